Background: an optimization exercise with open tools, aiming at small area, a short achievable clock period and few clock cycles per item. Do not read the settings as production practice.
RTL that was checked went through simulation tests only; none was proved equivalent to the original.
Runs are listed by start time; runs that overlapped did not see each other's results, and the first one shown may already differ from the original design.
Not every run is shown, and edits may drop behaviour that the tests do not exercise.
The RTL of runs 1 to 4, 6 to 11, 23 to 25 and 27 to 31 was laid out without a check of its function.
Power and IR drop assume default switching activity.

==> flow/design.v <==
`default_nettype none
module exec_prefix_add #(
    parameter int N = 32
) (
    input  logic [N-1:0] a,
    input  logic [N-1:0] b,
    input  logic         cin,
    output logic [N-1:0] sum,
    output logic         cout
);
    logic [N-1:0] g0, p0, g, p;
    assign p0 = a ^ b;
    always_comb begin
        g0    = a & b;
        g0[0] = (a[0] & b[0]) | (p0[0] & cin);
    end
    always_comb begin
        g = g0;
        p = p0;
        for (int step = 1; step < N; step = step * 2) begin
            for (int i = 0; i < N; i++) begin
                if ((i / step) % 2 == 1) begin
                    g[i] = g[i] | (p[i] & g[(i / step) * step - 1]);
                    p[i] = p[i] & p[(i / step) * step - 1];
                end
            end
        end
    end
    assign sum  = p0 ^ {g[N-2:0], cin};
    assign cout = g[N-1];
endmodule
module exec_less_than #(
    parameter int N = 32
) (
    input  logic [N-1:0] a,
    input  logic [N-1:0] b,
    output logic         lt
);
    logic [N-1:0] g, p;
    always_comb begin
        g = a & ~b;
        p = a ^ ~b;
        g[0] = g[0] | p[0];    
        for (int step = 1; step < N; step = step * 2) begin
            for (int i = 2 * step - 1; i < N; i = i + 2 * step) begin
                g[i] = g[i] | (p[i] & g[i - step]);
                p[i] = p[i] & p[i - step];
            end
        end
    end
    assign lt = ~g[N-1];
endmodule
`default_nettype wire
`default_nettype none
module exec_mul_csa (
    input  logic [33:0] s_in,
    input  logic [33:0] c_in,
    input  logic [31:0] a,
    input  logic [8:0]  b9,
    input  logic [7:0]  corr_a,
    input  logic [7:0]  corr_b,
    output logic [41:0] sum_out,
    output logic [41:0] carry_out
);
    logic [3:0]  one, two, neg, nneg;
    logic [32:0] row0, row1, row2, row3;
    logic [33:0] a2;
    assign a2 = {1'b0, a, 1'b0};
    always_comb begin
        for (int i = 0; i < 4; i++) begin
            one[i]  = b9[2*i+1] ^ b9[2*i];
            two[i]  = (b9[2*i+2] & ~b9[2*i+1] & ~b9[2*i]) | (~b9[2*i+2] & b9[2*i+1] & b9[2*i]);
            neg[i]  = b9[2*i+2];
            nneg[i] = ~b9[2*i+2];
        end
        for (int k = 0; k < 33; k++) begin
            row0[k] = ((one[0] & a2[k+1]) | (two[0] & a2[k])) ^ neg[0];
            row1[k] = ((one[1] & a2[k+1]) | (two[1] & a2[k])) ^ neg[1];
            row2[k] = ((one[2] & a2[k+1]) | (two[2] & a2[k])) ^ neg[2];
            row3[k] = ((one[3] & a2[k+1]) | (two[3] & a2[k])) ^ neg[3];
        end
    end
    logic fs0, fc0, fs1, fc1, fs2, fc2, fs3, fc3, fs4, fc4, fs5, fc5, fs6, fc6, fs7, fc7, fs8, fc8, fs9, fc9, fs10, fc10, fs11, fc11, fs12, fc12, fs13, fc13, fs14, fc14, fs15, fc15, fs16, fc16, fs17, fc17, fs18, fc18, fs19, fc19, fs20, fc20, fs21, fc21, fs22, fc22, fs23, fc23, fs24, fc24, fs25, fc25, fs26, fc26, fs27, fc27, fs28, fc28, fs29, fc29, fs30, fc30, fs31, fc31, fs32, fc32, fs33, fc33, fs34, fc34, fs35, fc35, fs36, fc36, fs37, fc37, fs38, fc38, fs39, fc39, fs40, fc40, fs41, fc41, fs42, fc42, fs43, fc43, fs44, fc44, fs45, fc45, fs46, fc46, fs47, fc47, fs48, fc48, fs49, fc49, fs50, fc50, fs51, fc51, fs52, fc52, fs53, fc53, fs54, fc54, fs55, fc55, fs56, fc56, fs57, fc57, fs58, fc58, fs59, fc59, fs60, fc60, fs61, fc61, fs62, fc62, fs63, fc63, fs64, fc64, fs65, fc65, fs66, fc66, fs67, fc67, fs68, fc68, fs69, fc69, fs70, fc70, fs71, fc71, fs72, fc72, fs73, fc73, fs74, fc74, fs75, fc75, fs76, fc76, fs77, fc77, fs78, fc78, fs79, fc79, fs80, fc80, fs81, fc81, fs82, fc82, fs83, fc83, fs84, fc84, fs85, fc85, fs86, fc86, fs87, fc87, fs88, fc88, fs89, fc89, fs90, fc90, fs91, fc91, fs92, fc92, fs93, fc93, fs94, fc94, fs95, fc95, fs96, fc96, fs97, fc97, fs98, fc98, fs99, fc99, fs100, fc100, fs101, fc101, fs102, fc102, fs103, fc103, fs104, fc104, fs105, fc105, fs106, fc106, fs107, fc107, fs108, fc108, fs109, fc109, fs110, fc110, fs111, fc111, fs112, fc112, fs113, fc113, fs114, fc114, fs115, fc115, fs116, fc116, fs117, fc117, fs118, fc118, fs119, fc119, fs120, fc120, fs121, fc121, fs122, fc122, fs123, fc123, fs124, fc124, fs125, fc125, fs126, fc126, fs127, fc127, fs128, fc128, fs129, fc129, fs130, fc130, fs131, fc131, fs132, fc132, fs133, fc133, fs134, fc134, fs135, fc135, fs136, fc136, fs137, fc137, fs138, fc138, fs139, fc139, fs140, fc140, fs141, fc141, fs142, fc142, fs143, fc143, fs144, fc144, fs145, fc145;
    logic hs0, hc0, hs1, hc1, hs2, hc2, hs3, hc3, hs4, hc4, hs5, hc5, hs6, hc6, hs7, hc7, hs8, hc8, hs9, hc9, hs10, hc10, hs11, hc11, hs12, hc12, hs13, hc13, hs14, hc14, hs15, hc15, hs16, hc16, hs17, hc17, hs18, hc18, hs19, hc19, hs20, hc20, hs21, hc21, hs22, hc22, hs23, hc23, hs24, hc24, hs25, hc25, hs26, hc26, hs27, hc27, hs28, hc28, hs29, hc29, hs30, hc30, hs31, hc31;
    assign fs0 = s_in[0] ^ c_in[0] ^ nneg[0];
    assign fc0 = (s_in[0] & c_in[0]) | (s_in[0] & nneg[0]) | (c_in[0] & nneg[0]);
    assign fs1 = s_in[1] ^ c_in[1] ^ neg[0];
    assign fc1 = (s_in[1] & c_in[1]) | (s_in[1] & neg[0]) | (c_in[1] & neg[0]);
    assign hs0 = row0[1] ^ fc0;
    assign hc0 = row0[1] & fc0;
    assign fs2 = s_in[2] ^ c_in[2] ^ nneg[1];
    assign fc2 = (s_in[2] & c_in[2]) | (s_in[2] & nneg[1]) | (c_in[2] & nneg[1]);
    assign fs3 = row0[2] ^ row1[0] ^ fc1;
    assign fc3 = (row0[2] & row1[0]) | (row0[2] & fc1) | (row1[0] & fc1);
    assign hs1 = fs2 ^ hc0;
    assign hc1 = fs2 & hc0;
    assign fs4 = s_in[3] ^ c_in[3] ^ neg[1];
    assign fc4 = (s_in[3] & c_in[3]) | (s_in[3] & neg[1]) | (c_in[3] & neg[1]);
    assign fs5 = row0[3] ^ row1[1] ^ fc2;
    assign fc5 = (row0[3] & row1[1]) | (row0[3] & fc2) | (row1[1] & fc2);
    assign fs6 = fs4 ^ fc3 ^ fs5;
    assign fc6 = (fs4 & fc3) | (fs4 & fs5) | (fc3 & fs5);
    assign fs7 = s_in[4] ^ c_in[4] ^ nneg[2];
    assign fc7 = (s_in[4] & c_in[4]) | (s_in[4] & nneg[2]) | (c_in[4] & nneg[2]);
    assign fs8 = row0[4] ^ row1[2] ^ row2[0];
    assign fc8 = (row0[4] & row1[2]) | (row0[4] & row2[0]) | (row1[2] & row2[0]);
    assign fs9 = fc4 ^ fs7 ^ fc5;
    assign fc9 = (fc4 & fs7) | (fc4 & fc5) | (fs7 & fc5);
    assign hs2 = fs8 ^ fs9;
    assign hc2 = fs8 & fs9;
    assign fs10 = s_in[5] ^ c_in[5] ^ neg[2];
    assign fc10 = (s_in[5] & c_in[5]) | (s_in[5] & neg[2]) | (c_in[5] & neg[2]);
    assign fs11 = row0[5] ^ row1[3] ^ row2[1];
    assign fc11 = (row0[5] & row1[3]) | (row0[5] & row2[1]) | (row1[3] & row2[1]);
    assign fs12 = fc7 ^ fs10 ^ fc8;
    assign fc12 = (fc7 & fs10) | (fc7 & fc8) | (fs10 & fc8);
    assign fs13 = fs11 ^ fc9 ^ fs12;
    assign fc13 = (fs11 & fc9) | (fs11 & fs12) | (fc9 & fs12);
    assign fs14 = s_in[6] ^ c_in[6] ^ nneg[3];
    assign fc14 = (s_in[6] & c_in[6]) | (s_in[6] & nneg[3]) | (c_in[6] & nneg[3]);
    assign fs15 = row0[6] ^ row1[4] ^ row2[2];
    assign fc15 = (row0[6] & row1[4]) | (row0[6] & row2[2]) | (row1[4] & row2[2]);
    assign fs16 = row3[0] ^ fc10 ^ fs14;
    assign fc16 = (row3[0] & fc10) | (row3[0] & fs14) | (fc10 & fs14);
    assign fs17 = fc11 ^ fs15 ^ fs16;
    assign fc17 = (fc11 & fs15) | (fc11 & fs16) | (fs15 & fs16);
    assign hs3 = fc12 ^ fs17;
    assign hc3 = fc12 & fs17;
    assign fs18 = s_in[7] ^ c_in[7] ^ neg[3];
    assign fc18 = (s_in[7] & c_in[7]) | (s_in[7] & neg[3]) | (c_in[7] & neg[3]);
    assign fs19 = row0[7] ^ row1[5] ^ row2[3];
    assign fc19 = (row0[7] & row1[5]) | (row0[7] & row2[3]) | (row1[5] & row2[3]);
    assign fs20 = row3[1] ^ fc14 ^ fs18;
    assign fc20 = (row3[1] & fc14) | (row3[1] & fs18) | (fc14 & fs18);
    assign fs21 = fc15 ^ fs19 ^ fc16;
    assign fc21 = (fc15 & fs19) | (fc15 & fc16) | (fs19 & fc16);
    assign fs22 = fs20 ^ fs21 ^ fc17;
    assign fc22 = (fs20 & fs21) | (fs20 & fc17) | (fs21 & fc17);
    assign fs23 = s_in[8] ^ c_in[8] ^ row0[8];
    assign fc23 = (s_in[8] & c_in[8]) | (s_in[8] & row0[8]) | (c_in[8] & row0[8]);
    assign fs24 = row1[6] ^ row2[4] ^ row3[2];
    assign fc24 = (row1[6] & row2[4]) | (row1[6] & row3[2]) | (row2[4] & row3[2]);
    assign fs25 = fc18 ^ fc19 ^ fs23;
    assign fc25 = (fc18 & fc19) | (fc18 & fs23) | (fc19 & fs23);
    assign fs26 = fs24 ^ fc20 ^ fc21;
    assign fc26 = (fs24 & fc20) | (fs24 & fc21) | (fc20 & fc21);
    assign hs4 = fs25 ^ fs26;
    assign hc4 = fs25 & fs26;
    assign fs27 = s_in[9] ^ c_in[9] ^ row0[9];
    assign fc27 = (s_in[9] & c_in[9]) | (s_in[9] & row0[9]) | (c_in[9] & row0[9]);
    assign fs28 = row1[7] ^ row2[5] ^ row3[3];
    assign fc28 = (row1[7] & row2[5]) | (row1[7] & row3[3]) | (row2[5] & row3[3]);
    assign fs29 = fc23 ^ fc24 ^ fs27;
    assign fc29 = (fc23 & fc24) | (fc23 & fs27) | (fc24 & fs27);
    assign fs30 = fs28 ^ fc25 ^ fs29;
    assign fc30 = (fs28 & fc25) | (fs28 & fs29) | (fc25 & fs29);
    assign hs5 = fc26 ^ fs30;
    assign hc5 = fc26 & fs30;
    assign fs31 = s_in[10] ^ c_in[10] ^ row0[10];
    assign fc31 = (s_in[10] & c_in[10]) | (s_in[10] & row0[10]) | (c_in[10] & row0[10]);
    assign fs32 = row1[8] ^ row2[6] ^ row3[4];
    assign fc32 = (row1[8] & row2[6]) | (row1[8] & row3[4]) | (row2[6] & row3[4]);
    assign fs33 = fc27 ^ fc28 ^ fs31;
    assign fc33 = (fc27 & fc28) | (fc27 & fs31) | (fc28 & fs31);
    assign fs34 = fs32 ^ fc29 ^ fs33;
    assign fc34 = (fs32 & fc29) | (fs32 & fs33) | (fc29 & fs33);
    assign hs6 = fc30 ^ fs34;
    assign hc6 = fc30 & fs34;
    assign fs35 = s_in[11] ^ c_in[11] ^ row0[11];
    assign fc35 = (s_in[11] & c_in[11]) | (s_in[11] & row0[11]) | (c_in[11] & row0[11]);
    assign fs36 = row1[9] ^ row2[7] ^ row3[5];
    assign fc36 = (row1[9] & row2[7]) | (row1[9] & row3[5]) | (row2[7] & row3[5]);
    assign fs37 = fc31 ^ fc32 ^ fs35;
    assign fc37 = (fc31 & fc32) | (fc31 & fs35) | (fc32 & fs35);
    assign fs38 = fs36 ^ fc33 ^ fs37;
    assign fc38 = (fs36 & fc33) | (fs36 & fs37) | (fc33 & fs37);
    assign hs7 = fc34 ^ fs38;
    assign hc7 = fc34 & fs38;
    assign fs39 = s_in[12] ^ c_in[12] ^ row0[12];
    assign fc39 = (s_in[12] & c_in[12]) | (s_in[12] & row0[12]) | (c_in[12] & row0[12]);
    assign fs40 = row1[10] ^ row2[8] ^ row3[6];
    assign fc40 = (row1[10] & row2[8]) | (row1[10] & row3[6]) | (row2[8] & row3[6]);
    assign fs41 = fc35 ^ fc36 ^ fs39;
    assign fc41 = (fc35 & fc36) | (fc35 & fs39) | (fc36 & fs39);
    assign fs42 = fs40 ^ fc37 ^ fs41;
    assign fc42 = (fs40 & fc37) | (fs40 & fs41) | (fc37 & fs41);
    assign hs8 = fc38 ^ fs42;
    assign hc8 = fc38 & fs42;
    assign fs43 = s_in[13] ^ c_in[13] ^ row0[13];
    assign fc43 = (s_in[13] & c_in[13]) | (s_in[13] & row0[13]) | (c_in[13] & row0[13]);
    assign fs44 = row1[11] ^ row2[9] ^ row3[7];
    assign fc44 = (row1[11] & row2[9]) | (row1[11] & row3[7]) | (row2[9] & row3[7]);
    assign fs45 = fc39 ^ fc40 ^ fs43;
    assign fc45 = (fc39 & fc40) | (fc39 & fs43) | (fc40 & fs43);
    assign fs46 = fs44 ^ fc41 ^ fs45;
    assign fc46 = (fs44 & fc41) | (fs44 & fs45) | (fc41 & fs45);
    assign hs9 = fc42 ^ fs46;
    assign hc9 = fc42 & fs46;
    assign fs47 = s_in[14] ^ c_in[14] ^ row0[14];
    assign fc47 = (s_in[14] & c_in[14]) | (s_in[14] & row0[14]) | (c_in[14] & row0[14]);
    assign fs48 = row1[12] ^ row2[10] ^ row3[8];
    assign fc48 = (row1[12] & row2[10]) | (row1[12] & row3[8]) | (row2[10] & row3[8]);
    assign fs49 = fc43 ^ fc44 ^ fs47;
    assign fc49 = (fc43 & fc44) | (fc43 & fs47) | (fc44 & fs47);
    assign fs50 = fs48 ^ fc45 ^ fs49;
    assign fc50 = (fs48 & fc45) | (fs48 & fs49) | (fc45 & fs49);
    assign hs10 = fc46 ^ fs50;
    assign hc10 = fc46 & fs50;
    assign fs51 = s_in[15] ^ c_in[15] ^ row0[15];
    assign fc51 = (s_in[15] & c_in[15]) | (s_in[15] & row0[15]) | (c_in[15] & row0[15]);
    assign fs52 = row1[13] ^ row2[11] ^ row3[9];
    assign fc52 = (row1[13] & row2[11]) | (row1[13] & row3[9]) | (row2[11] & row3[9]);
    assign fs53 = fc47 ^ fc48 ^ fs51;
    assign fc53 = (fc47 & fc48) | (fc47 & fs51) | (fc48 & fs51);
    assign fs54 = fs52 ^ fc49 ^ fs53;
    assign fc54 = (fs52 & fc49) | (fs52 & fs53) | (fc49 & fs53);
    assign hs11 = fc50 ^ fs54;
    assign hc11 = fc50 & fs54;
    assign fs55 = s_in[16] ^ c_in[16] ^ row0[16];
    assign fc55 = (s_in[16] & c_in[16]) | (s_in[16] & row0[16]) | (c_in[16] & row0[16]);
    assign fs56 = row1[14] ^ row2[12] ^ row3[10];
    assign fc56 = (row1[14] & row2[12]) | (row1[14] & row3[10]) | (row2[12] & row3[10]);
    assign fs57 = fc51 ^ fc52 ^ fs55;
    assign fc57 = (fc51 & fc52) | (fc51 & fs55) | (fc52 & fs55);
    assign fs58 = fs56 ^ fc53 ^ fs57;
    assign fc58 = (fs56 & fc53) | (fs56 & fs57) | (fc53 & fs57);
    assign hs12 = fc54 ^ fs58;
    assign hc12 = fc54 & fs58;
    assign fs59 = s_in[17] ^ c_in[17] ^ row0[17];
    assign fc59 = (s_in[17] & c_in[17]) | (s_in[17] & row0[17]) | (c_in[17] & row0[17]);
    assign fs60 = row1[15] ^ row2[13] ^ row3[11];
    assign fc60 = (row1[15] & row2[13]) | (row1[15] & row3[11]) | (row2[13] & row3[11]);
    assign fs61 = fc55 ^ fc56 ^ fs59;
    assign fc61 = (fc55 & fc56) | (fc55 & fs59) | (fc56 & fs59);
    assign fs62 = fs60 ^ fc57 ^ fs61;
    assign fc62 = (fs60 & fc57) | (fs60 & fs61) | (fc57 & fs61);
    assign hs13 = fc58 ^ fs62;
    assign hc13 = fc58 & fs62;
    assign fs63 = s_in[18] ^ c_in[18] ^ row0[18];
    assign fc63 = (s_in[18] & c_in[18]) | (s_in[18] & row0[18]) | (c_in[18] & row0[18]);
    assign fs64 = row1[16] ^ row2[14] ^ row3[12];
    assign fc64 = (row1[16] & row2[14]) | (row1[16] & row3[12]) | (row2[14] & row3[12]);
    assign fs65 = fc59 ^ fc60 ^ fs63;
    assign fc65 = (fc59 & fc60) | (fc59 & fs63) | (fc60 & fs63);
    assign fs66 = fs64 ^ fc61 ^ fs65;
    assign fc66 = (fs64 & fc61) | (fs64 & fs65) | (fc61 & fs65);
    assign hs14 = fc62 ^ fs66;
    assign hc14 = fc62 & fs66;
    assign fs67 = s_in[19] ^ c_in[19] ^ row0[19];
    assign fc67 = (s_in[19] & c_in[19]) | (s_in[19] & row0[19]) | (c_in[19] & row0[19]);
    assign fs68 = row1[17] ^ row2[15] ^ row3[13];
    assign fc68 = (row1[17] & row2[15]) | (row1[17] & row3[13]) | (row2[15] & row3[13]);
    assign fs69 = fc63 ^ fc64 ^ fs67;
    assign fc69 = (fc63 & fc64) | (fc63 & fs67) | (fc64 & fs67);
    assign fs70 = fs68 ^ fc65 ^ fs69;
    assign fc70 = (fs68 & fc65) | (fs68 & fs69) | (fc65 & fs69);
    assign hs15 = fc66 ^ fs70;
    assign hc15 = fc66 & fs70;
    assign fs71 = s_in[20] ^ c_in[20] ^ row0[20];
    assign fc71 = (s_in[20] & c_in[20]) | (s_in[20] & row0[20]) | (c_in[20] & row0[20]);
    assign fs72 = row1[18] ^ row2[16] ^ row3[14];
    assign fc72 = (row1[18] & row2[16]) | (row1[18] & row3[14]) | (row2[16] & row3[14]);
    assign fs73 = fc67 ^ fc68 ^ fs71;
    assign fc73 = (fc67 & fc68) | (fc67 & fs71) | (fc68 & fs71);
    assign fs74 = fs72 ^ fc69 ^ fs73;
    assign fc74 = (fs72 & fc69) | (fs72 & fs73) | (fc69 & fs73);
    assign hs16 = fc70 ^ fs74;
    assign hc16 = fc70 & fs74;
    assign fs75 = s_in[21] ^ c_in[21] ^ row0[21];
    assign fc75 = (s_in[21] & c_in[21]) | (s_in[21] & row0[21]) | (c_in[21] & row0[21]);
    assign fs76 = row1[19] ^ row2[17] ^ row3[15];
    assign fc76 = (row1[19] & row2[17]) | (row1[19] & row3[15]) | (row2[17] & row3[15]);
    assign fs77 = fc71 ^ fc72 ^ fs75;
    assign fc77 = (fc71 & fc72) | (fc71 & fs75) | (fc72 & fs75);
    assign fs78 = fs76 ^ fc73 ^ fs77;
    assign fc78 = (fs76 & fc73) | (fs76 & fs77) | (fc73 & fs77);
    assign hs17 = fc74 ^ fs78;
    assign hc17 = fc74 & fs78;
    assign fs79 = s_in[22] ^ c_in[22] ^ row0[22];
    assign fc79 = (s_in[22] & c_in[22]) | (s_in[22] & row0[22]) | (c_in[22] & row0[22]);
    assign fs80 = row1[20] ^ row2[18] ^ row3[16];
    assign fc80 = (row1[20] & row2[18]) | (row1[20] & row3[16]) | (row2[18] & row3[16]);
    assign fs81 = fc75 ^ fc76 ^ fs79;
    assign fc81 = (fc75 & fc76) | (fc75 & fs79) | (fc76 & fs79);
    assign fs82 = fs80 ^ fc77 ^ fs81;
    assign fc82 = (fs80 & fc77) | (fs80 & fs81) | (fc77 & fs81);
    assign hs18 = fc78 ^ fs82;
    assign hc18 = fc78 & fs82;
    assign fs83 = s_in[23] ^ c_in[23] ^ row0[23];
    assign fc83 = (s_in[23] & c_in[23]) | (s_in[23] & row0[23]) | (c_in[23] & row0[23]);
    assign fs84 = row1[21] ^ row2[19] ^ row3[17];
    assign fc84 = (row1[21] & row2[19]) | (row1[21] & row3[17]) | (row2[19] & row3[17]);
    assign fs85 = fc79 ^ fc80 ^ fs83;
    assign fc85 = (fc79 & fc80) | (fc79 & fs83) | (fc80 & fs83);
    assign fs86 = fs84 ^ fc81 ^ fs85;
    assign fc86 = (fs84 & fc81) | (fs84 & fs85) | (fc81 & fs85);
    assign hs19 = fc82 ^ fs86;
    assign hc19 = fc82 & fs86;
    assign fs87 = s_in[24] ^ c_in[24] ^ row0[24];
    assign fc87 = (s_in[24] & c_in[24]) | (s_in[24] & row0[24]) | (c_in[24] & row0[24]);
    assign fs88 = row1[22] ^ row2[20] ^ row3[18];
    assign fc88 = (row1[22] & row2[20]) | (row1[22] & row3[18]) | (row2[20] & row3[18]);
    assign fs89 = fc83 ^ fc84 ^ fs87;
    assign fc89 = (fc83 & fc84) | (fc83 & fs87) | (fc84 & fs87);
    assign fs90 = fs88 ^ fc85 ^ fs89;
    assign fc90 = (fs88 & fc85) | (fs88 & fs89) | (fc85 & fs89);
    assign hs20 = fc86 ^ fs90;
    assign hc20 = fc86 & fs90;
    assign fs91 = s_in[25] ^ c_in[25] ^ row0[25];
    assign fc91 = (s_in[25] & c_in[25]) | (s_in[25] & row0[25]) | (c_in[25] & row0[25]);
    assign fs92 = row1[23] ^ row2[21] ^ row3[19];
    assign fc92 = (row1[23] & row2[21]) | (row1[23] & row3[19]) | (row2[21] & row3[19]);
    assign fs93 = fc87 ^ fc88 ^ fs91;
    assign fc93 = (fc87 & fc88) | (fc87 & fs91) | (fc88 & fs91);
    assign fs94 = fs92 ^ fc89 ^ fs93;
    assign fc94 = (fs92 & fc89) | (fs92 & fs93) | (fc89 & fs93);
    assign hs21 = fc90 ^ fs94;
    assign hc21 = fc90 & fs94;
    assign fs95 = s_in[26] ^ c_in[26] ^ row0[26];
    assign fc95 = (s_in[26] & c_in[26]) | (s_in[26] & row0[26]) | (c_in[26] & row0[26]);
    assign fs96 = row1[24] ^ row2[22] ^ row3[20];
    assign fc96 = (row1[24] & row2[22]) | (row1[24] & row3[20]) | (row2[22] & row3[20]);
    assign fs97 = fc91 ^ fc92 ^ fs95;
    assign fc97 = (fc91 & fc92) | (fc91 & fs95) | (fc92 & fs95);
    assign fs98 = fs96 ^ fc93 ^ fs97;
    assign fc98 = (fs96 & fc93) | (fs96 & fs97) | (fc93 & fs97);
    assign hs22 = fc94 ^ fs98;
    assign hc22 = fc94 & fs98;
    assign fs99 = s_in[27] ^ c_in[27] ^ row0[27];
    assign fc99 = (s_in[27] & c_in[27]) | (s_in[27] & row0[27]) | (c_in[27] & row0[27]);
    assign fs100 = row1[25] ^ row2[23] ^ row3[21];
    assign fc100 = (row1[25] & row2[23]) | (row1[25] & row3[21]) | (row2[23] & row3[21]);
    assign fs101 = fc95 ^ fc96 ^ fs99;
    assign fc101 = (fc95 & fc96) | (fc95 & fs99) | (fc96 & fs99);
    assign fs102 = fs100 ^ fc97 ^ fs101;
    assign fc102 = (fs100 & fc97) | (fs100 & fs101) | (fc97 & fs101);
    assign hs23 = fc98 ^ fs102;
    assign hc23 = fc98 & fs102;
    assign fs103 = s_in[28] ^ c_in[28] ^ row0[28];
    assign fc103 = (s_in[28] & c_in[28]) | (s_in[28] & row0[28]) | (c_in[28] & row0[28]);
    assign fs104 = row1[26] ^ row2[24] ^ row3[22];
    assign fc104 = (row1[26] & row2[24]) | (row1[26] & row3[22]) | (row2[24] & row3[22]);
    assign fs105 = fc99 ^ fc100 ^ fs103;
    assign fc105 = (fc99 & fc100) | (fc99 & fs103) | (fc100 & fs103);
    assign fs106 = fs104 ^ fc101 ^ fs105;
    assign fc106 = (fs104 & fc101) | (fs104 & fs105) | (fc101 & fs105);
    assign hs24 = fc102 ^ fs106;
    assign hc24 = fc102 & fs106;
    assign fs107 = s_in[29] ^ c_in[29] ^ row0[29];
    assign fc107 = (s_in[29] & c_in[29]) | (s_in[29] & row0[29]) | (c_in[29] & row0[29]);
    assign fs108 = row1[27] ^ row2[25] ^ row3[23];
    assign fc108 = (row1[27] & row2[25]) | (row1[27] & row3[23]) | (row2[25] & row3[23]);
    assign fs109 = fc103 ^ fc104 ^ fs107;
    assign fc109 = (fc103 & fc104) | (fc103 & fs107) | (fc104 & fs107);
    assign fs110 = fs108 ^ fc105 ^ fs109;
    assign fc110 = (fs108 & fc105) | (fs108 & fs109) | (fc105 & fs109);
    assign hs25 = fc106 ^ fs110;
    assign hc25 = fc106 & fs110;
    assign fs111 = s_in[30] ^ c_in[30] ^ row0[30];
    assign fc111 = (s_in[30] & c_in[30]) | (s_in[30] & row0[30]) | (c_in[30] & row0[30]);
    assign fs112 = row1[28] ^ row2[26] ^ row3[24];
    assign fc112 = (row1[28] & row2[26]) | (row1[28] & row3[24]) | (row2[26] & row3[24]);
    assign fs113 = fc107 ^ fc108 ^ fs111;
    assign fc113 = (fc107 & fc108) | (fc107 & fs111) | (fc108 & fs111);
    assign fs114 = fs112 ^ fc109 ^ fs113;
    assign fc114 = (fs112 & fc109) | (fs112 & fs113) | (fc109 & fs113);
    assign hs26 = fc110 ^ fs114;
    assign hc26 = fc110 & fs114;
    assign fs115 = s_in[31] ^ c_in[31] ^ row0[31];
    assign fc115 = (s_in[31] & c_in[31]) | (s_in[31] & row0[31]) | (c_in[31] & row0[31]);
    assign fs116 = row1[29] ^ row2[27] ^ row3[25];
    assign fc116 = (row1[29] & row2[27]) | (row1[29] & row3[25]) | (row2[27] & row3[25]);
    assign fs117 = fc111 ^ fc112 ^ fs115;
    assign fc117 = (fc111 & fc112) | (fc111 & fs115) | (fc112 & fs115);
    assign fs118 = fs116 ^ fc113 ^ fs117;
    assign fc118 = (fs116 & fc113) | (fs116 & fs117) | (fc113 & fs117);
    assign hs27 = fc114 ^ fs118;
    assign hc27 = fc114 & fs118;
    assign fs119 = s_in[32] ^ c_in[32] ^ corr_a[0];
    assign fc119 = (s_in[32] & c_in[32]) | (s_in[32] & corr_a[0]) | (c_in[32] & corr_a[0]);
    assign fs120 = corr_b[0] ^ row0[32] ^ row1[30];
    assign fc120 = (corr_b[0] & row0[32]) | (corr_b[0] & row1[30]) | (row0[32] & row1[30]);
    assign fs121 = row2[28] ^ row3[26] ^ fs119;
    assign fc121 = (row2[28] & row3[26]) | (row2[28] & fs119) | (row3[26] & fs119);
    assign fs122 = fc115 ^ fc116 ^ fs120;
    assign fc122 = (fc115 & fc116) | (fc115 & fs120) | (fc116 & fs120);
    assign fs123 = fs121 ^ fc117 ^ fs122;
    assign fc123 = (fs121 & fc117) | (fs121 & fs122) | (fc117 & fs122);
    assign hs28 = fc118 ^ fs123;
    assign hc28 = fc118 & fs123;
    assign fs124 = s_in[33] ^ c_in[33] ^ nneg[0];
    assign fc124 = (s_in[33] & c_in[33]) | (s_in[33] & nneg[0]) | (c_in[33] & nneg[0]);
    assign fs125 = corr_a[1] ^ corr_b[1] ^ row1[31];
    assign fc125 = (corr_a[1] & corr_b[1]) | (corr_a[1] & row1[31]) | (corr_b[1] & row1[31]);
    assign fs126 = row2[29] ^ row3[27] ^ fs124;
    assign fc126 = (row2[29] & row3[27]) | (row2[29] & fs124) | (row3[27] & fs124);
    assign fs127 = fc119 ^ fc120 ^ fs125;
    assign fc127 = (fc119 & fc120) | (fc119 & fs125) | (fc120 & fs125);
    assign fs128 = fs126 ^ fc121 ^ fc122;
    assign fc128 = (fs126 & fc121) | (fs126 & fc122) | (fc121 & fc122);
    assign fs129 = fs127 ^ fc123 ^ fs128;
    assign fc129 = (fs127 & fc123) | (fs127 & fs128) | (fc123 & fs128);
    assign fs130 = corr_a[2] ^ corr_b[2] ^ row1[32];
    assign fc130 = (corr_a[2] & corr_b[2]) | (corr_a[2] & row1[32]) | (corr_b[2] & row1[32]);
    assign fs131 = row2[30] ^ row3[28] ^ fc124;
    assign fc131 = (row2[30] & row3[28]) | (row2[30] & fc124) | (row3[28] & fc124);
    assign fs132 = fc125 ^ fs130 ^ fc126;
    assign fc132 = (fc125 & fs130) | (fc125 & fc126) | (fs130 & fc126);
    assign fs133 = fs131 ^ fc127 ^ fs132;
    assign fc133 = (fs131 & fc127) | (fs131 & fs132) | (fc127 & fs132);
    assign hs29 = fc128 ^ fs133;
    assign hc29 = fc128 & fs133;
    assign fs134 = nneg[1] ^ corr_a[3] ^ corr_b[3];
    assign fc134 = (nneg[1] & corr_a[3]) | (nneg[1] & corr_b[3]) | (corr_a[3] & corr_b[3]);
    assign fs135 = row2[31] ^ row3[29] ^ fs134;
    assign fc135 = (row2[31] & row3[29]) | (row2[31] & fs134) | (row3[29] & fs134);
    assign fs136 = fc130 ^ fc131 ^ fs135;
    assign fc136 = (fc130 & fc131) | (fc130 & fs135) | (fc131 & fs135);
    assign fs137 = fc132 ^ fs136 ^ fc133;
    assign fc137 = (fc132 & fs136) | (fc132 & fc133) | (fs136 & fc133);
    assign fs138 = corr_a[4] ^ corr_b[4] ^ row2[32];
    assign fc138 = (corr_a[4] & corr_b[4]) | (corr_a[4] & row2[32]) | (corr_b[4] & row2[32]);
    assign fs139 = row3[30] ^ fc134 ^ fs138;
    assign fc139 = (row3[30] & fc134) | (row3[30] & fs138) | (fc134 & fs138);
    assign fs140 = fc135 ^ fs139 ^ fc136;
    assign fc140 = (fc135 & fs139) | (fc135 & fc136) | (fs139 & fc136);
    assign fs141 = nneg[2] ^ corr_a[5] ^ corr_b[5];
    assign fc141 = (nneg[2] & corr_a[5]) | (nneg[2] & corr_b[5]) | (corr_a[5] & corr_b[5]);
    assign fs142 = row3[31] ^ fs141 ^ fc138;
    assign fc142 = (row3[31] & fs141) | (row3[31] & fc138) | (fs141 & fc138);
    assign hs30 = fc139 ^ fs142;
    assign hc30 = fc139 & fs142;
    assign fs143 = corr_a[6] ^ corr_b[6] ^ row3[32];
    assign fc143 = (corr_a[6] & corr_b[6]) | (corr_a[6] & row3[32]) | (corr_b[6] & row3[32]);
    assign fs144 = fc141 ^ fs143 ^ fc142;
    assign fc144 = (fc141 & fs143) | (fc141 & fc142) | (fs143 & fc142);
    assign fs145 = nneg[3] ^ corr_a[7] ^ corr_b[7];
    assign fc145 = (nneg[3] & corr_a[7]) | (nneg[3] & corr_b[7]) | (corr_a[7] & corr_b[7]);
    assign hs31 = fs145 ^ fc143;
    assign hc31 = fs145 & fc143;
    assign sum_out[0] = row0[0];
    assign carry_out[0] = fs0;
    assign sum_out[1] = fs1;
    assign carry_out[1] = hs0;
    assign sum_out[2] = fs3;
    assign carry_out[2] = hs1;
    assign sum_out[3] = hc1;
    assign carry_out[3] = fs6;
    assign sum_out[4] = fc6;
    assign carry_out[4] = hs2;
    assign sum_out[5] = hc2;
    assign carry_out[5] = fs13;
    assign sum_out[6] = fc13;
    assign carry_out[6] = hs3;
    assign sum_out[7] = hc3;
    assign carry_out[7] = fs22;
    assign sum_out[8] = fc22;
    assign carry_out[8] = hs4;
    assign sum_out[9] = hc4;
    assign carry_out[9] = hs5;
    assign sum_out[10] = hc5;
    assign carry_out[10] = hs6;
    assign sum_out[11] = hc6;
    assign carry_out[11] = hs7;
    assign sum_out[12] = hc7;
    assign carry_out[12] = hs8;
    assign sum_out[13] = hc8;
    assign carry_out[13] = hs9;
    assign sum_out[14] = hc9;
    assign carry_out[14] = hs10;
    assign sum_out[15] = hc10;
    assign carry_out[15] = hs11;
    assign sum_out[16] = hc11;
    assign carry_out[16] = hs12;
    assign sum_out[17] = hc12;
    assign carry_out[17] = hs13;
    assign sum_out[18] = hc13;
    assign carry_out[18] = hs14;
    assign sum_out[19] = hc14;
    assign carry_out[19] = hs15;
    assign sum_out[20] = hc15;
    assign carry_out[20] = hs16;
    assign sum_out[21] = hc16;
    assign carry_out[21] = hs17;
    assign sum_out[22] = hc17;
    assign carry_out[22] = hs18;
    assign sum_out[23] = hc18;
    assign carry_out[23] = hs19;
    assign sum_out[24] = hc19;
    assign carry_out[24] = hs20;
    assign sum_out[25] = hc20;
    assign carry_out[25] = hs21;
    assign sum_out[26] = hc21;
    assign carry_out[26] = hs22;
    assign sum_out[27] = hc22;
    assign carry_out[27] = hs23;
    assign sum_out[28] = hc23;
    assign carry_out[28] = hs24;
    assign sum_out[29] = hc24;
    assign carry_out[29] = hs25;
    assign sum_out[30] = hc25;
    assign carry_out[30] = hs26;
    assign sum_out[31] = hc26;
    assign carry_out[31] = hs27;
    assign sum_out[32] = hc27;
    assign carry_out[32] = hs28;
    assign sum_out[33] = hc28;
    assign carry_out[33] = fs129;
    assign sum_out[34] = hs29;
    assign carry_out[34] = fc129;
    assign sum_out[35] = hc29;
    assign carry_out[35] = fs137;
    assign sum_out[36] = fs140;
    assign carry_out[36] = fc137;
    assign sum_out[37] = hs30;
    assign carry_out[37] = fc140;
    assign sum_out[38] = hc30;
    assign carry_out[38] = fs144;
    assign sum_out[39] = hs31;
    assign carry_out[39] = fc144;
    assign sum_out[40] = fc145;
    assign carry_out[40] = hc31;
    assign sum_out[41] = 1'b0;
    assign carry_out[41] = 1'b0;
endmodule
`default_nettype wire
`default_nettype none
module exec_stage (
    input  logic        clock,
    input  logic        reset,
    input  logic        issue_valid,
    input  logic [1:0]  issue_fu,
    input  logic [3:0]  issue_func,
    input  logic [1:0]  opa_select,
    input  logic [2:0]  opb_select,
    input  logic [31:0] inst,
    input  logic [31:0] pc,
    input  logic [31:0] rs1_value,
    input  logic [31:0] rs2_value,
    input  logic [4:0]  issue_tag,
    input  logic        complete_credit,
    output logic [2:0]  fu_free,
    output logic        complete_valid,
    output logic [1:0]  complete_fu,
    output logic [4:0]  complete_tag,
    output logic [31:0] complete_result,
    output logic        complete_take
);
    localparam logic [3:0] ALU_ADD = 4'd0, ALU_SUB = 4'd1, ALU_AND = 4'd2, ALU_OR = 4'd3,
                           ALU_XOR = 4'd4, ALU_SLT = 4'd5, ALU_SLTU = 4'd6, ALU_SLL = 4'd7,
                           ALU_SRL = 4'd8, ALU_SRA = 4'd9;
    localparam logic [3:0] MUL = 4'd10, MULH = 4'd11, MULHSU = 4'd12;
    localparam logic [6:0] OPCODE_JAL  = 7'b1101111;
    localparam logic [6:0] OPCODE_JALR = 7'b1100111;
    logic [31:0] opa, opb;
    always_comb begin
        case (opa_select)
            2'd0:    opa = rs1_value;
            2'd1:    opa = pc + 32'd4;
            2'd2:    opa = pc;
            default: opa = '0;
        endcase
    end
    always_comb begin
        case (opb_select)
            3'd0:    opb = rs2_value;
            3'd1:    opb = {{20{inst[31]}}, inst[31:20]};
            3'd2:    opb = {{20{inst[31]}}, inst[31:25], inst[11:7]};
            3'd3:    opb = {{19{inst[31]}}, inst[31], inst[7], inst[30:25], inst[11:8], 1'b0};
            3'd4:    opb = {inst[31:12], 12'b0};
            3'd5:    opb = {{11{inst[31]}}, inst[31], inst[19:12], inst[20], inst[30:21], 1'b0};
            default: opb = '0;
        endcase
    end
    logic rs_eq, rs_ltu, rs_lt, cond_take, in_jal, in_jalr;
    exec_less_than #(.N(32)) u_rs_ltu (.a(rs1_value), .b(rs2_value), .lt(rs_ltu));
    assign rs_eq   = (rs1_value == rs2_value);
    assign rs_lt   = (rs1_value[31] ^ rs2_value[31]) ? rs1_value[31] : rs_ltu;
    assign in_jal  = (inst[6:0] == OPCODE_JAL);
    assign in_jalr = (inst[6:0] == OPCODE_JALR);
    always_comb begin
        case (inst[14:12])
            3'b000:  cond_take = rs_eq;
            3'b001:  cond_take = ~rs_eq;
            3'b100:  cond_take = rs_lt;
            3'b101:  cond_take = ~rs_lt;
            3'b110:  cond_take = rs_ltu;
            3'b111:  cond_take = ~rs_ltu;
            default: cond_take = 1'b0;
        endcase
    end
    logic        x_v, x_br, x_take, x_jalr;
    logic [3:0]  x_f;
    logic [4:0]  x_tag;
    logic [31:0] x_a, x_b;
    always_ff @(posedge clock) begin
        if (reset) x_v <= 1'b0;
        else       x_v <= issue_valid && (issue_fu != 2'd1);
    end
    always_ff @(posedge clock) begin
        x_br   <= issue_fu[1];
        x_f    <= issue_func;
        x_tag  <= issue_tag;
        x_a    <= opa;
        x_b    <= opb;
        x_take <= in_jal | in_jalr | cond_take;
        x_jalr <= in_jalr;
    end
    logic        x_sub;
    logic [31:0] x_sum;
    logic        x_cout, x_ltu, x_lt;
    logic        x_shl;
    logic [31:0] sh_in, sh_out, sh_rev;
    logic [31:0] x_alu, x_res;
    assign x_sub = !x_br && (x_f != ALU_ADD);
    exec_prefix_add #(.N(32)) u_add (
        .a(x_a), .b(x_b ^ {32{x_sub}}), .cin(x_sub), .sum(x_sum), .cout(x_cout)
    );
    assign x_ltu = ~x_cout;
    assign x_lt  = (x_a[31] ^ x_b[31]) ? x_a[31] : x_ltu;
    assign x_shl = (x_f == ALU_SLL);
    always_comb begin
        for (int i = 0; i < 32; i++) sh_in[i] = x_shl ? x_a[31-i] : x_a[i];
    end
    assign sh_out = $unsigned($signed({(x_f == ALU_SRA) & x_a[31], sh_in}) >>> x_b[4:0]);
    always_comb begin
        for (int i = 0; i < 32; i++) sh_rev[i] = sh_out[31-i];
    end
    always_comb begin
        case (x_f)
            ALU_ADD, ALU_SUB: x_alu = x_sum;
            ALU_AND:  x_alu = x_a & x_b;
            ALU_OR:   x_alu = x_a | x_b;
            ALU_XOR:  x_alu = x_a ^ x_b;
            ALU_SLT:  x_alu = {31'b0, x_lt};
            ALU_SLTU: x_alu = {31'b0, x_ltu};
            ALU_SLL:  x_alu = sh_rev;
            default:  x_alu = sh_out;
        endcase
    end
    assign x_res = x_br ? {x_sum[31:1], x_sum[0] & ~x_jalr} : x_alu;
    logic        pa_v, pb_v, mh_v;
    logic        m_busy;
    logic [1:0]  m_cnt;
    logic [1:0]  credits;
    logic        m_last, m_move;
    logic        grant_x, grant_pa, grant_pb, grant_mul, granted;
    assign m_last = m_busy && (m_cnt == 2'd3);
    always_comb begin
        grant_x   = 1'b0;
        grant_pa  = 1'b0;
        grant_pb  = 1'b0;
        grant_mul = 1'b0;
        if (credits != 2'd0) begin
            if (mh_v && m_last) grant_mul = 1'b1;    
            else if (pa_v)      grant_pa  = 1'b1;
            else if (pb_v)      grant_pb  = 1'b1;
            else if (x_v)       grant_x   = 1'b1;
            else if (mh_v)      grant_mul = 1'b1;
        end
    end
    assign granted = grant_x | grant_pa | grant_pb | grant_mul;
    assign m_move  = m_last && (!mh_v || grant_mul);
    assign fu_free = {(grant_x & x_br) | grant_pb, m_move, (grant_x & ~x_br) | grant_pa};
    logic [31:0] pa_res, pb_res;
    logic [4:0]  pa_tag, pb_tag;
    logic        pb_take;
    logic        park_a, park_b;
    assign park_a = x_v && !x_br && !grant_x;
    assign park_b = x_v &&  x_br && !grant_x;
    always_ff @(posedge clock) begin
        if (reset) begin
            pa_v <= 1'b0;
            pb_v <= 1'b0;
        end else begin
            if (park_a)        pa_v <= 1'b1;
            else if (grant_pa) pa_v <= 1'b0;
            if (park_b)        pb_v <= 1'b1;
            else if (grant_pb) pb_v <= 1'b0;
        end
    end
    always_ff @(posedge clock) begin
        if (park_a) begin
            pa_res <= x_res;
            pa_tag <= x_tag;
        end
        if (park_b) begin
            pb_res  <= x_res;
            pb_tag  <= x_tag;
            pb_take <= x_take;
        end
    end
    logic [31:0] m_a, m_b;
    logic        m_a32, m_uext, m_bp;
    logic [33:0] m_s, m_c;
    logic        m_ci;
    logic        m_hi;
    logic [4:0]  m_tag;
    logic [31:0] mh_s, mh_c;
    logic        mh_ci, mh_hi;
    logic [4:0]  mh_tag;
    logic [31:0] mh_res;
    logic        m_free;
    logic        in_asgn, in_bsgn, in_a32, in_uext;
    assign in_asgn = (issue_func == MUL) || (issue_func == MULH) || (issue_func == MULHSU);
    assign in_bsgn = (issue_func == MUL) || (issue_func == MULH);
    assign in_a32  = in_asgn & opa[31];
    assign in_uext = ~in_bsgn & opb[31];
    assign m_free = !m_busy || m_move;
    logic [7:0]  m_abyte, m_corr_a, m_corr_b;
    logic [41:0] m_sum, m_carry;
    logic [7:0]  m_low;
    logic        m_cout;
    always_comb begin
        case (m_cnt)
            2'd0:    m_abyte = m_a[7:0];
            2'd1:    m_abyte = m_a[15:8];
            2'd2:    m_abyte = m_a[23:16];
            default: m_abyte = m_a[31:24];
        endcase
    end
    assign m_corr_a = {8{m_uext}} & m_abyte;
    assign m_corr_b = {8{m_a32}} & ~m_b[7:0];
    exec_mul_csa u_csa (
        .s_in(m_s), .c_in(m_c), .a(m_a), .b9({m_b[7:0], m_bp}), .corr_a(m_corr_a), .corr_b(m_corr_b),
        .sum_out(m_sum), .carry_out(m_carry)
    );
    assign {m_cout, m_low} = {1'b0, m_sum[7:0]} + {1'b0, m_carry[7:0]} + {8'b0, m_ci};
    always_ff @(posedge clock) begin
        if (reset) begin
            m_busy <= 1'b0;
        end else if (m_free) begin
            m_busy <= issue_valid && (issue_fu == 2'd1);
        end
    end
    always_ff @(posedge clock) begin
        if (m_free) begin
            m_cnt <= 2'd0;
            m_a   <= opa;
            m_b   <= opb;
            m_a32  <= in_a32;
            m_uext <= in_uext;
            m_bp   <= 1'b0;
            m_s    <= 34'h0AAAAAAAB;
            m_c    <= {1'b0, in_a32, 32'b0};
            m_ci  <= 1'b0;
            m_hi  <= (issue_func != MUL);
            m_tag <= issue_tag;
        end else if (!m_last) begin
            m_cnt <= m_cnt + 2'd1;
            m_s   <= m_sum[41:8];
            m_c   <= m_carry[41:8];
            m_ci  <= m_cout;
            m_b   <= {m_low, m_b[31:8]};
            m_bp  <= m_b[7];
        end
    end
    always_ff @(posedge clock) begin
        if (reset)          mh_v <= 1'b0;
        else if (m_move)    mh_v <= 1'b1;
        else if (grant_mul) mh_v <= 1'b0;
    end
    always_ff @(posedge clock) begin
        if (m_move) begin
            if (m_hi) begin
                mh_s  <= m_sum[39:8];
                mh_c  <= m_carry[39:8];
                mh_ci <= m_cout;
            end else begin
                mh_s  <= {m_low, m_b[31:8]};
                mh_c  <= 32'b0;
                mh_ci <= 1'b0;
            end
            mh_hi  <= m_hi;
            mh_tag <= m_tag;
        end
    end
    logic [31:0] mh_k, mh_x, mh_y;
    assign mh_k = {16{1'b0, mh_hi}};
    assign mh_x = mh_s ^ mh_c ^ mh_k;
    assign mh_y = {(mh_s[30:0] & mh_c[30:0]) | (mh_s[30:0] & mh_k[30:0]) | (mh_c[30:0] & mh_k[30:0]),
                   mh_ci};
    exec_prefix_add #(.N(32)) u_mh_add (
        .a(mh_x), .b(mh_y), .cin(1'b0), .sum(mh_res), .cout()
    );
    always_ff @(posedge clock) begin
        if (reset) begin
            credits        <= 2'd2;
            complete_valid <= 1'b0;
        end else begin
            credits        <= credits + {1'b0, complete_credit} - {1'b0, granted};
            complete_valid <= granted;
        end
    end
    always_ff @(posedge clock) begin
        complete_fu     <= grant_x ? {x_br, 1'b0} : grant_pa ? 2'd0 : grant_pb ? 2'd2 : 2'd1;
        complete_tag    <= grant_x ? x_tag : grant_pa ? pa_tag : grant_pb ? pb_tag : mh_tag;
        complete_result <= grant_x ? x_res : grant_pa ? pa_res : grant_pb ? pb_res : mh_res;
        complete_take   <= grant_x ? (x_br & x_take) : grant_pb & pb_take;
    end
endmodule
`default_nettype wire
==> flow/run.sh <==
#!/bin/bash
# synth_recipe.tcl (not shown) runs the flow's synth.tcl, then flattens the netlist and writes it again
# the make line also repeats each setting of config.mk as NAME=value (left out here)
make -C /OpenROAD-flow-scripts/flow DESIGN_CONFIG=/design/flow/config.mk WORK_HOME=/design/flow/orfs CLKGATE_MAP_FILE= SYNTH_SCRIPT=/design/flow/synth_recipe.tcl finish
==> flow/config.mk <==
export PLATFORM = sky130hd
export DESIGN_NAME = exec_stage
export DESIGN_NICKNAME = exec_stage
export VERILOG_FILES = /design/flow/design.v
export SDC_FILE = /design/flow/constraint.sdc
export NUM_CORES = 4
export LEC_CHECK = 0
export CAP_MARGIN = 20
export CORE_MARGIN = 2
export CORE_UTILIZATION = 40
export PLACE_DENSITY = 0.5
export SETUP_SLACK_MARGIN = 5
export SLEW_MARGIN = 20
==> flow/constraint.sdc <==
create_clock -name core_clock -period 8.0 [get_ports {clock}]
set_input_delay 1.6000 -clock core_clock [delete_from_list [all_inputs] [get_ports {clock}]]
set_output_delay 1.6000 -clock core_clock [all_outputs]
set_load 0.01 [all_outputs]
==> impl_metrics.py, run 1 <==
metrics = {
    "sta": {
        "fin_crit_ns": 4.165,
        "maxSlewHeadroom_pct": 26.52,
        "rsz0062_at_grt": "true",
        "worstMarginPinSlew_ns": 1.102,
        "final_hold_viol_count": 0,
        "period_share_pct": 52.07,
        "hold_slack_ns": 0.4200,
        "drv_slew": 0,
        "setup_viol": 0,
        "final.setup.tns_ns": 0,
        "clock_skew_ns": 0.05329,
        "max_freq_mhz": 240.1,
    },
    "yosys": {
        "synthesis.yosys.warnings": 4,
        "synthAdderAreaFrac_pct": 20.13,
        "async_flop_share_pct": 0,
        "synth_cells": 3760,
        "yosysTopAreaCell": "edfxtp_1",
        "postSynthAreaPerCell_um2": 8.840,
        "synth_edf_count": 219,
        "synth_seq_area_share_pct": 31.41,
        "muxShareOfSynthArea_pct": 6.000,
        "synth_xor_xnor_area_share_pct": 2.605,
        "synth_ff_type": "edfxtp_1",
        "syn_area_mm2": 0.03324,
        "synthSimpleGateAreaFrac_pct": 14.18,
        "synthTopCellsByArea": "edfxtp_1 20%, dfxtp_1 12%, fa_1 10%",
        "synth_top_area_share_pct": 19.78,
        "synth_cell_type_count": 77,
        "synth_compound_area_share_pct": 19.73,
        "ys_ff_latch": 412,
        "synth_comb_area_leader": "adder cells",
    },
    "critical_path": {
        "cp-start-kind": "flip-flop",
        "critPathMaxFanout": 7,
        "crit_path_end_kind": "flip-flop",
        "rr_endpoint": "pb_res[28]",
        "r2r_cells": 19,
        "crit_arrival_ns": 4.55,
        "crit_start": "x_f[3]",
        "rrSetupSlack_ns": 3.83,
        "r2r_start": "x_f[3]",
        "cp.required_ns": 8.38,
        "critPathKind": "reg2reg",
    },
    "place": {
        "portBuffers": 191,
        "hpwl_mm": 106.1,
        "dp_cells": 4767,
        "finalWeightedCongestion": 0.9743,
    },
    "cts": {
        "cts.path.max_buffers": 3,
        "cts_tree": "done",
        "htreeDepth": 2,
        "clk_latency_ns": 0.63,
        "cts_root_buf": "clkbuf_16",
        "cts_sinks": 412,
        "clkTransAtPathRegs_ns": 0.07,
        "cts_hold_buf": 0,
        "numCtsBuffers": 49,
    },
    "flow_run": {
        "cap_viol_max_count": 0,
    },
    "routing": {
        "drc": 0,
        "drt_iter0_markers": 3666,
        "drt-pass1-iter-count": 8,
        "antenna_left": 0,
        "wl_per_cell_um": 29.57,
        "vias": 32670,
        "viasPerCell": 6.190,
        "wl_mm": 156.1,
    },
    "floorplan": {
        "die_y_um": 292.3,
        "rows": 105,
        "io_pins": 192,
        "floorplan.initialDensity_pct": 40.42,
        "dieArea_mm2": 0.08542,
        "die_w_um": 292.3,
        "core-area_mm2": 0.08224,
    },
    "cells_and_area": {
        "fill_cells": 7145,
        "nNetsFinal": 4705,
        "fin_cells": 5278,
        "utilization_pct": 56.65,
        "drive_gt1_share_pct": 34.59,
        "layout.cells.most_common_list": "407 x nand2_1, 314 x nor2_1, 289 x buf_4, 230 x a21oi_1, 219 x edfxtp_1",
        "area_delta_synth_final_pct": 40.16,
        "final_common_cell": "nand2_1",
    },
    "status": {
        "status": "timing/DRC/antenna clean",
    },
    "power_and_ir_drop": {
        "p_leak_nw": 18.77,
        "total_power_mw": 15.99,
        "power_density_mw_per_mm2": 343.2,
        "ir_drop_v": 0.0004066,
    },
    "worst_hold_path": {
        "hold_path.class": "reg2reg",
        "whs_path_depth": 0,
        "worstHoldStart": "m_tag[0]",
        "holdPathEnd": "mh_tag[0]",
    },
    "global_route": {
        "antenna_found_initial": 3,
        "grt_overflow": 0,
        "grt_usage_pct": 35.29,
        "grt_max_degree": 72,
        "grt_pass1_wl_mm": 221.4,
        "first_global_vias": 31440,
    },
}
[metal layers]
| metal | part of all wire (%) | wire, um | track usage (%) | vias up |
|---|---|---|---|---|
| li1 | - | - | - | 14260 |
| met3 | 8.7 | 13540 | 6.692 | 400 |
| met2 | 44 | 69260 | 55.26 | 1801 |
| met1 | 42 | 64990 | 48.03 | 16210 |
| met5 | 0 | 0 | 0 | - |
| met4 | 5.3 | 8256 | 14.48 | 0 |
[worst max-delay path by stage]
stage and endpoint:
4_1_cts complete_result[17], 3_3_place_gp mh_s[30], 3_5_place_dp pb_res[28], 2_1_floorplan m_b[31]
6_report pb_res[28], 5_1_grt pb_res[28]
[kinds of logic after synthesis]
group | Yosys count
AND/OR/NAND/NOR | 1095
adder cells (fa/ha/maj) | 444
multiplexers | 144
flip-flops | 412
AO/OA/AOI/OAI | 1055
buffers and inverters | 512
XOR/XNOR | 98
[cell type report]
cell class | count | area [um^2] | share of cell area (%)
multi-input cells | 2847 | 25350 | 54.41
flip-flops and latches | 412 | 10470 | 22.47
repair buffers | 656 | 6962 | 14.94
clock buffers | 68 | 1380 | 2.962
well taps | 1070 | 1339 | 2.874
inverters | 200 | 835.8 | 1.794
clock inverters | 24 | 252.7 | 0.5425
diodes | 1 | 2.502 | 0.005371
[state kept, by name, indices dropped and copies added, names as in the netlist, 32 cells and up]
signal	cells
pa_res	32
m_c	33
x_b	32
x_a	32
mh_c	32
m_b	32
m_s	33
complete_result	32
pb_res	32
mh_s	32
m_a	32
[synthesized netlist by cell type, types with 8 or more instances]
cell / n
a22oi_1: 59
a21oi_1: 344
a222oi_1: 17
nand3_1: 41
mux2_2: 32
o22ai_1: 92
o31ai_1: 12
o211ai_1: 35
and2_1: 52
nand4_1: 11
dfxtp_1: 193
nor3_1: 36
nand2b_1: 16
nand2_1: 496
inv_1: 192
a211oi_1: 23
o21a_1: 16
buf_2: 13
nor2b_1: 30
a31oi_1: 22
nor2_1: 341
a22o_1: 12
o221ai_1: 12
xnor2_1: 70
edfxtp_1: 219
or3_1: 13
ha_1: 222
mux4_2: 41
o21ai_0: 242
a221oi_1: 71
maj3_1: 53
clkbuf_1: 246
fa_1: 169
buf_1: 47
a221o_1: 8
xor2_1: 27
and3_1: 29
a21o_1: 33
mux2i_1: 71
[critical path, stage by stage, from the launching register on]
cell,delay [ns]
dfxtp_4,0.36
buf_8,0.12
or3_4,0.35
nor2_4,0.13
nor2_4,0.07
buf_12,0.18
xnor2_2,0.14
ha_1,0.31
o211ai_1,0.11
o211ai_1,0.39
buf_4,0.18
nand4_1,0.16
a211oi_2,0.25
o211ai_1,0.13
buf_4,0.17
a21oi_4,0.19
a31oi_4,0.06
a221oi_2,0.35
a311oi_2,0.08
buf_4,0.19
[metrics by stage]
step	cell area [um^2]	setup slack [ns]
final	46590	3.835
after global routing	46590	3.723
after CTS	44630	3.904
after detailed placement	36320	2.913
after global placement	36320	3.003
after floorplan	34000	4.170
[report_power, final]
group | switching, mW | internal [mW] | total [mW]
Sequential | 0.289 | 2.74 | 3.03
Clock | 0.985 | 1.29 | 2.28
Combinational | 5.36 | 5.32 | 10.7
Total | 6.64 | 9.35 | 16.0
[repair_timing]
item,in CTS,in global routing
pin swaps,288,209
setup buffers,311,70
cloned,32,5
endpoints found under the setup margin,427,266
resized for setup,984,331
==> run 2: changes to the inputs <==
--- a/flow/design.v
+++ b/flow/design.v
@@ -58,3 +58,5 @@
     input  logic [31:0] a,
-    input  logic [8:0]  b9,
+    input  logic [3:0]  one,
+    input  logic [3:0]  two,
+    input  logic [3:0]  neg,
     input  logic [7:0]  corr_a,
@@ -64,3 +66,3 @@
 );
-    logic [3:0]  one, two, neg, nneg;
+    logic [3:0]  nneg;
     logic [32:0] row0, row1, row2, row3;
@@ -69,8 +71,3 @@
     always_comb begin
-        for (int i = 0; i < 4; i++) begin
-            one[i]  = b9[2*i+1] ^ b9[2*i];
-            two[i]  = (b9[2*i+2] & ~b9[2*i+1] & ~b9[2*i]) | (~b9[2*i+2] & b9[2*i+1] & b9[2*i]);
-            neg[i]  = b9[2*i+2];
-            nneg[i] = ~b9[2*i+2];
-        end
+        nneg = ~neg;
         for (int k = 0; k < 33; k++) begin
@@ -108,4 +105,4 @@
     assign fc9 = (fc4 & fs7) | (fc4 & fc5) | (fs7 & fc5);
-    assign hs2 = fs8 ^ fs9;
-    assign hc2 = fs8 & fs9;
+    assign hs2 = fs8 ^ fc6;
+    assign hc2 = fs8 & fc6;
     assign fs10 = s_in[5] ^ c_in[5] ^ neg[2];
@@ -448,3 +445,3 @@
     assign carry_out[3] = fs6;
-    assign sum_out[4] = fc6;
+    assign sum_out[4] = fs9;
     assign carry_out[4] = hs2;
@@ -591,6 +588,29 @@
     end
-    logic        x_v, x_br, x_take, x_jalr;
-    logic [3:0]  x_f;
+    localparam int S_SUM = 0, S_AND = 1, S_OR = 2, S_XOR = 3, S_SLT = 4, S_SLTU = 5,
+                   S_SL = 6, S_SR = 7;
+    logic        in_sub;
+    logic [7:0]  in_sel;
+    assign in_sub = !issue_fu[1] &&
+                    (issue_func == ALU_SUB || issue_func == ALU_SLT || issue_func == ALU_SLTU);
+    always_comb begin
+        in_sel = '0;
+        if (issue_fu[1]) begin
+            in_sel[S_SUM] = 1'b1;
+        end else begin
+            case (issue_func)
+                ALU_ADD, ALU_SUB: in_sel[S_SUM]  = 1'b1;
+                ALU_AND:          in_sel[S_AND]  = 1'b1;
+                ALU_OR:           in_sel[S_OR]   = 1'b1;
+                ALU_XOR:          in_sel[S_XOR]  = 1'b1;
+                ALU_SLT:          in_sel[S_SLT]  = 1'b1;
+                ALU_SLTU:         in_sel[S_SLTU] = 1'b1;
+                ALU_SLL:          in_sel[S_SL]   = 1'b1;
+                default:          in_sel[S_SR]   = 1'b1;
+            endcase
+        end
+    end
+    logic        x_v, x_br, x_take, x_clr0, x_sub, x_shl, x_sra;
+    logic [7:0]  x_sel;
     logic [4:0]  x_tag;
-    logic [31:0] x_a, x_b;
+    logic [31:0] x_a, x_bx;
     always_ff @(posedge clock) begin
@@ -601,22 +621,21 @@
         x_br   <= issue_fu[1];
-        x_f    <= issue_func;
+        x_sel  <= in_sel;
+        x_sub  <= in_sub;
+        x_shl  <= (issue_func == ALU_SLL);
+        x_sra  <= (issue_func == ALU_SRA);
         x_tag  <= issue_tag;
         x_a    <= opa;
-        x_b    <= opb;
+        x_bx   <= opb ^ {32{in_sub}};
         x_take <= in_jal | in_jalr | cond_take;
-        x_jalr <= in_jalr;
+        x_clr0 <= issue_fu[1] & in_jalr;
     end
-    logic        x_sub;
     logic [31:0] x_sum;
     logic        x_cout, x_ltu, x_lt;
-    logic        x_shl;
     logic [31:0] sh_in, sh_out, sh_rev;
-    logic [31:0] x_alu, x_res;
-    assign x_sub = !x_br && (x_f != ALU_ADD);
+    logic [31:0] x_res;
     exec_prefix_add #(.N(32)) u_add (
-        .a(x_a), .b(x_b ^ {32{x_sub}}), .cin(x_sub), .sum(x_sum), .cout(x_cout)
+        .a(x_a), .b(x_bx), .cin(x_sub), .sum(x_sum), .cout(x_cout)
     );
     assign x_ltu = ~x_cout;
-    assign x_lt  = (x_a[31] ^ x_b[31]) ? x_a[31] : x_ltu;
-    assign x_shl = (x_f == ALU_SLL);
+    assign x_lt  = (x_a[31] ^ ~x_bx[31]) ? x_a[31] : x_ltu;
     always_comb begin
@@ -624,3 +643,3 @@
     end
-    assign sh_out = $unsigned($signed({(x_f == ALU_SRA) & x_a[31], sh_in}) >>> x_b[4:0]);
+    assign sh_out = $unsigned($signed({x_sra & x_a[31], sh_in}) >>> x_bx[4:0]);
     always_comb begin
@@ -628,15 +647,9 @@
     end
-    always_comb begin
-        case (x_f)
-            ALU_ADD, ALU_SUB: x_alu = x_sum;
-            ALU_AND:  x_alu = x_a & x_b;
-            ALU_OR:   x_alu = x_a | x_b;
-            ALU_XOR:  x_alu = x_a ^ x_b;
-            ALU_SLT:  x_alu = {31'b0, x_lt};
-            ALU_SLTU: x_alu = {31'b0, x_ltu};
-            ALU_SLL:  x_alu = sh_rev;
-            default:  x_alu = sh_out;
-        endcase
-    end
-    assign x_res = x_br ? {x_sum[31:1], x_sum[0] & ~x_jalr} : x_alu;
+    assign x_res = ({32{x_sel[S_SUM]}} & {x_sum[31:1], x_sum[0] & ~x_clr0})
+                 | ({32{x_sel[S_AND]}} & (x_a & x_bx))
+                 | ({32{x_sel[S_OR]}}  & (x_a | x_bx))
+                 | ({32{x_sel[S_XOR]}} & (x_a ^ x_bx))
+                 | {31'b0, (x_sel[S_SLT] & x_lt) | (x_sel[S_SLTU] & x_ltu)}
+                 | ({32{x_sel[S_SL]}}  & sh_rev)
+                 | ({32{x_sel[S_SR]}}  & sh_out);
     logic        pa_v, pb_v, mh_v;
@@ -645,5 +658,5 @@
     logic [1:0]  credits;
+    logic        has_credit;
     logic        m_last, m_move;
     logic        grant_x, grant_pa, grant_pb, grant_mul, granted;
-    assign m_last = m_busy && (m_cnt == 2'd3);
     always_comb begin
@@ -653,3 +666,3 @@
         grant_mul = 1'b0;
-        if (credits != 2'd0) begin
+        if (has_credit) begin
             if (mh_v && m_last) grant_mul = 1'b1;    
@@ -693,3 +706,4 @@
     logic [31:0] m_a, m_b;
-    logic        m_a32, m_uext, m_bp;
+    logic        m_a32, m_uext;
+    logic [3:0]  m_one, m_two, m_neg;
     logic [33:0] m_s, m_c;
@@ -724,3 +738,3 @@
     exec_mul_csa u_csa (
-        .s_in(m_s), .c_in(m_c), .a(m_a), .b9({m_b[7:0], m_bp}), .corr_a(m_corr_a), .corr_b(m_corr_b),
+        .s_in(m_s), .c_in(m_c), .a(m_a), .one(m_one), .two(m_two), .neg(m_neg), .corr_a(m_corr_a), .corr_b(m_corr_b),
         .sum_out(m_sum), .carry_out(m_carry)
@@ -728,2 +742,14 @@
     assign {m_cout, m_low} = {1'b0, m_sum[7:0]} + {1'b0, m_carry[7:0]} + {8'b0, m_ci};
+    function automatic logic [11:0] booth(input logic [8:0] b9);
+        logic [3:0] one, two, neg;
+        for (int i = 0; i < 4; i++) begin
+            one[i] = b9[2*i+1] ^ b9[2*i];
+            two[i] = (b9[2*i+2] & ~b9[2*i+1] & ~b9[2*i]) | (~b9[2*i+2] & b9[2*i+1] & b9[2*i]);
+            neg[i] = b9[2*i+2];
+        end
+        booth = {one, two, neg};
+    endfunction
+    logic [11:0] in_booth, m_next_booth;
+    assign in_booth     = booth({opb[7:0], 1'b0});
+    assign m_next_booth = booth(m_b[15:7]);
     always_ff @(posedge clock) begin
@@ -731,4 +757,8 @@
             m_busy <= 1'b0;
+            m_last <= 1'b0;
         end else if (m_free) begin
             m_busy <= issue_valid && (issue_fu == 2'd1);
+            m_last <= 1'b0;
+        end else if (!m_last) begin
+            m_last <= (m_cnt == 2'd2);
         end
@@ -742,3 +772,3 @@
             m_uext <= in_uext;
-            m_bp   <= 1'b0;
+            {m_one, m_two, m_neg} <= in_booth;
             m_s    <= 34'h0AAAAAAAB;
@@ -754,3 +784,3 @@
             m_b   <= {m_low, m_b[31:8]};
-            m_bp  <= m_b[7];
+            {m_one, m_two, m_neg} <= m_next_booth;
         end
@@ -785,2 +815,4 @@
     );
+    logic [1:0] credits_next;
+    assign credits_next = credits + {1'b0, complete_credit} - {1'b0, granted};
     always_ff @(posedge clock) begin
@@ -788,5 +820,7 @@
             credits        <= 2'd2;
+            has_credit     <= 1'b1;
             complete_valid <= 1'b0;
         end else begin
-            credits        <= credits + {1'b0, complete_credit} - {1'b0, granted};
+            credits        <= credits_next;
+            has_credit     <= (credits_next != 2'd0);
             complete_valid <= granted;
--- a/flow/config.mk
+++ b/flow/config.mk
@@ -11,3 +11,3 @@
 export PLACE_DENSITY = 0.5
-export SETUP_SLACK_MARGIN = 5
+export SETUP_SLACK_MARGIN = 4
 export SLEW_MARGIN = 20
==> impl_metrics.py, run 2 <==
metrics = {
    "status": {
        "status": "timing/DRC/antenna clean",
    },
    "place": {
        "portBuffers": 191,
        "dp_cells": 4150,
        "place_area_mm2": 0.03395,
        "hpwl_mm": 92.52,
        "finalWeightedCongestion": 0.9620,
    },
    "cells_and_area": {
        "biggestRegsByFlops": "m_c: 33 flops, m_s: 33 flops",
        "design_area_mm2": 0.03619,
        "fin_cells": 4270,
        "nNetsFinal": 3692,
        "drive_gt1_share_pct": 9.116,
        "area_delta_synth_final_pct": 16.09,
        "layout.cells.most_common_list": "227 x edfxtp_1, 205 x nand2_1, 204 x nor2_1, 195 x dfxtp_1, 193 x xnor2_1",
        "fill_cells": 7349,
        "final_common_cell": "edfxtp_1",
    },
    "cts": {
        "htreeDepth": 2,
        "cts_tree": "done",
        "cts_root_buf": "clkbuf_16",
        "cts_sinks": 428,
        "numCtsBuffers": 50,
        "clkTransAtPathRegs_ns": 0.06,
        "clk_latency_ns": 0.62,
        "cts_hold_buf": 0,
        "cts.path.max_buffers": 3,
    },
    "routing": {
        "drc": 0,
        "antenna_left": 0,
        "wl_mm": 122.5,
        "viasPerCell": 5.996,
        "drt-pass1-iter-count": 8,
        "wl_per_cell_um": 28.69,
        "vias": 25600,
        "drt_iter0_markers": 2626,
    },
    "floorplan": {
        "dieArea_mm2": 0.08020,
        "die_w_um": 283.2,
        "core-area_mm2": 0.07734,
        "io_pins": 192,
        "rows": 102,
        "die_y_um": 283.2,
        "floorplan.initialDensity_pct": 40.31,
    },
    "sta": {
        "max_freq_mhz": 254.0,
        "fin_crit_ns": 3.936,
        "clock_skew_ns": 0.03220,
        "worstMarginPinSlew_ns": 1.085,
        "final_hold_viol_count": 0,
        "setup_viol": 0,
        "rsz0062_at_grt": "true",
        "maxSlewHeadroom_pct": 27.68,
        "period_share_pct": 49.20,
        "final.setup.tns_ns": 0,
        "drv_slew": 0,
    },
    "critical_path": {
        "critPathKind": "reg2reg",
        "crit_start": "m_cnt[0]",
        "cp-start-kind": "flip-flop",
        "crit_cells": 13,
        "r2r_start": "m_cnt[0]",
        "crit_path_end_kind": "flip-flop",
        "critical_path_buf_inv_count": 4,
        "path_cells": "buf_8, inv_4, ha_4, a222oi_1, o21ai_1, and2_1, fa_1, inv_1, fa_2, fa_2, inv_1, ha_2, mux2_2",
        "rrSetupSlack_ns": 4.06,
        "crit_arrival_ns": 4.30,
        "r2r_cells": 13,
        "path_delay_family": "adder cells",
        "cp.required_ns": 8.37,
        "cp-endpoint": "mh_s[25]",
        "crit_slowest_cell": "fa_2",
        "critPathMaxFanout": 8,
        "rr_endpoint": "mh_s[25]",
        "crit_path_max_incr_delay_ns": 0.56,
    },
    "yosys": {
        "async_flop_share_pct": 0,
        "synth_cells": 3087,
        "yosysMostFrequentCell": "edfxtp_1",
        "ys_ff_latch": 428,
        "syn_area_mm2": 0.03118,
        "synth_cell_type_count": 81,
        "postSynthAreaPerCell_um2": 10.10,
        "synth_ff_type": "edfxtp_1",
        "synthesis.yosys.warnings": 4,
        "synth_common_cells": "227 x edfxtp_1, 208 x nor2_1, 206 x nand2_1",
        "yosysTopAreaCell": "edfxtp_1",
        "synth_seq_area_share_pct": 34.77,
        "synthTopCellsByArea": "edfxtp_1 22%, dfxtp_1 13%, fa_1 11%",
        "synth_edf_count": 227,
        "synth_top_area_share_pct": 21.86,
    },
    "global_route": {
        "grt_pass1_wl_mm": 176.7,
        "antenna_found_initial": 8,
        "first_global_vias": 25110,
        "grt_usage_pct": 29.83,
        "grt_overflow": 0,
        "grt_max_degree": 87,
    },
    "power_and_ir_drop": {
        "total_power_mw": 12.39,
        "power_density_mw_per_mm2": 342.3,
        "ir_drop_v": 0.0004551,
        "p_leak_nw": 14.18,
    },
    "flow_run": {
        "cap_viol_max_count": 0,
    },
    "worst_hold_path": {
        "hold_path.class": "reg2reg",
    },
}
==> run 2: worst min-delay path by stage <==
stage / from / end / slack, ns / depth (start not counted)
2_1_floorplan: m_tag[0] / mh_tag[0] / 0.40 / 0
3_3_place_gp: m_tag[3] / mh_tag[3] / 0.40 / 0
3_5_place_dp: m_tag[3] / mh_tag[3] / 0.41 / 0
4_1_cts: m_tag[3] / mh_tag[3] / 0.42 / 0
5_1_grt: m_tag[0] / mh_tag[0] / 0.42 / 0
6_report: m_tag[3] / mh_tag[3] / 0.42 / 0
==> run 2: what timing repair did <==
item | 4_1_cts | 5_1_grt
endpoints found under the setup margin | 76 | 42
setup buffers | 10 | 7
cloned | 3 | 1
resized for setup | 39 | 52
pin swaps | 1 | 12
hold endpoints to repair | 0 | 0
==> run 2: cells by family after synthesis <==
| kind of cell | Yosys count | share of synthesized area (%) |
|---|---|---|
| AND/OR/NAND/NOR | 651 | 9.687 |
| AO/OA/AOI/OAI | 878 | 18.91 |
| flip-flops | 428 | 34.77 |
| buffers and inverters | 417 | 5.177 |
| XOR/XNOR | 219 | 6.152 |
| multiplexers | 133 | 6.726 |
| adder cells (fa/ha/maj) | 361 | 18.58 |
==> run 2: through the flow <==
step           util (%)  setup slack, ns  hold WS [ns]
6_report          46.80            4.064        0.4202
4_1_cts           46.44            4.001        0.4223
5_1_grt           46.80            3.987        0.4247
2_1_floorplan         -            4.086        0.4003
3_5_place_dp      43.89            3.207        0.4088
3_3_place_gp      43.89            3.169        0.4028
==> run 2: layout make-up <==
class / count / area [um^2] / area share (%)
antenna: 5 / 12.51 / 0.03457
clock buffer: 76 / 1481 / 4.093
clock inverter: 18 / 198.9 / 0.5496
inverter: 198 / 763.2 / 2.109
multi-input combinational: 2242 / 18950 / 52.37
sequential: 428 / 10850 / 29.98
tap: 1040 / 1301 / 3.595
timing repair buffer: 263 / 2633 / 7.273
==> run 2: layer usage <==
metal,wire length (um),share of wire [%],GRT usage [%],vias up
li1,-,-,-,11380
met1,52800,43,40.53,12900
met2,57060,47,48.60,1138
met3,8052,6.6,4.275,185
met4,4607,3.8,10.60,0
met5,0,0,0,-
==> run 2: worst register-to-register path: stages, from the launching register on <==
cell,delay (ns)
dfxtp_2,0.33
buf_8,0.14
inv_4,0.06
ha_4,0.18
a222oi_1,0.53
o21ai_1,0.13
and2_1,0.19
fa_1,0.48
inv_1,0.07
fa_2,0.47
fa_2,0.57
inv_1,0.04
ha_2,0.22
mux2_2,0.29
==> run 2: power by group <==
part	leakage [nW]	internal [mW]	switching, mW	total (mW)
sequential	3.90	2.89	0.304	3.20
combinational	9.47	2.89	3.98	6.86
clock	0.818	1.33	1.00	2.33
==> run 3: changes to the inputs <==
--- a/flow/config.mk
+++ b/flow/config.mk
@@ -11,3 +11,4 @@
 export PLACE_DENSITY = 0.5
-export SETUP_SLACK_MARGIN = 4
+export SETUP_SLACK_MARGIN = 5
 export SLEW_MARGIN = 20
+export TNS_END_PERCENT = 0
==> impl_metrics.py, run 3 <==
metrics = {
    "cts": {
        "cts_sinks": 428,
        "clk_latency_ns": 0.62,
        "clkTransAtPathRegs_ns": 0.07,
        "cts_hold_buf": 0,
        "numCtsBuffers": 49,
        "cts_tree": "done",
        "cts.path.max_buffers": 3,
        "cts_root_buf": "clkbuf_16",
        "htreeDepth": 2,
    },
    "yosys": {
        "synth_ff_type": "edfxtp_1",
        "synth_top_area_share_pct": 21.86,
        "synth_cells": 3087,
        "synth_edf_count": 227,
        "synthTopCellsByArea": "edfxtp_1 22%, dfxtp_1 13%, fa_1 11%",
        "postSynthAreaPerCell_um2": 10.10,
        "yosysMostFrequentCell": "edfxtp_1",
        "synth_seq_area_share_pct": 34.77,
        "yosysTopAreaCell": "edfxtp_1",
        "synth_common_cells": "227 x edfxtp_1, 208 x nor2_1, 206 x nand2_1",
        "ys_ff_latch": 428,
        "syn_area_mm2": 0.03118,
        "async_flop_share_pct": 0,
        "synth_cell_type_count": 81,
        "synthesis.yosys.warnings": 4,
    },
    "place": {
        "portBuffers": 191,
        "place_area_mm2": 0.03395,
        "finalWeightedCongestion": 0.9795,
        "hpwl_mm": 92.01,
    },
    "cells_and_area": {
        "layout.cells.most_common_list": "227 x edfxtp_1, 205 x nand2_1, 204 x nor2_1, 188 x dfxtp_1, 186 x xnor2_1",
        "final-seq-area_mm2": 0.01087,
        "area_delta_synth_final_pct": 19.41,
        "biggestRegsByFlops": "m_c: 33 flops, m_s: 33 flops",
        "drive_gt1_share_pct": 12.66,
        "design_area_mm2": 0.03723,
        "nNetsFinal": 3745,
        "final_common_cell": "edfxtp_1",
        "fill_cells": 7222,
        "utilization_pct": 48.14,
        "multi_input_area_mm2": 0.01930,
    },
    "critical_path": {
        "crit_path_end_kind": "flip-flop",
        "path_cells": "inv_1, mux4_2, o21ai_0, mux2i_1, o221a_2, o21ai_0, nand2_1, o21ai_0, o31a_1",
        "crit_path_max_incr_delay_ns": 0.84,
        "rrSetupSlack_ns": 4.12,
        "cp-start-kind": "flip-flop",
        "critPathKind": "reg2reg",
        "critPathMaxFanout": 8,
        "critical_path_buf_inv_count": 1,
        "r2r_cells": 9,
        "crit_slowest_cell": "dfxtp_1",
        "rr_endpoint": "complete_result[15]",
        "r2r_start": "x_a[31]",
        "cpMostUsedCell": "o21ai_0",
        "crit_arrival_ns": 4.40,
        "path_delay_family": "compound AO/OA/AOI/OAI gates",
        "cp.required_ns": 8.52,
    },
    "global_route": {
        "first_global_vias": 25340,
        "grt_pass1_wl_mm": 179.2,
        "grt_max_degree": 92,
        "grt_usage_pct": 30.24,
        "antenna_found_initial": 11,
        "grt_overflow": 0,
    },
    "routing": {
        "drt-pass1-iter-count": 9,
        "antenna_left": 0,
        "wl_met3_mm": 8.371,
        "vias": 26060,
        "top_layer": "met5",
        "viasPerCell": 6.030,
        "route.met2.wl_mm": 58.86,
        "wl_per_cell_um": 28.97,
        "wl_met1_mm": 53.28,
        "wl_mm": 125.2,
        "drc": 0,
        "drt_iter0_markers": 2609,
    },
    "sta": {
        "worstMarginPinSlew_ns": 1.112,
        "fin_crit_ns": 3.882,
        "max_freq_mhz": 257.6,
        "rsz0062_at_grt": "true",
        "setup_viol": 0,
        "maxSlewHeadroom_pct": 25.89,
        "final_hold_viol_count": 0,
        "final.setup.tns_ns": 0,
        "drv_slew": 0,
        "period_share_pct": 48.53,
        "clock_skew_ns": 0.05243,
    },
    "power_and_ir_drop": {
        "switchingPower_mw": 5.402,
        "clkPwrFrac_pct": 18.9,
        "internal_power_mw": 7.354,
        "p_seq_share_pct": 25.1,
        "p_comb_share_pct": 56.1,
        "p_sw_share_pct": 42.35,
        "ir_drop_v": 0.0003070,
        "power_density_mw_per_mm2": 342.6,
        "p_leak_nw": 14.62,
    },
    "floorplan": {
        "die_y_um": 283.2,
        "core-area_mm2": 0.07734,
        "dieArea_mm2": 0.08020,
        "floorplan.initialDensity_pct": 40.31,
        "io_pins": 192,
        "rows": 102,
        "die_w_um": 283.2,
    },
    "worst_hold_path": {
        "holdPathEnd": "mh_tag[3]",
        "whs_path_depth": 0,
        "hold_path.class": "reg2reg",
        "worstHoldStart": "m_tag[3]",
    },
    "status": {
        "status": "timing/DRC/antenna clean",
    },
    "flow_run": {
        "cap_viol_max_count": 0,
    },
}
[run 3: cell counts after synthesis]
No cell type changed its count.
[run 3: layout make-up]
type | count | share of cell area (%)
Tap cell | 1040 | 3.495
Clock inverter | 25 | 0.8167
Sequential cell | 428 | 29.20
Antenna cell | 5 | 0.03361
Timing Repair Buffer | 316 | 8.748
Multi-Input combinational cell | 2243 | 51.85
Clock buffer | 67 | 3.784
Inverter | 198 | 2.080
[run 3: kinds of logic after synthesis]
logic type | Yosys count | share of synthesized area (%)
simple gates | 651 | 9.687
xor+xnor | 219 | 6.152
mux | 133 | 6.726
buf+inv | 417 | 5.177
compound gates | 878 | 18.91
flops | 428 | 34.77
fa+ha+maj | 361 | 18.58
[run 3: repair_timing]
| action | CTS | global route |
|---|---|---|
| setup buffers | 35 | 33 |
| pin swaps | 24 | 38 |
| setup endpoints to repair | 556 | 409 |
| cloned | 7 | 2 |
| gates resized for setup | 114 | 91 |
[run 3: how the worst max path moves through the flow]
stage | start | to | cells after the start
3_5_place_dp | m_last | fu_free[0] | 6
2_1_floorplan | mh_hi | complete_result[31] | 12
5_1_grt | mh_hi | complete_result[14] | 14
6_report | x_a[31] | complete_result[15] | 9
3_3_place_gp | m_last | fu_free[0] | 6
4_1_cts | mh_hi | complete_result[31] | 13
[run 3: per-stage QoR]
step | power (mW) | setup slack, ns | cells | hold WS [ns]
floorplan | 7.023 | 4.425 | 3087 | 0.4003
global placement | 9.727 | 3.172 | 4147 | 0.4022
detailed placement | 9.733 | 3.221 | 4147 | 0.4045
CTS | 12.34 | 4.284 | 4281 | 0.4179
global route | 13.43 | 4.234 | 4322 | 0.4271
finish | 12.76 | 4.118 | 4322 | 0.4177
[run 3: routing by layer]
layer	vias up	GRT usage, %
li1	11480	-
met1	13130	41.27
met2	1208	49.36
met3	245	4.404
met4	2	9.907
met5	-	0
[run 3: power by group through the flow]
stage | Clock [mW] | Sequential, mW | Combinational (mW)
detailed placement | 0 | 3.25 | 6.48
floorplan | 0 | 3.08 | 3.94
global route | 2.52 | 3.22 | 7.69
finish | 2.41 | 3.20 | 7.15
global placement | 0 | 3.25 | 6.48
CTS | 2.43 | 3.20 | 6.70
==> run 4: changes to the inputs <==
--- a/flow/design.v
+++ b/flow/design.v
@@ -654,3 +654,3 @@
                  | ({32{x_sel[S_SR]}}  & sh_out);
-    logic        pa_v, pb_v, mh_v;
+    logic        pa_v, pb_v, r_v;
     logic        m_busy;
@@ -659,3 +659,3 @@
     logic        has_credit;
-    logic        m_last, m_move;
+    logic        m_last, m_first;
     logic        grant_x, grant_pa, grant_pb, grant_mul, granted;
@@ -667,7 +667,7 @@
         if (has_credit) begin
-            if (mh_v && m_last) grant_mul = 1'b1;    
-            else if (pa_v)      grant_pa  = 1'b1;
-            else if (pb_v)      grant_pb  = 1'b1;
-            else if (x_v)       grant_x   = 1'b1;
-            else if (mh_v)      grant_mul = 1'b1;
+            if (r_v && m_busy && m_first) grant_mul = 1'b1;    
+            else if (pa_v)                grant_pa  = 1'b1;
+            else if (pb_v)                grant_pb  = 1'b1;
+            else if (x_v)                 grant_x   = 1'b1;
+            else if (r_v)                 grant_mul = 1'b1;
         end
@@ -675,4 +675,3 @@
     assign granted = grant_x | grant_pa | grant_pb | grant_mul;
-    assign m_move  = m_last && (!mh_v || grant_mul);
-    assign fu_free = {(grant_x & x_br) | grant_pb, m_move, (grant_x & ~x_br) | grant_pa};
+    assign fu_free = {(grant_x & x_br) | grant_pb, m_last, (grant_x & ~x_br) | grant_pa};
     logic [31:0] pa_res, pb_res;
@@ -712,7 +711,6 @@
     logic [4:0]  m_tag;
-    logic [31:0] mh_s, mh_c;
-    logic        mh_ci, mh_hi;
-    logic [4:0]  mh_tag;
+    logic        r_hi;
+    logic [4:0]  r_tag;
     logic [31:0] mh_res;
-    logic        m_free;
+    logic        m_free, m_step;
     logic        in_asgn, in_bsgn, in_a32, in_uext;
@@ -722,4 +720,7 @@
     assign in_uext = ~in_bsgn & opb[31];
-    assign m_free = !m_busy || m_move;
+    assign m_free = !m_busy || m_last;
+    assign m_step = m_busy && (!m_first || !r_v || grant_mul);
     logic [7:0]  m_abyte, m_corr_a, m_corr_b;
+    logic [33:0] m_s_in, m_c_in;
+    logic        m_ci_in;
     logic [41:0] m_sum, m_carry;
@@ -737,7 +738,10 @@
     assign m_corr_b = {8{m_a32}} & ~m_b[7:0];
+    assign m_s_in   = m_first ? 34'h0AAAAAAAB : m_s;
+    assign m_c_in   = m_first ? {1'b0, m_a32, 32'b0} : m_c;
+    assign m_ci_in  = !m_first && m_ci;
     exec_mul_csa u_csa (
-        .s_in(m_s), .c_in(m_c), .a(m_a), .one(m_one), .two(m_two), .neg(m_neg), .corr_a(m_corr_a), .corr_b(m_corr_b),
-        .sum_out(m_sum), .carry_out(m_carry)
+        .s_in(m_s_in), .c_in(m_c_in), .a(m_a), .one(m_one), .two(m_two), .neg(m_neg),
+        .corr_a(m_corr_a), .corr_b(m_corr_b), .sum_out(m_sum), .carry_out(m_carry)
     );
-    assign {m_cout, m_low} = {1'b0, m_sum[7:0]} + {1'b0, m_carry[7:0]} + {8'b0, m_ci};
+    assign {m_cout, m_low} = {1'b0, m_sum[7:0]} + {1'b0, m_carry[7:0]} + {8'b0, m_ci_in};
     function automatic logic [11:0] booth(input logic [8:0] b9);
@@ -758,7 +762,12 @@
             m_last <= 1'b0;
-        end else if (m_free) begin
-            m_busy <= issue_valid && (issue_fu == 2'd1);
-            m_last <= 1'b0;
-        end else if (!m_last) begin
-            m_last <= (m_cnt == 2'd2);
+            r_v    <= 1'b0;
+        end else begin
+            if (m_free) begin
+                m_busy <= issue_valid && (issue_fu == 2'd1);
+                m_last <= 1'b0;
+            end else if (m_step) begin
+                m_last <= (m_cnt == 2'd2);
+            end
+            if (m_last)         r_v <= 1'b1;
+            else if (grant_mul) r_v <= 1'b0;
         end
@@ -767,19 +776,15 @@
         if (m_free) begin
-            m_cnt <= 2'd0;
-            m_a   <= opa;
-            m_b   <= opb;
-            m_a32  <= in_a32;
-            m_uext <= in_uext;
+            m_cnt   <= 2'd0;
+            m_first <= 1'b1;
+            m_a     <= opa;
+            m_b     <= opb;
+            m_a32   <= in_a32;
+            m_uext  <= in_uext;
             {m_one, m_two, m_neg} <= in_booth;
-            m_s    <= 34'h0AAAAAAAB;
-            m_c    <= {1'b0, in_a32, 32'b0};
-            m_ci  <= 1'b0;
-            m_hi  <= (issue_func != MUL);
-            m_tag <= issue_tag;
-        end else if (!m_last) begin
-            m_cnt <= m_cnt + 2'd1;
-            m_s   <= m_sum[41:8];
-            m_c   <= m_carry[41:8];
-            m_ci  <= m_cout;
-            m_b   <= {m_low, m_b[31:8]};
+            m_hi    <= (issue_func != MUL);
+            m_tag   <= issue_tag;
+        end else if (m_step) begin
+            m_cnt   <= m_cnt + 2'd1;
+            m_first <= 1'b0;
+            m_b     <= {m_low, m_b[31:8]};
             {m_one, m_two, m_neg} <= m_next_booth;
@@ -788,19 +793,20 @@
     always_ff @(posedge clock) begin
-        if (reset)          mh_v <= 1'b0;
-        else if (m_move)    mh_v <= 1'b1;
-        else if (grant_mul) mh_v <= 1'b0;
-    end
-    always_ff @(posedge clock) begin
-        if (m_move) begin
-            if (m_hi) begin
-                mh_s  <= m_sum[39:8];
-                mh_c  <= m_carry[39:8];
-                mh_ci <= m_cout;
+        if (m_step) begin
+            if (!m_last) begin
+                m_s  <= m_sum[41:8];
+                m_c  <= m_carry[41:8];
+                m_ci <= m_cout;
+            end else if (m_hi) begin
+                m_s  <= {2'b0, m_sum[39:8]};
+                m_c  <= {2'b0, m_carry[39:8]};
+                m_ci <= m_cout;
             end else begin
-                mh_s  <= {m_low, m_b[31:8]};
-                mh_c  <= 32'b0;
-                mh_ci <= 1'b0;
+                m_s  <= {2'b0, m_low, m_b[31:8]};
+                m_c  <= 34'b0;
+                m_ci <= 1'b0;
             end
-            mh_hi  <= m_hi;
-            mh_tag <= m_tag;
+        end
+        if (m_last) begin
+            r_hi  <= m_hi;
+            r_tag <= m_tag;
         end
@@ -808,6 +814,6 @@
     logic [31:0] mh_k, mh_x, mh_y;
-    assign mh_k = {16{1'b0, mh_hi}};
-    assign mh_x = mh_s ^ mh_c ^ mh_k;
-    assign mh_y = {(mh_s[30:0] & mh_c[30:0]) | (mh_s[30:0] & mh_k[30:0]) | (mh_c[30:0] & mh_k[30:0]),
-                   mh_ci};
+    assign mh_k = {16{1'b0, r_hi}};
+    assign mh_x = m_s[31:0] ^ m_c[31:0] ^ mh_k;
+    assign mh_y = {(m_s[30:0] & m_c[30:0]) | (m_s[30:0] & mh_k[30:0]) | (m_c[30:0] & mh_k[30:0]),
+                   m_ci};
     exec_prefix_add #(.N(32)) u_mh_add (
@@ -830,3 +836,3 @@
         complete_fu     <= grant_x ? {x_br, 1'b0} : grant_pa ? 2'd0 : grant_pb ? 2'd2 : 2'd1;
-        complete_tag    <= grant_x ? x_tag : grant_pa ? pa_tag : grant_pb ? pb_tag : mh_tag;
+        complete_tag    <= grant_x ? x_tag : grant_pa ? pa_tag : grant_pb ? pb_tag : r_tag;
         complete_result <= grant_x ? x_res : grant_pa ? pa_res : grant_pb ? pb_res : mh_res;
--- a/flow/config.mk
+++ b/flow/config.mk
@@ -11,4 +11,3 @@
 export PLACE_DENSITY = 0.5
-export SETUP_SLACK_MARGIN = 5
+export SETUP_SLACK_MARGIN = 4
 export SLEW_MARGIN = 20
-export TNS_END_PERCENT = 0
==> impl_metrics.py, run 4 <==
metrics = {
    "cts": {
        "cts_tree": "done",
        "cts_hold_buf": 0,
        "cts_sinks": 364,
        "cts_root_buf": "clkbuf_16",
        "clk_latency_ns": 0.59,
        "numCtsBuffers": 45,
        "clkTransAtPathRegs_ns": 0.06,
        "htreeDepth": 2,
        "cts.path.max_buffers": 3,
    },
    "critical_path": {
        "crit_slowest_cell": "clkdlybuf4s50_1",
        "crit_start": "opa_select[0]",
        "cp-start-kind": "primary input",
        "critPathMaxFanout": 30,
        "critPathKind": "in2reg",
        "rrSetupSlack_ns": 4.12,
        "rr_endpoint": "m_c[25]",
        "path_cells": "clkdlybuf4s50_1, nand2b_1, o22ai_1",
        "crit_path_end_kind": "flip-flop",
        "r2r_cells": 12,
        "cp.required_ns": 8.28,
        "crit_arrival_ns": 4.32,
        "r2r_start": "m_cnt[0]",
        "crit_path_max_incr_delay_ns": 1.03,
    },
    "yosys": {
        "postSynthAreaPerCell_um2": 9.275,
        "yosysTopAreaCell": "edfxtp_1",
        "syn_area_mm2": 0.02996,
        "synth_ff_type": "edfxtp_1",
        "ys_ff_latch": 364,
        "yosysMostFrequentCell": "inv_1",
        "synth_edf_count": 228,
        "synth_cell_type_count": 87,
        "synth_seq_area_share_pct": 31.94,
        "synth_top_area_share_pct": 22.85,
        "synth_common_cells": "328 x inv_1, 303 x nand2_1, 228 x edfxtp_1",
        "synth_cells": 3230,
        "synthesis.yosys.warnings": 4,
        "async_flop_share_pct": 0,
        "synthTopCellsByArea": "edfxtp_1 23%, fa_1 11%, dfxtp_1 9.1%",
    },
    "routing": {
        "drt_iter0_markers": 2481,
        "vias": 25420,
        "drt-pass1-iter-count": 10,
        "antenna_left": 0,
        "wl_mm": 119.7,
        "wl_per_cell_um": 27.55,
        "drc": 0,
        "viasPerCell": 5.852,
    },
    "cells_and_area": {
        "nNetsFinal": 3843,
        "final_common_cell": "inv_1",
        "fill_cells": 7143,
        "drive_gt1_share_pct": 8.158,
        "utilization_pct": 46.84,
        "biggestRegsByFlops": "m_c: 33 flops, m_s: 33 flops",
        "multi_input_area_mm2": 0.01851,
        "fin_cells": 4344,
        "area_delta_synth_final_pct": 16.20,
        "design_area_mm2": 0.03481,
        "final-seq-area_mm2": 0.009577,
        "layout.cells.most_common_list": "327 x inv_1, 300 x nand2_1, 228 x edfxtp_1, 213 x a21oi_1, 209 x nor2_1",
    },
    "place": {
        "portBuffers": 191,
        "hpwl_mm": 93.64,
        "place_area_mm2": 0.03262,
        "dp_cells": 4227,
        "finalWeightedCongestion": 0.9456,
    },
    "power_and_ir_drop": {
        "power_density_mw_per_mm2": 334.8,
        "ir_drop_v": 0.0002230,
        "p_seq_share_pct": 25.5,
        "switchingPower_mw": 5.057,
        "clkPwrFrac_pct": 18.4,
        "p_sw_share_pct": 43.39,
        "internal_power_mw": 6.598,
        "p_comb_share_pct": 56.1,
        "p_leak_nw": 14.20,
    },
    "worst_hold_path": {
        "hold_path.class": "reg2reg",
        "holdPathEnd": "r_tag[0]",
        "worstHoldStart": "m_tag[0]",
        "whs_path_depth": 0,
    },
    "sta": {
        "setup_viol": 0,
        "final_hold_viol_count": 0,
        "period_share_pct": 50.47,
        "max_freq_mhz": 247.7,
        "maxSlewHeadroom_pct": 27.67,
        "rsz0062_at_grt": "true",
        "hold_slack_ns": 0.4165,
        "worstMarginPinSlew_ns": 1.085,
        "fin_crit_ns": 4.037,
        "clock_skew_ns": 0.02362,
        "final.setup.tns_ns": 0,
        "drv_slew": 0,
    },
    "floorplan": {
        "core-area_mm2": 0.07432,
        "rows": 100,
        "io_pins": 192,
        "die_w_um": 277.7,
        "floorplan.initialDensity_pct": 40.31,
        "dieArea_mm2": 0.07710,
        "die_y_um": 277.7,
    },
    "global_route": {
        "grt_overflow": 0,
        "grt_usage_pct": 30.41,
        "grt_max_degree": 70,
        "antenna_found_initial": 5,
        "grt_pass1_wl_mm": 172.5,
        "first_global_vias": 24950,
    },
    "status": {
        "status": "timing/DRC/antenna clean",
    },
    "flow_run": {
        "cap_viol_max_count": 0,
    },
}
==> run 4: cell count changes after synthesis, moves of 10 or more <==
cell	previous run	this run
nand2b_1	15	38
o22a_1	28	12
nor3_1	30	40
nor2b_1	30	56
a21oi_1	188	216
nand2_1	206	303
mux2_2	36	18
o21ai_1	6	19
dfxtp_1	201	136
a221o_1	24	11
a22o_1	45	6
inv_1	191	328
mux4_1	22	3
==> run 4: per-layer routing <==
layer | global-route usage, % | part of all wire, % | vias up
li1 | - | - | 11430
met1 | 41.86 | 43 | 12580
met2 | 46.92 | 44 | 1208
met3 | 5.702 | 8.1 | 207
met4 | 12.79 | 5.0 | 4
met5 | 0 | 0.020 | -
==> run 4: timing repair <==
item / CTS / global route
setup buffers: 8 / 18
cloned: 1 / 2
pin swaps: 2 / 7
gates resized for setup: 33 / 56
setup endpoints to repair: 61 / 86
==> run 4: final cells by class <==
cell class	count	share of cell area [%]
tap	969	3.483
multi-input combinational	2320	53.16
timing repair inverter	1	0.01438
sequential	364	27.51
antenna	4	0.02875
inverter	336	3.713
clock buffer	64	3.971
clock inverter	20	0.5139
timing repair buffer	266	7.605
==> run 4: per-stage QoR <==
stage	power [mW]	setup WS, ns
finish	11.65	3.963
global route	12.46	3.939
CTS	11.58	4.002
detailed placement	9.345	3.103
global placement	9.295	3.037
floorplan	6.887	4.067
==> run 4: worst max-delay path by stage <==
stage                       to  cells past startpoint
floorplan              m_b[31]                     16
global placement       m_a[28]                     11
detailed placement     m_a[28]                     11
CTS                 fu_free[2]                      6
global route            m_a[7]                      5
finish                  m_a[3]                      3
==> run 4: power groups by stage <==
| stage | clock network [mW] | logic (mW) | registers, mW |
|---|---|---|---|
| after floorplan | 0 | 4.08 | 2.81 |
| final | 2.15 | 6.53 | 2.97 |
| after global routing | 2.25 | 7.22 | 2.99 |
| after CTS | 2.19 | 6.42 | 2.97 |
| after global placement | 0 | 6.29 | 3.01 |
| after detailed placement | 0 | 6.33 | 3.01 |
==> run 4: worst max-delay path: cells and delay by family <==
kind | cells | cell delay, ns
compound gates | 1 | 0.87
simple gates | 1 | 0.80
buf+inv | 1 | 1.03
==> run 4: cells by family (layout without fill, tap and decap cells) <==
| kind of cell | count (synthesis) | after routing | share of synthesized area, % |
|---|---|---|---|
| xor+xnor | 222 | 222 | 6.490 |
| fa+ha+maj | 361 | 361 | 19.34 |
| flops | 364 | 364 | 31.94 |
| buf+inv | 546 | 687 | 7.054 |
| simple gates | 812 | 812 | 12.56 |
| mux | 95 | 95 | 4.807 |
| other cells | 0 | 4 | 0 |
| compound gates | 830 | 830 | 17.81 |
==> run 5: changes to the inputs <==
--- a/flow/design.v
+++ b/flow/design.v
@@ -552,2 +552,6 @@
     logic [31:0] opa, opb;
+    logic [29:0] pc_inc;
+    exec_prefix_add #(.N(30)) u_pc_inc (
+        .a(pc[31:2]), .b(30'b0), .cin(1'b1), .sum(pc_inc), .cout()
+    );
     always_comb begin
@@ -555,3 +559,3 @@
             2'd0:    opa = rs1_value;
-            2'd1:    opa = pc + 32'd4;
+            2'd1:    opa = {pc_inc, pc[1:0]};
             2'd2:    opa = pc;
@@ -612,2 +616,3 @@
     logic        x_v, x_br, x_take, x_clr0, x_sub, x_shl, x_sra;
+    logic [4:0]  x_rot;
     logic [7:0]  x_sel;
@@ -624,2 +629,3 @@
         x_shl  <= (issue_func == ALU_SLL);
+        x_rot  <= (issue_func == ALU_SLL) ? 5'd0 - opb[4:0] : opb[4:0];
         x_sra  <= (issue_func == ALU_SRA);
@@ -633,3 +639,3 @@
     logic        x_cout, x_ltu, x_lt;
-    logic [31:0] sh_in, sh_out, sh_rev;
+    logic [31:0] sh_rot, sh_mask, sh_mask_l, sh_out;
     logic [31:0] x_res;
@@ -641,8 +647,12 @@
     always_comb begin
-        for (int i = 0; i < 32; i++) sh_in[i] = x_shl ? x_a[31-i] : x_a[i];
+        sh_rot = x_a;
+        for (int k = 0; k < 5; k++) begin
+            if (x_rot[k]) sh_rot = 32'({sh_rot, sh_rot} >> (1 << k));
+        end
     end
-    assign sh_out = $unsigned($signed({x_sra & x_a[31], sh_in}) >>> x_bx[4:0]);
     always_comb begin
-        for (int i = 0; i < 32; i++) sh_rev[i] = sh_out[31-i];
+        for (int i = 0; i < 32; i++) sh_mask_l[i] = ({27'b0, x_bx[4:0]} <= i);
+        for (int i = 0; i < 32; i++) sh_mask[i] = x_shl ? sh_mask_l[i] : sh_mask_l[31-i];
     end
+    assign sh_out = (sh_rot & sh_mask) | ({32{x_sra & x_a[31]}} & ~sh_mask);
     assign x_res = ({32{x_sel[S_SUM]}} & {x_sum[31:1], x_sum[0] & ~x_clr0})
@@ -652,4 +662,3 @@
                  | {31'b0, (x_sel[S_SLT] & x_lt) | (x_sel[S_SLTU] & x_ltu)}
-                 | ({32{x_sel[S_SL]}}  & sh_rev)
-                 | ({32{x_sel[S_SR]}}  & sh_out);
+                 | ({32{x_sel[S_SL] | x_sel[S_SR]}} & sh_out);
     logic        pa_v, pb_v, r_v;
@@ -722,3 +731,3 @@
     assign m_step = m_busy && (!m_first || !r_v || grant_mul);
-    logic [7:0]  m_abyte, m_corr_a, m_corr_b;
+    logic [7:0]  m_abyte_next, m_corr_a, m_corr_b;
     logic [33:0] m_s_in, m_c_in;
@@ -730,10 +739,7 @@
         case (m_cnt)
-            2'd0:    m_abyte = m_a[7:0];
-            2'd1:    m_abyte = m_a[15:8];
-            2'd2:    m_abyte = m_a[23:16];
-            default: m_abyte = m_a[31:24];
+            2'd0:    m_abyte_next = m_a[15:8];
+            2'd1:    m_abyte_next = m_a[23:16];
+            default: m_abyte_next = m_a[31:24];
         endcase
     end
-    assign m_corr_a = {8{m_uext}} & m_abyte;
-    assign m_corr_b = {8{m_a32}} & ~m_b[7:0];
     assign m_s_in   = m_first ? 34'h0AAAAAAAB : m_s;
@@ -783,2 +789,4 @@
             {m_one, m_two, m_neg} <= in_booth;
+            m_corr_a <= {8{in_uext}} & opa[7:0];
+            m_corr_b <= {8{in_a32}} & ~opb[7:0];
             m_hi    <= (issue_func != MUL);
@@ -790,2 +798,4 @@
             {m_one, m_two, m_neg} <= m_next_booth;
+            m_corr_a <= {8{m_uext}} & m_abyte_next;
+            m_corr_b <= {8{m_a32}} & ~m_b[15:8];
         end
--- a/flow/config.mk
+++ b/flow/config.mk
@@ -11,3 +11,3 @@
 export PLACE_DENSITY = 0.5
-export SETUP_SLACK_MARGIN = 4
+export SETUP_SLACK_MARGIN = 4.5
 export SLEW_MARGIN = 20
==> impl_metrics.py, run 5 <==
metrics = {
    "status": {
        "status": "timing/DRC/antenna clean",
    },
    "cells_and_area": {
        "diodes": 0,
        "nNetsFinal": 3885,
        "area_delta_synth_final_pct": 20.67,
        "layout.cells.most_common_list": "331 x inv_1, 318 x nand2_1, 240 x edfxtp_1, 179 x ha_1, 178 x a21oi_1",
        "utilization_pct": 48.64,
        "fill_cells": 7076,
        "biggestRegsByFlops": "m_c: 33 flops, m_s: 33 flops",
        "drive_gt1_share_pct": 14.50,
        "final_common_cell": "inv_1",
    },
    "worst_hold_path": {
        "hold_path.class": "reg2reg",
    },
    "cts": {
        "clkTransAtPathRegs_ns": 0.06,
        "cts_tree": "done",
        "clk_latency_ns": 0.61,
        "cts_root_buf": "clkbuf_16",
        "htreeDepth": 2,
        "cts_sinks": 381,
        "numCtsBuffers": 45,
        "cts.path.max_buffers": 3,
    },
    "routing": {
        "antenna_left": 0,
        "drt_iter0_markers": 2618,
        "viasPerCell": 5.892,
        "wl_met3_mm": 8.081,
        "wl_mm": 123.1,
        "drt-pass1-iter-count": 8,
        "wl_per_cell_um": 28.08,
        "wl_met1_mm": 51.33,
        "vias": 25840,
        "drc": 0,
        "top_layer": "met4",
        "route.met2.wl_mm": 57.72,
    },
    "critical_path": {
        "critPathMaxFanout": 6,
        "path_delay_family": "adder cells",
        "cpMostUsedCell": "fa_1",
        "critical_path_buf_inv_count": 4,
        "crit_path_end_kind": "flip-flop",
        "crit_path_max_incr_delay_ns": 0.54,
        "crit_slowest_cell": "fa_1",
        "critPathKind": "reg2reg",
        "path_cells": "buf_8, buf_8, or2_4, fa_1, inv_2, fa_1, inv_2, fa_1, ha_4, a21o_1, a21oi_4, xor2_4, mux2i_1",
        "cp-start-kind": "flip-flop",
        "cp.required_ns": 8.35,
        "crit_arrival_ns": 4.07,
    },
    "power_and_ir_drop": {
        "power_density_mw_per_mm2": 328.3,
        "p_seq_share_pct": 24.7,
        "p_leak_nw": 14.96,
        "internal_power_mw": 7.024,
        "p_sw_share_pct": 41.98,
        "clkPwrFrac_pct": 18.0,
        "ir_drop_v": 0.0002228,
        "p_comb_share_pct": 57.3,
        "switchingPower_mw": 5.083,
    },
    "yosys": {
        "postSynthAreaPerCell_um2": 9.503,
        "synth_ff_type": "edfxtp_1",
        "synth_seq_area_share_pct": 32.82,
        "synth_cell_type_count": 76,
        "synth_common_cells": "340 x inv_1, 323 x nand2_1, 240 x edfxtp_1",
        "synthTopCellsByArea": "edfxtp_1 24%, fa_1 11%, dfxtp_1 9.2%",
        "synth_top_area_share_pct": 23.58,
        "syn_area_mm2": 0.03056,
        "yosysMostFrequentCell": "inv_1",
        "synth_edf_count": 240,
        "ys_ff_latch": 381,
        "yosysTopAreaCell": "edfxtp_1",
        "synthesis.yosys.warnings": 5,
        "async_flop_share_pct": 0,
        "synth_cells": 3216,
    },
    "place": {
        "finalWeightedCongestion": 0.9628,
        "portBuffers": 191,
        "hpwl_mm": 93.72,
    },
    "sta": {
        "period_share_pct": 46.56,
        "final_hold_viol_count": 0,
        "worstMarginPinSlew_ns": 1.069,
        "drv_slew": 0,
        "fin_crit_ns": 3.725,
        "clock_skew_ns": 0.04199,
        "max_freq_mhz": 268.5,
        "rsz0062_at_grt": "true",
        "final.setup.tns_ns": 0,
        "setup_viol": 0,
        "maxSlewHeadroom_pct": 28.74,
    },
    "floorplan": {
        "io_pins": 192,
        "die_y_um": 280.4,
        "floorplan.initialDensity_pct": 40.31,
        "dieArea_mm2": 0.07864,
        "core-area_mm2": 0.07582,
        "rows": 101,
        "die_w_um": 280.4,
    },
    "global_route": {
        "grt_overflow": 0,
        "grt_max_degree": 68,
        "first_global_vias": 25770,
        "grt_usage_pct": 31.01,
        "grt_pass1_wl_mm": 177.4,
        "antenna_found_initial": 2,
    },
    "flow_run": {
        "cap_viol_max_count": 0,
    },
}
[run 5: power groups by stage]
stage	registers (mW)	clock network, mW	logic [mW]
after floorplan	2.86	0	3.88
after global placement	3.06	0	5.91
after detailed placement	3.06	0	5.94
after CTS	3.01	2.21	6.53
after global routing	3.00	2.28	7.61
final	2.99	2.18	6.94
[run 5: area by class of cell]
cell class / count / area, um^2 / area share (%)
inverter: 344 / 1320 / 3.579
multi-input combinational: 2284 / 19490 / 52.85
tap: 978 / 1224 / 3.318
sequential: 381 / 10060 / 27.27
clock buffer: 60 / 1284 / 3.481
timing repair buffer: 314 / 3238 / 8.780
clock inverter: 24 / 266.5 / 0.7226
[run 5: cell families after synthesis]
| group | count (synthesis) | synth area share (%) |
|---|---|---|
| AO/OA/AOI/OAI | 787 | 16.47 |
| AND/OR/NAND/NOR | 756 | 11.40 |
| buffers and inverters | 554 | 7.054 |
| flip-flops | 381 | 32.82 |
| adder cells (fa/ha/maj) | 367 | 19.27 |
| XOR/XNOR | 218 | 6.247 |
| multiplexers | 153 | 6.738 |
[run 5: metrics by stage]
stage / setup WS (ns) / hold WS (ns) / power, mW / cells / instance area (um^2)
finish: 4.275 / 0.4158 / 12.11 / 4385 / 36880
global route: 4.155 / 0.4199 / 12.90 / 4385 / 36880
CTS: 4.278 / 0.4174 / 11.75 / 4357 / 36050
detailed placement: 3.259 / 0.4045 / 9.005 / 4224 / 33360
global placement: 3.291 / 0.4018 / 8.969 / 4224 / 33360
floorplan: 4.388 / 0.4003 / 6.738 / 3216 / 30730
[run 5: what timing repair did]
action	CTS	global route
cloned	7	0
hold buffers	0	0
pin swaps	51	57
setup buffers	42	28
resized for setup	194	127
setup endpoints to repair	271	152
[run 5: worst paths after layout]
check / startpoint / end / slack (ns) / depth (start not counted)
setup reg to reg: m_first / m_b[31] / 4.28 / 13
hold / removal: m_tag[3] / r_tag[3] / 0.42 / 0
setup / recovery: m_first / m_b[31] / 4.28 / 13
hold reg to reg: m_tag[3] / r_tag[3] / 0.42 / 0
[run 5: layer usage]
metal	global-route usage [%]	vias up
met4	13.38	0
li1	-	11470
met3	4.380	230
met5	0	-
met1	41.08	12990
met2	50.61	1145
Testbench counts for the RTL of run 5, summed over its fixed seeds: cycles 39,051, items 32,000.
==> run 6: changes to the inputs <==
--- a/flow/design.v
+++ b/flow/design.v
@@ -575,19 +575,9 @@
     end
-    logic rs_eq, rs_ltu, rs_lt, cond_take, in_jal, in_jalr;
-    exec_less_than #(.N(32)) u_rs_ltu (.a(rs1_value), .b(rs2_value), .lt(rs_ltu));
-    assign rs_eq   = (rs1_value == rs2_value);
-    assign rs_lt   = (rs1_value[31] ^ rs2_value[31]) ? rs1_value[31] : rs_ltu;
-    assign in_jal  = (inst[6:0] == OPCODE_JAL);
-    assign in_jalr = (inst[6:0] == OPCODE_JALR);
-    always_comb begin
-        case (inst[14:12])
-            3'b000:  cond_take = rs_eq;
-            3'b001:  cond_take = ~rs_eq;
-            3'b100:  cond_take = rs_lt;
-            3'b101:  cond_take = ~rs_lt;
-            3'b110:  cond_take = rs_ltu;
-            3'b111:  cond_take = ~rs_ltu;
-            default: cond_take = 1'b0;
-        endcase
-    end
+    logic in_eq_lo, in_eq_hi, in_lt_lo, in_lt_hi, in_jal, in_jalr;
+    exec_less_than #(.N(16)) u_lt_lo (.a(rs1_value[15:0]), .b(rs2_value[15:0]), .lt(in_lt_lo));
+    exec_less_than #(.N(16)) u_lt_hi (.a(rs1_value[31:16]), .b(rs2_value[31:16]), .lt(in_lt_hi));
+    assign in_eq_lo = (rs1_value[15:0] == rs2_value[15:0]);
+    assign in_eq_hi = (rs1_value[31:16] == rs2_value[31:16]);
+    assign in_jal   = (inst[6:0] == OPCODE_JAL);
+    assign in_jalr  = (inst[6:0] == OPCODE_JALR);
     localparam int S_SUM = 0, S_AND = 1, S_OR = 2, S_XOR = 3, S_SLT = 4, S_SLTU = 5,
@@ -615,3 +605,5 @@
     end
-    logic        x_v, x_br, x_take, x_clr0, x_sub, x_shl, x_sra;
+    logic        x_v, x_br, x_jump, x_clr0, x_sub, x_shl, x_sra;
+    logic        x_eq_lo, x_eq_hi, x_lt_lo, x_lt_hi, x_s1, x_s2;
+    logic [2:0]  x_f3;
     logic [4:0]  x_rot;
@@ -634,5 +626,28 @@
         x_bx   <= opb ^ {32{in_sub}};
-        x_take <= in_jal | in_jalr | cond_take;
+        x_jump  <= in_jal | in_jalr;
+        x_f3    <= inst[14:12];
+        x_eq_lo <= in_eq_lo;
+        x_eq_hi <= in_eq_hi;
+        x_lt_lo <= in_lt_lo;
+        x_lt_hi <= in_lt_hi;
+        x_s1    <= rs1_value[31];
+        x_s2    <= rs2_value[31];
         x_clr0 <= issue_fu[1] & in_jalr;
     end
+    logic x_beq, x_bltu, x_blt, x_cond, x_take;
+    assign x_beq  = x_eq_hi & x_eq_lo;
+    assign x_bltu = x_lt_hi | (x_eq_hi & x_lt_lo);
+    assign x_blt  = (x_s1 ^ x_s2) ? x_s1 : x_bltu;
+    always_comb begin
+        case (x_f3)
+            3'b000:  x_cond = x_beq;
+            3'b001:  x_cond = ~x_beq;
+            3'b100:  x_cond = x_blt;
+            3'b101:  x_cond = ~x_blt;
+            3'b110:  x_cond = x_bltu;
+            3'b111:  x_cond = ~x_bltu;
+            default: x_cond = 1'b0;
+        endcase
+    end
+    assign x_take = x_jump | x_cond;
     logic [31:0] x_sum;
@@ -718,2 +733,3 @@
     logic        m_ci;
+    logic [7:0]  m_ls, m_lc;
     logic        m_hi;
@@ -733,3 +749,2 @@
     logic [33:0] m_s_in, m_c_in;
-    logic        m_ci_in;
     logic [41:0] m_sum, m_carry;
@@ -746,3 +761,2 @@
     assign m_c_in   = m_first ? {1'b0, m_a32, 32'b0} : m_c;
-    assign m_ci_in  = !m_first && m_ci;
     exec_mul_csa u_csa (
@@ -751,3 +765,3 @@
     );
-    assign {m_cout, m_low} = {1'b0, m_sum[7:0]} + {1'b0, m_carry[7:0]} + {8'b0, m_ci_in};
+    assign {m_cout, m_low} = {1'b0, m_ls} + {1'b0, m_lc} + {8'b0, m_ci};
     function automatic logic [11:0] booth(input logic [8:0] b9);
@@ -804,15 +818,8 @@
         if (m_step) begin
-            if (!m_last) begin
-                m_s  <= m_sum[41:8];
-                m_c  <= m_carry[41:8];
-                m_ci <= m_cout;
-            end else if (m_hi) begin
-                m_s  <= {2'b0, m_sum[39:8]};
-                m_c  <= {2'b0, m_carry[39:8]};
-                m_ci <= m_cout;
-            end else begin
-                m_s  <= {2'b0, m_low, m_b[31:8]};
-                m_c  <= 34'b0;
-                m_ci <= 1'b0;
-            end
+            m_ls <= m_sum[7:0];
+            m_lc <= m_carry[7:0];
+            m_ci <= !m_first && m_cout;
+            m_c  <= m_carry[41:8];
+            if (m_last && !m_hi) m_s <= {10'b0, m_low, m_b[31:16]};
+            else                 m_s <= m_sum[41:8];
         end
@@ -823,10 +830,13 @@
     end
-    logic [31:0] mh_k, mh_x, mh_y;
-    assign mh_k = {16{1'b0, r_hi}};
-    assign mh_x = m_s[31:0] ^ m_c[31:0] ^ mh_k;
-    assign mh_y = {(m_s[30:0] & m_c[30:0]) | (m_s[30:0] & mh_k[30:0]) | (m_c[30:0] & mh_k[30:0]),
-                   m_ci};
-    exec_prefix_add #(.N(32)) u_mh_add (
-        .a(mh_x), .b(mh_y), .cin(1'b0), .sum(mh_res), .cout()
+    logic [39:0] mh_a, mh_b, mh_k, mh_x, mh_y, mh_sum;
+    assign mh_a = {m_s[31:0], m_ls};
+    assign mh_b = {m_c[31:0], m_lc};
+    assign mh_k = {32'h55555555, 8'h00};
+    assign mh_x = mh_a ^ mh_b ^ mh_k;
+    assign mh_y = {(mh_a[38:0] & mh_b[38:0]) | (mh_a[38:0] & mh_k[38:0]) | (mh_b[38:0] & mh_k[38:0]),
+                   1'b0};
+    exec_prefix_add #(.N(40)) u_mh_add (
+        .a(mh_x), .b(mh_y), .cin(m_ci), .sum(mh_sum), .cout()
     );
+    assign mh_res = r_hi ? mh_sum[39:8] : {mh_sum[7:0], m_s[23:0]};
     logic [1:0] credits_next;
@@ -844,8 +854,13 @@
     end
+    logic [31:0] out_x, out_o;
+    logic        out_selx;
     always_ff @(posedge clock) begin
-        complete_fu     <= grant_x ? {x_br, 1'b0} : grant_pa ? 2'd0 : grant_pb ? 2'd2 : 2'd1;
-        complete_tag    <= grant_x ? x_tag : grant_pa ? pa_tag : grant_pb ? pb_tag : r_tag;
-        complete_result <= grant_x ? x_res : grant_pa ? pa_res : grant_pb ? pb_res : mh_res;
-        complete_take   <= grant_x ? (x_br & x_take) : grant_pb & pb_take;
+        complete_fu   <= grant_x ? {x_br, 1'b0} : grant_pa ? 2'd0 : grant_pb ? 2'd2 : 2'd1;
+        complete_tag  <= grant_x ? x_tag : grant_pa ? pa_tag : grant_pb ? pb_tag : r_tag;
+        complete_take <= grant_x ? (x_br & x_take) : grant_pb & pb_take;
+        out_selx      <= grant_x;
+        out_x         <= x_res;
+        out_o         <= grant_pa ? pa_res : grant_pb ? pb_res : mh_res;
     end
+    assign complete_result = out_selx ? out_x : out_o;
 endmodule
--- a/flow/config.mk
+++ b/flow/config.mk
@@ -11,3 +11,3 @@
 export PLACE_DENSITY = 0.5
-export SETUP_SLACK_MARGIN = 4.5
+export SETUP_SLACK_MARGIN = 4.8
 export SLEW_MARGIN = 20
==> impl_metrics.py, run 6 <==
metrics = {
    "cells_and_area": {
        "layout.cells.most_common_list": "276 x inv_1, 256 x edfxtp_1, 232 x nand2_1, 196 x o21ai_0, 193 x ha_1",
        "drive_gt1_share_pct": 25.38,
        "area_delta_synth_final_pct": 29.36,
        "fill_cells": 6990,
        "biggestRegsByFlops": "m_c: 33 flops, m_s: 33 flops",
        "design_area_mm2": 0.04099,
        "final_common_cell": "inv_1",
        "nNetsFinal": 4020,
    },
    "sta": {
        "setup_viol": 0,
        "period_share_pct": 47.02,
        "max_freq_mhz": 265.8,
        "rsz0062_at_grt": "true",
        "hold_slack_ns": 0.4199,
        "drv_slew": 0,
        "final_hold_viol_count": 0,
        "maxSlewHeadroom_pct": 28.38,
        "clock_skew_ns": 0.02188,
        "final.setup.tns_ns": 0,
        "worstMarginPinSlew_ns": 1.074,
        "fin_crit_ns": 3.762,
    },
    "critical_path": {
        "cp-endpoint": "out_o[30]",
        "path_cells": "ha_2, fa_2, nor2b_4, a221o_1, a311o_2, a31oi_4, o31ai_4, a2111oi_4, nor2_4, a311oi_2, xnor2_2, a221o_1",
        "critPathMaxFanout": 3,
        "crit_path_max_incr_delay_ns": 0.50,
        "r2r_start": "m_ls[4]",
        "crit_arrival_ns": 4.26,
        "cpMostUsedCell": "a221o_1",
        "cp.required_ns": 8.50,
        "crit_cells": 12,
        "r2r_cells": 12,
        "crit_start": "m_ls[4]",
        "critical_path_buf_inv_count": 0,
        "crit_path_end_kind": "flip-flop",
        "rr_endpoint": "out_o[30]",
        "crit_slowest_cell": "a2111oi_4",
        "critPathKind": "reg2reg",
        "path_delay_family": "compound AO/OA/AOI/OAI gates",
        "rrSetupSlack_ns": 4.24,
        "cp-start-kind": "flip-flop",
    },
    "worst_hold_path": {
        "hold_path.class": "reg2reg",
    },
    "yosys": {
        "synthSimpleGateAreaFrac_pct": 9.299,
        "synth_xor_xnor_area_share_pct": 6.329,
        "synth_comb_area_leader": "adder cells",
        "postSynthAreaPerCell_um2": 9.902,
        "syn_area_mm2": 0.03169,
        "synthAdderAreaFrac_pct": 19.01,
        "yosysMostFrequentCell": "inv_1",
        "async_flop_share_pct": 0,
        "synth_compound_area_share_pct": 16.07,
        "synth_cell_type_count": 75,
        "yosysTopAreaCell": "edfxtp_1",
        "muxShareOfSynthArea_pct": 7.301,
        "ys_ff_latch": 439,
        "synthesis.yosys.warnings": 6,
        "synth_cells": 3200,
        "synth_seq_area_share_pct": 35.82,
        "synthTopCellsByArea": "edfxtp_1 24%, dfxtp_1 12%, fa_1 10%",
        "synth_ff_type": "edfxtp_1",
        "synth_top_area_share_pct": 24.26,
        "synth_edf_count": 256,
        "synth_common_cells": "309 x inv_1, 256 x edfxtp_1, 241 x nand2_1",
    },
    "power_and_ir_drop": {
        "ir_drop_v": 0.0001870,
        "total_power_mw": 12.65,
        "internal_power_mw": 7.663,
        "switchingPower_mw": 4.987,
        "p_comb_share_pct": 54.2,
        "power_density_mw_per_mm2": 308.6,
        "p_leak_nw": 16.53,
        "clkPwrFrac_pct": 19.7,
        "p_seq_share_pct": 26.1,
        "p_sw_share_pct": 39.42,
    },
    "global_route": {
        "first_global_vias": 26200,
        "grt_overflow": 0,
        "antenna_found_initial": 5,
        "grt_pass1_wl_mm": 180.8,
        "grt_max_degree": 73,
        "grt_usage_pct": 30.48,
    },
    "floorplan": {
        "io_pins": 192,
        "rows": 103,
        "core-area_mm2": 0.07874,
        "die_w_um": 285.5,
        "die_y_um": 285.5,
        "floorplan.initialDensity_pct": 40.24,
        "dieArea_mm2": 0.08149,
    },
    "routing": {
        "wl_mm": 127.6,
        "vias": 26160,
        "drt-pass1-iter-count": 6,
        "antenna_left": 0,
        "drt_iter0_markers": 2510,
        "wl_per_cell_um": 27.85,
        "drc": 0,
        "viasPerCell": 5.711,
    },
    "cts": {
        "numCtsBuffers": 50,
        "cts_tree": "done",
        "htreeDepth": 2,
        "clk_latency_ns": 0.62,
        "cts_root_buf": "clkbuf_16",
        "cts_hold_buf": 0,
        "clkTransAtPathRegs_ns": 0.06,
        "cts_sinks": 439,
        "cts.path.max_buffers": 3,
    },
    "flow_run": {
        "cap_viol_max_count": 0,
    },
    "place": {
        "finalWeightedCongestion": 0.9674,
        "place_area_mm2": 0.03467,
        "hpwl_mm": 93.95,
        "portBuffers": 191,
    },
    "status": {
        "status": "timing/DRC/antenna clean",
    },
}
-- run 6: cells by family (layout without fill, tap and decap cells) --
group                      count (synthesis)  after routing
and+or+nand+nor                          642            642
adders and majority gates                383            383
xor gates and xnor gates                 229            229
muxes                                    177            177
buffers and inverters                    519            849
other                                      0              1
DFF                                      439            439
AOI/OAI and AO/OA                        811            811
-- run 6: metrics by stage --
stage               setup WS (ns)  cells  util (%)
global placement            3.275   4283     44.02
detailed placement          3.287   4284     44.02
finish                      4.238   4581     52.06
floorplan                   4.490   3200         -
global route                4.049   4581     52.06
CTS                         4.152   4540     50.39
-- run 6: final cells by class --
cell class,count,area [um^2],area share [%]
tap,1050,1314,3.205
timing repair inverter,1,5.005,0.01221
clock buffer,72,1479,3.608
timing repair buffer,438,4845,11.82
inverter,317,1249,3.046
sequential,439,11400,27.82
clock inverter,21,297.8,0.7265
multi-input combinational,2242,20400,49.76
antenna,1,2.502,0.006105
-- run 6: timing repair --
action | in CTS | in global routing
endpoints found under the setup margin | 337 | 211
pin swaps | 148 | 134
gates resized for setup | 597 | 242
setup buffers | 150 | 35
cloned | 13 | 5
-- run 6: routing by layer --
metal	part of all wire, %	routed length (um)	vias up	GRT usage [%]
met2	46	58780	1101	48.88
met3	7.2	9175	211	5.040
met5	0.0055	7	-	0
met4	4.7	5958	2	12.58
li1	-	-	11790	-
met1	42	53650	13060	40.99
-- run 6: worst register-to-register path, stage by stage, from the launching register on --
cell,delay (ns)
edfxtp_1,0.39
ha_2,0.21
fa_2,0.45
nor2b_4,0.15
a221o_1,0.31
a311o_2,0.39
a31oi_4,0.23
o31ai_4,0.13
a2111oi_4,0.51
nor2_4,0.08
a311oi_2,0.28
xnor2_2,0.21
a221o_1,0.33
-- run 6: how the worst min path moves through the flow --
stage / from / to / slack (ns) / depth (start not counted)
after global routing: m_tag[4] / r_tag[4] / 0.43 / 0
final: m_tag[2] / r_tag[2] / 0.42 / 0
after floorplan: m_tag[0] / r_tag[0] / 0.40 / 0
after detailed placement: m_tag[3] / r_tag[3] / 0.41 / 0
after global placement: m_tag[1] / r_tag[1] / 0.40 / 0
after CTS: m_tag[2] / r_tag[2] / 0.42 / 0
-- run 6: power groups by stage --
| stage | registers [mW] | logic [mW] | clock network, mW |
|---|---|---|---|
| 6_report | 3.31 | 6.85 | 2.49 |
| 5_1_grt | 3.33 | 7.38 | 2.61 |
| 4_1_cts | 3.30 | 6.27 | 2.53 |
| 3_5_place_dp | 3.39 | 5.38 | 0 |
| 3_3_place_gp | 3.38 | 5.33 | 0 |
| 2_1_floorplan | 3.17 | 3.34 | 0 |
==> run 7: changes to the inputs <==
--- a/flow/design.v
+++ b/flow/design.v
@@ -685,13 +685,32 @@
     logic        grant_x, grant_pa, grant_pb, grant_mul, granted;
-    always_comb begin
-        grant_x   = 1'b0;
-        grant_pa  = 1'b0;
-        grant_pb  = 1'b0;
-        grant_mul = 1'b0;
-        if (has_credit) begin
-            if (r_v && m_busy && m_first) grant_mul = 1'b1;    
-            else if (pa_v)                grant_pa  = 1'b1;
-            else if (pb_v)                grant_pb  = 1'b1;
-            else if (x_v)                 grant_x   = 1'b1;
-            else if (r_v)                 grant_mul = 1'b1;
+    function automatic logic [3:0] arbitrate(input logic credit, input logic mul_first,
+                                             input logic pa, input logic pb, input logic x,
+                                             input logic mul);
+        arbitrate = 4'b0000;
+        if (credit) begin
+            if (mul_first)  arbitrate = 4'b0001;    
+            else if (pa)    arbitrate = 4'b0100;
+            else if (pb)    arbitrate = 4'b0010;
+            else if (x)     arbitrate = 4'b1000;
+            else if (mul)   arbitrate = 4'b0001;
+        end
+    endfunction
+    logic x_v_n, pa_v_n, pb_v_n, r_v_n, m_busy_n, m_first_n, has_credit_n;
+    logic m_free, m_step;
+    logic park_a, park_b;
+    logic [1:0] credits_next;
+    assign x_v_n        = issue_valid && (issue_fu != 2'd1);
+    assign pa_v_n       = park_a || (pa_v && !grant_pa);
+    assign pb_v_n       = park_b || (pb_v && !grant_pb);
+    assign r_v_n        = m_last || (r_v && !grant_mul);
+    assign m_busy_n     = m_free ? (issue_valid && (issue_fu == 2'd1)) : m_busy;
+    assign m_first_n    = m_free || (m_first && !m_step);
+    assign has_credit_n = (credits_next != 2'd0);
+    always_ff @(posedge clock) begin
+        if (reset) begin
+            {grant_x, grant_pa, grant_pb, grant_mul} <= 4'b0000;
+        end else begin
+            {grant_x, grant_pa, grant_pb, grant_mul} <=
+                arbitrate(has_credit_n, r_v_n && m_busy_n && m_first_n, pa_v_n, pb_v_n, x_v_n,
+                          r_v_n);
         end
@@ -703,3 +722,2 @@
     logic        pb_take;
-    logic        park_a, park_b;
     assign park_a = x_v && !x_br && !grant_x;
@@ -739,3 +757,2 @@
     logic [31:0] mh_res;
-    logic        m_free, m_step;
     logic        in_asgn, in_bsgn, in_a32, in_uext;
@@ -841,3 +858,2 @@
     assign mh_res = r_hi ? mh_sum[39:8] : {mh_sum[7:0], m_s[23:0]};
-    logic [1:0] credits_next;
     assign credits_next = credits + {1'b0, complete_credit} - {1'b0, granted};
==> impl_metrics.py, run 7 <==
metrics = {
    "cells_and_area": {
        "drive_gt1_share_pct": 23.62,
        "fin_cells": 4587,
        "final_common_cell": "inv_1",
        "utilization_pct": 51.55,
        "design_area_mm2": 0.04072,
        "fill_cells": 7092,
        "biggestRegsByFlops": "m_c: 33 flops, m_s: 33 flops",
        "area_delta_synth_final_pct": 27.38,
        "nNetsFinal": 4023,
        "layout.cells.most_common_list": "278 x inv_1, 256 x edfxtp_1, 223 x nand2_1, 200 x ha_1, 193 x a21oi_1",
    },
    "yosys": {
        "async_flop_share_pct": 0,
        "synth_top_area_share_pct": 24.05,
        "synthesis.yosys.warnings": 6,
        "synth_cell_type_count": 81,
        "synth_seq_area_share_pct": 35.69,
        "synthTopCellsByArea": "edfxtp_1 24%, dfxtp_1 12%, fa_1 10%",
        "yosysMostFrequentCell": "inv_1",
        "ys_ff_latch": 442,
        "yosysTopAreaCell": "edfxtp_1",
        "synth_common_cells": "305 x inv_1, 256 x edfxtp_1, 231 x nand2_1",
        "synth_cells": 3230,
        "syn_area_mm2": 0.03197,
        "postSynthAreaPerCell_um2": 9.898,
        "synth_ff_type": "edfxtp_1",
        "synth_edf_count": 256,
    },
    "cts": {
        "numCtsBuffers": 51,
        "cts_hold_buf": 0,
        "clk_latency_ns": 0.63,
        "cts_sinks": 442,
        "cts_root_buf": "clkbuf_16",
        "cts.path.max_buffers": 3,
        "clkTransAtPathRegs_ns": 0.06,
        "htreeDepth": 2,
        "cts_tree": "done",
    },
    "routing": {
        "wl_met1_mm": 52.96,
        "top_layer": "met5",
        "route.met2.wl_mm": 60.13,
        "antenna_left": 0,
        "wl_per_cell_um": 27.21,
        "vias": 26510,
        "drc": 0,
        "viasPerCell": 5.779,
        "wl_met3_mm": 7.084,
        "drt-pass1-iter-count": 5,
        "wl_mm": 124.8,
        "drt_iter0_markers": 2572,
    },
    "critical_path": {
        "path_cells": "ha_1, ha_1, inv_1, fa_2, nand2b_4, a211oi_4, o211ai_1, o31a_1, o21ba_4, o21a_1, fa_2, xnor2_2, nand2_1, o211ai_1, o21ai_1, o21ai_1",
        "crit_cells": 16,
        "rr_endpoint": "out_o[25]",
        "crit_slowest_cell": "edfxtp_1",
        "cp-start-kind": "flip-flop",
        "r2r_start": "m_ls[0]",
        "cp-endpoint": "out_o[25]",
        "crit_path_end_kind": "flip-flop",
        "crit_start": "m_ls[0]",
        "r2r_cells": 16,
        "cp.required_ns": 8.56,
        "crit_path_max_incr_delay_ns": 0.39,
        "critical_path_buf_inv_count": 1,
        "path_delay_family": "compound AO/OA/AOI/OAI gates",
        "critPathMaxFanout": 3,
        "crit_arrival_ns": 4.28,
        "critPathKind": "reg2reg",
        "rrSetupSlack_ns": 4.29,
    },
    "floorplan": {
        "die_y_um": 286.7,
        "die_w_um": 286.7,
        "rows": 103,
        "dieArea_mm2": 0.08220,
        "io_pins": 192,
        "core-area_mm2": 0.07900,
        "floorplan.initialDensity_pct": 40.47,
    },
    "global_route": {
        "grt_overflow": 0,
        "grt_max_degree": 89,
        "antenna_found_initial": 4,
        "grt_usage_pct": 29.40,
        "grt_pass1_wl_mm": 176.4,
        "first_global_vias": 25710,
    },
    "power_and_ir_drop": {
        "ir_drop_v": 0.0001525,
        "power_density_mw_per_mm2": 306.5,
        "total_power_mw": 12.48,
        "p_leak_nw": 16.48,
    },
    "sta": {
        "worst_slack_ns": 4.289,
        "final_hold_viol_count": 0,
        "rsz0062_at_grt": "true",
        "maxSlewHeadroom_pct": 11.02,
        "setup_viol": 0,
        "worstMarginPinSlew_ns": 1.321,
        "clock_skew_ns": 0.06172,
        "drv_slew": 0,
        "final.setup.tns_ns": 0,
        "period_share_pct": 46.38,
        "max_freq_mhz": 269.5,
        "fin_crit_ns": 3.711,
        "hold_slack_ns": 0.4207,
    },
    "place": {
        "place_area_mm2": 0.03487,
        "dp_cells": 4314,
        "hpwl_mm": 92.73,
        "dp_slack_ns": 3.276,
        "portBuffers": 191,
        "finalWeightedCongestion": 0.9337,
    },
    "status": {
        "status": "timing/DRC/antenna clean",
    },
    "flow_run": {
        "cap_viol_max_count": 0,
    },
    "worst_hold_path": {
        "hold_path.class": "reg2reg",
        "whs_path_depth": 0,
    },
}
==> run 7: cell count changes after synthesis, moves of 6 or more <==
cell      delta
o21ai_0     -26
o21ai_1     +22
nor2_1      +19
a21oi_1     +16
clkbuf_1    -15
o21a_1      +12
nand2_1     -10
a31oi_1      -9
o211ai_1     -9
o22ai_1      -9
and3_1       +6
buf_2        +6
nand3_1      -6
==> run 7: layer usage <==
metal | vias up | GRT usage (%)
met5 | - | 0
met4 | 2 | 8.835
met3 | 187 | 3.243
met2 | 1091 | 49.49
met1 | 13350 | 39.79
li1 | 11880 | -
==> run 7: worst min-delay path by stage <==
stage                     endpoint     start
after floorplan           out_selx   grant_x
after global placement    r_tag[4]  m_tag[4]
after detailed placement  r_tag[4]  m_tag[4]
after CTS                 r_tag[1]  m_tag[1]
after global routing      r_tag[4]  m_tag[4]
final                     r_tag[1]  m_tag[1]
==> run 7: cells by family (layout without fill, tap and decap cells) <==
family	count (synthesis)	after routing	share of synthesized area [%]
mux	178	178	7.436
compound gates	832	832	16.27
simple gates	652	653	9.319
fa+ha+maj	383	383	18.84
other cells	0	2	0
flops	442	442	35.69
xor+xnor	225	225	6.164
buf+inv	518	822	6.282
==> run 7: timing repair <==
item | in CTS | in global routing
setup endpoints to repair | 338 | 215
gates cloned | 11 | 9
setup buffers | 106 | 49
pin swaps | 87 | 136
gates resized for setup | 494 | 254
==> run 7: power by group <==
group,internal (mW),switching [mW]
Sequential,3.05,0.306
Combinational,3.05,3.55
Clock,1.48,1.04
==> run 7: final cells by class <==
cell class	instances	area, um^2	area share, %
multi-input combinational	2271	20360	50.01
clock buffer	74	1490	3.659
tap	1050	1314	3.226
inverter	315	1265	3.106
timing repair buffer	410	4474	10.99
sequential	442	11470	28.17
antenna	2	5.005	0.01229
clock inverter	22	332.8	0.8173
timing repair inverter	1	5.005	0.01229
==> run 8: changes to the inputs <==
==> flow/design.v (replaced) <==
`default_nettype none
module exec_prefix_add #(
    parameter int N = 32
) (
    input  logic [N-1:0] a,
    input  logic [N-1:0] b,
    input  logic         cin,
    output logic [N-1:0] sum,
    output logic         cout
);
    logic [N-1:0] g0, p0, g, p;
    assign p0 = a ^ b;
    always_comb begin
        g0    = a & b;
        g0[0] = (a[0] & b[0]) | (p0[0] & cin);
    end
    always_comb begin
        g = g0;
        p = p0;
        for (int step = 1; step < N; step = step * 2) begin
            for (int i = 0; i < N; i++) begin
                if ((i / step) % 2 == 1) begin
                    g[i] = g[i] | (p[i] & g[(i / step) * step - 1]);
                    p[i] = p[i] & p[(i / step) * step - 1];
                end
            end
        end
    end
    assign sum  = p0 ^ {g[N-2:0], cin};
    assign cout = g[N-1];
endmodule
module exec_prefix_pg #(
    parameter int N = 32
) (
    input  logic [N-1:0] g0,
    input  logic [N-1:0] p0,
    input  logic         cin,
    output logic [N-1:0] sum,
    output logic         cout
);
    logic [N-1:0] g, p;
    always_comb begin
        g    = g0;
        p    = p0;
        g[0] = g0[0] | (p0[0] & cin);
        for (int step = 1; step < N; step = step * 2) begin
            for (int i = 0; i < N; i++) begin
                if ((i / step) % 2 == 1) begin
                    g[i] = g[i] | (p[i] & g[(i / step) * step - 1]);
                    p[i] = p[i] & p[(i / step) * step - 1];
                end
            end
        end
    end
    assign sum  = p0 ^ {g[N-2:0], cin};
    assign cout = g[N-1];
endmodule
module exec_less_than #(
    parameter int N = 32
) (
    input  logic [N-1:0] a,
    input  logic [N-1:0] b,
    output logic         lt
);
    logic [N-1:0] g, p;
    always_comb begin
        g = a & ~b;
        p = a ^ ~b;
        g[0] = g[0] | p[0];    
        for (int step = 1; step < N; step = step * 2) begin
            for (int i = 2 * step - 1; i < N; i = i + 2 * step) begin
                g[i] = g[i] | (p[i] & g[i - step]);
                p[i] = p[i] & p[i - step];
            end
        end
    end
    assign lt = ~g[N-1];
endmodule
`default_nettype wire
`default_nettype none
module exec_mul_csa (
    input  logic [33:0] s_in,
    input  logic [33:0] c_in,
    input  logic [31:0] a,
    input  logic [3:0]  one,
    input  logic [3:0]  two,
    input  logic [3:0]  neg,
    input  logic [7:0]  corr_a,
    input  logic [7:0]  corr_b,
    input  logic        klast,
    output logic [41:0] sum_out,
    output logic [41:0] carry_out
);
    logic [3:0]  nneg;
    logic [32:0] row0, row1, row2, row3;
    logic [33:0] a2;
    assign a2 = {1'b0, a, 1'b0};
    always_comb begin
        nneg = ~neg;
        for (int k = 0; k < 33; k++) begin
            row0[k] = ((one[0] & a2[k+1]) | (two[0] & a2[k])) ^ neg[0];
            row1[k] = ((one[1] & a2[k+1]) | (two[1] & a2[k])) ^ neg[1];
            row2[k] = ((one[2] & a2[k+1]) | (two[2] & a2[k])) ^ neg[2];
            row3[k] = ((one[3] & a2[k+1]) | (two[3] & a2[k])) ^ neg[3];
        end
    end
    logic fs0, fc0, fs1, fc1, fs2, fc2, fs3, fc3, fs4, fc4, fs5, fc5, fs6, fc6, fs7, fc7, fs8, fc8, fs9, fc9, fs10, fc10, fs11, fc11, fs12, fc12, fs13, fc13, fs14, fc14, fs15, fc15, fs16, fc16, fs17, fc17, fs18, fc18, fs19, fc19, fs20, fc20, fs21, fc21, fs22, fc22, fs23, fc23, fs24, fc24, fs25, fc25, fs26, fc26, fs27, fc27, fs28, fc28, fs29, fc29, fs30, fc30, fs31, fc31, fs32, fc32, fs33, fc33, fs34, fc34, fs35, fc35, fs36, fc36, fs37, fc37, fs38, fc38, fs39, fc39, fs40, fc40, fs41, fc41, fs42, fc42, fs43, fc43, fs44, fc44, fs45, fc45, fs46, fc46, fs47, fc47, fs48, fc48, fs49, fc49, fs50, fc50, fs51, fc51, fs52, fc52, fs53, fc53, fs54, fc54, fs55, fc55, fs56, fc56, fs57, fc57, fs58, fc58, fs59, fc59, fs60, fc60, fs61, fc61, fs62, fc62, fs63, fc63, fs64, fc64, fs65, fc65, fs66, fc66, fs67, fc67, fs68, fc68, fs69, fc69, fs70, fc70, fs71, fc71, fs72, fc72, fs73, fc73, fs74, fc74, fs75, fc75, fs76, fc76, fs77, fc77, fs78, fc78, fs79, fc79, fs80, fc80, fs81, fc81, fs82, fc82, fs83, fc83, fs84, fc84, fs85, fc85, fs86, fc86, fs87, fc87, fs88, fc88, fs89, fc89, fs90, fc90, fs91, fc91, fs92, fc92, fs93, fc93, fs94, fc94, fs95, fc95, fs96, fc96, fs97, fc97, fs98, fc98, fs99, fc99, fs100, fc100, fs101, fc101, fs102, fc102, fs103, fc103, fs104, fc104, fs105, fc105, fs106, fc106, fs107, fc107, fs108, fc108, fs109, fc109, fs110, fc110, fs111, fc111, fs112, fc112, fs113, fc113, fs114, fc114, fs115, fc115, fs116, fc116, fs117, fc117, fs118, fc118, fs119, fc119, fs120, fc120, fs121, fc121, fs122, fc122, fs123, fc123, fs124, fc124, fs125, fc125, fs126, fc126, fs127, fc127, fs128, fc128, fs129, fc129, fs130, fc130, fs131, fc131, fs132, fc132, fs133, fc133, fs134, fc134, fs135, fc135, fs136, fc136, fs137, fc137, fs138, fc138, fs139, fc139, fs140, fc140, fs141, fc141, fs142, fc142, fs143, fc143, fs144, fc144, fs145, fc145, fs146, fc146, fs147, fc147, fs148, fc148, fs149, fc149, fs150, fc150, fs151, fc151, fs152, fc152, fs153, fc153, fs154, fc154, fs155, fc155, fs156, fc156, fs157, fc157, fs158, fc158, fs159, fc159, fs160, fc160, fs161, fc161;
    logic hs0, hc0, hs1, hc1, hs2, hc2, hs3, hc3, hs4, hc4, hs5, hc5, hs6, hc6, hs7, hc7, hs8, hc8, hs9, hc9, hs10, hc10, hs11, hc11, hs12, hc12, hs13, hc13, hs14, hc14, hs15, hc15, hs16, hc16, hs17, hc17;
    assign fs0 = s_in[0] ^ c_in[0] ^ nneg[0];
    assign fc0 = (s_in[0] & c_in[0]) | (s_in[0] & nneg[0]) | (c_in[0] & nneg[0]);
    assign fs1 = s_in[1] ^ c_in[1] ^ neg[0];
    assign fc1 = (s_in[1] & c_in[1]) | (s_in[1] & neg[0]) | (c_in[1] & neg[0]);
    assign hs0 = row0[1] ^ fc0;
    assign hc0 = row0[1] & fc0;
    assign fs2 = s_in[2] ^ c_in[2] ^ nneg[1];
    assign fc2 = (s_in[2] & c_in[2]) | (s_in[2] & nneg[1]) | (c_in[2] & nneg[1]);
    assign fs3 = row0[2] ^ row1[0] ^ fc1;
    assign fc3 = (row0[2] & row1[0]) | (row0[2] & fc1) | (row1[0] & fc1);
    assign hs1 = fs2 ^ hc0;
    assign hc1 = fs2 & hc0;
    assign fs4 = s_in[3] ^ c_in[3] ^ neg[1];
    assign fc4 = (s_in[3] & c_in[3]) | (s_in[3] & neg[1]) | (c_in[3] & neg[1]);
    assign fs5 = row0[3] ^ row1[1] ^ fc2;
    assign fc5 = (row0[3] & row1[1]) | (row0[3] & fc2) | (row1[1] & fc2);
    assign fs6 = fs4 ^ fc3 ^ fs5;
    assign fc6 = (fs4 & fc3) | (fs4 & fs5) | (fc3 & fs5);
    assign fs7 = s_in[4] ^ c_in[4] ^ nneg[2];
    assign fc7 = (s_in[4] & c_in[4]) | (s_in[4] & nneg[2]) | (c_in[4] & nneg[2]);
    assign fs8 = row0[4] ^ row1[2] ^ row2[0];
    assign fc8 = (row0[4] & row1[2]) | (row0[4] & row2[0]) | (row1[2] & row2[0]);
    assign fs9 = fc4 ^ fs7 ^ fc5;
    assign fc9 = (fc4 & fs7) | (fc4 & fc5) | (fs7 & fc5);
    assign hs2 = fs8 ^ fc6;
    assign hc2 = fs8 & fc6;
    assign fs10 = s_in[5] ^ c_in[5] ^ neg[2];
    assign fc10 = (s_in[5] & c_in[5]) | (s_in[5] & neg[2]) | (c_in[5] & neg[2]);
    assign fs11 = row0[5] ^ row1[3] ^ row2[1];
    assign fc11 = (row0[5] & row1[3]) | (row0[5] & row2[1]) | (row1[3] & row2[1]);
    assign fs12 = fc7 ^ fs10 ^ fc8;
    assign fc12 = (fc7 & fs10) | (fc7 & fc8) | (fs10 & fc8);
    assign fs13 = fs11 ^ fc9 ^ fs12;
    assign fc13 = (fs11 & fc9) | (fs11 & fs12) | (fc9 & fs12);
    assign fs14 = s_in[6] ^ c_in[6] ^ nneg[3];
    assign fc14 = (s_in[6] & c_in[6]) | (s_in[6] & nneg[3]) | (c_in[6] & nneg[3]);
    assign fs15 = row0[6] ^ row1[4] ^ row2[2];
    assign fc15 = (row0[6] & row1[4]) | (row0[6] & row2[2]) | (row1[4] & row2[2]);
    assign fs16 = row3[0] ^ fc10 ^ fs14;
    assign fc16 = (row3[0] & fc10) | (row3[0] & fs14) | (fc10 & fs14);
    assign fs17 = fc11 ^ fs15 ^ fs16;
    assign fc17 = (fc11 & fs15) | (fc11 & fs16) | (fs15 & fs16);
    assign hs3 = fc12 ^ fs17;
    assign hc3 = fc12 & fs17;
    assign fs18 = s_in[7] ^ c_in[7] ^ neg[3];
    assign fc18 = (s_in[7] & c_in[7]) | (s_in[7] & neg[3]) | (c_in[7] & neg[3]);
    assign fs19 = row0[7] ^ row1[5] ^ row2[3];
    assign fc19 = (row0[7] & row1[5]) | (row0[7] & row2[3]) | (row1[5] & row2[3]);
    assign fs20 = row3[1] ^ fc14 ^ fs18;
    assign fc20 = (row3[1] & fc14) | (row3[1] & fs18) | (fc14 & fs18);
    assign fs21 = fc15 ^ fs19 ^ fc16;
    assign fc21 = (fc15 & fs19) | (fc15 & fc16) | (fs19 & fc16);
    assign fs22 = fs20 ^ fs21 ^ fc17;
    assign fc22 = (fs20 & fs21) | (fs20 & fc17) | (fs21 & fc17);
    assign fs23 = s_in[8] ^ c_in[8] ^ klast;
    assign fc23 = (s_in[8] & c_in[8]) | (s_in[8] & klast) | (c_in[8] & klast);
    assign fs24 = row0[8] ^ row1[6] ^ row2[4];
    assign fc24 = (row0[8] & row1[6]) | (row0[8] & row2[4]) | (row1[6] & row2[4]);
    assign fs25 = row3[2] ^ fc18 ^ fs23;
    assign fc25 = (row3[2] & fc18) | (row3[2] & fs23) | (fc18 & fs23);
    assign fs26 = fc19 ^ fs24 ^ fc20;
    assign fc26 = (fc19 & fs24) | (fc19 & fc20) | (fs24 & fc20);
    assign fs27 = fs25 ^ fc21 ^ fs26;
    assign fc27 = (fs25 & fc21) | (fs25 & fs26) | (fc21 & fs26);
    assign fs28 = s_in[9] ^ c_in[9] ^ row0[9];
    assign fc28 = (s_in[9] & c_in[9]) | (s_in[9] & row0[9]) | (c_in[9] & row0[9]);
    assign fs29 = row1[7] ^ row2[5] ^ row3[3];
    assign fc29 = (row1[7] & row2[5]) | (row1[7] & row3[3]) | (row2[5] & row3[3]);
    assign fs30 = fc23 ^ fc24 ^ fs28;
    assign fc30 = (fc23 & fc24) | (fc23 & fs28) | (fc24 & fs28);
    assign fs31 = fs29 ^ fc25 ^ fc26;
    assign fc31 = (fs29 & fc25) | (fs29 & fc26) | (fc25 & fc26);
    assign hs4 = fs30 ^ fc27;
    assign hc4 = fs30 & fc27;
    assign fs32 = s_in[10] ^ c_in[10] ^ klast;
    assign fc32 = (s_in[10] & c_in[10]) | (s_in[10] & klast) | (c_in[10] & klast);
    assign fs33 = row0[10] ^ row1[8] ^ row2[6];
    assign fc33 = (row0[10] & row1[8]) | (row0[10] & row2[6]) | (row1[8] & row2[6]);
    assign fs34 = row3[4] ^ fs32 ^ fc28;
    assign fc34 = (row3[4] & fs32) | (row3[4] & fc28) | (fs32 & fc28);
    assign fs35 = fc29 ^ fs33 ^ fc30;
    assign fc35 = (fc29 & fs33) | (fc29 & fc30) | (fs33 & fc30);
    assign fs36 = fs34 ^ fc31 ^ fs35;
    assign fc36 = (fs34 & fc31) | (fs34 & fs35) | (fc31 & fs35);
    assign fs37 = s_in[11] ^ c_in[11] ^ row0[11];
    assign fc37 = (s_in[11] & c_in[11]) | (s_in[11] & row0[11]) | (c_in[11] & row0[11]);
    assign fs38 = row1[9] ^ row2[7] ^ row3[5];
    assign fc38 = (row1[9] & row2[7]) | (row1[9] & row3[5]) | (row2[7] & row3[5]);
    assign fs39 = fc32 ^ fc33 ^ fs37;
    assign fc39 = (fc32 & fc33) | (fc32 & fs37) | (fc33 & fs37);
    assign fs40 = fs38 ^ fc34 ^ fs39;
    assign fc40 = (fs38 & fc34) | (fs38 & fs39) | (fc34 & fs39);
    assign hs5 = fc35 ^ fs40;
    assign hc5 = fc35 & fs40;
    assign fs41 = s_in[12] ^ c_in[12] ^ klast;
    assign fc41 = (s_in[12] & c_in[12]) | (s_in[12] & klast) | (c_in[12] & klast);
    assign fs42 = row0[12] ^ row1[10] ^ row2[8];
    assign fc42 = (row0[12] & row1[10]) | (row0[12] & row2[8]) | (row1[10] & row2[8]);
    assign fs43 = row3[6] ^ fs41 ^ fc37;
    assign fc43 = (row3[6] & fs41) | (row3[6] & fc37) | (fs41 & fc37);
    assign fs44 = fc38 ^ fs42 ^ fc39;
    assign fc44 = (fc38 & fs42) | (fc38 & fc39) | (fs42 & fc39);
    assign fs45 = fs43 ^ fc40 ^ fs44;
    assign fc45 = (fs43 & fc40) | (fs43 & fs44) | (fc40 & fs44);
    assign fs46 = s_in[13] ^ c_in[13] ^ row0[13];
    assign fc46 = (s_in[13] & c_in[13]) | (s_in[13] & row0[13]) | (c_in[13] & row0[13]);
    assign fs47 = row1[11] ^ row2[9] ^ row3[7];
    assign fc47 = (row1[11] & row2[9]) | (row1[11] & row3[7]) | (row2[9] & row3[7]);
    assign fs48 = fc41 ^ fc42 ^ fs46;
    assign fc48 = (fc41 & fc42) | (fc41 & fs46) | (fc42 & fs46);
    assign fs49 = fs47 ^ fc43 ^ fs48;
    assign fc49 = (fs47 & fc43) | (fs47 & fs48) | (fc43 & fs48);
    assign hs6 = fc44 ^ fs49;
    assign hc6 = fc44 & fs49;
    assign fs50 = s_in[14] ^ c_in[14] ^ klast;
    assign fc50 = (s_in[14] & c_in[14]) | (s_in[14] & klast) | (c_in[14] & klast);
    assign fs51 = row0[14] ^ row1[12] ^ row2[10];
    assign fc51 = (row0[14] & row1[12]) | (row0[14] & row2[10]) | (row1[12] & row2[10]);
    assign fs52 = row3[8] ^ fs50 ^ fc46;
    assign fc52 = (row3[8] & fs50) | (row3[8] & fc46) | (fs50 & fc46);
    assign fs53 = fc47 ^ fs51 ^ fc48;
    assign fc53 = (fc47 & fs51) | (fc47 & fc48) | (fs51 & fc48);
    assign fs54 = fs52 ^ fc49 ^ fs53;
    assign fc54 = (fs52 & fc49) | (fs52 & fs53) | (fc49 & fs53);
    assign fs55 = s_in[15] ^ c_in[15] ^ row0[15];
    assign fc55 = (s_in[15] & c_in[15]) | (s_in[15] & row0[15]) | (c_in[15] & row0[15]);
    assign fs56 = row1[13] ^ row2[11] ^ row3[9];
    assign fc56 = (row1[13] & row2[11]) | (row1[13] & row3[9]) | (row2[11] & row3[9]);
    assign fs57 = fc50 ^ fc51 ^ fs55;
    assign fc57 = (fc50 & fc51) | (fc50 & fs55) | (fc51 & fs55);
    assign fs58 = fs56 ^ fc52 ^ fs57;
    assign fc58 = (fs56 & fc52) | (fs56 & fs57) | (fc52 & fs57);
    assign hs7 = fc53 ^ fs58;
    assign hc7 = fc53 & fs58;
    assign fs59 = s_in[16] ^ c_in[16] ^ klast;
    assign fc59 = (s_in[16] & c_in[16]) | (s_in[16] & klast) | (c_in[16] & klast);
    assign fs60 = row0[16] ^ row1[14] ^ row2[12];
    assign fc60 = (row0[16] & row1[14]) | (row0[16] & row2[12]) | (row1[14] & row2[12]);
    assign fs61 = row3[10] ^ fs59 ^ fc55;
    assign fc61 = (row3[10] & fs59) | (row3[10] & fc55) | (fs59 & fc55);
    assign fs62 = fc56 ^ fs60 ^ fc57;
    assign fc62 = (fc56 & fs60) | (fc56 & fc57) | (fs60 & fc57);
    assign fs63 = fs61 ^ fc58 ^ fs62;
    assign fc63 = (fs61 & fc58) | (fs61 & fs62) | (fc58 & fs62);
    assign fs64 = s_in[17] ^ c_in[17] ^ row0[17];
    assign fc64 = (s_in[17] & c_in[17]) | (s_in[17] & row0[17]) | (c_in[17] & row0[17]);
    assign fs65 = row1[15] ^ row2[13] ^ row3[11];
    assign fc65 = (row1[15] & row2[13]) | (row1[15] & row3[11]) | (row2[13] & row3[11]);
    assign fs66 = fc59 ^ fc60 ^ fs64;
    assign fc66 = (fc59 & fc60) | (fc59 & fs64) | (fc60 & fs64);
    assign fs67 = fs65 ^ fc61 ^ fs66;
    assign fc67 = (fs65 & fc61) | (fs65 & fs66) | (fc61 & fs66);
    assign hs8 = fc62 ^ fs67;
    assign hc8 = fc62 & fs67;
    assign fs68 = s_in[18] ^ c_in[18] ^ klast;
    assign fc68 = (s_in[18] & c_in[18]) | (s_in[18] & klast) | (c_in[18] & klast);
    assign fs69 = row0[18] ^ row1[16] ^ row2[14];
    assign fc69 = (row0[18] & row1[16]) | (row0[18] & row2[14]) | (row1[16] & row2[14]);
    assign fs70 = row3[12] ^ fs68 ^ fc64;
    assign fc70 = (row3[12] & fs68) | (row3[12] & fc64) | (fs68 & fc64);
    assign fs71 = fc65 ^ fs69 ^ fc66;
    assign fc71 = (fc65 & fs69) | (fc65 & fc66) | (fs69 & fc66);
    assign fs72 = fs70 ^ fc67 ^ fs71;
    assign fc72 = (fs70 & fc67) | (fs70 & fs71) | (fc67 & fs71);
    assign fs73 = s_in[19] ^ c_in[19] ^ row0[19];
    assign fc73 = (s_in[19] & c_in[19]) | (s_in[19] & row0[19]) | (c_in[19] & row0[19]);
    assign fs74 = row1[17] ^ row2[15] ^ row3[13];
    assign fc74 = (row1[17] & row2[15]) | (row1[17] & row3[13]) | (row2[15] & row3[13]);
    assign fs75 = fc68 ^ fc69 ^ fs73;
    assign fc75 = (fc68 & fc69) | (fc68 & fs73) | (fc69 & fs73);
    assign fs76 = fs74 ^ fc70 ^ fs75;
    assign fc76 = (fs74 & fc70) | (fs74 & fs75) | (fc70 & fs75);
    assign hs9 = fc71 ^ fs76;
    assign hc9 = fc71 & fs76;
    assign fs77 = s_in[20] ^ c_in[20] ^ klast;
    assign fc77 = (s_in[20] & c_in[20]) | (s_in[20] & klast) | (c_in[20] & klast);
    assign fs78 = row0[20] ^ row1[18] ^ row2[16];
    assign fc78 = (row0[20] & row1[18]) | (row0[20] & row2[16]) | (row1[18] & row2[16]);
    assign fs79 = row3[14] ^ fs77 ^ fc73;
    assign fc79 = (row3[14] & fs77) | (row3[14] & fc73) | (fs77 & fc73);
    assign fs80 = fc74 ^ fs78 ^ fc75;
    assign fc80 = (fc74 & fs78) | (fc74 & fc75) | (fs78 & fc75);
    assign fs81 = fs79 ^ fc76 ^ fs80;
    assign fc81 = (fs79 & fc76) | (fs79 & fs80) | (fc76 & fs80);
    assign fs82 = s_in[21] ^ c_in[21] ^ row0[21];
    assign fc82 = (s_in[21] & c_in[21]) | (s_in[21] & row0[21]) | (c_in[21] & row0[21]);
    assign fs83 = row1[19] ^ row2[17] ^ row3[15];
    assign fc83 = (row1[19] & row2[17]) | (row1[19] & row3[15]) | (row2[17] & row3[15]);
    assign fs84 = fc77 ^ fc78 ^ fs82;
    assign fc84 = (fc77 & fc78) | (fc77 & fs82) | (fc78 & fs82);
    assign fs85 = fs83 ^ fc79 ^ fs84;
    assign fc85 = (fs83 & fc79) | (fs83 & fs84) | (fc79 & fs84);
    assign hs10 = fc80 ^ fs85;
    assign hc10 = fc80 & fs85;
    assign fs86 = s_in[22] ^ c_in[22] ^ klast;
    assign fc86 = (s_in[22] & c_in[22]) | (s_in[22] & klast) | (c_in[22] & klast);
    assign fs87 = row0[22] ^ row1[20] ^ row2[18];
    assign fc87 = (row0[22] & row1[20]) | (row0[22] & row2[18]) | (row1[20] & row2[18]);
    assign fs88 = row3[16] ^ fs86 ^ fc82;
    assign fc88 = (row3[16] & fs86) | (row3[16] & fc82) | (fs86 & fc82);
    assign fs89 = fc83 ^ fs87 ^ fc84;
    assign fc89 = (fc83 & fs87) | (fc83 & fc84) | (fs87 & fc84);
    assign fs90 = fs88 ^ fc85 ^ fs89;
    assign fc90 = (fs88 & fc85) | (fs88 & fs89) | (fc85 & fs89);
    assign fs91 = s_in[23] ^ c_in[23] ^ row0[23];
    assign fc91 = (s_in[23] & c_in[23]) | (s_in[23] & row0[23]) | (c_in[23] & row0[23]);
    assign fs92 = row1[21] ^ row2[19] ^ row3[17];
    assign fc92 = (row1[21] & row2[19]) | (row1[21] & row3[17]) | (row2[19] & row3[17]);
    assign fs93 = fc86 ^ fc87 ^ fs91;
    assign fc93 = (fc86 & fc87) | (fc86 & fs91) | (fc87 & fs91);
    assign fs94 = fs92 ^ fc88 ^ fs93;
    assign fc94 = (fs92 & fc88) | (fs92 & fs93) | (fc88 & fs93);
    assign hs11 = fc89 ^ fs94;
    assign hc11 = fc89 & fs94;
    assign fs95 = s_in[24] ^ c_in[24] ^ klast;
    assign fc95 = (s_in[24] & c_in[24]) | (s_in[24] & klast) | (c_in[24] & klast);
    assign fs96 = row0[24] ^ row1[22] ^ row2[20];
    assign fc96 = (row0[24] & row1[22]) | (row0[24] & row2[20]) | (row1[22] & row2[20]);
    assign fs97 = row3[18] ^ fs95 ^ fc91;
    assign fc97 = (row3[18] & fs95) | (row3[18] & fc91) | (fs95 & fc91);
    assign fs98 = fc92 ^ fs96 ^ fc93;
    assign fc98 = (fc92 & fs96) | (fc92 & fc93) | (fs96 & fc93);
    assign fs99 = fs97 ^ fc94 ^ fs98;
    assign fc99 = (fs97 & fc94) | (fs97 & fs98) | (fc94 & fs98);
    assign fs100 = s_in[25] ^ c_in[25] ^ row0[25];
    assign fc100 = (s_in[25] & c_in[25]) | (s_in[25] & row0[25]) | (c_in[25] & row0[25]);
    assign fs101 = row1[23] ^ row2[21] ^ row3[19];
    assign fc101 = (row1[23] & row2[21]) | (row1[23] & row3[19]) | (row2[21] & row3[19]);
    assign fs102 = fc95 ^ fc96 ^ fs100;
    assign fc102 = (fc95 & fc96) | (fc95 & fs100) | (fc96 & fs100);
    assign fs103 = fs101 ^ fc97 ^ fs102;
    assign fc103 = (fs101 & fc97) | (fs101 & fs102) | (fc97 & fs102);
    assign hs12 = fc98 ^ fs103;
    assign hc12 = fc98 & fs103;
    assign fs104 = s_in[26] ^ c_in[26] ^ klast;
    assign fc104 = (s_in[26] & c_in[26]) | (s_in[26] & klast) | (c_in[26] & klast);
    assign fs105 = row0[26] ^ row1[24] ^ row2[22];
    assign fc105 = (row0[26] & row1[24]) | (row0[26] & row2[22]) | (row1[24] & row2[22]);
    assign fs106 = row3[20] ^ fs104 ^ fc100;
    assign fc106 = (row3[20] & fs104) | (row3[20] & fc100) | (fs104 & fc100);
    assign fs107 = fc101 ^ fs105 ^ fc102;
    assign fc107 = (fc101 & fs105) | (fc101 & fc102) | (fs105 & fc102);
    assign fs108 = fs106 ^ fc103 ^ fs107;
    assign fc108 = (fs106 & fc103) | (fs106 & fs107) | (fc103 & fs107);
    assign fs109 = s_in[27] ^ c_in[27] ^ row0[27];
    assign fc109 = (s_in[27] & c_in[27]) | (s_in[27] & row0[27]) | (c_in[27] & row0[27]);
    assign fs110 = row1[25] ^ row2[23] ^ row3[21];
    assign fc110 = (row1[25] & row2[23]) | (row1[25] & row3[21]) | (row2[23] & row3[21]);
    assign fs111 = fc104 ^ fc105 ^ fs109;
    assign fc111 = (fc104 & fc105) | (fc104 & fs109) | (fc105 & fs109);
    assign fs112 = fs110 ^ fc106 ^ fs111;
    assign fc112 = (fs110 & fc106) | (fs110 & fs111) | (fc106 & fs111);
    assign hs13 = fc107 ^ fs112;
    assign hc13 = fc107 & fs112;
    assign fs113 = s_in[28] ^ c_in[28] ^ klast;
    assign fc113 = (s_in[28] & c_in[28]) | (s_in[28] & klast) | (c_in[28] & klast);
    assign fs114 = row0[28] ^ row1[26] ^ row2[24];
    assign fc114 = (row0[28] & row1[26]) | (row0[28] & row2[24]) | (row1[26] & row2[24]);
    assign fs115 = row3[22] ^ fs113 ^ fc109;
    assign fc115 = (row3[22] & fs113) | (row3[22] & fc109) | (fs113 & fc109);
    assign fs116 = fc110 ^ fs114 ^ fc111;
    assign fc116 = (fc110 & fs114) | (fc110 & fc111) | (fs114 & fc111);
    assign fs117 = fs115 ^ fc112 ^ fs116;
    assign fc117 = (fs115 & fc112) | (fs115 & fs116) | (fc112 & fs116);
    assign fs118 = s_in[29] ^ c_in[29] ^ row0[29];
    assign fc118 = (s_in[29] & c_in[29]) | (s_in[29] & row0[29]) | (c_in[29] & row0[29]);
    assign fs119 = row1[27] ^ row2[25] ^ row3[23];
    assign fc119 = (row1[27] & row2[25]) | (row1[27] & row3[23]) | (row2[25] & row3[23]);
    assign fs120 = fc113 ^ fc114 ^ fs118;
    assign fc120 = (fc113 & fc114) | (fc113 & fs118) | (fc114 & fs118);
    assign fs121 = fs119 ^ fc115 ^ fs120;
    assign fc121 = (fs119 & fc115) | (fs119 & fs120) | (fc115 & fs120);
    assign hs14 = fc116 ^ fs121;
    assign hc14 = fc116 & fs121;
    assign fs122 = s_in[30] ^ c_in[30] ^ klast;
    assign fc122 = (s_in[30] & c_in[30]) | (s_in[30] & klast) | (c_in[30] & klast);
    assign fs123 = row0[30] ^ row1[28] ^ row2[26];
    assign fc123 = (row0[30] & row1[28]) | (row0[30] & row2[26]) | (row1[28] & row2[26]);
    assign fs124 = row3[24] ^ fs122 ^ fc118;
    assign fc124 = (row3[24] & fs122) | (row3[24] & fc118) | (fs122 & fc118);
    assign fs125 = fc119 ^ fs123 ^ fc120;
    assign fc125 = (fc119 & fs123) | (fc119 & fc120) | (fs123 & fc120);
    assign fs126 = fs124 ^ fc121 ^ fs125;
    assign fc126 = (fs124 & fc121) | (fs124 & fs125) | (fc121 & fs125);
    assign fs127 = s_in[31] ^ c_in[31] ^ row0[31];
    assign fc127 = (s_in[31] & c_in[31]) | (s_in[31] & row0[31]) | (c_in[31] & row0[31]);
    assign fs128 = row1[29] ^ row2[27] ^ row3[25];
    assign fc128 = (row1[29] & row2[27]) | (row1[29] & row3[25]) | (row2[27] & row3[25]);
    assign fs129 = fc122 ^ fc123 ^ fs127;
    assign fc129 = (fc122 & fc123) | (fc122 & fs127) | (fc123 & fs127);
    assign fs130 = fs128 ^ fc124 ^ fs129;
    assign fc130 = (fs128 & fc124) | (fs128 & fs129) | (fc124 & fs129);
    assign hs15 = fc125 ^ fs130;
    assign hc15 = fc125 & fs130;
    assign fs131 = s_in[32] ^ c_in[32] ^ corr_a[0];
    assign fc131 = (s_in[32] & c_in[32]) | (s_in[32] & corr_a[0]) | (c_in[32] & corr_a[0]);
    assign fs132 = corr_b[0] ^ klast ^ row0[32];
    assign fc132 = (corr_b[0] & klast) | (corr_b[0] & row0[32]) | (klast & row0[32]);
    assign fs133 = row1[30] ^ row2[28] ^ row3[26];
    assign fc133 = (row1[30] & row2[28]) | (row1[30] & row3[26]) | (row2[28] & row3[26]);
    assign fs134 = fs131 ^ fc127 ^ fc128;
    assign fc134 = (fs131 & fc127) | (fs131 & fc128) | (fc127 & fc128);
    assign fs135 = fs132 ^ fs133 ^ fc129;
    assign fc135 = (fs132 & fs133) | (fs132 & fc129) | (fs133 & fc129);
    assign fs136 = fs134 ^ fc130 ^ fs135;
    assign fc136 = (fs134 & fc130) | (fs134 & fs135) | (fc130 & fs135);
    assign fs137 = s_in[33] ^ c_in[33] ^ nneg[0];
    assign fc137 = (s_in[33] & c_in[33]) | (s_in[33] & nneg[0]) | (c_in[33] & nneg[0]);
    assign fs138 = corr_a[1] ^ corr_b[1] ^ row1[31];
    assign fc138 = (corr_a[1] & corr_b[1]) | (corr_a[1] & row1[31]) | (corr_b[1] & row1[31]);
    assign fs139 = row2[29] ^ row3[27] ^ fs137;
    assign fc139 = (row2[29] & row3[27]) | (row2[29] & fs137) | (row3[27] & fs137);
    assign fs140 = fc131 ^ fc132 ^ fc133;
    assign fc140 = (fc131 & fc132) | (fc131 & fc133) | (fc132 & fc133);
    assign fs141 = fs138 ^ fs139 ^ fc134;
    assign fc141 = (fs138 & fs139) | (fs138 & fc134) | (fs139 & fc134);
    assign fs142 = fs140 ^ fc135 ^ fs141;
    assign fc142 = (fs140 & fc135) | (fs140 & fs141) | (fc135 & fs141);
    assign fs143 = corr_a[2] ^ corr_b[2] ^ klast;
    assign fc143 = (corr_a[2] & corr_b[2]) | (corr_a[2] & klast) | (corr_b[2] & klast);
    assign fs144 = row1[32] ^ row2[30] ^ row3[28];
    assign fc144 = (row1[32] & row2[30]) | (row1[32] & row3[28]) | (row2[30] & row3[28]);
    assign fs145 = fc137 ^ fs143 ^ fc138;
    assign fc145 = (fc137 & fs143) | (fc137 & fc138) | (fs143 & fc138);
    assign fs146 = fs144 ^ fc139 ^ fc140;
    assign fc146 = (fs144 & fc139) | (fs144 & fc140) | (fc139 & fc140);
    assign fs147 = fs145 ^ fc141 ^ fs146;
    assign fc147 = (fs145 & fc141) | (fs145 & fs146) | (fc141 & fs146);
    assign fs148 = nneg[1] ^ corr_a[3] ^ corr_b[3];
    assign fc148 = (nneg[1] & corr_a[3]) | (nneg[1] & corr_b[3]) | (corr_a[3] & corr_b[3]);
    assign fs149 = row2[31] ^ row3[29] ^ fc143;
    assign fc149 = (row2[31] & row3[29]) | (row2[31] & fc143) | (row3[29] & fc143);
    assign fs150 = fs148 ^ fc144 ^ fs149;
    assign fc150 = (fs148 & fc144) | (fs148 & fs149) | (fc144 & fs149);
    assign fs151 = fc145 ^ fc146 ^ fs150;
    assign fc151 = (fc145 & fc146) | (fc145 & fs150) | (fc146 & fs150);
    assign fs152 = corr_a[4] ^ corr_b[4] ^ klast;
    assign fc152 = (corr_a[4] & corr_b[4]) | (corr_a[4] & klast) | (corr_b[4] & klast);
    assign fs153 = row2[32] ^ row3[30] ^ fc148;
    assign fc153 = (row2[32] & row3[30]) | (row2[32] & fc148) | (row3[30] & fc148);
    assign fs154 = fs152 ^ fc149 ^ fs153;
    assign fc154 = (fs152 & fc149) | (fs152 & fs153) | (fc149 & fs153);
    assign hs16 = fc150 ^ fs154;
    assign hc16 = fc150 & fs154;
    assign fs155 = nneg[2] ^ corr_a[5] ^ corr_b[5];
    assign fc155 = (nneg[2] & corr_a[5]) | (nneg[2] & corr_b[5]) | (corr_a[5] & corr_b[5]);
    assign fs156 = row3[31] ^ fc152 ^ fs155;
    assign fc156 = (row3[31] & fc152) | (row3[31] & fs155) | (fc152 & fs155);
    assign fs157 = fc153 ^ fs156 ^ fc154;
    assign fc157 = (fc153 & fs156) | (fc153 & fc154) | (fs156 & fc154);
    assign fs158 = corr_a[6] ^ corr_b[6] ^ klast;
    assign fc158 = (corr_a[6] & corr_b[6]) | (corr_a[6] & klast) | (corr_b[6] & klast);
    assign fs159 = row3[32] ^ fc155 ^ fs158;
    assign fc159 = (row3[32] & fc155) | (row3[32] & fs158) | (fc155 & fs158);
    assign hs17 = fc156 ^ fs159;
    assign hc17 = fc156 & fs159;
    assign fs160 = nneg[3] ^ corr_a[7] ^ corr_b[7];
    assign fc160 = (nneg[3] & corr_a[7]) | (nneg[3] & corr_b[7]) | (corr_a[7] & corr_b[7]);
    assign fs161 = fc158 ^ fs160 ^ fc159;
    assign fc161 = (fc158 & fs160) | (fc158 & fc159) | (fs160 & fc159);
    assign sum_out[0] = row0[0];
    assign carry_out[0] = fs0;
    assign sum_out[1] = fs1;
    assign carry_out[1] = hs0;
    assign sum_out[2] = fs3;
    assign carry_out[2] = hs1;
    assign sum_out[3] = hc1;
    assign carry_out[3] = fs6;
    assign sum_out[4] = fs9;
    assign carry_out[4] = hs2;
    assign sum_out[5] = hc2;
    assign carry_out[5] = fs13;
    assign sum_out[6] = fc13;
    assign carry_out[6] = hs3;
    assign sum_out[7] = hc3;
    assign carry_out[7] = fs22;
    assign sum_out[8] = fc22;
    assign carry_out[8] = fs27;
    assign sum_out[9] = fs31;
    assign carry_out[9] = hs4;
    assign sum_out[10] = hc4;
    assign carry_out[10] = fs36;
    assign sum_out[11] = hs5;
    assign carry_out[11] = fc36;
    assign sum_out[12] = hc5;
    assign carry_out[12] = fs45;
    assign sum_out[13] = hs6;
    assign carry_out[13] = fc45;
    assign sum_out[14] = hc6;
    assign carry_out[14] = fs54;
    assign sum_out[15] = hs7;
    assign carry_out[15] = fc54;
    assign sum_out[16] = hc7;
    assign carry_out[16] = fs63;
    assign sum_out[17] = hs8;
    assign carry_out[17] = fc63;
    assign sum_out[18] = hc8;
    assign carry_out[18] = fs72;
    assign sum_out[19] = hs9;
    assign carry_out[19] = fc72;
    assign sum_out[20] = hc9;
    assign carry_out[20] = fs81;
    assign sum_out[21] = hs10;
    assign carry_out[21] = fc81;
    assign sum_out[22] = hc10;
    assign carry_out[22] = fs90;
    assign sum_out[23] = hs11;
    assign carry_out[23] = fc90;
    assign sum_out[24] = hc11;
    assign carry_out[24] = fs99;
    assign sum_out[25] = hs12;
    assign carry_out[25] = fc99;
    assign sum_out[26] = hc12;
    assign carry_out[26] = fs108;
    assign sum_out[27] = hs13;
    assign carry_out[27] = fc108;
    assign sum_out[28] = hc13;
    assign carry_out[28] = fs117;
    assign sum_out[29] = hs14;
    assign carry_out[29] = fc117;
    assign sum_out[30] = hc14;
    assign carry_out[30] = fs126;
    assign sum_out[31] = hs15;
    assign carry_out[31] = fc126;
    assign sum_out[32] = hc15;
    assign carry_out[32] = fs136;
    assign sum_out[33] = fs142;
    assign carry_out[33] = fc136;
    assign sum_out[34] = fc142;
    assign carry_out[34] = fs147;
    assign sum_out[35] = fc147;
    assign carry_out[35] = fs151;
    assign sum_out[36] = hs16;
    assign carry_out[36] = fc151;
    assign sum_out[37] = hc16;
    assign carry_out[37] = fs157;
    assign sum_out[38] = hs17;
    assign carry_out[38] = fc157;
    assign sum_out[39] = hc17;
    assign carry_out[39] = fs161;
    assign sum_out[40] = fc160;
    assign carry_out[40] = fc161;
    assign sum_out[41] = 1'b0;
    assign carry_out[41] = 1'b0;
endmodule
`default_nettype wire
`default_nettype none
module exec_stage (
    input  logic        clock,
    input  logic        reset,
    input  logic        issue_valid,
    input  logic [1:0]  issue_fu,
    input  logic [3:0]  issue_func,
    input  logic [1:0]  opa_select,
    input  logic [2:0]  opb_select,
    input  logic [31:0] inst,
    input  logic [31:0] pc,
    input  logic [31:0] rs1_value,
    input  logic [31:0] rs2_value,
    input  logic [4:0]  issue_tag,
    input  logic        complete_credit,
    output logic [2:0]  fu_free,
    output logic        complete_valid,
    output logic [1:0]  complete_fu,
    output logic [4:0]  complete_tag,
    output logic [31:0] complete_result,
    output logic        complete_take
);
    localparam logic [3:0] ALU_ADD = 4'd0, ALU_SUB = 4'd1, ALU_AND = 4'd2, ALU_OR = 4'd3,
                           ALU_XOR = 4'd4, ALU_SLT = 4'd5, ALU_SLTU = 4'd6, ALU_SLL = 4'd7,
                           ALU_SRL = 4'd8, ALU_SRA = 4'd9;
    localparam logic [3:0] MUL = 4'd10, MULH = 4'd11, MULHSU = 4'd12;
    localparam logic [6:0] OPCODE_JAL  = 7'b1101111;
    localparam logic [6:0] OPCODE_JALR = 7'b1100111;
    logic [31:0] opa, opb;
    logic [29:0] pc_inc;
    exec_prefix_add #(.N(30)) u_pc_inc (
        .a(pc[31:2]), .b(30'b0), .cin(1'b1), .sum(pc_inc), .cout()
    );
    always_comb begin
        case (opa_select)
            2'd0:    opa = rs1_value;
            2'd1:    opa = {pc_inc, pc[1:0]};
            2'd2:    opa = pc;
            default: opa = '0;
        endcase
    end
    always_comb begin
        case (opb_select)
            3'd0:    opb = rs2_value;
            3'd1:    opb = {{20{inst[31]}}, inst[31:20]};
            3'd2:    opb = {{20{inst[31]}}, inst[31:25], inst[11:7]};
            3'd3:    opb = {{19{inst[31]}}, inst[31], inst[7], inst[30:25], inst[11:8], 1'b0};
            3'd4:    opb = {inst[31:12], 12'b0};
            3'd5:    opb = {{11{inst[31]}}, inst[31], inst[19:12], inst[20], inst[30:21], 1'b0};
            default: opb = '0;
        endcase
    end
    logic in_eq_lo, in_eq_hi, in_lt_lo, in_lt_hi, in_jal, in_jalr;
    exec_less_than #(.N(16)) u_lt_lo (.a(rs1_value[15:0]), .b(rs2_value[15:0]), .lt(in_lt_lo));
    exec_less_than #(.N(16)) u_lt_hi (.a(rs1_value[31:16]), .b(rs2_value[31:16]), .lt(in_lt_hi));
    assign in_eq_lo = (rs1_value[15:0] == rs2_value[15:0]);
    assign in_eq_hi = (rs1_value[31:16] == rs2_value[31:16]);
    assign in_jal   = (inst[6:0] == OPCODE_JAL);
    assign in_jalr  = (inst[6:0] == OPCODE_JALR);
    localparam int S_SUM = 0, S_AND = 1, S_OR = 2, S_XOR = 3, S_SLT = 4, S_SLTU = 5,
                   S_SL = 6, S_SR = 7;
    logic        in_sub;
    logic [7:0]  in_sel;
    assign in_sub = !issue_fu[1] &&
                    (issue_func == ALU_SUB || issue_func == ALU_SLT || issue_func == ALU_SLTU);
    always_comb begin
        in_sel = '0;
        if (issue_fu[1]) begin
            in_sel[S_SUM] = 1'b1;
        end else begin
            case (issue_func)
                ALU_ADD, ALU_SUB: in_sel[S_SUM]  = 1'b1;
                ALU_AND:          in_sel[S_AND]  = 1'b1;
                ALU_OR:           in_sel[S_OR]   = 1'b1;
                ALU_XOR:          in_sel[S_XOR]  = 1'b1;
                ALU_SLT:          in_sel[S_SLT]  = 1'b1;
                ALU_SLTU:         in_sel[S_SLTU] = 1'b1;
                ALU_SLL:          in_sel[S_SL]   = 1'b1;
                default:          in_sel[S_SR]   = 1'b1;
            endcase
        end
    end
    logic        x_v, x_br, x_jump, x_clr0, x_sub, x_shl, x_sra;
    logic        x_eq_lo, x_eq_hi, x_lt_lo, x_lt_hi, x_s1, x_s2;
    logic [2:0]  x_f3;
    logic [4:0]  x_rot;
    logic [7:0]  x_sel;
    logic [4:0]  x_tag;
    logic [31:0] x_a, x_p, x_g;
    logic [4:0]  x_sh;
    logic [31:0] in_bx;
    assign in_bx = opb ^ {32{in_sub}};
    always_ff @(posedge clock) begin
        if (reset) x_v <= 1'b0;
        else       x_v <= issue_valid && (issue_fu != 2'd1);
    end
    always_ff @(posedge clock) begin
        x_br   <= issue_fu[1];
        x_sel  <= in_sel;
        x_sub  <= in_sub;
        x_shl  <= (issue_func == ALU_SLL);
        x_rot  <= (issue_func == ALU_SLL) ? 5'd0 - opb[4:0] : opb[4:0];
        x_sra  <= (issue_func == ALU_SRA);
        x_tag  <= issue_tag;
        x_a    <= opa;
        x_p    <= opa ^ in_bx;
        x_g    <= opa & in_bx;
        x_sh   <= opb[4:0];
        x_jump  <= in_jal | in_jalr;
        x_f3    <= inst[14:12];
        x_eq_lo <= in_eq_lo;
        x_eq_hi <= in_eq_hi;
        x_lt_lo <= in_lt_lo;
        x_lt_hi <= in_lt_hi;
        x_s1    <= rs1_value[31];
        x_s2    <= rs2_value[31];
        x_clr0 <= issue_fu[1] & in_jalr;
    end
    logic x_beq, x_bltu, x_blt, x_cond, x_take;
    assign x_beq  = x_eq_hi & x_eq_lo;
    assign x_bltu = x_lt_hi | (x_eq_hi & x_lt_lo);
    assign x_blt  = (x_s1 ^ x_s2) ? x_s1 : x_bltu;
    always_comb begin
        case (x_f3)
            3'b000:  x_cond = x_beq;
            3'b001:  x_cond = ~x_beq;
            3'b100:  x_cond = x_blt;
            3'b101:  x_cond = ~x_blt;
            3'b110:  x_cond = x_bltu;
            3'b111:  x_cond = ~x_bltu;
            default: x_cond = 1'b0;
        endcase
    end
    assign x_take = x_jump | x_cond;
    logic [31:0] x_sum;
    logic        x_cout, x_ltu, x_lt;
    logic [31:0] sh_rot, sh_mask, sh_mask_l, sh_out;
    logic [31:0] x_res;
    exec_prefix_pg #(.N(32)) u_add (
        .g0(x_g), .p0(x_p), .cin(x_sub), .sum(x_sum), .cout(x_cout)
    );
    assign x_ltu = ~x_cout;
    assign x_lt  = ~x_p[31] ? x_a[31] : x_ltu;
    always_comb begin
        sh_rot = x_a;
        for (int k = 0; k < 5; k++) begin
            if (x_rot[k]) sh_rot = 32'({sh_rot, sh_rot} >> (1 << k));
        end
    end
    always_comb begin
        for (int i = 0; i < 32; i++) sh_mask_l[i] = ({27'b0, x_sh} <= i);
        for (int i = 0; i < 32; i++) sh_mask[i] = x_shl ? sh_mask_l[i] : sh_mask_l[31-i];
    end
    assign sh_out = (sh_rot & sh_mask) | ({32{x_sra & x_a[31]}} & ~sh_mask);
    assign x_res = ({32{x_sel[S_SUM]}} & {x_sum[31:1], x_sum[0] & ~x_clr0})
                 | ({32{x_sel[S_AND]}} & x_g)
                 | ({32{x_sel[S_OR]}}  & (x_g | x_p))
                 | ({32{x_sel[S_XOR]}} & x_p)
                 | {31'b0, (x_sel[S_SLT] & x_lt) | (x_sel[S_SLTU] & x_ltu)}
                 | ({32{x_sel[S_SL] | x_sel[S_SR]}} & sh_out);
    logic        pa_v, pb_v, r_v;
    logic        m_busy;
    logic [1:0]  m_cnt;
    logic [1:0]  credits;
    logic        has_credit;
    logic        m_last, m_first;
    logic        grant_x, grant_pa, grant_pb, grant_mul, granted;
    function automatic logic [3:0] arbitrate(input logic credit, input logic mul_first,
                                             input logic pa, input logic pb, input logic x,
                                             input logic mul);
        arbitrate = 4'b0000;
        if (credit) begin
            if (mul_first)  arbitrate = 4'b0001;    
            else if (pa)    arbitrate = 4'b0100;
            else if (pb)    arbitrate = 4'b0010;
            else if (x)     arbitrate = 4'b1000;
            else if (mul)   arbitrate = 4'b0001;
        end
    endfunction
    logic x_v_n, pa_v_n, pb_v_n, r_v_n, m_busy_n, m_first_n, has_credit_n;
    logic m_free, m_step;
    logic park_a, park_b;
    logic [1:0] credits_next;
    assign x_v_n        = issue_valid && (issue_fu != 2'd1);
    assign pa_v_n       = park_a || (pa_v && !grant_pa);
    assign pb_v_n       = park_b || (pb_v && !grant_pb);
    assign r_v_n        = m_last || (r_v && !grant_mul);
    assign m_busy_n     = m_free ? (issue_valid && (issue_fu == 2'd1)) : m_busy;
    assign m_first_n    = m_free || (m_first && !m_step);
    assign has_credit_n = (credits_next != 2'd0);
    always_ff @(posedge clock) begin
        if (reset) begin
            {grant_x, grant_pa, grant_pb, grant_mul} <= 4'b0000;
        end else begin
            {grant_x, grant_pa, grant_pb, grant_mul} <=
                arbitrate(has_credit_n, r_v_n && m_busy_n && m_first_n, pa_v_n, pb_v_n, x_v_n,
                          r_v_n);
        end
    end
    assign granted = grant_x | grant_pa | grant_pb | grant_mul;
    assign fu_free = {(grant_x & x_br) | grant_pb, m_last, (grant_x & ~x_br) | grant_pa};
    logic [31:0] pa_res, pb_res;
    logic [4:0]  pa_tag, pb_tag;
    logic        pb_take;
    assign park_a = x_v && !x_br && !grant_x;
    assign park_b = x_v &&  x_br && !grant_x;
    always_ff @(posedge clock) begin
        if (reset) begin
            pa_v <= 1'b0;
            pb_v <= 1'b0;
        end else begin
            if (park_a)        pa_v <= 1'b1;
            else if (grant_pa) pa_v <= 1'b0;
            if (park_b)        pb_v <= 1'b1;
            else if (grant_pb) pb_v <= 1'b0;
        end
    end
    always_ff @(posedge clock) begin
        if (park_a) begin
            pa_res <= x_res;
            pa_tag <= x_tag;
        end
        if (park_b) begin
            pb_res  <= x_res;
            pb_tag  <= x_tag;
            pb_take <= x_take;
        end
    end
    logic [31:0] m_a, m_b;
    logic        m_a32, m_uext;
    logic [3:0]  m_one, m_two, m_neg;
    logic [33:0] m_s, m_c;
    logic        m_ci;
    logic [7:0]  m_ls, m_lc;
    logic        m_hi;
    logic [4:0]  m_tag;
    logic        r_hi;
    logic [4:0]  r_tag;
    logic [31:0] mh_res;
    logic        in_asgn, in_bsgn, in_a32, in_uext;
    assign in_asgn = (issue_func == MUL) || (issue_func == MULH) || (issue_func == MULHSU);
    assign in_bsgn = (issue_func == MUL) || (issue_func == MULH);
    assign in_a32  = in_asgn & opa[31];
    assign in_uext = ~in_bsgn & opb[31];
    assign m_free = !m_busy || m_last;
    assign m_step = m_busy && (!m_first || !r_v || grant_mul);
    logic [7:0]  m_abyte_next, m_corr_a, m_corr_b;
    logic [33:0] m_s_in, m_c_in;
    logic [41:0] m_sum, m_carry;
    logic [7:0]  m_low;
    logic        m_cout;
    always_comb begin
        case (m_cnt)
            2'd0:    m_abyte_next = m_a[15:8];
            2'd1:    m_abyte_next = m_a[23:16];
            default: m_abyte_next = m_a[31:24];
        endcase
    end
    assign m_s_in   = m_first ? 34'h0AAAAAAAB : m_s;
    assign m_c_in   = m_first ? {1'b0, m_a32, 32'b0} : m_c;
    exec_mul_csa u_csa (
        .s_in(m_s_in), .c_in(m_c_in), .a(m_a), .one(m_one), .two(m_two), .neg(m_neg),
        .corr_a(m_corr_a), .corr_b(m_corr_b), .klast(m_last),
        .sum_out(m_sum), .carry_out(m_carry)
    );
    assign {m_cout, m_low} = {1'b0, m_ls} + {1'b0, m_lc} + {8'b0, m_ci};
    function automatic logic [11:0] booth(input logic [8:0] b9);
        logic [3:0] one, two, neg;
        for (int i = 0; i < 4; i++) begin
            one[i] = b9[2*i+1] ^ b9[2*i];
            two[i] = (b9[2*i+2] & ~b9[2*i+1] & ~b9[2*i]) | (~b9[2*i+2] & b9[2*i+1] & b9[2*i]);
            neg[i] = b9[2*i+2];
        end
        booth = {one, two, neg};
    endfunction
    logic [11:0] in_booth, m_next_booth;
    assign in_booth     = booth({opb[7:0], 1'b0});
    assign m_next_booth = booth(m_b[15:7]);
    always_ff @(posedge clock) begin
        if (reset) begin
            m_busy <= 1'b0;
            m_last <= 1'b0;
            r_v    <= 1'b0;
        end else begin
            if (m_free) begin
                m_busy <= issue_valid && (issue_fu == 2'd1);
                m_last <= 1'b0;
            end else if (m_step) begin
                m_last <= (m_cnt == 2'd2);
            end
            if (m_last)         r_v <= 1'b1;
            else if (grant_mul) r_v <= 1'b0;
        end
    end
    always_ff @(posedge clock) begin
        if (m_free) begin
            m_cnt   <= 2'd0;
            m_first <= 1'b1;
            m_a     <= opa;
            m_b     <= opb;
            m_a32   <= in_a32;
            m_uext  <= in_uext;
            {m_one, m_two, m_neg} <= in_booth;
            m_corr_a <= {8{in_uext}} & opa[7:0];
            m_corr_b <= {8{in_a32}} & ~opb[7:0];
            m_hi    <= (issue_func != MUL);
            m_tag   <= issue_tag;
        end else if (m_step) begin
            m_cnt   <= m_cnt + 2'd1;
            m_first <= 1'b0;
            m_b     <= {m_low, m_b[31:8]};
            {m_one, m_two, m_neg} <= m_next_booth;
            m_corr_a <= {8{m_uext}} & m_abyte_next;
            m_corr_b <= {8{m_a32}} & ~m_b[15:8];
        end
    end
    always_ff @(posedge clock) begin
        if (m_step) begin
            m_ls <= m_sum[7:0];
            m_lc <= m_carry[7:0];
            m_ci <= !m_first && m_cout;
            m_c  <= m_carry[41:8];
            if (m_last && !m_hi) m_s <= {10'b0, m_low, m_b[31:16]};
            else                 m_s <= m_sum[41:8];
        end
        if (m_last) begin
            r_hi  <= m_hi;
            r_tag <= m_tag;
        end
    end
    logic [39:0] mh_sum;
    exec_prefix_add #(.N(40)) u_mh_add (
        .a({m_s[31:0], m_ls}), .b({m_c[31:0], m_lc}), .cin(m_ci), .sum(mh_sum), .cout()
    );
    assign mh_res = r_hi ? mh_sum[39:8] : {mh_sum[7:0], m_s[23:0]};
    assign credits_next = credits + {1'b0, complete_credit} - {1'b0, granted};
    always_ff @(posedge clock) begin
        if (reset) begin
            credits        <= 2'd2;
            has_credit     <= 1'b1;
            complete_valid <= 1'b0;
        end else begin
            credits        <= credits_next;
            has_credit     <= (credits_next != 2'd0);
            complete_valid <= granted;
        end
    end
    logic [31:0] out_x, out_o;
    logic        out_selx;
    always_ff @(posedge clock) begin
        complete_fu   <= grant_x ? {x_br, 1'b0} : grant_pa ? 2'd0 : grant_pb ? 2'd2 : 2'd1;
        complete_tag  <= grant_x ? x_tag : grant_pa ? pa_tag : grant_pb ? pb_tag : r_tag;
        complete_take <= grant_x ? (x_br & x_take) : grant_pb & pb_take;
        out_selx      <= grant_x;
        out_x         <= x_res;
        out_o         <= grant_pa ? pa_res : grant_pb ? pb_res : mh_res;
    end
    assign complete_result = out_selx ? out_x : out_o;
endmodule
`default_nettype wire
--- a/flow/config.mk
+++ b/flow/config.mk
@@ -11,3 +11,3 @@
 export PLACE_DENSITY = 0.5
-export SETUP_SLACK_MARGIN = 4.8
+export SETUP_SLACK_MARGIN = 4.5
 export SLEW_MARGIN = 20
==> impl_metrics.py, run 8 <==
metrics = {
    "floorplan": {
        "rows": 103,
        "io_pins": 192,
        "die_y_um": 285.1,
        "die_w_um": 285.1,
        "dieArea_mm2": 0.08130,
        "floorplan.initialDensity_pct": 40.22,
        "core-area_mm2": 0.07861,
    },
    "sta": {
        "setup_viol": 0,
        "max_freq_mhz": 281.9,
        "hold_slack_ns": 0.4205,
        "rsz0062_at_grt": "true",
        "final.setup.tns_ns": 0,
        "period_share_pct": 44.34,
        "drv_slew": 0,
        "fin_crit_ns": 3.547,
        "maxSlewHeadroom_pct": 24.21,
        "worstMarginPinSlew_ns": 1.129,
        "final_hold_viol_count": 0,
        "clock_skew_ns": 0.04406,
    },
    "yosys": {
        "synth_common_cells": "256 x edfxtp_1, 240 x inv_1, 222 x dfxtp_1",
        "async_flop_share_pct": 0,
        "yosysMostFrequentCell": "edfxtp_1",
        "synth_seq_area_share_pct": 38.37,
        "synth_top_area_share_pct": 24.32,
        "postSynthAreaPerCell_um2": 10.22,
        "synthesis.yosys.warnings": 6,
        "yosysTopAreaCell": "edfxtp_1",
        "ys_ff_latch": 478,
        "synth_ff_type": "edfxtp_1",
        "synthTopCellsByArea": "edfxtp_1 24%, dfxtp_1 14%, fa_1 11%",
        "synth_edf_count": 256,
        "synth_cells": 3092,
        "syn_area_mm2": 0.03162,
        "synth_cell_type_count": 89,
    },
    "cts": {
        "clkTransAtPathRegs_ns": 0.07,
        "clk_latency_ns": 0.64,
        "htreeDepth": 2,
        "cts_root_buf": "clkbuf_16",
        "cts_tree": "done",
        "cts.path.max_buffers": 3,
        "cts_sinks": 478,
        "cts_hold_buf": 0,
        "numCtsBuffers": 54,
    },
    "cells_and_area": {
        "fill_cells": 7264,
        "utilization_pct": 48.89,
        "area_delta_synth_final_pct": 21.57,
        "layout.cells.most_common_list": "256 x edfxtp_1, 225 x inv_1, 212 x nand2_1, 212 x dfxtp_1, 191 x a21oi_1",
        "drive_gt1_share_pct": 18.10,
        "nNetsFinal": 3758,
        "biggestRegsByFlops": "m_c: 33 flops, m_s: 33 flops",
        "fin_cells": 4400,
        "final_common_cell": "edfxtp_1",
    },
    "routing": {
        "wl_mm": 123.7,
        "drt_iter0_markers": 2615,
        "drt-pass1-iter-count": 8,
        "wl_per_cell_um": 28.11,
        "viasPerCell": 5.817,
        "antenna_left": 0,
        "vias": 25600,
        "drc": 0,
    },
    "worst_hold_path": {
        "hold_path.class": "reg2reg",
    },
    "critical_path": {
        "crit_path_max_incr_delay_ns": 0.52,
        "crit_arrival_ns": 3.91,
        "cpMostUsedCell": "fa_1",
        "critPathKind": "reg2reg",
        "path_cells": "buf_6, clkbuf_16, a22oi_2, xnor2_2, fa_1, fa_1, inv_1, fa_1, inv_1, ha_1, mux2_2",
        "path_delay_family": "adder cells",
        "cp-start-kind": "flip-flop",
        "critPathMaxFanout": 8,
        "cp.required_ns": 8.36,
        "crit_path_end_kind": "flip-flop",
        "crit_slowest_cell": "fa_1",
        "critical_path_buf_inv_count": 4,
    },
    "power_and_ir_drop": {
        "ir_drop_v": 0.0001896,
        "internal_power_mw": 6.908,
        "total_power_mw": 11.21,
        "p_comb_share_pct": 44.6,
        "power_density_mw_per_mm2": 291.8,
        "clkPwrFrac_pct": 23.3,
        "switchingPower_mw": 4.306,
        "p_sw_share_pct": 38.40,
        "p_seq_share_pct": 32.1,
        "p_leak_nw": 15.56,
    },
    "global_route": {
        "grt_overflow": 0,
        "grt_max_degree": 83,
        "first_global_vias": 24970,
        "antenna_found_initial": 7,
        "grt_usage_pct": 29.42,
        "grt_pass1_wl_mm": 174.4,
    },
    "place": {
        "hpwl_mm": 90.77,
        "dp_cells": 4178,
        "portBuffers": 191,
        "finalWeightedCongestion": 0.9491,
    },
    "flow_run": {
        "cap_viol_max_count": 0,
    },
    "status": {
        "status": "timing/DRC/antenna clean",
    },
}
[run 8: cells by family (layout without fill, tap and decap cells)]
kind of cell	Yosys count	count (layout)	share of synthesized area (%)
xor gates and xnor gates	230	230	6.372
buffers and inverters	449	705	5.359
adders and majority gates	307	307	16.12
muxes	198	198	7.907
AOI/OAI and AO/OA	769	769	15.73
other	0	2	0
DFF	478	478	38.37
and+or+nand+nor	661	661	10.15
[run 8: per-stage QoR]
step / setup WS [ns] / area, um^2
CTS: 4.259 / 37450
floorplan: 4.360 / 31690
global placement: 2.814 / 34480
global route: 4.313 / 38430
detailed placement: 3.104 / 34540
finish: 4.453 / 38430
[run 8: worst paths after layout]
check / endpoint / from / slack [ns] / cells past startpoint
hold / removal: r_tag[4] / m_tag[4] / 0.42 / 0
setup / recovery: m_s[5] / m_one[0] / 4.45 / 11
setup reg to reg: m_s[5] / m_one[0] / 4.45 / 11
hold reg to reg: r_tag[4] / m_tag[4] / 0.42 / 0
[run 8: power by group through the flow]
stage | logic [mW] | registers (mW) | clock network, mW
finish | 5.00 | 3.60 | 2.61
global route | 5.47 | 3.62 | 2.75
CTS | 4.78 | 3.61 | 2.66
detailed placement | 4.62 | 3.68 | 0
global placement | 4.59 | 3.67 | 0
floorplan | 2.93 | 3.41 | 0
[run 8: layout make-up]
cell class / instances / area [um^2] / share of cell area (%)
Multi-Input combinational cell: 2165 / 18510 / 48.16
Sequential cell: 478 / 12160 / 31.64
Timing Repair Buffer: 359 / 3616 / 9.408
Clock buffer: 69 / 1554 / 4.043
Tap cell: 1050 / 1314 / 3.418
Inverter: 244 / 949.7 / 2.471
Clock inverter: 32 / 320.3 / 0.8334
Timing Repair inverter: 1 / 7.507 / 0.01953
Antenna cell: 2 / 5.005 / 0.01302
[run 8: timing repair]
item	CTS	global route
setup buffers	59	49
setup endpoints to repair	248	158
hold endpoints to repair	0	0
resized for setup	144	171
pin swaps	27	74
gates cloned	6	5
[run 8: layer usage]
layer	vias up	global-route usage [%]	routed length [um]
li1	11380	-	-
met1	12840	38.65	49660
met2	1130	49.05	60030
met3	241	3.536	8259
met4	4	12.58	5737
met5	-	0	22
[run 8: worst register-to-register path: stages, from the launching register on]
cell and delay [ns]:
edfxtp_1 0.48, buf_6 0.18, clkbuf_16 0.17, a22oi_2 0.20, xnor2_2 0.09, fa_1 0.52
fa_1 0.50, inv_1 0.05, fa_1 0.49, inv_1 0.05, ha_1 0.28, mux2_2 0.26
==> run 9: changes to the inputs <==
--- a/flow/config.mk
+++ b/flow/config.mk
@@ -11,3 +11,3 @@
 export PLACE_DENSITY = 0.5
-export SETUP_SLACK_MARGIN = 4.5
+export SETUP_SLACK_MARGIN = 4.8
 export SLEW_MARGIN = 20
==> impl_metrics.py, run 9 <==
metrics = {
    "critical_path": {
        "rrSetupSlack_ns": 4.53,
        "critPathKind": "reg2reg",
        "crit_slowest_cell": "or4b_4",
        "crit_path_max_incr_delay_ns": 0.51,
        "critical_path_buf_inv_count": 2,
        "cp-start-kind": "flip-flop",
        "r2r_start": "m_c[7]",
        "rr_endpoint": "out_o[30]",
        "r2r_cells": 11,
        "cp.required_ns": 8.59,
        "critPathMaxFanout": 4,
        "path_delay_family": "compound AO/OA/AOI/OAI gates",
        "path_cells": "ha_1, and4_1, nand4_1, a221o_2, buf_4, buf_6, a211oi_4, a311oi_4, o21ai_1, or4b_4, a2bb2oi_2",
        "crit_cells": 11,
        "crit_arrival_ns": 4.06,
        "crit_path_end_kind": "flip-flop",
    },
    "power_and_ir_drop": {
        "p_comb_share_pct": 47.8,
        "p_seq_share_pct": 30.0,
        "internal_power_mw": 7.487,
        "power_density_mw_per_mm2": 294.7,
        "p_leak_nw": 16.41,
        "switchingPower_mw": 4.526,
        "p_sw_share_pct": 37.67,
        "ir_drop_v": 0.0001783,
        "clkPwrFrac_pct": 22.3,
    },
    "yosys": {
        "synth_ff_type": "edfxtp_1",
        "synth_edf_count": 256,
        "synth_top_area_share_pct": 24.32,
        "postSynthAreaPerCell_um2": 10.22,
        "synth_cell_type_count": 89,
        "synth_common_cells": "256 x edfxtp_1, 240 x inv_1, 222 x dfxtp_1",
        "async_flop_share_pct": 0,
        "muxShareOfSynthArea_pct": 7.907,
        "ys_ff_latch": 478,
        "synth_cells": 3092,
        "synth_compound_area_share_pct": 15.73,
        "synth_comb_area_leader": "adder cells",
        "syn_area_mm2": 0.03162,
        "yosysTopAreaCell": "edfxtp_1",
        "synthAdderAreaFrac_pct": 16.12,
        "synthesis.yosys.warnings": 6,
        "synth_seq_area_share_pct": 38.37,
        "yosysMostFrequentCell": "edfxtp_1",
        "synthTopCellsByArea": "edfxtp_1 24%, dfxtp_1 14%, fa_1 11%",
        "synth_xor_xnor_area_share_pct": 6.372,
        "synthSimpleGateAreaFrac_pct": 10.15,
    },
    "sta": {
        "fin_crit_ns": 3.469,
        "final_hold_viol_count": 0,
        "worstMarginPinSlew_ns": 1.093,
        "period_share_pct": 43.37,
        "final.setup.tns_ns": 0,
        "max_freq_mhz": 288.2,
        "setup_viol": 0,
        "clock_skew_ns": 0.08280,
        "drv_slew": 0,
        "maxSlewHeadroom_pct": 27.05,
        "rsz0062_at_grt": "true",
    },
    "cts": {
        "cts_sinks": 478,
        "cts.path.max_buffers": 3,
        "numCtsBuffers": 55,
        "cts_root_buf": "clkbuf_16",
        "clkTransAtPathRegs_ns": 0.06,
        "htreeDepth": 2,
        "cts_tree": "done",
        "clk_latency_ns": 0.66,
    },
    "place": {
        "hpwl_mm": 90.62,
        "finalWeightedCongestion": 0.9061,
        "portBuffers": 191,
    },
    "routing": {
        "vias": 25930,
        "drc": 0,
        "viasPerCell": 5.762,
        "drt_iter0_markers": 2523,
        "antenna_left": 0,
        "drt-pass1-iter-count": 7,
        "wl_mm": 126.3,
        "wl_per_cell_um": 28.08,
    },
    "global_route": {
        "grt_max_degree": 71,
        "first_global_vias": 25730,
        "grt_overflow": 0,
        "grt_pass1_wl_mm": 179.8,
        "grt_usage_pct": 30.43,
        "antenna_found_initial": 5,
    },
    "cells_and_area": {
        "final_common_cell": "edfxtp_1",
        "drive_gt1_share_pct": 25.89,
        "area_delta_synth_final_pct": 28.95,
        "nNetsFinal": 3858,
        "layout.cells.most_common_list": "256 x edfxtp_1, 212 x nand2_1, 210 x dfxtp_1, 191 x inv_1, 178 x a21oi_1",
        "utilization_pct": 51.86,
        "biggestRegsByFlops": "m_c: 33 flops, m_s: 33 flops",
    },
    "floorplan": {
        "core-area_mm2": 0.07861,
        "io_pins": 192,
        "die_w_um": 285.1,
        "floorplan.initialDensity_pct": 40.22,
        "dieArea_mm2": 0.08130,
        "rows": 103,
        "die_y_um": 285.1,
    },
    "worst_hold_path": {
        "holdPathEnd": "r_tag[2]",
        "whs_path_depth": 0,
        "hold_path.class": "reg2reg",
        "worstHoldStart": "m_tag[2]",
    },
    "flow_run": {
        "cap_viol_max_count": 0,
    },
    "status": {
        "status": "timing/DRC/antenna clean",
    },
}
run 9: cell types whose count changed in the layout (fill, tap and decap cells not counted), moves of 24 or more:
cell    before  now
buf_4      127  171
buf_6       12   74
fa_1       155  131
fa_2        12   36
inv_1      225  191
inv_2       10   44
mux2_2      94   47
mux2_4       0   47
run 9: routing by layer:
| metal | share of wire [%] | wire length [um] | vias up | global-route usage, % |
|---|---|---|---|---|
| met5 | 0.010 | 13 | - | 0 |
| met3 | 6.4 | 8093 | 236 | 4.656 |
| met1 | 40 | 50830 | 13050 | 39.07 |
| met4 | 4.7 | 5934 | 2 | 12.72 |
| li1 | - | - | 11600 | - |
| met2 | 49 | 61470 | 1044 | 51.18 |
run 9: layout make-up:
type | instances | area, um^2
clock buffers | 75 | 1511
fillers | 7144 | 37840
multi-input cells | 2165 | 19530
well taps | 1050 | 1314
inverters | 244 | 959.7
diodes | 1 | 2.502
clock inverters | 28 | 416.7
repair buffers | 458 | 4867
flip-flops and latches | 478 | 12160
repair inverters | 1 | 7.507
run 9: cell families after synthesis:
family,Yosys count
AO/OA/AOI/OAI,769
AND/OR/NAND/NOR,661
flip-flops,478
buffers and inverters,449
adder cells (fa/ha/maj),307
XOR/XNOR,230
multiplexers,198
run 9: timing repair:
action / in CTS / in global routing
setup endpoints to repair: 372 / 206
resized for setup: 558 / 217
hold buffers: 0 / 0
pin swaps: 117 / 133
gates cloned: 15 / 2
setup buffers: 153 / 53
run 9: per-stage QoR:
step / setup slack, ns / hold slack (ns) / power (mW) / instance area [um^2] / cells
6_report: 4.531 / 0.4249 / 12.01 / 40770 / 4500
5_1_grt: 4.413 / 0.4413 / 12.64 / 40770 / 4499
4_1_cts: 4.482 / 0.4226 / 11.68 / 39570 / 4444
3_5_place_dp: 3.139 / 0.4052 / 8.375 / 34720 / 4173
3_3_place_gp: 3.207 / 0.4009 / 8.323 / 34700 / 4173
2_1_floorplan: 4.359 / 0.3290 / 6.382 / 32060 / 3092
run 9: worst max path at each step:
| stage | start | to |
|---|---|---|
| final | m_c[7] | out_o[30] |
| after detailed placement | pc[2] | x_p[25] |
| after CTS | m_lc[0] | out_o[24] |
| after global placement | pc[2] | x_p[25] |
| after global routing | m_lc[0] | out_o[24] |
| after floorplan | pc[2] | x_p[28] |
run 9: power groups by stage:
| stage | Sequential [mW] | Clock [mW] | Combinational, mW |
|---|---|---|---|
| after floorplan | 3.41 | 0 | 2.97 |
| after global placement | 3.68 | 0 | 4.65 |
| after detailed placement | 3.68 | 0 | 4.70 |
| after CTS | 3.60 | 2.71 | 5.36 |
| after global routing | 3.62 | 2.81 | 6.20 |
| final | 3.60 | 2.68 | 5.74 |
==> run 10: changes to the inputs <==
--- a/flow/config.mk
+++ b/flow/config.mk
@@ -9,5 +9,5 @@
 export CORE_MARGIN = 2
-export CORE_UTILIZATION = 40
-export PLACE_DENSITY = 0.5
-export SETUP_SLACK_MARGIN = 4.8
+export CORE_UTILIZATION = 55
+export PLACE_DENSITY = 0.65
+export SETUP_SLACK_MARGIN = 4.5
 export SLEW_MARGIN = 20
==> impl_metrics.py, run 10 <==
metrics = {
    "cts": {
        "clk_latency_ns": 0.63,
        "cts_sinks": 478,
        "cts.path.max_buffers": 3,
        "numCtsBuffers": 49,
        "htreeDepth": 2,
        "clkTransAtPathRegs_ns": 0.07,
        "cts_root_buf": "clkbuf_16",
        "cts_tree": "done",
    },
    "yosys": {
        "synthesis.yosys.warnings": 6,
        "yosysMostFrequentCell": "edfxtp_1",
        "synth_top_area_share_pct": 24.32,
        "synth_cell_type_count": 89,
        "synth_cells": 3092,
        "synthTopCellsByArea": "edfxtp_1 24%, dfxtp_1 14%, fa_1 11%",
        "synth_common_cells": "256 x edfxtp_1, 240 x inv_1, 222 x dfxtp_1",
        "synth_ff_type": "edfxtp_1",
        "async_flop_share_pct": 0,
        "postSynthAreaPerCell_um2": 10.22,
        "syn_area_mm2": 0.03162,
        "ys_ff_latch": 478,
        "yosysTopAreaCell": "edfxtp_1",
        "synth_seq_area_share_pct": 38.37,
        "synth_edf_count": 256,
    },
    "power_and_ir_drop": {
        "p_leak_nw": 15.31,
        "clkPwrFrac_pct": 22.3,
        "total_power_mw": 10.95,
        "switchingPower_mw": 4.181,
        "p_comb_share_pct": 44.9,
        "ir_drop_v": 0.0001835,
        "p_sw_share_pct": 38.19,
        "p_seq_share_pct": 32.8,
        "power_density_mw_per_mm2": 291.3,
        "internal_power_mw": 6.766,
    },
    "sta": {
        "final.setup.tns_ns": 0,
        "drv_slew": 0,
        "hold_slack_ns": 0.4150,
        "setup_viol": 0,
        "rsz0062_at_grt": "true",
        "worstMarginPinSlew_ns": 1.095,
        "fin_crit_ns": 3.536,
        "final_hold_viol_count": 0,
        "max_freq_mhz": 282.8,
        "maxSlewHeadroom_pct": 26.98,
        "period_share_pct": 44.20,
        "clock_skew_ns": 0.02911,
    },
    "routing": {
        "drc": 0,
        "vias": 25870,
        "drt_iter0_markers": 3012,
        "wl_mm": 113.6,
        "viasPerCell": 6.339,
        "drt-pass1-iter-count": 7,
        "antenna_left": 0,
        "wl_per_cell_um": 27.84,
    },
    "critical_path": {
        "crit_path_end_kind": "primary output",
        "critPathMaxFanout": 5,
        "crit_arrival_ns": 1.94,
        "crit_start": "out_selx",
        "rrSetupSlack_ns": 4.51,
        "cp.required_ns": 6.40,
        "r2r_cells": 11,
        "rr_endpoint": "m_s[3]",
        "cp-start-kind": "flip-flop",
        "r2r_start": "m_two[0]",
        "critPathKind": "reg2out",
    },
    "cells_and_area": {
        "fin_cells": 4081,
        "fill_cells": 4426,
        "final_common_cell": "edfxtp_1",
        "area_delta_synth_final_pct": 18.89,
        "utilization_pct": 66.40,
        "nNetsFinal": 3735,
        "drive_gt1_share_pct": 16.26,
        "biggestRegsByFlops": "m_c: 33 flops, m_s: 33 flops",
        "layout.cells.most_common_list": "256 x edfxtp_1, 231 x inv_1, 214 x nand2_1, 214 x dfxtp_1, 188 x a21oi_1",
    },
    "floorplan": {
        "floorplan.initialDensity_pct": 55.85,
        "die_w_um": 243.8,
        "dieArea_mm2": 0.05942,
        "core-area_mm2": 0.05660,
        "rows": 87,
        "die_y_um": 243.8,
        "io_pins": 192,
    },
    "global_route": {
        "grt_max_degree": 77,
        "first_global_vias": 25000,
        "globalRouteMet2Util_pct": 59.44,
        "grt_overflow": 0,
        "grt_pass1_wl_mm": 162.4,
        "met3_usage_pct": 6.213,
        "grt_use_met1_pct": 47.75,
        "grt_usage_pct": 37.20,
        "antenna_found_initial": 4,
        "busiest_layer": "met2",
    },
    "status": {
        "status": "timing/DRC/antenna clean",
    },
    "place": {
        "hpwl_mm": 83.45,
        "portBuffers": 191,
        "dp_cells": 3878,
        "finalWeightedCongestion": 1.004,
    },
    "flow_run": {
        "cap_viol_max_count": 0,
    },
    "worst_hold_path": {
        "holdPathEnd": "out_selx",
        "whs_path_depth": 0,
        "worstHoldStart": "grant_x",
        "hold_path.class": "reg2reg",
    },
}
-- run 10: changes by cell type in the layout (fill, tap and decap cells not counted), moves of 39 or more --
| cell | change |
|---|---|
| buf_4 | -53 |
| buf_6 | -65 |
| inv_1 | +40 |
| inv_2 | -39 |
| mux2_2 | +47 |
| mux2_4 | -47 |
-- run 10: worst max-delay path by stage --
stage                          endpoint  slack (ns)  cells past startpoint
global route                    m_s[19]        4.36                     12
finish              complete_result[13]        4.46                      4
floorplan                       x_p[28]        4.36                     10
global placement                x_p[25]        3.32                     11
detailed placement              x_p[25]        3.24                     11
CTS                 complete_result[22]        4.26                      3
-- run 10: layout make-up --
type	count	area, um^2	share of cell area, %
Multi-Input combinational cell	2165	18410	48.97
Sequential cell	478	12150	32.33
Timing Repair Buffer	341	3387	9.011
Clock buffer	73	1476	3.928
Tap cell	756	945.9	2.517
Inverter	244	942.2	2.507
Clock inverter	19	260.3	0.6924
Antenna cell	4	10.01	0.02663
Timing Repair inverter	1	7.507	0.01997
-- run 10: per-stage QoR --
stage          worst slack (ns)  cell area [um^2]
6_report                  4.464             37590
4_1_cts                   4.259             36570
5_1_grt                   4.359             37580
2_1_floorplan             4.360             31690
3_3_place_gp              3.317             34110
3_5_place_dp              3.235             34130
-- run 10: cells by family (layout without fill, tap and decap cells) --
logic type      Yosys count  in the layout  share of synthesized area, %
fa+ha+maj               307            307                         16.12
other cells               0              4                             0
buf+inv                 449            678                         5.359
mux                     198            198                         7.907
xor+xnor                230            230                         6.372
compound gates          769            769                         15.73
simple gates            661            661                         10.15
flops                   478            478                         38.37
-- run 10: power groups by stage --
stage / logic [mW] / clock network, mW / registers [mW]
detailed placement: 4.56 / 0 / 3.66
global placement: 4.48 / 0 / 3.65
global route: 5.33 / 2.56 / 3.62
CTS: 4.69 / 2.46 / 3.60
floorplan: 2.93 / 0 / 3.41
finish: 4.91 / 2.44 / 3.60
-- run 10: critical path: stages (launching register included) --
cell and delay (ns):
dfxtp_4 0.42, buf_16 0.14, buf_12 0.11, mux2_2 0.34, dlygate4sd2_1 0.29
-- run 10: routing by layer --
layer,vias to the layer above,wire length [um]
met3,325,10050
met5,-,0
met1,12740,43180
li1,11350,-
met4,0,7310
met2,1461,53070
-- run 10: repair_timing --
item                                    4_1_cts  5_1_grt
cloned                                        3        4
resized for setup                           121      122
endpoints found under the setup margin      246      143
pin swaps                                    28       50
hold buffers                                  0        0
setup buffers                                44       56
==> run 11: changes to the inputs <==
--- a/flow/design.v
+++ b/flow/design.v
@@ -108,362 +108,182 @@
     logic hs0, hc0, hs1, hc1, hs2, hc2, hs3, hc3, hs4, hc4, hs5, hc5, hs6, hc6, hs7, hc7, hs8, hc8, hs9, hc9, hs10, hc10, hs11, hc11, hs12, hc12, hs13, hc13, hs14, hc14, hs15, hc15, hs16, hc16, hs17, hc17;
-    assign fs0 = s_in[0] ^ c_in[0] ^ nneg[0];
-    assign fc0 = (s_in[0] & c_in[0]) | (s_in[0] & nneg[0]) | (c_in[0] & nneg[0]);
-    assign fs1 = s_in[1] ^ c_in[1] ^ neg[0];
-    assign fc1 = (s_in[1] & c_in[1]) | (s_in[1] & neg[0]) | (c_in[1] & neg[0]);
-    assign hs0 = row0[1] ^ fc0;
-    assign hc0 = row0[1] & fc0;
-    assign fs2 = s_in[2] ^ c_in[2] ^ nneg[1];
-    assign fc2 = (s_in[2] & c_in[2]) | (s_in[2] & nneg[1]) | (c_in[2] & nneg[1]);
-    assign fs3 = row0[2] ^ row1[0] ^ fc1;
-    assign fc3 = (row0[2] & row1[0]) | (row0[2] & fc1) | (row1[0] & fc1);
-    assign hs1 = fs2 ^ hc0;
-    assign hc1 = fs2 & hc0;
-    assign fs4 = s_in[3] ^ c_in[3] ^ neg[1];
-    assign fc4 = (s_in[3] & c_in[3]) | (s_in[3] & neg[1]) | (c_in[3] & neg[1]);
-    assign fs5 = row0[3] ^ row1[1] ^ fc2;
-    assign fc5 = (row0[3] & row1[1]) | (row0[3] & fc2) | (row1[1] & fc2);
-    assign fs6 = fs4 ^ fc3 ^ fs5;
-    assign fc6 = (fs4 & fc3) | (fs4 & fs5) | (fc3 & fs5);
-    assign fs7 = s_in[4] ^ c_in[4] ^ nneg[2];
-    assign fc7 = (s_in[4] & c_in[4]) | (s_in[4] & nneg[2]) | (c_in[4] & nneg[2]);
-    assign fs8 = row0[4] ^ row1[2] ^ row2[0];
-    assign fc8 = (row0[4] & row1[2]) | (row0[4] & row2[0]) | (row1[2] & row2[0]);
-    assign fs9 = fc4 ^ fs7 ^ fc5;
-    assign fc9 = (fc4 & fs7) | (fc4 & fc5) | (fs7 & fc5);
-    assign hs2 = fs8 ^ fc6;
-    assign hc2 = fs8 & fc6;
-    assign fs10 = s_in[5] ^ c_in[5] ^ neg[2];
-    assign fc10 = (s_in[5] & c_in[5]) | (s_in[5] & neg[2]) | (c_in[5] & neg[2]);
-    assign fs11 = row0[5] ^ row1[3] ^ row2[1];
-    assign fc11 = (row0[5] & row1[3]) | (row0[5] & row2[1]) | (row1[3] & row2[1]);
-    assign fs12 = fc7 ^ fs10 ^ fc8;
-    assign fc12 = (fc7 & fs10) | (fc7 & fc8) | (fs10 & fc8);
-    assign fs13 = fs11 ^ fc9 ^ fs12;
-    assign fc13 = (fs11 & fc9) | (fs11 & fs12) | (fc9 & fs12);
-    assign fs14 = s_in[6] ^ c_in[6] ^ nneg[3];
-    assign fc14 = (s_in[6] & c_in[6]) | (s_in[6] & nneg[3]) | (c_in[6] & nneg[3]);
-    assign fs15 = row0[6] ^ row1[4] ^ row2[2];
-    assign fc15 = (row0[6] & row1[4]) | (row0[6] & row2[2]) | (row1[4] & row2[2]);
-    assign fs16 = row3[0] ^ fc10 ^ fs14;
-    assign fc16 = (row3[0] & fc10) | (row3[0] & fs14) | (fc10 & fs14);
-    assign fs17 = fc11 ^ fs15 ^ fs16;
-    assign fc17 = (fc11 & fs15) | (fc11 & fs16) | (fs15 & fs16);
-    assign hs3 = fc12 ^ fs17;
-    assign hc3 = fc12 & fs17;
-    assign fs18 = s_in[7] ^ c_in[7] ^ neg[3];
-    assign fc18 = (s_in[7] & c_in[7]) | (s_in[7] & neg[3]) | (c_in[7] & neg[3]);
-    assign fs19 = row0[7] ^ row1[5] ^ row2[3];
-    assign fc19 = (row0[7] & row1[5]) | (row0[7] & row2[3]) | (row1[5] & row2[3]);
-    assign fs20 = row3[1] ^ fc14 ^ fs18;
-    assign fc20 = (row3[1] & fc14) | (row3[1] & fs18) | (fc14 & fs18);
-    assign fs21 = fc15 ^ fs19 ^ fc16;
-    assign fc21 = (fc15 & fs19) | (fc15 & fc16) | (fs19 & fc16);
-    assign fs22 = fs20 ^ fs21 ^ fc17;
-    assign fc22 = (fs20 & fs21) | (fs20 & fc17) | (fs21 & fc17);
-    assign fs23 = s_in[8] ^ c_in[8] ^ klast;
-    assign fc23 = (s_in[8] & c_in[8]) | (s_in[8] & klast) | (c_in[8] & klast);
-    assign fs24 = row0[8] ^ row1[6] ^ row2[4];
-    assign fc24 = (row0[8] & row1[6]) | (row0[8] & row2[4]) | (row1[6] & row2[4]);
-    assign fs25 = row3[2] ^ fc18 ^ fs23;
-    assign fc25 = (row3[2] & fc18) | (row3[2] & fs23) | (fc18 & fs23);
-    assign fs26 = fc19 ^ fs24 ^ fc20;
-    assign fc26 = (fc19 & fs24) | (fc19 & fc20) | (fs24 & fc20);
-    assign fs27 = fs25 ^ fc21 ^ fs26;
-    assign fc27 = (fs25 & fc21) | (fs25 & fs26) | (fc21 & fs26);
-    assign fs28 = s_in[9] ^ c_in[9] ^ row0[9];
-    assign fc28 = (s_in[9] & c_in[9]) | (s_in[9] & row0[9]) | (c_in[9] & row0[9]);
-    assign fs29 = row1[7] ^ row2[5] ^ row3[3];
-    assign fc29 = (row1[7] & row2[5]) | (row1[7] & row3[3]) | (row2[5] & row3[3]);
-    assign fs30 = fc23 ^ fc24 ^ fs28;
-    assign fc30 = (fc23 & fc24) | (fc23 & fs28) | (fc24 & fs28);
-    assign fs31 = fs29 ^ fc25 ^ fc26;
-    assign fc31 = (fs29 & fc25) | (fs29 & fc26) | (fc25 & fc26);
-    assign hs4 = fs30 ^ fc27;
-    assign hc4 = fs30 & fc27;
-    assign fs32 = s_in[10] ^ c_in[10] ^ klast;
-    assign fc32 = (s_in[10] & c_in[10]) | (s_in[10] & klast) | (c_in[10] & klast);
-    assign fs33 = row0[10] ^ row1[8] ^ row2[6];
-    assign fc33 = (row0[10] & row1[8]) | (row0[10] & row2[6]) | (row1[8] & row2[6]);
-    assign fs34 = row3[4] ^ fs32 ^ fc28;
-    assign fc34 = (row3[4] & fs32) | (row3[4] & fc28) | (fs32 & fc28);
-    assign fs35 = fc29 ^ fs33 ^ fc30;
-    assign fc35 = (fc29 & fs33) | (fc29 & fc30) | (fs33 & fc30);
-    assign fs36 = fs34 ^ fc31 ^ fs35;
-    assign fc36 = (fs34 & fc31) | (fs34 & fs35) | (fc31 & fs35);
-    assign fs37 = s_in[11] ^ c_in[11] ^ row0[11];
-    assign fc37 = (s_in[11] & c_in[11]) | (s_in[11] & row0[11]) | (c_in[11] & row0[11]);
-    assign fs38 = row1[9] ^ row2[7] ^ row3[5];
-    assign fc38 = (row1[9] & row2[7]) | (row1[9] & row3[5]) | (row2[7] & row3[5]);
-    assign fs39 = fc32 ^ fc33 ^ fs37;
-    assign fc39 = (fc32 & fc33) | (fc32 & fs37) | (fc33 & fs37);
-    assign fs40 = fs38 ^ fc34 ^ fs39;
-    assign fc40 = (fs38 & fc34) | (fs38 & fs39) | (fc34 & fs39);
-    assign hs5 = fc35 ^ fs40;
-    assign hc5 = fc35 & fs40;
-    assign fs41 = s_in[12] ^ c_in[12] ^ klast;
-    assign fc41 = (s_in[12] & c_in[12]) | (s_in[12] & klast) | (c_in[12] & klast);
-    assign fs42 = row0[12] ^ row1[10] ^ row2[8];
-    assign fc42 = (row0[12] & row1[10]) | (row0[12] & row2[8]) | (row1[10] & row2[8]);
-    assign fs43 = row3[6] ^ fs41 ^ fc37;
-    assign fc43 = (row3[6] & fs41) | (row3[6] & fc37) | (fs41 & fc37);
-    assign fs44 = fc38 ^ fs42 ^ fc39;
-    assign fc44 = (fc38 & fs42) | (fc38 & fc39) | (fs42 & fc39);
-    assign fs45 = fs43 ^ fc40 ^ fs44;
-    assign fc45 = (fs43 & fc40) | (fs43 & fs44) | (fc40 & fs44);
-    assign fs46 = s_in[13] ^ c_in[13] ^ row0[13];
-    assign fc46 = (s_in[13] & c_in[13]) | (s_in[13] & row0[13]) | (c_in[13] & row0[13]);
-    assign fs47 = row1[11] ^ row2[9] ^ row3[7];
-    assign fc47 = (row1[11] & row2[9]) | (row1[11] & row3[7]) | (row2[9] & row3[7]);
-    assign fs48 = fc41 ^ fc42 ^ fs46;
-    assign fc48 = (fc41 & fc42) | (fc41 & fs46) | (fc42 & fs46);
-    assign fs49 = fs47 ^ fc43 ^ fs48;
-    assign fc49 = (fs47 & fc43) | (fs47 & fs48) | (fc43 & fs48);
-    assign hs6 = fc44 ^ fs49;
-    assign hc6 = fc44 & fs49;
-    assign fs50 = s_in[14] ^ c_in[14] ^ klast;
-    assign fc50 = (s_in[14] & c_in[14]) | (s_in[14] & klast) | (c_in[14] & klast);
-    assign fs51 = row0[14] ^ row1[12] ^ row2[10];
-    assign fc51 = (row0[14] & row1[12]) | (row0[14] & row2[10]) | (row1[12] & row2[10]);
-    assign fs52 = row3[8] ^ fs50 ^ fc46;
-    assign fc52 = (row3[8] & fs50) | (row3[8] & fc46) | (fs50 & fc46);
-    assign fs53 = fc47 ^ fs51 ^ fc48;
-    assign fc53 = (fc47 & fs51) | (fc47 & fc48) | (fs51 & fc48);
-    assign fs54 = fs52 ^ fc49 ^ fs53;
-    assign fc54 = (fs52 & fc49) | (fs52 & fs53) | (fc49 & fs53);
-    assign fs55 = s_in[15] ^ c_in[15] ^ row0[15];
-    assign fc55 = (s_in[15] & c_in[15]) | (s_in[15] & row0[15]) | (c_in[15] & row0[15]);
-    assign fs56 = row1[13] ^ row2[11] ^ row3[9];
-    assign fc56 = (row1[13] & row2[11]) | (row1[13] & row3[9]) | (row2[11] & row3[9]);
-    assign fs57 = fc50 ^ fc51 ^ fs55;
-    assign fc57 = (fc50 & fc51) | (fc50 & fs55) | (fc51 & fs55);
-    assign fs58 = fs56 ^ fc52 ^ fs57;
-    assign fc58 = (fs56 & fc52) | (fs56 & fs57) | (fc52 & fs57);
-    assign hs7 = fc53 ^ fs58;
-    assign hc7 = fc53 & fs58;
-    assign fs59 = s_in[16] ^ c_in[16] ^ klast;
-    assign fc59 = (s_in[16] & c_in[16]) | (s_in[16] & klast) | (c_in[16] & klast);
-    assign fs60 = row0[16] ^ row1[14] ^ row2[12];
-    assign fc60 = (row0[16] & row1[14]) | (row0[16] & row2[12]) | (row1[14] & row2[12]);
-    assign fs61 = row3[10] ^ fs59 ^ fc55;
-    assign fc61 = (row3[10] & fs59) | (row3[10] & fc55) | (fs59 & fc55);
-    assign fs62 = fc56 ^ fs60 ^ fc57;
-    assign fc62 = (fc56 & fs60) | (fc56 & fc57) | (fs60 & fc57);
-    assign fs63 = fs61 ^ fc58 ^ fs62;
-    assign fc63 = (fs61 & fc58) | (fs61 & fs62) | (fc58 & fs62);
-    assign fs64 = s_in[17] ^ c_in[17] ^ row0[17];
-    assign fc64 = (s_in[17] & c_in[17]) | (s_in[17] & row0[17]) | (c_in[17] & row0[17]);
-    assign fs65 = row1[15] ^ row2[13] ^ row3[11];
-    assign fc65 = (row1[15] & row2[13]) | (row1[15] & row3[11]) | (row2[13] & row3[11]);
-    assign fs66 = fc59 ^ fc60 ^ fs64;
-    assign fc66 = (fc59 & fc60) | (fc59 & fs64) | (fc60 & fs64);
-    assign fs67 = fs65 ^ fc61 ^ fs66;
-    assign fc67 = (fs65 & fc61) | (fs65 & fs66) | (fc61 & fs66);
-    assign hs8 = fc62 ^ fs67;
-    assign hc8 = fc62 & fs67;
-    assign fs68 = s_in[18] ^ c_in[18] ^ klast;
-    assign fc68 = (s_in[18] & c_in[18]) | (s_in[18] & klast) | (c_in[18] & klast);
-    assign fs69 = row0[18] ^ row1[16] ^ row2[14];
-    assign fc69 = (row0[18] & row1[16]) | (row0[18] & row2[14]) | (row1[16] & row2[14]);
-    assign fs70 = row3[12] ^ fs68 ^ fc64;
-    assign fc70 = (row3[12] & fs68) | (row3[12] & fc64) | (fs68 & fc64);
-    assign fs71 = fc65 ^ fs69 ^ fc66;
-    assign fc71 = (fc65 & fs69) | (fc65 & fc66) | (fs69 & fc66);
-    assign fs72 = fs70 ^ fc67 ^ fs71;
-    assign fc72 = (fs70 & fc67) | (fs70 & fs71) | (fc67 & fs71);
-    assign fs73 = s_in[19] ^ c_in[19] ^ row0[19];
-    assign fc73 = (s_in[19] & c_in[19]) | (s_in[19] & row0[19]) | (c_in[19] & row0[19]);
-    assign fs74 = row1[17] ^ row2[15] ^ row3[13];
-    assign fc74 = (row1[17] & row2[15]) | (row1[17] & row3[13]) | (row2[15] & row3[13]);
-    assign fs75 = fc68 ^ fc69 ^ fs73;
-    assign fc75 = (fc68 & fc69) | (fc68 & fs73) | (fc69 & fs73);
-    assign fs76 = fs74 ^ fc70 ^ fs75;
-    assign fc76 = (fs74 & fc70) | (fs74 & fs75) | (fc70 & fs75);
-    assign hs9 = fc71 ^ fs76;
-    assign hc9 = fc71 & fs76;
-    assign fs77 = s_in[20] ^ c_in[20] ^ klast;
-    assign fc77 = (s_in[20] & c_in[20]) | (s_in[20] & klast) | (c_in[20] & klast);
-    assign fs78 = row0[20] ^ row1[18] ^ row2[16];
-    assign fc78 = (row0[20] & row1[18]) | (row0[20] & row2[16]) | (row1[18] & row2[16]);
-    assign fs79 = row3[14] ^ fs77 ^ fc73;
-    assign fc79 = (row3[14] & fs77) | (row3[14] & fc73) | (fs77 & fc73);
-    assign fs80 = fc74 ^ fs78 ^ fc75;
-    assign fc80 = (fc74 & fs78) | (fc74 & fc75) | (fs78 & fc75);
-    assign fs81 = fs79 ^ fc76 ^ fs80;
-    assign fc81 = (fs79 & fc76) | (fs79 & fs80) | (fc76 & fs80);
-    assign fs82 = s_in[21] ^ c_in[21] ^ row0[21];
-    assign fc82 = (s_in[21] & c_in[21]) | (s_in[21] & row0[21]) | (c_in[21] & row0[21]);
-    assign fs83 = row1[19] ^ row2[17] ^ row3[15];
-    assign fc83 = (row1[19] & row2[17]) | (row1[19] & row3[15]) | (row2[17] & row3[15]);
-    assign fs84 = fc77 ^ fc78 ^ fs82;
-    assign fc84 = (fc77 & fc78) | (fc77 & fs82) | (fc78 & fs82);
-    assign fs85 = fs83 ^ fc79 ^ fs84;
-    assign fc85 = (fs83 & fc79) | (fs83 & fs84) | (fc79 & fs84);
-    assign hs10 = fc80 ^ fs85;
-    assign hc10 = fc80 & fs85;
-    assign fs86 = s_in[22] ^ c_in[22] ^ klast;
-    assign fc86 = (s_in[22] & c_in[22]) | (s_in[22] & klast) | (c_in[22] & klast);
-    assign fs87 = row0[22] ^ row1[20] ^ row2[18];
-    assign fc87 = (row0[22] & row1[20]) | (row0[22] & row2[18]) | (row1[20] & row2[18]);
-    assign fs88 = row3[16] ^ fs86 ^ fc82;
-    assign fc88 = (row3[16] & fs86) | (row3[16] & fc82) | (fs86 & fc82);
-    assign fs89 = fc83 ^ fs87 ^ fc84;
-    assign fc89 = (fc83 & fs87) | (fc83 & fc84) | (fs87 & fc84);
-    assign fs90 = fs88 ^ fc85 ^ fs89;
-    assign fc90 = (fs88 & fc85) | (fs88 & fs89) | (fc85 & fs89);
-    assign fs91 = s_in[23] ^ c_in[23] ^ row0[23];
-    assign fc91 = (s_in[23] & c_in[23]) | (s_in[23] & row0[23]) | (c_in[23] & row0[23]);
-    assign fs92 = row1[21] ^ row2[19] ^ row3[17];
-    assign fc92 = (row1[21] & row2[19]) | (row1[21] & row3[17]) | (row2[19] & row3[17]);
-    assign fs93 = fc86 ^ fc87 ^ fs91;
-    assign fc93 = (fc86 & fc87) | (fc86 & fs91) | (fc87 & fs91);
-    assign fs94 = fs92 ^ fc88 ^ fs93;
-    assign fc94 = (fs92 & fc88) | (fs92 & fs93) | (fc88 & fs93);
-    assign hs11 = fc89 ^ fs94;
-    assign hc11 = fc89 & fs94;
-    assign fs95 = s_in[24] ^ c_in[24] ^ klast;
-    assign fc95 = (s_in[24] & c_in[24]) | (s_in[24] & klast) | (c_in[24] & klast);
-    assign fs96 = row0[24] ^ row1[22] ^ row2[20];
-    assign fc96 = (row0[24] & row1[22]) | (row0[24] & row2[20]) | (row1[22] & row2[20]);
-    assign fs97 = row3[18] ^ fs95 ^ fc91;
-    assign fc97 = (row3[18] & fs95) | (row3[18] & fc91) | (fs95 & fc91);
-    assign fs98 = fc92 ^ fs96 ^ fc93;
-    assign fc98 = (fc92 & fs96) | (fc92 & fc93) | (fs96 & fc93);
-    assign fs99 = fs97 ^ fc94 ^ fs98;
-    assign fc99 = (fs97 & fc94) | (fs97 & fs98) | (fc94 & fs98);
-    assign fs100 = s_in[25] ^ c_in[25] ^ row0[25];
-    assign fc100 = (s_in[25] & c_in[25]) | (s_in[25] & row0[25]) | (c_in[25] & row0[25]);
-    assign fs101 = row1[23] ^ row2[21] ^ row3[19];
-    assign fc101 = (row1[23] & row2[21]) | (row1[23] & row3[19]) | (row2[21] & row3[19]);
-    assign fs102 = fc95 ^ fc96 ^ fs100;
-    assign fc102 = (fc95 & fc96) | (fc95 & fs100) | (fc96 & fs100);
-    assign fs103 = fs101 ^ fc97 ^ fs102;
-    assign fc103 = (fs101 & fc97) | (fs101 & fs102) | (fc97 & fs102);
-    assign hs12 = fc98 ^ fs103;
-    assign hc12 = fc98 & fs103;
-    assign fs104 = s_in[26] ^ c_in[26] ^ klast;
-    assign fc104 = (s_in[26] & c_in[26]) | (s_in[26] & klast) | (c_in[26] & klast);
-    assign fs105 = row0[26] ^ row1[24] ^ row2[22];
-    assign fc105 = (row0[26] & row1[24]) | (row0[26] & row2[22]) | (row1[24] & row2[22]);
-    assign fs106 = row3[20] ^ fs104 ^ fc100;
-    assign fc106 = (row3[20] & fs104) | (row3[20] & fc100) | (fs104 & fc100);
-    assign fs107 = fc101 ^ fs105 ^ fc102;
-    assign fc107 = (fc101 & fs105) | (fc101 & fc102) | (fs105 & fc102);
-    assign fs108 = fs106 ^ fc103 ^ fs107;
-    assign fc108 = (fs106 & fc103) | (fs106 & fs107) | (fc103 & fs107);
-    assign fs109 = s_in[27] ^ c_in[27] ^ row0[27];
-    assign fc109 = (s_in[27] & c_in[27]) | (s_in[27] & row0[27]) | (c_in[27] & row0[27]);
-    assign fs110 = row1[25] ^ row2[23] ^ row3[21];
-    assign fc110 = (row1[25] & row2[23]) | (row1[25] & row3[21]) | (row2[23] & row3[21]);
-    assign fs111 = fc104 ^ fc105 ^ fs109;
-    assign fc111 = (fc104 & fc105) | (fc104 & fs109) | (fc105 & fs109);
-    assign fs112 = fs110 ^ fc106 ^ fs111;
-    assign fc112 = (fs110 & fc106) | (fs110 & fs111) | (fc106 & fs111);
-    assign hs13 = fc107 ^ fs112;
-    assign hc13 = fc107 & fs112;
-    assign fs113 = s_in[28] ^ c_in[28] ^ klast;
-    assign fc113 = (s_in[28] & c_in[28]) | (s_in[28] & klast) | (c_in[28] & klast);
-    assign fs114 = row0[28] ^ row1[26] ^ row2[24];
-    assign fc114 = (row0[28] & row1[26]) | (row0[28] & row2[24]) | (row1[26] & row2[24]);
-    assign fs115 = row3[22] ^ fs113 ^ fc109;
-    assign fc115 = (row3[22] & fs113) | (row3[22] & fc109) | (fs113 & fc109);
-    assign fs116 = fc110 ^ fs114 ^ fc111;
-    assign fc116 = (fc110 & fs114) | (fc110 & fc111) | (fs114 & fc111);
-    assign fs117 = fs115 ^ fc112 ^ fs116;
-    assign fc117 = (fs115 & fc112) | (fs115 & fs116) | (fc112 & fs116);
-    assign fs118 = s_in[29] ^ c_in[29] ^ row0[29];
-    assign fc118 = (s_in[29] & c_in[29]) | (s_in[29] & row0[29]) | (c_in[29] & row0[29]);
-    assign fs119 = row1[27] ^ row2[25] ^ row3[23];
-    assign fc119 = (row1[27] & row2[25]) | (row1[27] & row3[23]) | (row2[25] & row3[23]);
-    assign fs120 = fc113 ^ fc114 ^ fs118;
-    assign fc120 = (fc113 & fc114) | (fc113 & fs118) | (fc114 & fs118);
-    assign fs121 = fs119 ^ fc115 ^ fs120;
-    assign fc121 = (fs119 & fc115) | (fs119 & fs120) | (fc115 & fs120);
-    assign hs14 = fc116 ^ fs121;
-    assign hc14 = fc116 & fs121;
-    assign fs122 = s_in[30] ^ c_in[30] ^ klast;
-    assign fc122 = (s_in[30] & c_in[30]) | (s_in[30] & klast) | (c_in[30] & klast);
-    assign fs123 = row0[30] ^ row1[28] ^ row2[26];
-    assign fc123 = (row0[30] & row1[28]) | (row0[30] & row2[26]) | (row1[28] & row2[26]);
-    assign fs124 = row3[24] ^ fs122 ^ fc118;
-    assign fc124 = (row3[24] & fs122) | (row3[24] & fc118) | (fs122 & fc118);
-    assign fs125 = fc119 ^ fs123 ^ fc120;
-    assign fc125 = (fc119 & fs123) | (fc119 & fc120) | (fs123 & fc120);
-    assign fs126 = fs124 ^ fc121 ^ fs125;
-    assign fc126 = (fs124 & fc121) | (fs124 & fs125) | (fc121 & fs125);
-    assign fs127 = s_in[31] ^ c_in[31] ^ row0[31];
-    assign fc127 = (s_in[31] & c_in[31]) | (s_in[31] & row0[31]) | (c_in[31] & row0[31]);
-    assign fs128 = row1[29] ^ row2[27] ^ row3[25];
-    assign fc128 = (row1[29] & row2[27]) | (row1[29] & row3[25]) | (row2[27] & row3[25]);
-    assign fs129 = fc122 ^ fc123 ^ fs127;
-    assign fc129 = (fc122 & fc123) | (fc122 & fs127) | (fc123 & fs127);
-    assign fs130 = fs128 ^ fc124 ^ fs129;
-    assign fc130 = (fs128 & fc124) | (fs128 & fs129) | (fc124 & fs129);
-    assign hs15 = fc125 ^ fs130;
-    assign hc15 = fc125 & fs130;
-    assign fs131 = s_in[32] ^ c_in[32] ^ corr_a[0];
-    assign fc131 = (s_in[32] & c_in[32]) | (s_in[32] & corr_a[0]) | (c_in[32] & corr_a[0]);
-    assign fs132 = corr_b[0] ^ klast ^ row0[32];
-    assign fc132 = (corr_b[0] & klast) | (corr_b[0] & row0[32]) | (klast & row0[32]);
-    assign fs133 = row1[30] ^ row2[28] ^ row3[26];
-    assign fc133 = (row1[30] & row2[28]) | (row1[30] & row3[26]) | (row2[28] & row3[26]);
-    assign fs134 = fs131 ^ fc127 ^ fc128;
-    assign fc134 = (fs131 & fc127) | (fs131 & fc128) | (fc127 & fc128);
-    assign fs135 = fs132 ^ fs133 ^ fc129;
-    assign fc135 = (fs132 & fs133) | (fs132 & fc129) | (fs133 & fc129);
-    assign fs136 = fs134 ^ fc130 ^ fs135;
-    assign fc136 = (fs134 & fc130) | (fs134 & fs135) | (fc130 & fs135);
-    assign fs137 = s_in[33] ^ c_in[33] ^ nneg[0];
-    assign fc137 = (s_in[33] & c_in[33]) | (s_in[33] & nneg[0]) | (c_in[33] & nneg[0]);
-    assign fs138 = corr_a[1] ^ corr_b[1] ^ row1[31];
-    assign fc138 = (corr_a[1] & corr_b[1]) | (corr_a[1] & row1[31]) | (corr_b[1] & row1[31]);
-    assign fs139 = row2[29] ^ row3[27] ^ fs137;
-    assign fc139 = (row2[29] & row3[27]) | (row2[29] & fs137) | (row3[27] & fs137);
-    assign fs140 = fc131 ^ fc132 ^ fc133;
-    assign fc140 = (fc131 & fc132) | (fc131 & fc133) | (fc132 & fc133);
-    assign fs141 = fs138 ^ fs139 ^ fc134;
-    assign fc141 = (fs138 & fs139) | (fs138 & fc134) | (fs139 & fc134);
-    assign fs142 = fs140 ^ fc135 ^ fs141;
-    assign fc142 = (fs140 & fc135) | (fs140 & fs141) | (fc135 & fs141);
-    assign fs143 = corr_a[2] ^ corr_b[2] ^ klast;
-    assign fc143 = (corr_a[2] & corr_b[2]) | (corr_a[2] & klast) | (corr_b[2] & klast);
-    assign fs144 = row1[32] ^ row2[30] ^ row3[28];
-    assign fc144 = (row1[32] & row2[30]) | (row1[32] & row3[28]) | (row2[30] & row3[28]);
-    assign fs145 = fc137 ^ fs143 ^ fc138;
-    assign fc145 = (fc137 & fs143) | (fc137 & fc138) | (fs143 & fc138);
-    assign fs146 = fs144 ^ fc139 ^ fc140;
-    assign fc146 = (fs144 & fc139) | (fs144 & fc140) | (fc139 & fc140);
-    assign fs147 = fs145 ^ fc141 ^ fs146;
-    assign fc147 = (fs145 & fc141) | (fs145 & fs146) | (fc141 & fs146);
-    assign fs148 = nneg[1] ^ corr_a[3] ^ corr_b[3];
-    assign fc148 = (nneg[1] & corr_a[3]) | (nneg[1] & corr_b[3]) | (corr_a[3] & corr_b[3]);
-    assign fs149 = row2[31] ^ row3[29] ^ fc143;
-    assign fc149 = (row2[31] & row3[29]) | (row2[31] & fc143) | (row3[29] & fc143);
-    assign fs150 = fs148 ^ fc144 ^ fs149;
-    assign fc150 = (fs148 & fc144) | (fs148 & fs149) | (fc144 & fs149);
-    assign fs151 = fc145 ^ fc146 ^ fs150;
-    assign fc151 = (fc145 & fc146) | (fc145 & fs150) | (fc146 & fs150);
-    assign fs152 = corr_a[4] ^ corr_b[4] ^ klast;
-    assign fc152 = (corr_a[4] & corr_b[4]) | (corr_a[4] & klast) | (corr_b[4] & klast);
-    assign fs153 = row2[32] ^ row3[30] ^ fc148;
-    assign fc153 = (row2[32] & row3[30]) | (row2[32] & fc148) | (row3[30] & fc148);
-    assign fs154 = fs152 ^ fc149 ^ fs153;
-    assign fc154 = (fs152 & fc149) | (fs152 & fs153) | (fc149 & fs153);
-    assign hs16 = fc150 ^ fs154;
-    assign hc16 = fc150 & fs154;
-    assign fs155 = nneg[2] ^ corr_a[5] ^ corr_b[5];
-    assign fc155 = (nneg[2] & corr_a[5]) | (nneg[2] & corr_b[5]) | (corr_a[5] & corr_b[5]);
-    assign fs156 = row3[31] ^ fc152 ^ fs155;
-    assign fc156 = (row3[31] & fc152) | (row3[31] & fs155) | (fc152 & fs155);
-    assign fs157 = fc153 ^ fs156 ^ fc154;
-    assign fc157 = (fc153 & fs156) | (fc153 & fc154) | (fs156 & fc154);
-    assign fs158 = corr_a[6] ^ corr_b[6] ^ klast;
-    assign fc158 = (corr_a[6] & corr_b[6]) | (corr_a[6] & klast) | (corr_b[6] & klast);
-    assign fs159 = row3[32] ^ fc155 ^ fs158;
-    assign fc159 = (row3[32] & fc155) | (row3[32] & fs158) | (fc155 & fs158);
-    assign hs17 = fc156 ^ fs159;
-    assign hc17 = fc156 & fs159;
-    assign fs160 = nneg[3] ^ corr_a[7] ^ corr_b[7];
-    assign fc160 = (nneg[3] & corr_a[7]) | (nneg[3] & corr_b[7]) | (corr_a[7] & corr_b[7]);
-    assign fs161 = fc158 ^ fs160 ^ fc159;
-    assign fc161 = (fc158 & fs160) | (fc158 & fc159) | (fs160 & fc159);
+    exec_fa u_fa0 (.a(s_in[0]), .b(c_in[0]), .c(nneg[0]), .s(fs0), .co(fc0));
+    exec_fa u_fa1 (.a(s_in[1]), .b(c_in[1]), .c(neg[0]), .s(fs1), .co(fc1));
+    exec_ha u_ha0 (.a(row0[1]), .b(fc0), .s(hs0), .c(hc0));
+    exec_fa u_fa2 (.a(s_in[2]), .b(c_in[2]), .c(nneg[1]), .s(fs2), .co(fc2));
+    exec_fa u_fa3 (.a(row0[2]), .b(row1[0]), .c(fc1), .s(fs3), .co(fc3));
+    exec_ha u_ha1 (.a(fs2), .b(hc0), .s(hs1), .c(hc1));
+    exec_fa u_fa4 (.a(s_in[3]), .b(c_in[3]), .c(neg[1]), .s(fs4), .co(fc4));
+    exec_fa u_fa5 (.a(row0[3]), .b(row1[1]), .c(fc2), .s(fs5), .co(fc5));
+    exec_fa u_fa6 (.a(fs4), .b(fc3), .c(fs5), .s(fs6), .co(fc6));
+    exec_fa u_fa7 (.a(s_in[4]), .b(c_in[4]), .c(nneg[2]), .s(fs7), .co(fc7));
+    exec_fa u_fa8 (.a(row0[4]), .b(row1[2]), .c(row2[0]), .s(fs8), .co(fc8));
+    exec_fa u_fa9 (.a(fc4), .b(fs7), .c(fc5), .s(fs9), .co(fc9));
+    exec_ha u_ha2 (.a(fs8), .b(fc6), .s(hs2), .c(hc2));
+    exec_fa u_fa10 (.a(s_in[5]), .b(c_in[5]), .c(neg[2]), .s(fs10), .co(fc10));
+    exec_fa u_fa11 (.a(row0[5]), .b(row1[3]), .c(row2[1]), .s(fs11), .co(fc11));
+    exec_fa u_fa12 (.a(fc7), .b(fs10), .c(fc8), .s(fs12), .co(fc12));
+    exec_fa u_fa13 (.a(fs11), .b(fc9), .c(fs12), .s(fs13), .co(fc13));
+    exec_fa u_fa14 (.a(s_in[6]), .b(c_in[6]), .c(nneg[3]), .s(fs14), .co(fc14));
+    exec_fa u_fa15 (.a(row0[6]), .b(row1[4]), .c(row2[2]), .s(fs15), .co(fc15));
+    exec_fa u_fa16 (.a(row3[0]), .b(fc10), .c(fs14), .s(fs16), .co(fc16));
+    exec_fa u_fa17 (.a(fc11), .b(fs15), .c(fs16), .s(fs17), .co(fc17));
+    exec_ha u_ha3 (.a(fc12), .b(fs17), .s(hs3), .c(hc3));
+    exec_fa u_fa18 (.a(s_in[7]), .b(c_in[7]), .c(neg[3]), .s(fs18), .co(fc18));
+    exec_fa u_fa19 (.a(row0[7]), .b(row1[5]), .c(row2[3]), .s(fs19), .co(fc19));
+    exec_fa u_fa20 (.a(row3[1]), .b(fc14), .c(fs18), .s(fs20), .co(fc20));
+    exec_fa u_fa21 (.a(fc15), .b(fs19), .c(fc16), .s(fs21), .co(fc21));
+    exec_fa u_fa22 (.a(fs20), .b(fs21), .c(fc17), .s(fs22), .co(fc22));
+    exec_fa u_fa23 (.a(s_in[8]), .b(c_in[8]), .c(klast), .s(fs23), .co(fc23));
+    exec_fa u_fa24 (.a(row0[8]), .b(row1[6]), .c(row2[4]), .s(fs24), .co(fc24));
+    exec_fa u_fa25 (.a(row3[2]), .b(fc18), .c(fs23), .s(fs25), .co(fc25));
+    exec_fa u_fa26 (.a(fc19), .b(fs24), .c(fc20), .s(fs26), .co(fc26));
+    exec_fa u_fa27 (.a(fs25), .b(fc21), .c(fs26), .s(fs27), .co(fc27));
+    exec_fa u_fa28 (.a(s_in[9]), .b(c_in[9]), .c(row0[9]), .s(fs28), .co(fc28));
+    exec_fa u_fa29 (.a(row1[7]), .b(row2[5]), .c(row3[3]), .s(fs29), .co(fc29));
+    exec_fa u_fa30 (.a(fc23), .b(fc24), .c(fs28), .s(fs30), .co(fc30));
+    exec_fa u_fa31 (.a(fs29), .b(fc25), .c(fc26), .s(fs31), .co(fc31));
+    exec_ha u_ha4 (.a(fs30), .b(fc27), .s(hs4), .c(hc4));
+    exec_fa u_fa32 (.a(s_in[10]), .b(c_in[10]), .c(klast), .s(fs32), .co(fc32));
+    exec_fa u_fa33 (.a(row0[10]), .b(row1[8]), .c(row2[6]), .s(fs33), .co(fc33));
+    exec_fa u_fa34 (.a(row3[4]), .b(fs32), .c(fc28), .s(fs34), .co(fc34));
+    exec_fa u_fa35 (.a(fc29), .b(fs33), .c(fc30), .s(fs35), .co(fc35));
+    exec_fa u_fa36 (.a(fs34), .b(fc31), .c(fs35), .s(fs36), .co(fc36));
+    exec_fa u_fa37 (.a(s_in[11]), .b(c_in[11]), .c(row0[11]), .s(fs37), .co(fc37));
+    exec_fa u_fa38 (.a(row1[9]), .b(row2[7]), .c(row3[5]), .s(fs38), .co(fc38));
+    exec_fa u_fa39 (.a(fc32), .b(fc33), .c(fs37), .s(fs39), .co(fc39));
+    exec_fa u_fa40 (.a(fs38), .b(fc34), .c(fs39), .s(fs40), .co(fc40));
+    exec_ha u_ha5 (.a(fc35), .b(fs40), .s(hs5), .c(hc5));
+    exec_fa u_fa41 (.a(s_in[12]), .b(c_in[12]), .c(klast), .s(fs41), .co(fc41));
+    exec_fa u_fa42 (.a(row0[12]), .b(row1[10]), .c(row2[8]), .s(fs42), .co(fc42));
+    exec_fa u_fa43 (.a(row3[6]), .b(fs41), .c(fc37), .s(fs43), .co(fc43));
+    exec_fa u_fa44 (.a(fc38), .b(fs42), .c(fc39), .s(fs44), .co(fc44));
+    exec_fa u_fa45 (.a(fs43), .b(fc40), .c(fs44), .s(fs45), .co(fc45));
+    exec_fa u_fa46 (.a(s_in[13]), .b(c_in[13]), .c(row0[13]), .s(fs46), .co(fc46));
+    exec_fa u_fa47 (.a(row1[11]), .b(row2[9]), .c(row3[7]), .s(fs47), .co(fc47));
+    exec_fa u_fa48 (.a(fc41), .b(fc42), .c(fs46), .s(fs48), .co(fc48));
+    exec_fa u_fa49 (.a(fs47), .b(fc43), .c(fs48), .s(fs49), .co(fc49));
+    exec_ha u_ha6 (.a(fc44), .b(fs49), .s(hs6), .c(hc6));
+    exec_fa u_fa50 (.a(s_in[14]), .b(c_in[14]), .c(klast), .s(fs50), .co(fc50));
+    exec_fa u_fa51 (.a(row0[14]), .b(row1[12]), .c(row2[10]), .s(fs51), .co(fc51));
+    exec_fa u_fa52 (.a(row3[8]), .b(fs50), .c(fc46), .s(fs52), .co(fc52));
+    exec_fa u_fa53 (.a(fc47), .b(fs51), .c(fc48), .s(fs53), .co(fc53));
+    exec_fa u_fa54 (.a(fs52), .b(fc49), .c(fs53), .s(fs54), .co(fc54));
+    exec_fa u_fa55 (.a(s_in[15]), .b(c_in[15]), .c(row0[15]), .s(fs55), .co(fc55));
+    exec_fa u_fa56 (.a(row1[13]), .b(row2[11]), .c(row3[9]), .s(fs56), .co(fc56));
+    exec_fa u_fa57 (.a(fc50), .b(fc51), .c(fs55), .s(fs57), .co(fc57));
+    exec_fa u_fa58 (.a(fs56), .b(fc52), .c(fs57), .s(fs58), .co(fc58));
+    exec_ha u_ha7 (.a(fc53), .b(fs58), .s(hs7), .c(hc7));
+    exec_fa u_fa59 (.a(s_in[16]), .b(c_in[16]), .c(klast), .s(fs59), .co(fc59));
+    exec_fa u_fa60 (.a(row0[16]), .b(row1[14]), .c(row2[12]), .s(fs60), .co(fc60));
+    exec_fa u_fa61 (.a(row3[10]), .b(fs59), .c(fc55), .s(fs61), .co(fc61));
+    exec_fa u_fa62 (.a(fc56), .b(fs60), .c(fc57), .s(fs62), .co(fc62));
+    exec_fa u_fa63 (.a(fs61), .b(fc58), .c(fs62), .s(fs63), .co(fc63));
+    exec_fa u_fa64 (.a(s_in[17]), .b(c_in[17]), .c(row0[17]), .s(fs64), .co(fc64));
+    exec_fa u_fa65 (.a(row1[15]), .b(row2[13]), .c(row3[11]), .s(fs65), .co(fc65));
+    exec_fa u_fa66 (.a(fc59), .b(fc60), .c(fs64), .s(fs66), .co(fc66));
+    exec_fa u_fa67 (.a(fs65), .b(fc61), .c(fs66), .s(fs67), .co(fc67));
+    exec_ha u_ha8 (.a(fc62), .b(fs67), .s(hs8), .c(hc8));
+    exec_fa u_fa68 (.a(s_in[18]), .b(c_in[18]), .c(klast), .s(fs68), .co(fc68));
+    exec_fa u_fa69 (.a(row0[18]), .b(row1[16]), .c(row2[14]), .s(fs69), .co(fc69));
+    exec_fa u_fa70 (.a(row3[12]), .b(fs68), .c(fc64), .s(fs70), .co(fc70));
+    exec_fa u_fa71 (.a(fc65), .b(fs69), .c(fc66), .s(fs71), .co(fc71));
+    exec_fa u_fa72 (.a(fs70), .b(fc67), .c(fs71), .s(fs72), .co(fc72));
+    exec_fa u_fa73 (.a(s_in[19]), .b(c_in[19]), .c(row0[19]), .s(fs73), .co(fc73));
+    exec_fa u_fa74 (.a(row1[17]), .b(row2[15]), .c(row3[13]), .s(fs74), .co(fc74));
+    exec_fa u_fa75 (.a(fc68), .b(fc69), .c(fs73), .s(fs75), .co(fc75));
+    exec_fa u_fa76 (.a(fs74), .b(fc70), .c(fs75), .s(fs76), .co(fc76));
+    exec_ha u_ha9 (.a(fc71), .b(fs76), .s(hs9), .c(hc9));
+    exec_fa u_fa77 (.a(s_in[20]), .b(c_in[20]), .c(klast), .s(fs77), .co(fc77));
+    exec_fa u_fa78 (.a(row0[20]), .b(row1[18]), .c(row2[16]), .s(fs78), .co(fc78));
+    exec_fa u_fa79 (.a(row3[14]), .b(fs77), .c(fc73), .s(fs79), .co(fc79));
+    exec_fa u_fa80 (.a(fc74), .b(fs78), .c(fc75), .s(fs80), .co(fc80));
+    exec_fa u_fa81 (.a(fs79), .b(fc76), .c(fs80), .s(fs81), .co(fc81));
+    exec_fa u_fa82 (.a(s_in[21]), .b(c_in[21]), .c(row0[21]), .s(fs82), .co(fc82));
+    exec_fa u_fa83 (.a(row1[19]), .b(row2[17]), .c(row3[15]), .s(fs83), .co(fc83));
+    exec_fa u_fa84 (.a(fc77), .b(fc78), .c(fs82), .s(fs84), .co(fc84));
+    exec_fa u_fa85 (.a(fs83), .b(fc79), .c(fs84), .s(fs85), .co(fc85));
+    exec_ha u_ha10 (.a(fc80), .b(fs85), .s(hs10), .c(hc10));
+    exec_fa u_fa86 (.a(s_in[22]), .b(c_in[22]), .c(klast), .s(fs86), .co(fc86));
+    exec_fa u_fa87 (.a(row0[22]), .b(row1[20]), .c(row2[18]), .s(fs87), .co(fc87));
+    exec_fa u_fa88 (.a(row3[16]), .b(fs86), .c(fc82), .s(fs88), .co(fc88));
+    exec_fa u_fa89 (.a(fc83), .b(fs87), .c(fc84), .s(fs89), .co(fc89));
+    exec_fa u_fa90 (.a(fs88), .b(fc85), .c(fs89), .s(fs90), .co(fc90));
+    exec_fa u_fa91 (.a(s_in[23]), .b(c_in[23]), .c(row0[23]), .s(fs91), .co(fc91));
+    exec_fa u_fa92 (.a(row1[21]), .b(row2[19]), .c(row3[17]), .s(fs92), .co(fc92));
+    exec_fa u_fa93 (.a(fc86), .b(fc87), .c(fs91), .s(fs93), .co(fc93));
+    exec_fa u_fa94 (.a(fs92), .b(fc88), .c(fs93), .s(fs94), .co(fc94));
+    exec_ha u_ha11 (.a(fc89), .b(fs94), .s(hs11), .c(hc11));
+    exec_fa u_fa95 (.a(s_in[24]), .b(c_in[24]), .c(klast), .s(fs95), .co(fc95));
+    exec_fa u_fa96 (.a(row0[24]), .b(row1[22]), .c(row2[20]), .s(fs96), .co(fc96));
+    exec_fa u_fa97 (.a(row3[18]), .b(fs95), .c(fc91), .s(fs97), .co(fc97));
+    exec_fa u_fa98 (.a(fc92), .b(fs96), .c(fc93), .s(fs98), .co(fc98));
+    exec_fa u_fa99 (.a(fs97), .b(fc94), .c(fs98), .s(fs99), .co(fc99));
+    exec_fa u_fa100 (.a(s_in[25]), .b(c_in[25]), .c(row0[25]), .s(fs100), .co(fc100));
+    exec_fa u_fa101 (.a(row1[23]), .b(row2[21]), .c(row3[19]), .s(fs101), .co(fc101));
+    exec_fa u_fa102 (.a(fc95), .b(fc96), .c(fs100), .s(fs102), .co(fc102));
+    exec_fa u_fa103 (.a(fs101), .b(fc97), .c(fs102), .s(fs103), .co(fc103));
+    exec_ha u_ha12 (.a(fc98), .b(fs103), .s(hs12), .c(hc12));
+    exec_fa u_fa104 (.a(s_in[26]), .b(c_in[26]), .c(klast), .s(fs104), .co(fc104));
+    exec_fa u_fa105 (.a(row0[26]), .b(row1[24]), .c(row2[22]), .s(fs105), .co(fc105));
+    exec_fa u_fa106 (.a(row3[20]), .b(fs104), .c(fc100), .s(fs106), .co(fc106));
+    exec_fa u_fa107 (.a(fc101), .b(fs105), .c(fc102), .s(fs107), .co(fc107));
+    exec_fa u_fa108 (.a(fs106), .b(fc103), .c(fs107), .s(fs108), .co(fc108));
+    exec_fa u_fa109 (.a(s_in[27]), .b(c_in[27]), .c(row0[27]), .s(fs109), .co(fc109));
+    exec_fa u_fa110 (.a(row1[25]), .b(row2[23]), .c(row3[21]), .s(fs110), .co(fc110));
+    exec_fa u_fa111 (.a(fc104), .b(fc105), .c(fs109), .s(fs111), .co(fc111));
+    exec_fa u_fa112 (.a(fs110), .b(fc106), .c(fs111), .s(fs112), .co(fc112));
+    exec_ha u_ha13 (.a(fc107), .b(fs112), .s(hs13), .c(hc13));
+    exec_fa u_fa113 (.a(s_in[28]), .b(c_in[28]), .c(klast), .s(fs113), .co(fc113));
+    exec_fa u_fa114 (.a(row0[28]), .b(row1[26]), .c(row2[24]), .s(fs114), .co(fc114));
+    exec_fa u_fa115 (.a(row3[22]), .b(fs113), .c(fc109), .s(fs115), .co(fc115));
+    exec_fa u_fa116 (.a(fc110), .b(fs114), .c(fc111), .s(fs116), .co(fc116));
+    exec_fa u_fa117 (.a(fs115), .b(fc112), .c(fs116), .s(fs117), .co(fc117));
+    exec_fa u_fa118 (.a(s_in[29]), .b(c_in[29]), .c(row0[29]), .s(fs118), .co(fc118));
+    exec_fa u_fa119 (.a(row1[27]), .b(row2[25]), .c(row3[23]), .s(fs119), .co(fc119));
+    exec_fa u_fa120 (.a(fc113), .b(fc114), .c(fs118), .s(fs120), .co(fc120));
+    exec_fa u_fa121 (.a(fs119), .b(fc115), .c(fs120), .s(fs121), .co(fc121));
+    exec_ha u_ha14 (.a(fc116), .b(fs121), .s(hs14), .c(hc14));
+    exec_fa u_fa122 (.a(s_in[30]), .b(c_in[30]), .c(klast), .s(fs122), .co(fc122));
+    exec_fa u_fa123 (.a(row0[30]), .b(row1[28]), .c(row2[26]), .s(fs123), .co(fc123));
+    exec_fa u_fa124 (.a(row3[24]), .b(fs122), .c(fc118), .s(fs124), .co(fc124));
+    exec_fa u_fa125 (.a(fc119), .b(fs123), .c(fc120), .s(fs125), .co(fc125));
+    exec_fa u_fa126 (.a(fs124), .b(fc121), .c(fs125), .s(fs126), .co(fc126));
+    exec_fa u_fa127 (.a(s_in[31]), .b(c_in[31]), .c(row0[31]), .s(fs127), .co(fc127));
+    exec_fa u_fa128 (.a(row1[29]), .b(row2[27]), .c(row3[25]), .s(fs128), .co(fc128));
+    exec_fa u_fa129 (.a(fc122), .b(fc123), .c(fs127), .s(fs129), .co(fc129));
+    exec_fa u_fa130 (.a(fs128), .b(fc124), .c(fs129), .s(fs130), .co(fc130));
+    exec_ha u_ha15 (.a(fc125), .b(fs130), .s(hs15), .c(hc15));
+    exec_fa u_fa131 (.a(s_in[32]), .b(c_in[32]), .c(corr_a[0]), .s(fs131), .co(fc131));
+    exec_fa u_fa132 (.a(corr_b[0]), .b(klast), .c(row0[32]), .s(fs132), .co(fc132));
+    exec_fa u_fa133 (.a(row1[30]), .b(row2[28]), .c(row3[26]), .s(fs133), .co(fc133));
+    exec_fa u_fa134 (.a(fs131), .b(fc127), .c(fc128), .s(fs134), .co(fc134));
+    exec_fa u_fa135 (.a(fs132), .b(fs133), .c(fc129), .s(fs135), .co(fc135));
+    exec_fa u_fa136 (.a(fs134), .b(fc130), .c(fs135), .s(fs136), .co(fc136));
+    exec_fa u_fa137 (.a(s_in[33]), .b(c_in[33]), .c(nneg[0]), .s(fs137), .co(fc137));
+    exec_fa u_fa138 (.a(corr_a[1]), .b(corr_b[1]), .c(row1[31]), .s(fs138), .co(fc138));
+    exec_fa u_fa139 (.a(row2[29]), .b(row3[27]), .c(fs137), .s(fs139), .co(fc139));
+    exec_fa u_fa140 (.a(fc131), .b(fc132), .c(fc133), .s(fs140), .co(fc140));
+    exec_fa u_fa141 (.a(fs138), .b(fs139), .c(fc134), .s(fs141), .co(fc141));
+    exec_fa u_fa142 (.a(fs140), .b(fc135), .c(fs141), .s(fs142), .co(fc142));
+    exec_fa u_fa143 (.a(corr_a[2]), .b(corr_b[2]), .c(klast), .s(fs143), .co(fc143));
+    exec_fa u_fa144 (.a(row1[32]), .b(row2[30]), .c(row3[28]), .s(fs144), .co(fc144));
+    exec_fa u_fa145 (.a(fc137), .b(fs143), .c(fc138), .s(fs145), .co(fc145));
+    exec_fa u_fa146 (.a(fs144), .b(fc139), .c(fc140), .s(fs146), .co(fc146));
+    exec_fa u_fa147 (.a(fs145), .b(fc141), .c(fs146), .s(fs147), .co(fc147));
+    exec_fa u_fa148 (.a(nneg[1]), .b(corr_a[3]), .c(corr_b[3]), .s(fs148), .co(fc148));
+    exec_fa u_fa149 (.a(row2[31]), .b(row3[29]), .c(fc143), .s(fs149), .co(fc149));
+    exec_fa u_fa150 (.a(fs148), .b(fc144), .c(fs149), .s(fs150), .co(fc150));
+    exec_fa u_fa151 (.a(fc145), .b(fc146), .c(fs150), .s(fs151), .co(fc151));
+    exec_fa u_fa152 (.a(corr_a[4]), .b(corr_b[4]), .c(klast), .s(fs152), .co(fc152));
+    exec_fa u_fa153 (.a(row2[32]), .b(row3[30]), .c(fc148), .s(fs153), .co(fc153));
+    exec_fa u_fa154 (.a(fs152), .b(fc149), .c(fs153), .s(fs154), .co(fc154));
+    exec_ha u_ha16 (.a(fc150), .b(fs154), .s(hs16), .c(hc16));
+    exec_fa u_fa155 (.a(nneg[2]), .b(corr_a[5]), .c(corr_b[5]), .s(fs155), .co(fc155));
+    exec_fa u_fa156 (.a(row3[31]), .b(fc152), .c(fs155), .s(fs156), .co(fc156));
+    exec_fa u_fa157 (.a(fc153), .b(fs156), .c(fc154), .s(fs157), .co(fc157));
+    exec_fa u_fa158 (.a(corr_a[6]), .b(corr_b[6]), .c(klast), .s(fs158), .co(fc158));
+    exec_fa u_fa159 (.a(row3[32]), .b(fc155), .c(fs158), .s(fs159), .co(fc159));
+    exec_ha u_ha17 (.a(fc156), .b(fs159), .s(hs17), .c(hc17));
+    exec_fa u_fa160 (.a(nneg[3]), .b(corr_a[7]), .c(corr_b[7]), .s(fs160), .co(fc160));
+    exec_fa u_fa161 (.a(fc158), .b(fs160), .c(fc159), .s(fs161), .co(fc161));
     assign sum_out[0] = row0[0];
@@ -553,2 +373,10 @@
 endmodule
+module exec_fa (input logic a, input logic b, input logic c, output logic s, output logic co);
+    assign s  = a ^ b ^ c;
+    assign co = (a & b) | (a & c) | (b & c);
+endmodule
+module exec_ha (input logic a, input logic b, output logic s, output logic c);
+    assign s = a ^ b;
+    assign c = a & b;
+endmodule
 `default_nettype wire
@@ -584,5 +412,12 @@
     logic [29:0] pc_inc;
-    exec_prefix_add #(.N(30)) u_pc_inc (
-        .a(pc[31:2]), .b(30'b0), .cin(1'b1), .sum(pc_inc), .cout()
-    );
+    always_comb begin
+        logic [29:0] c;
+        c = pc[31:2];
+        for (int step = 1; step < 30; step = step * 2) begin
+            for (int i = 0; i < 30; i++) begin
+                if ((i / step) % 2 == 1) c[i] = c[i] & c[(i / step) * step - 1];
+            end
+        end
+        pc_inc = pc[31:2] ^ {c[28:0], 1'b1};
+    end
     always_comb begin
--- a/flow/config.mk
+++ b/flow/config.mk
@@ -13 +13,3 @@
 export SLEW_MARGIN = 20
+export SYNTH_HIERARCHICAL = 1
+export SYNTH_MINIMUM_KEEP_SIZE = 0
==> impl_metrics.py, run 11 <==
metrics = {
    "routing": {
        "wl_mm": 111.7,
        "vias": 25390,
        "wl_per_cell_um": 28.15,
        "viasPerCell": 6.398,
        "drt-pass1-iter-count": 6,
        "drt_iter0_markers": 3112,
        "drc": 0,
        "antenna_left": 0,
    },
    "critical_path": {
        "r2r_start": "x_p[0]",
        "crit_path_end_kind": "flip-flop",
        "crit_path_max_incr_delay_ns": 0.61,
        "crit_start": "x_p[0]",
        "critical_path_buf_inv_count": 1,
        "critPathKind": "reg2reg",
        "crit_arrival_ns": 4.03,
        "critPathMaxFanout": 3,
        "path_delay_family": "compound AO/OA/AOI/OAI gates",
        "cp-start-kind": "flip-flop",
        "crit_slowest_cell": "a222oi_1",
        "path_cells": "ha_2, or2_4, ha_4, o211ai_1, a211oi_2, o21ai_2, a21oi_2, o221a_2, a21o_4, a21oi_2, xnor2_1, a222oi_1, o211ai_1, buf_4",
        "cp.required_ns": 8.38,
    },
    "sta": {
        "clock_skew_ns": 0.05112,
        "final_hold_viol_count": 0,
        "rsz0062_at_grt": "true",
        "maxSlewHeadroom_pct": 24.54,
        "hold_slack_ns": 0.4210,
        "worstMarginPinSlew_ns": 1.130,
        "period_share_pct": 45.55,
        "setup_viol": 0,
        "max_freq_mhz": 274.4,
        "final.setup.tns_ns": 0,
        "fin_crit_ns": 3.644,
        "drv_slew": 0,
    },
    "global_route": {
        "grt_usage_pct": 35.24,
        "grt_max_degree": 86,
        "antenna_found_initial": 7,
        "grt_overflow": 0,
        "grt_pass1_wl_mm": 162.4,
        "first_global_vias": 24780,
    },
    "place": {
        "hpwl_mm": 82.66,
        "finalWeightedCongestion": 0.9455,
        "portBuffers": 191,
    },
    "cts": {
        "clk_latency_ns": 0.64,
        "numCtsBuffers": 52,
        "cts_root_buf": "clkbuf_16",
        "cts.path.max_buffers": 3,
        "cts_tree": "done",
        "clkTransAtPathRegs_ns": 0.06,
        "cts_sinks": 480,
        "htreeDepth": 2,
        "cts_hold_buf": 0,
    },
    "yosys": {
        "postSynthAreaPerCell_um2": 10.73,
        "synth_cells": 3077,
        "synthesis.yosys.warnings": 11,
        "syn_area_mm2": 0.03302,
    },
    "worst_hold_path": {
        "worstHoldStart": "m_tag[3]",
        "hold_path.class": "reg2reg",
    },
    "cells_and_area": {
        "biggestRegsByFlops": "m_c: 34 flops, m_s: 34 flops",
        "nNetsFinal": 3611,
        "drive_gt1_share_pct": 17.14,
        "final_common_cell": "edfxtp_1",
        "layout.cells.most_common_list": "258 x edfxtp_1, 229 x xnor2_1, 212 x dfxtp_1, 189 x nand2_1, 189 x nor2_1",
        "area_delta_synth_final_pct": 13.87,
        "fill_cells": 4718,
    },
    "floorplan": {
        "dieArea_mm2": 0.06201,
        "io_pins": 192,
        "die_y_um": 249.0,
        "core-area_mm2": 0.05913,
        "rows": 89,
        "die_w_um": 249.0,
        "floorplan.initialDensity_pct": 55.84,
    },
    "power_and_ir_drop": {
        "ir_drop_v": 0.0001906,
        "power_density_mw_per_mm2": 303.8,
        "p_leak_nw": 14.32,
    },
    "flow_run": {
        "cap_viol_max_count": 0,
    },
    "status": {
        "status": "timing/DRC/antenna clean",
    },
}
## run 11: cell type report
class / count / area (um^2) / share of cell area, %
sequential: 480 / 12210 / 32.49
clock buffer: 62 / 1433 / 3.811
clock inverter: 36 / 425.4 / 1.132
inverter: 95 / 359.1 / 0.9551
multi-input combinational: 2213 / 19120 / 50.85
tap: 773 / 967.2 / 2.573
antenna: 3 / 7.507 / 0.01997
timing repair buffer: 306 / 3074 / 8.177
## run 11: path summary, 6_finish.rpt
kind	cells past startpoint	slack, ns	end
setup / recovery	14	4.36	pa_res[30]
hold / removal	0	0.42	r_tag[3]
hold reg to reg	0	0.42	r_tag[3]
setup reg to reg	14	4.36	pa_res[30]
## run 11: per-layer routing
layer  share of wire (%)  wire (um)  vias up  global-route usage, %
li1                    -          -    11170                      -
met1                  40      44630    12610                  46.80
met2                  46      51460     1344                  56.17
met3                 8.1       9074      262                  5.528
met4                 5.8       6504        4                  17.95
met5               0.026         29        -                      0
## run 11: where the power goes
group	internal [mW]	switching (mW)	total [mW]
logic	2.29	2.89	5.18
clock network	1.50	1.09	2.59
registers	3.28	0.374	3.65
## run 11: stage by stage
step	cell area (um^2)	total power [mW]	util [%]	std cells	setup slack, ns
CTS	36900	11.25	62.41	3923	4.443
global placement	34380	8.470	58.15	3792	3.438
detailed placement	34380	8.589	58.15	3792	3.326
global route	37590	12.04	63.57	3966	4.308
finish	37600	11.42	63.58	3968	4.356
floorplan	33030	7.692	-	3078	4.512
## run 11: what timing repair did
item                                    CTS  global route
gates resized for setup                 118            76
setup buffers                            32            40
hold endpoints to repair                  0             0
cloned                                    1             2
pin swaps                                40            50
endpoints found under the setup margin  187           109
==> run 12: changes to the inputs <==
--- a/flow/design.v
+++ b/flow/design.v
@@ -477,6 +477,7 @@
     logic [4:0]  x_tag;
-    logic [31:0] x_a, x_p, x_g;
+    logic        x_a31;
+    logic [31:0] x_p, x_g;
     logic [4:0]  x_sh;
     logic [31:0] in_bx;
-    assign in_bx = opb ^ {32{in_sub}};
+    assign in_bx = (in_sel[S_SL] || in_sel[S_SR]) ? 32'b0 : opb ^ {32{in_sub}};
     always_ff @(posedge clock) begin
@@ -493,3 +494,3 @@
         x_tag  <= issue_tag;
-        x_a    <= opa;
+        x_a31  <= opa[31];
         x_p    <= opa ^ in_bx;
@@ -531,5 +532,5 @@
     assign x_ltu = ~x_cout;
-    assign x_lt  = ~x_p[31] ? x_a[31] : x_ltu;
+    assign x_lt  = ~x_p[31] ? x_a31 : x_ltu;
     always_comb begin
-        sh_rot = x_a;
+        sh_rot = x_p;
         for (int k = 0; k < 5; k++) begin
@@ -542,3 +543,3 @@
     end
-    assign sh_out = (sh_rot & sh_mask) | ({32{x_sra & x_a[31]}} & ~sh_mask);
+    assign sh_out = (sh_rot & sh_mask) | ({32{x_sra & x_a31}} & ~sh_mask);
     assign x_res = ({32{x_sel[S_SUM]}} & {x_sum[31:1], x_sum[0] & ~x_clr0})
--- a/flow/config.mk
+++ b/flow/config.mk
@@ -13,3 +13 @@
 export SLEW_MARGIN = 20
-export SYNTH_HIERARCHICAL = 1
-export SYNTH_MINIMUM_KEEP_SIZE = 0
==> impl_metrics.py, run 12 <==
metrics = {
    "cts": {
        "cts_sinks": 447,
        "cts_root_buf": "clkbuf_16",
        "clkTransAtPathRegs_ns": 0.06,
        "cts_hold_buf": 0,
        "cts.path.max_buffers": 3,
        "clk_latency_ns": 0.61,
        "numCtsBuffers": 49,
        "cts_tree": "done",
        "htreeDepth": 2,
    },
    "sta": {
        "clock_skew_ns": 0.01552,
        "maxSlewHeadroom_pct": 9.823,
        "rsz0062_at_grt": "true",
        "setup_viol": 0,
        "worst_slack_ns": 4.282,
        "period_share_pct": 46.48,
        "max_freq_mhz": 268.9,
        "final_hold_viol_count": 0,
        "final.setup.tns_ns": 0,
        "fin_crit_ns": 3.718,
        "worstMarginPinSlew_ns": 1.336,
        "drv_slew": 0,
    },
    "power_and_ir_drop": {
        "switchingPower_mw": 4.132,
        "p_leak_nw": 14.37,
        "p_sw_share_pct": 38.46,
        "clkPwrFrac_pct": 22.5,
        "internal_power_mw": 6.611,
        "power_density_mw_per_mm2": 299.8,
        "p_seq_share_pct": 31.7,
        "ir_drop_v": 0.0001793,
        "total_power_mw": 10.74,
        "p_comb_share_pct": 45.7,
    },
    "critical_path": {
        "critPathKind": "reg2out",
        "r2r_cells": 15,
        "critPathMaxFanout": 16,
        "rr_endpoint": "out_o[25]",
        "r2r_start": "m_ls[0]",
        "crit_arrival_ns": 2.12,
        "cp-start-kind": "flip-flop",
        "cp.required_ns": 6.40,
        "crit_path_end_kind": "primary output",
        "crit_start": "out_selx",
        "cp-endpoint": "complete_result[14]",
        "rrSetupSlack_ns": 4.31,
    },
    "yosys": {
        "yosysMostFrequentCell": "edfxtp_1",
        "synthSimpleGateAreaFrac_pct": 9.816,
        "synthesis.yosys.warnings": 5,
        "syn_area_mm2": 0.03086,
        "synth_edf_count": 256,
        "synth_common_cells": "256 x edfxtp_1, 245 x inv_1, 231 x nand2_1",
        "synthTopCellsByArea": "edfxtp_1 25%, dfxtp_1 12%, fa_1 11%",
        "async_flop_share_pct": 0,
        "synth_xor_xnor_area_share_pct": 6.896,
        "postSynthAreaPerCell_um2": 10.07,
        "synth_compound_area_share_pct": 16.06,
        "yosysTopAreaCell": "edfxtp_1",
        "synth_cell_type_count": 81,
        "synth_cells": 3066,
        "synthAdderAreaFrac_pct": 16.51,
        "synth_ff_type": "edfxtp_1",
        "synth_top_area_share_pct": 24.91,
        "synth_comb_area_leader": "adder cells",
        "muxShareOfSynthArea_pct": 7.582,
        "synth_seq_area_share_pct": 37.30,
        "ys_ff_latch": 447,
    },
    "global_route": {
        "antenna_found_initial": 2,
        "first_global_vias": 24150,
        "grt_max_degree": 87,
        "grt_usage_pct": 36.01,
        "grt_overflow": 0,
        "grt_pass1_wl_mm": 152.6,
    },
    "place": {
        "finalWeightedCongestion": 1.037,
        "place_area_mm2": 0.03321,
        "portBuffers": 191,
        "hpwl_mm": 79.70,
        "dp_cells": 3830,
        "dp_slack_ns": 3.231,
    },
    "floorplan": {
        "rows": 86,
        "dieArea_mm2": 0.05802,
        "die_y_um": 240.9,
        "core-area_mm2": 0.05531,
        "io_pins": 192,
        "floorplan.initialDensity_pct": 55.80,
        "die_w_um": 240.9,
    },
    "cells_and_area": {
        "design_area_mm2": 0.03583,
        "area_delta_synth_final_pct": 16.10,
        "drive_gt1_share_pct": 13.50,
        "layout.cells.most_common_list": "256 x edfxtp_1, 237 x inv_1, 228 x nand2_1, 203 x a21oi_1, 188 x o21ai_0",
        "final-seq-area_mm2": 0.01152,
        "fill_cells": 4497,
        "multi_input_area_mm2": 0.01792,
        "biggestRegsByFlops": "m_c: 33 flops, m_s: 33 flops",
        "fin_cells": 3972,
        "final_common_cell": "edfxtp_1",
        "nNetsFinal": 3637,
    },
    "routing": {
        "wl_per_cell_um": 26.71,
        "vias": 24920,
        "viasPerCell": 6.274,
        "drt_iter0_markers": 3433,
        "drc": 0,
        "wl_mm": 106.1,
        "drt-pass1-iter-count": 10,
        "antenna_left": 0,
    },
    "flow_run": {
        "cap_viol_max_count": 0,
    },
    "status": {
        "status": "timing/DRC/antenna clean",
    },
    "worst_hold_path": {
        "hold_path.class": "reg2reg",
    },
}
run 12: cell count changes in the layout (fill, tap and decap cells not counted), sizes merged, moves of 27 or more:
| cell | change |
|---|---|
| a21oi | +47 |
| dfxtp | -31 |
| inv | +146 |
| nand2 | +39 |
| nand2b | +27 |
| o21ai | +30 |
| o22ai | -34 |
| xnor2 | -46 |
run 12: logic make-up after synthesis:
family	after synthesis
adders and majority gates	307
muxes	183
DFF	447
and+or+nand+nor	643
buffers and inverters	468
AOI/OAI and AO/OA	775
xor gates and xnor gates	243
run 12: repair_timing:
| action | 4_1_cts | 5_1_grt |
|---|---|---|
| setup endpoints to repair | 271 | 134 |
| endpoints found under the hold margin | 0 | 0 |
| resized for setup | 131 | 63 |
| pin swaps | 25 | 24 |
| setup buffers | 24 | 21 |
| gates cloned | 2 | 2 |
run 12: metal layers:
layer	GRT usage, %	up-vias	wire length, um
li1	-	11000	-
met1	46.22	12180	40200
met2	57.25	1458	48920
met3	8.350	280	10720
met4	18.39	2	6241
met5	0	-	15
run 12: worst min path at each step:
stage | startpoint | to | slack, ns | cells after the start
after floorplan | grant_x | out_selx | 0.33 | 0
after global placement | m_tag[2] | r_tag[2] | 0.40 | 0
after detailed placement | m_tag[4] | r_tag[4] | 0.40 | 0
after CTS | m_tag[4] | r_tag[4] | 0.42 | 0
after global routing | m_tag[4] | r_tag[4] | 0.44 | 0
final | m_tag[4] | r_tag[4] | 0.42 | 0
run 12: through the flow:
| stage | utilization, % | hold WS, ns |
|---|---|---|
| 2_1_floorplan | - | 0.3290 |
| 3_3_place_gp | 59.98 | 0.4014 |
| 3_5_place_dp | 60.05 | 0.4045 |
| 4_1_cts | 64.05 | 0.4195 |
| 5_1_grt | 64.77 | 0.4378 |
| 6_report | 64.78 | 0.4193 |
run 12: worst max-delay path, stage by stage (launching register included):
cell             delay [ns]
dfxtp_2                0.42
buf_12                 0.19
mux2_2                 0.40
clkdlybuf4s50_1        0.49
run 12: cell type report:
| type | instances | share of cell area (%) |
|---|---|---|
| sequential | 447 | 32.16 |
| tap | 748 | 2.612 |
| clock inverter | 29 | 1.187 |
| inverter | 251 | 2.696 |
| antenna | 2 | 0.01397 |
| timing repair buffer | 281 | 7.655 |
| multi-input combinational | 2152 | 50.03 |
| clock buffer | 62 | 3.646 |
run 12: power by group through the flow:
stage                     clock (mW)  sequential [mW]  combinational (mW)
final                           2.42             3.41                4.91
after global routing            2.53             3.43                5.32
after CTS                       2.44             3.40                4.78
after detailed placement           0             3.46                4.63
after global placement             0             3.46                4.52
after floorplan                    0             3.23                2.96
Testbench counts for the RTL of run 12, summed over its fixed seeds: cycles 39,051, items 32,000.
==> run 13: changes to the inputs <==
--- a/flow/config.mk
+++ b/flow/config.mk
@@ -11,3 +11,3 @@
 export PLACE_DENSITY = 0.65
-export SETUP_SLACK_MARGIN = 4.5
+export SETUP_SLACK_MARGIN = 4.2
 export SLEW_MARGIN = 20
==> impl_metrics.py, run 13 <==
metrics = {
    "critical_path": {
        "crit_path_end_kind": "primary output",
        "cp-start-kind": "flip-flop",
        "cp.required_ns": 6.40,
        "critPathMaxFanout": 13,
        "crit_slowest_cell": "clkdlybuf4s50_1",
        "path_cells": "buf_12, mux2_2, clkdlybuf4s50_1",
        "cp-endpoint": "complete_result[12]",
        "critPathKind": "reg2out",
        "rrSetupSlack_ns": 4.27,
        "rr_endpoint": "out_o[29]",
        "r2r_start": "m_ls[0]",
        "critical_path_buf_inv_count": 2,
        "r2r_cells": 13,
        "path_delay_family": "buffers and inverters",
        "crit_arrival_ns": 2.16,
        "crit_start": "out_selx",
        "crit_cells": 3,
        "crit_path_max_incr_delay_ns": 0.51,
    },
    "cts": {
        "htreeDepth": 2,
        "cts_root_buf": "clkbuf_16",
        "cts_sinks": 447,
        "clk_latency_ns": 0.63,
        "cts.path.max_buffers": 3,
        "clkTransAtPathRegs_ns": 0.06,
        "cts_hold_buf": 0,
        "numCtsBuffers": 47,
        "cts_tree": "done",
    },
    "global_route": {
        "grt_max_degree": 90,
        "grt_usage_pct": 35.78,
        "antenna_found_initial": 2,
        "grt_pass1_wl_mm": 151.3,
        "first_global_vias": 23800,
        "grt_overflow": 0,
    },
    "sta": {
        "setup_viol": 0,
        "drv_slew": 0,
        "max_freq_mhz": 265.9,
        "clock_skew_ns": 0.05642,
        "maxSlewHeadroom_pct": 20.09,
        "period_share_pct": 47.01,
        "final_hold_viol_count": 0,
        "worstMarginPinSlew_ns": 1.186,
        "final.setup.tns_ns": 0,
        "rsz0062_at_grt": "true",
        "fin_crit_ns": 3.761,
    },
    "yosys": {
        "synth_xor_xnor_area_share_pct": 6.896,
        "synth_comb_area_leader": "adder cells",
        "synth_common_cells": "256 x edfxtp_1, 245 x inv_1, 231 x nand2_1",
        "syn_area_mm2": 0.03086,
        "synth_ff_type": "edfxtp_1",
        "yosysMostFrequentCell": "edfxtp_1",
        "ys_ff_latch": 447,
        "postSynthAreaPerCell_um2": 10.07,
        "synthTopCellsByArea": "edfxtp_1 25%, dfxtp_1 12%, fa_1 11%",
        "muxShareOfSynthArea_pct": 7.582,
        "synth_seq_area_share_pct": 37.30,
        "synth_cell_type_count": 81,
        "synthesis.yosys.warnings": 5,
        "synth_cells": 3066,
        "yosysTopAreaCell": "edfxtp_1",
        "synth_compound_area_share_pct": 16.06,
        "async_flop_share_pct": 0,
        "synth_edf_count": 256,
        "synth_top_area_share_pct": 24.91,
        "synthSimpleGateAreaFrac_pct": 9.816,
        "synthAdderAreaFrac_pct": 16.51,
    },
    "power_and_ir_drop": {
        "ir_drop_v": 0.0001883,
        "p_leak_nw": 14.04,
        "power_density_mw_per_mm2": 296.5,
    },
    "cells_and_area": {
        "utilization_pct": 63.54,
        "area_delta_synth_final_pct": 13.88,
        "final_common_cell": "edfxtp_1",
        "layout.cells.most_common_list": "256 x edfxtp_1, 241 x inv_1, 231 x nand2_1, 207 x a21oi_1, 190 x o21ai_0",
        "biggestRegsByFlops": "m_c: 33 flops, m_s: 33 flops",
        "nNetsFinal": 3597,
        "drive_gt1_share_pct": 11.03,
    },
    "floorplan": {
        "die_w_um": 240.9,
        "io_pins": 192,
        "rows": 86,
        "floorplan.initialDensity_pct": 55.80,
        "die_y_um": 240.9,
        "core-area_mm2": 0.05531,
        "dieArea_mm2": 0.05802,
    },
    "routing": {
        "vias": 24780,
        "drc": 0,
        "wl_per_cell_um": 26.69,
        "drt-pass1-iter-count": 7,
        "drt_iter0_markers": 2879,
        "wl_mm": 104.9,
        "antenna_left": 0,
        "viasPerCell": 6.305,
    },
    "place": {
        "portBuffers": 191,
        "finalWeightedCongestion": 0.9633,
        "hpwl_mm": 80.19,
    },
    "worst_hold_path": {
        "hold_path.class": "reg2reg",
        "worstHoldStart": "m_tag[1]",
    },
    "flow_run": {
        "cap_viol_max_count": 0,
    },
    "status": {
        "status": "timing/DRC/antenna clean",
    },
}
==> run 13: cell counts after synthesis <==
Identical to the previous run, type by type.
==> run 13: worst min path at each step <==
stage	endpoint	slack [ns]	cells past startpoint
5_1_grt	r_tag[1]	0.44	0
3_5_place_dp	r_tag[2]	0.41	0
2_1_floorplan	out_selx	0.33	0
4_1_cts	r_tag[1]	0.42	0
6_report	r_tag[1]	0.42	0
3_3_place_gp	r_tag[2]	0.40	0
==> run 13: stage by stage <==
step | setup slack, ns | hold WS (ns) | instances | total power [mW] | cell area, um^2
final | 4.239 | 0.4211 | 3931 | 10.42 | 35140
after global routing | 4.110 | 0.4383 | 3929 | 10.97 | 35140
after CTS | 4.181 | 0.4230 | 3923 | 10.37 | 34960
after detailed placement | 3.203 | 0.4061 | 3826 | 8.038 | 33160
after global placement | 3.265 | 0.4026 | 3826 | 7.945 | 33160
after floorplan | 4.296 | 0.3290 | 3066 | 6.185 | 30870
==> run 13: worst register-to-register path, delay by kind of cell, from the launching register on <==
family,cells,cell delay (ns)
flip-flops,1,0.37
XOR/XNOR,1,0.35
buffers and inverters,2,0.15
AND/OR/NAND/NOR,2,0.79
AO/OA/AOI/OAI,6,1.35
adder cells (fa/ha/maj),2,0.55
==> run 13: logic make-up after synthesis <==
group           Yosys count
compound gates          775
simple gates            643
buf+inv                 468
flops                   447
fa+ha+maj               307
xor+xnor                243
mux                     183
==> run 13: final cells by class <==
class | count | area, um^2
flip-flops and latches | 447 | 11520
well taps | 748 | 935.9
inverters | 251 | 954.7
fillers | 4598 | 20160
clock inverters | 29 | 305.3
diodes | 2 | 5.005
multi-input cells | 2152 | 17720
clock buffers | 59 | 1334
repair inverters | 1 | 5.005
repair buffers | 242 | 2361
==> run 13: power breakdown <==
group	internal, mW	switching, mW
Sequential	3.05	0.401
Clock	1.30	0.976
Combinational	2.04	2.66
==> run 13: metal layers <==
metal  routed length (um)  track usage, %
met5                   13               0
met3                 9688           6.943
met2                47760           56.55
met1                40950           46.82
met4                 6525           18.93
==> run 13: repair_timing <==
item / 4_1_cts / 5_1_grt
gates cloned: 2 / 1
pin swaps: 8 / 8
resized for setup: 37 / 30
endpoints found under the setup margin: 85 / 71
setup buffers: 7 / 2
==> run 14: changes to the inputs <==
--- a/flow/config.mk
+++ b/flow/config.mk
@@ -11,3 +11,3 @@
 export PLACE_DENSITY = 0.65
-export SETUP_SLACK_MARGIN = 4.2
+export SETUP_SLACK_MARGIN = 4.7
 export SLEW_MARGIN = 20
==> impl_metrics.py, run 14 <==
metrics = {
    "cells_and_area": {
        "final_common_cell": "edfxtp_1",
        "design_area_mm2": 0.03845,
        "drive_gt1_share_pct": 23.80,
        "utilization_pct": 69.52,
        "biggestRegsByFlops": "m_c: 33 flops, m_s: 33 flops",
        "area_delta_synth_final_pct": 24.60,
        "nNetsFinal": 3768,
        "fin_cells": 4101,
        "final-seq-area_mm2": 0.01154,
        "layout.cells.most_common_list": "256 x edfxtp_1, 223 x nand2_1, 208 x inv_1, 178 x dfxtp_1, 176 x a21oi_1",
        "diodes": 0,
        "fill_cells": 4140,
        "multi_input_area_mm2": 0.01910,
    },
    "yosys": {
        "synth_top_area_share_pct": 24.91,
        "synth_cell_type_count": 81,
        "synthTopCellsByArea": "edfxtp_1 25%, dfxtp_1 12%, fa_1 11%",
        "yosysMostFrequentCell": "edfxtp_1",
        "async_flop_share_pct": 0,
        "synth_common_cells": "256 x edfxtp_1, 245 x inv_1, 231 x nand2_1",
        "syn_area_mm2": 0.03086,
        "synth_edf_count": 256,
        "postSynthAreaPerCell_um2": 10.07,
        "synth_cells": 3066,
        "ys_ff_latch": 447,
        "synth_ff_type": "edfxtp_1",
        "synth_seq_area_share_pct": 37.30,
        "yosysTopAreaCell": "edfxtp_1",
        "synthesis.yosys.warnings": 5,
    },
    "worst_hold_path": {
        "worstHoldStart": "m_tag[3]",
        "hold_path.class": "reg2reg",
    },
    "cts": {
        "cts_root_buf": "clkbuf_16",
        "numCtsBuffers": 49,
        "clkTransAtPathRegs_ns": 0.06,
        "htreeDepth": 2,
        "cts_tree": "done",
        "cts_hold_buf": 0,
        "cts_sinks": 447,
        "clk_latency_ns": 0.64,
        "cts.path.max_buffers": 3,
    },
    "power_and_ir_drop": {
        "clkPwrFrac_pct": 20.6,
        "p_leak_nw": 15.63,
        "p_comb_share_pct": 49.7,
        "power_density_mw_per_mm2": 299.1,
        "p_sw_share_pct": 38.78,
        "switchingPower_mw": 4.460,
        "p_seq_share_pct": 29.7,
        "ir_drop_v": 0.0002058,
        "internal_power_mw": 7.042,
        "total_power_mw": 11.50,
    },
    "critical_path": {
        "cp.required_ns": 8.55,
        "critPathKind": "reg2reg",
        "cp-endpoint": "out_o[25]",
        "rrSetupSlack_ns": 4.42,
        "r2r_cells": 15,
        "crit_path_end_kind": "flip-flop",
        "crit_arrival_ns": 4.13,
        "cp-start-kind": "flip-flop",
        "r2r_start": "m_ls[0]",
        "critPathMaxFanout": 2,
        "rr_endpoint": "out_o[25]",
        "crit_start": "m_ls[0]",
    },
    "global_route": {
        "grt_max_degree": 78,
        "grt_overflow": 0,
        "grt_pass1_wl_mm": 159.3,
        "first_global_vias": 24810,
        "antenna_found_initial": 4,
        "grt_usage_pct": 37.74,
    },
    "place": {
        "finalWeightedCongestion": 1.003,
        "place_area_mm2": 0.03329,
        "portBuffers": 191,
        "dp_cells": 3830,
        "dp_slack_ns": 3.159,
        "hpwl_mm": 79.60,
    },
    "sta": {
        "worstMarginPinSlew_ns": 1.200,
        "fin_crit_ns": 3.578,
        "period_share_pct": 44.73,
        "maxSlewHeadroom_pct": 19.02,
        "clock_skew_ns": 0.06759,
        "final_hold_viol_count": 0,
        "setup_viol": 0,
        "final.setup.tns_ns": 0,
        "rsz0062_at_grt": "true",
        "worst_slack_ns": 4.422,
        "max_freq_mhz": 279.5,
        "hold_slack_ns": 0.4228,
        "drv_slew": 0,
    },
    "flow_run": {
        "cap_viol_max_count": 0,
    },
    "floorplan": {
        "rows": 86,
        "dieArea_mm2": 0.05802,
        "floorplan.initialDensity_pct": 55.80,
        "die_w_um": 240.9,
        "core-area_mm2": 0.05531,
        "die_y_um": 240.9,
        "io_pins": 192,
    },
    "routing": {
        "drc": 0,
        "drt_iter0_markers": 2888,
        "vias": 25840,
        "antenna_left": 0,
        "viasPerCell": 6.300,
        "drt-pass1-iter-count": 7,
        "wl_mm": 111.7,
        "wl_per_cell_um": 27.25,
    },
    "status": {
        "status": "timing/DRC/antenna clean",
    },
}
[run 14: logic make-up (layout without fill, tap and decap cells)]
group,count (synthesis),in the layout,share of synthesized area (%)
xor+xnor,243,243,6.896
compound gates,775,775,16.06
simple gates,643,645,9.816
flops,447,447,37.30
fa+ha+maj,307,307,16.51
buf+inv,468,753,5.842
mux,183,183,7.582
[run 14: final cells by class]
class,count,area share [%]
repair buffers,411,10.92
multi-input cells,2153,49.68
flip-flops and latches,447,30.01
clock buffers,72,3.706
clock inverters,19,0.7028
inverters,251,2.551
well taps,748,2.434
[run 14: worst min-delay path by stage]
stage | endpoint | slack [ns] | depth (start not counted)
after detailed placement | r_tag[3] | 0.41 | 0
after CTS | r_tag[3] | 0.42 | 0
after global placement | r_tag[0] | 0.40 | 0
final | r_tag[3] | 0.42 | 0
after global routing | r_tag[3] | 0.43 | 0
after floorplan | out_selx | 0.33 | 0
[run 14: worst max-delay path, cell delays in order (launching register included)]
cell	delay, ns
edfxtp_1	0.39
inv_2	0.07
fa_2	0.18
inv_2	0.04
fa_2	0.36
a211oi_4	0.26
o21ai_2	0.12
and4_4	0.19
o2111a_2	0.27
or2_4	0.26
a41o_4	0.24
fa_2	0.38
xnor2_4	0.18
a211oi_4	0.36
a211oi_2	0.06
a21oi_1	0.14
[run 14: layer usage]
metal	wire length [um]	vias to the layer above	global-route usage, %
met2	51110	1461	59.90
met5	42	-	0
met1	42190	12790	48.59
met3	11720	298	9.013
li1	-	11280	-
met4	6681	6	18.65
[run 14: what timing repair did]
item,4_1_cts,5_1_grt
gates cloned,10,2
gates resized for setup,419,287
endpoints found under the setup margin,358,256
pin swaps,82,124
setup buffers,109,59
hold endpoints to repair,0,0
[run 14: power by group through the flow]
stage | Combinational, mW | Sequential (mW) | Clock [mW]
floorplan | 2.97 | 3.23 | 0
global placement | 4.50 | 3.46 | 0
detailed placement | 4.57 | 3.47 | 0
CTS | 5.03 | 3.39 | 2.39
global route | 6.11 | 3.44 | 2.47
finish | 5.72 | 3.41 | 2.37
==> run 15: changes to the inputs <==
--- a/flow/design.v
+++ b/flow/design.v
@@ -737,13 +737,11 @@
     end
-    logic [31:0] out_x, out_o;
-    logic        out_selx;
     always_ff @(posedge clock) begin
-        complete_fu   <= grant_x ? {x_br, 1'b0} : grant_pa ? 2'd0 : grant_pb ? 2'd2 : 2'd1;
-        complete_tag  <= grant_x ? x_tag : grant_pa ? pa_tag : grant_pb ? pb_tag : r_tag;
-        complete_take <= grant_x ? (x_br & x_take) : grant_pb & pb_take;
-        out_selx      <= grant_x;
-        out_x         <= x_res;
-        out_o         <= grant_pa ? pa_res : grant_pb ? pb_res : mh_res;
+        complete_fu     <= grant_x ? {x_br, 1'b0} : grant_pa ? 2'd0 : grant_pb ? 2'd2 : 2'd1;
+        complete_tag    <= grant_x ? x_tag : grant_pa ? pa_tag : grant_pb ? pb_tag : r_tag;
+        complete_take   <= grant_x ? (x_br & x_take) : grant_pb & pb_take;
+        complete_result <= ({32{grant_x}}   & x_res)
+                         | ({32{grant_pa}}  & pa_res)
+                         | ({32{grant_pb}}  & pb_res)
+                         | ({32{grant_mul}} & mh_res);
     end
-    assign complete_result = out_selx ? out_x : out_o;
 endmodule
--- a/flow/config.mk
+++ b/flow/config.mk
@@ -11,3 +11,3 @@
 export PLACE_DENSITY = 0.65
-export SETUP_SLACK_MARGIN = 4.7
+export SETUP_SLACK_MARGIN = 4.5
 export SLEW_MARGIN = 20
==> impl_metrics.py, run 15 <==
metrics = {
    "critical_path": {
        "cp-start-kind": "flip-flop",
        "r2r_cells": 11,
        "crit_path_max_incr_delay_ns": 0.82,
        "cpMostUsedCell": "o211ai_1",
        "rr_endpoint": "pa_res[24]",
        "critPathMaxFanout": 3,
        "r2r_start": "x_p[0]",
        "crit_arrival_ns": 3.90,
        "rrSetupSlack_ns": 4.38,
        "cp.required_ns": 8.27,
        "critPathKind": "reg2reg",
        "path_cells": "ha_1, or2_4, ha_2, o211ai_1, a21oi_2, o211ai_1, nand2_2, buf_4, o2bb2ai_1, a22o_1, o31ai_1",
        "crit_path_end_kind": "flip-flop",
        "crit_slowest_cell": "o31ai_1",
    },
    "sta": {
        "rsz0062_at_grt": "true",
        "period_share_pct": 45.30,
        "clock_skew_ns": 0.03708,
        "drv_slew": 0,
        "final_hold_viol_count": 0,
        "maxSlewHeadroom_pct": 17.12,
        "worstMarginPinSlew_ns": 1.230,
        "fin_crit_ns": 3.624,
        "max_freq_mhz": 275.9,
        "final.setup.tns_ns": 0,
        "setup_viol": 0,
    },
    "yosys": {
        "synth_seq_area_share_pct": 35.84,
        "synth_common_cells": "256 x edfxtp_1, 244 x inv_1, 220 x xnor2_1",
        "synth_ff_type": "edfxtp_1",
        "synthTopCellsByArea": "edfxtp_1 25%, fa_1 11%, dfxtp_1 10%",
        "syn_area_mm2": 0.03028,
        "yosysTopAreaCell": "edfxtp_1",
        "ys_ff_latch": 414,
        "synth_edf_count": 256,
        "synth_cells": 3000,
        "synthesis.yosys.warnings": 5,
        "synth_top_area_share_pct": 25.39,
        "yosysMostFrequentCell": "edfxtp_1",
        "async_flop_share_pct": 0,
        "postSynthAreaPerCell_um2": 10.09,
        "synth_cell_type_count": 78,
    },
    "cells_and_area": {
        "fin_cells": 3849,
        "drive_gt1_share_pct": 12.18,
        "nNetsFinal": 3569,
        "fill_cells": 4309,
        "layout.cells.most_common_list": "256 x edfxtp_1, 240 x inv_1, 220 x xnor2_1, 215 x nand2_1, 171 x clkdlybuf4s50_1",
        "design_area_mm2": 0.03510,
        "final_common_cell": "edfxtp_1",
        "area_delta_synth_final_pct": 15.93,
        "biggestRegsByFlops": "m_c: 33 flops, m_s: 33 flops",
    },
    "global_route": {
        "first_global_vias": 24220,
        "grt_overflow": 0,
        "grt_usage_pct": 37.02,
        "grt_max_degree": 101,
        "grt_pass1_wl_mm": 154.8,
        "antenna_found_initial": 4,
    },
    "floorplan": {
        "dieArea_mm2": 0.05694,
        "die_y_um": 238.6,
        "die_w_um": 238.6,
        "rows": 85,
        "io_pins": 192,
        "core-area_mm2": 0.05413,
        "floorplan.initialDensity_pct": 55.93,
    },
    "worst_hold_path": {
        "holdPathEnd": "r_tag[3]",
        "hold_path.class": "reg2reg",
        "whs_path_depth": 0,
        "worstHoldStart": "m_tag[3]",
    },
    "cts": {
        "clk_latency_ns": 0.61,
        "cts_tree": "done",
        "numCtsBuffers": 46,
        "cts_sinks": 414,
        "clkTransAtPathRegs_ns": 0.06,
        "cts_hold_buf": 0,
        "cts.path.max_buffers": 3,
        "htreeDepth": 2,
        "cts_root_buf": "clkbuf_16",
    },
    "power_and_ir_drop": {
        "internal_power_mw": 6.132,
        "clkPwrFrac_pct": 22.1,
        "p_leak_nw": 14.00,
        "ir_drop_v": 0.0001613,
        "p_comb_share_pct": 46.4,
        "total_power_mw": 10.21,
        "p_sw_share_pct": 39.92,
        "switchingPower_mw": 4.074,
        "power_density_mw_per_mm2": 290.8,
        "p_seq_share_pct": 31.5,
    },
    "routing": {
        "antenna_left": 0,
        "drc": 0,
        "drt-pass1-iter-count": 8,
        "drt_iter0_markers": 3256,
        "wl_mm": 106.8,
        "vias": 24910,
        "viasPerCell": 6.472,
        "wl_per_cell_um": 27.75,
    },
    "place": {
        "place_area_mm2": 0.03253,
        "dp_cells": 3703,
        "portBuffers": 191,
        "hpwl_mm": 80.41,
        "finalWeightedCongestion": 0.9897,
    },
    "status": {
        "status": "timing/DRC/antenna clean",
    },
    "flow_run": {
        "cap_viol_max_count": 0,
    },
}
[run 15: changes by cell type in the layout (fill, tap and decap cells not counted), sizes merged, moves of 29 or more]
cell	before	now
dfxtp	191	158
clkdlybuf4s50	123	171
xnor2	184	220
a222oi	18	47
xor2	59	29
mux2	86	52
a21oi	212	158
buf	250	99
[run 15: per-layer routing]
layer	GRT usage, %	vias up	share of wire, %
met5	0	-	0
met4	16.33	0	5.3
met3	7.921	260	11
met2	58.37	1561	45
met1	49.32	12210	38
li1	-	10880	-
[run 15: cell type report]
class                           instances  area (um^2)  share of cell area [%]
Inverter                              248        959.7                   2.734
Clock buffer                           58         1236                   3.522
Tap cell                              696        870.8                   2.481
Clock inverter                         28        377.9                   1.077
Timing Repair Buffer                  292         2925                   8.334
Sequential cell                       414        10860                   30.95
Multi-Input combinational cell       2112        17860                   50.89
Antenna cell                            1        2.502                0.007129
[run 15: through the flow]
step	hold WS, ns	setup slack [ns]	utilization [%]
detailed placement	0.4052	2.925	60.10
global placement	0.4009	3.006	60.10
global route	0.4248	4.422	64.84
CTS	0.4202	4.449	63.99
floorplan	0.4003	4.196	-
finish	0.4188	4.376	64.84
[run 15: worst max-delay path by stage]
stage,slack (ns),endpoint,from
floorplan,4.20,x_p[28],pc[2]
global placement,3.01,m_corr_b[0],pc[2]
detailed placement,2.92,m_corr_b[3],pc[2]
CTS,4.45,fu_free[1],m_last
global route,4.42,x_p[28],pc[6]
finish,4.38,pa_res[24],x_p[0]
[run 15: critical path, delay by kind of cell, from the launching register on]
family | cells | cell delay [ns]
compound gates | 6 | 2.00
fa+ha+maj | 2 | 0.39
simple gates | 2 | 0.36
flops | 1 | 0.34
buf+inv | 1 | 0.17
[run 15: cell families (layout without fill, tap and decap cells)]
group / count (synthesis) / count (layout) / synth area share, %
adder cells (fa/ha/maj): 307 / 307 / 16.83
other: 0 / 1 / 0
buffers and inverters: 474 / 626 / 6.083
AO/OA/AOI/OAI: 736 / 736 / 16.16
XOR/XNOR: 249 / 249 / 7.203
multiplexers: 178 / 178 / 7.918
flip-flops: 414 / 414 / 35.84
AND/OR/NAND/NOR: 642 / 642 / 9.972
[run 15: power by group through the flow]
stage | Sequential [mW] | Clock [mW] | Combinational [mW]
4_1_cts | 3.21 | 2.27 | 4.57
3_3_place_gp | 3.25 | 0 | 4.32
3_5_place_dp | 3.25 | 0 | 4.45
2_1_floorplan | 2.98 | 0 | 2.98
6_report | 3.22 | 2.25 | 4.73
5_1_grt | 3.22 | 2.36 | 5.17
[run 15: what timing repair did]
item                                    CTS  global route
endpoints found under the setup margin  174            89
cloned                                    3             2
endpoints found under the hold margin     0             0
pin swaps                                18            27
gates resized for setup                  79            60
setup buffers                            22            32
Testbench counts for the RTL of run 15, summed over its fixed seeds: cycles 39,051, items 32,000.
==> run 16: changes to the inputs <==
==> flow/flow/run.sh (new file) <==
#!/bin/bash
# The standard layout, with the port buffers made of buf_2 cells instead of the cell
# buffer_ports picks by default. Synthesis, floorplan, power grid and the rest are the
# standard flow's. make's full output goes to standard.log in this folder; ORFS writes
# each step's log under orfs/logs/.
set -euo pipefail
bash standard.sh "BUFFER_PORTS_ARGS=-buffer_cell sky130_fd_sc_hd__buf_2" finish > standard.log 2>&1
==> flow/standard.sh (new file) <==
#!/bin/bash
# synth_recipe.tcl (not shown) runs the flow's synth.tcl, then flattens the netlist and writes it again
# the make line also repeats each setting of config.mk as NAME=value (left out here)
make -C /OpenROAD-flow-scripts/flow DESIGN_CONFIG=/design/flow/config.mk WORK_HOME=/design/flow/orfs CLKGATE_MAP_FILE= SYNTH_SCRIPT=/design/flow/synth_recipe.tcl "${@:-finish}"
--- a/flow/config.mk
+++ b/flow/config.mk
@@ -11,3 +11,3 @@
 export PLACE_DENSITY = 0.65
-export SETUP_SLACK_MARGIN = 4.5
+export SETUP_SLACK_MARGIN = 4.8
 export SLEW_MARGIN = 20
removed: flow/run.sh
==> impl_metrics.py, run 16 <==
metrics = {
    "routing": {
        "viasPerCell": 6.555,
        "wl_met3_mm": 13.74,
        "top_layer": "met5",
        "route.met2.wl_mm": 49.91,
        "drt-pass1-iter-count": 11,
        "wl_per_cell_um": 28.36,
        "vias": 25680,
        "antenna_left": 0,
        "drt_iter0_markers": 3601,
        "drc": 0,
        "wl_met1_mm": 41.62,
        "wl_mm": 111.1,
    },
    "cells_and_area": {
        "biggestRegsByFlops": "m_c: 33 flops, m_s: 33 flops",
        "drive_gt1_share_pct": 23.50,
        "design_area_mm2": 0.03545,
        "diodes": 0,
        "area_delta_synth_final_pct": 17.08,
        "layout.cells.most_common_list": "256 x edfxtp_1, 232 x inv_1, 216 x nand2_1, 205 x xnor2_1, 187 x buf_2",
        "nNetsFinal": 3639,
        "final_common_cell": "edfxtp_1",
        "fin_cells": 3917,
    },
    "global_route": {
        "grt_max_degree": 93,
        "grt_usage_pct": 37.81,
        "grt_overflow": 0,
        "first_global_vias": 24350,
        "antenna_found_initial": 5,
        "grt_pass1_wl_mm": 157.3,
    },
    "sta": {
        "final_hold_viol_count": 0,
        "maxSlewHeadroom_pct": 11.40,
        "period_share_pct": 42.57,
        "max_freq_mhz": 293.6,
        "worstMarginPinSlew_ns": 1.315,
        "rsz0062_at_grt": "true",
        "fin_crit_ns": 3.406,
        "setup_viol": 0,
        "clock_skew_ns": 0.02577,
        "drv_slew": 0,
        "final.setup.tns_ns": 0,
    },
    "yosys": {
        "synth_common_cells": "256 x edfxtp_1, 244 x inv_1, 220 x xnor2_1",
        "synth_top_area_share_pct": 25.39,
        "postSynthAreaPerCell_um2": 10.09,
        "synth_edf_count": 256,
        "async_flop_share_pct": 0,
        "synthTopCellsByArea": "edfxtp_1 25%, fa_1 11%, dfxtp_1 10%",
        "ys_ff_latch": 414,
        "synth_cells": 3000,
        "synth_seq_area_share_pct": 35.84,
        "syn_area_mm2": 0.03028,
        "synth_ff_type": "edfxtp_1",
        "synth_cell_type_count": 78,
        "synthesis.yosys.warnings": 5,
        "yosysMostFrequentCell": "edfxtp_1",
        "yosysTopAreaCell": "edfxtp_1",
    },
    "critical_path": {
        "path_delay_family": "adder cells",
        "critPathKind": "in2reg",
        "crit_path_end_kind": "flip-flop",
        "cp-start-kind": "primary input",
        "crit_slowest_cell": "o21ai_0",
        "path_cells": "buf_8, ha_4, and3_4, nand4_1, buf_4, buf_4, inv_1, ha_1, mux2i_1, o21ai_0, ha_1",
        "cp.required_ns": 8.48,
        "critical_path_buf_inv_count": 4,
        "critPathMaxFanout": 3,
        "crit_path_max_incr_delay_ns": 0.78,
        "crit_arrival_ns": 3.89,
    },
    "place": {
        "hpwl_mm": 80.53,
        "portBuffers": 191,
        "dp_cells": 3705,
        "place_area_mm2": 0.03169,
        "finalWeightedCongestion": 0.9675,
    },
    "floorplan": {
        "floorplan.initialDensity_pct": 55.93,
        "core-area_mm2": 0.05413,
        "dieArea_mm2": 0.05694,
        "die_y_um": 238.6,
        "die_w_um": 238.6,
        "rows": 85,
        "io_pins": 192,
    },
    "cts": {
        "cts_sinks": 414,
        "cts_tree": "done",
        "clk_latency_ns": 0.61,
        "numCtsBuffers": 45,
        "htreeDepth": 2,
        "clkTransAtPathRegs_ns": 0.06,
        "cts.path.max_buffers": 3,
        "cts_root_buf": "clkbuf_16",
    },
    "status": {
        "status": "timing/DRC/antenna clean",
    },
    "power_and_ir_drop": {
        "p_leak_nw": 14.54,
        "ir_drop_v": 0.0001893,
        "total_power_mw": 10.23,
        "power_density_mw_per_mm2": 288.5,
    },
    "flow_run": {
        "cap_viol_max_count": 0,
    },
    "worst_hold_path": {
        "hold_path.class": "reg2reg",
    },
}
run 16: final timing paths:
path / startpoint / depth (start not counted) / slack (ns) / end
setup / recovery: pc[3] / 11 / 4.59 / x_p[10]
hold / removal: m_tag[4] / 0 / 0.43 / r_tag[4]
hold reg to reg: m_tag[4] / 0 / 0.43 / r_tag[4]
setup reg to reg: m_two[0] / 10 / 4.61 / m_s[7]
run 16: worst register-to-register path: stages, from the launching register on:
cell	delay (ns)
edfxtp_1	0.43
buf_12	0.19
a22oi_2	0.26
xnor2_2	0.15
fa_1	0.46
fa_1	0.51
inv_2	0.06
fa_1	0.51
inv_1	0.06
ha_1	0.26
mux2_2	0.27
run 16: through the flow:
step	worst slack, ns	hold slack [ns]	utilization, %
after global routing	4.545	0.4342	65.48
after floorplan	4.207	0.4003	-
after CTS	4.609	0.4216	63.37
after global placement	3.475	0.4024	58.54
final	4.594	0.4250	65.48
after detailed placement	3.411	0.4057	58.54
run 16: cell type report:
| class | count | area, um^2 |
|---|---|---|
| flip-flops and latches | 414 | 10880 |
| clock inverters | 21 | 191.4 |
| well taps | 696 | 870.8 |
| fillers | 4320 | 18690 |
| multi-input cells | 2112 | 18500 |
| inverters | 248 | 968.4 |
| clock buffers | 63 | 1297 |
| repair buffers | 363 | 2735 |
run 16: routing by layer:
layer	vias to the layer above	GRT usage, %
met2	1766	58.24
li1	11020	-
met5	-	0
met1	12550	50.42
met4	8	16.70
met3	325	9.850
run 16: cells by family after synthesis:
logic type | Yosys count | share of synthesized area (%)
buffers and inverters | 474 | 6.083
DFF | 414 | 35.84
AOI/OAI and AO/OA | 736 | 16.16
adders and majority gates | 307 | 16.83
muxes | 178 | 7.918
xor gates and xnor gates | 249 | 7.203
and+or+nand+nor | 642 | 9.972
run 16: timing repair:
| item | CTS | global route |
|---|---|---|
| gates resized for setup | 133 | 155 |
| setup endpoints to repair | 176 | 142 |
| endpoints found under the hold margin | 0 | 0 |
| setup buffers | 77 | 39 |
| hold buffers | 0 | 0 |
| pin swaps | 38 | 82 |
| gates cloned | 2 | 9 |
run 16: report_power, final:
part	switching, mW	leakage [nW]	internal (mW)
Combinational	2.83	9.96	2.10
Clock	0.918	0.725	1.18
Sequential	0.385	3.85	2.81
==> run 17: changes to the inputs <==
--- a/flow/config.mk
+++ b/flow/config.mk
@@ -11,3 +11,3 @@
 export PLACE_DENSITY = 0.65
-export SETUP_SLACK_MARGIN = 4.8
+export SETUP_SLACK_MARGIN = 4.5
 export SLEW_MARGIN = 20
==> impl_metrics.py, run 17 <==
metrics = {
    "yosys": {
        "syn_area_mm2": 0.03028,
        "async_flop_share_pct": 0,
        "synth_cells": 3000,
        "synth_cell_type_count": 78,
        "synth_edf_count": 256,
        "ys_ff_latch": 414,
        "synth_top_area_share_pct": 25.39,
        "postSynthAreaPerCell_um2": 10.09,
        "synthesis.yosys.warnings": 5,
        "synth_common_cells": "256 x edfxtp_1, 244 x inv_1, 220 x xnor2_1",
        "synth_seq_area_share_pct": 35.84,
        "yosysMostFrequentCell": "edfxtp_1",
        "synth_ff_type": "edfxtp_1",
        "synthTopCellsByArea": "edfxtp_1 25%, fa_1 11%, dfxtp_1 10%",
        "yosysTopAreaCell": "edfxtp_1",
    },
    "cells_and_area": {
        "layout.cells.most_common_list": "256 x edfxtp_1, 242 x inv_1, 219 x xnor2_1, 216 x nand2_1, 188 x buf_2",
        "fill_cells": 4480,
        "multi_input_area_mm2": 0.01792,
        "design_area_mm2": 0.03381,
        "final-seq-area_mm2": 0.01086,
        "biggestRegsByFlops": "m_c: 33 flops, m_s: 33 flops",
        "area_delta_synth_final_pct": 11.67,
        "drive_gt1_share_pct": 17.39,
        "utilization_pct": 62.46,
        "nNetsFinal": 3547,
        "final_common_cell": "edfxtp_1",
    },
    "place": {
        "hpwl_mm": 80.61,
        "place_area_mm2": 0.03160,
        "finalWeightedCongestion": 0.9888,
        "portBuffers": 191,
    },
    "floorplan": {
        "dieArea_mm2": 0.05694,
        "floorplan.initialDensity_pct": 55.93,
        "io_pins": 192,
        "die_y_um": 238.6,
        "core-area_mm2": 0.05413,
        "rows": 85,
        "die_w_um": 238.6,
    },
    "cts": {
        "cts_tree": "done",
        "cts_root_buf": "clkbuf_16",
        "htreeDepth": 2,
        "cts_hold_buf": 0,
        "cts.path.max_buffers": 3,
        "cts_sinks": 414,
        "clk_latency_ns": 0.62,
        "numCtsBuffers": 45,
        "clkTransAtPathRegs_ns": 0.06,
    },
    "routing": {
        "viasPerCell": 6.411,
        "wl_per_cell_um": 27.87,
        "drt-pass1-iter-count": 9,
        "drc": 0,
        "wl_mm": 106.7,
        "drt_iter0_markers": 3117,
        "antenna_left": 0,
        "vias": 24530,
    },
    "global_route": {
        "antenna_found_initial": 6,
        "grt_usage_pct": 37.18,
        "globalRouteMet2Util_pct": 58.28,
        "grt_pass1_wl_mm": 155.0,
        "first_global_vias": 23800,
        "grt_overflow": 0,
        "grt_use_met1_pct": 49.25,
        "grt_max_degree": 88,
        "met3_usage_pct": 8.834,
        "busiest_layer": "met2",
    },
    "sta": {
        "setup_viol": 0,
        "worstMarginPinSlew_ns": 1.208,
        "period_share_pct": 44.62,
        "maxSlewHeadroom_pct": 18.64,
        "rsz0062_at_grt": "true",
        "final.setup.tns_ns": 0,
        "hold_slack_ns": 0.4190,
        "final_hold_viol_count": 0,
        "drv_slew": 0,
        "fin_crit_ns": 3.570,
        "max_freq_mhz": 280.1,
        "clock_skew_ns": 0.04597,
    },
    "critical_path": {
        "r2r_cells": 9,
        "rr_endpoint": "m_s[9]",
        "cp-start-kind": "primary input",
        "r2r_start": "m_a[17]",
        "crit_cells": 8,
        "critPathKind": "in2reg",
        "critPathMaxFanout": 7,
        "path_cells": "buf_2, nand4_1, nor4_1, nand2b_4, mux2i_4, a211oi_4, nand2_4, o22ai_2",
        "crit_arrival_ns": 3.99,
        "crit_path_max_incr_delay_ns": 0.70,
        "path_delay_family": "simple AND/OR/NAND/NOR gates",
        "crit_path_end_kind": "flip-flop",
        "critical_path_buf_inv_count": 1,
        "crit_slowest_cell": "nor4_1",
        "cp.required_ns": 8.42,
        "rrSetupSlack_ns": 4.50,
    },
    "worst_hold_path": {
        "holdPathEnd": "r_tag[2]",
        "worstHoldStart": "m_tag[2]",
        "whs_path_depth": 0,
        "hold_path.class": "reg2reg",
    },
    "flow_run": {
        "cap_viol_max_count": 0,
    },
    "status": {
        "status": "timing/DRC/antenna clean",
    },
    "power_and_ir_drop": {
        "power_density_mw_per_mm2": 291.4,
        "p_leak_nw": 13.85,
        "ir_drop_v": 0.0001721,
    },
}
## run 17: cell counts after synthesis
Identical to the previous run, type by type.
## run 17: worst reg2reg max path: stages (launching register included)
cell	delay (ns)
edfxtp_1	0.62
a22oi_2	0.32
xnor2_1	0.18
fa_1	0.47
fa_1	0.53
inv_1	0.07
fa_1	0.49
inv_1	0.08
ha_1	0.27
mux2_2	0.26
## run 17: final cells by class
| cell class | instances | share of cell area, % |
|---|---|---|
| Clock inverter | 17 | 0.6365 |
| Tap cell | 696 | 2.576 |
| Multi-Input combinational cell | 2112 | 53.01 |
| Inverter | 248 | 2.820 |
| Clock buffer | 67 | 3.875 |
| Timing Repair Buffer | 271 | 4.944 |
| Antenna cell | 2 | 0.01480 |
| Sequential cell | 414 | 32.12 |
## run 17: per-layer routing
metal,routed length (um),vias to the layer above
li1,-,10830
met1,41260,12000
met2,48060,1457
met3,11850,244
met4,5471,2
met5,7,-
## run 17: what timing repair did
item                                    in CTS  in global routing
resized for setup                           23                 81
pin swaps                                    5                 31
setup buffers                                7                 27
hold endpoints to repair                     0                  0
endpoints found under the setup margin      88                 93
## run 17: kinds of logic (layout without fill, tap and decap cells)
group           count (synthesis)  in the layout  share of synthesized area, %
xor+xnor                      249            249                         7.203
flops                         414            414                         35.84
fa+ha+maj                     307            307                         16.83
buf+inv                       474            603                         6.083
other cells                     0              2                             0
simple gates                  642            642                         9.972
mux                           178            178                         7.918
compound gates                736            736                         16.16
## run 17: stage by stage
step           setup slack, ns  power (mW)  cells
3_3_place_gp             3.515       7.428   3705
2_1_floorplan            4.196       5.964   3000
3_5_place_dp             3.387       7.533   3705
4_1_cts                  4.505       9.716   3796
6_report                 4.430       9.853   3827
5_1_grt                  4.371       10.44   3825
## run 17: worst max path at each step
stage | startpoint | endpoint | slack [ns]
2_1_floorplan | pc[2] | x_p[28] | 4.20
3_3_place_gp | pc[2] | m_corr_b[5] | 3.52
3_5_place_dp | pc[2] | m_corr_b[6] | 3.39
4_1_cts | m_a[16] | m_s[9] | 4.50
5_1_grt | pc[19] | m_corr_b[4] | 4.37
6_report | pc[19] | m_corr_b[6] | 4.43
## run 17: report_power, final
| group | switching [mW] | internal (mW) | total (mW) | leakage (nW) |
|---|---|---|---|---|
| logic | 2.63 | 1.86 | 4.49 | 9.25 |
| clock network | 0.915 | 1.24 | 2.16 | 0.752 |
| registers | 0.386 | 2.81 | 3.20 | 3.85 |
==> run 18: changes to the inputs <==
--- a/flow/design.v
+++ b/flow/design.v
@@ -737,11 +737,13 @@
     end
+    logic [31:0] out_x, out_o;
+    logic        out_selx;
     always_ff @(posedge clock) begin
-        complete_fu     <= grant_x ? {x_br, 1'b0} : grant_pa ? 2'd0 : grant_pb ? 2'd2 : 2'd1;
-        complete_tag    <= grant_x ? x_tag : grant_pa ? pa_tag : grant_pb ? pb_tag : r_tag;
-        complete_take   <= grant_x ? (x_br & x_take) : grant_pb & pb_take;
-        complete_result <= ({32{grant_x}}   & x_res)
-                         | ({32{grant_pa}}  & pa_res)
-                         | ({32{grant_pb}}  & pb_res)
-                         | ({32{grant_mul}} & mh_res);
+        complete_fu   <= grant_x ? {x_br, 1'b0} : grant_pa ? 2'd0 : grant_pb ? 2'd2 : 2'd1;
+        complete_tag  <= grant_x ? x_tag : grant_pa ? pa_tag : grant_pb ? pb_tag : r_tag;
+        complete_take <= grant_x ? (x_br & x_take) : grant_pb & pb_take;
+        out_selx      <= grant_x;
+        out_x         <= x_res;
+        out_o         <= grant_pa ? pa_res : grant_pb ? pb_res : mh_res;
     end
+    assign complete_result = out_selx ? out_x : out_o;
 endmodule
==> impl_metrics.py, run 18 <==
metrics = {
    "cts": {
        "cts_tree": "done",
        "clk_latency_ns": 0.63,
        "clkTransAtPathRegs_ns": 0.06,
        "cts.path.max_buffers": 3,
        "numCtsBuffers": 48,
        "cts_sinks": 447,
        "htreeDepth": 2,
        "cts_root_buf": "clkbuf_16",
    },
    "place": {
        "dp_cells": 3833,
        "finalWeightedCongestion": 1.018,
        "hpwl_mm": 80.36,
        "portBuffers": 191,
        "place_area_mm2": 0.03227,
        "dp_slack_ns": 3.646,
    },
    "floorplan": {
        "dieArea_mm2": 0.05802,
        "core-area_mm2": 0.05531,
        "rows": 86,
        "die_y_um": 240.9,
        "io_pins": 192,
        "die_w_um": 240.9,
        "floorplan.initialDensity_pct": 55.80,
    },
    "critical_path": {
        "crit_arrival_ns": 3.82,
        "path_cells": "buf_4, a22oi_1, xnor2_1, fa_1, inv_1, fa_1, inv_1, fa_1, inv_1, ha_1, mux2_2",
        "cp-start-kind": "flip-flop",
        "critPathMaxFanout": 7,
        "cp.required_ns": 8.37,
        "rr_endpoint": "m_s[11]",
        "rrSetupSlack_ns": 4.55,
        "crit_path_max_incr_delay_ns": 0.60,
        "crit_path_end_kind": "flip-flop",
        "r2r_start": "m_a[17]",
        "r2r_cells": 11,
        "crit_slowest_cell": "edfxtp_1",
        "critPathKind": "reg2reg",
    },
    "yosys": {
        "synthesis.yosys.warnings": 5,
        "synth_top_area_share_pct": 24.91,
        "synth_edf_count": 256,
        "synth_cells": 3066,
        "synth_cell_type_count": 81,
        "synth_ff_type": "edfxtp_1",
        "synth_common_cells": "256 x edfxtp_1, 245 x inv_1, 231 x nand2_1",
        "syn_area_mm2": 0.03086,
        "postSynthAreaPerCell_um2": 10.07,
        "yosysTopAreaCell": "edfxtp_1",
        "ys_ff_latch": 447,
        "synth_seq_area_share_pct": 37.30,
        "yosysMostFrequentCell": "edfxtp_1",
        "synthTopCellsByArea": "edfxtp_1 25%, dfxtp_1 12%, fa_1 11%",
        "async_flop_share_pct": 0,
    },
    "global_route": {
        "first_global_vias": 23970,
        "grt_usage_pct": 36.06,
        "antenna_found_initial": 10,
        "grt_overflow": 0,
        "grt_max_degree": 84,
        "grt_pass1_wl_mm": 152.3,
    },
    "power_and_ir_drop": {
        "p_comb_share_pct": 45.6,
        "total_power_mw": 10.39,
        "clkPwrFrac_pct": 21.7,
        "p_leak_nw": 14.38,
        "p_seq_share_pct": 32.8,
        "switchingPower_mw": 4.086,
        "ir_drop_v": 0.0002077,
        "power_density_mw_per_mm2": 298.2,
        "p_sw_share_pct": 39.32,
        "internal_power_mw": 6.307,
    },
    "cells_and_area": {
        "fill_cells": 4556,
        "area_delta_synth_final_pct": 12.94,
        "layout.cells.most_common_list": "256 x edfxtp_1, 238 x inv_1, 230 x nand2_1, 208 x a21oi_1, 191 x buf_2",
        "fin_cells": 3995,
        "final_common_cell": "edfxtp_1",
        "drive_gt1_share_pct": 18.62,
        "nNetsFinal": 3659,
        "utilization_pct": 63.02,
        "biggestRegsByFlops": "m_c: 33 flops, m_s: 33 flops",
        "design_area_mm2": 0.03485,
    },
    "status": {
        "status": "timing/DRC/antenna clean",
    },
    "sta": {
        "worstMarginPinSlew_ns": 1.252,
        "drv_slew": 0,
        "fin_crit_ns": 3.449,
        "max_freq_mhz": 289.9,
        "final_hold_viol_count": 0,
        "final.setup.tns_ns": 0,
        "clock_skew_ns": 0.04679,
        "setup_viol": 0,
        "worst_slack_ns": 4.551,
        "period_share_pct": 43.12,
        "rsz0062_at_grt": "true",
        "hold_slack_ns": 0.4208,
        "maxSlewHeadroom_pct": 16.20,
    },
    "worst_hold_path": {
        "worstHoldStart": "m_tag[3]",
        "holdPathEnd": "r_tag[3]",
        "whs_path_depth": 0,
        "hold_path.class": "reg2reg",
    },
    "routing": {
        "wl_mm": 106.3,
        "drc": 0,
        "drt-pass1-iter-count": 9,
        "vias": 24970,
        "wl_per_cell_um": 26.62,
        "drt_iter0_markers": 3132,
        "viasPerCell": 6.250,
        "antenna_left": 0,
    },
    "flow_run": {
        "cap_viol_max_count": 0,
    },
}
==> run 18: cell count changes in the layout (fill, tap and decap cells not counted), moves of 33 or more <==
cell / delta
buf_4: +33
a21oi_1: +55
o21ai_0: +54
mux2_2: +36
o21ai_1: -33
dfxtp_1: +33
xnor2_1: -38
==> run 18: how the worst max path moves through the flow <==
stage,from,end,depth (start not counted)
finish,m_a[17],m_s[11],11
CTS,m_first,m_s[25],9
global route,m_a[17],m_s[9],9
floorplan,pc[2],m_corr_b[6],11
global placement,opa_select[0],m_corr_b[6],5
detailed placement,opa_select[0],m_corr_b[6],5
==> run 18: cell families after synthesis <==
logic type | after synthesis | share of synthesized area, %
AO/OA/AOI/OAI | 775 | 16.06
XOR/XNOR | 243 | 6.896
multiplexers | 183 | 7.582
flip-flops | 447 | 37.30
AND/OR/NAND/NOR | 643 | 9.816
adder cells (fa/ha/maj) | 307 | 16.51
buffers and inverters | 468 | 5.842
==> run 18: metal layers <==
metal / up-vias / GRT usage [%] / share of wire (%)
met5: - / 0 / 0.088
met4: 12 / 15.30 / 5.1
met3: 276 / 7.846 / 9.6
met2: 1389 / 57.72 / 46
met1: 12240 / 47.55 / 39
li1: 11050 / - / -
==> run 18: area by class of cell <==
cell class / instances / area (um^2) / share of cell area [%]
sequential: 447 / 11520 / 33.06
clock buffer: 68 / 1348 / 3.866
tap: 748 / 935.9 / 2.685
timing repair buffer: 303 / 1997 / 5.729
timing repair inverter: 1 / 5.005 / 0.01436
inverter: 251 / 967.2 / 2.775
clock inverter: 22 / 254.0 / 0.7287
multi-input combinational: 2152 / 17820 / 51.12
antenna: 3 / 7.507 / 0.02154
==> run 18: repair_timing <==
| action | 4_1_cts | 5_1_grt |
|---|---|---|
| setup buffers | 25 | 39 |
| setup endpoints to repair | 150 | 81 |
| endpoints found under the hold margin | 0 | 0 |
| hold buffers | 0 | 0 |
| cloned | 0 | 4 |
| pin swaps | 8 | 24 |
| gates resized for setup | 47 | 53 |
==> run 18: power by group through the flow <==
stage	Combinational [mW]	Sequential (mW)	Clock, mW
after floorplan	2.96	3.23	0
after global placement	4.38	3.47	0
after detailed placement	4.47	3.47	0
after CTS	4.58	3.41	2.27
after global routing	5.14	3.43	2.37
final	4.73	3.41	2.25
==> run 18: critical path, delay by kind of cell (launching register included) <==
kind            cells  cell delay (ns)
flops               1             0.60
compound gates      1             0.19
mux                 1             0.29
buf+inv             4             0.49
fa+ha+maj           4             1.51
xor+xnor            1             0.13
Testbench counts for the RTL of run 18, summed over its fixed seeds: cycles 39,051, items 32,000.
==> run 19: changes to the inputs <==
==> flow/flow/run.sh (replaced) <==
#!/bin/bash
# The standard layout, with the port buffers made of buf_1 cells instead of the cell
# buffer_ports picks by default. Synthesis, floorplan, power grid and the rest are the
# standard flow's. make's full output goes to standard.log in this folder; ORFS writes
# each step's log under orfs/logs/.
set -euo pipefail
bash standard.sh "BUFFER_PORTS_ARGS=-buffer_cell sky130_fd_sc_hd__buf_1" finish > standard.log 2>&1
==> impl_metrics.py, run 19 <==
metrics = {
    "sta": {
        "rsz0062_at_grt": "true",
        "period_share_pct": 44.31,
        "fin_crit_ns": 3.545,
        "drv_slew": 0,
        "hold_slack_ns": 0.4231,
        "final.setup.tns_ns": 0,
        "final_hold_viol_count": 0,
        "worst_slack_ns": 4.455,
        "setup_viol": 0,
        "max_freq_mhz": 282.1,
        "clock_skew_ns": 0.06008,
        "maxSlewHeadroom_pct": 21.45,
        "worstMarginPinSlew_ns": 1.174,
    },
    "global_route": {
        "grt_pass1_wl_mm": 153.7,
        "grt_max_degree": 89,
        "first_global_vias": 23870,
        "grt_overflow": 0,
        "antenna_found_initial": 3,
        "grt_usage_pct": 36.46,
    },
    "routing": {
        "drt-pass1-iter-count": 9,
        "antenna_left": 0,
        "drt_iter0_markers": 2834,
        "drc": 0,
        "wl_per_cell_um": 26.95,
        "viasPerCell": 6.303,
        "wl_mm": 106.9,
        "vias": 25000,
    },
    "yosys": {
        "synth_top_area_share_pct": 24.91,
        "yosysMostFrequentCell": "edfxtp_1",
        "synthesis.yosys.warnings": 5,
        "synth_cells": 3066,
        "ys_ff_latch": 447,
        "synth_common_cells": "256 x edfxtp_1, 245 x inv_1, 231 x nand2_1",
        "synth_cell_type_count": 81,
        "postSynthAreaPerCell_um2": 10.07,
        "synthTopCellsByArea": "edfxtp_1 25%, dfxtp_1 12%, fa_1 11%",
        "synth_seq_area_share_pct": 37.30,
        "async_flop_share_pct": 0,
        "yosysTopAreaCell": "edfxtp_1",
        "synth_edf_count": 256,
        "syn_area_mm2": 0.03086,
        "synth_ff_type": "edfxtp_1",
    },
    "floorplan": {
        "core-area_mm2": 0.05531,
        "dieArea_mm2": 0.05802,
        "io_pins": 192,
        "die_w_um": 240.9,
        "rows": 86,
        "die_y_um": 240.9,
        "floorplan.initialDensity_pct": 55.80,
    },
    "cells_and_area": {
        "area_delta_synth_final_pct": 11.81,
        "diodes": 0,
        "fin_cells": 3966,
        "biggestRegsByFlops": "m_c: 33 flops, m_s: 33 flops",
        "nNetsFinal": 3634,
        "design_area_mm2": 0.03451,
        "drive_gt1_share_pct": 12.55,
        "layout.cells.most_common_list": "256 x edfxtp_1, 240 x inv_1, 230 x nand2_1, 204 x a21oi_1, 186 x buf_1",
        "final_common_cell": "edfxtp_1",
        "utilization_pct": 62.39,
    },
    "cts": {
        "htreeDepth": 2,
        "clk_latency_ns": 0.63,
        "cts_hold_buf": 0,
        "numCtsBuffers": 48,
        "cts.path.max_buffers": 3,
        "cts_root_buf": "clkbuf_16",
        "cts_sinks": 447,
        "cts_tree": "done",
        "clkTransAtPathRegs_ns": 0.06,
    },
    "critical_path": {
        "path_cells": "inv_2, fa_2, inv_2, fa_2, a211oi_4, o21ai_2, and4_4, o2111a_2, or2_4, buf_4, a211oi_1, xnor2_1, mux2i_1, a21oi_1",
        "crit_arrival_ns": 4.05,
        "cp.required_ns": 8.50,
        "crit_slowest_cell": "mux2i_1",
        "crit_path_end_kind": "flip-flop",
        "critPathMaxFanout": 3,
        "cp-start-kind": "flip-flop",
        "critical_path_buf_inv_count": 3,
        "critPathKind": "reg2reg",
        "crit_path_max_incr_delay_ns": 0.47,
        "path_delay_family": "compound AO/OA/AOI/OAI gates",
    },
    "power_and_ir_drop": {
        "clkPwrFrac_pct": 22.3,
        "power_density_mw_per_mm2": 304.0,
        "switchingPower_mw": 4.150,
        "ir_drop_v": 0.0002175,
        "p_sw_share_pct": 39.56,
        "p_comb_share_pct": 45.0,
        "p_seq_share_pct": 32.7,
        "p_leak_nw": 13.77,
        "internal_power_mw": 6.340,
        "total_power_mw": 10.49,
    },
    "place": {
        "hpwl_mm": 81.20,
        "portBuffers": 191,
        "finalWeightedCongestion": 0.9697,
        "place_area_mm2": 0.03206,
        "dp_cells": 3836,
        "dp_slack_ns": 3.384,
    },
    "status": {
        "status": "timing/DRC/antenna clean",
    },
    "flow_run": {
        "cap_viol_max_count": 0,
    },
    "worst_hold_path": {
        "hold_path.class": "reg2reg",
    },
}
-- run 19: cell counts after synthesis --
No cell type changed its count.
-- run 19: path summary, 6_finish.rpt --
check	slack, ns	from	cells past startpoint	endpoint
setup / recovery	4.46	m_ls[0]	14	out_o[22]
hold / removal	0.42	m_tag[1]	0	r_tag[1]
setup reg to reg	4.46	m_ls[0]	14	out_o[22]
hold reg to reg	0.42	m_tag[1]	0	r_tag[1]
-- run 19: area by class of cell --
class | count | area [um^2]
Clock buffer | 59 | 1282
Inverter | 251 | 955.9
Sequential cell | 447 | 11520
Clock inverter | 30 | 389.1
Multi-Input combinational cell | 2152 | 17860
Tap cell | 748 | 935.9
Timing Repair Buffer | 279 | 1563
Fill cell | 4715 | 20800
-- run 19: timing repair --
| action | in CTS | in global routing |
|---|---|---|
| pin swaps | 19 | 24 |
| setup buffers | 9 | 30 |
| setup endpoints to repair | 183 | 110 |
| resized for setup | 60 | 48 |
| cloned | 1 | 1 |
-- run 19: logic make-up after synthesis --
group           Yosys count  synth area share [%]
compound gates          775                 16.06
flops                   447                 37.30
buf+inv                 468                 5.842
mux                     183                 7.582
simple gates            643                 9.816
fa+ha+maj               307                 16.51
xor+xnor                243                 6.896
-- run 19: power by group through the flow --
stage	registers (mW)	logic (mW)	clock network (mW)
after detailed placement	3.47	4.49	0
after CTS	3.43	4.58	2.36
after global routing	3.45	5.14	2.44
final	3.43	4.72	2.34
after global placement	3.46	4.40	0
after floorplan	3.23	2.96	0
-- run 19: routing by layer --
layer  vias up  GRT usage, %  routed length, um
met5         -             0                 27
met4         4         18.78               6045
met3       266         6.176               9605
met2      1376         57.62              49320
met1     12360         48.50              41880
li1      10990             -                  -
==> run 20: changes to the inputs <==
==> flow/flow/run.sh (replaced) <==
#!/bin/bash
# The standard layout, with the port buffers made of buf_2 cells instead of the cell
# buffer_ports picks by default. Synthesis, floorplan, power grid and the rest are the
# standard flow's. make's full output goes to standard.log in this folder; ORFS writes
# each step's log under orfs/logs/.
set -euo pipefail
bash standard.sh "BUFFER_PORTS_ARGS=-buffer_cell sky130_fd_sc_hd__buf_2" finish > standard.log 2>&1
--- a/flow/config.mk
+++ b/flow/config.mk
@@ -9,5 +9,5 @@
 export CORE_MARGIN = 2
-export CORE_UTILIZATION = 55
-export PLACE_DENSITY = 0.65
-export SETUP_SLACK_MARGIN = 4.5
+export CORE_UTILIZATION = 62
+export PLACE_DENSITY = 0.7
+export SETUP_SLACK_MARGIN = 4.6
 export SLEW_MARGIN = 20
==> impl_metrics.py, run 20 <==
metrics = {
    "sta": {
        "worstMarginPinSlew_ns": 1.136,
        "setup_viol": 0,
        "maxSlewHeadroom_pct": 23.29,
        "final_hold_viol_count": 0,
        "drv_slew": 0,
        "clock_skew_ns": 0.05347,
        "hold_slack_ns": 0.4208,
        "fin_crit_ns": 3.461,
        "final.setup.tns_ns": 0,
        "worst_slack_ns": 4.539,
        "period_share_pct": 43.26,
        "max_freq_mhz": 288.9,
        "rsz0062_at_grt": "true",
    },
    "floorplan": {
        "die_w_um": 227.1,
        "io_pins": 192,
        "floorplan.initialDensity_pct": 62.91,
        "dieArea_mm2": 0.05158,
        "rows": 81,
        "die_y_um": 227.1,
        "core-area_mm2": 0.04905,
    },
    "yosys": {
        "synth_cell_type_count": 81,
        "synth_edf_count": 256,
        "async_flop_share_pct": 0,
        "synth_ff_type": "edfxtp_1",
        "syn_area_mm2": 0.03086,
        "postSynthAreaPerCell_um2": 10.07,
        "yosysMostFrequentCell": "edfxtp_1",
        "synthTopCellsByArea": "edfxtp_1 25%, dfxtp_1 12%, fa_1 11%",
        "synth_common_cells": "256 x edfxtp_1, 245 x inv_1, 231 x nand2_1",
        "synth_top_area_share_pct": 24.91,
        "yosysTopAreaCell": "edfxtp_1",
        "ys_ff_latch": 447,
        "synthesis.yosys.warnings": 5,
        "synth_cells": 3066,
        "synth_seq_area_share_pct": 37.30,
    },
    "cells_and_area": {
        "layout.cells.most_common_list": "256 x edfxtp_1, 236 x inv_1, 229 x nand2_1, 195 x a21oi_1, 188 x buf_2",
        "biggestRegsByFlops": "m_c: 33 flops, m_s: 33 flops",
        "final_common_cell": "edfxtp_1",
        "fin_cells": 3888,
        "area_delta_synth_final_pct": 13.03,
        "drive_gt1_share_pct": 20.05,
        "utilization_pct": 71.11,
        "nNetsFinal": 3640,
        "design_area_mm2": 0.03488,
    },
    "critical_path": {
        "cp.required_ns": 8.33,
        "crit_path_end_kind": "flip-flop",
        "critPathMaxFanout": 8,
        "crit_start": "m_two[0]",
        "cp-start-kind": "flip-flop",
        "r2r_start": "m_two[0]",
        "rrSetupSlack_ns": 4.54,
        "crit_arrival_ns": 3.79,
        "critPathKind": "reg2reg",
    },
    "routing": {
        "wl_per_cell_um": 27.69,
        "antenna_left": 0,
        "drc": 0,
        "viasPerCell": 6.611,
        "drt_iter0_markers": 3429,
        "wl_mm": 107.6,
        "drt-pass1-iter-count": 11,
        "vias": 25710,
    },
    "global_route": {
        "grt_max_degree": 96,
        "grt_overflow": 0,
        "antenna_found_initial": 7,
        "grt_usage_pct": 40.73,
        "grt_pass1_wl_mm": 153.1,
        "first_global_vias": 24680,
    },
    "cts": {
        "htreeDepth": 2,
        "cts.path.max_buffers": 3,
        "cts_sinks": 447,
        "cts_tree": "done",
        "clk_latency_ns": 0.63,
        "cts_hold_buf": 0,
        "clkTransAtPathRegs_ns": 0.07,
        "cts_root_buf": "clkbuf_16",
        "numCtsBuffers": 47,
    },
    "place": {
        "finalWeightedCongestion": 0.9685,
        "portBuffers": 191,
        "dp_cells": 3743,
        "dp_slack_ns": 3.687,
        "hpwl_mm": 78.50,
        "place_area_mm2": 0.03220,
    },
    "worst_hold_path": {
        "worstHoldStart": "m_tag[1]",
        "hold_path.class": "reg2reg",
    },
    "power_and_ir_drop": {
        "power_density_mw_per_mm2": 299.5,
        "total_power_mw": 10.45,
        "ir_drop_v": 0.0001803,
        "p_leak_nw": 14.33,
    },
    "status": {
        "status": "timing/DRC/antenna clean",
    },
    "flow_run": {
        "cap_viol_max_count": 0,
    },
}
[run 20: cell counts after synthesis]
Identical to the previous run, type by type.
[run 20: power by group]
| part | switching [mW] | leakage [nW] | internal (mW) |
|---|---|---|---|
| sequential | 0.396 | 4.13 | 3.05 |
| clock | 0.983 | 0.745 | 1.20 |
| combinational | 2.80 | 9.45 | 2.02 |
| total | 4.17 | 14.3 | 6.27 |
[run 20: worst paths after layout]
check	to	depth (start not counted)
hold reg to reg	r_tag[1]	0
hold / removal	r_tag[1]	0
setup reg to reg	m_s[9]	10
setup / recovery	m_s[9]	10
[run 20: worst max-delay path: stages (launching register included)]
cell and delay (ns):
edfxtp_1 0.46, buf_12 0.19, a22oi_2 0.27, xnor2_2 0.16, fa_2 0.50, fa_1 0.53
inv_1 0.05, fa_1 0.49, inv_1 0.05, ha_2 0.25, mux2_2 0.26
[run 20: metal layers]
layer | part of all wire (%) | global-route usage [%]
met5 | 0.080 | 0
met4 | 6.8 | 22.71
met3 | 11 | 8.944
met2 | 45 | 63.55
met1 | 36 | 52.95
[run 20: logic make-up after synthesis]
family | count (synthesis) | synth area share [%]
compound gates | 775 | 16.06
xor+xnor | 243 | 6.896
fa+ha+maj | 307 | 16.51
buf+inv | 468 | 5.842
flops | 447 | 37.30
mux | 183 | 7.582
simple gates | 643 | 9.816
[run 20: area by class of cell]
type | instances | area, um^2
Antenna cell | 2 | 5.005
Clock buffer | 62 | 1262
Clock inverter | 24 | 262.8
Fill cell | 3642 | 14170
Inverter | 251 | 960.9
Multi-Input combinational cell | 2152 | 18080
Sequential cell | 447 | 11520
Tap cell | 664 | 830.8
Timing Repair Buffer | 285 | 1953
Timing Repair inverter | 1 | 5.005
[run 20: timing repair]
| item | in CTS | in global routing |
|---|---|---|
| setup buffers | 22 | 27 |
| pin swaps | 15 | 31 |
| gates cloned | 3 | 4 |
| hold endpoints to repair | 0 | 0 |
| resized for setup | 72 | 86 |
| endpoints found under the setup margin | 166 | 145 |
==> run 21: changes to the inputs <==
--- a/flow/design.v
+++ b/flow/design.v
@@ -737,13 +737,11 @@
     end
-    logic [31:0] out_x, out_o;
-    logic        out_selx;
     always_ff @(posedge clock) begin
-        complete_fu   <= grant_x ? {x_br, 1'b0} : grant_pa ? 2'd0 : grant_pb ? 2'd2 : 2'd1;
-        complete_tag  <= grant_x ? x_tag : grant_pa ? pa_tag : grant_pb ? pb_tag : r_tag;
-        complete_take <= grant_x ? (x_br & x_take) : grant_pb & pb_take;
-        out_selx      <= grant_x;
-        out_x         <= x_res;
-        out_o         <= grant_pa ? pa_res : grant_pb ? pb_res : mh_res;
+        complete_fu     <= grant_x ? {x_br, 1'b0} : grant_pa ? 2'd0 : grant_pb ? 2'd2 : 2'd1;
+        complete_tag    <= grant_x ? x_tag : grant_pa ? pa_tag : grant_pb ? pb_tag : r_tag;
+        complete_take   <= grant_x ? (x_br & x_take) : grant_pb & pb_take;
+        complete_result <= ({32{grant_x}}   & x_res)
+                         | ({32{grant_pa}}  & pa_res)
+                         | ({32{grant_pb}}  & pb_res)
+                         | ({32{grant_mul}} & mh_res);
     end
-    assign complete_result = out_selx ? out_x : out_o;
 endmodule
==> impl_metrics.py, run 21 <==
metrics = {
    "status": {
        "status": "timing/DRC/antenna clean",
    },
    "place": {
        "place_area_mm2": 0.03151,
        "finalWeightedCongestion": 1.017,
        "hpwl_mm": 79.14,
        "dp_cells": 3623,
        "dp_slack_ns": 3.444,
        "portBuffers": 191,
    },
    "yosys": {
        "synth_cells": 3000,
        "synth_common_cells": "256 x edfxtp_1, 244 x inv_1, 220 x xnor2_1",
        "async_flop_share_pct": 0,
        "synth_seq_area_share_pct": 35.84,
        "yosysMostFrequentCell": "edfxtp_1",
        "ys_ff_latch": 414,
        "synth_cell_type_count": 78,
        "synthesis.yosys.warnings": 5,
        "synth_top_area_share_pct": 25.39,
        "synth_ff_type": "edfxtp_1",
        "syn_area_mm2": 0.03028,
        "yosysTopAreaCell": "edfxtp_1",
        "postSynthAreaPerCell_um2": 10.09,
        "synth_edf_count": 256,
        "synthTopCellsByArea": "edfxtp_1 25%, fa_1 11%, dfxtp_1 10%",
    },
    "global_route": {
        "first_global_vias": 24030,
        "grt_overflow": 0,
        "grt_usage_pct": 41.51,
        "grt_pass1_wl_mm": 153.6,
        "grt_max_degree": 84,
        "antenna_found_initial": 5,
    },
    "critical_path": {
        "crit_path_max_incr_delay_ns": 0.57,
        "path_cells": "buf_12, buf_4, a22oi_2, xnor2_1, fa_1, fa_1, inv_1, fa_1, inv_1, ha_1, mux2_2",
        "crit_arrival_ns": 3.81,
        "crit_path_end_kind": "flip-flop",
        "cp-start-kind": "flip-flop",
        "critical_path_buf_inv_count": 4,
        "cp.required_ns": 8.34,
        "path_delay_family": "adder cells",
        "critPathKind": "reg2reg",
        "crit_slowest_cell": "fa_1",
        "critPathMaxFanout": 7,
        "cpMostUsedCell": "fa_1",
    },
    "routing": {
        "drt-pass1-iter-count": 8,
        "wl_met1_mm": 38.61,
        "top_layer": "met5",
        "drt_iter0_markers": 3738,
        "wl_mm": 106.7,
        "wl_met3_mm": 14.04,
        "vias": 25400,
        "viasPerCell": 6.736,
        "route.met2.wl_mm": 46.64,
        "antenna_left": 0,
        "wl_per_cell_um": 28.30,
        "drc": 0,
    },
    "floorplan": {
        "die_w_um": 225.0,
        "die_y_um": 225.0,
        "io_pins": 192,
        "core-area_mm2": 0.04795,
        "floorplan.initialDensity_pct": 63.15,
        "dieArea_mm2": 0.05062,
        "rows": 80,
    },
    "sta": {
        "rsz0062_at_grt": "true",
        "drv_slew": 0,
        "max_freq_mhz": 288.1,
        "final_hold_viol_count": 0,
        "period_share_pct": 43.39,
        "worst_slack_ns": 4.528,
        "setup_viol": 0,
        "clock_skew_ns": 0.03192,
        "fin_crit_ns": 3.472,
        "worstMarginPinSlew_ns": 1.303,
        "maxSlewHeadroom_pct": 12.18,
        "final.setup.tns_ns": 0,
    },
    "cts": {
        "cts_sinks": 414,
        "cts_tree": "done",
        "cts_root_buf": "clkbuf_16",
        "numCtsBuffers": 44,
        "htreeDepth": 2,
        "cts.path.max_buffers": 3,
        "clkTransAtPathRegs_ns": 0.06,
        "clk_latency_ns": 0.61,
    },
    "cells_and_area": {
        "nNetsFinal": 3573,
        "fill_cells": 3464,
        "drive_gt1_share_pct": 18.93,
        "biggestRegsByFlops": "m_c: 33 flops, m_s: 33 flops",
        "fin_cells": 3770,
        "final_common_cell": "edfxtp_1",
        "design_area_mm2": 0.03398,
        "area_delta_synth_final_pct": 12.24,
        "layout.cells.most_common_list": "256 x edfxtp_1, 239 x inv_1, 217 x xnor2_1, 215 x nand2_1, 191 x buf_2",
    },
    "power_and_ir_drop": {
        "switchingPower_mw": 4.031,
        "p_leak_nw": 13.94,
        "p_sw_share_pct": 40.35,
        "power_density_mw_per_mm2": 294.0,
        "p_seq_share_pct": 32.1,
        "clkPwrFrac_pct": 21.0,
        "internal_power_mw": 5.960,
        "total_power_mw": 9.991,
        "ir_drop_v": 0.0002031,
        "p_comb_share_pct": 46.9,
    },
    "worst_hold_path": {
        "hold_path.class": "reg2reg",
    },
    "flow_run": {
        "cap_viol_max_count": 0,
    },
}
==> run 21: changes by cell type in the layout (fill, tap and decap cells not counted), moves of 18 or more <==
cell and change:
a21oi_1 -43, a222oi_1 +29, a22oi_1 +24, buf_4 +18, dfxtp_1 -32, mux2_2 -35, mux2i_1 +19, o21ai_0 -60
o21ai_1 +33, xnor2_1 +41, xor2_1 -28
==> run 21: worst reg2reg max path: stages, from the launching register on <==
cell and delay [ns]:
edfxtp_1 0.45, buf_12 0.18, buf_4 0.14, a22oi_2 0.16, xnor2_1 0.12, fa_1 0.57
fa_1 0.52, inv_1 0.06, fa_1 0.47, inv_1 0.04, ha_1 0.26, mux2_2 0.26
==> run 21: final timing paths <==
kind	startpoint	depth (start not counted)	slack, ns	endpoint
max	m_two[0]	11	4.53	m_s[3]
min	m_tag[3]	0	0.42	r_tag[3]
max reg2reg	m_two[0]	11	4.53	m_s[3]
min reg2reg	m_tag[3]	0	0.42	r_tag[3]
==> run 21: cells by family after synthesis <==
kind of cell / count (synthesis) / synth area share, %
AOI/OAI and AO/OA: 736 / 16.16
and+or+nand+nor: 642 / 9.972
buffers and inverters: 474 / 6.083
DFF: 414 / 35.84
adders and majority gates: 307 / 16.83
xor gates and xnor gates: 249 / 7.203
muxes: 178 / 7.918
==> run 21: what timing repair did <==
item                       4_1_cts  5_1_grt
setup buffers                   22       40
resized for setup               42       78
pin swaps                       12       43
hold buffers                     0        0
gates cloned                     0        2
setup endpoints to repair      174       98
==> run 21: area by class of cell <==
class	count	area, um^2	share of cell area (%)
antenna	1	2.502	0.007364
clock buffer	68	1311	3.859
clock inverter	14	181.4	0.5339
inverter	248	949.7	2.795
multi-input combinational	2112	18010	53.00
sequential	414	10860	31.97
tap	615	769.5	2.264
timing repair buffer	298	1896	5.578
==> run 21: stage by stage <==
step | hold slack, ns | utilization (%)
after global routing | 0.4358 | 70.87
final | 0.4237 | 70.87
after detailed placement | 0.4105 | 65.73
after global placement | 0.4012 | 65.70
after CTS | 0.4250 | 69.46
after floorplan | 0.4003 | -
==> run 21: power groups by stage <==
| stage | sequential [mW] | combinational [mW] | clock, mW |
|---|---|---|---|
| floorplan | 2.98 | 2.98 | 0 |
| global placement | 3.24 | 4.08 | 0 |
| detailed placement | 3.24 | 4.29 | 0 |
| CTS | 3.18 | 4.42 | 2.10 |
| global route | 3.21 | 5.07 | 2.18 |
| finish | 3.21 | 4.68 | 2.10 |
==> run 21: metal layers <==
metal  vias up  track usage [%]
li1      10890                -
met3       358            12.07
met1     12290            53.86
met5         -                0
met2      1852            62.50
met4         6            23.46
Testbench counts for the RTL of run 21, summed over its fixed seeds: cycles 39,051, items 32,000.
==> run 22: changes to the inputs <==
--- a/flow/config.mk
+++ b/flow/config.mk
@@ -11,3 +11,3 @@
 export PLACE_DENSITY = 0.7
-export SETUP_SLACK_MARGIN = 4.6
+export SETUP_SLACK_MARGIN = 4.8
 export SLEW_MARGIN = 20
==> impl_metrics.py, run 22 <==
metrics = {
    "cts": {
        "cts_hold_buf": 0,
        "htreeDepth": 2,
        "cts_root_buf": "clkbuf_16",
        "numCtsBuffers": 44,
        "cts_tree": "done",
        "cts.path.max_buffers": 3,
        "cts_sinks": 414,
        "clkTransAtPathRegs_ns": 0.06,
        "clk_latency_ns": 0.62,
    },
    "routing": {
        "drt_iter0_markers": 3858,
        "wl_per_cell_um": 28.42,
        "antenna_left": 0,
        "drc": 0,
        "wl_mm": 109.1,
        "vias": 25900,
        "drt-pass1-iter-count": 12,
        "viasPerCell": 6.749,
    },
    "sta": {
        "fin_crit_ns": 3.493,
        "final_hold_viol_count": 0,
        "period_share_pct": 43.66,
        "worstMarginPinSlew_ns": 1.212,
        "clock_skew_ns": 0.03507,
        "final.setup.tns_ns": 0,
        "max_freq_mhz": 286.3,
        "worst_slack_ns": 4.507,
        "hold_slack_ns": 0.4222,
        "maxSlewHeadroom_pct": 19.18,
        "drv_slew": 0,
        "setup_viol": 0,
        "rsz0062_at_grt": "true",
    },
    "yosys": {
        "synth_edf_count": 256,
        "synthesis.yosys.warnings": 5,
        "postSynthAreaPerCell_um2": 10.09,
        "synth_seq_area_share_pct": 35.84,
        "synth_common_cells": "256 x edfxtp_1, 244 x inv_1, 220 x xnor2_1",
        "synth_top_area_share_pct": 25.39,
        "yosysTopAreaCell": "edfxtp_1",
        "synth_cells": 3000,
        "synth_cell_type_count": 78,
        "ys_ff_latch": 414,
        "async_flop_share_pct": 0,
        "syn_area_mm2": 0.03028,
        "synth_ff_type": "edfxtp_1",
        "yosysMostFrequentCell": "edfxtp_1",
        "synthTopCellsByArea": "edfxtp_1 25%, fa_1 11%, dfxtp_1 10%",
    },
    "power_and_ir_drop": {
        "power_density_mw_per_mm2": 293.7,
        "ir_drop_v": 0.0001867,
        "p_leak_nw": 14.57,
        "total_power_mw": 10.42,
    },
    "global_route": {
        "grt_max_degree": 101,
        "antenna_found_initial": 5,
        "grt_pass1_wl_mm": 154.8,
        "grt_usage_pct": 41.77,
        "first_global_vias": 24740,
        "grt_overflow": 0,
    },
    "critical_path": {
        "crit_path_end_kind": "flip-flop",
        "crit_arrival_ns": 3.82,
        "cp-start-kind": "flip-flop",
        "cp.required_ns": 8.33,
        "critPathMaxFanout": 8,
        "critPathKind": "reg2reg",
    },
    "cells_and_area": {
        "multi_input_area_mm2": 0.01869,
        "area_delta_synth_final_pct": 17.20,
        "biggestRegsByFlops": "m_c: 33 flops, m_s: 33 flops",
        "final-seq-area_mm2": 0.01087,
        "nNetsFinal": 3640,
        "drive_gt1_share_pct": 24.37,
        "layout.cells.most_common_list": "256 x edfxtp_1, 221 x inv_1, 215 x nand2_1, 203 x xnor2_1, 188 x buf_2",
        "final_common_cell": "edfxtp_1",
        "design_area_mm2": 0.03549,
        "fill_cells": 3247,
    },
    "floorplan": {
        "die_w_um": 225.0,
        "io_pins": 192,
        "floorplan.initialDensity_pct": 63.15,
        "core-area_mm2": 0.04795,
        "die_y_um": 225.0,
        "rows": 80,
        "dieArea_mm2": 0.05062,
    },
    "place": {
        "finalWeightedCongestion": 0.9976,
        "dp_slack_ns": 3.440,
        "place_area_mm2": 0.03157,
        "hpwl_mm": 77.68,
        "portBuffers": 191,
    },
    "worst_hold_path": {
        "hold_path.class": "reg2reg",
    },
    "flow_run": {
        "cap_viol_max_count": 0,
    },
    "status": {
        "status": "timing/DRC/antenna clean",
    },
}
-- run 22: area by class of cell --
| type | instances | area share (%) |
|---|---|---|
| diodes | 2 | 0.01410 |
| clock buffers | 55 | 3.392 |
| clock inverters | 27 | 0.7687 |
| inverters | 248 | 2.704 |
| multi-input cells | 2112 | 52.67 |
| flip-flops and latches | 414 | 30.64 |
| well taps | 615 | 2.168 |
| repair buffers | 365 | 7.648 |
-- run 22: final timing paths --
kind,from,endpoint,slack [ns],cells past startpoint
max,m_two[0],m_c[2],4.51,9
min,m_tag[3],r_tag[3],0.42,0
max reg2reg,m_two[0],m_c[2],4.51,9
min reg2reg,m_tag[3],r_tag[3],0.42,0
-- run 22: routing by layer --
layer	part of all wire (%)	GRT usage, %	wire [um]	up-vias
met4	7.8	24.72	8484	2
met1	35	52.13	38430	12530
li1	-	-	-	11030
met2	44	63.49	47730	1891
met3	13	13.75	14440	451
met5	0.014	0	15	-
-- run 22: critical path, cell delays in order, from the launching register on --
cell and delay, ns:
edfxtp_1 0.48, buf_6 0.18, clkbuf_16 0.16, buf_6 0.12, a22oi_2 0.15, xnor2_1 0.15, fa_1 0.50, fa_2 0.40
fa_1 0.61, fa_2 0.47
-- run 22: metrics by stage --
step                      cells  util [%]
after CTS                  3780     71.34
after global routing       3836     74.00
after detailed placement   3621     65.85
after floorplan            3000         -
after global placement     3620     65.82
final                      3838     74.01
-- run 22: logic make-up after synthesis --
group	synth area share [%]
simple gates	9.972
buf+inv	6.083
mux	7.918
fa+ha+maj	16.83
flops	35.84
xor+xnor	7.203
compound gates	16.16
-- run 22: power breakdown --
group	leakage, nW	total, mW	internal [mW]	switching (mW)
combinational	9.99	5.14	2.22	2.92
clock	0.732	2.11	1.18	0.924
sequential	3.85	3.17	2.81	0.362
-- run 22: repair_timing --
item / CTS / global route
endpoints found under the setup margin: 184 / 164
gates cloned: 2 / 8
setup buffers: 75 / 48
gates resized for setup: 136 / 182
pin swaps: 51 / 90
==> run 23: changes to the inputs <==
--- a/flow/design.v
+++ b/flow/design.v
@@ -12,9 +12,7 @@
     assign p0 = a ^ b;
+    assign g0 = a & b;
     always_comb begin
-        g0    = a & b;
-        g0[0] = (a[0] & b[0]) | (p0[0] & cin);
-    end
-    always_comb begin
-        g = g0;
-        p = p0;
+        g    = g0;
+        p    = p0;
+        g[0] = g0[0] | (p0[0] & cin);
         for (int step = 1; step < N; step = step * 2) begin
@@ -22,4 +20,12 @@
                 if ((i / step) % 2 == 1) begin
-                    g[i] = g[i] | (p[i] & g[(i / step) * step - 1]);
-                    p[i] = p[i] & p[(i / step) * step - 1];
+                    if (i == step && step == 1) begin
+                        g[i] = (g0[1] | (p0[1] & g0[0])) | (p0[1] & p0[0] & cin);
+                        p[i] = p0[1] & p0[0];
+                    end else if (i == step) begin
+                        g[i] = (g0[i] | (p0[i] & g0[i-1])) | (p0[i] & p0[i-1] & g[i-2]);
+                        p[i] = p0[i] & p0[i-1] & p[i-2];
+                    end else begin
+                        g[i] = g[i] | (p[i] & g[(i / step) * step - 1]);
+                        p[i] = p[i] & p[(i / step) * step - 1];
+                    end
                 end
@@ -474,3 +480,2 @@
     logic [2:0]  x_f3;
-    logic [4:0]  x_rot;
     logic [7:0]  x_sel;
@@ -491,3 +496,2 @@
         x_shl  <= (issue_func == ALU_SLL);
-        x_rot  <= (issue_func == ALU_SLL) ? 5'd0 - opb[4:0] : opb[4:0];
         x_sra  <= (issue_func == ALU_SRA);
@@ -533,2 +537,4 @@
     assign x_lt  = ~x_p[31] ? x_a31 : x_ltu;
+    logic [4:0] x_rot;
+    assign x_rot = x_shl ? 5'd0 - x_sh : x_sh;
     always_comb begin
--- a/flow/config.mk
+++ b/flow/config.mk
@@ -11,3 +11,3 @@
 export PLACE_DENSITY = 0.7
-export SETUP_SLACK_MARGIN = 4.8
+export SETUP_SLACK_MARGIN = 4.6
 export SLEW_MARGIN = 20
==> impl_metrics.py, run 23 <==
metrics = {
    "yosys": {
        "synthesis.yosys.warnings": 5,
        "synthTopCellsByArea": "edfxtp_1 25%, fa_1 11%, dfxtp_1 10%",
        "synth_common_cells": "256 x edfxtp_1, 242 x inv_1, 213 x xnor2_1",
        "async_flop_share_pct": 0,
        "synth_cells": 2989,
        "syn_area_mm2": 0.03017,
        "synth_ff_type": "edfxtp_1",
        "yosysTopAreaCell": "edfxtp_1",
        "ys_ff_latch": 410,
        "synth_cell_type_count": 80,
        "synth_edf_count": 256,
        "yosysMostFrequentCell": "edfxtp_1",
        "synth_top_area_share_pct": 25.48,
        "synth_seq_area_share_pct": 35.70,
        "postSynthAreaPerCell_um2": 10.09,
    },
    "cts": {
        "cts.path.max_buffers": 3,
        "cts_hold_buf": 0,
        "cts_root_buf": "clkbuf_16",
        "cts_tree": "done",
        "numCtsBuffers": 43,
        "cts_sinks": 410,
        "clk_latency_ns": 0.60,
        "htreeDepth": 2,
        "clkTransAtPathRegs_ns": 0.06,
    },
    "critical_path": {
        "crit_arrival_ns": 4.11,
        "crit_path_end_kind": "flip-flop",
        "cp-start-kind": "flip-flop",
        "critPathMaxFanout": 2,
        "critPathKind": "reg2reg",
        "cp.required_ns": 8.48,
    },
    "floorplan": {
        "die_w_um": 224.6,
        "dieArea_mm2": 0.05045,
        "die_y_um": 224.6,
        "core-area_mm2": 0.04785,
        "floorplan.initialDensity_pct": 63.06,
        "rows": 80,
        "io_pins": 192,
    },
    "cells_and_area": {
        "utilization_pct": 73.71,
        "area_delta_synth_final_pct": 16.89,
        "layout.cells.most_common_list": "256 x edfxtp_1, 226 x inv_1, 199 x xnor2_1, 188 x buf_2, 178 x nand2_1",
        "nNetsFinal": 3611,
        "fill_cells": 3308,
        "final-seq-area_mm2": 0.01079,
        "multi_input_area_mm2": 0.01868,
        "fin_cells": 3810,
        "drive_gt1_share_pct": 22.90,
        "final_common_cell": "edfxtp_1",
        "biggestRegsByFlops": "m_c: 33 flops, m_s: 33 flops",
    },
    "place": {
        "portBuffers": 191,
        "finalWeightedCongestion": 1.050,
        "dp_cells": 3618,
        "hpwl_mm": 80.07,
    },
    "power_and_ir_drop": {
        "p_leak_nw": 14.46,
        "p_sw_share_pct": 40.59,
        "internal_power_mw": 6.187,
        "power_density_mw_per_mm2": 295.3,
        "ir_drop_v": 0.0001615,
        "p_comb_share_pct": 48.2,
        "p_seq_share_pct": 30.8,
        "switchingPower_mw": 4.228,
        "clkPwrFrac_pct": 21.1,
    },
    "routing": {
        "wl_per_cell_um": 29.33,
        "drt_iter0_markers": 4027,
        "antenna_left": 0,
        "wl_mm": 111.8,
        "drc": 0,
        "drt-pass1-iter-count": 16,
        "viasPerCell": 6.918,
        "vias": 26360,
    },
    "sta": {
        "fin_crit_ns": 3.633,
        "final_hold_viol_count": 0,
        "setup_viol": 0,
        "period_share_pct": 45.41,
        "rsz0062_at_grt": "true",
        "final.setup.tns_ns": 0,
        "max_freq_mhz": 275.3,
        "drv_slew": 0,
        "clock_skew_ns": 0.02055,
        "worstMarginPinSlew_ns": 1.043,
        "maxSlewHeadroom_pct": 30.49,
    },
    "worst_hold_path": {
        "hold_path.class": "reg2reg",
    },
    "global_route": {
        "grt_pass1_wl_mm": 159.3,
        "antenna_found_initial": 5,
        "grt_usage_pct": 43.11,
        "grt_overflow": 0,
        "first_global_vias": 25180,
        "grt_max_degree": 93,
    },
    "flow_run": {
        "cap_viol_max_count": 0,
    },
    "status": {
        "status": "timing/DRC/antenna clean",
    },
}
-- run 23: path summary, 6_finish.rpt --
| kind | startpoint | cells after the start | slack (ns) | endpoint |
|---|---|---|---|---|
| max | x_sub | 13 | 4.37 | complete_result[14] |
| min reg2reg | m_tag[1] | 0 | 0.42 | r_tag[1] |
| min | m_tag[1] | 0 | 0.42 | r_tag[1] |
| max reg2reg | x_sub | 13 | 4.37 | complete_result[14] |
-- run 23: final cells by class --
type                            count  area share, %
Inverter                          248          2.753
Clock buffer                       51          3.193
Sequential cell                   410          30.60
Timing Repair Buffer              346          7.152
Clock inverter                     28          1.142
Multi-Input combinational cell   2109          52.95
Antenna cell                        3        0.02129
Tap cell                          615          2.182
-- run 23: worst max-delay path: stages (launching register included) --
cell and delay [ns]:
dfxtp_1 0.34, ha_4 0.16, or2_4 0.23, ha_4 0.16
o211ai_1 0.23, a21oi_2 0.10, o21a_2 0.23, buf_6 0.12
o31a_1 0.32, o221ai_2 0.15, xnor2_1 0.10, a222oi_1 0.69
o21ai_1 0.30, a221o_1 0.41
-- run 23: kinds of logic (layout without fill, tap and decap cells) --
kind of cell / count (synthesis) / in the layout / synth area share, %
AO/OA/AOI/OAI: 727 / 728 / 16.28
AND/OR/NAND/NOR: 645 / 645 / 10.30
buffers and inverters: 471 / 673 / 6.071
flip-flops: 410 / 410 / 35.70
adder cells (fa/ha/maj): 305 / 305 / 16.68
XOR/XNOR: 248 / 248 / 7.224
multiplexers: 183 / 183 / 7.755
other: 0 / 3 / 0
-- run 23: through the flow --
stage                     power [mW]  hold WS (ns)  setup slack [ns]  area [um^2]
after floorplan                5.932        0.4003             4.114        30340
after global placement         7.416        0.4011             3.408        31540
after detailed placement       7.600        0.4081             3.333        31540
after CTS                      9.987        0.4227             4.439        34290
after global routing           10.83        0.4247             4.278        35260
final                          10.41        0.4218             4.367        35270
-- run 23: per-layer routing --
metal,global-route usage (%),wire length (um),vias to the layer above
met5,0,44,-
met4,26.53,8965,6
met3,11.12,14860,531
met2,67.12,49660,2046
met1,54.16,38230,12770
li1,-,-,11000
-- run 23: power groups by stage --
stage | combinational, mW | clock, mW | sequential (mW)
after floorplan | 2.98 | 0 | 2.96
after detailed placement | 4.38 | 0 | 3.22
after CTS | 4.61 | 2.20 | 3.18
after global placement | 4.20 | 0 | 3.22
final | 5.02 | 2.19 | 3.21
after global routing | 5.35 | 2.28 | 3.20
-- run 23: timing repair --
item	in CTS	in global routing
setup endpoints to repair	203	133
gates resized for setup	152	114
cloned	8	2
pin swaps	45	56
setup buffers	44	55
==> run 24: changes to the inputs <==
--- a/flow/design.v
+++ b/flow/design.v
@@ -558,3 +558,3 @@
     logic        m_busy;
-    logic [1:0]  m_cnt;
+    logic [3:0]  m_ph;       
     logic [1:0]  credits;
@@ -642,3 +642,3 @@
     assign m_step = m_busy && (!m_first || !r_v || grant_mul);
-    logic [7:0]  m_abyte_next, m_corr_a, m_corr_b;
+    logic [7:0]  m_corr_a, m_corr_b;
     logic [33:0] m_s_in, m_c_in;
@@ -647,9 +647,5 @@
     logic        m_cout;
-    always_comb begin
-        case (m_cnt)
-            2'd0:    m_abyte_next = m_a[15:8];
-            2'd1:    m_abyte_next = m_a[23:16];
-            default: m_abyte_next = m_a[31:24];
-        endcase
-    end
+    assign m_corr_a = {8{m_uext}} & (({8{m_ph[0]}} & m_a[7:0])   | ({8{m_ph[1]}} & m_a[15:8])
+                                   | ({8{m_ph[2]}} & m_a[23:16]) | ({8{m_ph[3]}} & m_a[31:24]));
+    assign m_corr_b = {8{m_a32}} & ~m_b[7:0];
     assign m_s_in   = m_first ? 34'h0AAAAAAAB : m_s;
@@ -684,3 +680,3 @@
             end else if (m_step) begin
-                m_last <= (m_cnt == 2'd2);
+                m_last <= m_ph[2];
             end
@@ -692,3 +688,3 @@
         if (m_free) begin
-            m_cnt   <= 2'd0;
+            m_ph    <= 4'b0001;
             m_first <= 1'b1;
@@ -699,4 +695,2 @@
             {m_one, m_two, m_neg} <= in_booth;
-            m_corr_a <= {8{in_uext}} & opa[7:0];
-            m_corr_b <= {8{in_a32}} & ~opb[7:0];
             m_hi    <= (issue_func != MUL);
@@ -704,3 +698,3 @@
         end else if (m_step) begin
-            m_cnt   <= m_cnt + 2'd1;
+            m_ph    <= {m_ph[2:0], 1'b0};
             m_first <= 1'b0;
@@ -708,4 +702,2 @@
             {m_one, m_two, m_neg} <= m_next_booth;
-            m_corr_a <= {8{m_uext}} & m_abyte_next;
-            m_corr_b <= {8{m_a32}} & ~m_b[15:8];
         end
--- a/flow/config.mk
+++ b/flow/config.mk
@@ -10,2 +10,4 @@
 export CORE_UTILIZATION = 62
+export CTS_CLUSTER_DIAMETER = 80
+export CTS_CLUSTER_SIZE = 30
 export PLACE_DENSITY = 0.7
==> impl_metrics.py, run 24 <==
metrics = {
    "floorplan": {
        "dieArea_mm2": 0.05069,
        "die_y_um": 225.1,
        "rows": 81,
        "floorplan.initialDensity_pct": 62.33,
        "io_pins": 192,
        "die_w_um": 225.1,
        "core-area_mm2": 0.04865,
    },
    "cts": {
        "cts_hold_buf": 0,
        "cts_sinks": 399,
        "htreeDepth": 1,
        "numCtsBuffers": 24,
        "cts.path.max_buffers": 3,
        "cts_root_buf": "clkbuf_16",
        "clk_latency_ns": 0.61,
        "cts_tree": "done",
        "clkTransAtPathRegs_ns": 0.11,
    },
    "sta": {
        "worstMarginPinSlew_ns": 1.197,
        "clock_skew_ns": 0.06829,
        "fin_crit_ns": 3.456,
        "final.setup.tns_ns": 0,
        "setup_viol": 0,
        "rsz0062_at_grt": "true",
        "maxSlewHeadroom_pct": 20.21,
        "final_hold_viol_count": 0,
        "drv_slew": 0,
        "hold_slack_ns": 0.4300,
        "period_share_pct": 43.20,
        "max_freq_mhz": 289.4,
    },
    "place": {
        "portBuffers": 191,
        "hpwl_mm": 81.34,
        "place_area_mm2": 0.03157,
        "finalWeightedCongestion": 1.024,
        "dp_cells": 3649,
    },
    "cells_and_area": {
        "area_delta_synth_final_pct": 12.95,
        "biggestRegsByFlops": "m_c: 33 flops, m_s: 33 flops",
        "fin_cells": 3802,
        "layout.cells.most_common_list": "244 x edfxtp_1, 230 x inv_1, 191 x xnor2_1, 188 x buf_2, 187 x nor2_1",
        "final_common_cell": "edfxtp_1",
        "drive_gt1_share_pct": 18.99,
        "nNetsFinal": 3608,
        "design_area_mm2": 0.03425,
        "fill_cells": 3565,
        "utilization_pct": 70.40,
    },
    "yosys": {
        "synthSimpleGateAreaFrac_pct": 10.35,
        "yosysTopAreaCell": "edfxtp_1",
        "synthAdderAreaFrac_pct": 16.40,
        "synth_seq_area_share_pct": 34.40,
        "synth_cells": 3034,
        "syn_area_mm2": 0.03032,
        "postSynthAreaPerCell_um2": 9.994,
        "synth_edf_count": 244,
        "synth_top_area_share_pct": 24.17,
        "synth_ff_type": "edfxtp_1",
        "synthTopCellsByArea": "edfxtp_1 24%, fa_1 10%, dfxtp_1 10%",
        "synth_comb_area_leader": "compound AO/OA/AOI/OAI gates",
        "synth_compound_area_share_pct": 16.87,
        "synth_xor_xnor_area_share_pct": 7.337,
        "ys_ff_latch": 399,
        "async_flop_share_pct": 0,
        "yosysMostFrequentCell": "edfxtp_1",
        "synth_common_cells": "244 x edfxtp_1, 237 x inv_1, 198 x xnor2_1",
        "muxShareOfSynthArea_pct": 8.596,
        "synth_cell_type_count": 77,
        "synthesis.yosys.warnings": 5,
    },
    "status": {
        "status": "timing/DRC/antenna clean",
    },
    "global_route": {
        "first_global_vias": 25120,
        "grt_max_degree": 86,
        "grt_pass1_wl_mm": 157.5,
        "antenna_found_initial": 7,
        "grt_overflow": 0,
        "grt_usage_pct": 42.27,
    },
    "critical_path": {
        "path_cells": "buf_12, buf_4, a22oi_2, xnor2_2, fa_1, fa_1, inv_1, fa_1, inv_1, ha_1, mux2_2",
        "r2r_start": "m_one[0]",
        "crit_path_end_kind": "flip-flop",
        "cp-start-kind": "flip-flop",
        "rrSetupSlack_ns": 4.54,
        "path_delay_family": "adder cells",
        "r2r_cells": 11,
        "crit_slowest_cell": "fa_1",
        "critPathKind": "reg2reg",
        "cpMostUsedCell": "fa_1",
        "crit_start": "m_one[0]",
        "cp.required_ns": 8.33,
        "critical_path_buf_inv_count": 4,
        "crit_arrival_ns": 3.79,
        "rr_endpoint": "m_s[5]",
        "crit_path_max_incr_delay_ns": 0.50,
        "critPathMaxFanout": 11,
    },
    "worst_hold_path": {
        "hold_path.class": "reg2reg",
        "holdPathEnd": "r_tag[0]",
        "worstHoldStart": "m_tag[0]",
        "whs_path_depth": 0,
    },
    "flow_run": {
        "cap_viol_max_count": 0,
    },
    "power_and_ir_drop": {
        "p_comb_share_pct": 50.4,
        "ir_drop_v": 0.0001852,
        "clkPwrFrac_pct": 15.9,
        "p_leak_nw": 14.23,
        "internal_power_mw": 5.252,
        "power_density_mw_per_mm2": 269.3,
        "p_seq_share_pct": 33.7,
        "p_sw_share_pct": 43.06,
        "switchingPower_mw": 3.972,
    },
    "routing": {
        "wl_per_cell_um": 29.19,
        "viasPerCell": 6.975,
        "drt_iter0_markers": 4334,
        "wl_mm": 111.0,
        "antenna_left": 0,
        "drc": 0,
        "vias": 26520,
        "drt-pass1-iter-count": 9,
    },
}
run 24: cell types whose count changed after synthesis, moves of 15 or more:
cell      change
o21ai_1      -22
xor2_1       +17
clkbuf_1     +16
o21ai_0      +16
mux2i_1      +15
xnor2_1      -15
run 24: worst reg2reg max path, delay by kind of cell, from the launching register on:
family                     cells  cell delay [ns]
adders and majority gates      4             1.70
AOI/OAI and AO/OA              1             0.19
muxes                          1             0.26
buffers and inverters          4             0.43
DFF                            1             0.48
xor gates and xnor gates       1             0.14
run 24: metal layers:
layer / routed length [um] / track usage [%] / share of wire [%]
met5: 35 / 0 / 0.032
met4: 8723 / 25.96 / 7.9
met3: 14670 / 11.67 / 13
met2: 48340 / 64.00 / 44
met1: 39200 / 54.05 / 35
run 24: how the worst max path moves through the flow:
stage                      end  cells after the start
global route            m_s[5]                     11
CTS                    x_p[29]                     12
global placement    pa_res[24]                     12
detailed placement  pb_res[24]                     12
floorplan              x_p[29]                     10
finish                  m_s[5]                     11
run 24: logic make-up (layout without fill, tap and decap cells):
logic type                 Yosys count  in the layout
AOI/OAI and AO/OA                  749            749
and+or+nand+nor                    654            654
buffers and inverters              475            617
DFF                                399            399
adders and majority gates          302            302
xor gates and xnor gates           251            251
muxes                              204            204
other                                0              4
run 24: power groups by stage:
stage / registers [mW] / clock network, mW / logic, mW
final: 3.11 / 1.47 / 4.65
after global routing: 3.10 / 1.54 / 4.99
after CTS: 3.09 / 1.47 / 4.39
after detailed placement: 3.16 / 0 / 4.16
after global placement: 3.16 / 0 / 4.02
after floorplan: 2.85 / 0 / 2.89
run 24: repair_timing:
action,in CTS,in global routing
setup buffers,59,37
pin swaps,20,34
endpoints found under the hold margin,0,0
gates resized for setup,100,66
gates cloned,5,4
setup endpoints to repair,187,110
run 24: stage by stage:
step / power [mW] / setup WS, ns
after floorplan: 5.744 / 4.335
after global placement: 7.184 / 3.209
after global routing: 9.633 / 4.436
final: 9.224 / 4.544
after CTS: 8.949 / 4.505
after detailed placement: 7.322 / 3.048
run 24: area by class of cell:
cell class              instances  area, um^2  area share, %
diodes                          4       10.01        0.02923
clock buffers                  28       615.6          1.798
clock inverters                16       289.0         0.8440
inverters                     242       968.4          2.828
multi-input cells            2160       18630          54.40
flip-flops and latches        399       10460          30.53
well taps                     622       778.2          2.273
repair buffers                330        2491          7.274
repair inverters                1       8.758        0.02558
==> run 25: changes to the inputs <==
--- a/flow/config.mk
+++ b/flow/config.mk
@@ -10,4 +10,4 @@
 export CORE_UTILIZATION = 62
-export CTS_CLUSTER_DIAMETER = 80
-export CTS_CLUSTER_SIZE = 30
+export CTS_CLUSTER_DIAMETER = 70
+export CTS_CLUSTER_SIZE = 24
 export PLACE_DENSITY = 0.7
==> impl_metrics.py, run 25 <==
metrics = {
    "cells_and_area": {
        "final-seq-area_mm2": 0.01046,
        "multi_input_area_mm2": 0.01883,
        "utilization_pct": 71.01,
        "layout.cells.most_common_list": "244 x edfxtp_1, 225 x inv_1, 192 x xnor2_1, 188 x buf_2, 187 x nor2_1",
        "final_common_cell": "edfxtp_1",
        "area_delta_synth_final_pct": 13.94,
        "design_area_mm2": 0.03455,
        "drive_gt1_share_pct": 20.36,
        "nNetsFinal": 3617,
        "fill_cells": 3550,
        "biggestRegsByFlops": "m_c: 33 flops, m_s: 33 flops",
    },
    "yosys": {
        "synth_edf_count": 244,
        "synth_cell_type_count": 77,
        "synth_seq_area_share_pct": 34.40,
        "synthTopCellsByArea": "edfxtp_1 24%, fa_1 10%, dfxtp_1 10%",
        "async_flop_share_pct": 0,
        "synth_common_cells": "244 x edfxtp_1, 237 x inv_1, 198 x xnor2_1",
        "yosysMostFrequentCell": "edfxtp_1",
        "ys_ff_latch": 399,
        "postSynthAreaPerCell_um2": 9.994,
        "synth_top_area_share_pct": 24.17,
        "synth_cells": 3034,
        "synthesis.yosys.warnings": 5,
        "syn_area_mm2": 0.03032,
        "yosysTopAreaCell": "edfxtp_1",
        "synth_ff_type": "edfxtp_1",
    },
    "sta": {
        "period_share_pct": 43.91,
        "setup_viol": 0,
        "maxSlewHeadroom_pct": 25.13,
        "clock_skew_ns": 0.02759,
        "drv_slew": 0,
        "rsz0062_at_grt": "true",
        "worstMarginPinSlew_ns": 1.111,
        "max_freq_mhz": 284.7,
        "final.setup.tns_ns": 0,
        "worst_slack_ns": 4.488,
        "final_hold_viol_count": 0,
        "fin_crit_ns": 3.512,
    },
    "power_and_ir_drop": {
        "p_comb_share_pct": 50.8,
        "switchingPower_mw": 4.001,
        "p_leak_nw": 14.26,
        "internal_power_mw": 5.410,
        "ir_drop_v": 0.0001568,
        "total_power_mw": 9.410,
        "power_density_mw_per_mm2": 272.4,
        "p_sw_share_pct": 42.51,
        "p_seq_share_pct": 33.1,
        "clkPwrFrac_pct": 16.1,
    },
    "status": {
        "status": "timing/DRC/antenna clean",
    },
    "routing": {
        "drc": 0,
        "drt_iter0_markers": 4632,
        "drt-pass1-iter-count": 10,
        "antenna_left": 0,
        "wl_per_cell_um": 29.26,
        "wl_mm": 111.6,
        "vias": 26610,
        "viasPerCell": 6.980,
    },
    "global_route": {
        "globalRouteMet2Util_pct": 63.78,
        "grt_pass1_wl_mm": 157.5,
        "grt_overflow": 0,
        "grt_max_degree": 86,
        "antenna_found_initial": 6,
        "first_global_vias": 25060,
        "met3_usage_pct": 12.01,
        "busiest_layer": "met2",
        "grt_usage_pct": 42.32,
        "grt_use_met1_pct": 53.87,
    },
    "cts": {
        "clkTransAtPathRegs_ns": 0.10,
        "numCtsBuffers": 26,
        "cts_sinks": 399,
        "cts_tree": "done",
        "cts.path.max_buffers": 3,
        "clk_latency_ns": 0.62,
        "cts_root_buf": "clkbuf_16",
        "htreeDepth": 1,
    },
    "critical_path": {
        "cp.required_ns": 8.38,
        "crit_start": "m_one[0]",
        "critPathMaxFanout": 7,
        "crit_path_end_kind": "flip-flop",
        "r2r_start": "m_one[0]",
        "crit_arrival_ns": 3.89,
        "critPathKind": "reg2reg",
        "cp-start-kind": "flip-flop",
    },
    "floorplan": {
        "die_w_um": 225.1,
        "rows": 81,
        "die_y_um": 225.1,
        "floorplan.initialDensity_pct": 62.33,
        "io_pins": 192,
        "dieArea_mm2": 0.05069,
        "core-area_mm2": 0.04865,
    },
    "worst_hold_path": {
        "hold_path.class": "reg2reg",
        "worstHoldStart": "m_tag[0]",
    },
    "flow_run": {
        "cap_viol_max_count": 0,
    },
    "place": {
        "portBuffers": 191,
        "dp_slack_ns": 3.048,
        "finalWeightedCongestion": 1.024,
        "place_area_mm2": 0.03157,
        "hpwl_mm": 81.34,
    },
}
[run 25: cell counts after synthesis]
Identical to the previous run, type by type.
[run 25: what timing repair did]
item                       4_1_cts  5_1_grt
gates resized for setup        110      109
setup endpoints to repair      180      111
setup buffers                   61       41
cloned                           5        5
hold buffers                     0        0
pin swaps                       27       40
[run 25: final timing paths]
path,endpoint,slack [ns],cells past startpoint
setup / recovery,m_s[5],4.49,11
hold / removal,r_tag[0],0.43,0
setup reg to reg,m_s[5],4.49,11
hold reg to reg,r_tag[0],0.43,0
[run 25: final cells by class]
cell class                      instances  share of cell area [%]
Inverter                              242                   2.796
Clock buffer                           34                   2.028
Sequential cell                       399                   30.27
Timing Repair Buffer                  337                   7.443
Tap cell                              622                   2.253
Multi-Input combinational cell       2160                   54.52
Antenna cell                            3                 0.02173
Clock inverter                         14                  0.6483
Timing Repair inverter                  1                 0.02535
[run 25: cell families after synthesis]
| logic type | count (synthesis) | share of synthesized area (%) |
|---|---|---|
| xor gates and xnor gates | 251 | 7.337 |
| DFF | 399 | 34.40 |
| adders and majority gates | 302 | 16.40 |
| buffers and inverters | 475 | 6.050 |
| muxes | 204 | 8.596 |
| AOI/OAI and AO/OA | 749 | 16.87 |
| and+or+nand+nor | 654 | 10.35 |
[run 25: through the flow]
step | hold WS, ns | std cells
global placement | 0.4012 | 3649
floorplan | 0.4003 | 3034
finish | 0.4266 | 3812
detailed placement | 0.4045 | 3649
CTS | 0.4259 | 3763
global route | 0.4346 | 3809
[run 25: layer usage]
| layer | up-vias | share of wire [%] |
|---|---|---|
| met2 | 2109 | 43 |
| met1 | 12810 | 35 |
| met3 | 537 | 13 |
| met5 | - | 0.030 |
| met4 | 8 | 8.2 |
| li1 | 11150 | - |
[run 25: power groups by stage]
stage | clock (mW) | sequential [mW] | combinational, mW
after floorplan | 0 | 2.85 | 2.89
after global placement | 0 | 3.16 | 4.02
after detailed placement | 0 | 3.16 | 4.16
after CTS | 1.51 | 3.09 | 4.37
after global routing | 1.58 | 3.11 | 5.13
final | 1.51 | 3.11 | 4.78
[run 25: worst max-delay path, cell delays in order (launching register included)]
cell	delay, ns
edfxtp_1	0.45
buf_12	0.18
buf_12	0.14
a22oi_2	0.23
xnor2_2	0.11
fa_1	0.51
fa_1	0.53
inv_1	0.05
fa_1	0.55
inv_2	0.07
ha_4	0.21
mux2_4	0.25
==> run 26: changes to the inputs <==
==> flow/design.v: back to that of run 15 <==
--- a/flow/config.mk
+++ b/flow/config.mk
@@ -10,4 +10,4 @@
 export CORE_UTILIZATION = 62
-export CTS_CLUSTER_DIAMETER = 70
-export CTS_CLUSTER_SIZE = 24
+export CTS_CLUSTER_DIAMETER = 80
+export CTS_CLUSTER_SIZE = 30
 export PLACE_DENSITY = 0.7
==> impl_metrics.py, run 26 <==
metrics = {
    "status": {
        "status": "timing/DRC/antenna clean",
    },
    "power_and_ir_drop": {
        "clkPwrFrac_pct": 15.7,
        "p_comb_share_pct": 50.1,
        "p_sw_share_pct": 42.22,
        "switchingPower_mw": 3.948,
        "power_density_mw_per_mm2": 279.9,
        "p_seq_share_pct": 34.2,
        "p_leak_nw": 13.65,
        "internal_power_mw": 5.404,
        "ir_drop_v": 0.0001783,
    },
    "cts": {
        "cts_hold_buf": 0,
        "cts_root_buf": "clkbuf_16",
        "clk_latency_ns": 0.59,
        "cts_tree": "done",
        "clkTransAtPathRegs_ns": 0.11,
        "cts.path.max_buffers": 3,
        "numCtsBuffers": 23,
        "cts_sinks": 414,
        "htreeDepth": 1,
    },
    "critical_path": {
        "cp.required_ns": 8.34,
        "crit_arrival_ns": 3.82,
        "cp-start-kind": "flip-flop",
        "rr_endpoint": "m_s[7]",
        "crit_path_max_incr_delay_ns": 0.53,
        "critical_path_buf_inv_count": 3,
        "cpMostUsedCell": "fa_2",
        "path_cells": "buf_12, a22oi_2, xnor2_2, fa_2, fa_1, inv_1, fa_2, inv_2, ha_4, mux2_2",
        "crit_path_end_kind": "flip-flop",
        "critPathKind": "reg2reg",
        "crit_slowest_cell": "fa_2",
        "critPathMaxFanout": 8,
        "rrSetupSlack_ns": 4.53,
        "r2r_cells": 10,
        "r2r_start": "m_two[0]",
        "path_delay_family": "adder cells",
    },
    "sta": {
        "maxSlewHeadroom_pct": 16.19,
        "fin_crit_ns": 3.474,
        "period_share_pct": 43.42,
        "clock_skew_ns": 0.02515,
        "setup_viol": 0,
        "rsz0062_at_grt": "true",
        "drv_slew": 0,
        "max_freq_mhz": 287.9,
        "worstMarginPinSlew_ns": 1.244,
        "final.setup.tns_ns": 0,
        "final_hold_viol_count": 0,
    },
    "floorplan": {
        "die_w_um": 225.0,
        "dieArea_mm2": 0.05062,
        "floorplan.initialDensity_pct": 63.15,
        "io_pins": 192,
        "die_y_um": 225.0,
        "core-area_mm2": 0.04795,
        "rows": 80,
    },
    "yosys": {
        "synthesis.yosys.warnings": 5,
        "synth_cell_type_count": 78,
        "synth_seq_area_share_pct": 35.84,
        "ys_ff_latch": 414,
        "synth_cells": 3000,
        "synthTopCellsByArea": "edfxtp_1 25%, fa_1 11%, dfxtp_1 10%",
        "synth_top_area_share_pct": 25.39,
        "yosysMostFrequentCell": "edfxtp_1",
        "yosysTopAreaCell": "edfxtp_1",
        "postSynthAreaPerCell_um2": 10.09,
        "synth_edf_count": 256,
        "syn_area_mm2": 0.03028,
        "synth_ff_type": "edfxtp_1",
        "async_flop_share_pct": 0,
        "synth_common_cells": "256 x edfxtp_1, 244 x inv_1, 220 x xnor2_1",
    },
    "global_route": {
        "antenna_found_initial": 4,
        "grt_pass1_wl_mm": 151.4,
        "first_global_vias": 23720,
        "grt_usage_pct": 40.66,
        "grt_max_degree": 84,
        "grt_overflow": 0,
    },
    "place": {
        "finalWeightedCongestion": 1.017,
        "portBuffers": 191,
        "dp_cells": 3623,
        "hpwl_mm": 79.14,
    },
    "routing": {
        "drc": 0,
        "drt-pass1-iter-count": 13,
        "vias": 25170,
        "viasPerCell": 6.743,
        "drt_iter0_markers": 3804,
        "wl_mm": 105.6,
        "antenna_left": 0,
        "wl_per_cell_um": 28.29,
    },
    "cells_and_area": {
        "fin_cells": 3733,
        "final_common_cell": "edfxtp_1",
        "nNetsFinal": 3554,
        "layout.cells.most_common_list": "256 x edfxtp_1, 238 x inv_1, 217 x xnor2_1, 215 x nand2_1, 191 x buf_2",
        "drive_gt1_share_pct": 18.58,
        "area_delta_synth_final_pct": 10.35,
        "biggestRegsByFlops": "m_c: 33 flops, m_s: 33 flops",
    },
    "worst_hold_path": {
        "hold_path.class": "reg2reg",
        "worstHoldStart": "m_tag[3]",
        "holdPathEnd": "r_tag[3]",
        "whs_path_depth": 0,
    },
    "flow_run": {
        "cap_viol_max_count": 0,
    },
}
[run 26: routing by layer]
layer	global-route usage [%]	part of all wire, %	wire length (um)
met1	54.10	37	38970
met2	61.29	43	45930
met3	10.21	13	13500
met4	22.20	6.8	7197
met5	0	0.024	25
[run 26: stage by stage]
| step | instance area [um^2] | utilization, % | hold slack, ns | total power [mW] | worst slack, ns |
|---|---|---|---|---|---|
| floorplan | 30360 | - | 0.4003 | 5.966 | 4.198 |
| global placement | 31500 | 65.70 | 0.4012 | 7.323 | 3.584 |
| detailed placement | 31510 | 65.73 | 0.4105 | 7.536 | 3.444 |
| CTS | 32650 | 68.10 | 0.4364 | 9.053 | 4.546 |
| global route | 33410 | 69.67 | 0.4489 | 9.805 | 4.461 |
| finish | 33410 | 69.68 | 0.4337 | 9.352 | 4.526 |
[run 26: layout make-up]
cell class              instances  area [um^2]
multi-input cells            2112        18040
fillers                      3551        14540
flip-flops and latches        414        10860
repair buffers                300         1923
inverters                     248        952.2
well taps                     615        769.5
clock buffers                  27        590.6
clock inverters                15        265.3
diodes                          2        5.005
[run 26: worst max path at each step]
stage	start	end	slack (ns)	depth (start not counted)
final	m_two[0]	m_s[7]	4.53	10
after global routing	m_two[0]	m_s[7]	4.46	10
after global placement	pc[2]	m_corr_b[0]	3.58	11
after detailed placement	pc[2]	m_corr_b[3]	3.44	11
after CTS	m_a[14]	m_s[7]	4.55	9
after floorplan	pc[2]	x_p[28]	4.20	11
[run 26: logic make-up after synthesis]
family,after synthesis,share of synthesized area [%]
AO/OA/AOI/OAI,736,16.16
AND/OR/NAND/NOR,642,9.972
buffers and inverters,474,6.083
flip-flops,414,35.84
adder cells (fa/ha/maj),307,16.83
XOR/XNOR,249,7.203
multiplexers,178,7.918
[run 26: worst reg2reg max path, stage by stage (launching register included)]
cell	delay [ns]
edfxtp_1	0.49
buf_12	0.20
a22oi_2	0.28
xnor2_2	0.16
fa_2	0.50
fa_1	0.52
inv_1	0.05
fa_2	0.53
inv_2	0.05
ha_4	0.20
mux2_2	0.25
[run 26: power groups by stage]
stage               Combinational (mW)  Sequential (mW)  Clock [mW]
detailed placement                4.29             3.24           0
floorplan                         2.98             2.98           0
global placement                  4.08             3.24           0
CTS                               4.40             3.18        1.47
global route                      5.06             3.20        1.54
finish                            4.68             3.20        1.47
[run 26: timing repair]
| item | in CTS | in global routing |
|---|---|---|
| gates cloned | 0 | 3 |
| pin swaps | 15 | 36 |
| resized for setup | 49 | 84 |
| setup endpoints to repair | 172 | 88 |
| setup buffers | 16 | 47 |
Testbench counts for the RTL of run 26, summed over its fixed seeds: cycles 39,051, items 32,000.
==> run 27: changes to the inputs <==
==> flow/design.v: back to that of run 24 <==
--- a/flow/config.mk
+++ b/flow/config.mk
@@ -9,6 +9,6 @@
 export CORE_MARGIN = 2
-export CORE_UTILIZATION = 62
+export CORE_UTILIZATION = 55
 export CTS_CLUSTER_DIAMETER = 80
 export CTS_CLUSTER_SIZE = 30
-export PLACE_DENSITY = 0.7
+export PLACE_DENSITY = 0.65
 export SETUP_SLACK_MARGIN = 4.6
==> impl_metrics.py, run 27 <==
metrics = {
    "status": {
        "status": "timing/DRC/antenna clean",
    },
    "worst_hold_path": {
        "hold_path.class": "reg2reg",
    },
    "floorplan": {
        "core-area_mm2": 0.05477,
        "die_y_um": 238.8,
        "dieArea_mm2": 0.05702,
        "die_w_um": 238.8,
        "floorplan.initialDensity_pct": 55.36,
        "io_pins": 192,
        "rows": 86,
    },
    "cells_and_area": {
        "final-seq-area_mm2": 0.01046,
        "fill_cells": 4477,
        "final_common_cell": "edfxtp_1",
        "area_delta_synth_final_pct": 13.40,
        "multi_input_area_mm2": 0.01869,
        "nNetsFinal": 3602,
        "biggestRegsByFlops": "m_c: 33 flops, m_s: 33 flops",
        "layout.cells.most_common_list": "244 x edfxtp_1, 232 x inv_1, 196 x xnor2_1, 188 x buf_2, 186 x nor2_1",
        "drive_gt1_share_pct": 18.79,
    },
    "routing": {
        "vias": 25630,
        "drc": 0,
        "drt-pass1-iter-count": 9,
        "viasPerCell": 6.610,
        "antenna_left": 0,
        "wl_per_cell_um": 28.77,
        "drt_iter0_markers": 3717,
        "wl_mm": 111.6,
    },
    "yosys": {
        "ys_ff_latch": 399,
        "synth_ff_type": "edfxtp_1",
        "synth_cell_type_count": 77,
        "yosysTopAreaCell": "edfxtp_1",
        "synth_edf_count": 244,
        "synth_cells": 3034,
        "postSynthAreaPerCell_um2": 9.994,
        "syn_area_mm2": 0.03032,
        "synth_top_area_share_pct": 24.17,
        "yosysMostFrequentCell": "edfxtp_1",
        "synthesis.yosys.warnings": 5,
        "synth_common_cells": "244 x edfxtp_1, 237 x inv_1, 198 x xnor2_1",
        "async_flop_share_pct": 0,
        "synth_seq_area_share_pct": 34.40,
        "synthTopCellsByArea": "edfxtp_1 24%, fa_1 10%, dfxtp_1 10%",
    },
    "sta": {
        "max_freq_mhz": 294.2,
        "worstMarginPinSlew_ns": 1.253,
        "period_share_pct": 42.48,
        "final.setup.tns_ns": 0,
        "setup_viol": 0,
        "final_hold_viol_count": 0,
        "rsz0062_at_grt": "true",
        "maxSlewHeadroom_pct": 15.42,
        "fin_crit_ns": 3.399,
        "drv_slew": 0,
        "clock_skew_ns": 0.05058,
    },
    "cts": {
        "cts_root_buf": "clkbuf_16",
        "htreeDepth": 1,
        "cts.path.max_buffers": 3,
        "clk_latency_ns": 0.62,
        "cts_tree": "done",
        "numCtsBuffers": 26,
        "clkTransAtPathRegs_ns": 0.11,
        "cts_sinks": 399,
    },
    "global_route": {
        "grt_pass1_wl_mm": 159.2,
        "grt_overflow": 0,
        "grt_usage_pct": 38.06,
        "grt_max_degree": 89,
        "antenna_found_initial": 5,
        "first_global_vias": 24300,
    },
    "critical_path": {
        "crit_arrival_ns": 3.76,
        "crit_path_end_kind": "flip-flop",
        "critPathKind": "reg2reg",
        "crit_path_max_incr_delay_ns": 0.45,
        "cp-start-kind": "flip-flop",
        "path_delay_family": "adder cells",
        "crit_slowest_cell": "edfxtp_1",
        "critical_path_buf_inv_count": 5,
        "critPathMaxFanout": 16,
        "path_cells": "buf_4, clkbuf_16, a22oi_1, xnor2_1, fa_1, inv_1, fa_1, inv_1, fa_1, inv_1, ha_1, mux2_2",
        "cp.required_ns": 8.36,
    },
    "flow_run": {
        "cap_viol_max_count": 0,
    },
    "place": {
        "portBuffers": 191,
        "finalWeightedCongestion": 0.9935,
        "hpwl_mm": 84.06,
    },
    "power_and_ir_drop": {
        "ir_drop_v": 0.0002111,
        "power_density_mw_per_mm2": 270.6,
        "p_leak_nw": 14.15,
        "total_power_mw": 9.305,
    },
}
-- run 27: final cells by class --
cell class | count | share of cell area [%]
Clock buffer | 30 | 1.936
Clock inverter | 18 | 1.073
Inverter | 242 | 2.769
Timing Repair Buffer | 321 | 6.856
Antenna cell | 2 | 0.01456
Sequential cell | 399 | 30.42
Timing Repair inverter | 1 | 0.02547
Multi-Input combinational cell | 2161 | 54.35
Tap cell | 704 | 2.562
-- run 27: logic make-up after synthesis --
| group | after synthesis | share of synthesized area (%) |
|---|---|---|
| XOR/XNOR | 251 | 7.337 |
| adder cells (fa/ha/maj) | 302 | 16.40 |
| buffers and inverters | 475 | 6.050 |
| AND/OR/NAND/NOR | 654 | 10.35 |
| multiplexers | 204 | 8.596 |
| AO/OA/AOI/OAI | 749 | 16.87 |
| flip-flops | 399 | 34.40 |
-- run 27: repair_timing --
item / in CTS / in global routing
hold buffers: 0 / 0
setup buffers: 52 / 28
pin swaps: 26 / 22
resized for setup: 107 / 68
endpoints found under the setup margin: 189 / 120
cloned: 7 / 4
-- run 27: power by group --
part           switching (mW)  internal, mW  total [mW]
combinational            2.68          1.94        4.62
clock                   0.892         0.692        1.58
sequential              0.407          2.69        3.10
-- run 27: stage by stage --
| stage | hold slack (ns) | instance area (um^2) | instances | worst slack, ns | util (%) |
|---|---|---|---|---|---|
| 3_3_place_gp | 0.4056 | 31710 | 3736 | 3.380 | 57.90 |
| 6_report | 0.4323 | 34380 | 3878 | 4.601 | 62.78 |
| 2_1_floorplan | 0.4003 | 30480 | 3034 | 4.335 | - |
| 4_1_cts | 0.4318 | 33740 | 3843 | 4.565 | 61.61 |
| 3_5_place_dp | 0.4065 | 31710 | 3736 | 3.225 | 57.90 |
| 5_1_grt | 0.4421 | 34380 | 3876 | 4.496 | 62.77 |
-- run 27: final timing paths --
check / startpoint / cells after the start / slack (ns) / endpoint
worst min register to register: m_tag[0] / 0 / 0.43 / r_tag[0]
worst min-delay path: m_tag[0] / 0 / 0.43 / r_tag[0]
worst max-delay path: m_two[0] / 12 / 4.60 / m_s[15]
worst max register to register: m_two[0] / 12 / 4.60 / m_s[15]
-- run 27: metal layers --
| layer | GRT usage (%) | up-vias | wire, um |
|---|---|---|---|
| li1 | - | 11120 | - |
| met1 | 50.50 | 12670 | 42650 |
| met2 | 60.27 | 1548 | 50980 |
| met3 | 7.344 | 298 | 11480 |
| met4 | 17.94 | 4 | 6441 |
| met5 | 0 | - | 31 |
==> run 28: changes to the inputs <==
--- a/flow/config.mk
+++ b/flow/config.mk
@@ -13,3 +13,3 @@
 export PLACE_DENSITY = 0.65
-export SETUP_SLACK_MARGIN = 4.6
+export SETUP_SLACK_MARGIN = 4.7
 export SLEW_MARGIN = 20
==> impl_metrics.py, run 28 <==
metrics = {
    "status": {
        "status": "timing/DRC/antenna clean",
    },
    "cells_and_area": {
        "nNetsFinal": 3635,
        "layout.cells.most_common_list": "244 x edfxtp_1, 218 x inv_1, 188 x buf_2, 185 x xnor2_1, 185 x nor2_1",
        "biggestRegsByFlops": "m_c: 33 flops, m_s: 33 flops",
        "drive_gt1_share_pct": 23.01,
        "area_delta_synth_final_pct": 16.00,
        "fin_cells": 3909,
        "final_common_cell": "edfxtp_1",
    },
    "yosys": {
        "async_flop_share_pct": 0,
        "synth_xor_xnor_area_share_pct": 7.337,
        "yosysMostFrequentCell": "edfxtp_1",
        "syn_area_mm2": 0.03032,
        "synth_compound_area_share_pct": 16.87,
        "synth_ff_type": "edfxtp_1",
        "ys_ff_latch": 399,
        "synth_cell_type_count": 77,
        "yosysTopAreaCell": "edfxtp_1",
        "synth_seq_area_share_pct": 34.40,
        "synth_common_cells": "244 x edfxtp_1, 237 x inv_1, 198 x xnor2_1",
        "postSynthAreaPerCell_um2": 9.994,
        "synth_comb_area_leader": "compound AO/OA/AOI/OAI gates",
        "synthTopCellsByArea": "edfxtp_1 24%, fa_1 10%, dfxtp_1 10%",
        "synth_edf_count": 244,
        "synthesis.yosys.warnings": 5,
        "synthSimpleGateAreaFrac_pct": 10.35,
        "synth_top_area_share_pct": 24.17,
        "synth_cells": 3034,
        "muxShareOfSynthArea_pct": 8.596,
        "synthAdderAreaFrac_pct": 16.40,
    },
    "routing": {
        "drc": 0,
        "antenna_left": 0,
        "viasPerCell": 6.654,
        "wl_per_cell_um": 28.71,
        "wl_mm": 112.2,
        "drt-pass1-iter-count": 8,
        "vias": 26010,
        "drt_iter0_markers": 3896,
    },
    "cts": {
        "numCtsBuffers": 24,
        "cts_sinks": 399,
        "clkTransAtPathRegs_ns": 0.11,
        "clk_latency_ns": 0.61,
        "cts.path.max_buffers": 3,
        "cts_hold_buf": 0,
        "htreeDepth": 1,
        "cts_tree": "done",
        "cts_root_buf": "clkbuf_16",
    },
    "global_route": {
        "first_global_vias": 24660,
        "grt_pass1_wl_mm": 159.5,
        "antenna_found_initial": 3,
        "grt_max_degree": 68,
        "grt_overflow": 0,
        "grt_usage_pct": 38.13,
    },
    "floorplan": {
        "die_w_um": 238.8,
        "floorplan.initialDensity_pct": 55.36,
        "rows": 86,
        "dieArea_mm2": 0.05702,
        "die_y_um": 238.8,
        "io_pins": 192,
        "core-area_mm2": 0.05477,
    },
    "worst_hold_path": {
        "hold_path.class": "reg2reg",
        "whs_path_depth": 0,
    },
    "power_and_ir_drop": {
        "ir_drop_v": 0.0001681,
        "p_leak_nw": 14.46,
        "power_density_mw_per_mm2": 267.8,
    },
    "sta": {
        "hold_slack_ns": 0.4320,
        "rsz0062_at_grt": "true",
        "drv_slew": 0,
        "period_share_pct": 43.15,
        "maxSlewHeadroom_pct": 22.78,
        "clock_skew_ns": 0.03395,
        "worstMarginPinSlew_ns": 1.158,
        "final_hold_viol_count": 0,
        "setup_viol": 0,
        "fin_crit_ns": 3.452,
        "max_freq_mhz": 289.7,
        "final.setup.tns_ns": 0,
    },
    "critical_path": {
        "cp-start-kind": "flip-flop",
        "r2r_cells": 10,
        "crit_arrival_ns": 3.79,
        "cp.required_ns": 8.34,
        "critPathMaxFanout": 8,
        "crit_path_end_kind": "flip-flop",
        "critPathKind": "reg2reg",
    },
    "place": {
        "portBuffers": 191,
        "dp_cells": 3733,
        "hpwl_mm": 83.70,
        "finalWeightedCongestion": 0.9922,
    },
    "flow_run": {
        "cap_viol_max_count": 0,
    },
}
-- run 28: layout make-up --
| class | instances | area [um^2] |
|---|---|---|
| fill | 4437 | 19600 |
| multi-input combinational | 2161 | 19220 |
| sequential | 399 | 10470 |
| timing repair buffer | 356 | 2720 |
| inverter | 242 | 954.7 |
| tap | 704 | 880.8 |
| clock buffer | 27 | 611.8 |
| clock inverter | 17 | 294.0 |
| timing repair inverter | 1 | 8.758 |
| antenna | 2 | 5.005 |
-- run 28: worst max-delay path, cell delays in order (launching register included) --
cell	delay, ns
edfxtp_1	0.49
buf_12	0.21
a22oi_2	0.21
xnor2_2	0.14
fa_1	0.48
fa_1	0.55
inv_2	0.04
fa_1	0.55
inv_2	0.07
ha_4	0.21
mux2_4	0.25
-- run 28: metal layers --
| layer | vias up | track usage [%] | wire [um] |
|---|---|---|---|
| met1 | 12690 | 50.53 | 42490 |
| met4 | 2 | 17.86 | 6890 |
| li1 | 11180 | - | - |
| met5 | - | 0 | 13 |
| met2 | 1777 | 60.79 | 50670 |
| met3 | 352 | 7.032 | 12160 |
-- run 28: cells by family (layout without fill, tap and decap cells) --
| kind of cell | after synthesis | in the layout |
|---|---|---|
| compound gates | 749 | 749 |
| simple gates | 654 | 654 |
| buf+inv | 475 | 643 |
| flops | 399 | 399 |
| fa+ha+maj | 302 | 302 |
| xor+xnor | 251 | 252 |
| mux | 204 | 204 |
| other cells | 0 | 2 |
-- run 28: stage by stage --
stage | power [mW] | utilization, % | cell area (um^2) | worst slack, ns
detailed placement | 7.382 | 57.92 | 31720 | 3.235
global placement | 7.273 | 57.92 | 31720 | 3.380
global route | 9.881 | 64.21 | 35170 | 4.476
finish | 9.418 | 64.22 | 35170 | 4.548
floorplan | 5.747 | - | 30530 | 4.335
CTS | 9.116 | 62.55 | 34260 | 4.524
-- run 28: final timing paths --
kind	from	endpoint	slack (ns)
max	m_one[0]	m_s[13]	4.55
min	m_tag[0]	r_tag[0]	0.43
max reg2reg	m_one[0]	m_s[13]	4.55
min reg2reg	m_tag[0]	r_tag[0]	0.43
-- run 28: what timing repair did --
action / 4_1_cts / 5_1_grt
endpoints found under the setup margin: 200 / 149
cloned: 9 / 5
setup buffers: 89 / 27
pin swaps: 61 / 63
resized for setup: 173 / 147
-- run 28: power breakdown --
group | internal, mW | leakage (nW) | switching, mW
Clock | 0.628 | 0.429 | 0.847
Sequential | 2.69 | 3.68 | 0.399
Combinational | 2.07 | 10.3 | 2.78
Total | 5.39 | 14.5 | 4.03
==> run 29: changes to the inputs <==
--- a/flow/config.mk
+++ b/flow/config.mk
@@ -13,3 +13,3 @@
 export PLACE_DENSITY = 0.65
-export SETUP_SLACK_MARGIN = 4.7
+export SETUP_SLACK_MARGIN = 4.4
 export SLEW_MARGIN = 20
==> impl_metrics.py, run 29 <==
metrics = {
    "yosys": {
        "synthesis.yosys.warnings": 5,
        "yosysTopAreaCell": "edfxtp_1",
        "synthTopCellsByArea": "edfxtp_1 24%, fa_1 10%, dfxtp_1 10%",
        "synth_common_cells": "244 x edfxtp_1, 237 x inv_1, 198 x xnor2_1",
        "synth_cell_type_count": 77,
        "ys_ff_latch": 399,
        "syn_area_mm2": 0.03032,
        "synth_top_area_share_pct": 24.17,
        "async_flop_share_pct": 0,
        "synth_seq_area_share_pct": 34.40,
        "synth_ff_type": "edfxtp_1",
        "synth_cells": 3034,
        "postSynthAreaPerCell_um2": 9.994,
        "synth_edf_count": 244,
        "yosysMostFrequentCell": "edfxtp_1",
    },
    "global_route": {
        "first_global_vias": 24230,
        "antenna_found_initial": 2,
        "grt_overflow": 0,
        "grt_max_degree": 86,
        "grt_pass1_wl_mm": 158.6,
        "grt_usage_pct": 37.86,
    },
    "routing": {
        "wl_per_cell_um": 28.68,
        "wl_mm": 109.8,
        "drt-pass1-iter-count": 9,
        "drc": 0,
        "viasPerCell": 6.588,
        "vias": 25220,
        "drt_iter0_markers": 3980,
        "antenna_left": 0,
    },
    "cts": {
        "numCtsBuffers": 27,
        "clk_latency_ns": 0.63,
        "htreeDepth": 1,
        "cts_hold_buf": 0,
        "cts_root_buf": "clkbuf_16",
        "clkTransAtPathRegs_ns": 0.11,
        "cts.path.max_buffers": 3,
        "cts_sinks": 399,
        "cts_tree": "done",
    },
    "critical_path": {
        "crit_path_max_incr_delay_ns": 0.81,
        "r2r_cells": 8,
        "r2r_start": "x_p[25]",
        "path_cells": "a21oi_1, o21ai_0, o221ai_1, a211oi_1, nor2_1, mux2i_1, o211ai_1, a2111o_1",
        "rr_endpoint": "complete_result[30]",
        "cp-start-kind": "flip-flop",
        "crit_arrival_ns": 4.07,
        "cp.required_ns": 8.52,
        "critPathKind": "reg2reg",
        "rrSetupSlack_ns": 4.44,
        "critPathMaxFanout": 15,
        "crit_path_end_kind": "flip-flop",
        "crit_slowest_cell": "dfxtp_1",
    },
    "sta": {
        "maxSlewHeadroom_pct": 26.41,
        "worst_slack_ns": 4.443,
        "final.setup.tns_ns": 0,
        "rsz0062_at_grt": "true",
        "clock_skew_ns": 0.06199,
        "period_share_pct": 44.46,
        "setup_viol": 0,
        "final_hold_viol_count": 0,
        "fin_crit_ns": 3.557,
        "drv_slew": 0,
        "max_freq_mhz": 281.1,
        "worstMarginPinSlew_ns": 1.104,
    },
    "place": {
        "portBuffers": 191,
        "place_area_mm2": 0.03171,
        "dp_slack_ns": 2.723,
        "hpwl_mm": 84.63,
        "finalWeightedCongestion": 1.005,
    },
    "flow_run": {
        "cap_viol_max_count": 0,
    },
    "power_and_ir_drop": {
        "ir_drop_v": 0.0002023,
        "p_leak_nw": 13.82,
        "power_density_mw_per_mm2": 274.9,
    },
    "worst_hold_path": {
        "holdPathEnd": "r_tag[3]",
        "hold_path.class": "reg2reg",
        "worstHoldStart": "m_tag[3]",
        "whs_path_depth": 0,
    },
    "cells_and_area": {
        "nNetsFinal": 3553,
        "area_delta_synth_final_pct": 10.64,
        "layout.cells.most_common_list": "244 x edfxtp_1, 235 x inv_1, 197 x xnor2_1, 191 x buf_2, 189 x nor2_1",
        "final_common_cell": "edfxtp_1",
        "final-seq-area_mm2": 0.01044,
        "fill_cells": 4702,
        "utilization_pct": 61.25,
        "multi_input_area_mm2": 0.01850,
        "diodes": 0,
        "biggestRegsByFlops": "m_c: 33 flops, m_s: 33 flops",
        "design_area_mm2": 0.03355,
        "drive_gt1_share_pct": 16.23,
    },
    "floorplan": {
        "die_w_um": 238.8,
        "rows": 86,
        "core-area_mm2": 0.05477,
        "io_pins": 192,
        "dieArea_mm2": 0.05702,
        "floorplan.initialDensity_pct": 55.36,
        "die_y_um": 238.8,
    },
    "status": {
        "status": "timing/DRC/antenna clean",
    },
}
## run 29: cell counts after synthesis
No cell type changed its count.
## run 29: per-layer routing
metal	GRT usage (%)	part of all wire, %	vias up
li1	-	-	11010
met1	50.58	39	12490
met2	60.91	47	1448
met3	5.693	9.4	271
met4	17.59	5.5	2
met5	0	0.014	-
## run 29: worst max path at each step
stage | from | to | slack, ns | cells past startpoint
4_1_cts | x_sh[0] | pa_res[19] | 4.40 | 13
3_3_place_gp | x_sh[0] | pa_res[28] | 2.76 | 12
6_report | x_p[25] | complete_result[30] | 4.44 | 8
2_1_floorplan | pc[2] | x_p[29] | 4.33 | 10
3_5_place_dp | x_sh[0] | pa_res[28] | 2.72 | 12
5_1_grt | pc[2] | x_p[19] | 4.39 | 14
## run 29: repair_timing
| item | in CTS | in global routing |
|---|---|---|
| setup buffers | 11 | 25 |
| pin swaps | 2 | 9 |
| cloned | 1 | 1 |
| resized for setup | 44 | 57 |
| setup endpoints to repair | 161 | 83 |
## run 29: cell type report
cell class | count | area share [%]
clock inverters | 22 | 1.223
inverters | 242 | 2.831
well taps | 704 | 2.626
multi-input cells | 2161 | 55.14
repair buffers | 272 | 5.024
clock buffers | 28 | 2.025
flip-flops and latches | 399 | 31.13
## run 29: metrics by stage
stage               hold slack [ns]  instances  power [mW]
global route                 0.4522       3828       9.677
floorplan                    0.4003       3034       5.740
finish                       0.4339       3828       9.222
global placement             0.4016       3739       7.267
CTS                          0.4396       3802       9.107
detailed placement           0.4097       3740       7.380
## run 29: report_power, final
group | switching [mW] | internal (mW) | leakage [nW]
clock network | 0.934 | 0.751 | 0.513
logic | 2.59 | 1.83 | 9.63
registers | 0.420 | 2.69 | 3.68
total | 3.95 | 5.28 | 13.8
## run 29: cell families (layout without fill, tap and decap cells)
| logic type | after synthesis | after routing | share of synthesized area, % |
|---|---|---|---|
| AND/OR/NAND/NOR | 654 | 654 | 10.35 |
| multiplexers | 204 | 205 | 8.596 |
| AO/OA/AOI/OAI | 749 | 749 | 16.87 |
| XOR/XNOR | 251 | 251 | 7.337 |
| adder cells (fa/ha/maj) | 302 | 302 | 16.40 |
| buffers and inverters | 475 | 564 | 6.050 |
| flip-flops | 399 | 399 | 34.40 |
## run 29: worst max-delay path: cells and delay by family (launching register included)
kind / cells / cell delay (ns)
AO/OA/AOI/OAI: 6 / 2.24
flip-flops: 1 / 0.81
multiplexers: 1 / 0.33
AND/OR/NAND/NOR: 1 / 0.11
==> run 30: changes to the inputs <==
--- a/flow/design.v
+++ b/flow/design.v
@@ -630,5 +630,6 @@
     logic [7:0]  m_ls, m_lc;
-    logic        m_hi;
+    logic        m_hi, m_short;
     logic [4:0]  m_tag;
-    logic        r_hi;
+    logic        r_hi, r_short;
+    logic [7:0]  r_b0;
     logic [4:0]  r_tag;
@@ -640,2 +641,4 @@
     assign in_uext = ~in_bsgn & opb[31];
+    logic        in_short;
+    assign in_short = (opb[31:15] == 17'h00000) || (in_bsgn && (opb[31:15] == 17'h1FFFF));
     assign m_free = !m_busy || m_last;
@@ -680,3 +683,3 @@
             end else if (m_step) begin
-                m_last <= m_ph[2];
+                m_last <= m_short ? m_ph[0] : m_ph[2];
             end
@@ -696,2 +699,3 @@
             m_hi    <= (issue_func != MUL);
+            m_short <= in_short;
             m_tag   <= issue_tag;
@@ -710,8 +714,10 @@
             m_c  <= m_carry[41:8];
-            if (m_last && !m_hi) m_s <= {10'b0, m_low, m_b[31:16]};
-            else                 m_s <= m_sum[41:8];
+            if (m_last && !m_hi && !m_short) m_s <= {10'b0, m_low, m_b[31:16]};
+            else                             m_s <= m_sum[41:8];
         end
         if (m_last) begin
-            r_hi  <= m_hi;
-            r_tag <= m_tag;
+            r_hi    <= m_hi;
+            r_short <= m_short;
+            r_b0    <= m_low;
+            r_tag   <= m_tag;
         end
@@ -722,3 +728,10 @@
     );
-    assign mh_res = r_hi ? mh_sum[39:8] : {mh_sum[7:0], m_s[23:0]};
+    always_comb begin
+        case ({r_short, r_hi})
+            2'b00:   mh_res = {mh_sum[7:0], m_s[23:0]};
+            2'b01:   mh_res = mh_sum[39:8];
+            2'b10:   mh_res = {mh_sum[23:0], r_b0};
+            default: mh_res = {{16{mh_sum[39]}}, mh_sum[39:24]};
+        endcase
+    end
     assign credits_next = credits + {1'b0, complete_credit} - {1'b0, granted};
--- a/flow/config.mk
+++ b/flow/config.mk
@@ -9,7 +9,7 @@
 export CORE_MARGIN = 2
-export CORE_UTILIZATION = 55
+export CORE_UTILIZATION = 62
 export CTS_CLUSTER_DIAMETER = 80
 export CTS_CLUSTER_SIZE = 30
-export PLACE_DENSITY = 0.65
-export SETUP_SLACK_MARGIN = 4.4
+export PLACE_DENSITY = 0.7
+export SETUP_SLACK_MARGIN = 4.6
 export SLEW_MARGIN = 20
==> impl_metrics.py, run 30 <==
metrics = {
    "status": {
        "status": "timing/DRC/antenna clean",
    },
    "cells_and_area": {
        "area_delta_synth_final_pct": 17.34,
        "drive_gt1_share_pct": 21.83,
        "final-seq-area_mm2": 0.01076,
        "nNetsFinal": 3833,
        "final_common_cell": "edfxtp_1",
        "multi_input_area_mm2": 0.01994,
        "biggestRegsByFlops": "m_c: 33 flops, m_s: 33 flops",
        "layout.cells.most_common_list": "254 x edfxtp_1, 230 x nand2_1, 224 x inv_1, 210 x nor2_1, 188 x buf_2",
        "fill_cells": 3250,
    },
    "sta": {
        "worstMarginPinSlew_ns": 1.183,
        "max_freq_mhz": 257.7,
        "maxSlewHeadroom_pct": 20.55,
        "final.setup.tns_ns": 0,
        "final_hold_viol_count": 0,
        "fin_crit_ns": 3.880,
        "rsz0062_at_grt": "true",
        "drv_slew": 0,
        "setup_viol": 0,
        "worst_slack_ns": 4.120,
        "period_share_pct": 48.50,
        "hold_slack_ns": 0.4295,
        "clock_skew_ns": 0.02944,
    },
    "place": {
        "dp_slack_ns": 3.356,
        "portBuffers": 191,
        "finalWeightedCongestion": 1.061,
        "hpwl_mm": 87.06,
    },
    "routing": {
        "viasPerCell": 7.149,
        "wl_met1_mm": 42.09,
        "antenna_left": 0,
        "drt-pass1-iter-count": 12,
        "route.met2.wl_mm": 51.02,
        "drc": 0,
        "wl_met3_mm": 19.52,
        "wl_per_cell_um": 30.22,
        "top_layer": "met5",
        "vias": 29080,
        "drt_iter0_markers": 5440,
        "wl_mm": 122.9,
    },
    "yosys": {
        "synth_xor_xnor_area_share_pct": 6.193,
        "ys_ff_latch": 409,
        "synth_top_area_share_pct": 24.63,
        "yosysTopAreaCell": "edfxtp_1",
        "postSynthAreaPerCell_um2": 9.706,
        "async_flop_share_pct": 0,
        "synthSimpleGateAreaFrac_pct": 11.85,
        "synth_cells": 3191,
        "synth_edf_count": 254,
        "synthesis.yosys.warnings": 5,
        "synth_ff_type": "edfxtp_1",
        "muxShareOfSynthArea_pct": 6.529,
        "syn_area_mm2": 0.03097,
        "synth_comb_area_leader": "compound AO/OA/AOI/OAI gates",
        "synthAdderAreaFrac_pct": 16.05,
        "synthTopCellsByArea": "edfxtp_1 25%, fa_1 10%, dfxtp_1 10%",
        "synth_cell_type_count": 88,
        "yosysMostFrequentCell": "edfxtp_1",
        "synth_seq_area_share_pct": 34.65,
        "synth_common_cells": "254 x edfxtp_1, 239 x nand2_1, 232 x inv_1",
        "synth_compound_area_share_pct": 18.90,
    },
    "cts": {
        "cts_sinks": 409,
        "cts_tree": "done",
        "htreeDepth": 1,
        "numCtsBuffers": 23,
        "cts_root_buf": "clkbuf_16",
        "cts.path.max_buffers": 3,
        "clk_latency_ns": 0.60,
        "clkTransAtPathRegs_ns": 0.11,
    },
    "critical_path": {
        "critPathMaxFanout": 8,
        "critPathKind": "reg2reg",
        "cp.required_ns": 8.42,
        "crit_slowest_cell": "a222oi_1",
        "cpMostUsedCell": "mux2i_4",
        "crit_arrival_ns": 4.30,
        "critical_path_buf_inv_count": 3,
        "path_cells": "inv_12, ha_4, mux2i_4, buf_12, buf_16, mux2i_4, mux4_2, mux2i_4, mux2_4, o211ai_1, nand4b_1, a222oi_1, o31ai_1",
        "path_delay_family": "multiplexers",
        "crit_path_end_kind": "flip-flop",
        "crit_path_max_incr_delay_ns": 0.75,
        "cp-start-kind": "flip-flop",
    },
    "global_route": {
        "grt_max_degree": 100,
        "antenna_found_initial": 13,
        "grt_usage_pct": 45.28,
        "grt_overflow": 0,
        "grt_pass1_wl_mm": 171.0,
        "first_global_vias": 26770,
    },
    "floorplan": {
        "core-area_mm2": 0.04915,
        "floorplan.initialDensity_pct": 63.01,
        "die_y_um": 227.5,
        "die_w_um": 227.5,
        "dieArea_mm2": 0.05176,
        "rows": 81,
        "io_pins": 192,
    },
    "power_and_ir_drop": {
        "power_density_mw_per_mm2": 269.0,
        "ir_drop_v": 0.0002466,
        "p_leak_nw": 14.76,
    },
    "flow_run": {
        "cap_viol_max_count": 0,
    },
    "worst_hold_path": {
        "hold_path.class": "reg2reg",
    },
}
==> run 30: cells by family (layout without fill, tap and decap cells) <==
family	after synthesis	in the layout
DFF	409	409
and+or+nand+nor	775	775
adders and majority gates	302	302
AOI/OAI and AO/OA	864	864
buffers and inverters	467	674
muxes	155	156
other	0	5
xor gates and xnor gates	219	219
==> run 30: repair_timing <==
action,CTS,global route
endpoints found under the setup margin,222,113
setup buffers,75,72
hold buffers,0,0
gates resized for setup,169,175
gates cloned,9,3
hold endpoints to repair,0,0
pin swaps,46,87
==> run 30: cell type report <==
type | instances | area share [%]
antenna | 5 | 0.03443
tap | 664 | 2.286
inverter | 238 | 2.600
timing repair inverter | 2 | 0.04476
timing repair buffer | 393 | 8.287
sequential | 409 | 29.60
clock buffer | 27 | 1.625
clock inverter | 14 | 0.6611
multi-input combinational | 2316 | 54.87
==> run 30: stage by stage <==
stage	total power, mW	util [%]	cells	cell area [um^2]
6_report	9.776	73.93	4068	36340
5_1_grt	10.11	73.92	4065	36330
4_1_cts	9.077	70.83	3987	34810
3_5_place_dp	7.386	65.87	3862	32380
3_3_place_gp	7.222	65.79	3859	32340
2_1_floorplan	5.822	-	3191	31140
==> run 30: worst register-to-register path, delay by kind of cell, from the launching register on <==
family,cells,cell delay (ns)
and+or+nand+nor,1,0.28
AOI/OAI and AO/OA,3,1.21
muxes,5,1.23
adders and majority gates,1,0.21
DFF,1,0.42
buffers and inverters,3,0.36
==> run 30: path summary, 6_finish.rpt <==
| path | end | slack (ns) | startpoint | cells after the start |
|---|---|---|---|---|
| worst max-delay path | complete_result[14] | 4.12 | x_sh[0] | 13 |
| worst min-delay path | r_tag[0] | 0.43 | m_tag[0] | 0 |
| worst max register to register | complete_result[14] | 4.12 | x_sh[0] | 13 |
| worst min register to register | r_tag[0] | 0.43 | m_tag[0] | 0 |
==> run 30: report_power, final <==
| group | switching (mW) | total, mW | internal (mW) |
|---|---|---|---|
| Combinational | 3.08 | 5.17 | 2.09 |
| Sequential | 0.428 | 3.17 | 2.75 |
| Clock | 0.838 | 1.43 | 0.596 |
| Total | 4.35 | 9.78 | 5.43 |
==> run 30: per-layer routing <==
metal | vias to the layer above | GRT usage, %
li1 | 11880 | -
met1 | 13680 | 57.95
met2 | 2758 | 66.10
met3 | 740 | 17.85
met4 | 26 | 24.23
met5 | - | 0
==> run 31: changes to the inputs <==
--- a/flow/config.mk
+++ b/flow/config.mk
@@ -9,6 +9,6 @@
 export CORE_MARGIN = 2
-export CORE_UTILIZATION = 62
+export CORE_UTILIZATION = 55
 export CTS_CLUSTER_DIAMETER = 80
 export CTS_CLUSTER_SIZE = 30
-export PLACE_DENSITY = 0.7
+export PLACE_DENSITY = 0.65
 export SETUP_SLACK_MARGIN = 4.6
==> impl_metrics.py, run 31 <==
metrics = {
    "routing": {
        "wl_per_cell_um": 29.01,
        "drc": 0,
        "vias": 27380,
        "antenna_left": 0,
        "drt_iter0_markers": 4065,
        "viasPerCell": 6.702,
        "wl_mm": 118.5,
        "drt-pass1-iter-count": 8,
    },
    "yosys": {
        "synth_seq_area_share_pct": 34.65,
        "synth_common_cells": "254 x edfxtp_1, 239 x nand2_1, 232 x inv_1",
        "synth_ff_type": "edfxtp_1",
        "synthesis.yosys.warnings": 5,
        "synth_top_area_share_pct": 24.63,
        "synth_cell_type_count": 88,
        "yosysMostFrequentCell": "edfxtp_1",
        "postSynthAreaPerCell_um2": 9.706,
        "synth_edf_count": 254,
        "ys_ff_latch": 409,
        "syn_area_mm2": 0.03097,
        "synthTopCellsByArea": "edfxtp_1 25%, fa_1 10%, dfxtp_1 10%",
        "yosysTopAreaCell": "edfxtp_1",
        "synth_cells": 3191,
        "async_flop_share_pct": 0,
    },
    "cells_and_area": {
        "nNetsFinal": 3765,
        "layout.cells.most_common_list": "254 x edfxtp_1, 234 x nand2_1, 225 x inv_1, 209 x nor2_1, 188 x buf_2",
        "drive_gt1_share_pct": 18.75,
        "biggestRegsByFlops": "m_c: 33 flops, m_s: 33 flops",
        "area_delta_synth_final_pct": 14.25,
        "final_common_cell": "edfxtp_1",
    },
    "critical_path": {
        "critPathMaxFanout": 3,
        "crit_slowest_cell": "a222oi_1",
        "path_delay_family": "compound AO/OA/AOI/OAI gates",
        "crit_path_max_incr_delay_ns": 0.78,
        "cpMostUsedCell": "ha_4",
        "critical_path_buf_inv_count": 0,
        "cp-start-kind": "flip-flop",
        "crit_start": "x_p[0]",
        "cp.required_ns": 8.49,
        "crit_arrival_ns": 4.21,
        "crit_path_end_kind": "flip-flop",
        "path_cells": "ha_4, or2_4, ha_4, o211ai_1, a21o_1, a211o_1, nand2_2, ha_4, nor2_4, xnor2_1, a222oi_1, o311ai_2, a222oi_1, o31ai_1",
        "r2r_start": "x_p[0]",
        "critPathKind": "reg2reg",
    },
    "floorplan": {
        "core-area_mm2": 0.05542,
        "die_w_um": 241.3,
        "floorplan.initialDensity_pct": 55.89,
        "io_pins": 192,
        "rows": 86,
        "dieArea_mm2": 0.05823,
        "die_y_um": 241.3,
    },
    "global_route": {
        "globalRouteMet2Util_pct": 60.23,
        "grt_max_degree": 95,
        "busiest_layer": "met2",
        "met3_usage_pct": 10.56,
        "grt_usage_pct": 39.96,
        "first_global_vias": 25620,
        "grt_overflow": 0,
        "antenna_found_initial": 6,
        "grt_use_met1_pct": 53.92,
        "grt_pass1_wl_mm": 169.1,
    },
    "cts": {
        "cts_sinks": 409,
        "clk_latency_ns": 0.61,
        "htreeDepth": 1,
        "cts.path.max_buffers": 3,
        "cts_tree": "done",
        "numCtsBuffers": 24,
        "cts_root_buf": "clkbuf_16",
        "clkTransAtPathRegs_ns": 0.10,
    },
    "flow_run": {
        "cap_viol_max_count": 0,
    },
    "sta": {
        "final.setup.tns_ns": 0,
        "clock_skew_ns": 0.04564,
        "max_freq_mhz": 268.6,
        "setup_viol": 0,
        "period_share_pct": 46.55,
        "final_hold_viol_count": 0,
        "hold_slack_ns": 0.4131,
        "drv_slew": 0,
        "maxSlewHeadroom_pct": 12.02,
        "rsz0062_at_grt": "true",
        "worst_slack_ns": 4.276,
        "fin_crit_ns": 3.724,
        "worstMarginPinSlew_ns": 1.310,
    },
    "power_and_ir_drop": {
        "power_density_mw_per_mm2": 261.6,
        "p_leak_nw": 14.35,
        "ir_drop_v": 0.0002785,
    },
    "place": {
        "portBuffers": 191,
        "dp_slack_ns": 3.398,
        "finalWeightedCongestion": 1.040,
        "hpwl_mm": 90.22,
    },
    "worst_hold_path": {
        "worstHoldStart": "m_tag[1]",
        "hold_path.class": "reg2reg",
    },
    "status": {
        "status": "timing/DRC/antenna clean",
    },
}
## run 31: final timing paths
| kind | end | slack, ns | cells after the start |
|---|---|---|---|
| min | r_tag[1] | 0.41 | 0 |
| max | complete_result[17] | 4.28 | 14 |
| max reg2reg | complete_result[17] | 4.28 | 14 |
| min reg2reg | r_tag[1] | 0.41 | 0 |
## run 31: area by class of cell
type,count,area [um^2]
multi-input combinational,2317,19510
timing repair buffer,323,2290
clock inverter,15,256.5
clock buffer,29,650.6
tap,748,935.9
inverter,238,952.2
timing repair inverter,2,18.77
sequential,409,10750
antenna,5,12.51
fill,4464,20030
## run 31: logic make-up after synthesis
family	count (synthesis)	share of synthesized area [%]
xor gates and xnor gates	219	6.193
muxes	155	6.529
DFF	409	34.65
buffers and inverters	467	5.834
AOI/OAI and AO/OA	864	18.90
and+or+nand+nor	775	11.85
adders and majority gates	302	16.05
## run 31: what timing repair did
action	CTS	global route
cloned	4	6
setup endpoints to repair	234	115
setup buffers	43	41
pin swaps	29	43
endpoints found under the hold margin	0	0
resized for setup	143	105
hold buffers	0	0
## run 31: where the power goes
part | internal (mW) | switching [mW]
logic | 1.86 | 2.70
clock network | 0.655 | 0.854
registers | 2.75 | 0.444
## run 31: metrics by stage
step	instance area [um^2]	utilization, %	instances	power (mW)
after CTS	34430	62.12	4034	8.996
after floorplan	31140	-	3191	5.822
after global routing	35370	63.83	4081	9.747
after global placement	32440	58.54	3943	7.212
after detailed placement	32450	58.55	3943	7.335
final	35380	63.85	4086	9.257
## run 31: worst register-to-register path, cell delays in order (launching register included)
cell and delay (ns):
dfxtp_4 0.37, ha_4 0.15, or2_4 0.24, ha_4 0.16, o211ai_1 0.22, a21o_1 0.18, a211o_1 0.22, nand2_2 0.11
ha_4 0.20, nor2_4 0.08, xnor2_1 0.06, a222oi_1 0.78, o311ai_2 0.35, a222oi_1 0.40, o31ai_1 0.12
## run 31: per-layer routing
| layer | vias to the layer above | part of all wire (%) |
|---|---|---|
| li1 | 11740 | - |
| met1 | 13350 | 38 |
| met2 | 1969 | 43 |
| met3 | 322 | 13 |
| met4 | 4 | 5.8 |
| met5 | - | 0.020 |
==> run 32: changes to the inputs <==
--- a/flow/design.v
+++ b/flow/design.v
@@ -635,3 +635,2 @@
     logic [4:0]  r_tag;
-    logic [31:0] mh_res;
     logic        in_asgn, in_bsgn, in_a32, in_uext;
@@ -728,10 +727,12 @@
     );
-    always_comb begin
-        case ({r_short, r_hi})
-            2'b00:   mh_res = {mh_sum[7:0], m_s[23:0]};
-            2'b01:   mh_res = mh_sum[39:8];
-            2'b10:   mh_res = {mh_sum[23:0], r_b0};
-            default: mh_res = {{16{mh_sum[39]}}, mh_sum[39:24]};
-        endcase
-    end
+    logic        g_m00, g_m01, g_m10, g_m11;
+    logic [31:0] mh_res00, mh_res01, mh_res10, mh_res11;
+    assign g_m00 = grant_mul & ~r_short & ~r_hi;
+    assign g_m01 = grant_mul & ~r_short &  r_hi;
+    assign g_m10 = grant_mul &  r_short & ~r_hi;
+    assign g_m11 = grant_mul &  r_short &  r_hi;
+    assign mh_res00 = {mh_sum[7:0], m_s[23:0]};
+    assign mh_res01 = mh_sum[39:8];
+    assign mh_res10 = {mh_sum[23:0], r_b0};
+    assign mh_res11 = {{16{mh_sum[39]}}, mh_sum[39:24]};
     assign credits_next = credits + {1'b0, complete_credit} - {1'b0, granted};
@@ -755,3 +756,6 @@
                          | ({32{grant_pb}}  & pb_res)
-                         | ({32{grant_mul}} & mh_res);
+                         | ({32{g_m00}} & mh_res00)
+                         | ({32{g_m01}} & mh_res01)
+                         | ({32{g_m10}} & mh_res10)
+                         | ({32{g_m11}} & mh_res11);
     end
==> impl_metrics.py, run 32 <==
metrics = {
    "yosys": {
        "yosysTopAreaCell": "edfxtp_1",
        "synth_common_cells": "254 x edfxtp_1, 230 x inv_1, 222 x nand2_1",
        "synthTopCellsByArea": "edfxtp_1 25%, fa_1 10%, dfxtp_1 10%",
        "synth_cell_type_count": 87,
        "synth_cells": 3114,
        "ys_ff_latch": 409,
        "yosysMostFrequentCell": "edfxtp_1",
        "synth_ff_type": "edfxtp_1",
        "synth_top_area_share_pct": 24.94,
        "synth_seq_area_share_pct": 35.09,
        "async_flop_share_pct": 0,
        "syn_area_mm2": 0.03058,
        "synth_edf_count": 254,
        "synthesis.yosys.warnings": 5,
        "postSynthAreaPerCell_um2": 9.820,
    },
    "floorplan": {
        "io_pins": 192,
        "dieArea_mm2": 0.05750,
        "die_y_um": 239.8,
        "die_w_um": 239.8,
        "core-area_mm2": 0.05499,
        "rows": 86,
        "floorplan.initialDensity_pct": 55.61,
    },
    "sta": {
        "fin_crit_ns": 3.537,
        "maxSlewHeadroom_pct": 23.20,
        "final_hold_viol_count": 0,
        "setup_viol": 0,
        "rsz0062_at_grt": "true",
        "final.setup.tns_ns": 0,
        "clock_skew_ns": 0.04043,
        "period_share_pct": 44.21,
        "max_freq_mhz": 282.7,
        "drv_slew": 0,
        "worstMarginPinSlew_ns": 1.144,
    },
    "routing": {
        "antenna_left": 0,
        "wl_per_cell_um": 29.06,
        "wl_mm": 118.1,
        "vias": 26610,
        "drt_iter0_markers": 3886,
        "drt-pass1-iter-count": 9,
        "drc": 0,
        "viasPerCell": 6.546,
    },
    "global_route": {
        "grt_usage_pct": 40.19,
        "grt_pass1_wl_mm": 168.1,
        "grt_max_degree": 92,
        "first_global_vias": 25220,
        "grt_overflow": 0,
        "antenna_found_initial": 7,
    },
    "cts": {
        "cts_tree": "done",
        "htreeDepth": 1,
        "cts_root_buf": "clkbuf_16",
        "clk_latency_ns": 0.62,
        "cts_sinks": 409,
        "clkTransAtPathRegs_ns": 0.11,
        "numCtsBuffers": 25,
        "cts.path.max_buffers": 3,
    },
    "cells_and_area": {
        "area_delta_synth_final_pct": 15.60,
        "layout.cells.most_common_list": "254 x edfxtp_1, 225 x inv_1, 216 x nand2_1, 212 x nor2_1, 187 x buf_2",
        "biggestRegsByFlops": "m_c: 33 flops, m_s: 33 flops",
        "fill_cells": 4484,
        "drive_gt1_share_pct": 20.83,
        "final_common_cell": "edfxtp_1",
        "nNetsFinal": 3744,
        "design_area_mm2": 0.03535,
    },
    "critical_path": {
        "critPathKind": "reg2reg",
        "crit_path_max_incr_delay_ns": 0.58,
        "cp.required_ns": 8.46,
        "crit_slowest_cell": "a222oi_1",
        "critPathMaxFanout": 3,
        "critical_path_buf_inv_count": 2,
        "cp-start-kind": "flip-flop",
        "path_delay_family": "compound AO/OA/AOI/OAI gates",
        "crit_path_end_kind": "flip-flop",
        "crit_arrival_ns": 4.00,
        "path_cells": "ha_2, or2_4, ha_4, o211ai_1, a21oi_2, nor4_4, buf_4, buf_6, nor2_2, xor2_1, a222oi_1, o31ai_2, a221oi_2, o21ai_1",
    },
    "place": {
        "finalWeightedCongestion": 1.015,
        "portBuffers": 191,
        "hpwl_mm": 88.57,
        "place_area_mm2": 0.03198,
    },
    "power_and_ir_drop": {
        "ir_drop_v": 0.0001731,
        "internal_power_mw": 5.390,
        "clkPwrFrac_pct": 15.9,
        "switchingPower_mw": 4.285,
        "p_comb_share_pct": 51.9,
        "power_density_mw_per_mm2": 273.7,
        "p_leak_nw": 14.71,
        "p_seq_share_pct": 32.3,
        "p_sw_share_pct": 44.29,
    },
    "status": {
        "status": "timing/DRC/antenna clean",
    },
    "worst_hold_path": {
        "hold_path.class": "reg2reg",
    },
    "flow_run": {
        "cap_viol_max_count": 0,
    },
}
## run 32: cell count changes after synthesis, moves of 10 or more
cell      change
o31ai_1      -16
a31oi_1      -15
a21oi_1      +11
xor2_1       +17
a222oi_1     +14
o22a_1       +10
nand2_1      -17
mux2i_1      +24
a22o_1       -10
a21o_1       -19
o21ai_0      -16
mux4_2       -11
a221oi_1     +14
## run 32: layout make-up
cell class              count  area [um^2]  share of cell area [%]
clock buffers              27        633.1                   1.791
multi-input cells        2238        18980                   53.68
inverters                 236        953.4                   2.697
clock inverters            18        286.5                  0.8106
diodes                      5        12.51                 0.03540
repair inverters            1        8.758                 0.02478
well taps                 748        935.9                   2.648
repair buffers            383         2789                   7.890
flip-flops and latches    409        10750                   30.42
## run 32: worst paths after layout
path / start / end / slack, ns / cells past startpoint
worst max-delay path: x_p[0] / complete_result[12] / 4.46 / 14
worst min register to register: m_tag[2] / r_tag[2] / 0.43 / 0
worst min-delay path: m_tag[2] / r_tag[2] / 0.43 / 0
worst max register to register: x_p[0] / complete_result[12] / 4.46 / 14
## run 32: routing by layer
| layer | wire (um) | vias up | part of all wire (%) | track usage [%] |
|---|---|---|---|---|
| met4 | 6957 | 2 | 5.9 | 18.18 |
| met1 | 45420 | 12890 | 38 | 54.93 |
| met3 | 15320 | 363 | 13 | 11.23 |
| met2 | 50420 | 1891 | 43 | 59.34 |
| li1 | - | 11460 | - | - |
| met5 | 13 | - | 0.011 | 0 |
## run 32: kinds of logic (layout without fill, tap and decap cells)
group / count (synthesis) / count (layout) / synth area share (%)
compound gates: 773 / 773 / 17.06
xor+xnor: 241 / 241 / 6.989
fa+ha+maj: 302 / 302 / 16.26
buf+inv: 467 / 665 / 6.011
flops: 409 / 409 / 35.09
mux: 176 / 176 / 6.948
other cells: 0 / 5 / 0
simple gates: 746 / 746 / 11.64
## run 32: worst reg2reg max path: cells and delay by family, from the launching register on
family / cells / cell delay, ns
flops: 1 / 0.34
buf+inv: 2 / 0.27
compound gates: 6 / 1.69
fa+ha+maj: 2 / 0.33
simple gates: 3 / 0.63
xor+xnor: 1 / 0.14
## run 32: through the flow
step	worst slack, ns	hold slack (ns)	util, %	total power, mW	cells
3_5_place_dp	3.289	0.4097	58.16	7.539	3868
3_3_place_gp	3.432	0.4016	58.16	7.427	3868
4_1_cts	4.557	0.4348	61.60	9.208	3965
5_1_grt	4.362	0.4562	64.27	10.14	4061
6_report	4.463	0.4334	64.29	9.675	4065
2_1_floorplan	4.020	0.4003	-	5.772	3114
## run 32: power by group through the flow
stage / clock network, mW / logic, mW / registers [mW]
floorplan: 0 / 2.86 / 2.91
global placement: 0 / 4.26 / 3.17
detailed placement: 0 / 4.37 / 3.17
CTS: 1.53 / 4.56 / 3.11
global route: 1.60 / 5.41 / 3.12
finish: 1.54 / 5.02 / 3.12
## run 32: timing repair
| action | CTS | global route |
|---|---|---|
| setup buffers | 46 | 92 |
| gates cloned | 6 | 3 |
| setup endpoints to repair | 219 | 118 |
| hold buffers | 0 | 0 |
| gates resized for setup | 113 | 157 |
| pin swaps | 26 | 67 |
| endpoints found under the hold margin | 0 | 0 |
Testbench counts for the RTL of run 32, summed over its fixed seeds: cycles 35,907, items 32,000.
==> run 33: changes to the inputs <==
--- a/flow/config.mk
+++ b/flow/config.mk
@@ -9,6 +9,6 @@
 export CORE_MARGIN = 2
-export CORE_UTILIZATION = 55
+export CORE_UTILIZATION = 50
 export CTS_CLUSTER_DIAMETER = 80
 export CTS_CLUSTER_SIZE = 30
-export PLACE_DENSITY = 0.65
+export PLACE_DENSITY = 0.6
 export SETUP_SLACK_MARGIN = 4.6
==> impl_metrics.py, run 33 <==
metrics = {
    "yosys": {
        "syn_area_mm2": 0.03058,
        "ys_ff_latch": 409,
        "synthTopCellsByArea": "edfxtp_1 25%, fa_1 10%, dfxtp_1 10%",
        "synth_seq_area_share_pct": 35.09,
        "async_flop_share_pct": 0,
        "synth_edf_count": 254,
        "postSynthAreaPerCell_um2": 9.820,
        "synth_top_area_share_pct": 24.94,
        "synth_cells": 3114,
        "synth_common_cells": "254 x edfxtp_1, 230 x inv_1, 222 x nand2_1",
        "synthesis.yosys.warnings": 5,
        "yosysTopAreaCell": "edfxtp_1",
        "synth_cell_type_count": 87,
        "synth_ff_type": "edfxtp_1",
        "yosysMostFrequentCell": "edfxtp_1",
    },
    "routing": {
        "wl_per_cell_um": 28.92,
        "drc": 0,
        "viasPerCell": 6.471,
        "vias": 26340,
        "drt-pass1-iter-count": 9,
        "drt_iter0_markers": 3698,
        "wl_mm": 117.7,
        "antenna_left": 0,
    },
    "cells_and_area": {
        "layout.cells.most_common_list": "254 x edfxtp_1, 224 x inv_1, 220 x nand2_1, 213 x nor2_1, 187 x buf_2",
        "nNetsFinal": 3716,
        "area_delta_synth_final_pct": 16.15,
        "drive_gt1_share_pct": 20.93,
        "final_common_cell": "edfxtp_1",
        "biggestRegsByFlops": "m_c: 33 flops, m_s: 33 flops",
    },
    "sta": {
        "final_hold_viol_count": 0,
        "final.setup.tns_ns": 0,
        "setup_viol": 0,
        "fin_crit_ns": 3.495,
        "rsz0062_at_grt": "true",
        "worst_slack_ns": 4.505,
        "maxSlewHeadroom_pct": 16.16,
        "clock_skew_ns": 0.03407,
        "drv_slew": 0,
        "period_share_pct": 43.69,
        "worstMarginPinSlew_ns": 1.244,
        "max_freq_mhz": 286.1,
    },
    "worst_hold_path": {
        "worstHoldStart": "m_tag[2]",
        "whs_path_depth": 0,
        "holdPathEnd": "r_tag[2]",
        "hold_path.class": "reg2reg",
    },
    "floorplan": {
        "die_y_um": 251.3,
        "io_pins": 192,
        "die_w_um": 251.3,
        "dieArea_mm2": 0.06315,
        "core-area_mm2": 0.06036,
        "rows": 90,
        "floorplan.initialDensity_pct": 50.66,
    },
    "global_route": {
        "grt_pass1_wl_mm": 169.0,
        "antenna_found_initial": 7,
        "grt_max_degree": 96,
        "first_global_vias": 25340,
        "grt_overflow": 0,
        "grt_usage_pct": 36.40,
    },
    "critical_path": {
        "critPathKind": "reg2reg",
        "crit_path_end_kind": "flip-flop",
        "cp-start-kind": "flip-flop",
        "rr_endpoint": "complete_result[8]",
        "r2r_start": "x_p[0]",
        "rrSetupSlack_ns": 4.50,
        "cp.required_ns": 8.52,
        "crit_arrival_ns": 4.02,
        "r2r_cells": 10,
        "critPathMaxFanout": 3,
    },
    "flow_run": {
        "cap_viol_max_count": 0,
    },
    "place": {
        "finalWeightedCongestion": 1.001,
        "hpwl_mm": 88.60,
        "portBuffers": 191,
        "dp_slack_ns": 3.357,
    },
    "cts": {
        "cts_sinks": 409,
        "htreeDepth": 1,
        "clk_latency_ns": 0.64,
        "cts_root_buf": "clkbuf_16",
        "numCtsBuffers": 27,
        "cts_tree": "done",
        "clkTransAtPathRegs_ns": 0.11,
        "cts.path.max_buffers": 3,
    },
    "power_and_ir_drop": {
        "power_density_mw_per_mm2": 269.2,
        "ir_drop_v": 0.0002047,
        "p_leak_nw": 14.65,
    },
    "status": {
        "status": "timing/DRC/antenna clean",
    },
}
## run 33: cell types whose count changed in the layout (fill, tap and decap cells not counted), sizes merged
cell and change:
clkinv +3, bufinv +1, diode -3, buf -30, clkbuf +2, clkinvlp -1
## run 33: cells by family (layout without fill, tap and decap cells)
logic type,count (synthesis),count (layout),synth area share (%)
AND/OR/NAND/NOR,746,746,11.64
buffers and inverters,467,640,6.011
XOR/XNOR,241,241,6.989
other,0,2,0
adder cells (fa/ha/maj),302,302,16.26
AO/OA/AOI/OAI,773,773,17.06
multiplexers,176,176,6.948
flip-flops,409,409,35.09
## run 33: power by group
part / internal [mW] / switching, mW
logic: 1.92 / 2.75
clock network: 0.749 / 0.954
registers: 2.75 / 0.445
## run 33: through the flow
step / total power [mW] / hold WS, ns / utilization, % / cells / area [um^2]
global placement: 7.260 / 0.4016 / 53.03 / 3900 / 32010
floorplan: 5.772 / 0.4003 / - / 3114 / 30660
global route: 10.09 / 0.4369 / 58.84 / 4069 / 35510
finish: 9.563 / 0.4287 / 58.85 / 4071 / 35520
detailed placement: 7.360 / 0.4045 / 53.05 / 3900 / 32020
CTS: 9.202 / 0.4293 / 56.37 / 3996 / 34030
## run 33: repair_timing
item,CTS,global route
hold buffers,0,0
pin swaps,43,69
cloned,5,4
endpoints found under the setup margin,213,123
setup buffers,41,69
resized for setup,125,168
## run 33: metal layers
layer / GRT usage (%) / vias up / share of wire [%]
met2: 55.33 / 1657 / 43
met4: 15.19 / 6 / 5.5
met3: 8.791 / 309 / 12
met1: 49.87 / 12960 / 40
met5: 0 / - / 0.040
li1: - / 11420 / -
## run 33: worst max path at each step
stage	from	end	slack, ns	cells after the start
final	x_p[0]	complete_result[8]	4.50	10
after global routing	pc[3]	x_p[28]	4.42	14
after CTS	x_p[0]	complete_result[17]	4.46	15
after detailed placement	pc[2]	x_p[26]	3.36	10
after global placement	opb_select[1]	m_short	3.40	10
after floorplan	pc[2]	x_p[31]	4.02	11
## run 33: layout make-up
cell class	instances	area [um^2]
antenna	2	5.005
clock buffer	29	683.2
clock inverter	21	401.6
fill	5174	24840
inverter	236	934.6
multi-input combinational	2238	19220
sequential	409	10760
tap	782	978.4
timing repair buffer	353	2529
timing repair inverter	1	8.758
## run 33: critical path, cell delays in order, from the launching register on
cell,delay (ns)
dfxtp_4,0.36
ha_4,0.15
or2_4,0.23
ha_4,0.16
o211ai_1,0.22
a21oi_2,0.13
or3_4,0.41
ha_4,0.24
a222oi_1,0.91
o21ai_2,0.20
a221o_1,0.39
==> run 34: changes to the inputs <==
--- a/flow/config.mk
+++ b/flow/config.mk
@@ -13,3 +13,3 @@
 export PLACE_DENSITY = 0.6
-export SETUP_SLACK_MARGIN = 4.6
+export SETUP_SLACK_MARGIN = 4.5
 export SLEW_MARGIN = 20
==> impl_metrics.py, run 34 <==
metrics = {
    "global_route": {
        "grt_overflow": 0,
        "first_global_vias": 24380,
        "grt_max_degree": 72,
        "grt_pass1_wl_mm": 167.0,
        "grt_usage_pct": 36.10,
        "busiest_layer": "met2",
        "met3_usage_pct": 6.482,
        "globalRouteMet2Util_pct": 55.20,
        "grt_use_met1_pct": 51.15,
        "antenna_found_initial": 5,
    },
    "cts": {
        "cts_tree": "done",
        "numCtsBuffers": 28,
        "cts.path.max_buffers": 3,
        "htreeDepth": 1,
        "clkTransAtPathRegs_ns": 0.10,
        "cts_hold_buf": 0,
        "cts_sinks": 409,
        "cts_root_buf": "clkbuf_16",
        "clk_latency_ns": 0.66,
    },
    "sta": {
        "final.setup.tns_ns": 0,
        "setup_viol": 0,
        "maxSlewHeadroom_pct": 12.31,
        "rsz0062_at_grt": "true",
        "fin_crit_ns": 3.683,
        "clock_skew_ns": 0.06849,
        "max_freq_mhz": 271.5,
        "final_hold_viol_count": 0,
        "drv_slew": 0,
        "hold_slack_ns": 0.4316,
        "worstMarginPinSlew_ns": 1.302,
        "period_share_pct": 46.03,
    },
    "routing": {
        "viasPerCell": 6.384,
        "antenna_left": 0,
        "wl_mm": 115.8,
        "wl_per_cell_um": 28.79,
        "vias": 25680,
        "drt-pass1-iter-count": 8,
        "drc": 0,
        "drt_iter0_markers": 3573,
    },
    "critical_path": {
        "crit_start": "pc[3]",
        "cp-start-kind": "primary input",
        "critPathMaxFanout": 4,
        "r2r_start": "x_p[0]",
        "crit_path_end_kind": "flip-flop",
        "cp.required_ns": 8.51,
        "cpMostUsedCell": "nand4_1",
        "crit_slowest_cell": "nor4_4",
        "critPathKind": "in2reg",
        "path_cells": "buf_8, ha_4, and3_4, nand4_1, nor4_4, nand4_1, buf_6, nor3_4, and4_4, nand3_2, xor2_1, o21ai_2, ha_2",
        "rrSetupSlack_ns": 4.39,
        "crit_path_max_incr_delay_ns": 0.35,
        "rr_endpoint": "complete_result[17]",
        "cp-endpoint": "x_p[31]",
        "r2r_cells": 15,
        "crit_arrival_ns": 4.20,
    },
    "power_and_ir_drop": {
        "power_density_mw_per_mm2": 279.2,
        "ir_drop_v": 0.0001655,
        "p_leak_nw": 14.33,
        "total_power_mw": 9.592,
    },
    "floorplan": {
        "io_pins": 192,
        "die_w_um": 251.3,
        "floorplan.initialDensity_pct": 50.66,
        "die_y_um": 251.3,
        "core-area_mm2": 0.06036,
        "rows": 90,
        "dieArea_mm2": 0.06315,
    },
    "cells_and_area": {
        "layout.cells.most_common_list": "254 x edfxtp_1, 226 x inv_1, 221 x nand2_1, 213 x nor2_1, 188 x buf_2",
        "nNetsFinal": 3666,
        "biggestRegsByFlops": "m_c: 33 flops, m_s: 33 flops",
        "area_delta_synth_final_pct": 12.34,
        "final-seq-area_mm2": 0.01075,
        "multi_input_area_mm2": 0.01851,
        "final_common_cell": "edfxtp_1",
        "utilization_pct": 56.91,
        "drive_gt1_share_pct": 16.80,
        "fill_cells": 5370,
    },
    "worst_hold_path": {
        "hold_path.class": "reg2reg",
    },
    "status": {
        "status": "timing/DRC/antenna clean",
    },
    "yosys": {
        "synth_seq_area_share_pct": 35.09,
        "synthesis.yosys.warnings": 5,
        "synth_common_cells": "254 x edfxtp_1, 230 x inv_1, 222 x nand2_1",
        "syn_area_mm2": 0.03058,
        "synth_edf_count": 254,
        "postSynthAreaPerCell_um2": 9.820,
        "synth_top_area_share_pct": 24.94,
        "yosysTopAreaCell": "edfxtp_1",
        "synthTopCellsByArea": "edfxtp_1 25%, fa_1 10%, dfxtp_1 10%",
        "synth_ff_type": "edfxtp_1",
        "synth_cell_type_count": 87,
        "yosysMostFrequentCell": "edfxtp_1",
        "ys_ff_latch": 409,
        "synth_cells": 3114,
        "async_flop_share_pct": 0,
    },
    "place": {
        "hpwl_mm": 89.92,
        "finalWeightedCongestion": 1.000,
        "portBuffers": 191,
    },
    "flow_run": {
        "cap_viol_max_count": 0,
    },
}
-- run 34: cell types whose count changed in the layout (fill, tap and decap cells not counted), moves of 6 or more --
| cell | change |
|---|---|
| ha_4 | -18 |
| a221oi_2 | -6 |
| o21ai_2 | -17 |
| mux2i_4 | -15 |
| ha_1 | +20 |
| o21ai_0 | +11 |
| a221oi_1 | +6 |
| o21ai_1 | +9 |
| mux2i_1 | +20 |
| buf_4 | -47 |
-- run 34: layout make-up --
| cell class | count | share of cell area, % |
|---|---|---|
| multi-input cells | 2238 | 53.89 |
| clock buffers | 31 | 2.134 |
| well taps | 782 | 2.848 |
| repair buffers | 303 | 5.930 |
| diodes | 3 | 0.02185 |
| flip-flops and latches | 409 | 31.30 |
| inverters | 236 | 2.641 |
| clock inverters | 21 | 1.231 |
-- run 34: cells by family after synthesis --
logic type,Yosys count,synth area share (%)
AO/OA/AOI/OAI,773,17.06
AND/OR/NAND/NOR,746,11.64
buffers and inverters,467,6.011
flip-flops,409,35.09
adder cells (fa/ha/maj),302,16.26
XOR/XNOR,241,6.989
multiplexers,176,6.948
-- run 34: critical path: cells and delay by family --
family	cells	cell delay (ns)
AND/OR/NAND/NOR	7	1.49
adder cells (fa/ha/maj)	2	0.46
buffers and inverters	2	0.24
AO/OA/AOI/OAI	1	0.24
XOR/XNOR	1	0.17
-- run 34: repair_timing --
action                                  CTS  global route
resized for setup                        74            86
endpoints found under the setup margin  194            91
cloned                                    1             1
setup buffers                            23            37
pin swaps                                28            45
-- run 34: power by group --
group | total, mW | leakage [nW] | internal (mW) | switching [mW]
Combinational | 4.70 | 10.0 | 1.83 | 2.87
Sequential | 3.14 | 3.77 | 2.75 | 0.397
Clock | 1.75 | 0.541 | 0.771 | 0.975
-- run 34: layer usage --
layer / vias up / routed length [um]
met5: - / 32
met2: 1530 / 50590
met4: 6 / 5100
met1: 12640 / 48660
li1: 11310 / -
met3: 197 / 11450
-- run 34: per-stage QoR --
step                cells  area, um^2  worst slack (ns)
CTS                  3982       33720             4.276
global route         4020       34340             4.256
detailed placement   3906       32070             3.254
floorplan            3114       30620             4.018
global placement     3905       32040             3.367
finish               4023       34350             4.317
-- run 34: how the worst min path moves through the flow --
stage	from	endpoint	slack (ns)	depth (start not counted)
after floorplan	m_tag[0]	r_tag[0]	0.40	0
after global placement	m_tag[2]	r_tag[2]	0.40	0
after detailed placement	m_tag[4]	r_tag[4]	0.41	0
after CTS	m_tag[4]	r_tag[4]	0.43	0
after global routing	m_tag[0]	r_tag[0]	0.45	0
final	m_tag[4]	r_tag[4]	0.43	0
==> run 35: changes to the inputs <==
--- a/flow/config.mk
+++ b/flow/config.mk
@@ -9,7 +9,7 @@
 export CORE_MARGIN = 2
-export CORE_UTILIZATION = 50
+export CORE_UTILIZATION = 45
 export CTS_CLUSTER_DIAMETER = 80
 export CTS_CLUSTER_SIZE = 30
-export PLACE_DENSITY = 0.6
-export SETUP_SLACK_MARGIN = 4.5
+export PLACE_DENSITY = 0.55
+export SETUP_SLACK_MARGIN = 4.6
 export SLEW_MARGIN = 20
==> impl_metrics.py, run 35 <==
metrics = {
    "power_and_ir_drop": {
        "p_leak_nw": 14.90,
        "ir_drop_v": 0.0001439,
        "power_density_mw_per_mm2": 278.3,
        "total_power_mw": 10.01,
    },
    "yosys": {
        "synth_top_area_share_pct": 24.94,
        "synth_seq_area_share_pct": 35.09,
        "synth_comb_area_leader": "compound AO/OA/AOI/OAI gates",
        "yosysMostFrequentCell": "edfxtp_1",
        "ys_ff_latch": 409,
        "muxShareOfSynthArea_pct": 6.948,
        "postSynthAreaPerCell_um2": 9.820,
        "synth_cell_type_count": 87,
        "syn_area_mm2": 0.03058,
        "synth_cells": 3114,
        "synthAdderAreaFrac_pct": 16.26,
        "synthSimpleGateAreaFrac_pct": 11.64,
        "synth_common_cells": "254 x edfxtp_1, 230 x inv_1, 222 x nand2_1",
        "synthesis.yosys.warnings": 5,
        "synth_xor_xnor_area_share_pct": 6.989,
        "synth_compound_area_share_pct": 17.06,
        "synthTopCellsByArea": "edfxtp_1 25%, fa_1 10%, dfxtp_1 10%",
        "synth_edf_count": 254,
        "synth_ff_type": "edfxtp_1",
        "async_flop_share_pct": 0,
        "yosysTopAreaCell": "edfxtp_1",
    },
    "sta": {
        "setup_viol": 0,
        "drv_slew": 0,
        "hold_slack_ns": 0.4302,
        "max_freq_mhz": 278.7,
        "final_hold_viol_count": 0,
        "final.setup.tns_ns": 0,
        "worst_slack_ns": 4.412,
        "rsz0062_at_grt": "true",
        "period_share_pct": 44.85,
        "worstMarginPinSlew_ns": 1.245,
        "clock_skew_ns": 0.03448,
        "fin_crit_ns": 3.588,
        "maxSlewHeadroom_pct": 16.13,
    },
    "critical_path": {
        "critPathMaxFanout": 3,
        "rr_endpoint": "complete_result[8]",
        "cp-start-kind": "flip-flop",
        "cp-endpoint": "complete_result[8]",
        "crit_start": "x_p[0]",
        "crit_arrival_ns": 4.12,
        "rrSetupSlack_ns": 4.41,
        "cp.required_ns": 8.53,
        "crit_path_end_kind": "flip-flop",
        "r2r_cells": 10,
        "r2r_start": "x_p[0]",
        "critPathKind": "reg2reg",
    },
    "cts": {
        "clkTransAtPathRegs_ns": 0.11,
        "cts_sinks": 409,
        "htreeDepth": 1,
        "cts.path.max_buffers": 3,
        "numCtsBuffers": 31,
        "clk_latency_ns": 0.64,
        "cts_tree": "done",
        "cts_root_buf": "clkbuf_16",
        "cts_hold_buf": 0,
    },
    "place": {
        "portBuffers": 191,
        "place_area_mm2": 0.03213,
        "finalWeightedCongestion": 0.9848,
        "dp_slack_ns": 3.379,
        "hpwl_mm": 93.82,
    },
    "cells_and_area": {
        "biggestRegsByFlops": "m_c: 33 flops, m_s: 33 flops",
        "multi_input_area_mm2": 0.01911,
        "nNetsFinal": 3741,
        "drive_gt1_share_pct": 21.56,
        "fill_cells": 6117,
        "final-seq-area_mm2": 0.01076,
        "area_delta_synth_final_pct": 17.66,
        "layout.cells.most_common_list": "254 x edfxtp_1, 225 x inv_1, 217 x nand2_1, 212 x nor2_1, 188 x buf_2",
        "final_common_cell": "edfxtp_1",
        "design_area_mm2": 0.03598,
    },
    "routing": {
        "wl_per_cell_um": 29.44,
        "wl_met3_mm": 12.02,
        "drt-pass1-iter-count": 7,
        "wl_met1_mm": 50.94,
        "antenna_left": 0,
        "viasPerCell": 6.258,
        "drc": 0,
        "vias": 26260,
        "wl_mm": 123.6,
        "drt_iter0_markers": 3420,
        "top_layer": "met5",
        "route.met2.wl_mm": 54.31,
    },
    "global_route": {
        "antenna_found_initial": 10,
        "first_global_vias": 25450,
        "grt_usage_pct": 34.34,
        "grt_pass1_wl_mm": 176.1,
        "grt_max_degree": 64,
        "grt_overflow": 0,
    },
    "floorplan": {
        "die_w_um": 264.7,
        "die_y_um": 264.7,
        "core-area_mm2": 0.06728,
        "dieArea_mm2": 0.07005,
        "rows": 95,
        "io_pins": 192,
        "floorplan.initialDensity_pct": 45.45,
    },
    "worst_hold_path": {
        "hold_path.class": "reg2reg",
        "worstHoldStart": "m_tag[1]",
    },
    "status": {
        "status": "timing/DRC/antenna clean",
    },
    "flow_run": {
        "cap_viol_max_count": 0,
    },
}
==> run 35: area by class of cell <==
class,count,share of cell area (%)
inverters,236,2.587
flip-flops and latches,409,29.89
well taps,873,3.036
multi-input cells,2238,53.12
repair buffers,373,7.922
clock inverters,24,1.127
repair inverters,2,0.04521
clock buffers,34,2.215
diodes,8,0.05564
==> run 35: through the flow <==
stage / cells / util (%)
global route: 4190 / 53.45
CTS: 4112 / 51.39
global placement: 3991 / 47.75
finish: 4197 / 53.48
floorplan: 3114 / -
detailed placement: 3991 / 47.76
==> run 35: cell families (layout without fill, tap and decap cells) <==
| kind of cell | Yosys count | count (layout) |
|---|---|---|
| AOI/OAI and AO/OA | 773 | 773 |
| xor gates and xnor gates | 241 | 241 |
| adders and majority gates | 302 | 302 |
| buffers and inverters | 467 | 669 |
| DFF | 409 | 409 |
| muxes | 176 | 176 |
| other | 0 | 8 |
| and+or+nand+nor | 746 | 746 |
==> run 35: worst min path at each step <==
stage / endpoint / slack [ns] / cells after the start
6_report: r_tag[1] / 0.43 / 0
5_1_grt: r_tag[1] / 0.44 / 0
4_1_cts: r_tag[1] / 0.42 / 0
3_5_place_dp: r_tag[1] / 0.41 / 0
3_3_place_gp: r_tag[0] / 0.40 / 0
2_1_floorplan: r_tag[0] / 0.40 / 0
==> run 35: repair_timing <==
item / CTS / global route
gates resized for setup: 149 / 151
cloned: 5 / 6
setup buffers: 58 / 71
endpoints found under the setup margin: 205 / 126
pin swaps: 62 / 100
==> run 35: critical path, stage by stage, from the launching register on <==
cell,delay (ns)
dfxtp_4,0.37
ha_4,0.14
or2_4,0.23
ha_4,0.16
o211ai_1,0.22
a21oi_2,0.13
or3_4,0.43
ha_4,0.22
a222oi_1,0.92
o21ai_2,0.26
a221o_1,0.39
==> run 35: report_power, final <==
part           internal (mW)  switching [mW]  total (mW)
Clock                  0.820            1.01        1.83
Combinational           2.00            3.08        5.08
Sequential              2.75           0.363        3.11
==> run 35: metal layers <==
| metal | track usage [%] | up-vias |
|---|---|---|
| met4 | 14.41 | 4 |
| met1 | 47.21 | 13000 |
| met2 | 53.38 | 1544 |
| met5 | 0 | - |
| li1 | - | 11480 |
| met3 | 6.326 | 241 |

[port drivers added, routing unchanged]
The flow's constraints put no driver on any port. The routed layouts listed below were extracted and timed again, unchanged, in two steps. Step 1 assumes that a clkbuf_16 drives the clock port and a buf_2 every other input. Step 2 times the ports against the registers' clock, not the clock port: input delays grow and output delays shrink by t, the midpoint of the rising clock arrivals with the driver on. Slacks: no drivers / after step 1 / after step 2; pairs: no drivers / after step 1.
run | t (ns) | slack for setup (ns) | clock arrival spread, ns | slew at the worst register clock pin (ns)
run 1 | 0.681 | 3.835 / 3.835 / 3.835 | 0.062 / 0.062 | 0.07 / 0.07
run 2 | 0.675 | 4.064 / 4.057 / 3.432 | 0.036 / 0.037 | 0.07 / 0.07
run 3 | 0.668 | 4.118 / 4.118 / 3.752 | 0.053 / 0.052 | 0.07 / 0.07
run 4 | 0.647 | 3.963 / 4.010 / 3.363 | 0.025 / 0.025 | 0.07 / 0.07
run 5 | 0.667 | 4.275 / 4.275 / 3.922 | 0.054 / 0.054 | 0.07 / 0.07
run 6 | 0.680 | 4.238 / 4.238 / 4.176 | 0.022 / 0.022 | 0.07 / 0.07
run 7 | 0.677 | 4.289 / 4.289 / 4.195 | 0.069 / 0.070 | 0.07 / 0.07
run 8 | 0.690 | 4.453 / 4.453 / 3.864 | 0.048 / 0.048 | 0.07 / 0.07
run 9 | 0.692 | 4.531 / 4.497 / 4.060 | 0.083 / 0.082 | 0.07 / 0.07
run 10 | 0.682 | 4.464 / 4.397 / 3.869 | 0.030 / 0.031 | 0.07 / 0.07
run 11 | 0.676 | 4.356 / 4.356 / 3.851 | 0.051 / 0.051 | 0.07 / 0.07
run 12 | 0.664 | 4.282 / 4.220 / 3.854 | 0.016 / 0.016 | 0.06 / 0.06
run 13 | 0.661 | 4.239 / 4.178 / 3.644 | 0.057 / 0.057 | 0.07 / 0.07
run 14 | 0.668 | 4.422 / 4.391 / 3.950 | 0.071 / 0.072 | 0.07 / 0.07
run 15 | 0.659 | 4.376 / 4.376 / 3.849 | 0.037 / 0.037 | 0.07 / 0.07
run 16 | 0.657 | 4.594 / 4.602 / 3.945 | 0.026 / 0.026 | 0.07 / 0.07
run 17 | 0.664 | 4.430 / 4.455 / 3.791 | 0.046 / 0.046 | 0.07 / 0.07
run 18 | 0.666 | 4.551 / 4.499 / 3.947 | 0.048 / 0.048 | 0.06 / 0.06
run 19 | 0.670 | 4.455 / 4.455 / 3.879 | 0.061 / 0.061 | 0.07 / 0.07
run 20 | 0.666 | 4.539 / 4.539 / 3.921 | 0.055 / 0.055 | 0.07 / 0.07
run 21 | 0.661 | 4.528 / 4.528 / 4.051 | 0.032 / 0.032 | 0.06 / 0.06
run 22 | 0.663 | 4.507 / 4.507 / 3.955 | 0.038 / 0.037 | 0.07 / 0.07
run 23 | 0.646 | 4.367 / 4.367 / 3.932 | 0.022 / 0.022 | 0.07 / 0.07
run 24 | 0.646 | 4.544 / 4.544 / 4.008 | 0.083 / 0.084 | 0.12 / 0.12
run 25 | 0.667 | 4.488 / 4.488 / 3.968 | 0.028 / 0.027 | 0.10 / 0.10
run 26 | 0.642 | 4.526 / 4.526 / 4.043 | 0.028 / 0.028 | 0.11 / 0.11
run 27 | 0.657 | 4.601 / 4.601 / 4.038 | 0.050 / 0.051 | 0.11 / 0.11
run 28 | 0.648 | 4.548 / 4.548 / 3.982 | 0.036 / 0.036 | 0.11 / 0.11
run 29 | 0.667 | 4.443 / 4.443 / 3.827 | 0.065 / 0.065 | 0.12 / 0.12
run 30 | 0.648 | 4.120 / 4.120 / 3.937 | 0.034 / 0.034 | 0.12 / 0.12
run 31 | 0.652 | 4.276 / 4.276 / 3.890 | 0.048 / 0.048 | 0.12 / 0.12
run 32 | 0.664 | 4.463 / 4.463 / 3.981 | 0.040 / 0.040 | 0.11 / 0.11
run 33 | 0.689 | 4.505 / 4.505 / 3.870 | 0.035 / 0.035 | 0.12 / 0.12
run 34 | 0.692 | 4.317 / 4.333 / 3.641 | 0.077 / 0.076 | 0.12 / 0.12
run 35 | 0.697 | 4.412 / 4.412 / 3.849 | 0.039 / 0.038 | 0.11 / 0.11
After both steps every run listed still meets setup and hold. The setup slack of run 34, which loses most, moves by +0.016 ns with the drivers and by -0.676 ns with both steps.
